Background: an optimization exercise with open tools, aiming at small area. Do not read the settings as production practice. In this exercise RTL edits were held to simulation tests only and were not proved equivalent to the original. Runs are listed by start time; runs that overlapped did not see each other's results, and the first one shown may already differ from the original design. Some runs may be left out. An edit can pass the tests and still lose a function that they never use. Power is estimated from default activity; no workload was simulated.

[flow/run.sh]
#!/bin/bash
# synth_recipe.tcl (not shown) runs the flow's synth.tcl, then flattens the netlist and writes it again
# the make line also repeats each setting of config.mk as NAME=value (left out here)
make -C /OpenROAD-flow-scripts/flow DESIGN_CONFIG=/design/flow/config.mk WORK_HOME=/design/flow/orfs CLKGATE_MAP_FILE= SYNTH_SCRIPT=/design/flow/synth_recipe.tcl finish
[flow/config.mk]
export PLATFORM = sky130hd
export DESIGN_NAME = abacus_wb_counters
export DESIGN_NICKNAME = abacus_wb_counters
export VERILOG_FILES = /design/flow/design.v
export SDC_FILE = /design/flow/constraint.sdc
export NUM_CORES = 4
export LEC_CHECK = 0
export CAP_MARGIN = 20
export CORE_MARGIN = 2
export CORE_UTILIZATION = 40
export PLACE_DENSITY = 0.6
export SLEW_MARGIN = 20
[flow/constraint.sdc]
create_clock -name core_clock -period 4.5 [get_ports {clk}]
set_input_delay 0.9000 -clock core_clock [delete_from_list [all_inputs] [get_ports {clk}]]
set_output_delay 0.9000 -clock core_clock [all_outputs]
set_load 0.01 [all_outputs]
[flow/design.v]
package abacus_pkg;
  localparam int NUM_EVENTS = 7;
  localparam logic [4:0] REG_CTRL      = 5'd0;
  localparam logic [4:0] REG_STATUS    = 5'd1;
  localparam logic [4:0] REG_ID        = 5'd2;
  localparam logic [4:0] REG_CNT_FIRST = 5'd4;    
  localparam logic [4:0] REG_CNT_LAST  = 5'd17;   
  localparam int CTRL_EN_BIT  = 0;
  localparam int CTRL_CLR_BIT = 1;
  localparam int CTRL_FRZ_BIT = 2;
  typedef enum logic [2:0] {
    EV_INSN_ISSUED = 3'd0,
    EV_IC_REQ      = 3'd1,
    EV_IC_MISS     = 3'd2,
    EV_IC_FILL     = 3'd3,
    EV_DC_REQ      = 3'd4,
    EV_DC_HIT      = 3'd5,
    EV_DC_FILL     = 3'd6
  } event_e;
endpackage
module abacus_counter #(
  parameter int W = 64
) (
  input  logic         clk,
  input  logic         rst,
  input  logic         inc_i,
  input  logic         clr_i,
  input  logic         en_i,
  input  logic         wr_lo_i,
  input  logic         wr_hi_i,
  input  logic [31:0]  wdata_i,
  input  logic [3:0]   wbe_i,
  output logic [W-1:0] value_o,
  output logic         wrap_o
);
  logic [W-1:0] cnt_q, cnt_d;
  logic         bump;
  assign bump   = en_i & inc_i & ~clr_i & ~wr_lo_i & ~wr_hi_i;
  assign wrap_o = bump & (&cnt_q);
  always_comb begin
    cnt_d = cnt_q;
    if (clr_i)     cnt_d = '0;
    else if (bump) cnt_d = cnt_q + W'(1);
    else begin
      for (int b = 0; b < 4; b++) begin
        if (wr_lo_i && wbe_i[b]) cnt_d[8*b +: 8]      = wdata_i[8*b +: 8];
        if (wr_hi_i && wbe_i[b]) cnt_d[32 + 8*b +: 8] = wdata_i[8*b +: 8];
      end
    end
  end
  always_ff @(posedge clk or posedge rst) begin
    if (rst) cnt_q <= '0;
    else     cnt_q <= cnt_d;
  end
  assign value_o = cnt_q;
endmodule
import abacus_pkg::*;
module abacus_wb_counters #(
  parameter int          COUNTER_W       = 64,
  parameter bit          ENABLE_AT_RESET = 1'b1,
  parameter logic [31:0] BLOCK_ID        = 32'hABAC0001
) (
  input  logic        clk,
  input  logic        rst,
  input  logic [29:0] wb_adr,
  input  logic [31:0] wb_dat_w,
  input  logic [3:0]  wb_sel,
  input  logic        wb_cyc,
  input  logic        wb_stb,
  input  logic        wb_we,
  output logic [31:0] wb_dat_r,
  output logic        wb_ack,
  output logic        wb_err,
  input  logic        abacus_instruction_issued,
  input  logic        abacus_icache_request,
  input  logic        abacus_icache_miss,
  input  logic        abacus_icache_line_fill_in_progress,
  input  logic        abacus_dcache_request,
  input  logic        abacus_dcache_hit,
  input  logic        abacus_dcache_line_fill_in_progress
);
  logic [NUM_EVENTS-1:0] ev;
  always_comb begin
    ev                 = '0;
    ev[EV_INSN_ISSUED] = abacus_instruction_issued;
    ev[EV_IC_REQ]      = abacus_icache_request;
    ev[EV_IC_MISS]     = abacus_icache_miss;
    ev[EV_IC_FILL]     = abacus_icache_line_fill_in_progress;
    ev[EV_DC_REQ]      = abacus_dcache_request;
    ev[EV_DC_HIT]      = abacus_dcache_hit;
    ev[EV_DC_FILL]     = abacus_dcache_line_fill_in_progress;
  end
  logic                  ack_q, ack_d, err_q, err_d;
  logic [31:0]           dat_q, dat_d;
  logic                  enable_q, enable_d, freeze_q, freeze_d;
  logic [NUM_EVENTS-1:0] status_q, status_d;
  logic                  shadow_vld_q, shadow_vld_d;
  logic [2:0]            shadow_idx_q, shadow_idx_d;
  logic [31:0]           shadow_hi_q, shadow_hi_d;
  logic [4:0] idx, cnt_off;
  logic       req, mapped, wr, rd;
  logic       cnt_sel, cnt_hi;
  logic [2:0] cnt_k;
  logic       ctrl_wr, status_wr, clr, cnt_en, cnt_wr;
  assign idx       = wb_adr[4:0];
  assign req       = wb_cyc & wb_stb & ~(wb_ack | wb_err);
  assign mapped    = (idx <= REG_ID) | cnt_sel;
  assign wr        = req & mapped & wb_we;
  assign rd        = req & mapped & ~wb_we;
  assign cnt_sel   = (idx >= REG_CNT_FIRST) & (idx <= REG_CNT_LAST);
  assign cnt_off   = idx - REG_CNT_FIRST;
  assign cnt_k     = cnt_off[3:1];
  assign cnt_hi    = cnt_off[0];
  assign ctrl_wr   = wr & (idx == REG_CTRL) & wb_sel[0];
  assign status_wr = wr & (idx == REG_STATUS) & wb_sel[0];
  assign clr       = ctrl_wr & wb_dat_w[CTRL_CLR_BIT];
  assign cnt_en    = enable_q & ~freeze_q;
  assign cnt_wr    = wr & cnt_sel;
  logic [NUM_EVENTS-1:0][COUNTER_W-1:0] cnt_val;
  logic [NUM_EVENTS-1:0]                wrap;
  for (genvar k = 0; k < NUM_EVENTS; k++) begin : g_cnt
    abacus_counter #(.W(COUNTER_W)) u_cnt (
      .clk     (clk),
      .rst     (rst),
      .inc_i   (ev[k]),
      .clr_i   (clr),
      .en_i    (cnt_en),
      .wr_lo_i (cnt_wr & (cnt_k == 3'(k)) & ~cnt_hi),
      .wr_hi_i (cnt_wr & (cnt_k == 3'(k)) &  cnt_hi),
      .wdata_i (wb_dat_w),
      .wbe_i   (wb_sel),
      .value_o (cnt_val[k]),
      .wrap_o  (wrap[k])
    );
  end
  logic [COUNTER_W-1:0] sel_cnt;
  always_comb begin
    sel_cnt = '0;
    for (int k = 0; k < NUM_EVENTS; k++)
      if (cnt_k == 3'(k)) sel_cnt = cnt_val[k];
  end
  logic [31:0] rdata;
  always_comb begin
    rdata = '0;
    if (idx == REG_CTRL) begin
      rdata[CTRL_EN_BIT]  = enable_q;
      rdata[CTRL_FRZ_BIT] = freeze_q;
    end else if (idx == REG_STATUS) begin
      rdata[NUM_EVENTS-1:0] = status_q;
    end else if (idx == REG_ID) begin
      rdata = BLOCK_ID;
    end else if (cnt_sel) begin
      if (!cnt_hi)                                    rdata = sel_cnt[31:0];
      else if (shadow_vld_q && shadow_idx_q == cnt_k) rdata = shadow_hi_q;
      else                                            rdata = sel_cnt[COUNTER_W-1:32];
    end
  end
  always_comb begin
    ack_d        = req & mapped;
    err_d        = req & ~mapped;
    dat_d        = dat_q;
    enable_d     = enable_q;
    freeze_d     = freeze_q;
    status_d     = status_q;
    shadow_vld_d = shadow_vld_q;
    shadow_idx_d = shadow_idx_q;
    shadow_hi_d  = shadow_hi_q;
    if (req) dat_d = mapped ? rdata : '0;
    if (ctrl_wr) begin
      enable_d = wb_dat_w[CTRL_EN_BIT];
      freeze_d = wb_dat_w[CTRL_FRZ_BIT];
    end
    if (status_wr) status_d = status_d & ~wb_dat_w[NUM_EVENTS-1:0];
    status_d = status_d | wrap;
    if (rd && cnt_sel && !cnt_hi) begin
      shadow_vld_d = 1'b1;
      shadow_idx_d = cnt_k;
      shadow_hi_d  = sel_cnt[COUNTER_W-1:32];
    end
    if (clr) shadow_vld_d = 1'b0;
  end
  always_ff @(posedge clk or posedge rst) begin
    if (rst) begin
      ack_q        <= 1'b0;
      err_q        <= 1'b0;
      dat_q        <= '0;
      enable_q     <= ENABLE_AT_RESET;
      freeze_q     <= 1'b0;
      status_q     <= '0;
      shadow_vld_q <= 1'b0;
      shadow_idx_q <= '0;
      shadow_hi_q  <= '0;
    end else begin
      ack_q        <= ack_d;
      err_q        <= err_d;
      dat_q        <= dat_d;
      enable_q     <= enable_d;
      freeze_q     <= freeze_d;
      status_q     <= status_d;
      shadow_vld_q <= shadow_vld_d;
      shadow_idx_q <= shadow_idx_d;
      shadow_hi_q  <= shadow_hi_d;
    end
  end
  assign wb_ack   = ack_q;
  assign wb_err   = err_q;
  assign wb_dat_r = dat_q;
  logic unused_bits;
  assign unused_bits = ^{wb_adr[29:5], cnt_off[4]};
endmodule
==> results of run 1 <==
-- placed cells by master (no fill, tap or decap), types with 58 or more instances in the layout --
cell and instances:
o21ai_0 608, dfrtp_1 526, a21oi_1 474, nand2_1 446, nor2_1 319, buf_4 207
nand3_1 203, nor3_1 147, nand4_1 145, a31oi_1 91, nor4_1 82, inv_1 81
and3_1 80, clkbuf_16 74, o2bb2ai_1 72, o31a_1 69, clkdlybuf4s50_1 68, o22a_1 58
-- Yosys cell counts (all sizes together) (24+ instances only) --
| master | count |
|---|---|
| o31a | 70 |
| o21ai | 645 |
| nor2 | 321 |
| a21oi | 479 |
| nand2 | 446 |
| o211ai | 30 |
| and3 | 81 |
| mux4 | 24 |
| a31oi | 92 |
| nand3 | 205 |
| o22a | 58 |
| o21a | 36 |
| dfrtp | 526 |
| mux2i | 51 |
| a22o | 57 |
| and4 | 52 |
| buf | 125 |
| nor3 | 154 |
| a221oi | 37 |
| nor4 | 93 |
| or3 | 32 |
| a2bb2oi | 31 |
| mux2 | 51 |
| a22oi | 44 |
| o2bb2ai | 72 |
| or2 | 29 |
| o221ai | 29 |
| inv | 83 |
| and2 | 55 |
| o31ai | 51 |
| a21o | 26 |
| nand4 | 148 |
| o22ai | 43 |
| clkbuf | 249 |
-- worst min path at each step --
stage | depth (start not counted) | slack, ns | to
after floorplan | 2 | 0.44 | status_q[2]
after global placement | 2 | 0.45 | shadow_hi_q[19]
after detailed placement | 2 | 0.46 | shadow_hi_q[21]
after CTS | 2 | 0.48 | shadow_hi_q[21]
after global routing | 2 | 0.50 | shadow_hi_q[14]
final | 1 | 0.48 | shadow_hi_q[28]
-- worst reg2reg max path, cell delays in order, from the launching register on --
cell and delay [ns]:
dfrtp_1 0.63, nand4_2 0.28, or4_1 0.80, nor4_4 0.67, o2111ai_1 0.25, mux2_1 0.37
a21oi_2 0.13
-- area by class of cell --
class / instances / area, um2
Fill cell: 9440 / 51300
Sequential cell: 527 / 13200
Multi-Input combinational cell: 3836 / 23500
Clock inverter: 21 / 249
Timing Repair Buffer: 322 / 2920
Clock buffer: 99 / 2040
Tap cell: 1265 / 1580
Inverter: 85 / 323
Antenna cell: 8 / 20.0
-- power breakdown --
part           internal, W  switching [W]
combinational      0.00202        0.00309
sequential         0.00622        0.00313
clock              0.00343        0.00243
total               0.0117        0.00866
-- per-layer routing --
layer / vias to the layer above / wire [um]
li1: 18600 / -
met3: 507 / 30400
met5: - / 61
met4: 8 / 14300
met1: 21600 / 79000
met2: 3232 / 81600
-- metrics by stage --
stage,setup slack [ns],power (W),setup TNS [ns]
after floorplan,-3.56,0.0108,-1874.81
after global placement,0.226,0.0139,0
after detailed placement,0.254,0.0140,0
after CTS,0.923,0.0199,0
after global routing,0.599,0.0209,0
final,0.786,0.0203,0
-- logic make-up after synthesis --
| kind of cell | Yosys count | synth area share |
|---|---|---|
| AOI/OAI and AO/OA | 1968 | 0.328 |
| muxes | 126 | 0.0423 |
| buffers and inverters | 459 | 0.0490 |
| and+or+nand+nor | 1728 | 0.233 |
| DFF | 527 | 0.343 |
| adders and majority gates | 8 | 0.00261 |
| xor gates and xnor gates | 6 | 0.00137 |
-- sequential cells by signal, indices dropped and copies added, names as in the netlist --
name,cells
ack_q,1
dat_q,32
enable_q,1
err_q,1
freeze_q,1
g_cnt.u_cnt.cnt_q,448
shadow_hi_q,32
shadow_idx_q,3
shadow_vld_q,1
status_q,7
==> impl_metrics.tcl, run 1 <==
set metrics [dict create \
    root_buffer "clkbuf_16" \
    synth-edff-count 0 \
    synthCells 4822 \
    cts_tree "done" \
    postSynthNetCount 4908 \
    placed_area_um2 41500 \
    vias_per_cell 7.13 \
    rr_startpoint "g_cnt[0].u_cnt.cnt_q[27]" \
    htree_levels 3 \
    gp_congestion 1.11 \
    endpoint "g_cnt[6].u_cnt.cnt_q[43]" \
    cp_top_family "compound AO/OA/AOI/OAI gates" \
    hold_class "flop to flop" \
    core-area_um2 95200 \
    drc 0 \
    power_density_nw_per_um2 463 \
    track_usage 0.403 \
    fin_crit_sh 0.825 \
    drtAntennaViolNets 0 \
    io_pins 112 \
    utilization 0.461 \
    die_h_um 314 \
    gr-usage-met2 0.552 \
    r2r_end "g_cnt[0].u_cnt.cnt_q[63]" \
    ctsHoldBuffers 0 \
    start_util 0.404 \
    async_flop_share 1.00 \
    cts.repair.resized 0 \
    worst_path_most_repeated_cell "buf_4" \
    clk_latency_ns 0.67 \
    synthFlopType "dfrtp_1" \
    crit_buf_inv 4 \
    ys_types 108 \
    dieArea_um2 98500 \
    vias 43900 \
    grt_max_degree 104 \
    ys_ff_latch 527 \
    dp.cells 6034 \
    critical_path_depth 10 \
    drive_above_1_share 0.113 \
    hpwl_mm 151 \
    crit_fanout 16 \
    fp-row-count 113 \
    final-setup-viol-count 0 \
    crit_type "input pin to flop" \
    rsz0062_at_grt "no" \
    dr.pass1.iters 10 \
    reg2regPathDepth 6 \
    fin_cells 6163 \
    p_leak_nw 17.0 \
    irDropWorstVdd_mv 0.336 \
    yosys-top-cells-area "dfrtp_1 34%, o21ai_0 7.9%, a21oi_1 6.2%, nand2_1 4.4%, nor2_1 3.1%" \
    fin_nets 4928 \
    clk_pin_slew_ns 0.06 \
    synth_seq_area_share 0.343 \
    slowest_delay_ns 0.81 \
    grt_pass1_vias 39400 \
    port_buffers 86 \
    syn_area_um2 38400 \
    yosys_warnings 2 \
    cp-start-kind "input pin" \
    die_w_um 314 \
    grt_pass1_wl_mm 289 \
    clock_skew_ns 0.0437 \
    cts_buffer_depth 3 \
    end_kind "flop" \
    clock_sinks 527 \
    post-cts-setup-buffer-count 0 \
    met3_usage 0.143 \
    wire_per_inst_um 33.3 \
    worst_pin_slew_ns 1.23 \
    final_area_um2 43900 \
    antenna_found_initial 15 \
    synth_area_leader_cell "dfrtp_1" \
    period_needed_ns 3.71 \
    use_met1 0.541 \
    busiest_layer "met2" \
    holdWs_ns 0.478 \
    syn_to_final_growth_pct 14.2 \
    slew_viol_final 0 \
    routed_wl_mm 205 \
    synth.avg_cell_area_um2 7.97 \
    cp.arrival_ns 4.24 \
    status "no timing/DRC/antenna violations" \
    dr.first_iter.drc_count 7080 \
    worstHoldStart "shadow_hi_q[28]" \
    synth_top_area_frac 0.343 \
    relSlewSlack 0.180 \
    crit_chain "clkdlybuf4s50_1, buf_4, or4b_4, o211a_2, buf_4, o311ai_4, buf_4, a31oi_1, o21ai_0, o21ai_0" \
    critPathRequiredTime_ns 5.03 \
    numCtsBuffers 70 \
    cp_slowest_cell "o311ai_4" \
    critPathLaunch "wb_adr[3]" \
    grt_remaining_overflow 0 \
    finalHoldViolCount 0 \
    fmax_mhz 269 \
    r2r_setup_slack_ns 1.31 \
    timing.max_cap.violations 0 \
]
==> run 2, diff against run 1 <==
==> flow/design.v (replaced) <==
package abacus_pkg;
  localparam int NUM_EVENTS = 7;
  localparam logic [4:0] REG_CTRL      = 5'd0;
  localparam logic [4:0] REG_STATUS    = 5'd1;
  localparam logic [4:0] REG_ID        = 5'd2;
  localparam logic [4:0] REG_CNT_FIRST = 5'd4;    
  localparam logic [4:0] REG_CNT_LAST  = 5'd17;   
  localparam int CTRL_EN_BIT  = 0;
  localparam int CTRL_CLR_BIT = 1;
  localparam int CTRL_FRZ_BIT = 2;
  typedef enum logic [2:0] {
    EV_INSN_ISSUED = 3'd0,
    EV_IC_REQ      = 3'd1,
    EV_IC_MISS     = 3'd2,
    EV_IC_FILL     = 3'd3,
    EV_DC_REQ      = 3'd4,
    EV_DC_HIT      = 3'd5,
    EV_DC_FILL     = 3'd6
  } event_e;
endpackage
module abacus_counter #(
  parameter int W = 64
) (
  input  logic         clk,
  input  logic         rst,
  input  logic         bump_i,      
  input  logic [7:0]   we_i,        
  input  logic [31:0]  wdata_i,
  output logic [W-1:0] value_o,
  output logic         wrap_o
);
  localparam int G  = 8;
  localparam int NG = W / G;
  logic [W-1:0]  cnt_q, cnt_d;
  logic [NG-1:0] ones;         
  logic [NG:0]   pre;          
  logic [W:0]    cy;           
  assign pre[0] = 1'b1;
  for (genvar j = 0; j < NG; j++) begin : g_grp
    assign ones[j]  = &cnt_q[G*j +: G];
    assign pre[j+1] = pre[j] & ones[j];
    assign cy[G*j]  = bump_i & pre[j];
    for (genvar b = 0; b < G-1; b++) begin : g_bit
      assign cy[G*j+b+1] = cy[G*j+b] & cnt_q[G*j+b];
    end
  end
  assign cy[W] = bump_i & pre[NG];
  for (genvar i = 0; i < W; i++) begin : g_d
    assign cnt_d[i] = we_i[i/8] ? wdata_i[i%32] : (cnt_q[i] ^ cy[i]);
  end
  always_ff @(posedge clk or posedge rst) begin
    if (rst) cnt_q <= '0;
    else     cnt_q <= cnt_d;
  end
  assign value_o = cnt_q;
  assign wrap_o  = cy[W];
endmodule
import abacus_pkg::*;
module abacus_wb_counters #(
  parameter int          COUNTER_W       = 64,
  parameter bit          ENABLE_AT_RESET = 1'b1,
  parameter logic [31:0] BLOCK_ID        = 32'hABAC0001
) (
  input  logic        clk,
  input  logic        rst,
  input  logic [29:0] wb_adr,
  input  logic [31:0] wb_dat_w,
  input  logic [3:0]  wb_sel,
  input  logic        wb_cyc,
  input  logic        wb_stb,
  input  logic        wb_we,
  output logic [31:0] wb_dat_r,
  output logic        wb_ack,
  output logic        wb_err,
  input  logic        abacus_instruction_issued,
  input  logic        abacus_icache_request,
  input  logic        abacus_icache_miss,
  input  logic        abacus_icache_line_fill_in_progress,
  input  logic        abacus_dcache_request,
  input  logic        abacus_dcache_hit,
  input  logic        abacus_dcache_line_fill_in_progress
);
  logic [NUM_EVENTS-1:0] ev;
  assign ev = {abacus_dcache_line_fill_in_progress, abacus_dcache_hit,
               abacus_dcache_request, abacus_icache_line_fill_in_progress,
               abacus_icache_miss, abacus_icache_request,
               abacus_instruction_issued};
  logic                  ack_q, err_q;
  logic [31:0]           dat_q;
  logic                  enable_q, freeze_q;
  logic [NUM_EVENTS-1:0] status_q;
  logic                  shadow_vld_q;
  logic [2:0]            shadow_idx_q;
  logic [31:0]           shadow_hi_q;
  logic [4:0] idx;
  logic       req, mapped, wr, rd, cnt_sel, cnt_hi;
  logic [6:0] ksel;             
  logic       ctrl_wr, status_wr, clr, cnt_en;
  assign idx     = wb_adr[4:0];
  assign req     = wb_cyc & wb_stb & ~(wb_ack | wb_err);
  assign cnt_sel = (idx >= REG_CNT_FIRST) & (idx <= REG_CNT_LAST);
  assign mapped  = (idx <= REG_ID) | cnt_sel;
  assign wr      = req & mapped & wb_we;
  assign rd      = req & mapped & ~wb_we;
  assign cnt_hi  = idx[0];
  for (genvar k = 0; k < NUM_EVENTS; k++) begin : g_ksel
    assign ksel[k] = (idx[4:1] == 4'(k + 2));
  end
  assign ctrl_wr   = wr & (idx == REG_CTRL) & wb_sel[0];
  assign status_wr = wr & (idx == REG_STATUS) & wb_sel[0];
  assign clr       = ctrl_wr & wb_dat_w[CTRL_CLR_BIT];
  assign cnt_en    = enable_q & ~freeze_q;
  logic [31:0] wdat;
  assign wdat = clr ? 32'd0 : wb_dat_w;
  logic [COUNTER_W-1:0] cnt_val [NUM_EVENTS];
  logic [NUM_EVENTS-1:0]                wrap;
  for (genvar k = 0; k < NUM_EVENTS; k++) begin : g_cnt
    logic       wr_k;
    logic [7:0] we_k;
    assign wr_k = wr & ksel[k];
    assign we_k = {8{clr}} | {{4{wr_k &  cnt_hi}} & wb_sel, {4{wr_k & ~cnt_hi}} & wb_sel};
    abacus_counter #(.W(COUNTER_W)) u_cnt (
      .clk     (clk),
      .rst     (rst),
      .bump_i  (cnt_en & ev[k] & ~clr & ~wr_k),
      .we_i    (we_k),
      .wdata_i (wdat),
      .value_o (cnt_val[k]),
      .wrap_o  (wrap[k])
    );
  end
  logic [31:0] lo_t [NUM_EVENTS+1];
  logic [31:0] hi_t [NUM_EVENTS+1];
  logic [31:0] lo_sel, hi_sel;
  assign lo_t[0] = '0;
  assign hi_t[0] = '0;
  for (genvar k = 0; k < NUM_EVENTS; k++) begin : g_rd
    assign lo_t[k+1] = lo_t[k] | ({32{ksel[k]}} & cnt_val[k][31:0]);
    assign hi_t[k+1] = hi_t[k] | ({32{ksel[k]}} & cnt_val[k][63:32]);
  end
  assign lo_sel = lo_t[NUM_EVENTS];
  assign hi_sel = hi_t[NUM_EVENTS];
  logic        shadow_hit;
  logic [31:0] rdata;
  assign shadow_hit = shadow_vld_q & (shadow_idx_q == idx[3:1] - 3'd2);
  always_comb begin
    rdata = '0;
    if (idx == REG_CTRL) begin
      rdata[CTRL_EN_BIT]  = enable_q;
      rdata[CTRL_FRZ_BIT] = freeze_q;
    end else if (idx == REG_STATUS) begin
      rdata[NUM_EVENTS-1:0] = status_q;
    end else if (idx == REG_ID) begin
      rdata = BLOCK_ID;
    end else if (cnt_sel) begin
      if (!cnt_hi)         rdata = lo_sel;
      else if (shadow_hit) rdata = shadow_hi_q;
      else                 rdata = hi_sel;
    end
  end
  logic shadow_ld;
  assign shadow_ld = rd & cnt_sel & ~cnt_hi;
  always_ff @(posedge clk or posedge rst) begin
    if (rst) begin
      ack_q        <= 1'b0;
      err_q        <= 1'b0;
      dat_q        <= '0;
      enable_q     <= ENABLE_AT_RESET;
      freeze_q     <= 1'b0;
      status_q     <= '0;
      shadow_vld_q <= 1'b0;
      shadow_idx_q <= '0;
      shadow_hi_q  <= '0;
    end else begin
      ack_q <= req & mapped;
      err_q <= req & ~mapped;
      if (req) dat_q <= rdata;
      if (ctrl_wr) begin
        enable_q <= wb_dat_w[CTRL_EN_BIT];
        freeze_q <= wb_dat_w[CTRL_FRZ_BIT];
      end
      status_q <= (status_q & ~({NUM_EVENTS{status_wr}} & wb_dat_w[NUM_EVENTS-1:0])) | wrap;
      if (clr)            shadow_vld_q <= 1'b0;
      else if (shadow_ld) shadow_vld_q <= 1'b1;
      if (shadow_ld) begin
        shadow_idx_q <= idx[3:1] - 3'd2;
        shadow_hi_q  <= hi_sel;
      end
    end
  end
  assign wb_ack   = ack_q;
  assign wb_err   = err_q;
  assign wb_dat_r = dat_q;
  logic unused_bits;
  assign unused_bits = ^wb_adr[29:5];
endmodule
--- a/flow/config.mk
+++ b/flow/config.mk
@@ -5,6 +5,7 @@
 export SDC_FILE = /design/flow/constraint.sdc
 export NUM_CORES = 4
 export LEC_CHECK = 0
+export ABC_AREA = 1
 export CAP_MARGIN = 20
 export CORE_MARGIN = 2
 export CORE_UTILIZATION = 40
==> run 2 against run 1 <==
Synthesized cell count fell by 26%. Total power fell by 44%. Clock skew fell by 0.019 ns. Sequential power fell by 43%. Core utilization rose by 0.063 points. Worst hold slack barely moved. Non-clock buffer count fell by 75. Die area fell by 18%. Cell area fell by 18%. Highest routed layer unchanged.
==> impl_metrics.tcl, run 2 <==
set metrics [dict create \
    io_pins 112 \
    cp-start-kind "input pin" \
    status "no timing/DRC/antenna violations" \
    synthTopCellsByCount "1,020 x nand2_1, 526 x dfrtp_1, 461 x o21ai_1" \
    yosys.area_share.simple 0.190 \
    ff_latch_area_um2 13200 \
    p_leak_nw 18.2 \
    clk_pin_slew_ns 0.06 \
    slowest_delay_ns 0.55 \
    fin_cells 4791 \
    timing.max_cap.violations 0 \
    grt_pass1_vias 25100 \
    grt_remaining_overflow 0 \
    yosys_warnings 7 \
    fin_crit_sh 0.952 \
    top_register "g_cnt.u_cnt.cnt_q" \
    grt_pass1_wl_mm 156 \
    yosys-top-cells-area "dfrtp_1 42%, ha_1 16%, nand2_1 12%, o21ai_1 7.3%, nand4_1 2.8%" \
    synth.avg_cell_area_um2 8.83 \
    dieArea_um2 81100 \
    synth_most_common_cell "nand2_1" \
    whs_path_depth 2 \
    synthFlopType "dfrtp_1" \
    async_flop_share 1.00 \
    fmax_mhz 233 \
    synthCells 3574 \
    critPathRequiredTime_ns 5.05 \
    largest_reg_flops 448 \
    muxShareOfSynthArea 0 \
    hpwl_mm 73.2 \
    final_area_um2 35900 \
    postSynthNetCount 4046 \
    synth_area_leader_cell "dfrtp_1" \
    gp_congestion 0.932 \
    period_needed_ns 4.28 \
    drive_above_1_share 0.0976 \
    final_cell_mix "1,018 x nand2_1, 526 x dfrtp_1, 461 x o21ai_1, 394 x ha_1, 228 x inv_1" \
    fp-row-count 102 \
    port_buffers 86 \
    multi_input_area_um2 16300 \
    synth-edff-count 0 \
    ctsHoldBuffers 0 \
    dp.cells 4678 \
    dr.pass1.iters 5 \
    cp.arrival_ns 4.84 \
    start_util 0.406 \
    cts_tree "done" \
    fin_nets 4176 \
    reg2regPathDepth 19 \
    rsz0062_at_grt "no" \
    grt_max_degree 96 \
    ys_ff_latch 527 \
    crit_type "input pin to flop" \
    slew_viol_final 0 \
    dr.first_iter.drc_count 2361 \
    synth_top_area_frac 0.417 \
    vias 26300 \
    synth_comb_area_leader "simple AND/OR/NAND/NOR gates" \
    die_h_um 285 \
    numCtsBuffers 58 \
    root_buffer "clkbuf_16" \
    power_density_nw_per_um2 320 \
    clk_latency_ns 0.64 \
    die_w_um 285 \
    irDropWorstVdd_mv 0.280 \
    cp_slowest_cell "clkdlybuf4s50_1" \
    drc 0 \
    synthAdderAreaFrac 0.156 \
    n_fill_cell 7585 \
    clock_sinks 527 \
    crit_fanout 7 \
    core-area_um2 77700 \
    htree_levels 2 \
    hold_class "flop to flop" \
    synth_compound_area_frac 0.152 \
    worst_path_most_repeated_cell "ha_1" \
    r2r_setup_slack_ns 0.64 \
    end_kind "flop" \
    relSlewSlack 0.281 \
    wire_per_inst_um 21.6 \
    routed_wl_mm 103 \
    synth_seq_area_share 0.418 \
    worst_pin_slew_ns 1.08 \
    antenna_found_initial 4 \
    track_usage 0.254 \
    syn_area_um2 31600 \
    synthXorXnorAreaFrac 0.0158 \
    final-setup-viol-count 0 \
    top_regs "g_cnt.u_cnt.cnt_q (448), dat_q (32), shadow_hi_q (32)" \
    cts_buffer_depth 3 \
    vias_per_cell 5.48 \
    finalHoldViolCount 0 \
    ys_types 52 \
    clock_skew_ns 0.0245 \
    syn_to_final_growth_pct 13.7 \
    final_common_cell "nand2_1" \
    placed_area_um2 33800 \
    drtAntennaViolNets 0 \
]
## run 2: cell count changes after synthesis, moves of 72 or more
cell	change
clkbuf_1	-214
nor2_1	-196
nand2_1	+574
nor3_1	-121
o21ai_0	-513
and3_1	-80
inv_1	+148
a31oi_1	-89
ha_1	+386
o21ai_1	+435
a21oi_1	-412
o2bb2ai_1	-72
nand3_1	-152
## run 2: per-stage QoR
| step | total power [W] | setup WS, ns | hold WS, ns | utilization | TNS, ns |
|---|---|---|---|---|---|
| after detailed placement | 0.00655 | -0.319 | 0.458 | 0.436 | -20.55 |
| after floorplan | 0.00602 | -3.56 | 0.437 | - | -1874.81 |
| final | 0.0115 | 0.217 | 0.478 | 0.462 | 0 |
| after CTS | 0.0115 | 0.319 | 0.474 | 0.461 | 0 |
| after global routing | 0.0119 | 0.000811 | 0.499 | 0.461 | 0 |
| after global placement | 0.00652 | -0.317 | 0.450 | 0.436 | -18.61 |
## run 2: cells by family (layout without fill, tap and decap cells)
family / Yosys count / after routing
buf+inv: 425 / 601
xor+xnor: 57 / 57
compound gates: 750 / 750
flops: 527 / 527
other cells: 0 / 1
simple gates: 1421 / 1421
fa+ha+maj: 394 / 394
## run 2: final cells by class
class | instances | share of cell area
sequential | 527 | 0.368
inverter | 247 | 0.0267
multi-input combinational | 2622 | 0.453
clock buffer | 86 | 0.0479
timing repair inverter | 1 | 0.000244
clock inverter | 20 | 0.00659
antenna | 1 | 0.0000698
timing repair buffer | 247 | 0.0612
tap | 1040 | 0.0363
## run 2: where the power goes
part	internal [W]	switching, W
Combinational	0.000429	0.000765
Clock	0.00291	0.00208
Sequential	0.00505	0.000236
## run 2: worst paths after layout
kind	startpoint	endpoint
max	wb_adr[2]	g_cnt[5].u_cnt.cnt_q[47]
max in group asynchronous	rst	g_cnt[1].u_cnt.cnt_q[23]
min in group asynchronous	rst	g_cnt[5].u_cnt.cnt_q[1]
max reg2reg	g_cnt[5].u_cnt.cnt_q[7]	g_cnt[5].u_cnt.cnt_q[47]
min reg2reg	shadow_hi_q[18]	shadow_hi_q[18]
min	shadow_hi_q[18]	shadow_hi_q[18]
## run 2: what timing repair did
item,4_1_cts,5_1_grt
endpoints found under the setup margin,0,12
setup buffers,0,5
hold endpoints to repair,0,0
resized for setup,0,8
## run 2: worst max-delay path, delay by kind of cell
kind,cells,cell delay (ns)
AO/OA/AOI/OAI,1,0.08
AND/OR/NAND/NOR,13,1.56
XOR/XNOR,1,0.14
buffers and inverters,4,0.85
adder cells (fa/ha/maj),8,1.29
## run 2: layer usage
layer	vias up	GRT usage	part of all wire
met5	-	0	0.00013
met4	2	0.0753	0.030
met3	175	0.0386	0.082
met2	978	0.398	0.44
met1	12600	0.361	0.44
li1	12500	-	-
==> run 3, diff against run 2 <==
--- a/flow/config.mk
+++ b/flow/config.mk
@@ -8,6 +8,7 @@
 export ABC_AREA = 1
 export CAP_MARGIN = 20
 export CORE_MARGIN = 2
-export CORE_UTILIZATION = 40
-export PLACE_DENSITY = 0.6
+export CORE_UTILIZATION = 55
+export CTS_BUF_LIST = sky130_fd_sc_hd__clkbuf_4
+export PLACE_DENSITY = 0.7
 export SLEW_MARGIN = 20
==> run 3 against run 2 <==
Global-route usage grew 8.4 points. Largest cell class unchanged. Combinational power barely moved. Register-to-register slack got worse by 0.05 ns. Total power down 4.0%. Die area fell by 27%.
==> impl_metrics.tcl, run 3 <==
set metrics [dict create \
    slowest_delay_ns 0.46 \
    crit_type "input pin to flop" \
    start_util 0.557 \
    period_needed_ns 3.93 \
    p_switching_w 0.00311 \
    holdWs_ns 0.340 \
    synthTopCellsByCount "1,020 x nand2_1, 526 x dfrtp_1, 461 x o21ai_1" \
    slew_viol_final 0 \
    synth_top_area_frac 0.417 \
    fin_nets 4249 \
    pre_cts_slack_ns -0.380 \
    clock_power_share 0.414 \
    yosys_warnings 7 \
    post-cts-setup-buffer-count 0 \
    critPathRequiredTime_ns 5.37 \
    synth_seq_area_share 0.418 \
    ctsHoldBuffers 0 \
    timing.max_cap.violations 0 \
    synthCells 3574 \
    clk_latency_ns 1.04 \
    async_flop_share 1.00 \
    grt_max_degree 146 \
    crit_buf_inv 4 \
    worst_pin_slew_ns 1.01 \
    htree_levels 4 \
    status "no timing/DRC/antenna violations" \
    synthFlopType "dfrtp_1" \
    top_register "g_cnt.u_cnt.cnt_q" \
    synth_most_common_cell "nand2_1" \
    comb_power_share 0.106 \
    syn_area_um2 31600 \
    cp.arrival_ns 4.80 \
    cts_buffer_depth 3 \
    clock_skew_ns 0.0611 \
    synth.avg_cell_area_um2 8.83 \
    grt_pass1_wl_mm 151 \
    dr.first_iter.drc_count 2843 \
    cp-start-kind "input pin" \
    synth-edff-count 0 \
    final_cell_mix "1,019 x nand2_1, 526 x dfrtp_1, 461 x o21ai_1, 394 x ha_1, 229 x inv_1" \
    switching_share 0.283 \
    routed_wl_mm 98.3 \
    grt_pass1_vias 25800 \
    p_int_w 0.00790 \
    top_regs "g_cnt.u_cnt.cnt_q (448), dat_q (32), shadow_hi_q (32)" \
    sequentialPowerShare 0.480 \
    wire_per_inst_um 21.2 \
    end_kind "flop" \
    n_fill_cell 5031 \
    core-area_um2 56600 \
    rsz0062_at_grt "no" \
    rr_startpoint "g_cnt[4].u_cnt.cnt_q[0]" \
    fin_tns_setup_ns 0 \
    r2r_setup_slack_ns 0.59 \
    hold_class "input pin to async pin" \
    drc 0 \
    crit_fanout 5 \
    r2r_end "g_cnt[4].u_cnt.cnt_q[55]" \
    fp-row-count 87 \
    numCtsBuffers 149 \
    root_buffer "clkbuf_4" \
    drive_above_1_share 0.124 \
    track_usage 0.337 \
    vias 26900 \
    cp_top_family "adder cells" \
    relSlewSlack 0.318 \
    dr.pass1.iters 5 \
    ys_ff_latch 527 \
    cp_slowest_cell "clkdlybuf4s50_1" \
    fmax_mhz 255 \
    synth_area_leader_cell "dfrtp_1" \
    io_pins 112 \
    finalHoldViolCount 0 \
    p_leak_nw 18.2 \
    port_buffers 86 \
    dieArea_um2 59300 \
    vias_per_cell 5.78 \
    clock_sinks 527 \
    utilization 0.623 \
    ys_types 52 \
    die_h_um 244 \
    reg2regPathDepth 18 \
    cts_tree "done" \
    final_common_cell "nand2_1" \
    grt_remaining_overflow 0 \
    largest_reg_flops 448 \
    cts.repair.resized 0 \
    worst_slack_ns 0.573 \
    clk_pin_slew_ns 0.07 \
    worst_path_most_repeated_cell "ha_1" \
    power_density_nw_per_um2 312 \
    antenna_found_initial 4 \
    fin_crit_sh 0.873 \
    drtAntennaViolNets 0 \
    die_w_um 244 \
    syn_to_final_growth_pct 11.7 \
    irDropWorstVdd_mv 0.229 \
    gp_congestion 0.979 \
    final-setup-viol-count 0 \
    yosys-top-cells-area "dfrtp_1 42%, ha_1 16%, nand2_1 12%, o21ai_1 7.3%, nand4_1 2.8%" \
    hpwl_mm 68.1 \
    postSynthNetCount 4046 \
]
-- run 3: final cells by class --
cell class / instances / area (um2) / share of cell area
repair buffers: 230 / 2000 / 0.0568
clock buffers: 224 / 1680 / 0.0477
well taps: 756 / 946 / 0.0268
clock inverters: 39 / 233 / 0.00660
inverters: 247 / 958 / 0.0272
flip-flops and latches: 527 / 13200 / 0.374
multi-input cells: 2622 / 16200 / 0.461
diodes: 3 / 7.51 / 0.000213
-- run 3: cells by family after synthesis --
logic type	Yosys count	share of synthesized area
AO/OA/AOI/OAI	750	0.152
XOR/XNOR	57	0.0158
adder cells (fa/ha/maj)	394	0.156
buffers and inverters	425	0.0677
flip-flops	527	0.418
AND/OR/NAND/NOR	1421	0.190
-- run 3: through the flow --
| stage | cell area, um2 | std cells | power [W] |
|---|---|---|---|
| 2_1_floorplan | 31600 | 3574 | 0.00602 |
| 3_3_place_gp | 33300 | 4382 | 0.00648 |
| 3_5_place_dp | 33300 | 4382 | 0.00651 |
| 4_1_cts | 35200 | 4645 | 0.0111 |
| 5_1_grt | 35300 | 4647 | 0.0115 |
| 6_report | 35300 | 4648 | 0.0110 |
-- run 3: power groups by stage --
stage | Clock, W | Combinational, W | Sequential (W)
finish | 0.00456 | 0.00116 | 0.00528
detailed placement | 0 | 0.00114 | 0.00536
floorplan | 0 | 0.000705 | 0.00532
global placement | 0 | 0.00112 | 0.00536
CTS | 0.00465 | 0.00115 | 0.00528
global route | 0.00491 | 0.00131 | 0.00532
-- run 3: layer usage --
layer,vias to the layer above,track usage,part of all wire
met4,0,0.170,0.050
met2,1319,0.509,0.43
met5,-,0,0
met1,12600,0.455,0.41
li1,12700,-,-
met3,266,0.0807,0.10
-- run 3: how the worst max path moves through the flow --
| stage | to | from | slack, ns | cells past startpoint |
|---|---|---|---|---|
| 6_report | g_cnt[6].u_cnt.cnt_q[63] | wb_adr[2] | 0.57 | 26 |
| 5_1_grt | g_cnt[6].u_cnt.cnt_q[47] | wb_adr[2] | 0.38 | 28 |
| 4_1_cts | g_cnt[6].u_cnt.cnt_q[63] | wb_adr[2] | 0.71 | 26 |
| 3_5_place_dp | g_cnt[6].u_cnt.cnt_q[63] | wb_adr[2] | -0.38 | 26 |
| 3_3_place_gp | g_cnt[6].u_cnt.cnt_q[63] | wb_adr[2] | -0.32 | 26 |
| 2_1_floorplan | ack_q | rst | -3.56 | 1 |
-- run 3: worst register-to-register path, stage by stage, from the launching register on --
cell	delay, ns
dfrtp_1	0.38
nand4_1	0.12
nor2_1	0.10
nand3_1	0.26
nor3_1	0.63
nand3_1	0.21
nor2_1	0.25
nand4_1	0.31
inv_1	0.20
ha_1	0.17
ha_1	0.14
ha_1	0.14
ha_1	0.16
ha_1	0.16
ha_1	0.14
ha_1	0.15
xor2_1	0.14
nand2_1	0.07
o21ai_1	0.09
==> run 4, diff against run 3 <==
--- a/flow/design.v
+++ b/flow/design.v
@@ -18,6 +18,26 @@
     EV_DC_FILL     = 3'd6
   } event_e;
 endpackage
+module abacus_cpair (
+  input  logic c_i,
+  input  logic q_e,      
+  input  logic n_o,      
+  input  logic we_i,
+  input  logic nwe_i,    
+  input  logic nw_e,     
+  input  logic w_o,      
+  output logic d_e,      
+  output logic dn_o,     
+  output logic c_o
+);
+  logic nc_o, xs_e, s_o;
+  assign nc_o = ~(c_i & q_e);
+  assign xs_e = ~((q_e | c_i) & nc_o);           
+  assign d_e  = ~((nwe_i | nw_e) & (we_i | xs_e));
+  assign c_o  = ~(nc_o | n_o);
+  assign s_o  = ~((n_o & nc_o) | c_o);           
+  assign dn_o = ~((nwe_i | w_o) & (we_i | s_o));
+endmodule
 module abacus_counter #(
   parameter int W = 64
 ) (
@@ -25,35 +45,60 @@
   input  logic         rst,
   input  logic         bump_i,      
   input  logic [7:0]   we_i,        
-  input  logic [31:0]  wdata_i,
-  output logic [W-1:0] value_o,
+  input  logic [7:0]   nwe_i,       
+  input  logic [31:0]  w_i,         
+  input  logic [31:0]  nw_i,        
+  output logic [W-1:0] raw_o,       
   output logic         wrap_o
 );
   localparam int G  = 8;
   localparam int NG = W / G;
-  logic [W-1:0]  cnt_q, cnt_d;
-  logic [NG-1:0] ones;         
-  logic [NG:0]   pre;          
-  logic [W:0]    cy;           
+  logic [W-1:0]  st_q, st_d;      
+  logic [NG-1:0] ones;
+  logic [NG:0]   pre;
+  logic [W/2:0]  cp;              
   assign pre[0] = 1'b1;
   for (genvar j = 0; j < NG; j++) begin : g_grp
-    assign ones[j]  = &cnt_q[G*j +: G];
+    logic [G/2-1:0] ev_b, od_b;
+    for (genvar b = 0; b < G/2; b++) begin : g_sp
+      assign ev_b[b] = st_q[G*j + 2*b];
+      assign od_b[b] = st_q[G*j + 2*b + 1];
+    end
+    assign ones[j]  = (&ev_b) & ~(|od_b);
     assign pre[j+1] = pre[j] & ones[j];
-    assign cy[G*j]  = bump_i & pre[j];
-    for (genvar b = 0; b < G-1; b++) begin : g_bit
-      assign cy[G*j+b+1] = cy[G*j+b] & cnt_q[G*j+b];
-    end
-  end
-  assign cy[W] = bump_i & pre[NG];
-  for (genvar i = 0; i < W; i++) begin : g_d
-    assign cnt_d[i] = we_i[i/8] ? wdata_i[i%32] : (cnt_q[i] ^ cy[i]);
-  end
-  always_ff @(posedge clk or posedge rst) begin
-    if (rst) cnt_q <= '0;
-    else     cnt_q <= cnt_d;
-  end
-  assign value_o = cnt_q;
-  assign wrap_o  = cy[W];
+    assign cp[G/2*j] = bump_i & pre[j];
+  end
+  assign wrap_o = bump_i & pre[NG];
+  for (genvar p = 0; p < W/2; p++) begin : g_p
+    logic c_nxt;
+    abacus_cpair u_p (
+      .c_i   (cp[p]),
+      .q_e   (st_q[2*p]),
+      .n_o   (st_q[2*p+1]),
+      .we_i  (we_i[p/4]),
+      .nwe_i (nwe_i[p/4]),
+      .nw_e  (nw_i[(2*p) % 32]),
+      .w_o   (w_i[(2*p+1) % 32]),
+      .d_e   (st_d[2*p]),
+      .dn_o  (st_d[2*p+1]),
+      .c_o   (c_nxt)
+    );
+    if (p % (G/2) != G/2-1) begin : g_c
+      assign cp[p+1] = c_nxt;
+    end
+  end
+  for (genvar i = 0; i < W; i++) begin : g_ff
+    if (i % 2 == 0) begin : g_t
+      always_ff @(posedge clk or posedge rst)
+        if (rst) st_q[i] <= 1'b0;
+        else     st_q[i] <= st_d[i];
+    end else begin : g_n
+      always_ff @(posedge clk or posedge rst)
+        if (rst) st_q[i] <= 1'b1;
+        else     st_q[i] <= st_d[i];
+    end
+  end
+  assign raw_o = st_q;
 endmodule
 import abacus_pkg::*;
 module abacus_wb_counters #(
@@ -110,8 +155,10 @@
   assign status_wr = wr & (idx == REG_STATUS) & wb_sel[0];
   assign clr       = ctrl_wr & wb_dat_w[CTRL_CLR_BIT];
   assign cnt_en    = enable_q & ~freeze_q;
-  logic [31:0] wdat;
-  assign wdat = clr ? 32'd0 : wb_dat_w;
+  logic [31:0] wdat, nwdat;
+  assign wdat  = wb_dat_w & {32{~clr}};
+  assign nwdat = ~wdat;
+  logic [COUNTER_W-1:0] cnt_raw [NUM_EVENTS];
   logic [COUNTER_W-1:0] cnt_val [NUM_EVENTS];
   logic [NUM_EVENTS-1:0]                wrap;
   for (genvar k = 0; k < NUM_EVENTS; k++) begin : g_cnt
@@ -124,10 +171,13 @@
       .rst     (rst),
       .bump_i  (cnt_en & ev[k] & ~clr & ~wr_k),
       .we_i    (we_k),
-      .wdata_i (wdat),
-      .value_o (cnt_val[k]),
+      .nwe_i   (~we_k),
+      .w_i     (wdat),
+      .nw_i    (nwdat),
+      .raw_o   (cnt_raw[k]),
       .wrap_o  (wrap[k])
     );
+    assign cnt_val[k] = cnt_raw[k] ^ {(COUNTER_W/2){2'b10}};
   end
   logic [31:0] lo_t [NUM_EVENTS+1];
   logic [31:0] hi_t [NUM_EVENTS+1];
==> flow/flow/run.sh (new file) <==
#!/bin/bash
# Own layout flow: the standard flow, with a synthesis script that maps
# the counter bit pairs by hand (cells.v) and the rest with an area-only abc
# script, smaller port buffers. Each tool's output goes to its own log here.
set -uo pipefail
F=$PWD/flow
export MY_ABC_SCRIPT=$F/abc.script
export MY_CELLS_V=$F/cells.v
bash standard.sh SYNTH_SCRIPT=$F/my_synth.tcl SYNTH_BLACKBOXES=abacus_cpair \
  "BUFFER_PORTS_ARGS=-buffer_cell sky130_fd_sc_hd__buf_1" finish > flow_make.log 2>&1
st=$?
cp -r orfs/logs orfs_logs_copy 2>/dev/null || true
exit $st
==> flow/flow/abc.script (new file) <==
&get -n
&st
&dch
&nf -a -R 1000
&put
==> flow/flow/cells.v (new file) <==
// Cell-level implementation of abacus_cpair (see rtl/abacus_counter.sv),
// swapped in by my_synth.tcl for the blackboxed RTL module.
module abacus_cpair (c_i, q_e, n_o, we_i, nwe_i, nw_e, w_o, d_e, dn_o, c_o);
  input c_i, q_e, n_o, we_i, nwe_i, nw_e, w_o;
  output d_e, dn_o, c_o;
  wire nc_o, xs_e, s_o;
  sky130_fd_sc_hd__nand2_1 u_nc (.A(c_i), .B(q_e), .Y(nc_o));
  sky130_fd_sc_hd__o21ai_1 u_xs (.A1(q_e), .A2(c_i), .B1(nc_o), .Y(xs_e));
  sky130_fd_sc_hd__o22ai_1 u_de (.A1(nwe_i), .A2(nw_e), .B1(we_i), .B2(xs_e), .Y(d_e));
  sky130_fd_sc_hd__nor2_1  u_co (.A(nc_o), .B(n_o), .Y(c_o));
  sky130_fd_sc_hd__a21oi_1 u_so (.A1(n_o), .A2(nc_o), .B1(c_o), .Y(s_o));
  sky130_fd_sc_hd__o22ai_1 u_do (.A1(nwe_i), .A2(w_o), .B1(we_i), .B2(s_o), .Y(dn_o));
endmodule
==> flow/flow/my_synth.tcl (new file) <==
# The standard flow's synthesis (synth_recipe.tcl), with two changes: abc runs an
# area-only mapping script, and the modules named in SYNTH_BLACKBOXES are
# replaced by the cell-level versions in cells.v before flattening.
proc synth {args} { yosys synth -nofsm -noshare {*}$args }
proc abc {args} {
  set i [lsearch -exact $args -script]
  if { $i >= 0 } { lset args [expr { $i + 1 }] $::env(MY_ABC_SCRIPT) }
  yosys abc {*}$args
}
source $::env(SCRIPTS_DIR)/synth.tcl
foreach m $::env(SYNTH_BLACKBOXES) { delete $m }
read_verilog $::env(MY_CELLS_V)
hierarchy -check -top $::env(DESIGN_NAME)
tee -o $::env(REPORTS_DIR)/synth_stat_cells.txt stat {*}$lib_args
# left out here: clear keep_hierarchy, flatten, clean up, hide names made inside functions
tee -o $::env(REPORTS_DIR)/synth_stat_flat.txt stat {*}$lib_args
# left out here: write 1_2_yosys.v
==> flow/standard.sh (new file) <==
#!/bin/bash
# synth_recipe.tcl (not shown) runs the flow's synth.tcl, then flattens the netlist and writes it again
# the make line also repeats each setting of config.mk as NAME=value (left out here)
make -C /OpenROAD-flow-scripts/flow DESIGN_CONFIG=/design/flow/config.mk WORK_HOME=/design/flow/orfs CLKGATE_MAP_FILE= SYNTH_SCRIPT=/design/flow/synth_recipe.tcl "${@:-finish}"
removed: flow/run.sh
==> run 4 against run 3 <==
Still clean on timing, DRC and antenna. Global-route usage increased by 8.8 points. Synthesized area decreased by 17%. Clock skew increased by 0.013 ns. Count of clock-buffer cells in the layout increased by 3. Cell area decreased by 7.3%. Via count increased by 8.3%. Critical path type is now flop to flop. Critical endpoint is now g_cnt[1].u_cnt.st_q[63].
==> impl_metrics.tcl, run 4 <==
set metrics [dict create \
    status "no timing/DRC/antenna violations" \
    routed_wl_mm 105 \
    pre_cts_slack_ns -0.306 \
    hpwl_mm 70.9 \
    fmax_mhz 251 \
    comb_power_share 0.097 \
    dp.cells 4048 \
    top_regs "g_cnt.u_cnt.st_q (448), dat_q (32), shadow_hi_q (32)" \
    fp-row-count 79 \
    clock_skew_ns 0.0745 \
    clk_latency_ns 1.09 \
    final-setup-viol-count 0 \
    finalHoldViolCount 0 \
    switching_share 0.283 \
    cp_slowest_cell "nor4_1" \
    drive_above_1_share 0.249 \
    start_util 0.561 \
    cp-start-kind "flop" \
    dr.pass1.iters 7 \
    grt_pass1_vias 27600 \
    relSlewSlack 0.250 \
    fin_nets 3670 \
    crit_chain "nor2_1, nand3_1, nor4_1, and3_1, nand3_1, buf_4, nor3_1, buf_4, nand2_1, nor2_1, nand2_1, nor2_1, nand2_1, nor2_1, nand2_1, nor2_1, a21oi_1, o22ai_1" \
    end_kind "flop" \
    ctsHoldBuffers 1 \
    syn_to_final_growth_pct 24.7 \
    gp_congestion 0.977 \
    slowest_delay_ns 0.78 \
    io_pins 112 \
    drtAntennaViolNets 0 \
    postSynthNetCount 3039 \
    clock_sinks 527 \
    n_fill_cell 3790 \
    hold_class "input pin to flop" \
    dr.first_iter.drc_count 4157 \
    die_h_um 222 \
    final_common_cell "nand2_1" \
    grt_pass1_wl_mm 159 \
    dieArea_um2 49400 \
    largest_reg_flops 448 \
    rsz0062_at_grt "no" \
    cts.repair.resized 0 \
    track_usage 0.425 \
    sequentialPowerShare 0.476 \
    vias_per_cell 6.73 \
    fin_cells 4325 \
    cp.arrival_ns 4.96 \
    worst_slack_ns 0.513 \
    critPathRequiredTime_ns 5.47 \
    post-cts-setup-buffer-count 0 \
    period_needed_ns 3.99 \
    top_register "g_cnt.u_cnt.st_q" \
    wire_per_inst_um 24.4 \
    syn_area_um2 26200 \
    clk_pin_slew_ns 0.07 \
    worst_path_most_repeated_cell "nor2_1" \
    fin_crit_sh 0.886 \
    core-area_um2 46800 \
    port_buffers 86 \
    worst_pin_slew_ns 1.12 \
    power_density_nw_per_um2 346 \
    synthCells 2959 \
    slew_viol_final 0 \
    numCtsBuffers 146 \
    timing.max_cap.violations 0 \
    final_cell_mix "516 x nand2_1, 490 x o22ai_1, 389 x buf_4, 302 x dfrtp_1, 286 x nor2_1" \
    die_w_um 222 \
    p_leak_nw 13.7 \
    synth.avg_cell_area_um2 8.86 \
    multi_input_area_um2 12700 \
    fin_tns_setup_ns 0 \
    drc 0 \
    vias 29100 \
    grt_remaining_overflow 0 \
    ff_latch_area_um2 13500 \
    cts_tree "done" \
    clock_power_share 0.428 \
    antenna_found_initial 3 \
    crit_buf_inv 2 \
    p_switching_w 0.00320 \
    cp_top_family "simple AND/OR/NAND/NOR gates" \
    grt_max_degree 141 \
    p_int_w 0.00810 \
    root_buffer "clkbuf_4" \
    crit_type "flop to flop" \
    htree_levels 4 \
    irDropWorstVdd_mv 0.292 \
    yosys_warnings 10 \
    fin_total_pwr_w 0.0113 \
    cts_buffer_depth 3 \
    crit_fanout 4 \
]
[run 4: final timing paths]
check | start | endpoint | slack (ns) | depth (start not counted)
min reg2reg | dat_q[6] | dat_q[6] | 0.48 | 2
min in group asynchronous | rst | g_cnt[3].u_cnt.st_q[6] | 0.49 | 3
max reg2reg | g_cnt[1].u_cnt.st_q[19] | g_cnt[1].u_cnt.st_q[63] | 0.51 | 18
max | g_cnt[1].u_cnt.st_q[19] | g_cnt[1].u_cnt.st_q[63] | 0.51 | 18
max in group asynchronous | rst | g_cnt[1].u_cnt.st_q[30] | 2.86 | 4
min | wb_dat_w[5] | status_q[5] | 0.15 | 3
[run 4: layout make-up]
class,count,area share
Antenna cell,9,0.000689
Multi-Input combinational cell,2351,0.388
Timing Repair Buffer,483,0.104
Sequential cell,527,0.412
Tap cell,607,0.0232
Inverter,81,0.0101
Clock inverter,40,0.0102
Clock buffer,227,0.0521
[run 4: metrics by stage]
step                      utilization  hold WS, ns  cell area, um2
after floorplan                     -        0.450           26400
after global placement          0.655        0.451           30600
after detailed placement        0.655        0.466           30600
after CTS                       0.699       0.0923           32700
after global routing            0.699        0.154           32700
final                           0.699        0.153           32700
[run 4: worst reg2reg max path, delay by kind of cell, from the launching register on]
kind                   cells  cell delay, ns
AO/OA/AOI/OAI              2            0.17
flip-flops                 1            0.39
AND/OR/NAND/NOR           14            2.95
buffers and inverters      2            0.42
[run 4: power groups by stage]
stage / Sequential [W] / Clock [W] / Combinational (W)
6_report: 0.00538 / 0.00483 / 0.00109
5_1_grt: 0.00541 / 0.00515 / 0.00117
4_1_cts: 0.00536 / 0.00489 / 0.00106
3_5_place_dp: 0.00544 / 0 / 0.00106
3_3_place_gp: 0.00543 / 0 / 0.00103
2_1_floorplan: 0.00537 / 0 / 0.000615
[run 4: layer usage]
layer | global-route usage | wire, um | vias up
met3 | 0.119 | 14000 | 370
met5 | 0 | 0 | -
met2 | 0.617 | 45500 | 2024
li1 | - | - | 12800
met1 | 0.568 | 40000 | 13900
met4 | 0.259 | 6010 | 0
==> run 5, diff against run 4 <==
--- a/flow/design.v
+++ b/flow/design.v
@@ -38,6 +38,20 @@
   assign s_o  = ~((n_o & nc_o) | c_o);           
   assign dn_o = ~((nwe_i | w_o) & (we_i | s_o));
 endmodule
+module abacus_cla (
+  input  logic       p_i,
+  input  logic       bump_i,
+  input  logic [3:0] q_e,      
+  input  logic [3:0] n_o,      
+  output logic       c_o,
+  output logic       p_o
+);
+  logic ne, ao;
+  assign ne  = ~(&q_e);        
+  assign ao  = ~(|n_o);        
+  assign p_o = ~ne & p_i & ao;
+  assign c_o = bump_i & p_i;
+endmodule
 module abacus_counter #(
   parameter int W = 64
 ) (
@@ -54,21 +68,23 @@
   localparam int G  = 8;
   localparam int NG = W / G;
   logic [W-1:0]  st_q, st_d;      
-  logic [NG-1:0] ones;
-  logic [NG:0]   pre;
-  logic [W/2:0]  cp;              
-  assign pre[0] = 1'b1;
-  for (genvar j = 0; j < NG; j++) begin : g_grp
-    logic [G/2-1:0] ev_b, od_b;
-    for (genvar b = 0; b < G/2; b++) begin : g_sp
-      assign ev_b[b] = st_q[G*j + 2*b];
-      assign od_b[b] = st_q[G*j + 2*b + 1];
-    end
-    assign ones[j]  = (&ev_b) & ~(|od_b);
-    assign pre[j+1] = pre[j] & ones[j];
-    assign cp[G/2*j] = bump_i & pre[j];
-  end
-  assign wrap_o = bump_i & pre[NG];
+  logic [NG-1:1] pre;            
+  logic [W/2:0]  cp;             
+  assign cp[0]  = bump_i;
+  assign pre[1] = (&{st_q[6], st_q[4], st_q[2], st_q[0]}) &
+                  ~(|{st_q[7], st_q[5], st_q[3], st_q[1]});
+  for (genvar j = 1; j < NG-1; j++) begin : g_grp
+    abacus_cla u_la (
+      .p_i    (pre[j]),
+      .bump_i (bump_i),
+      .q_e    ({st_q[G*j+6], st_q[G*j+4], st_q[G*j+2], st_q[G*j]}),
+      .n_o    ({st_q[G*j+7], st_q[G*j+5], st_q[G*j+3], st_q[G*j+1]}),
+      .c_o    (cp[G/2*j]),
+      .p_o    (pre[j+1])
+    );
+  end
+  assign cp[G/2*(NG-1)] = bump_i & pre[NG-1];
+  assign wrap_o = cp[W/2];
   for (genvar p = 0; p < W/2; p++) begin : g_p
     logic c_nxt;
     abacus_cpair u_p (
@@ -83,7 +99,7 @@
       .dn_o  (st_d[2*p+1]),
       .c_o   (c_nxt)
     );
-    if (p % (G/2) != G/2-1) begin : g_c
+    if (p % (G/2) != G/2-1 || p == W/2-1) begin : g_c
       assign cp[p+1] = c_nxt;
     end
   end
@@ -99,6 +115,19 @@
     end
   end
   assign raw_o = st_q;
+endmodule
+module abacus_bump (
+  input  logic       en_i,       
+  input  logic       ev_i,
+  input  logic       rqw_i,      
+  input  logic       clrsel_i,   
+  input  logic [3:0] lit_i,      
+  output logic       bump_o
+);
+  logic ks, nwr;
+  assign ks     = &lit_i;
+  assign nwr    = ~((ks | clrsel_i) & rqw_i);
+  assign bump_o = en_i & ev_i & nwr;
 endmodule
 import abacus_pkg::*;
 module abacus_wb_counters #(
@@ -134,8 +163,7 @@
   logic [31:0]           dat_q;
   logic                  enable_q, freeze_q;
   logic [NUM_EVENTS-1:0] status_q;
-  logic                  shadow_vld_q;
-  logic [2:0]            shadow_idx_q;
+  logic [2:0]            shadow_idx_q;    
   logic [31:0]           shadow_hi_q;
   logic [4:0] idx;
   logic       req, mapped, wr, rd, cnt_sel, cnt_hi;
@@ -155,6 +183,9 @@
   assign status_wr = wr & (idx == REG_STATUS) & wb_sel[0];
   assign clr       = ctrl_wr & wb_dat_w[CTRL_CLR_BIT];
   assign cnt_en    = enable_q & ~freeze_q;
+  logic rqw, clrsel;
+  assign rqw    = req & wb_we;
+  assign clrsel = (idx == REG_CTRL) & wb_sel[0] & wb_dat_w[CTRL_CLR_BIT];
   logic [31:0] wdat, nwdat;
   assign wdat  = wb_dat_w & {32{~clr}};
   assign nwdat = ~wdat;
@@ -164,12 +195,23 @@
   for (genvar k = 0; k < NUM_EVENTS; k++) begin : g_cnt
     logic       wr_k;
     logic [7:0] we_k;
+    logic [3:0] lit_k;
+    logic       bump_k;
+    assign lit_k = ~(idx[4:1] ^ 4'(k + 2));
+    abacus_bump u_bump (
+      .en_i     (cnt_en),
+      .ev_i     (ev[k]),
+      .rqw_i    (rqw),
+      .clrsel_i (clrsel),
+      .lit_i    (lit_k),
+      .bump_o   (bump_k)
+    );
     assign wr_k = wr & ksel[k];
     assign we_k = {8{clr}} | {{4{wr_k &  cnt_hi}} & wb_sel, {4{wr_k & ~cnt_hi}} & wb_sel};
     abacus_counter #(.W(COUNTER_W)) u_cnt (
       .clk     (clk),
       .rst     (rst),
-      .bump_i  (cnt_en & ev[k] & ~clr & ~wr_k),
+      .bump_i  (bump_k),
       .we_i    (we_k),
       .nwe_i   (~we_k),
       .w_i     (wdat),
@@ -192,7 +234,7 @@
   assign hi_sel = hi_t[NUM_EVENTS];
   logic        shadow_hit;
   logic [31:0] rdata;
-  assign shadow_hit = shadow_vld_q & (shadow_idx_q == idx[3:1] - 3'd2);
+  assign shadow_hit = (shadow_idx_q == idx[3:1]);
   always_comb begin
     rdata = '0;
     if (idx == REG_CTRL) begin
@@ -218,8 +260,7 @@
       enable_q     <= ENABLE_AT_RESET;
       freeze_q     <= 1'b0;
       status_q     <= '0;
-      shadow_vld_q <= 1'b0;
-      shadow_idx_q <= '0;
+      shadow_idx_q <= 3'd1;
       shadow_hi_q  <= '0;
     end else begin
       ack_q <= req & mapped;
@@ -230,12 +271,9 @@
         freeze_q <= wb_dat_w[CTRL_FRZ_BIT];
       end
       status_q <= (status_q & ~({NUM_EVENTS{status_wr}} & wb_dat_w[NUM_EVENTS-1:0])) | wrap;
-      if (clr)            shadow_vld_q <= 1'b0;
-      else if (shadow_ld) shadow_vld_q <= 1'b1;
-      if (shadow_ld) begin
-        shadow_idx_q <= idx[3:1] - 3'd2;
-        shadow_hi_q  <= hi_sel;
-      end
+      if (clr)            shadow_idx_q <= 3'd1;
+      else if (shadow_ld) shadow_idx_q <= idx[3:1];
+      if (shadow_ld) shadow_hi_q <= hi_sel;
     end
   end
   assign wb_ack   = ack_q;
==> flow/flow/run.sh (replaced) <==
#!/bin/bash
# Own layout flow: the standard flow, with a synthesis script that maps
# the counter bit pairs by hand (cells.v) and the rest with an area-only abc
# script, smaller port buffers. Each tool's output goes to its own log here.
set -uo pipefail
F=$PWD/flow
export MY_ABC_SCRIPT=$F/abc.script
export MY_CELLS_V=$F/cells.v
bash standard.sh SYNTH_SCRIPT=$F/my_synth.tcl "SYNTH_BLACKBOXES=abacus_cpair abacus_cla abacus_bump" \
  "BUFFER_PORTS_ARGS=-buffer_cell sky130_fd_sc_hd__buf_1" \
  "CTS_ARGS=-sink_clustering_enable -repair_clock_nets -dont_use_dummy_load -buf_list sky130_fd_sc_hd__clkbuf_8 -sink_clustering_size 16 -sink_clustering_max_diameter 60" \
  finish > flow_make.log 2>&1
st=$?
exit $st
--- a/flow/flow/cells.v
+++ b/flow/flow/cells.v
@@ -11,3 +11,26 @@
   sky130_fd_sc_hd__a21oi_1 u_so (.A1(n_o), .A2(nc_o), .B1(c_o), .Y(s_o));
   sky130_fd_sc_hd__o22ai_1 u_do (.A1(nwe_i), .A2(w_o), .B1(we_i), .B2(s_o), .Y(dn_o));
 endmodule
+
+// Cell-level implementation of abacus_cla.
+module abacus_cla (p_i, bump_i, q_e, n_o, c_o, p_o);
+  input p_i, bump_i;
+  input [3:0] q_e, n_o;
+  output c_o, p_o;
+  wire ne, ao;
+  sky130_fd_sc_hd__nand4_1 u_ne (.A(q_e[0]), .B(q_e[1]), .C(q_e[2]), .D(q_e[3]), .Y(ne));
+  sky130_fd_sc_hd__nor4_1  u_ao (.A(n_o[0]), .B(n_o[1]), .C(n_o[2]), .D(n_o[3]), .Y(ao));
+  sky130_fd_sc_hd__and3b_1 u_po (.A_N(ne), .B(p_i), .C(ao), .X(p_o));
+  sky130_fd_sc_hd__and2_1  u_co (.A(bump_i), .B(p_i), .X(c_o));
+endmodule
+
+// Cell-level implementation of abacus_bump.
+module abacus_bump (en_i, ev_i, rqw_i, clrsel_i, lit_i, bump_o);
+  input en_i, ev_i, rqw_i, clrsel_i;
+  input [3:0] lit_i;
+  output bump_o;
+  wire ks, nwr;
+  sky130_fd_sc_hd__and4_1  u_ks (.A(lit_i[0]), .B(lit_i[1]), .C(lit_i[2]), .D(lit_i[3]), .X(ks));
+  sky130_fd_sc_hd__o21ai_1 u_nw (.A1(ks), .A2(clrsel_i), .B1(rqw_i), .Y(nwr));
+  sky130_fd_sc_hd__and3_1  u_bp (.A(en_i), .B(ev_i), .C(nwr), .X(bump_o));
+endmodule
--- a/flow/config.mk
+++ b/flow/config.mk
@@ -8,7 +8,7 @@
 export ABC_AREA = 1
 export CAP_MARGIN = 20
 export CORE_MARGIN = 2
-export CORE_UTILIZATION = 55
-export CTS_BUF_LIST = sky130_fd_sc_hd__clkbuf_4
-export PLACE_DENSITY = 0.7
+export CORE_UTILIZATION = 60
+export GPL_TIMING_DRIVEN = 0
+export PLACE_DENSITY = 0.75
 export SLEW_MARGIN = 20
==> run 5 against run 4 <==
Now fails the layout checks on negative setup slack. Largest power group unchanged. Non-clock buffer count fell by 346. Critical path type is now input pin to flop. Die area decreased by 8.7%. Sequential power shrank 1%. Via count decreased by 7.7%. Total power is 22% lower. Sequential cell count down 1. Clock skew is 0.0010 ns higher. Clock power decreased by 49%. First-iteration DRC count is 16% higher. Setup slack got worse by 0.52 ns. Critical path depth decreased by 4.
==> impl_metrics.tcl, run 5 <==
set metrics [dict create \
    worst_path_most_repeated_cell "nand2_1" \
    power_density_nw_per_um2 305 \
    critPathRequiredTime_ns 5.05 \
    comb_power_share 0.121 \
    cts_buffer_depth 3 \
    p_int_w 0.00625 \
    synthCells 2896 \
    cp-start-kind "input pin" \
    clock_skew_ns 0.0756 \
    end_kind "flop" \
    numCtsBuffers 43 \
    clk_latency_ns 0.70 \
    crit_fanout 18 \
    die_w_um 212 \
    dr.first_iter.drc_count 4818 \
    drive_above_1_share 0.141 \
    synth.avg_cell_area_um2 8.99 \
    holdWs_ns 0.373 \
    clk_pin_slew_ns 0.10 \
    dieArea_um2 45100 \
    routed_wl_mm 100 \
    crit_type "input pin to flop" \
    sequentialPowerShare 0.602 \
    dr.pass1.iters 9 \
    fin_crit_sh 1.00 \
    worst_slack_ns -0.00785 \
    vias 26900 \
    vias_per_cell 7.33 \
    utilization 0.674 \
    port_buffers 86 \
    crit_chain "buf_1, nor2_2, nand3_4, buf_16, o21ai_2, buf_6, nor3_1, nor2_1, nand2_2, nor3_4, nand2_1, nand2_1, clkinv_1, o22ai_1" \
    fin_nets 3157 \
    worst_pin_slew_ns 1.15 \
    syn_to_final_growth_pct 11.3 \
    track_usage 0.441 \
    clock_sinks 526 \
    hpwl_mm 66.8 \
    slowest_delay_ns 0.60 \
    antenna_found_initial 5 \
    top_register "g_cnt.u_cnt.st_q" \
    fmax_mhz 222 \
    finalHoldViolCount 0 \
    start_util 0.606 \
    drtAntennaViolNets 0 \
    status "complete, but fails checks" \
    largest_reg_flops 448 \
    placed_area_um2 28000 \
    slew_viol_final 0 \
    die_h_um 212 \
    root_buffer "clkbuf_8" \
    drc 0 \
    switching_share 0.292 \
    postSynthNetCount 2974 \
    top_regs "g_cnt.u_cnt.st_q (448), dat_q (32), shadow_hi_q (32)" \
    io_pins 112 \
    n_fill_cell 3468 \
    relSlewSlack 0.236 \
    gp_congestion 0.924 \
    grt_remaining_overflow 0 \
    p_switching_w 0.00257 \
    cp_slowest_cell "nor3_4" \
    cts_tree "done" \
    grt_pass1_wl_mm 149 \
    period_needed_ns 4.51 \
    cp.arrival_ns 5.06 \
    grt_pass1_vias 25000 \
    timing.max_cap.violations 0 \
    htree_levels 2 \
    final-setup-viol-count 3 \
    core-area_um2 43000 \
    so_faults "negative setup slack" \
    irDropWorstVdd_mv 0.282 \
    syn_area_um2 26000 \
    pre_cts_slack_ns -1.16 \
    fp-row-count 76 \
    grt_max_degree 224 \
    hold_class "input pin to async pin" \
    final_common_cell "o22ai_1" \
    yosys_warnings 12 \
    clock_power_share 0.277 \
    final_cell_mix "519 x o22ai_1, 457 x nand2_1, 300 x dfrtp_1, 254 x nor2_1, 248 x a21oi_1" \
    fin_total_pwr_w 0.00883 \
    final_area_um2 29000 \
    wire_per_inst_um 27.3 \
    p_leak_nw 11.4 \
]
==> run 5: repair_timing <==
item | in CTS | in global routing
cloned | 1 | 0
pin swaps | 2 | 6
endpoints found under the setup margin | 455 | 418
resized for setup | 40 | 68
hold buffers | 0 | 0
setup buffers | 5 | 4
==> run 5: cell type report <==
class	instances	area [um2]	share of cell area
flip-flops and latches	526	13400	0.464
inverters	62	259	0.00894
well taps	585	732	0.0253
multi-input cells	2309	12800	0.443
repair buffers	137	1100	0.0380
diodes	5	12.5	0.000432
clock buffers	43	592	0.0204
==> run 5: layer usage <==
metal  GRT usage  vias to the layer above  routed length (um)
met1       0.589                    12800               36200
li1            -                    11600                   -
met3       0.143                      408               15300
met4       0.252                        0                6480
met5           0                        -                   0
met2       0.632                     2080               42300
==> run 5: path summary, 6_finish.rpt <==
kind | depth (start not counted) | end | start | slack (ns)
max in group asynchronous | 5 | g_cnt[1].u_cnt.st_q[42] | rst | 2.26
min in group core_clock | 2 | dat_q[19] | dat_q[19] | 0.49
max reg2reg | 19 | g_cnt[6].u_cnt.st_q[63] | g_cnt[6].u_cnt.st_q[7] | 0.05
max | 14 | g_cnt[0].u_cnt.st_q[21] | wb_adr[2] | -0.008
min | 3 | shadow_hi_q[28] | rst | 0.37
min reg2reg | 2 | dat_q[19] | dat_q[19] | 0.49
==> run 5: power by group through the flow <==
| stage | clock network (W) | registers [W] | logic, W |
|---|---|---|---|
| 2_1_floorplan | 0 | 0.00532 | 0.000567 |
| 6_report | 0.00245 | 0.00532 | 0.00107 |
| 5_1_grt | 0.00262 | 0.00535 | 0.00113 |
| 3_5_place_dp | 0 | 0.00538 | 0.00101 |
| 4_1_cts | 0.00245 | 0.00530 | 0.00102 |
| 3_3_place_gp | 0 | 0.00537 | 0.000910 |
==> run 5: stage by stage <==
stage                     std cells  setup TNS, ns
after CTS                      3657              0
after detailed placement       3608        -451.00
after global routing           3663          -1.45
final                          3667       -0.00898
after global placement         3567       -2744.49
after floorplan                2896              0
==> run 5: critical path, delay by kind of cell <==
family / cells / cell delay [ns]
AO/OA/AOI/OAI: 2 / 0.49
buffers and inverters: 4 / 1.22
AND/OR/NAND/NOR: 8 / 2.42
==> run 6, diff against run 5 <==
--- a/flow/config.mk
+++ b/flow/config.mk
@@ -9,6 +9,5 @@
 export CAP_MARGIN = 20
 export CORE_MARGIN = 2
 export CORE_UTILIZATION = 60
-export GPL_TIMING_DRIVEN = 0
 export PLACE_DENSITY = 0.75
 export SLEW_MARGIN = 20
==> run 6 against run 5 <==
Now clean on timing, DRC and antenna. Final cell count is 2.2% higher. Via count down 0.20%. Clock power about the same. Synthesized cell count did not move. Sequential power is essentially flat. Non-clock buffer count rose by 83. Highest routed layer is now met5.
==> impl_metrics.tcl, run 6 <==
set metrics [dict create \
    postSynthNetCount 2974 \
    gp_congestion 0.983 \
    period_needed_ns 4.41 \
    synth.avg_cell_area_um2 8.99 \
    cts_tree "done" \
    vias_per_cell 7.16 \
    critPathRequiredTime_ns 5.10 \
    switching_share 0.289 \
    comb_power_share 0.117 \
    wire_per_inst_um 26.4 \
    cp_slowest_cell "or4_1" \
    relSlewSlack 0.259 \
    fp-row-count 76 \
    fin_nets 3239 \
    fin_crit_sh 0.979 \
    timing.max_cap.violations 0 \
    hpwl_mm 67.2 \
    drtAntennaViolNets 0 \
    antenna_found_initial 3 \
    end_kind "flop" \
    dr.pass1.iters 8 \
    crit_type "flop to flop" \
    clock_power_share 0.277 \
    endpoint "g_cnt[6].u_cnt.st_q[63]" \
    grt_remaining_overflow 0 \
    start_util 0.606 \
    numCtsBuffers 43 \
    crit_chain "or4_1, nor2_1, buf_4, and3b_1, and3b_2, and3b_2, and3b_2, and3b_1, and3b_1, and2_0, buf_4, nand2_1, nor2_1, nand2_1, nor2_1, nand2_1, nor2_1, nand2_1, nor2_1, a21oi_1, o22ai_1" \
    grt_pass1_wl_mm 147 \
    worst_slack_ns 0.0923 \
    hold_class "input pin to async pin" \
    yosys_warnings 12 \
    io_pins 112 \
    crit_fanout 4 \
    final_cell_mix "519 x o22ai_1, 469 x nand2_1, 300 x dfrtp_1, 276 x nor2_1, 248 x a21oi_1" \
    critical_path_depth 21 \
    clk_pin_slew_ns 0.09 \
    slew_viol_final 0 \
    cts_buffer_depth 3 \
    drc 0 \
    fin_cells 3746 \
    grt_max_degree 146 \
    p_switching_w 0.00253 \
    clk_latency_ns 0.69 \
    fmax_mhz 227 \
    pre_cts_slack_ns 0.104 \
    vias 26800 \
    r2r_end "g_cnt[6].u_cnt.st_q[63]" \
    rr_startpoint "g_cnt[6].u_cnt.st_q[7]" \
    finalHoldViolCount 0 \
    clock_sinks 526 \
    status "no timing/DRC/antenna violations" \
    p_int_w 0.00623 \
    root_buffer "clkbuf_8" \
    utilization 0.672 \
    r2r_setup_slack_ns 0.09 \
    crit_buf_inv 2 \
    core-area_um2 43000 \
    p_leak_nw 11.7 \
    syn_area_um2 26000 \
    final-setup-viol-count 0 \
    die_w_um 212 \
    n_fill_cell 3530 \
    track_usage 0.439 \
    top_register "g_cnt.u_cnt.st_q" \
    worst_pin_slew_ns 1.11 \
    fin_tns_setup_ns 0 \
    port_buffers 86 \
    largest_reg_flops 448 \
    routed_wl_mm 98.9 \
    dp.cells 3701 \
    cp.arrival_ns 5.01 \
    dieArea_um2 45100 \
    irDropWorstVdd_mv 0.226 \
    clock_skew_ns 0.0646 \
    htree_levels 2 \
    cp_top_family "simple AND/OR/NAND/NOR gates" \
    die_h_um 212 \
    sequentialPowerShare 0.606 \
    worst_path_most_repeated_cell "nor2_1" \
    cp-start-kind "flop" \
    dr.first_iter.drc_count 4172 \
    grt_pass1_vias 24900 \
    critPathLaunch "g_cnt[6].u_cnt.st_q[7]" \
    synthCells 2896 \
    top_regs "g_cnt.u_cnt.st_q (448), dat_q (32), shadow_hi_q (32)" \
    slowest_delay_ns 0.52 \
    drive_above_1_share 0.139 \
    final_common_cell "o22ai_1" \
    reg2regPathDepth 21 \
    power_density_nw_per_um2 303 \
    syn_to_final_growth_pct 10.9 \
    rsz0062_at_grt "no" \
]
run 6: layout make-up:
class                      instances  area [um2]  share of cell area
antenna                            2        5.00            0.000173
inverter                          62         259             0.00896
tap                              585         732              0.0253
clock buffer                      43         592              0.0205
timing repair buffer             220        1370              0.0475
sequential                       526       13400               0.465
multi-input combinational       2308       12500               0.432
run 6: how the worst min path moves through the flow:
stage	slack, ns	start	cells after the start	endpoint
CTS	0.36	rst	2	dat_q[30]
floorplan	0.45	status_q[0]	1	status_q[0]
detailed placement	0.47	dat_q[31]	2	dat_q[31]
global placement	0.46	dat_q[29]	2	dat_q[29]
global route	0.37	rst	2	dat_q[30]
finish	0.30	rst	2	dat_q[30]
run 6: repair_timing:
action,4_1_cts,5_1_grt
hold buffers,0,0
setup buffers,0,0
endpoints found under the setup margin,0,26
gates resized for setup,0,23
hold endpoints to repair,0,0
run 6: worst register-to-register path: stages (launching register included):
cell	delay, ns
dfstp_2	0.39
or4_1	0.52
nor2_1	0.13
buf_4	0.16
and3b_1	0.35
and3b_2	0.32
and3b_2	0.27
and3b_2	0.28
and3b_1	0.26
and3b_1	0.18
and2_0	0.12
buf_4	0.16
nand2_1	0.08
nor2_1	0.14
nand2_1	0.11
nor2_1	0.17
nand2_1	0.10
nor2_1	0.15
nand2_1	0.11
nor2_1	0.19
a21oi_1	0.07
o22ai_1	0.11
run 6: metal layers:
layer	up-vias	wire length (um)	global-route usage
li1	11800	-	-
met1	12800	36000	0.590
met2	1827	41300	0.628
met3	426	14300	0.117
met4	2	7150	0.285
met5	-	14	0
run 6: power groups by stage:
stage / logic, W / clock network, W / registers, W
final: 0.00102 / 0.00243 / 0.00531
after global routing: 0.00110 / 0.00262 / 0.00534
after CTS: 0.000994 / 0.00245 / 0.00530
after detailed placement: 0.000992 / 0 / 0.00538
after global placement: 0.000965 / 0 / 0.00537
after floorplan: 0.000567 / 0 / 0.00532
run 6: stage by stage:
step	hold WS [ns]	instance area, um2	power (W)
floorplan	0.449	26100	0.00588
global placement	0.461	28300	0.00634
detailed placement	0.469	28300	0.00637
CTS	0.364	28900	0.00875
global route	0.373	28900	0.00907
finish	0.302	28900	0.00877
==> run 7, diff against run 6 <==
--- a/flow/design.v
+++ b/flow/design.v
@@ -116,19 +116,96 @@
   end
   assign raw_o = st_q;
 endmodule
-module abacus_bump (
+module abacus_ctl (
   input  logic       en_i,       
   input  logic       ev_i,
   input  logic       rqw_i,      
   input  logic       clrsel_i,   
+  input  logic       clr_i,      
+  input  logic       idx0_i,     
+  input  logic       nidx0_i,    
   input  logic [3:0] lit_i,      
-  output logic       bump_o
+  input  logic [3:0] sel_i,      
+  output logic       bump_o,
+  output logic [7:0] we_o,       
+  output logic [7:0] nwe_o
 );
-  logic ks, nwr;
+  logic ks, nwk, wl, wh, nwr;
   assign ks     = &lit_i;
+  assign nwk    = ~(rqw_i & ks);
+  assign wl     = ~(nwk | idx0_i);
+  assign wh     = ~(nwk | nidx0_i);
+  assign we_o   = {8{clr_i}} | {{4{wh}} & sel_i, {4{wl}} & sel_i};
+  assign nwe_o  = ~we_o;
   assign nwr    = ~((ks | clrsel_i) & rqw_i);
   assign bump_o = en_i & ev_i & nwr;
 endmodule
+module abacus_rd_t (
+  input  logic [6:0] lo_i,     
+  input  logic [6:0] hi_i,     
+  input  logic [6:0] ksl_i,    
+  input  logic [6:0] ks_i,     
+  input  logic       shi_i,    
+  input  logic       ssh_i,    
+  input  logic       hold_i,   
+  input  logic       misc_i,
+  input  logic       sh_i,
+  input  logic       dat_i,
+  output logic       dat_d,
+  output logic       hi_o      
+);
+  assign hi_o   = |(ks_i & hi_i);
+  assign dat_d  = (|(ksl_i & lo_i)) | (shi_i & hi_o) | (ssh_i & sh_i) | (hold_i & dat_i) | misc_i;
+endmodule
+module abacus_rd_n (
+  input  logic [6:0] nlo_i,
+  input  logic [6:0] nhi_i,
+  input  logic [6:0] nksl_i,
+  input  logic [6:0] nks_i,
+  input  logic       shi_i,
+  input  logic       ssh_i,
+  input  logic       hold_i,
+  input  logic       nmisc_i,
+  input  logic       sh_i,
+  input  logic       dat_i,
+  output logic       dat_d,
+  output logic       hi_o      
+);
+  assign hi_o   = |(~nks_i & ~nhi_i);
+  assign dat_d  = (|(~nksl_i & ~nlo_i)) | (shi_i & hi_o) | (ssh_i & sh_i) | (hold_i & dat_i) | ~nmisc_i;
+endmodule
+module abacus_rd_t0 (
+  input  logic [6:0] lo_i,
+  input  logic [6:0] hi_i,
+  input  logic [6:0] ksl_i,
+  input  logic [6:0] ks_i,
+  input  logic       shi_i,
+  input  logic       ssh_i,
+  input  logic       hold_i,
+  input  logic       sh_i,
+  input  logic       dat_i,
+  output logic       dat_d,
+  output logic       hi_o      
+);
+  assign hi_o   = |(ks_i & hi_i);
+  assign dat_d  = (|(ksl_i & lo_i)) | (shi_i & hi_o) | (ssh_i & sh_i) | (hold_i & dat_i);
+endmodule
+module abacus_rd_n0 (
+  input  logic [6:0] nlo_i,
+  input  logic [6:0] nhi_i,
+  input  logic [6:0] nksl_i,
+  input  logic [6:0] nks_i,
+  input  logic       shi_i,
+  input  logic       ssh_i,
+  input  logic       hold_i,
+  input  logic       sh_i,
+  input  logic       dat_i,
+  output logic       dat_d,
+  output logic       hi_o      
+);
+  assign hi_o   = |(~nks_i & ~nhi_i);
+  assign dat_d  = (|(~nksl_i & ~nlo_i)) | (shi_i & hi_o) | (ssh_i & sh_i) | (hold_i & dat_i);
+endmodule
 import abacus_pkg::*;
 module abacus_wb_counters #(
   parameter int          COUNTER_W       = 64,
@@ -181,7 +258,7 @@
   end
   assign ctrl_wr   = wr & (idx == REG_CTRL) & wb_sel[0];
   assign status_wr = wr & (idx == REG_STATUS) & wb_sel[0];
-  assign clr       = ctrl_wr & wb_dat_w[CTRL_CLR_BIT];
+  assign clr       = rqw & clrsel;
   assign cnt_en    = enable_q & ~freeze_q;
   logic rqw, clrsel;
   assign rqw    = req & wb_we;
@@ -190,68 +267,101 @@
   assign wdat  = wb_dat_w & {32{~clr}};
   assign nwdat = ~wdat;
   logic [COUNTER_W-1:0] cnt_raw [NUM_EVENTS];
-  logic [COUNTER_W-1:0] cnt_val [NUM_EVENTS];
   logic [NUM_EVENTS-1:0]                wrap;
   for (genvar k = 0; k < NUM_EVENTS; k++) begin : g_cnt
-    logic       wr_k;
-    logic [7:0] we_k;
+    logic [7:0] we_k, nwe_k;
     logic [3:0] lit_k;
     logic       bump_k;
     assign lit_k = ~(idx[4:1] ^ 4'(k + 2));
-    abacus_bump u_bump (
+    abacus_ctl u_ctl (
       .en_i     (cnt_en),
       .ev_i     (ev[k]),
       .rqw_i    (rqw),
       .clrsel_i (clrsel),
+      .clr_i    (clr),
+      .idx0_i   (idx[0]),
+      .nidx0_i  (~idx[0]),
       .lit_i    (lit_k),
-      .bump_o   (bump_k)
+      .sel_i    (wb_sel),
+      .bump_o   (bump_k),
+      .we_o     (we_k),
+      .nwe_o    (nwe_k)
     );
-    assign wr_k = wr & ksel[k];
-    assign we_k = {8{clr}} | {{4{wr_k &  cnt_hi}} & wb_sel, {4{wr_k & ~cnt_hi}} & wb_sel};
     abacus_counter #(.W(COUNTER_W)) u_cnt (
       .clk     (clk),
       .rst     (rst),
       .bump_i  (bump_k),
       .we_i    (we_k),
-      .nwe_i   (~we_k),
+      .nwe_i   (nwe_k),
       .w_i     (wdat),
       .nw_i    (nwdat),
       .raw_o   (cnt_raw[k]),
       .wrap_o  (wrap[k])
     );
-    assign cnt_val[k] = cnt_raw[k] ^ {(COUNTER_W/2){2'b10}};
-  end
-  logic [31:0] lo_t [NUM_EVENTS+1];
-  logic [31:0] hi_t [NUM_EVENTS+1];
-  logic [31:0] lo_sel, hi_sel;
-  assign lo_t[0] = '0;
-  assign hi_t[0] = '0;
-  for (genvar k = 0; k < NUM_EVENTS; k++) begin : g_rd
-    assign lo_t[k+1] = lo_t[k] | ({32{ksel[k]}} & cnt_val[k][31:0]);
-    assign hi_t[k+1] = hi_t[k] | ({32{ksel[k]}} & cnt_val[k][63:32]);
   end
-  assign lo_sel = lo_t[NUM_EVENTS];
-  assign hi_sel = hi_t[NUM_EVENTS];
   logic        shadow_hit;
-  logic [31:0] rdata;
   assign shadow_hit = (shadow_idx_q == idx[3:1]);
-  always_comb begin
-    rdata = '0;
-    if (idx == REG_CTRL) begin
-      rdata[CTRL_EN_BIT]  = enable_q;
-      rdata[CTRL_FRZ_BIT] = freeze_q;
-    end else if (idx == REG_STATUS) begin
-      rdata[NUM_EVENTS-1:0] = status_q;
-    end else if (idx == REG_ID) begin
-      rdata = BLOCK_ID;
-    end else if (cnt_sel) begin
-      if (!cnt_hi)         rdata = lo_sel;
-      else if (shadow_hit) rdata = shadow_hi_q;
-      else                 rdata = hi_sel;
+  logic [6:0]  ksl, nksl, nks;
+  logic        shi, ssh, hold, shadow_ld, s_id, s_ctrl, s_stat;
+  assign ksl       = {NUM_EVENTS{req & ~cnt_hi}} & ksel;
+  assign nksl      = ~ksl;
+  assign nks       = ~ksel;
+  assign shi       = req & cnt_sel & cnt_hi & ~shadow_hit;
+  assign ssh       = req & cnt_sel & cnt_hi & shadow_hit;
+  assign hold      = ~req;
+  assign shadow_ld = rd & cnt_sel & ~cnt_hi;
+  assign s_id      = req & (idx == REG_ID);
+  assign s_ctrl    = req & (idx == REG_CTRL);
+  assign s_stat    = req & (idx == REG_STATUS);
+  logic [31:0] misc;
+  for (genvar i = 0; i < 32; i++) begin : g_misc
+    if (i == CTRL_EN_BIT)
+      assign misc[i] = (s_id & BLOCK_ID[i]) | (s_stat & status_q[i]) | (s_ctrl & enable_q);
+    else if (i == CTRL_FRZ_BIT)
+      assign misc[i] = (s_id & BLOCK_ID[i]) | (s_stat & status_q[i]) | (s_ctrl & freeze_q);
+    else if (i < NUM_EVENTS)
+      assign misc[i] = (s_id & BLOCK_ID[i]) | (s_stat & status_q[i]);
+    else
+      assign misc[i] = s_id & BLOCK_ID[i];
+  end
+  logic [31:0] dat_d, hi_sel;
+  for (genvar i = 0; i < 32; i++) begin : g_rd
+    logic [6:0] lo_b, hi_b;
+    for (genvar k = 0; k < NUM_EVENTS; k++) begin : g_k
+      assign lo_b[k] = cnt_raw[k][i];
+      assign hi_b[k] = cnt_raw[k][i+32];
+    end
+    localparam bit HAS_MISC = (i < NUM_EVENTS) || BLOCK_ID[i];
+    if (i % 2 == 0 && HAS_MISC) begin : g_tm
+      abacus_rd_t u_rd (
+        .lo_i (lo_b), .hi_i (hi_b), .ksl_i (ksl), .ks_i (ksel),
+        .shi_i (shi), .ssh_i (ssh), .hold_i (hold),
+        .misc_i (misc[i]), .sh_i (shadow_hi_q[i]), .dat_i (dat_q[i]),
+        .dat_d (dat_d[i]), .hi_o (hi_sel[i])
+      );
+    end else if (i % 2 == 0) begin : g_t
+      abacus_rd_t0 u_rd (
+        .lo_i (lo_b), .hi_i (hi_b), .ksl_i (ksl), .ks_i (ksel),
+        .shi_i (shi), .ssh_i (ssh), .hold_i (hold),
+        .sh_i (shadow_hi_q[i]), .dat_i (dat_q[i]),
+        .dat_d (dat_d[i]), .hi_o (hi_sel[i])
+      );
+    end else if (HAS_MISC) begin : g_nm
+      abacus_rd_n u_rd (
+        .nlo_i (lo_b), .nhi_i (hi_b), .nksl_i (nksl), .nks_i (nks),
+        .shi_i (shi), .ssh_i (ssh), .hold_i (hold),
+        .nmisc_i (~misc[i]), .sh_i (shadow_hi_q[i]), .dat_i (dat_q[i]),
+        .dat_d (dat_d[i]), .hi_o (hi_sel[i])
+      );
+    end else begin : g_n
+      abacus_rd_n0 u_rd (
+        .nlo_i (lo_b), .nhi_i (hi_b), .nksl_i (nksl), .nks_i (nks),
+        .shi_i (shi), .ssh_i (ssh), .hold_i (hold),
+        .sh_i (shadow_hi_q[i]), .dat_i (dat_q[i]),
+        .dat_d (dat_d[i]), .hi_o (hi_sel[i])
+      );
     end
   end
-  logic shadow_ld;
-  assign shadow_ld = rd & cnt_sel & ~cnt_hi;
   always_ff @(posedge clk or posedge rst) begin
     if (rst) begin
       ack_q        <= 1'b0;
@@ -265,7 +375,7 @@
     end else begin
       ack_q <= req & mapped;
       err_q <= req & ~mapped;
-      if (req) dat_q <= rdata;
+      dat_q <= dat_d;
       if (ctrl_wr) begin
         enable_q <= wb_dat_w[CTRL_EN_BIT];
         freeze_q <= wb_dat_w[CTRL_FRZ_BIT];
--- a/flow/flow/run.sh
+++ b/flow/flow/run.sh
@@ -6,7 +6,7 @@
 F=$PWD/flow
 export MY_ABC_SCRIPT=$F/abc.script
 export MY_CELLS_V=$F/cells.v
-bash standard.sh SYNTH_SCRIPT=$F/my_synth.tcl "SYNTH_BLACKBOXES=abacus_cpair abacus_cla abacus_bump" \
+bash standard.sh SYNTH_SCRIPT=$F/my_synth.tcl "SYNTH_BLACKBOXES=abacus_cpair abacus_cla abacus_ctl abacus_rd_t abacus_rd_t0 abacus_rd_n abacus_rd_n0" \
   "BUFFER_PORTS_ARGS=-buffer_cell sky130_fd_sc_hd__buf_1" \
   "CTS_ARGS=-sink_clustering_enable -repair_clock_nets -dont_use_dummy_load -buf_list sky130_fd_sc_hd__clkbuf_8 -sink_clustering_size 16 -sink_clustering_max_diameter 60" \
   finish > flow_make.log 2>&1
--- a/flow/flow/cells.v
+++ b/flow/flow/cells.v
@@ -24,13 +24,104 @@
   sky130_fd_sc_hd__and2_1  u_co (.A(bump_i), .B(p_i), .X(c_o));
 endmodule
 
-// Cell-level implementation of abacus_bump.
-module abacus_bump (en_i, ev_i, rqw_i, clrsel_i, lit_i, bump_o);
-  input en_i, ev_i, rqw_i, clrsel_i;
-  input [3:0] lit_i;
+// Cell-level implementation of abacus_ctl.
+module abacus_ctl (en_i, ev_i, rqw_i, clrsel_i, clr_i, idx0_i, nidx0_i, lit_i, sel_i, bump_o, we_o, nwe_o);
+  input en_i, ev_i, rqw_i, clrsel_i, clr_i, idx0_i, nidx0_i;
+  input [3:0] lit_i, sel_i;
   output bump_o;
-  wire ks, nwr;
-  sky130_fd_sc_hd__and4_1  u_ks (.A(lit_i[0]), .B(lit_i[1]), .C(lit_i[2]), .D(lit_i[3]), .X(ks));
-  sky130_fd_sc_hd__o21ai_1 u_nw (.A1(ks), .A2(clrsel_i), .B1(rqw_i), .Y(nwr));
-  sky130_fd_sc_hd__and3_1  u_bp (.A(en_i), .B(ev_i), .C(nwr), .X(bump_o));
+  output [7:0] we_o, nwe_o;
+  wire ks, nwk, wl, wh, nwr;
+  sky130_fd_sc_hd__and4_1  u_ks  (.A(lit_i[0]), .B(lit_i[1]), .C(lit_i[2]), .D(lit_i[3]), .X(ks));
+  sky130_fd_sc_hd__nand2_1 u_nwk (.A(rqw_i), .B(ks), .Y(nwk));
+  sky130_fd_sc_hd__nor2_1  u_wl  (.A(nwk), .B(idx0_i), .Y(wl));
+  sky130_fd_sc_hd__nor2_1  u_wh  (.A(nwk), .B(nidx0_i), .Y(wh));
+  sky130_fd_sc_hd__a21o_1  u_we0 (.A1(wl), .A2(sel_i[0]), .B1(clr_i), .X(we_o[0]));
+  sky130_fd_sc_hd__a21o_1  u_we1 (.A1(wl), .A2(sel_i[1]), .B1(clr_i), .X(we_o[1]));
+  sky130_fd_sc_hd__a21o_1  u_we2 (.A1(wl), .A2(sel_i[2]), .B1(clr_i), .X(we_o[2]));
+  sky130_fd_sc_hd__a21o_1  u_we3 (.A1(wl), .A2(sel_i[3]), .B1(clr_i), .X(we_o[3]));
+  sky130_fd_sc_hd__a21o_1  u_we4 (.A1(wh), .A2(sel_i[0]), .B1(clr_i), .X(we_o[4]));
+  sky130_fd_sc_hd__a21o_1  u_we5 (.A1(wh), .A2(sel_i[1]), .B1(clr_i), .X(we_o[5]));
+  sky130_fd_sc_hd__a21o_1  u_we6 (.A1(wh), .A2(sel_i[2]), .B1(clr_i), .X(we_o[6]));
+  sky130_fd_sc_hd__a21o_1  u_we7 (.A1(wh), .A2(sel_i[3]), .B1(clr_i), .X(we_o[7]));
+  sky130_fd_sc_hd__a21oi_1 u_nw0 (.A1(wl), .A2(sel_i[0]), .B1(clr_i), .Y(nwe_o[0]));
+  sky130_fd_sc_hd__a21oi_1 u_nw1 (.A1(wl), .A2(sel_i[1]), .B1(clr_i), .Y(nwe_o[1]));
+  sky130_fd_sc_hd__a21oi_1 u_nw2 (.A1(wl), .A2(sel_i[2]), .B1(clr_i), .Y(nwe_o[2]));
+  sky130_fd_sc_hd__a21oi_1 u_nw3 (.A1(wl), .A2(sel_i[3]), .B1(clr_i), .Y(nwe_o[3]));
+  sky130_fd_sc_hd__a21oi_1 u_nw4 (.A1(wh), .A2(sel_i[0]), .B1(clr_i), .Y(nwe_o[4]));
+  sky130_fd_sc_hd__a21oi_1 u_nw5 (.A1(wh), .A2(sel_i[1]), .B1(clr_i), .Y(nwe_o[5]));
+  sky130_fd_sc_hd__a21oi_1 u_nw6 (.A1(wh), .A2(sel_i[2]), .B1(clr_i), .Y(nwe_o[6]));
+  sky130_fd_sc_hd__a21oi_1 u_nw7 (.A1(wh), .A2(sel_i[3]), .B1(clr_i), .Y(nwe_o[7]));
+  sky130_fd_sc_hd__o21ai_1 u_nwr (.A1(ks), .A2(clrsel_i), .B1(rqw_i), .Y(nwr));
+  sky130_fd_sc_hd__and3_1  u_bp  (.A(en_i), .B(ev_i), .C(nwr), .X(bump_o));
 endmodule
+
+// Cell-level implementations of the read-path slices (rtl/abacus_wb_counters.sv).
+module abacus_rd_t (lo_i, hi_i, ksl_i, ks_i, shi_i, ssh_i, hold_i, misc_i, sh_i, dat_i, dat_d, hi_o);
+  input [6:0] lo_i, hi_i, ksl_i, ks_i;
+  input shi_i, ssh_i, hold_i, misc_i, sh_i, dat_i;
+  output dat_d, hi_o;
+  wire na, nb, nc, nd, ha, hb, hc;
+  sky130_fd_sc_hd__a222oi_1 u_ha (.A1(ks_i[0]), .A2(hi_i[0]), .B1(ks_i[1]), .B2(hi_i[1]), .C1(ks_i[2]), .C2(hi_i[2]), .Y(ha));
+  sky130_fd_sc_hd__a222oi_1 u_hb (.A1(ks_i[3]), .A2(hi_i[3]), .B1(ks_i[4]), .B2(hi_i[4]), .C1(ks_i[5]), .C2(hi_i[5]), .Y(hb));
+  sky130_fd_sc_hd__nand2_1  u_hc (.A(ks_i[6]), .B(hi_i[6]), .Y(hc));
+  sky130_fd_sc_hd__nand3_1  u_hs (.A(ha), .B(hb), .C(hc), .Y(hi_o));
+  sky130_fd_sc_hd__a222oi_1 u_na (.A1(ksl_i[0]), .A2(lo_i[0]), .B1(ksl_i[1]), .B2(lo_i[1]), .C1(ksl_i[2]), .C2(lo_i[2]), .Y(na));
+  sky130_fd_sc_hd__a222oi_1 u_nb (.A1(ksl_i[3]), .A2(lo_i[3]), .B1(ksl_i[4]), .B2(lo_i[4]), .C1(ksl_i[5]), .C2(lo_i[5]), .Y(nb));
+  sky130_fd_sc_hd__a222oi_1 u_nc (.A1(ksl_i[6]), .A2(lo_i[6]), .B1(shi_i), .B2(hi_o), .C1(ssh_i), .C2(sh_i), .Y(nc));
+  sky130_fd_sc_hd__a21oi_1  u_nd (.A1(hold_i), .A2(dat_i), .B1(misc_i), .Y(nd));
+  sky130_fd_sc_hd__nand4_1  u_dd (.A(na), .B(nb), .C(nc), .D(nd), .Y(dat_d));
+endmodule
+
+module abacus_rd_t0 (lo_i, hi_i, ksl_i, ks_i, shi_i, ssh_i, hold_i, sh_i, dat_i, dat_d, hi_o);
+  input [6:0] lo_i, hi_i, ksl_i, ks_i;
+  input shi_i, ssh_i, hold_i, sh_i, dat_i;
+  output dat_d, hi_o;
+  wire na, nb, nc, nd, ha, hb, hc;
+  sky130_fd_sc_hd__a222oi_1 u_ha (.A1(ks_i[0]), .A2(hi_i[0]), .B1(ks_i[1]), .B2(hi_i[1]), .C1(ks_i[2]), .C2(hi_i[2]), .Y(ha));
+  sky130_fd_sc_hd__a222oi_1 u_hb (.A1(ks_i[3]), .A2(hi_i[3]), .B1(ks_i[4]), .B2(hi_i[4]), .C1(ks_i[5]), .C2(hi_i[5]), .Y(hb));
+  sky130_fd_sc_hd__nand2_1  u_hc (.A(ks_i[6]), .B(hi_i[6]), .Y(hc));
+  sky130_fd_sc_hd__nand3_1  u_hs (.A(ha), .B(hb), .C(hc), .Y(hi_o));
+  sky130_fd_sc_hd__a222oi_1 u_na (.A1(ksl_i[0]), .A2(lo_i[0]), .B1(ksl_i[1]), .B2(lo_i[1]), .C1(ksl_i[2]), .C2(lo_i[2]), .Y(na));
+  sky130_fd_sc_hd__a222oi_1 u_nb (.A1(ksl_i[3]), .A2(lo_i[3]), .B1(ksl_i[4]), .B2(lo_i[4]), .C1(ksl_i[5]), .C2(lo_i[5]), .Y(nb));
+  sky130_fd_sc_hd__a222oi_1 u_nc (.A1(ksl_i[6]), .A2(lo_i[6]), .B1(shi_i), .B2(hi_o), .C1(ssh_i), .C2(sh_i), .Y(nc));
+  sky130_fd_sc_hd__nand2_1  u_nd (.A(hold_i), .B(dat_i), .Y(nd));
+  sky130_fd_sc_hd__nand4_1  u_dd (.A(na), .B(nb), .C(nc), .D(nd), .Y(dat_d));
+endmodule
+
+module abacus_rd_n (nlo_i, nhi_i, nksl_i, nks_i, shi_i, ssh_i, hold_i, nmisc_i, sh_i, dat_i, dat_d, hi_o);
+  input [6:0] nlo_i, nhi_i, nksl_i, nks_i;
+  input shi_i, ssh_i, hold_i, nmisc_i, sh_i, dat_i;
+  output dat_d, hi_o;
+  wire p01, p23, p45, p6, h01, h23, h45, h6, r, q;
+  sky130_fd_sc_hd__o22ai_1 u_h01 (.A1(nks_i[0]), .A2(nhi_i[0]), .B1(nks_i[1]), .B2(nhi_i[1]), .Y(h01));
+  sky130_fd_sc_hd__o22ai_1 u_h23 (.A1(nks_i[2]), .A2(nhi_i[2]), .B1(nks_i[3]), .B2(nhi_i[3]), .Y(h23));
+  sky130_fd_sc_hd__o22ai_1 u_h45 (.A1(nks_i[4]), .A2(nhi_i[4]), .B1(nks_i[5]), .B2(nhi_i[5]), .Y(h45));
+  sky130_fd_sc_hd__nor2_1  u_h6  (.A(nks_i[6]), .B(nhi_i[6]), .Y(h6));
+  sky130_fd_sc_hd__or4_1   u_hs  (.A(h01), .B(h23), .C(h45), .D(h6), .X(hi_o));
+  sky130_fd_sc_hd__o22ai_1 u_p01 (.A1(nksl_i[0]), .A2(nlo_i[0]), .B1(nksl_i[1]), .B2(nlo_i[1]), .Y(p01));
+  sky130_fd_sc_hd__o22ai_1 u_p23 (.A1(nksl_i[2]), .A2(nlo_i[2]), .B1(nksl_i[3]), .B2(nlo_i[3]), .Y(p23));
+  sky130_fd_sc_hd__o22ai_1 u_p45 (.A1(nksl_i[4]), .A2(nlo_i[4]), .B1(nksl_i[5]), .B2(nlo_i[5]), .Y(p45));
+  sky130_fd_sc_hd__nor2_1  u_p6  (.A(nksl_i[6]), .B(nlo_i[6]), .Y(p6));
+  sky130_fd_sc_hd__nor4_1  u_r   (.A(p01), .B(p23), .C(p45), .D(p6), .Y(r));
+  sky130_fd_sc_hd__a222oi_1 u_q  (.A1(shi_i), .A2(hi_o), .B1(ssh_i), .B2(sh_i), .C1(hold_i), .C2(dat_i), .Y(q));
+  sky130_fd_sc_hd__nand3_1 u_dd  (.A(r), .B(q), .C(nmisc_i), .Y(dat_d));
+endmodule
+
+module abacus_rd_n0 (nlo_i, nhi_i, nksl_i, nks_i, shi_i, ssh_i, hold_i, sh_i, dat_i, dat_d, hi_o);
+  input [6:0] nlo_i, nhi_i, nksl_i, nks_i;
+  input shi_i, ssh_i, hold_i, sh_i, dat_i;
+  output dat_d, hi_o;
+  wire p01, p23, p45, p6, h01, h23, h45, h6, r, q;
+  sky130_fd_sc_hd__o22ai_1 u_h01 (.A1(nks_i[0]), .A2(nhi_i[0]), .B1(nks_i[1]), .B2(nhi_i[1]), .Y(h01));
+  sky130_fd_sc_hd__o22ai_1 u_h23 (.A1(nks_i[2]), .A2(nhi_i[2]), .B1(nks_i[3]), .B2(nhi_i[3]), .Y(h23));
+  sky130_fd_sc_hd__o22ai_1 u_h45 (.A1(nks_i[4]), .A2(nhi_i[4]), .B1(nks_i[5]), .B2(nhi_i[5]), .Y(h45));
+  sky130_fd_sc_hd__nor2_1  u_h6  (.A(nks_i[6]), .B(nhi_i[6]), .Y(h6));
+  sky130_fd_sc_hd__or4_1   u_hs  (.A(h01), .B(h23), .C(h45), .D(h6), .X(hi_o));
+  sky130_fd_sc_hd__o22ai_1 u_p01 (.A1(nksl_i[0]), .A2(nlo_i[0]), .B1(nksl_i[1]), .B2(nlo_i[1]), .Y(p01));
+  sky130_fd_sc_hd__o22ai_1 u_p23 (.A1(nksl_i[2]), .A2(nlo_i[2]), .B1(nksl_i[3]), .B2(nlo_i[3]), .Y(p23));
+  sky130_fd_sc_hd__o22ai_1 u_p45 (.A1(nksl_i[4]), .A2(nlo_i[4]), .B1(nksl_i[5]), .B2(nlo_i[5]), .Y(p45));
+  sky130_fd_sc_hd__nor2_1  u_p6  (.A(nksl_i[6]), .B(nlo_i[6]), .Y(p6));
+  sky130_fd_sc_hd__nor4_1  u_r   (.A(p01), .B(p23), .C(p45), .D(p6), .Y(r));
+  sky130_fd_sc_hd__a222oi_1 u_q  (.A1(shi_i), .A2(hi_o), .B1(ssh_i), .B2(sh_i), .C1(hold_i), .C2(dat_i), .Y(q));
+  sky130_fd_sc_hd__nand2_1 u_dd  (.A(r), .B(q), .Y(dat_d));
+endmodule
--- a/flow/config.mk
+++ b/flow/config.mk
@@ -9,5 +9,6 @@
 export CAP_MARGIN = 20
 export CORE_MARGIN = 2
 export CORE_UTILIZATION = 60
+export GPL_TIMING_DRIVEN = 0
 export PLACE_DENSITY = 0.75
 export SLEW_MARGIN = 20
==> run 7 against run 6 <==
The layout now fails its checks (negative setup slack). Cell area shrank 2.3%. Count of clock-buffer cells in the layout is 2 higher. Total power up 5.4%. Critical path depth decreased by 2. Synthesized area down 1.3%. First-iteration DRC count shrank 2.0%. Non-clock buffer count decreased by 104. Clock skew grew 0.033 ns. Critical endpoint is now g_cnt[2].u_cnt.st_q[63]. Routed wire length rose by 0.99%. Die area shrank 1.2%.
==> impl_metrics.tcl, run 7 <==
set metrics [dict create \
    status "complete, but fails checks" \
    so_faults "negative setup slack" \
    timing.max_cap.violations 0 \
    clock_sinks 526 \
    comb_power_share 0.117 \
    postSynthNetCount 2803 \
    ctsHoldBuffers 0 \
    vias 25900 \
    end_kind "flop" \
    clock_power_share 0.268 \
    antenna_found_initial 6 \
    yosys_warnings 10 \
    gp_congestion 1.03 \
    worst_pin_slew_ns 1.05 \
    clk_pin_slew_ns 0.11 \
    dr.first_iter.drc_count 4090 \
    cts_buffer_depth 3 \
    fin_tns_setup_ns -0.0790 \
    top_register "g_cnt.u_cnt.st_q" \
    root_buffer "clkbuf_8" \
    htree_levels 2 \
    worst_path_most_repeated_cell "and3b_2" \
    wire_per_inst_um 29.1 \
    cts_tree "done" \
    slowest_delay_ns 0.56 \
    die_w_um 211 \
    syn_to_final_growth_pct 9.77 \
    crit_type "flop to flop" \
    clk_latency_ns 0.69 \
    dieArea_um2 44500 \
    worst_slack_ns -0.0386 \
    p_int_w 0.00654 \
    p_switching_w 0.00270 \
    largest_reg_flops 448 \
    crit_buf_inv 0 \
    port_buffers 86 \
    drc 0 \
    drtAntennaViolNets 0 \
    finalHoldViolCount 0 \
    fin_total_pwr_w 0.00924 \
    cp.arrival_ns 5.11 \
    top_regs "g_cnt.u_cnt.st_q (448), dat_q (32), shadow_hi_q (32)" \
    vias_per_cell 7.54 \
    routed_wl_mm 99.8 \
    irDropWorstVdd_mv 0.307 \
    fin_nets 2966 \
    critPathRequiredTime_ns 5.07 \
    period_needed_ns 4.54 \
    grt_remaining_overflow 0 \
    n_fill_cell 3422 \
    cp-start-kind "flop" \
    hold_class "flop to flop" \
    cp_slowest_cell "or4_1" \
    slew_viol_final 0 \
    final_cell_mix "544 x o22ai_1, 300 x dfrtp_1, 291 x nand2_1, 291 x a21oi_1, 232 x nor2_1" \
    power_density_nw_per_um2 327 \
    syn_area_um2 25700 \
    grt_pass1_vias 23800 \
    final_common_cell "o22ai_1" \
    dr.pass1.iters 10 \
    clock_skew_ns 0.0978 \
    switching_share 0.292 \
    cp_top_family "simple AND/OR/NAND/NOR gates" \
    crit_chain "or4_1, nor2_4, and3b_2, and3b_2, and3b_2, and3b_2, and3b_2, and3b_2, and2_0, nand2_1, nor2_2, nand2_1, nor2_2, nand2_2, nor2_4, nand2_2, nor2_4, a21oi_1, o22ai_1" \
    sequentialPowerShare 0.614 \
    io_pins 112 \
    p_leak_nw 11.7 \
    fmax_mhz 220 \
    fin_crit_sh 1.01 \
    fp-row-count 75 \
    start_util 0.610 \
    relSlewSlack 0.299 \
    die_h_um 211 \
    crit_fanout 4 \
    grt_max_degree 227 \
    numCtsBuffers 45 \
    synth.avg_cell_area_um2 9.44 \
    drive_above_1_share 0.155 \
    final-setup-viol-count 3 \
    track_usage 0.443 \
    hpwl_mm 65.6 \
    synthCells 2725 \
    utilization 0.670 \
    grt_pass1_wl_mm 146 \
    core-area_um2 42100 \
]
## run 7: final cells by class
cell class | instances | area, um2 | share of cell area
multi-input combinational | 2175 | 12600 | 0.446
clock buffer | 45 | 619 | 0.0219
antenna | 5 | 12.5 | 0.000443
sequential | 526 | 13400 | 0.476
inverter | 24 | 145 | 0.00514
timing repair buffer | 116 | 748 | 0.0265
tap | 539 | 674 | 0.0239
## run 7: metal layers
layer,track usage,vias up,part of all wire
met2,0.632,1892,0.41
met4,0.290,2,0.076
met1,0.583,12400,0.36
li1,-,11200,-
met3,0.141,385,0.15
met5,0,-,0.00017
## run 7: worst register-to-register path, delay by kind of cell, from the launching register on
family	cells	cell delay [ns]
compound gates	2	0.19
flops	1	0.40
simple gates	17	3.81
## run 7: path summary, 6_finish.rpt
| kind | cells after the start | slack (ns) | startpoint | endpoint |
|---|---|---|---|---|
| max in group asynchronous | 5 | 2.10 | rst | g_cnt[6].u_cnt.st_q[44] |
| worst max register to register | 19 | -0.04 | g_cnt[2].u_cnt.st_q[1] | g_cnt[2].u_cnt.st_q[63] |
| worst max-delay path | 19 | -0.04 | g_cnt[2].u_cnt.st_q[1] | g_cnt[2].u_cnt.st_q[63] |
| min in group asynchronous | 3 | 0.51 | rst | g_cnt[1].u_cnt.st_q[52] |
| worst min-delay path | 1 | 0.48 | status_q[5] | status_q[5] |
| worst min register to register | 1 | 0.48 | status_q[5] | status_q[5] |
## run 7: per-stage QoR
stage	setup slack, ns	instance area (um2)	std cells	hold slack (ns)
after global placement	-2.89	26700	3350	0.455
after global routing	-0.0468	28200	3425	0.495
after CTS	0.00170	28000	3414	0.483
after detailed placement	-2.07	27000	3364	0.460
final	-0.0386	28200	3430	0.481
after floorplan	0.102	25700	2725	0.442
## run 7: timing repair
action	CTS	global route
resized for setup	95	49
setup buffers	5	10
endpoints found under the hold margin	0	0
pin swaps	9	19
setup endpoints to repair	79	226
## run 7: power groups by stage
| stage | clock [W] | sequential (W) | combinational (W) |
|---|---|---|---|
| final | 0.00248 | 0.00568 | 0.00108 |
| after global routing | 0.00264 | 0.00573 | 0.00117 |
| after CTS | 0.00248 | 0.00565 | 0.00104 |
| after detailed placement | 0 | 0.00573 | 0.00102 |
| after global placement | 0 | 0.00571 | 0.000960 |
| after floorplan | 0 | 0.00561 | 0.000663 |
==> run 8, diff against run 7 <==
--- a/flow/config.mk
+++ b/flow/config.mk
@@ -9,6 +9,5 @@
 export CAP_MARGIN = 20
 export CORE_MARGIN = 2
 export CORE_UTILIZATION = 60
-export GPL_TIMING_DRIVEN = 0
 export PLACE_DENSITY = 0.75
 export SLEW_MARGIN = 20
==> run 8 against run 7 <==
Sequential cell count did not move. Now clean on timing, DRC and antenna. First-iteration DRC count rose by 9.8%. Largest cell class unchanged. Clock skew fell by 0.051 ns. Final cell count rose by 1.8%.
==> impl_metrics.tcl, run 8 <==
set metrics [dict create \
    status "no timing/DRC/antenna violations" \
    grt_pass1_wl_mm 147 \
    hpwl_mm 69.7 \
    clock_sinks 526 \
    synthCells 2725 \
    final_area_um2 28200 \
    drc 0 \
    critPathRequiredTime_ns 5.10 \
    r2r_end "g_cnt[1].u_cnt.st_q[63]" \
    r2r_setup_slack_ns 0.14 \
    reg2regPathDepth 19 \
    wire_per_inst_um 29.0 \
    grt_pass1_vias 23900 \
    yosys_warnings 10 \
    port_buffers 86 \
    worst_slack_ns 0.139 \
    syn_to_final_growth_pct 9.65 \
    htree_levels 2 \
    crit_fanout 4 \
    final_common_cell "o22ai_1" \
    root_buffer "clkbuf_8" \
    rr_startpoint "g_cnt[1].u_cnt.st_q[3]" \
    top_regs "g_cnt.u_cnt.st_q (448), dat_q (32), shadow_hi_q (32)" \
    timing.max_cap.violations 0 \
    cts_tree "done" \
    period_needed_ns 4.36 \
    fin_crit_sh 0.969 \
    placed_area_um2 27600 \
    fin_tns_setup_ns 0 \
    routed_wl_mm 101 \
    io_pins 112 \
    clock_skew_ns 0.0465 \
    diodes 0 \
    postSynthNetCount 2803 \
    fin_nets 3034 \
    die_w_um 211 \
    slowest_delay_ns 0.53 \
    cp.arrival_ns 4.97 \
    fp-row-count 75 \
    worst_pin_slew_ns 1.16 \
    crit_chain "or4_1, nor2_1, and3b_2, and3b_1, and3b_1, and3b_1, and3b_2, and3b_1, and2_1, nand2_1, nor2_1, nand2_1, nor2_2, nand2_1, nor2_1, nand2_1, nor2_2, a21oi_1, o22ai_1" \
    dr.pass1.iters 12 \
    largest_reg_flops 448 \
    irDropWorstVdd_mv 0.265 \
    vias 26000 \
    drive_above_1_share 0.133 \
    core-area_um2 42100 \
    cts_buffer_depth 3 \
    pre_cts_slack_ns 0.127 \
    syn_area_um2 25700 \
    clk_pin_slew_ns 0.10 \
    end_kind "flop" \
    n_fill_cell 3396 \
    antenna_found_initial 6 \
    dieArea_um2 44500 \
    grt_remaining_overflow 0 \
    fmax_mhz 229 \
    numCtsBuffers 43 \
    relSlewSlack 0.226 \
    clk_latency_ns 0.68 \
    vias_per_cell 7.45 \
    top_register "g_cnt.u_cnt.st_q" \
    endpoint "g_cnt[1].u_cnt.st_q[63]" \
    utilization 0.669 \
    slew_viol_final 0 \
    holdWs_ns 0.339 \
    synth.avg_cell_area_um2 9.44 \
    final-setup-viol-count 0 \
    start_util 0.610 \
    cp-start-kind "flop" \
    cp_slowest_cell "or4_1" \
    critPathLaunch "g_cnt[1].u_cnt.st_q[3]" \
    dr.first_iter.drc_count 4492 \
    gp_congestion 1.06 \
    die_h_um 211 \
    final_cell_mix "544 x o22ai_1, 311 x nand2_1, 300 x dfrtp_1, 291 x a21oi_1, 278 x nor2_1" \
    hold_class "input pin to async pin" \
    track_usage 0.450 \
    drtAntennaViolNets 0 \
    crit_type "flop to flop" \
    power_density_nw_per_um2 328 \
    grt_max_degree 168 \
    finalHoldViolCount 0 \
    p_leak_nw 11.9 \
]
==> run 8: critical path, delay by kind of cell (launching register included) <==
family           cells  cell delay [ns]
AND/OR/NAND/NOR     17             3.71
flip-flops           1             0.40
AO/OA/AOI/OAI        2             0.18
==> run 8: worst min path at each step <==
| stage | end | from | cells after the start |
|---|---|---|---|
| finish | g_cnt[1].u_cnt.st_q[52] | rst | 2 |
| global route | g_cnt[2].u_cnt.st_q[54] | rst | 2 |
| CTS | g_cnt[2].u_cnt.st_q[54] | rst | 2 |
| detailed placement | status_q[0] | status_q[0] | 1 |
| global placement | status_q[4] | status_q[4] | 1 |
| floorplan | status_q[4] | status_q[4] | 1 |
==> run 8: power by group <==
group	internal (W)	switching, W	total [W]
clock	0.000857	0.00157	0.00242
combinational	0.000429	0.000725	0.00115
sequential	0.00524	0.000429	0.00567
==> run 8: metrics by stage <==
step	total power (W)	std cells
final	0.00925	3493
after global routing	0.00956	3493
after CTS	0.00921	3492
after detailed placement	0.00684	3449
after global placement	0.00679	3449
after floorplan	0.00627	2725
==> run 8: area by class of cell <==
cell class | count | area, um2 | share of cell area
Inverter | 24 | 118 | 0.00417
Multi-Input combinational cell | 2175 | 12300 | 0.435
Tap cell | 539 | 674 | 0.0239
Timing Repair Buffer | 186 | 1120 | 0.0397
Sequential cell | 526 | 13400 | 0.477
Clock buffer | 43 | 592 | 0.0210
==> run 8: repair_timing <==
| item | CTS | global route |
|---|---|---|
| resized for setup | 0 | 22 |
| hold buffers | 0 | 0 |
| endpoints found under the setup margin | 0 | 18 |
| setup buffers | 0 | 0 |
==> run 8: routing by layer <==
layer,GRT usage,vias to the layer above,wire length [um]
met1,0.588,12500,36300
met3,0.181,334,16600
met2,0.629,1897,41000
met5,0,-,27
li1,-,11300,-
met4,0.270,4,7340
==> run 9, diff against run 8 <==
--- a/flow/design.v
+++ b/flow/design.v
@@ -38,19 +38,34 @@
   assign s_o  = ~((n_o & nc_o) | c_o);           
   assign dn_o = ~((nwe_i | w_o) & (we_i | s_o));
 endmodule
-module abacus_cla (
+module abacus_cla_t (
   input  logic       p_i,
   input  logic       bump_i,
   input  logic [3:0] q_e,      
   input  logic [3:0] n_o,      
   output logic       c_o,
+  output logic       np_o
+);
+  assign np_o = ~(p_i & (&q_e) & ~(|n_o));
+  assign c_o  = bump_i & p_i;
+endmodule
+module abacus_cla_n (
+  input  logic       np_i,
+  input  logic       nbump_i,  
+  input  logic [3:0] q_e,
+  input  logic [3:0] n_o,
+  output logic       c_o,
   output logic       p_o
 );
-  logic ne, ao;
-  assign ne  = ~(&q_e);        
-  assign ao  = ~(|n_o);        
-  assign p_o = ~ne & p_i & ao;
-  assign c_o = bump_i & p_i;
+  assign p_o = ~np_i & (&q_e) & ~(|n_o);
+  assign c_o = ~(nbump_i | np_i);
+endmodule
+module abacus_cla_0 (
+  input  logic [3:0] q_e,
+  input  logic [3:0] n_o,
+  output logic       p_o
+);
+  assign p_o = (&q_e) & ~(|n_o);
 endmodule
 module abacus_counter #(
   parameter int W = 64
@@ -58,6 +73,7 @@
   input  logic         clk,
   input  logic         rst,
   input  logic         bump_i,      
+  input  logic         nbump_i,     
   input  logic [7:0]   we_i,        
   input  logic [7:0]   nwe_i,       
   input  logic [31:0]  w_i,         
@@ -70,18 +86,32 @@
   logic [W-1:0]  st_q, st_d;      
   logic [NG-1:1] pre;            
   logic [W/2:0]  cp;             
-  assign cp[0]  = bump_i;
-  assign pre[1] = (&{st_q[6], st_q[4], st_q[2], st_q[0]}) &
-                  ~(|{st_q[7], st_q[5], st_q[3], st_q[1]});
+  assign cp[0] = bump_i;
+  abacus_cla_0 u_la0 (
+    .q_e ({st_q[6], st_q[4], st_q[2], st_q[0]}),
+    .n_o ({st_q[7], st_q[5], st_q[3], st_q[1]}),
+    .p_o (pre[1])
+  );
   for (genvar j = 1; j < NG-1; j++) begin : g_grp
-    abacus_cla u_la (
-      .p_i    (pre[j]),
-      .bump_i (bump_i),
-      .q_e    ({st_q[G*j+6], st_q[G*j+4], st_q[G*j+2], st_q[G*j]}),
-      .n_o    ({st_q[G*j+7], st_q[G*j+5], st_q[G*j+3], st_q[G*j+1]}),
-      .c_o    (cp[G/2*j]),
-      .p_o    (pre[j+1])
-    );
+    if (j % 2 == 1) begin : g_t
+      abacus_cla_t u_la (
+        .p_i    (pre[j]),
+        .bump_i (bump_i),
+        .q_e    ({st_q[G*j+6], st_q[G*j+4], st_q[G*j+2], st_q[G*j]}),
+        .n_o    ({st_q[G*j+7], st_q[G*j+5], st_q[G*j+3], st_q[G*j+1]}),
+        .c_o    (cp[G/2*j]),
+        .np_o   (pre[j+1])
+      );
+    end else begin : g_n
+      abacus_cla_n u_la (
+        .np_i    (pre[j]),
+        .nbump_i (nbump_i),
+        .q_e     ({st_q[G*j+6], st_q[G*j+4], st_q[G*j+2], st_q[G*j]}),
+        .n_o     ({st_q[G*j+7], st_q[G*j+5], st_q[G*j+3], st_q[G*j+1]}),
+        .c_o     (cp[G/2*j]),
+        .p_o     (pre[j+1])
+      );
+    end
   end
   assign cp[G/2*(NG-1)] = bump_i & pre[NG-1];
   assign wrap_o = cp[W/2];
@@ -127,6 +157,7 @@
   input  logic [3:0] lit_i,      
   input  logic [3:0] sel_i,      
   output logic       bump_o,
+  output logic       nbump_o,
   output logic [7:0] we_o,       
   output logic [7:0] nwe_o
 );
@@ -138,7 +169,8 @@
   assign we_o   = {8{clr_i}} | {{4{wh}} & sel_i, {4{wl}} & sel_i};
   assign nwe_o  = ~we_o;
   assign nwr    = ~((ks | clrsel_i) & rqw_i);
-  assign bump_o = en_i & ev_i & nwr;
+  assign bump_o  = en_i & ev_i & nwr;
+  assign nbump_o = ~(en_i & ev_i & nwr);
 endmodule
 module abacus_rd_t (
   input  logic [6:0] lo_i,     
@@ -271,7 +303,7 @@
   for (genvar k = 0; k < NUM_EVENTS; k++) begin : g_cnt
     logic [7:0] we_k, nwe_k;
     logic [3:0] lit_k;
-    logic       bump_k;
+    logic       bump_k, nbump_k;
     assign lit_k = ~(idx[4:1] ^ 4'(k + 2));
     abacus_ctl u_ctl (
       .en_i     (cnt_en),
@@ -284,6 +316,7 @@
       .lit_i    (lit_k),
       .sel_i    (wb_sel),
       .bump_o   (bump_k),
+      .nbump_o  (nbump_k),
       .we_o     (we_k),
       .nwe_o    (nwe_k)
     );
@@ -291,6 +324,7 @@
       .clk     (clk),
       .rst     (rst),
       .bump_i  (bump_k),
+      .nbump_i (nbump_k),
       .we_i    (we_k),
       .nwe_i   (nwe_k),
       .w_i     (wdat),
--- a/flow/flow/run.sh
+++ b/flow/flow/run.sh
@@ -6,7 +6,7 @@
 F=$PWD/flow
 export MY_ABC_SCRIPT=$F/abc.script
 export MY_CELLS_V=$F/cells.v
-bash standard.sh SYNTH_SCRIPT=$F/my_synth.tcl "SYNTH_BLACKBOXES=abacus_cpair abacus_cla abacus_ctl abacus_rd_t abacus_rd_t0 abacus_rd_n abacus_rd_n0" \
+bash standard.sh SYNTH_SCRIPT=$F/my_synth.tcl "SYNTH_BLACKBOXES=abacus_cpair abacus_cla_t abacus_cla_n abacus_cla_0 abacus_ctl abacus_rd_t abacus_rd_t0 abacus_rd_n abacus_rd_n0" \
   "BUFFER_PORTS_ARGS=-buffer_cell sky130_fd_sc_hd__buf_1" \
   "CTS_ARGS=-sink_clustering_enable -repair_clock_nets -dont_use_dummy_load -buf_list sky130_fd_sc_hd__clkbuf_8 -sink_clustering_size 16 -sink_clustering_max_diameter 60" \
   finish > flow_make.log 2>&1
--- a/flow/flow/cells.v
+++ b/flow/flow/cells.v
@@ -12,23 +12,43 @@
   sky130_fd_sc_hd__o22ai_1 u_do (.A1(nwe_i), .A2(w_o), .B1(we_i), .B2(s_o), .Y(dn_o));
 endmodule
 
-// Cell-level implementation of abacus_cla.
-module abacus_cla (p_i, bump_i, q_e, n_o, c_o, p_o);
+// Cell-level implementations of the carry lookahead modules.
+module abacus_cla_t (p_i, bump_i, q_e, n_o, c_o, np_o);
   input p_i, bump_i;
+  input [3:0] q_e, n_o;
+  output c_o, np_o;
+  wire ne, ao;
+  sky130_fd_sc_hd__nand4_1  u_ne (.A(q_e[0]), .B(q_e[1]), .C(q_e[2]), .D(q_e[3]), .Y(ne));
+  sky130_fd_sc_hd__nor4_1   u_ao (.A(n_o[0]), .B(n_o[1]), .C(n_o[2]), .D(n_o[3]), .Y(ao));
+  sky130_fd_sc_hd__nand3b_1 u_np (.A_N(ne), .B(p_i), .C(ao), .Y(np_o));
+  sky130_fd_sc_hd__and2_1   u_co (.A(bump_i), .B(p_i), .X(c_o));
+endmodule
+
+module abacus_cla_n (np_i, nbump_i, q_e, n_o, c_o, p_o);
+  input np_i, nbump_i;
   input [3:0] q_e, n_o;
   output c_o, p_o;
   wire ne, ao;
-  sky130_fd_sc_hd__nand4_1 u_ne (.A(q_e[0]), .B(q_e[1]), .C(q_e[2]), .D(q_e[3]), .Y(ne));
-  sky130_fd_sc_hd__nor4_1  u_ao (.A(n_o[0]), .B(n_o[1]), .C(n_o[2]), .D(n_o[3]), .Y(ao));
-  sky130_fd_sc_hd__and3b_1 u_po (.A_N(ne), .B(p_i), .C(ao), .X(p_o));
-  sky130_fd_sc_hd__and2_1  u_co (.A(bump_i), .B(p_i), .X(c_o));
+  sky130_fd_sc_hd__nand4_1  u_ne (.A(q_e[0]), .B(q_e[1]), .C(q_e[2]), .D(q_e[3]), .Y(ne));
+  sky130_fd_sc_hd__nor4_1   u_ao (.A(n_o[0]), .B(n_o[1]), .C(n_o[2]), .D(n_o[3]), .Y(ao));
+  sky130_fd_sc_hd__nor3b_1  u_po (.A(np_i), .B(ne), .C_N(ao), .Y(p_o));
+  sky130_fd_sc_hd__nor2_1   u_co (.A(nbump_i), .B(np_i), .Y(c_o));
+endmodule
+
+module abacus_cla_0 (q_e, n_o, p_o);
+  input [3:0] q_e, n_o;
+  output p_o;
+  wire ne, ao;
+  sky130_fd_sc_hd__nand4_1  u_ne (.A(q_e[0]), .B(q_e[1]), .C(q_e[2]), .D(q_e[3]), .Y(ne));
+  sky130_fd_sc_hd__nor4_1   u_ao (.A(n_o[0]), .B(n_o[1]), .C(n_o[2]), .D(n_o[3]), .Y(ao));
+  sky130_fd_sc_hd__nor2b_1  u_po (.A(ne), .B_N(ao), .Y(p_o));
 endmodule
 
 // Cell-level implementation of abacus_ctl.
-module abacus_ctl (en_i, ev_i, rqw_i, clrsel_i, clr_i, idx0_i, nidx0_i, lit_i, sel_i, bump_o, we_o, nwe_o);
+module abacus_ctl (en_i, ev_i, rqw_i, clrsel_i, clr_i, idx0_i, nidx0_i, lit_i, sel_i, bump_o, nbump_o, we_o, nwe_o);
   input en_i, ev_i, rqw_i, clrsel_i, clr_i, idx0_i, nidx0_i;
   input [3:0] lit_i, sel_i;
-  output bump_o;
+  output bump_o, nbump_o;
   output [7:0] we_o, nwe_o;
   wire ks, nwk, wl, wh, nwr;
   sky130_fd_sc_hd__and4_1  u_ks  (.A(lit_i[0]), .B(lit_i[1]), .C(lit_i[2]), .D(lit_i[3]), .X(ks));
@@ -53,6 +73,7 @@
   sky130_fd_sc_hd__a21oi_1 u_nw7 (.A1(wh), .A2(sel_i[3]), .B1(clr_i), .Y(nwe_o[7]));
   sky130_fd_sc_hd__o21ai_1 u_nwr (.A1(ks), .A2(clrsel_i), .B1(rqw_i), .Y(nwr));
   sky130_fd_sc_hd__and3_1  u_bp  (.A(en_i), .B(ev_i), .C(nwr), .X(bump_o));
+  sky130_fd_sc_hd__nand3_1 u_nbp (.A(en_i), .B(ev_i), .C(nwr), .Y(nbump_o));
 endmodule
 
 // Cell-level implementations of the read-path slices (rtl/abacus_wb_counters.sv).
--- a/flow/config.mk
+++ b/flow/config.mk
@@ -9,5 +9,6 @@
 export CAP_MARGIN = 20
 export CORE_MARGIN = 2
 export CORE_UTILIZATION = 60
+export GPL_TIMING_DRIVEN = 0
 export PLACE_DENSITY = 0.75
 export SLEW_MARGIN = 20
==> run 9 against run 8 <==
Now fails the layout checks on negative setup slack. Synthesized area shrank 0.25%. Non-clock buffer count shrank 42. Via count is essentially flat. Worst hold slack gained 0.13 ns. Synthesized cell count grew 0.11%. Count of clock-buffer cells in the layout is the same. Combinational power is essentially flat. Routed wire length is essentially flat. Fmax shrank 6.2%. Critical path depth shrank 11. Sequential power is essentially flat.
==> impl_metrics.tcl, run 9 <==
set metrics [dict create \
    irDropWorstVdd_mv 0.252 \
    fmax_mhz 215 \
    relSlewSlack 0.146 \
    sequentialPowerShare 0.615 \
    whs_path_depth 3 \
    grt_pass1_vias 24200 \
    die_h_um 211 \
    crit_fanout 17 \
    routed_wl_mm 101 \
    wire_per_inst_um 29.3 \
    syn_area_um2 25700 \
    cp.arrival_ns 5.15 \
    largest_reg_flops 448 \
    htree_levels 2 \
    port_buffers 86 \
    core-area_um2 42000 \
    clock_power_share 0.264 \
    fin_crit_sh 1.03 \
    clk_latency_ns 0.70 \
    worstHoldEndpoint "status_q[3]" \
    vias 26000 \
    hpwl_mm 67.6 \
    antenna_found_initial 6 \
    utilization 0.679 \
    worst_pin_slew_ns 1.28 \
    rsz0062_at_grt "yes" \
    crit_type "input pin to flop" \
    track_usage 0.450 \
    start_util 0.610 \
    vias_per_cell 7.53 \
    so_faults "negative setup slack" \
    power_density_nw_per_um2 324 \
    p_switching_w 0.00270 \
    synthCells 2728 \
    dieArea_um2 44400 \
    final-setup-viol-count 3 \
    switching_share 0.292 \
    dp.cells 3367 \
    die_w_um 211 \
    holdWs_ns 0.470 \
    clock_skew_ns 0.0842 \
    clock_sinks 526 \
    slowest_delay_ns 0.78 \
    grt_max_degree 229 \
    final_area_um2 28500 \
    dr.pass1.iters 11 \
    fin_tns_setup_ns -0.199 \
    fp-row-count 75 \
    ctsHoldBuffers 0 \
    worst_slack_ns -0.151 \
    hold_class "input pin to flop" \
    drc 0 \
    rr_startpoint "g_cnt[4].u_cnt.st_q[1]" \
    p_leak_nw 11.6 \
    gp_congestion 0.983 \
    top_register "g_cnt.u_cnt.st_q" \
    grt_remaining_overflow 0 \
    drive_above_1_share 0.155 \
    p_int_w 0.00654 \
    placed_area_um2 27000 \
    postSynthNetCount 2806 \
    r2r_end "g_cnt[4].u_cnt.st_q[63]" \
    yosys_warnings 12 \
    final_cell_mix "544 x o22ai_1, 300 x dfrtp_1, 293 x nand2_1, 287 x a21oi_1, 259 x nor2_1" \
    end_kind "flop" \
    crit_chain "buf_1, clkinv_1, nand3_2, clkinv_2, nand2_2, clkinvlp_4, a222oi_1, nand4_1" \
    cp_slowest_cell "a222oi_1" \
    final_common_cell "o22ai_1" \
    cp_top_family "buffers and inverters" \
    grt_pass1_wl_mm 147 \
    slew_viol_final 0 \
    critPathRequiredTime_ns 5.00 \
    synth.avg_cell_area_um2 9.41 \
    top_regs "g_cnt.u_cnt.st_q (448), dat_q (32), shadow_hi_q (32)" \
    period_needed_ns 4.65 \
    r2r_setup_slack_ns 0.07 \
    timing.max_cap.violations 0 \
    root_buffer "clkbuf_8" \
    crit_buf_inv 4 \
    comb_power_share 0.121 \
    worstHoldStart "wb_dat_w[3]" \
    fin_cells 3455 \
    cts_tree "done" \
    reg2regPathDepth 23 \
    finalHoldViolCount 0 \
    io_pins 112 \
    dr.first_iter.drc_count 4629 \
    cp-start-kind "input pin" \
    drtAntennaViolNets 0 \
    fin_nets 2995 \
    clk_pin_slew_ns 0.11 \
    syn_to_final_growth_pct 11.2 \
    cts_buffer_depth 3 \
    numCtsBuffers 43 \
    status "complete, but fails checks" \
]
run 9: layout make-up:
type / count / area (um2)
Inverter: 23 / 138
Antenna cell: 1 / 2.50
Timing Repair Buffer: 144 / 990
Fill cell: 3343 / 13500
Clock buffer: 43 / 592
Multi-Input combinational cell: 2179 / 12700
Sequential cell: 526 / 13400
Tap cell: 539 / 674
run 9: per-layer routing:
layer,up-vias,global-route usage,wire length [um]
li1,11300,-,-
met1,12400,0.588,36100
met2,1877,0.647,42500
met3,440,0.152,15300
met4,8,0.278,7150
met5,-,0.0189,138
run 9: how the worst max path moves through the flow:
| stage | from | endpoint | slack, ns | cells past startpoint |
|---|---|---|---|---|
| after floorplan | wb_adr[4] | dat_q[19] | 0.07 | 6 |
| after global placement | wb_adr[4] | dat_q[12] | -4.56 | 7 |
| after detailed placement | g_cnt[1].u_cnt.st_q[1] | g_cnt[1].u_cnt.st_q[63] | -2.35 | 19 |
| after CTS | g_cnt[4].u_cnt.st_q[1] | g_cnt[4].u_cnt.st_q[63] | 0.005 | 23 |
| after global routing | g_cnt[4].u_cnt.st_q[1] | g_cnt[4].u_cnt.st_q[63] | -0.09 | 23 |
| final | wb_adr[2] | dat_q[0] | -0.15 | 8 |
run 9: what timing repair did:
action,CTS,global route
setup buffers,30,13
endpoints found under the hold margin,0,0
resized for setup,93,58
setup endpoints to repair,216,52
pin swaps,25,20
run 9: power groups by stage:
stage               combinational [W]  clock (W)  sequential [W]
global route                  0.00120    0.00262         0.00573
CTS                           0.00107    0.00245         0.00565
detailed placement            0.00103          0         0.00573
finish                        0.00112    0.00244         0.00568
floorplan                    0.000674          0         0.00561
global placement             0.000971          0         0.00571
run 9: worst min-delay path: cells and delay by family:
| family | cells | cell delay [ns] |
|---|---|---|
| and+or+nand+nor | 1 | 0.05 |
| AOI/OAI and AO/OA | 1 | 0.10 |
| buffers and inverters | 1 | 0.08 |
run 9: stage by stage:
stage | power, W | worst slack [ns]
global route | 0.00956 | -0.0857
CTS | 0.00917 | 0.00501
floorplan | 0.00628 | 0.0730
global placement | 0.00668 | -4.56
finish | 0.00924 | -0.151
detailed placement | 0.00676 | -2.35
==> run 10, diff against run 9 <==
--- a/flow/config.mk
+++ b/flow/config.mk
@@ -9,6 +9,6 @@
 export CAP_MARGIN = 20
 export CORE_MARGIN = 2
 export CORE_UTILIZATION = 60
-export GPL_TIMING_DRIVEN = 0
 export PLACE_DENSITY = 0.75
+export SETUP_SLACK_MARGIN = 0.2
 export SLEW_MARGIN = 20
==> run 10 against run 9 <==
Now clean on timing, DRC and antenna. Cell area rose by 3.1%. Sequential power barely moved. Combinational power rose by 5%. First-iteration DRC count fell by 6.6%. Critical endpoint is now status_q[6]. Largest cell class unchanged.
==> impl_metrics.tcl, run 10 <==
set metrics [dict create \
    status "no timing/DRC/antenna violations" \
    grt_remaining_overflow 0 \
    critical_path_depth 22 \
    hold_class "input pin to async pin" \
    postSynthNetCount 2806 \
    slew_viol_final 0 \
    clk_latency_ns 0.68 \
    ff_latch_area_um2 13400 \
    critPathRequiredTime_ns 5.11 \
    fin_tns_setup_ns 0 \
    cts_buffer_depth 3 \
    slowest_delay_ns 0.40 \
    syn_area_um2 25700 \
    worst_path_most_repeated_cell "nand2_2" \
    final_common_cell "o22ai_1" \
    utilization 0.700 \
    irDropWorstVdd_mv 0.287 \
    period_needed_ns 4.28 \
    final-setup-viol-count 0 \
    endpoint "status_q[6]" \
    synthCells 2728 \
    fmax_mhz 234 \
    synth.avg_cell_area_um2 9.41 \
    clk_pin_slew_ns 0.10 \
    port_buffers 86 \
    yosys_warnings 12 \
    finalHoldViolCount 0 \
    top_register "g_cnt.u_cnt.st_q" \
    grt_pass1_wl_mm 151 \
    multi_input_area_um2 12400 \
    pre_cts_slack_ns -0.276 \
    fin_total_pwr_w 0.00932 \
    crit_type "flop to flop" \
    rr_startpoint "g_cnt[6].u_cnt.st_q[7]" \
    n_fill_cell 3321 \
    final_cell_mix "544 x o22ai_1, 300 x nand2_1, 300 x dfrtp_1, 287 x a21oi_1, 276 x nor2_1" \
    timing.max_cap.violations 0 \
    cp_top_family "simple AND/OR/NAND/NOR gates" \
    numCtsBuffers 45 \
    power_density_nw_per_um2 317 \
    drc 0 \
    worst_slack_ns 0.221 \
    dr.first_iter.drc_count 4325 \
    syn_to_final_growth_pct 14.6 \
    placed_area_um2 28400 \
    reg2regPathDepth 22 \
    ctsHoldBuffers 0 \
    crit_fanout 4 \
    final_area_um2 29400 \
    top_regs "g_cnt.u_cnt.st_q (448), dat_q (32), shadow_hi_q (32)" \
    relSlewSlack 0.155 \
    cp.arrival_ns 4.89 \
    die_h_um 211 \
    gp_congestion 1.04 \
    htree_levels 2 \
    antenna_found_initial 2 \
    dr.pass1.iters 9 \
    fp-row-count 75 \
    r2r_end "status_q[6]" \
    rsz0062_at_grt "yes" \
    core-area_um2 42000 \
    end_kind "flop" \
    start_util 0.610 \
    largest_reg_flops 448 \
    fin_nets 3172 \
    cp_slowest_cell "dfstp_2" \
    dieArea_um2 44400 \
    r2r_setup_slack_ns 0.22 \
    vias_per_cell 7.36 \
    p_leak_nw 12.2 \
    io_pins 112 \
    grt_pass1_vias 24600 \
    drtAntennaViolNets 0 \
    root_buffer "clkbuf_8" \
    worst_pin_slew_ns 1.26 \
    critPathLaunch "g_cnt[6].u_cnt.st_q[7]" \
    crit_buf_inv 4 \
    grt_max_degree 155 \
    clock_skew_ns 0.0463 \
    routed_wl_mm 103 \
    drive_above_1_share 0.187 \
    cts_tree "done" \
    clock_sinks 526 \
    crit_chain "nor4_2, nor2b_4, nand3b_1, nor3b_2, buf_4, nand3b_1, nor3b_2, buf_4, nand3b_1, nor3b_2, and2_4, buf_6, nand2_2, nor2_2, nand2_2, nor2_4, nand2_2, nor2_4, nand2_2, nor2_4, buf_4, a21o_1" \
    fin_crit_sh 0.951 \
    cp-start-kind "flop" \
    hpwl_mm 71.3 \
    die_w_um 211 \
    track_usage 0.460 \
    wire_per_inst_um 28.4 \
    vias 26700 \
]
## run 10: cell count changes in the layout (fill, tap and decap cells not counted), moves of 7 or more
cell      delta
and2_0      +14
nor2_1      +17
clkinv_1    +12
nand2_2      -7
buf_4      +190
and2_1      -11
nand2_1      +7
nor2_2      -15
nor3b_4     -20
clkinv_2     -9
nor3b_2     +19
## run 10: per-layer routing
layer	track usage	vias to the layer above	part of all wire
li1	-	11600	-
met2	0.640	1935	0.41
met1	0.614	12800	0.36
met3	0.145	389	0.15
met4	0.315	0	0.077
met5	0	-	0
## run 10: per-stage QoR
step	hold slack, ns	cells
2_1_floorplan	0.442	2728
3_3_place_gp	0.454	3574
3_5_place_dp	0.467	3574
4_1_cts	0.407	3624
5_1_grt	0.435	3631
6_report	0.291	3633
## run 10: final cells by class
class                           count  share of cell area
Tap cell                          539              0.0229
Multi-Input combinational cell   2179               0.423
Timing Repair Buffer              319              0.0721
Sequential cell                   526               0.457
Antenna cell                        2            0.000170
Clock buffer                       45              0.0211
Inverter                           23             0.00387
## run 10: worst min path at each step
stage	startpoint	slack [ns]	cells past startpoint	to
floorplan	status_q[4]	0.44	1	status_q[4]
global placement	status_q[6]	0.45	1	status_q[6]
detailed placement	status_q[6]	0.47	1	status_q[6]
CTS	rst	0.41	2	g_cnt[2].u_cnt.st_q[38]
global route	rst	0.43	2	g_cnt[2].u_cnt.st_q[38]
finish	rst	0.29	2	g_cnt[2].u_cnt.st_q[38]
## run 10: power breakdown
| group | internal (W) | total, W | switching [W] |
|---|---|---|---|
| registers | 0.00524 | 0.00567 | 0.000424 |
| logic | 0.000453 | 0.00118 | 0.000724 |
| clock network | 0.000895 | 0.00248 | 0.00159 |
## run 10: what timing repair did
action,in CTS,in global routing
pin swaps,5,26
gates cloned,0,0
resized for setup,23,62
setup endpoints to repair,24,35
setup buffers,5,7
==> run 11, diff against run 10 <==
--- a/flow/design.v
+++ b/flow/design.v
@@ -38,34 +38,24 @@
   assign s_o  = ~((n_o & nc_o) | c_o);           
   assign dn_o = ~((nwe_i | w_o) & (we_i | s_o));
 endmodule
-module abacus_cla_t (
-  input  logic       p_i,
-  input  logic       bump_i,
-  input  logic [3:0] q_e,      
-  input  logic [3:0] n_o,      
-  output logic       c_o,
-  output logic       np_o
+module abacus_la (
+  input  logic        bump_i,
+  input  logic        nbump_i,   
+  input  logic [27:0] q_e,
+  input  logic [27:0] n_o,
+  output logic [7:1]  c_o
 );
-  assign np_o = ~(p_i & (&q_e) & ~(|n_o));
-  assign c_o  = bump_i & p_i;
-endmodule
-module abacus_cla_n (
-  input  logic       np_i,
-  input  logic       nbump_i,  
-  input  logic [3:0] q_e,
-  input  logic [3:0] n_o,
-  output logic       c_o,
-  output logic       p_o
-);
-  assign p_o = ~np_i & (&q_e) & ~(|n_o);
-  assign c_o = ~(nbump_i | np_i);
-endmodule
-module abacus_cla_0 (
-  input  logic [3:0] q_e,
-  input  logic [3:0] n_o,
-  output logic       p_o
-);
-  assign p_o = (&q_e) & ~(|n_o);
+  logic [6:0] ones;
+  for (genvar j = 0; j < 7; j++) begin : g_o
+    assign ones[j] = (&q_e[4*j +: 4]) & ~(|n_o[4*j +: 4]);
+  end
+  for (genvar j = 1; j < 8; j++) begin : g_c
+    if (j == 1 || j == 4) begin : g_t
+      assign c_o[j] = bump_i & (&ones[j-1:0]);
+    end else begin : g_n
+      assign c_o[j] = ~(nbump_i | ~(&ones[j-1:0]));
+    end
+  end
 endmodule
 module abacus_counter #(
   parameter int W = 64
@@ -84,36 +74,24 @@
   localparam int G  = 8;
   localparam int NG = W / G;
   logic [W-1:0]  st_q, st_d;      
-  logic [NG-1:1] pre;            
   logic [W/2:0]  cp;             
-  assign cp[0] = bump_i;
-  abacus_cla_0 u_la0 (
-    .q_e ({st_q[6], st_q[4], st_q[2], st_q[0]}),
-    .n_o ({st_q[7], st_q[5], st_q[3], st_q[1]}),
-    .p_o (pre[1])
+  logic [27:0] la_e, la_o;
+  for (genvar i = 0; i < 28; i++) begin : g_la
+    assign la_e[i] = st_q[2*i];
+    assign la_o[i] = st_q[2*i+1];
+  end
+  logic [7:1] gc;
+  abacus_la u_la (
+    .bump_i  (bump_i),
+    .nbump_i (nbump_i),
+    .q_e     (la_e),
+    .n_o     (la_o),
+    .c_o     (gc)
   );
-  for (genvar j = 1; j < NG-1; j++) begin : g_grp
-    if (j % 2 == 1) begin : g_t
-      abacus_cla_t u_la (
-        .p_i    (pre[j]),
-        .bump_i (bump_i),
-        .q_e    ({st_q[G*j+6], st_q[G*j+4], st_q[G*j+2], st_q[G*j]}),
-        .n_o    ({st_q[G*j+7], st_q[G*j+5], st_q[G*j+3], st_q[G*j+1]}),
-        .c_o    (cp[G/2*j]),
-        .np_o   (pre[j+1])
-      );
-    end else begin : g_n
-      abacus_cla_n u_la (
-        .np_i    (pre[j]),
-        .nbump_i (nbump_i),
-        .q_e     ({st_q[G*j+6], st_q[G*j+4], st_q[G*j+2], st_q[G*j]}),
-        .n_o     ({st_q[G*j+7], st_q[G*j+5], st_q[G*j+3], st_q[G*j+1]}),
-        .c_o     (cp[G/2*j]),
-        .p_o     (pre[j+1])
-      );
-    end
+  assign cp[0] = bump_i;
+  for (genvar j = 1; j < NG; j++) begin : g_gc
+    assign cp[G/2*j] = gc[j];
   end
-  assign cp[G/2*(NG-1)] = bump_i & pre[NG-1];
   assign wrap_o = cp[W/2];
   for (genvar p = 0; p < W/2; p++) begin : g_p
     logic c_nxt;
@@ -238,6 +216,20 @@
   assign hi_o   = |(~nks_i & ~nhi_i);
   assign dat_d  = (|(~nksl_i & ~nlo_i)) | (shi_i & hi_o) | (ssh_i & sh_i) | (hold_i & dat_i);
 endmodule
+module abacus_sel (
+  input  logic [3:0] lit_i,    
+  input  logic       rl_i,     
+  input  logic       nrl_i,    
+  output logic       ks_o,
+  output logic       nks_o,
+  output logic       ksl_o,
+  output logic       nksl_o
+);
+  assign ks_o   = &lit_i;
+  assign nks_o  = ~(&lit_i);
+  assign ksl_o  = ~(~(&lit_i) | nrl_i);
+  assign nksl_o = ~(&lit_i) | nrl_i;
+endmodule
 import abacus_pkg::*;
 module abacus_wb_counters #(
   parameter int          COUNTER_W       = 64,
@@ -277,6 +269,8 @@
   logic [4:0] idx;
   logic       req, mapped, wr, rd, cnt_sel, cnt_hi;
   logic [6:0] ksel;             
+  logic [6:0] nks, ksl, nksl;   
+  logic       rl;               
   logic       ctrl_wr, status_wr, clr, cnt_en;
   assign idx     = wb_adr[4:0];
   assign req     = wb_cyc & wb_stb & ~(wb_ack | wb_err);
@@ -285,9 +279,7 @@
   assign wr      = req & mapped & wb_we;
   assign rd      = req & mapped & ~wb_we;
   assign cnt_hi  = idx[0];
-  for (genvar k = 0; k < NUM_EVENTS; k++) begin : g_ksel
-    assign ksel[k] = (idx[4:1] == 4'(k + 2));
-  end
+  assign rl      = req & ~cnt_hi;
   assign ctrl_wr   = wr & (idx == REG_CTRL) & wb_sel[0];
   assign status_wr = wr & (idx == REG_STATUS) & wb_sel[0];
   assign clr       = rqw & clrsel;
@@ -305,6 +297,15 @@
     logic [3:0] lit_k;
     logic       bump_k, nbump_k;
     assign lit_k = ~(idx[4:1] ^ 4'(k + 2));
+    abacus_sel u_sel (
+      .lit_i  (lit_k),
+      .rl_i   (rl),
+      .nrl_i  (~rl),
+      .ks_o   (ksel[k]),
+      .nks_o  (nks[k]),
+      .ksl_o  (ksl[k]),
+      .nksl_o (nksl[k])
+    );
     abacus_ctl u_ctl (
       .en_i     (cnt_en),
       .ev_i     (ev[k]),
@@ -335,11 +336,7 @@
   end
   logic        shadow_hit;
   assign shadow_hit = (shadow_idx_q == idx[3:1]);
-  logic [6:0]  ksl, nksl, nks;
   logic        shi, ssh, hold, shadow_ld, s_id, s_ctrl, s_stat;
-  assign ksl       = {NUM_EVENTS{req & ~cnt_hi}} & ksel;
-  assign nksl      = ~ksl;
-  assign nks       = ~ksel;
   assign shi       = req & cnt_sel & cnt_hi & ~shadow_hit;
   assign ssh       = req & cnt_sel & cnt_hi & shadow_hit;
   assign hold      = ~req;
--- a/flow/flow/run.sh
+++ b/flow/flow/run.sh
@@ -6,7 +6,7 @@
 F=$PWD/flow
 export MY_ABC_SCRIPT=$F/abc.script
 export MY_CELLS_V=$F/cells.v
-bash standard.sh SYNTH_SCRIPT=$F/my_synth.tcl "SYNTH_BLACKBOXES=abacus_cpair abacus_cla_t abacus_cla_n abacus_cla_0 abacus_ctl abacus_rd_t abacus_rd_t0 abacus_rd_n abacus_rd_n0" \
+bash standard.sh SYNTH_SCRIPT=$F/my_synth.tcl "SYNTH_BLACKBOXES=abacus_cpair abacus_la abacus_ctl abacus_sel abacus_rd_t abacus_rd_t0 abacus_rd_n abacus_rd_n0" \
   "BUFFER_PORTS_ARGS=-buffer_cell sky130_fd_sc_hd__buf_1" \
   "CTS_ARGS=-sink_clustering_enable -repair_clock_nets -dont_use_dummy_load -buf_list sky130_fd_sc_hd__clkbuf_8 -sink_clustering_size 16 -sink_clustering_max_diameter 60" \
   finish > flow_make.log 2>&1
--- a/flow/flow/cells.v
+++ b/flow/flow/cells.v
@@ -12,36 +12,32 @@
   sky130_fd_sc_hd__o22ai_1 u_do (.A1(nwe_i), .A2(w_o), .B1(we_i), .B2(s_o), .Y(dn_o));
 endmodule
 
-// Cell-level implementations of the carry lookahead modules.
-module abacus_cla_t (p_i, bump_i, q_e, n_o, c_o, np_o);
-  input p_i, bump_i;
-  input [3:0] q_e, n_o;
-  output c_o, np_o;
-  wire ne, ao;
-  sky130_fd_sc_hd__nand4_1  u_ne (.A(q_e[0]), .B(q_e[1]), .C(q_e[2]), .D(q_e[3]), .Y(ne));
-  sky130_fd_sc_hd__nor4_1   u_ao (.A(n_o[0]), .B(n_o[1]), .C(n_o[2]), .D(n_o[3]), .Y(ao));
-  sky130_fd_sc_hd__nand3b_1 u_np (.A_N(ne), .B(p_i), .C(ao), .Y(np_o));
-  sky130_fd_sc_hd__and2_1   u_co (.A(bump_i), .B(p_i), .X(c_o));
-endmodule
-
-module abacus_cla_n (np_i, nbump_i, q_e, n_o, c_o, p_o);
-  input np_i, nbump_i;
-  input [3:0] q_e, n_o;
-  output c_o, p_o;
-  wire ne, ao;
-  sky130_fd_sc_hd__nand4_1  u_ne (.A(q_e[0]), .B(q_e[1]), .C(q_e[2]), .D(q_e[3]), .Y(ne));
-  sky130_fd_sc_hd__nor4_1   u_ao (.A(n_o[0]), .B(n_o[1]), .C(n_o[2]), .D(n_o[3]), .Y(ao));
-  sky130_fd_sc_hd__nor3b_1  u_po (.A(np_i), .B(ne), .C_N(ao), .Y(p_o));
-  sky130_fd_sc_hd__nor2_1   u_co (.A(nbump_i), .B(np_i), .Y(c_o));
-endmodule
-
-module abacus_cla_0 (q_e, n_o, p_o);
-  input [3:0] q_e, n_o;
-  output p_o;
-  wire ne, ao;
-  sky130_fd_sc_hd__nand4_1  u_ne (.A(q_e[0]), .B(q_e[1]), .C(q_e[2]), .D(q_e[3]), .Y(ne));
-  sky130_fd_sc_hd__nor4_1   u_ao (.A(n_o[0]), .B(n_o[1]), .C(n_o[2]), .D(n_o[3]), .Y(ao));
-  sky130_fd_sc_hd__nor2b_1  u_po (.A(ne), .B_N(ao), .Y(p_o));
+// Cell-level implementation of abacus_la.
+module abacus_la (bump_i, nbump_i, q_e, n_o, c_o);
+  input bump_i, nbump_i;
+  input [27:0] q_e, n_o;
+  output [7:1] c_o;
+  wire [6:0] ne, no, ones;
+  wire np2, np3, p4, np5, np6, np7;
+  genvar j;
+  generate for (j = 0; j < 7; j = j + 1) begin : g_o
+    sky130_fd_sc_hd__nand4_1 u_ne (.A(q_e[4*j]), .B(q_e[4*j+1]), .C(q_e[4*j+2]), .D(q_e[4*j+3]), .Y(ne[j]));
+    sky130_fd_sc_hd__or4_1   u_no (.A(n_o[4*j]), .B(n_o[4*j+1]), .C(n_o[4*j+2]), .D(n_o[4*j+3]), .X(no[j]));
+    sky130_fd_sc_hd__nor2_1  u_on (.A(ne[j]), .B(no[j]), .Y(ones[j]));
+  end endgenerate
+  sky130_fd_sc_hd__nand2_1 u_np2 (.A(ones[0]), .B(ones[1]), .Y(np2));
+  sky130_fd_sc_hd__nand3_1 u_np3 (.A(ones[0]), .B(ones[1]), .C(ones[2]), .Y(np3));
+  sky130_fd_sc_hd__and4_1  u_p4  (.A(ones[0]), .B(ones[1]), .C(ones[2]), .D(ones[3]), .X(p4));
+  sky130_fd_sc_hd__nand2_1 u_np5 (.A(p4), .B(ones[4]), .Y(np5));
+  sky130_fd_sc_hd__nand3_1 u_np6 (.A(p4), .B(ones[4]), .C(ones[5]), .Y(np6));
+  sky130_fd_sc_hd__nand4_1 u_np7 (.A(p4), .B(ones[4]), .C(ones[5]), .D(ones[6]), .Y(np7));
+  sky130_fd_sc_hd__and2_1  u_c1  (.A(bump_i), .B(ones[0]), .X(c_o[1]));
+  sky130_fd_sc_hd__nor2_1  u_c2  (.A(nbump_i), .B(np2), .Y(c_o[2]));
+  sky130_fd_sc_hd__nor2_1  u_c3  (.A(nbump_i), .B(np3), .Y(c_o[3]));
+  sky130_fd_sc_hd__and2_1  u_c4  (.A(bump_i), .B(p4), .X(c_o[4]));
+  sky130_fd_sc_hd__nor2_1  u_c5  (.A(nbump_i), .B(np5), .Y(c_o[5]));
+  sky130_fd_sc_hd__nor2_1  u_c6  (.A(nbump_i), .B(np6), .Y(c_o[6]));
+  sky130_fd_sc_hd__nor2_1  u_c7  (.A(nbump_i), .B(np7), .Y(c_o[7]));
 endmodule
 
 // Cell-level implementation of abacus_ctl.
@@ -146,3 +142,16 @@
   sky130_fd_sc_hd__a222oi_1 u_q  (.A1(shi_i), .A2(hi_o), .B1(ssh_i), .B2(sh_i), .C1(hold_i), .C2(dat_i), .Y(q));
   sky130_fd_sc_hd__nand2_1 u_dd  (.A(r), .B(q), .Y(dat_d));
 endmodule
+
+// Cell-level implementation of abacus_sel.
+module abacus_sel (lit_i, rl_i, nrl_i, ks_o, nks_o, ksl_o, nksl_o);
+  input [3:0] lit_i;
+  input rl_i, nrl_i;
+  output ks_o, nks_o, ksl_o, nksl_o;
+  wire n1;
+  sky130_fd_sc_hd__and4_1  u_ks  (.A(lit_i[0]), .B(lit_i[1]), .C(lit_i[2]), .D(lit_i[3]), .X(ks_o));
+  sky130_fd_sc_hd__nand4_1 u_nks (.A(lit_i[0]), .B(lit_i[1]), .C(lit_i[2]), .D(lit_i[3]), .Y(nks_o));
+  sky130_fd_sc_hd__nand4_1 u_n1  (.A(lit_i[0]), .B(lit_i[1]), .C(lit_i[2]), .D(lit_i[3]), .Y(n1));
+  sky130_fd_sc_hd__nor2_1  u_ksl (.A(n1), .B(nrl_i), .Y(ksl_o));
+  sky130_fd_sc_hd__or2_1   u_nksl (.A(n1), .B(nrl_i), .X(nksl_o));
+endmodule
--- a/flow/config.mk
+++ b/flow/config.mk
@@ -9,6 +9,7 @@
 export CAP_MARGIN = 20
 export CORE_MARGIN = 2
 export CORE_UTILIZATION = 60
+export GPL_TIMING_DRIVEN = 0
 export PLACE_DENSITY = 0.75
-export SETUP_SLACK_MARGIN = 0.2
+export SETUP_SLACK_MARGIN = 0.1
 export SLEW_MARGIN = 20
==> run 11 against run 10 <==
The layout now fails its checks (negative setup slack). Fmax shrank 5.4%. First-iteration DRC count grew 13%. Global-route usage shrank 1.1 points. Critical path depth shrank 15. Sequential share of layout area grew 1.8 points. Combinational power shrank 5%. Core utilization shrank 3.9 points. Total power shrank 1.6%. Synthesized cell count grew 1.6%. Largest power group unchanged.
==> impl_metrics.tcl, run 11 <==
set metrics [dict create \
    status "complete, but fails checks" \
    so_faults "negative setup slack" \
    final-setup-viol-count 1 \
    cp_top_family "simple AND/OR/NAND/NOR gates" \
    dieArea_um2 44700 \
    wl_met2_mm 41.6 \
    htree_levels 2 \
    vias 26300 \
    clk_latency_ns 0.68 \
    crit_chain "buf_1, clkinv_1, nand2_1, or2_1, o22ai_1, nor4_1, nand3_1" \
    multi_input_area_um2 12500 \
    ff_latch_area_um2 13400 \
    port_buffers 86 \
    clock_skew_ns 0.0784 \
    grt_pass1_wl_mm 147 \
    ctsHoldBuffers 0 \
    clk_pin_slew_ns 0.09 \
    dr.first_iter.drc_count 4902 \
    top_regs "g_cnt.u_cnt.st_q (448), dat_q (32), shadow_hi_q (32)" \
    r2r_setup_slack_ns 0.23 \
    routed-wl-met3_mm 15.6 \
    reg2regPathDepth 15 \
    fin_nets 3025 \
    crit_type "input pin to flop" \
    timing.max_cap.violations 0 \
    slowest_delay_ns 0.86 \
    rsz0062_at_grt "yes" \
    gp_congestion 0.997 \
    cp.arrival_ns 5.02 \
    track_usage 0.448 \
    fin_total_pwr_w 0.00918 \
    final_area_um2 28300 \
    drt-met1-wl_mm 36.0 \
    worstHoldEndpoint "status_q[6]" \
    cts_tree "done" \
    io_pins 112 \
    fin_crit_sh 1.01 \
    routed_wl_mm 101 \
    wire_per_inst_um 28.8 \
    crit_buf_inv 2 \
    start_util 0.604 \
    power_density_nw_per_um2 324 \
    worst_pin_slew_ns 1.18 \
    critPathLaunch "wb_adr[0]" \
    postSynthNetCount 2850 \
    final_cell_mix "544 x o22ai_1, 333 x nor2_1, 308 x nand2_1, 300 x dfrtp_1, 287 x a21oi_1" \
    grt_remaining_overflow 0 \
    grt_max_degree 218 \
    die_w_um 212 \
    drive_above_1_share 0.129 \
    end_kind "flop" \
    numCtsBuffers 43 \
    drtAntennaViolNets 0 \
    synth.avg_cell_area_um2 9.32 \
    largest_reg_flops 448 \
    r2r_end "g_cnt[2].u_cnt.st_q[63]" \
    placed_area_um2 27600 \
    fp-row-count 76 \
    critPathRequiredTime_ns 5.00 \
    clock_sinks 526 \
    grt_pass1_vias 24000 \
    slew_viol_final 0 \
    finalHoldViolCount 0 \
    fin_tns_setup_ns -0.0229 \
    final_common_cell "o22ai_1" \
    top_register "g_cnt.u_cnt.st_q" \
    hpwl_mm 70.6 \
    n_fill_cell 3432 \
    antenna_found_initial 3 \
    p_leak_nw 11.6 \
    top_layer_used "met5" \
    synthCells 2772 \
    post-cts-setup-buffer-count 0 \
    fmax_mhz 221 \
    die_h_um 212 \
    dr.pass1.iters 10 \
    vias_per_cell 7.52 \
    relSlewSlack 0.209 \
    worst_slack_ns -0.0229 \
    cts_buffer_depth 3 \
    syn_area_um2 25800 \
    syn_to_final_growth_pct 9.49 \
    irDropWorstVdd_mv 0.259 \
    period_needed_ns 4.52 \
    cp_slowest_cell "or2_1" \
    yosys_warnings 11 \
    core-area_um2 42800 \
    worstHoldStart "status_q[6]" \
    root_buffer "clkbuf_8" \
    whs_path_depth 1 \
    hold_class "flop to flop" \
    crit_fanout 16 \
    rr_startpoint "g_cnt[2].u_cnt.st_q[9]" \
    cp-start-kind "input pin" \
    pre_cts_slack_ns -1.04 \
    drc 0 \
]
[run 11: worst max path at each step]
| stage | slack, ns | depth (start not counted) | endpoint |
|---|---|---|---|
| 2_1_floorplan | 0.49 | 1 | ack_q |
| 3_3_place_gp | -2.39 | 6 | dat_q[0] |
| 3_5_place_dp | -1.04 | 18 | g_cnt[4].u_cnt.st_q[63] |
| 4_1_cts | 0.12 | 16 | g_cnt[2].u_cnt.st_q[63] |
| 5_1_grt | 0.04 | 18 | g_cnt[2].u_cnt.st_q[63] |
| 6_report | -0.02 | 7 | dat_q[19] |
[run 11: layout make-up]
cell class | count | area share
Multi-Input combinational cell | 2237 | 0.443
Clock buffer | 43 | 0.0209
Antenna cell | 1 | 0.0000885
Timing Repair inverter | 1 | 0.000177
Timing Repair Buffer | 129 | 0.0345
Sequential cell | 526 | 0.475
Inverter | 9 | 0.00234
Tap cell | 546 | 0.0241
[run 11: worst reg2reg max path: cells and delay by family (launching register included)]
family	cells	cell delay, ns
AOI/OAI and AO/OA	2	0.21
DFF	1	0.40
and+or+nand+nor	13	3.59
[run 11: repair_timing]
action / CTS / global route
endpoints found under the setup margin: 14 / 25
cloned: 0 / 1
hold endpoints to repair: 0 / 0
gates resized for setup: 4 / 17
[run 11: layer usage]
metal  vias up  track usage
met4         2        0.293
li1      11400            -
met5         -            0
met1     12600        0.583
met2      1910        0.629
met3       357        0.166
[run 11: metrics by stage]
stage / instances / hold slack [ns] / utilization
after floorplan: 2772 / 0.442 / -
after global placement: 3404 / 0.454 / 0.628
after detailed placement: 3442 / 0.460 / 0.644
after CTS: 3485 / 0.474 / 0.658
after global routing: 3492 / 0.497 / 0.661
final: 3492 / 0.477 / 0.661
[run 11: power breakdown]
| group | internal (W) | switching, W | total, W |
|---|---|---|---|
| combinational | 0.000424 | 0.000696 | 0.00112 |
| clock | 0.000856 | 0.00154 | 0.00240 |
| sequential | 0.00524 | 0.000418 | 0.00566 |
==> run 12, diff against run 11 <==
--- a/flow/config.mk
+++ b/flow/config.mk
@@ -9,7 +9,5 @@
 export CAP_MARGIN = 20
 export CORE_MARGIN = 2
 export CORE_UTILIZATION = 60
-export GPL_TIMING_DRIVEN = 0
 export PLACE_DENSITY = 0.75
-export SETUP_SLACK_MARGIN = 0.1
 export SLEW_MARGIN = 20
==> run 12 against run 11 <==
Largest power group unchanged. Sequential cell count stayed put. Count of clock-buffer cells in the layout is 1 higher. Fmax rose by 9.9%. Sequential share of layout area is 0.34 points lower. Synthesized cell count is the same. Clock skew increased by 0.011 ns. Core utilization increased by 0.47 points. Final cell count grew 2.2%. Critical endpoint is now status_q[2]. Combinational power is essentially flat. Global-route usage up 1.4 points. The run now finishes clean.
==> impl_metrics.tcl, run 12 <==
set metrics [dict create \
    status "no timing/DRC/antenna violations" \
    clock_power_share 0.265 \
    critPathRequiredTime_ns 5.07 \
    end_kind "flop" \
    gp_congestion 1.07 \
    fin_nets 3100 \
    multi_input_area_um2 12400 \
    start_util 0.604 \
    io_pins 112 \
    r2r_setup_slack_ns 0.39 \
    p_int_w 0.00654 \
    cp-start-kind "flop" \
    routed_wl_mm 104 \
    p_leak_nw 11.9 \
    syn_to_final_growth_pct 10.3 \
    crit_type "flop to flop" \
    htree_levels 2 \
    syn_area_um2 25800 \
    port_buffers 86 \
    dr.pass1.iters 11 \
    n_fill_cell 3562 \
    rsz0062_at_grt "no" \
    final_common_cell "o22ai_1" \
    reg2regPathDepth 15 \
    yosys_warnings 11 \
    sequentialPowerShare 0.615 \
    core-area_um2 42800 \
    die_w_um 212 \
    grt_pass1_wl_mm 152 \
    cp.arrival_ns 4.68 \
    die_h_um 212 \
    relSlewSlack 0.234 \
    timing.max_cap.violations 0 \
    final_cell_mix "544 x o22ai_1, 363 x nor2_1, 308 x nand2_1, 300 x dfrtp_1, 287 x a21oi_1" \
    top_regs "g_cnt.u_cnt.st_q (448), dat_q (32), shadow_hi_q (32)" \
    fin_total_pwr_w 0.00923 \
    utilization 0.666 \
    r2r_end "status_q[2]" \
    hpwl_mm 74.0 \
    vias_per_cell 7.49 \
    fp-row-count 76 \
    hold_class "input pin to async pin" \
    p_switching_w 0.00269 \
    switching_share 0.292 \
    synthCells 2772 \
    cts_buffer_depth 3 \
    grt_max_degree 139 \
    dieArea_um2 44700 \
    finalHoldViolCount 0 \
    rr_startpoint "g_cnt[2].u_cnt.st_q[9]" \
    final-setup-viol-count 0 \
    grt_pass1_vias 24200 \
    numCtsBuffers 44 \
    ctsHoldBuffers 0 \
    clock_sinks 526 \
    ff_latch_area_um2 13400 \
    wire_per_inst_um 29.1 \
    dr.first_iter.drc_count 4403 \
    largest_reg_flops 448 \
    drc 0 \
    holdWs_ns 0.371 \
    root_buffer "clkbuf_8" \
    comb_power_share 0.120 \
    postSynthNetCount 2850 \
    post-cts-setup-buffer-count 0 \
    drtAntennaViolNets 0 \
    top_register "g_cnt.u_cnt.st_q" \
    cts_tree "done" \
    cts.repair.resized 0 \
    crit_fanout 4 \
    vias 26800 \
    drive_above_1_share 0.131 \
    worst_pin_slew_ns 1.15 \
    irDropWorstVdd_mv 0.315 \
    fin_tns_setup_ns 0 \
    pre_cts_slack_ns 0.312 \
    fmax_mhz 243 \
    synth.avg_cell_area_um2 9.32 \
    clock_skew_ns 0.0894 \
    period_needed_ns 4.11 \
    slew_viol_final 0 \
    grt_remaining_overflow 0 \
    track_usage 0.462 \
    clk_latency_ns 0.70 \
    antenna_found_initial 5 \
    worst_slack_ns 0.385 \
    clk_pin_slew_ns 0.10 \
    fin_crit_sh 0.914 \
    power_density_nw_per_um2 324 \
]
## run 12: how the worst max path moves through the flow
stage | endpoint | slack [ns] | depth (start not counted) | startpoint
after floorplan | ack_q | 0.49 | 1 | rst
after global placement | status_q[3] | 0.45 | 16 | wb_cyc
after detailed placement | status_q[3] | 0.31 | 16 | wb_cyc
after CTS | status_q[3] | 0.52 | 15 | g_cnt[3].u_cnt.st_q[9]
after global routing | status_q[5] | 0.12 | 15 | g_cnt[5].u_cnt.st_q[9]
final | status_q[2] | 0.39 | 15 | g_cnt[2].u_cnt.st_q[9]
## run 12: cell type report
class	count	area share
Timing Repair Buffer	204	0.0452
Tap cell	546	0.0240
Antenna cell	4	0.000351
Sequential cell	526	0.472
Clock buffer	44	0.0213
Multi-Input combinational cell	2237	0.435
Inverter	9	0.00211
## run 12: critical path, cell delays in order (launching register included)
cell and delay [ns]:
dfstp_2 0.40, or4_1 0.50, nor2_1 0.60, and4_1 0.49, nand4_1 0.12, nor2_1 0.38
nand2_1 0.17, nor2_1 0.21, nand2_1 0.11, nor2_1 0.20, nand2_1 0.12, nor2_1 0.20
nand2_1 0.11, nor2_1 0.16, buf_4 0.17, a21o_1 0.10
## run 12: stage by stage
step,cells,area (um2)
after global routing,3568,28500
final,3570,28500
after floorplan,2772,25900
after CTS,3565,28500
after detailed placement,3521,27900
after global placement,3521,27900
## run 12: power groups by stage
| stage | registers, W | logic, W | clock network [W] |
|---|---|---|---|
| 2_1_floorplan | 0.00560 | 0.000679 | 0 |
| 3_3_place_gp | 0.00572 | 0.00103 | 0 |
| 3_5_place_dp | 0.00574 | 0.00107 | 0 |
| 4_1_cts | 0.00566 | 0.00107 | 0.00245 |
| 5_1_grt | 0.00573 | 0.00120 | 0.00262 |
| 6_report | 0.00568 | 0.00111 | 0.00245 |
## run 12: layer usage
| metal | up-vias | global-route usage | part of all wire |
|---|---|---|---|
| met5 | - | 0 | 0.00066 |
| met4 | 4 | 0.289 | 0.077 |
| met3 | 440 | 0.165 | 0.16 |
| met2 | 2063 | 0.648 | 0.41 |
| met1 | 12600 | 0.610 | 0.36 |
| li1 | 11600 | - | - |
==> run 13, diff against run 12 <==
--- a/flow/config.mk
+++ b/flow/config.mk
@@ -9,5 +9,7 @@
 export CAP_MARGIN = 20
 export CORE_MARGIN = 2
 export CORE_UTILIZATION = 60
+export GPL_TIMING_DRIVEN = 0
 export PLACE_DENSITY = 0.75
-export SLEW_MARGIN = 20
+export SETUP_SLACK_MARGIN = 0.1
+export SLEW_MARGIN = 65
==> run 13 against run 12 <==
Synthesized area is the same. Clock power is essentially flat. Still clean. Die area is the same. Worst hold slack lost 0.17 ns. Global-route usage shrank 0.27 points.
==> impl_metrics.tcl, run 13 <==
set metrics [dict create \
    synthCells 2772 \
    antenna_found_initial 2 \
    worst_pin_slew_ns 0.603 \
    dieArea_um2 44700 \
    crit_fanout 16 \
    root_buffer "clkbuf_8" \
    p_leak_nw 12.3 \
    irDropWorstVdd_mv 0.287 \
    fin_cells 3578 \
    grt_pass1_vias 24700 \
    numCtsBuffers 45 \
    clock_skew_ns 0.0795 \
    end_kind "flop" \
    sequentialPowerShare 0.606 \
    clk_pin_slew_ns 0.10 \
    fp-row-count 76 \
    dp.cells 3519 \
    gp_congestion 0.997 \
    placed_area_um2 29200 \
    final_area_um2 30000 \
    die_w_um 212 \
    period_needed_ns 4.34 \
    io_pins 112 \
    crit_type "input pin to flop" \
    routed_wl_mm 103 \
    r2r_setup_slack_ns 0.34 \
    drive_above_1_share 0.186 \
    relSlewSlack 0.597 \
    reg2regPathDepth 15 \
    fin_crit_sh 0.965 \
    cp_slowest_cell "nor2_1" \
    final_cell_mix "544 x o22ai_1, 316 x nor2_1, 300 x dfrtp_1, 290 x nand2_1" \
    p_switching_w 0.00275 \
    comb_power_share 0.130 \
    dr.pass1.iters 10 \
    fin_nets 3111 \
    cts_buffer_depth 3 \
    hold_class "input pin to async pin" \
    final-setup-viol-count 0 \
    clock_power_share 0.265 \
    fmax_mhz 230 \
    hpwl_mm 74.4 \
    wire_per_inst_um 28.9 \
    rsz0062_at_grt "yes" \
    slew_viol_final 0 \
    grt_pass1_wl_mm 152 \
    finalHoldViolCount 0 \
    vias 27000 \
    utilization 0.701 \
    ctsHoldBuffers 0 \
    top_register "g_cnt.u_cnt.st_q" \
    drtAntennaViolNets 0 \
    largest_reg_flops 448 \
    power_density_nw_per_um2 312 \
    drc 0 \
    die_h_um 212 \
    p_int_w 0.00660 \
    postSynthNetCount 2850 \
    critPathRequiredTime_ns 5.11 \
    holdWs_ns 0.203 \
    synth.avg_cell_area_um2 9.32 \
    track_usage 0.459 \
    switching_share 0.294 \
    dr.first_iter.drc_count 4718 \
    r2r_end "g_cnt[5].u_cnt.st_q[63]" \
    final_common_cell "o22ai_1" \
    cp-start-kind "input pin" \
    htree_levels 2 \
    grt_remaining_overflow 0 \
    syn_to_final_growth_pct 16.1 \
    syn_area_um2 25800 \
    cp.arrival_ns 4.96 \
    rr_startpoint "g_cnt[5].u_cnt.st_q[3]" \
    start_util 0.604 \
    core-area_um2 42800 \
    vias_per_cell 7.55 \
    port_buffers 86 \
    status "no timing/DRC/antenna violations" \
    clock_sinks 526 \
    cts_tree "done" \
    crit_chain "buf_2, clkinvlp_4, nand2_1, nor3_1, and3_1, o21ai_1, nand3_1, nor2_1, nand2_1, nor2_1, nand2_1, nor2_1, nand2_1, nor2_1, nand2_1, nor2_1, a21oi_1, o22ai_1" \
    grt_max_degree 90 \
    n_fill_cell 3206 \
    fin_tns_setup_ns 0 \
    timing.max_cap.violations 0 \
    slowest_delay_ns 0.44 \
    clk_latency_ns 0.69 \
    yosys_warnings 11 \
    ff_latch_area_um2 13400 \
    top_regs "g_cnt.u_cnt.st_q (448), dat_q (32), shadow_hi_q (32)" \
    multi_input_area_um2 13400 \
]
run 13: cell count changes in the layout (fill, tap and decap cells not counted), sizes merged:
cell           change
inv                +1
clkinvlp           +1
buf                +8
clkdlybuf4s25      +1
clkbuf             +2
diode              -3
clkinv             -2
run 13: worst max-delay path by stage:
stage              start                      end  depth (start not counted)
2_1_floorplan        rst                    ack_q                          1
3_3_place_gp      wb_cyc                 dat_q[0]                          6
3_5_place_dp   wb_adr[4]  g_cnt[0].u_cnt.st_q[63]                         16
4_1_cts        wb_adr[4]  g_cnt[5].u_cnt.st_q[63]                         16
5_1_grt        wb_adr[1]  g_cnt[5].u_cnt.st_q[63]                         18
6_report       wb_adr[1]  g_cnt[1].u_cnt.st_q[63]                         18
run 13: layout make-up:
type / instances / area share
diodes: 1 / 0.0000834
clock buffers: 45 / 0.0206
inverters: 9 / 0.00246
multi-input cells: 2237 / 0.447
flip-flops and latches: 526 / 0.448
well taps: 546 / 0.0228
repair buffers: 214 / 0.0585
run 13: timing repair:
| item | CTS | global route |
|---|---|---|
| gates resized for setup | 0 | 4 |
| setup buffers | 0 | 6 |
| setup endpoints to repair | 0 | 36 |
run 13: power groups by stage:
stage | logic, W | clock network, W | registers [W]
6_report | 0.00121 | 0.00247 | 0.00566
5_1_grt | 0.00130 | 0.00266 | 0.00571
4_1_cts | 0.00116 | 0.00248 | 0.00564
3_5_place_dp | 0.00115 | 0 | 0.00572
3_3_place_gp | 0.000996 | 0 | 0.00571
2_1_floorplan | 0.000679 | 0 | 0.00560
run 13: metal layers:
layer / vias to the layer above / share of wire / track usage
met4: 4 / 0.084 / 0.312
li1: 11600 / - / -
met3: 492 / 0.16 / 0.184
met5: - / 0.0010 / 0
met1: 12800 / 0.35 / 0.593
met2: 2078 / 0.40 / 0.634
run 13: critical path: cells and delay by family:
family                 cells  cell delay [ns]
AND/OR/NAND/NOR           13             3.03
buffers and inverters      2             0.58
AO/OA/AOI/OAI              3             0.46
run 13: stage by stage:
step | worst slack [ns] | total power (W)
after global routing | 0.00599 | 0.00967
final | 0.156 | 0.00935
after global placement | -2.39 | 0.00670
after floorplan | 0.493 | 0.00628
after CTS | 0.156 | 0.00928
after detailed placement | -0.538 | 0.00688
==> run 14, diff against run 13 <==
--- a/flow/flow/run.sh
+++ b/flow/flow/run.sh
@@ -9,6 +9,7 @@
 bash standard.sh SYNTH_SCRIPT=$F/my_synth.tcl "SYNTH_BLACKBOXES=abacus_cpair abacus_la abacus_ctl abacus_sel abacus_rd_t abacus_rd_t0 abacus_rd_n abacus_rd_n0" \
   "BUFFER_PORTS_ARGS=-buffer_cell sky130_fd_sc_hd__buf_1" \
   "CTS_ARGS=-sink_clustering_enable -repair_clock_nets -dont_use_dummy_load -buf_list sky130_fd_sc_hd__clkbuf_8 -sink_clustering_size 16 -sink_clustering_max_diameter 60" \
+  GPL_KEEP_OVERFLOW=0 \
   finish > flow_make.log 2>&1
 st=$?
 exit $st
--- a/flow/config.mk
+++ b/flow/config.mk
@@ -9,7 +9,6 @@
 export CAP_MARGIN = 20
 export CORE_MARGIN = 2
 export CORE_UTILIZATION = 60
-export GPL_TIMING_DRIVEN = 0
 export PLACE_DENSITY = 0.75
 export SETUP_SLACK_MARGIN = 0.1
 export SLEW_MARGIN = 65
==> run 14 against run 13 <==
Total power fell by 0.24%. Clock power barely moved. Synthesized area stayed put. Critical path depth is the same. Via count rose by 1.2%. Worst hold slack better by 0.11 ns. Sequential cell count unchanged. Fmax rose by 5.5%. Combinational power about the same.
==> impl_metrics.tcl, run 14 <==
set metrics [dict create \
    status "no timing/DRC/antenna violations" \
    yosys_warnings 11 \
    start_util 0.604 \
    fmax_mhz 243 \
    cp_top_family "simple AND/OR/NAND/NOR gates" \
    antenna_found_initial 3 \
    drc 0 \
    crit_buf_inv 2 \
    cts_buffer_depth 3 \
    syn_area_um2 25800 \
    dr.pass1.iters 10 \
    fin_crit_sh 0.915 \
    top_register "g_cnt.u_cnt.st_q" \
    worst_pin_slew_ns 0.550 \
    grt_pass1_wl_mm 152 \
    clk_latency_ns 0.68 \
    clk_pin_slew_ns 0.10 \
    rsz0062_at_grt "no" \
    routed-wl-met3_mm 16.4 \
    finalHoldViolCount 0 \
    critPathRequiredTime_ns 5.10 \
    crit_chain "buf_2, inv_4, nand2_1, nor3_1, and3_1, o21ai_1, nand3_1, nor2_1, nand2_1, nor2_1, nand2_1, nor2_1, nand2_1, nor2_1, nand2_1, nor2_2, a21oi_1, o22ai_1" \
    synth.avg_cell_area_um2 9.32 \
    numCtsBuffers 44 \
    htree_levels 2 \
    slew_viol_final 0 \
    p_leak_nw 12.3 \
    clock_sinks 526 \
    timing.max_cap.violations 0 \
    cp_slowest_cell "nor2_1" \
    fin_nets 3108 \
    cp.arrival_ns 4.72 \
    crit_type "input pin to flop" \
    hold_class "input pin to async pin" \
    ctsHoldBuffers 0 \
    cts.repair.resized 1 \
    port_buffers 86 \
    root_buffer "clkbuf_8" \
    wl_met2_mm 43.2 \
    drive_above_1_share 0.186 \
    irDropWorstVdd_mv 0.320 \
    io_pins 112 \
    core-area_um2 42800 \
    critical_path_depth 18 \
    top_regs "g_cnt.u_cnt.st_q (448), dat_q (32), shadow_hi_q (32)" \
    dr.first_iter.drc_count 4844 \
    top_layer_used "met5" \
    reg2regPathDepth 15 \
    post-cts-setup-buffer-count 0 \
    die_h_um 212 \
    grt_max_degree 98 \
    drtAntennaViolNets 0 \
    track_usage 0.461 \
    end_kind "flop" \
    final_cell_mix "544 x o22ai_1, 317 x nor2_1, 300 x dfrtp_1, 290 x nand2_1" \
    fp-row-count 76 \
    dieArea_um2 44700 \
    relSlewSlack 0.632 \
    gp_congestion 1.01 \
    power_density_nw_per_um2 310 \
    grt_remaining_overflow 0 \
    period_needed_ns 4.12 \
    wire_per_inst_um 29.1 \
    largest_reg_flops 448 \
    dp.cells 3522 \
    final-setup-viol-count 0 \
    worst_path_most_repeated_cell "nand2_1" \
    clock_skew_ns 0.0756 \
    grt_pass1_vias 24600 \
    routed_wl_mm 104 \
    cp-start-kind "input pin" \
    crit_fanout 18 \
    vias_per_cell 7.64 \
    cts_tree "done" \
    vias 27300 \
    fin_total_pwr_w 0.00933 \
    slowest_delay_ns 0.38 \
    final_common_cell "o22ai_1" \
    postSynthNetCount 2850 \
    hpwl_mm 75.4 \
    die_w_um 212 \
    synthCells 2772 \
    drt-met1-wl_mm 36.6 \
    syn_to_final_growth_pct 16.5 \
    fin_cells 3580 \
]
[run 14: final cells by class]
cell class / instances / area [um2]
Multi-Input combinational cell: 2237 / 13500
Sequential cell: 526 / 13400
Fill cell: 3299 / 12700
Timing Repair Buffer: 212 / 1780
Tap cell: 546 / 683
Clock buffer: 44 / 606
Inverter: 9 / 73.8
Antenna cell: 6 / 15.0
[run 14: worst reg2reg max path, cell delays in order (launching register included)]
cell	delay, ns
dfstp_2	0.40
or4_1	0.56
nor2_2	0.37
and4_1	0.43
nand4_1	0.14
nor2_1	0.31
nand2_1	0.15
nor2_1	0.20
nand2_1	0.11
nor2_1	0.20
nand2_1	0.12
nor2_1	0.21
nand2_1	0.14
nor2_2	0.40
a21oi_1	0.08
o22ai_1	0.15
[run 14: final timing paths]
path	from	end	slack (ns)
min in group core_clock	status_q[3]	status_q[3]	0.49
max in group asynchronous	rst	g_cnt[5].u_cnt.st_q[19]	2.49
hold / removal	rst	g_cnt[0].u_cnt.st_q[8]	0.31
setup reg to reg	g_cnt[3].u_cnt.st_q[9]	g_cnt[3].u_cnt.st_q[63]	0.45
hold reg to reg	status_q[3]	status_q[3]	0.49
setup / recovery	wb_adr[1]	g_cnt[4].u_cnt.st_q[63]	0.38
[run 14: power by group]
group / switching [W] / internal (W) / total, W
logic: 0.000750 / 0.000461 / 0.00121
clock network: 0.00159 / 0.000876 / 0.00246
registers: 0.000415 / 0.00524 / 0.00566
[run 14: stage by stage]
step	TNS, ns	cell area (um2)	worst slack [ns]	hold WS (ns)	util
2_1_floorplan	0	25900	0.493	0.442	-
3_3_place_gp	-994.99	26900	-2.56	0.455	0.628
3_5_place_dp	-12.61	29300	-0.638	0.463	0.685
4_1_cts	0	29900	0.334	0.285	0.699
5_1_grt	0	30100	0.200	0.311	0.703
6_report	0	30100	0.381	0.310	0.703
[run 14: layer usage]
metal	vias up	global-route usage
met5	-	0.0334
met1	13000	0.601
met2	2204	0.645
met3	507	0.171
met4	6	0.294
li1	11600	-
==> run 15, diff against run 14 <==
--- a/flow/design.v
+++ b/flow/design.v
@@ -150,6 +150,19 @@
   assign bump_o  = en_i & ev_i & nwr;
   assign nbump_o = ~(en_i & ev_i & nwr);
 endmodule
+module abacus_wd (
+  input  logic [31:0] dw_i,     
+  input  logic        nclr_i,   
+  output logic [31:0] wd_o
+);
+  for (genvar i = 0; i < 32; i++) begin : g_w
+    if (i % 2 == 0) begin : g_e
+      assign wd_o[i] = ~(dw_i[i] & nclr_i);
+    end else begin : g_o
+      assign wd_o[i] = dw_i[i] & nclr_i;
+    end
+  end
+endmodule
 module abacus_rd_t (
   input  logic [6:0] lo_i,     
   input  logic [6:0] hi_i,     
@@ -287,9 +300,12 @@
   logic rqw, clrsel;
   assign rqw    = req & wb_we;
   assign clrsel = (idx == REG_CTRL) & wb_sel[0] & wb_dat_w[CTRL_CLR_BIT];
-  logic [31:0] wdat, nwdat;
-  assign wdat  = wb_dat_w & {32{~clr}};
-  assign nwdat = ~wdat;
+  logic [31:0] wd;
+  abacus_wd u_wd (
+    .dw_i   (wb_dat_w),
+    .nclr_i (~clr),
+    .wd_o   (wd)
+  );
   logic [COUNTER_W-1:0] cnt_raw [NUM_EVENTS];
   logic [NUM_EVENTS-1:0]                wrap;
   for (genvar k = 0; k < NUM_EVENTS; k++) begin : g_cnt
@@ -328,8 +344,8 @@
       .nbump_i (nbump_k),
       .we_i    (we_k),
       .nwe_i   (nwe_k),
-      .w_i     (wdat),
-      .nw_i    (nwdat),
+      .w_i     (wd),       
+      .nw_i    (wd),       
       .raw_o   (cnt_raw[k]),
       .wrap_o  (wrap[k])
     );
==> flow/flow/run.sh (replaced) <==
#!/bin/bash
# Own layout flow: the standard flow, with a synthesis script that maps
# the counter bit pairs by hand (cells.v) and the rest with an area-only abc
# script, smaller port buffers. Each tool's output goes to its own log here.
set -uo pipefail
F=$PWD/flow
export MY_ABC_SCRIPT=$F/abc.script
export MY_CELLS_V=$F/cells.v
bash standard.sh SYNTH_SCRIPT=$F/my_synth.tcl "SYNTH_BLACKBOXES=abacus_cpair abacus_la abacus_ctl abacus_sel abacus_wd abacus_rd_t abacus_rd_t0 abacus_rd_n abacus_rd_n0" \
  "BUFFER_PORTS_ARGS=-buffer_cell sky130_fd_sc_hd__buf_1" \
  "CTS_ARGS=-sink_clustering_enable -repair_clock_nets -dont_use_dummy_load -buf_list sky130_fd_sc_hd__clkbuf_8 -sink_clustering_size 16 -sink_clustering_max_diameter 60" \
  finish > flow_make.log 2>&1
st=$?
exit $st
--- a/flow/flow/cells.v
+++ b/flow/flow/cells.v
@@ -49,27 +49,27 @@
   wire ks, nwk, wl, wh, nwr;
   sky130_fd_sc_hd__and4_1  u_ks  (.A(lit_i[0]), .B(lit_i[1]), .C(lit_i[2]), .D(lit_i[3]), .X(ks));
   sky130_fd_sc_hd__nand2_1 u_nwk (.A(rqw_i), .B(ks), .Y(nwk));
-  sky130_fd_sc_hd__nor2_1  u_wl  (.A(nwk), .B(idx0_i), .Y(wl));
-  sky130_fd_sc_hd__nor2_1  u_wh  (.A(nwk), .B(nidx0_i), .Y(wh));
-  sky130_fd_sc_hd__a21o_1  u_we0 (.A1(wl), .A2(sel_i[0]), .B1(clr_i), .X(we_o[0]));
-  sky130_fd_sc_hd__a21o_1  u_we1 (.A1(wl), .A2(sel_i[1]), .B1(clr_i), .X(we_o[1]));
-  sky130_fd_sc_hd__a21o_1  u_we2 (.A1(wl), .A2(sel_i[2]), .B1(clr_i), .X(we_o[2]));
-  sky130_fd_sc_hd__a21o_1  u_we3 (.A1(wl), .A2(sel_i[3]), .B1(clr_i), .X(we_o[3]));
-  sky130_fd_sc_hd__a21o_1  u_we4 (.A1(wh), .A2(sel_i[0]), .B1(clr_i), .X(we_o[4]));
-  sky130_fd_sc_hd__a21o_1  u_we5 (.A1(wh), .A2(sel_i[1]), .B1(clr_i), .X(we_o[5]));
-  sky130_fd_sc_hd__a21o_1  u_we6 (.A1(wh), .A2(sel_i[2]), .B1(clr_i), .X(we_o[6]));
-  sky130_fd_sc_hd__a21o_1  u_we7 (.A1(wh), .A2(sel_i[3]), .B1(clr_i), .X(we_o[7]));
-  sky130_fd_sc_hd__a21oi_1 u_nw0 (.A1(wl), .A2(sel_i[0]), .B1(clr_i), .Y(nwe_o[0]));
-  sky130_fd_sc_hd__a21oi_1 u_nw1 (.A1(wl), .A2(sel_i[1]), .B1(clr_i), .Y(nwe_o[1]));
-  sky130_fd_sc_hd__a21oi_1 u_nw2 (.A1(wl), .A2(sel_i[2]), .B1(clr_i), .Y(nwe_o[2]));
-  sky130_fd_sc_hd__a21oi_1 u_nw3 (.A1(wl), .A2(sel_i[3]), .B1(clr_i), .Y(nwe_o[3]));
-  sky130_fd_sc_hd__a21oi_1 u_nw4 (.A1(wh), .A2(sel_i[0]), .B1(clr_i), .Y(nwe_o[4]));
-  sky130_fd_sc_hd__a21oi_1 u_nw5 (.A1(wh), .A2(sel_i[1]), .B1(clr_i), .Y(nwe_o[5]));
-  sky130_fd_sc_hd__a21oi_1 u_nw6 (.A1(wh), .A2(sel_i[2]), .B1(clr_i), .Y(nwe_o[6]));
-  sky130_fd_sc_hd__a21oi_1 u_nw7 (.A1(wh), .A2(sel_i[3]), .B1(clr_i), .Y(nwe_o[7]));
+  sky130_fd_sc_hd__nor2_2  u_wl  (.A(nwk), .B(idx0_i), .Y(wl));
+  sky130_fd_sc_hd__nor2_2  u_wh  (.A(nwk), .B(nidx0_i), .Y(wh));
+  sky130_fd_sc_hd__a21o_2  u_we0 (.A1(wl), .A2(sel_i[0]), .B1(clr_i), .X(we_o[0]));
+  sky130_fd_sc_hd__a21o_2  u_we1 (.A1(wl), .A2(sel_i[1]), .B1(clr_i), .X(we_o[1]));
+  sky130_fd_sc_hd__a21o_2  u_we2 (.A1(wl), .A2(sel_i[2]), .B1(clr_i), .X(we_o[2]));
+  sky130_fd_sc_hd__a21o_2  u_we3 (.A1(wl), .A2(sel_i[3]), .B1(clr_i), .X(we_o[3]));
+  sky130_fd_sc_hd__a21o_2  u_we4 (.A1(wh), .A2(sel_i[0]), .B1(clr_i), .X(we_o[4]));
+  sky130_fd_sc_hd__a21o_2  u_we5 (.A1(wh), .A2(sel_i[1]), .B1(clr_i), .X(we_o[5]));
+  sky130_fd_sc_hd__a21o_2  u_we6 (.A1(wh), .A2(sel_i[2]), .B1(clr_i), .X(we_o[6]));
+  sky130_fd_sc_hd__a21o_2  u_we7 (.A1(wh), .A2(sel_i[3]), .B1(clr_i), .X(we_o[7]));
+  sky130_fd_sc_hd__inv_2   u_nw0 (.A(we_o[0]), .Y(nwe_o[0]));
+  sky130_fd_sc_hd__inv_2   u_nw1 (.A(we_o[1]), .Y(nwe_o[1]));
+  sky130_fd_sc_hd__inv_2   u_nw2 (.A(we_o[2]), .Y(nwe_o[2]));
+  sky130_fd_sc_hd__inv_2   u_nw3 (.A(we_o[3]), .Y(nwe_o[3]));
+  sky130_fd_sc_hd__inv_2   u_nw4 (.A(we_o[4]), .Y(nwe_o[4]));
+  sky130_fd_sc_hd__inv_2   u_nw5 (.A(we_o[5]), .Y(nwe_o[5]));
+  sky130_fd_sc_hd__inv_2   u_nw6 (.A(we_o[6]), .Y(nwe_o[6]));
+  sky130_fd_sc_hd__inv_2   u_nw7 (.A(we_o[7]), .Y(nwe_o[7]));
   sky130_fd_sc_hd__o21ai_1 u_nwr (.A1(ks), .A2(clrsel_i), .B1(rqw_i), .Y(nwr));
-  sky130_fd_sc_hd__and3_1  u_bp  (.A(en_i), .B(ev_i), .C(nwr), .X(bump_o));
-  sky130_fd_sc_hd__nand3_1 u_nbp (.A(en_i), .B(ev_i), .C(nwr), .Y(nbump_o));
+  sky130_fd_sc_hd__and3_2  u_bp  (.A(en_i), .B(ev_i), .C(nwr), .X(bump_o));
+  sky130_fd_sc_hd__inv_2   u_nbp (.A(bump_o), .Y(nbump_o));
 endmodule
 
 // Cell-level implementations of the read-path slices (rtl/abacus_wb_counters.sv).
@@ -143,15 +143,27 @@
   sky130_fd_sc_hd__nand2_1 u_dd  (.A(r), .B(q), .Y(dat_d));
 endmodule
 
-// Cell-level implementation of abacus_sel.
+// Cell-level implementation of abacus_sel (outputs drive 16 slices each).
 module abacus_sel (lit_i, rl_i, nrl_i, ks_o, nks_o, ksl_o, nksl_o);
   input [3:0] lit_i;
   input rl_i, nrl_i;
   output ks_o, nks_o, ksl_o, nksl_o;
   wire n1;
-  sky130_fd_sc_hd__and4_1  u_ks  (.A(lit_i[0]), .B(lit_i[1]), .C(lit_i[2]), .D(lit_i[3]), .X(ks_o));
-  sky130_fd_sc_hd__nand4_1 u_nks (.A(lit_i[0]), .B(lit_i[1]), .C(lit_i[2]), .D(lit_i[3]), .Y(nks_o));
+  sky130_fd_sc_hd__and4_4  u_ks  (.A(lit_i[0]), .B(lit_i[1]), .C(lit_i[2]), .D(lit_i[3]), .X(ks_o));
+  sky130_fd_sc_hd__inv_4   u_nks (.A(ks_o), .Y(nks_o));
   sky130_fd_sc_hd__nand4_1 u_n1  (.A(lit_i[0]), .B(lit_i[1]), .C(lit_i[2]), .D(lit_i[3]), .Y(n1));
-  sky130_fd_sc_hd__nor2_1  u_ksl (.A(n1), .B(nrl_i), .Y(ksl_o));
-  sky130_fd_sc_hd__or2_1   u_nksl (.A(n1), .B(nrl_i), .X(nksl_o));
+  sky130_fd_sc_hd__nor2_2  u_ksl (.A(n1), .B(nrl_i), .Y(ksl_o));
+  sky130_fd_sc_hd__or2_4   u_nksl (.A(n1), .B(nrl_i), .X(nksl_o));
 endmodule
+
+// Cell-level implementation of abacus_wd (each output feeds 14 counter bits).
+module abacus_wd (dw_i, nclr_i, wd_o);
+  input [31:0] dw_i;
+  input nclr_i;
+  output [31:0] wd_o;
+  genvar i;
+  generate for (i = 0; i < 32; i = i + 2) begin : g_w
+    sky130_fd_sc_hd__nand2_2 u_e (.A(dw_i[i]), .B(nclr_i), .Y(wd_o[i]));
+    sky130_fd_sc_hd__and2_4  u_o (.A(dw_i[i+1]), .B(nclr_i), .X(wd_o[i+1]));
+  end endgenerate
+endmodule
--- a/flow/config.mk
+++ b/flow/config.mk
@@ -10,5 +10,4 @@
 export CORE_MARGIN = 2
 export CORE_UTILIZATION = 60
 export PLACE_DENSITY = 0.75
-export SETUP_SLACK_MARGIN = 0.1
-export SLEW_MARGIN = 65
+export SLEW_MARGIN = 20
==> run 15 against run 14 <==
Global-route usage shrank 2.0 points. Worst hold slack gained 0.075 ns. Final cell count shrank 1.5%. Total power shrank 2.0%. Clock power shrank 3%. Sequential share of layout area grew 3.3 points. Fmax shrank 1.4%. Synthesized cell count is essentially flat. Critical path type is now flop to flop. Routed wire length shrank 4.7%. Register-to-register slack lost 0.13 ns. Critical path depth shrank 3. Highest routed layer unchanged.
==> impl_metrics.tcl, run 15 <==
set metrics [dict create \
    fin_tns_setup_ns 0 \
    top_regs "g_cnt.u_cnt.st_q (448), dat_q (32), shadow_hi_q (32)" \
    critPathRequiredTime_ns 5.10 \
    drtAntennaViolNets 0 \
    syn_to_final_growth_pct 7.82 \
    core-area_um2 42900 \
    irDropWorstVdd_mv 0.281 \
    fin_cells 3527 \
    dieArea_um2 45000 \
    utilization 0.654 \
    crit_fanout 4 \
    slew_viol_final 0 \
    yosys_warnings 12 \
    cts.repair.resized 0 \
    routed_wl_mm 99.4 \
    clock_skew_ns 0.0654 \
    grt_remaining_overflow 0 \
    final-setup-viol-count 0 \
    p_leak_nw 11.3 \
    start_util 0.606 \
    dr.pass1.iters 12 \
    ctsHoldBuffers 0 \
    fin_nets 3021 \
    power_density_nw_per_um2 326 \
    post-cts-setup-buffer-count 0 \
    slowest_delay_ns 0.65 \
    postSynthNetCount 2851 \
    gp_congestion 1.02 \
    vias 25900 \
    worst_path_most_repeated_cell "nor2_1" \
    dp.cells 3483 \
    end_kind "flop" \
    vias_per_cell 7.34 \
    grt_pass1_wl_mm 146 \
    clk_pin_slew_ns 0.09 \
    hold_class "input pin to async pin" \
    final_common_cell "o22ai_1" \
    cts_buffer_depth 3 \
    final_cell_mix "544 x o22ai_1, 343 x nor2_1, 300 x dfrtp_1, 293 x nand2_1, 233 x a21oi_1" \
    hpwl_mm 68.3 \
    crit_chain "or4_1, nor2_1, and4_1, nand4_1, nor2_1, nand2_1, nor2_1, nand2_1, nor2_1, nand2_1, nor2_1, nand2_1, nor2_1, a21oi_1, o22ai_1" \
    antenna_found_initial 3 \
    io_pins 112 \
    period_needed_ns 4.18 \
    crit_type "flop to flop" \
    fp-row-count 76 \
    rsz0062_at_grt "no" \
    drc 0 \
    synthCells 2773 \
    status "no timing/DRC/antenna violations" \
    relSlewSlack 0.139 \
    die_h_um 212 \
    grt_pass1_vias 23900 \
    root_buffer "clkbuf_8" \
    dr.first_iter.drc_count 3885 \
    drive_above_1_share 0.175 \
    wire_per_inst_um 28.2 \
    numCtsBuffers 43 \
    fmax_mhz 239 \
    syn_area_um2 26000 \
    cp-start-kind "flop" \
    clock_sinks 526 \
    top_register "g_cnt.u_cnt.st_q" \
    synth.avg_cell_area_um2 9.38 \
    clk_latency_ns 0.68 \
    die_w_um 212 \
    timing.max_cap.violations 0 \
    fin_crit_sh 0.928 \
    finalHoldViolCount 0 \
    track_usage 0.441 \
    cts_tree "done" \
    grt_max_degree 164 \
    cp.arrival_ns 4.78 \
    htree_levels 2 \
    port_buffers 86 \
    largest_reg_flops 448 \
    worst_pin_slew_ns 1.29 \
    cp_slowest_cell "nor2_1" \
]
==> run 15: worst paths after layout <==
check,start,endpoint,slack (ns),cells past startpoint
max reg2reg,g_cnt[3].u_cnt.st_q[1],g_cnt[3].u_cnt.st_q[63],0.32,15
min,rst,g_cnt[1].u_cnt.st_q[36],0.39,2
max in group asynchronous,rst,g_cnt[5].u_cnt.st_q[48],2.99,3
min reg2reg,shadow_idx_q[0],shadow_idx_q[0],0.47,2
min in group core_clock,shadow_idx_q[0],shadow_idx_q[0],0.47,2
max,g_cnt[3].u_cnt.st_q[1],g_cnt[3].u_cnt.st_q[63],0.32,15
==> run 15: stage by stage <==
stage | power (W) | hold slack (ns) | cell area [um2] | worst slack (ns)
finish | 0.00915 | 0.385 | 28000 | 0.324
global route | 0.00949 | 0.473 | 28000 | 0.136
CTS | 0.00913 | 0.425 | 28000 | 0.546
detailed placement | 0.00678 | 0.458 | 27400 | 0.152
global placement | 0.00673 | 0.453 | 27400 | 0.339
floorplan | 0.00630 | 0.442 | 26000 | 0.0325
==> run 15: power by group <==
group	internal, W	leakage (nW)	switching [W]
sequential	0.00524	6.43	0.000424
combinational	0.000413	4.60	0.000669
clock	0.000855	0.309	0.00154
==> run 15: worst max-delay path: cells and delay by family (launching register included) <==
| family | cells | cell delay (ns) |
|---|---|---|
| flops | 1 | 0.39 |
| simple gates | 13 | 3.53 |
| compound gates | 2 | 0.20 |
==> run 15: layout make-up <==
cell class / count / area [um2]
clock buffer: 43 / 592
fill: 3471 / 14900
timing repair buffer: 125 / 653
inverter: 80 / 344
multi-input combinational: 2167 / 12300
antenna: 1 / 2.50
tap: 585 / 732
sequential: 526 / 13400
==> run 15: per-layer routing <==
layer | vias up | track usage | share of wire
met4 | 2 | 0.275 | 0.072
met1 | 12400 | 0.581 | 0.36
li1 | 11300 | - | -
met5 | - | 0 | 0.000091
met3 | 353 | 0.141 | 0.14
met2 | 1810 | 0.634 | 0.42
==> run 16, diff against run 15 <==
--- a/flow/config.mk
+++ b/flow/config.mk
@@ -9,5 +9,7 @@
 export CAP_MARGIN = 20
 export CORE_MARGIN = 2
 export CORE_UTILIZATION = 60
+export GPL_TIMING_DRIVEN = 0
 export PLACE_DENSITY = 0.75
+export SETUP_SLACK_MARGIN = 0.15
 export SLEW_MARGIN = 20
==> run 16 against run 15 <==
Worst hold slack better by 0.090 ns. Count of clock-buffer cells in the layout is 2 higher. First-iteration DRC count rose by 1.9%. Fmax is 1.6% higher. Critical path depth stayed put. Clock skew is 0.0058 ns lower. Non-clock buffer count fell by 24. Global-route usage fell by 0.65 points. Final cell count shrank 0.48%. Setup slack better by 0.067 ns. Largest power group unchanged. Highest routed layer unchanged.
==> impl_metrics.tcl, run 16 <==
set metrics [dict create \
    status "no timing/DRC/antenna violations" \
    top_register "g_cnt.u_cnt.st_q" \
    fin_cells 3510 \
    critPathRequiredTime_ns 5.10 \
    start_util 0.606 \
    htree_levels 2 \
    cts_buffer_depth 3 \
    postSynthNetCount 2851 \
    crit_type "flop to flop" \
    timing.max_cap.violations 0 \
    synth.avg_cell_area_um2 9.38 \
    clk_pin_slew_ns 0.10 \
    cp-start-kind "flop" \
    io_pins 112 \
    fin_nets 2999 \
    n_fill_cell 3546 \
    core-area_um2 42900 \
    clock_sinks 526 \
    fp-row-count 76 \
    final-setup-viol-count 0 \
    worst_pin_slew_ns 1.30 \
    synthCells 2773 \
    p_leak_nw 11.3 \
    vias 25800 \
    hold_class "flop to flop" \
    root_buffer "clkbuf_8" \
    yosys_warnings 12 \
    ctsHoldBuffers 0 \
    clock_skew_ns 0.0596 \
    antenna_found_initial 5 \
    final_cell_mix "544 x o22ai_1, 338 x nor2_1, 300 x dfrtp_1, 293 x nand2_1, 233 x a21oi_1" \
    grt_max_degree 200 \
    finalHoldViolCount 0 \
    fin_tns_setup_ns 0 \
    hpwl_mm 66.3 \
    drive_above_1_share 0.174 \
    syn_area_um2 26000 \
    cp.arrival_ns 4.71 \
    gp_congestion 0.997 \
    die_h_um 212 \
    grt_pass1_vias 23800 \
    fin_crit_sh 0.913 \
    wire_per_inst_um 27.9 \
    cts_tree "done" \
    vias_per_cell 7.34 \
    grt_pass1_wl_mm 144 \
    period_needed_ns 4.11 \
    end_kind "flop" \
    rsz0062_at_grt "no" \
    fin_total_pwr_w 0.00922 \
    top_regs "g_cnt.u_cnt.st_q (448), dat_q (32), shadow_hi_q (32)" \
    grt_remaining_overflow 0 \
    irDropWorstVdd_mv 0.273 \
    die_w_um 212 \
    largest_reg_flops 448 \
    fmax_mhz 243 \
    crit_fanout 4 \
    clk_latency_ns 0.68 \
    dr.pass1.iters 10 \
    routed_wl_mm 97.9 \
    slew_viol_final 0 \
    dp.cells 3455 \
    dieArea_um2 45000 \
    track_usage 0.435 \
    drtAntennaViolNets 0 \
    numCtsBuffers 45 \
    final_common_cell "o22ai_1" \
    dr.first_iter.drc_count 3960 \
    drc 0 \
    syn_to_final_growth_pct 7.90 \
    port_buffers 86 \
    relSlewSlack 0.133 \
    power_density_nw_per_um2 328 \
]
## run 16: changes by cell type in the layout (fill, tap and decap cells not counted), sizes merged
| cell | delta |
|---|---|
| buf | -27 |
| clkinvlp | +1 |
| clkinv | -1 |
| diode | +5 |
| clkbuf | +5 |
## run 16: power by group
| part | switching [W] | internal, W | leakage, nW |
|---|---|---|---|
| Sequential | 0.000413 | 0.00525 | 6.43 |
| Combinational | 0.000665 | 0.000414 | 4.54 |
| Clock | 0.00158 | 0.000894 | 0.324 |
| Total | 0.00266 | 0.00655 | 11.3 |
## run 16: layout make-up
cell class / count / area [um2] / share of cell area
Tap cell: 585 / 732 / 0.0261
Multi-Input combinational cell: 2167 / 12300 / 0.438
Timing Repair Buffer: 101 / 596 / 0.0212
Clock buffer: 45 / 619 / 0.0221
Antenna cell: 6 / 15.0 / 0.000535
Inverter: 80 / 358 / 0.0128
Sequential cell: 526 / 13400 / 0.479
## run 16: worst paths after layout
check | from | to | slack (ns) | cells after the start
worst max-delay path | g_cnt[2].u_cnt.st_q[1] | g_cnt[2].u_cnt.st_q[63] | 0.39 | 15
worst min register to register | shadow_idx_q[0] | shadow_idx_q[0] | 0.48 | 2
worst max register to register | g_cnt[2].u_cnt.st_q[1] | g_cnt[2].u_cnt.st_q[63] | 0.39 | 15
worst min-delay path | shadow_idx_q[0] | shadow_idx_q[0] | 0.48 | 2
max in group asynchronous | rst | g_cnt[5].u_cnt.st_q[22] | 2.33 | 4
min in group asynchronous | rst | dat_q[4] | 0.55 | 3
## run 16: repair_timing
item | CTS | global route
pin swaps | 0 | 0
setup endpoints to repair | 6 | 54
setup buffers | 0 | 3
gates resized for setup | 4 | 10
## run 16: worst max-delay path, stage by stage (launching register included)
cell and delay (ns):
dfstp_2 0.39, or4_1 0.51, nor2_1 0.62, and4_1 0.46
nand4_1 0.13, nor2_1 0.28, nand2_1 0.14, nor2_1 0.22
nand2_1 0.13, nor2_1 0.23, nand2_1 0.15, nor2_1 0.21
nand2_1 0.12, nor2_1 0.26, a21oi_1 0.07, o22ai_1 0.12
## run 16: metrics by stage
step	util	setup WS (ns)	instance area [um2]	hold WS, ns
detailed placement	0.638	-0.651	27400	0.469
floorplan	-	0.493	26000	0.442
CTS	0.653	0.209	28000	0.457
global placement	0.631	-2.12	27100	0.450
global route	0.654	0.155	28000	0.497
finish	0.654	0.391	28100	0.475
## run 16: metal layers
layer	share of wire	up-vias	track usage
met1	0.36	12400	0.565
li1	-	11200	-
met5	0.00016	-	0
met3	0.13	431	0.128
met2	0.42	1752	0.622
met4	0.082	2	0.313
==> run 17, diff against run 16 <==
--- a/flow/config.mk
+++ b/flow/config.mk
@@ -8,8 +8,6 @@
 export ABC_AREA = 1
 export CAP_MARGIN = 20
 export CORE_MARGIN = 2
-export CORE_UTILIZATION = 60
-export GPL_TIMING_DRIVEN = 0
-export PLACE_DENSITY = 0.75
-export SETUP_SLACK_MARGIN = 0.15
+export CORE_UTILIZATION = 70
+export PLACE_DENSITY = 0.85
 export SLEW_MARGIN = 20
==> run 17 against run 16 <==
Still clean on timing, DRC and antenna. Routed wire length is 1.4% lower. Sequential share of layout area is 0.34 points higher. Non-clock buffer count grew 21.
==> impl_metrics.tcl, run 17 <==
set metrics [dict create \
    status "no timing/DRC/antenna violations" \
    pre_cts_slack_ns 0.326 \
    port_buffers 86 \
    syn_area_um2 26000 \
    track_usage 0.494 \
    clk_latency_ns 0.68 \
    drive_above_1_share 0.174 \
    final_common_cell "o22ai_1" \
    slowest_delay_ns 0.53 \
    vias_per_cell 7.80 \
    final_cell_mix "544 x o22ai_1, 343 x nor2_1, 300 x dfrtp_1, 293 x nand2_1, 233 x a21oi_1" \
    routed_wl_mm 96.5 \
    vias 26600 \
    cts_buffer_depth 3 \
    finalHoldViolCount 0 \
    cts.repair.resized 0 \
    die_w_um 197 \
    yosys_warnings 12 \
    cp.arrival_ns 4.76 \
    placed_area_um2 27300 \
    drc 0 \
    cp-start-kind "flop" \
    timing.max_cap.violations 0 \
    cts_tree "done" \
    fin_nets 3018 \
    n_fill_cell 2617 \
    busiest_layer "met2" \
    top_regs "g_cnt.u_cnt.st_q (448), dat_q (32), shadow_hi_q (32)" \
    root_buffer "clkbuf_8" \
    grt_pass1_wl_mm 142 \
    post-cts-setup-buffer-count 0 \
    dr.first_iter.drc_count 4733 \
    fmax_mhz 241 \
    synth.avg_cell_area_um2 9.38 \
    io_pins 112 \
    slew_viol_final 0 \
    ctsHoldBuffers 0 \
    start_util 0.710 \
    crit_buf_inv 0 \
    hold_class "input pin to async pin" \
    wire_per_inst_um 28.3 \
    gr-usage-met2 0.692 \
    top_register "g_cnt.u_cnt.st_q" \
    cp_slowest_cell "or4_1" \
    crit_type "flop to flop" \
    numCtsBuffers 43 \
    worst_pin_slew_ns 1.28 \
    period_needed_ns 4.16 \
    htree_levels 2 \
    grt_max_degree 188 \
    worst_path_most_repeated_cell "nor2_1" \
    clock_sinks 526 \
    grt_remaining_overflow 0 \
    rsz0062_at_grt "no" \
    critPathRequiredTime_ns 5.10 \
    relSlewSlack 0.149 \
    power_density_nw_per_um2 329 \
    final_area_um2 27900 \
    hpwl_mm 66.0 \
    core-area_um2 36600 \
    postSynthNetCount 2851 \
    fin_tns_setup_ns 0 \
    die_h_um 197 \
    drtAntennaViolNets 0 \
    syn_to_final_growth_pct 7.14 \
    dr.pass1.iters 10 \
    crit_chain "or4_1, nor2_1, and4_1, nand4_1, nor2_1, nand2_1, nor2_1, nand2_1, nor2_1, nand2_1, nor2_1, nand2_1, nor2_1, a21oi_1, o22ai_1" \
    irDropWorstVdd_mv 0.303 \
    dieArea_um2 38700 \
    fin_crit_sh 0.923 \
    p_leak_nw 11.3 \
    gp_congestion 1.09 \
    worst_slack_ns 0.344 \
    largest_reg_flops 448 \
    synthCells 2773 \
    fp-row-count 70 \
    final-setup-viol-count 0 \
    met3_usage 0.169 \
    grt_pass1_vias 24000 \
    cp_top_family "simple AND/OR/NAND/NOR gates" \
    use_met1 0.641 \
    antenna_found_initial 5 \
    clock_skew_ns 0.0712 \
    crit_fanout 4 \
    clk_pin_slew_ns 0.10 \
    end_kind "flop" \
]
## run 17: through the flow
step | utilization | instances | hold slack [ns] | power, W
floorplan | - | 2773 | 0.442 | 0.00630
global placement | 0.745 | 3362 | 0.452 | 0.00669
detailed placement | 0.745 | 3362 | 0.462 | 0.00676
CTS | 0.761 | 3405 | 0.456 | 0.00907
global route | 0.761 | 3406 | 0.490 | 0.00942
finish | 0.761 | 3407 | 0.416 | 0.00917
## run 17: worst reg2reg max path, cell delays in order (launching register included)
cell     delay [ns]
dfstp_2        0.40
or4_1          0.53
nor2_1         0.50
and4_1         0.52
nand4_1        0.13
nor2_1         0.32
nand2_1        0.15
nor2_1         0.23
nand2_1        0.12
nor2_1         0.19
nand2_1        0.11
nor2_1         0.19
nand2_1        0.11
nor2_1         0.36
a21oi_1        0.10
o22ai_1        0.14
## run 17: cell type report
cell class	count	area [um2]	area share
antenna	1	2.50	0.0000898
clock buffer	43	592	0.0212
inverter	80	344	0.0124
multi-input combinational	2167	12300	0.440
sequential	526	13400	0.483
tap	468	586	0.0210
timing repair buffer	122	628	0.0225
## run 17: power breakdown
part / internal, W / leakage (nW) / switching [W]
Clock: 0.000856 / 0.309 / 0.00156
Combinational: 0.000412 / 4.58 / 0.000669
Sequential: 0.00524 / 6.43 / 0.000423
Total: 0.00651 / 11.3 / 0.00265
## run 17: final timing paths
check | end | slack, ns | start | cells after the start
worst min-delay path | dat_q[6] | 0.42 | rst | 2
worst min register to register | shadow_idx_q[0] | 0.47 | shadow_idx_q[0] | 2
min in group core_clock | shadow_idx_q[0] | 0.47 | shadow_idx_q[0] | 2
max in group asynchronous | g_cnt[3].u_cnt.st_q[44] | 2.99 | rst | 3
worst max register to register | g_cnt[5].u_cnt.st_q[63] | 0.34 | g_cnt[5].u_cnt.st_q[1] | 15
worst max-delay path | g_cnt[5].u_cnt.st_q[63] | 0.34 | g_cnt[5].u_cnt.st_q[1] | 15
## run 17: routing by layer
metal	vias up	wire [um]	share of wire
met5	-	86	0.00089
met4	6	8370	0.087
met3	517	16200	0.17
met2	2285	39400	0.41
met1	12500	32500	0.34
li1	11300	-	-
==> run 18, diff against run 17 <==
--- a/flow/config.mk
+++ b/flow/config.mk
@@ -9,5 +9,7 @@
 export CAP_MARGIN = 20
 export CORE_MARGIN = 2
 export CORE_UTILIZATION = 70
+export GPL_TIMING_DRIVEN = 0
 export PLACE_DENSITY = 0.85
+export SETUP_SLACK_MARGIN = 0.15
 export SLEW_MARGIN = 20
==> run 18 against run 17 <==
Setup slack got worse by 0.16 ns. Synthesized area unchanged. Core utilization decreased by 0.24 points. Total power decreased by 0.78%.
==> impl_metrics.tcl, run 18 <==
set metrics [dict create \
    clk_pin_slew_ns 0.10 \
    synth.avg_cell_area_um2 9.38 \
    cts_buffer_depth 3 \
    timing.max_cap.violations 0 \
    clock_sinks 526 \
    start_util 0.710 \
    post-cts-setup-buffer-count 0 \
    ctsHoldBuffers 0 \
    largest_reg_flops 448 \
    dr.pass1.iters 15 \
    clock_skew_ns 0.0550 \
    top_register "g_cnt.u_cnt.st_q" \
    fin_crit_sh 0.959 \
    clk_latency_ns 0.68 \
    final_cell_mix "544 x o22ai_1, 341 x nor2_1, 300 x dfrtp_1, 293 x nand2_1, 233 x a21oi_1" \
    crit_type "flop to flop" \
    r2r_setup_slack_ns 0.19 \
    vias 26100 \
    period_needed_ns 4.31 \
    io_pins 112 \
    synthCells 2773 \
    yosys_warnings 12 \
    rsz0062_at_grt "no" \
    syn_to_final_growth_pct 6.80 \
    utilization 0.759 \
    crit_fanout 4 \
    finalHoldViolCount 0 \
    gp_congestion 1.03 \
    dr.first_iter.drc_count 4490 \
    end_kind "flop" \
    fp-row-count 70 \
    antenna_found_initial 2 \
    hold_class "flop to flop" \
    top_regs "g_cnt.u_cnt.st_q (448), dat_q (32), shadow_hi_q (32)" \
    slowest_delay_ns 0.64 \
    irDropWorstVdd_mv 0.280 \
    fin_total_pwr_w 0.00909 \
    track_usage 0.488 \
    numCtsBuffers 41 \
    holdWs_ns 0.477 \
    worst_pin_slew_ns 1.25 \
    crit_chain "or4_1, nor2_1, and4_1, nand4_1, nor2_1, nand2_1, nor2_1, nand2_1, nor2_1, nand2_1, nor2_1, nand2_1, nor2_1, a21oi_1, o22ai_1" \
    cp_slowest_cell "nor2_1" \
    port_buffers 86 \
    grt_pass1_vias 24200 \
    status "no timing/DRC/antenna violations" \
    power_density_nw_per_um2 328 \
    fin_tns_setup_ns 0 \
    core-area_um2 36600 \
    grt_remaining_overflow 0 \
    drc 0 \
    drive_above_1_share 0.170 \
    fin_nets 2989 \
    grt_pass1_wl_mm 140 \
    fmax_mhz 232 \
    drtAntennaViolNets 0 \
    worst_path_most_repeated_cell "nor2_1" \
    dp.cells 3336 \
    cp-start-kind "flop" \
    final_common_cell "o22ai_1" \
    die_h_um 197 \
    slew_viol_final 0 \
    die_w_um 197 \
    wire_per_inst_um 28.3 \
    postSynthNetCount 2851 \
    cp.arrival_ns 4.89 \
    relSlewSlack 0.163 \
    htree_levels 2 \
    final-setup-viol-count 0 \
    root_buffer "clkbuf_8" \
    fin_cells 3378 \
    hpwl_mm 64.6 \
    critPathRequiredTime_ns 5.08 \
    cts_tree "done" \
    syn_area_um2 26000 \
    dieArea_um2 38700 \
    grt_max_degree 212 \
    routed_wl_mm 95.5 \
    p_leak_nw 11.2 \
    vias_per_cell 7.71 \
]
## run 18: cell type report
cell class	instances	area (um2)
fillers	2619	8840
inverters	80	358
well taps	468	586
flip-flops and latches	526	13400
repair buffers	95	527
clock buffers	41	564
multi-input cells	2167	12300
diodes	1	2.50
## run 18: stage by stage
step | instance area [um2] | setup WS, ns
global placement | 26900 | -1.96
CTS | 27700 | 0.229
finish | 27800 | 0.185
global route | 27800 | 0.170
detailed placement | 27200 | -0.607
floorplan | 26000 | 0.493
## run 18: path summary, 6_finish.rpt
path	cells past startpoint	to	start
min in group asynchronous	3	shadow_hi_q[7]	rst
max reg2reg	15	g_cnt[6].u_cnt.st_q[63]	g_cnt[6].u_cnt.st_q[1]
max	15	g_cnt[6].u_cnt.st_q[63]	g_cnt[6].u_cnt.st_q[1]
min	2	shadow_idx_q[0]	shadow_idx_q[0]
min reg2reg	2	shadow_idx_q[0]	shadow_idx_q[0]
max in group asynchronous	5	g_cnt[4].u_cnt.st_q[50]	rst
## run 18: metal layers
layer / GRT usage / part of all wire
met1: 0.640 / 0.34
met2: 0.684 / 0.41
met3: 0.155 / 0.16
met4: 0.348 / 0.083
met5: 0.0358 / 0.0029
## run 18: what timing repair did
item	in CTS	in global routing
gates resized for setup	4	6
endpoints found under the setup margin	5	37
pin swaps	0	0
## run 18: worst max-delay path, delay by kind of cell, from the launching register on
kind	cells	cell delay, ns
AND/OR/NAND/NOR	13	3.60
AO/OA/AOI/OAI	2	0.20
flip-flops	1	0.40
## run 18: power by group
| part | leakage (nW) | switching (W) | internal (W) |
|---|---|---|---|
| combinational | 4.51 | 0.000668 | 0.000410 |
| clock | 0.295 | 0.00154 | 0.000820 |
| sequential | 6.43 | 0.000415 | 0.00524 |
==> run 19, diff against run 18 <==
--- a/flow/design.v
+++ b/flow/design.v
@@ -129,26 +129,32 @@
   input  logic       ev_i,
   input  logic       rqw_i,      
   input  logic       clrsel_i,   
-  input  logic       clr_i,      
+  input  logic       nclr_i,     
   input  logic       idx0_i,     
   input  logic       nidx0_i,    
   input  logic [3:0] lit_i,      
-  input  logic [3:0] sel_i,      
+  input  logic [3:0] selc_i,     
   output logic       bump_o,
   output logic       nbump_o,
   output logic [7:0] we_o,       
   output logic [7:0] nwe_o
 );
   logic ks, nwk, wl, wh, nwr;
-  assign ks     = &lit_i;
-  assign nwk    = ~(rqw_i & ks);
-  assign wl     = ~(nwk | idx0_i);
-  assign wh     = ~(nwk | nidx0_i);
-  assign we_o   = {8{clr_i}} | {{4{wh}} & sel_i, {4{wl}} & sel_i};
-  assign nwe_o  = ~we_o;
-  assign nwr    = ~((ks | clrsel_i) & rqw_i);
+  assign ks      = &lit_i;
+  assign nwk     = ~(rqw_i & ks);
+  assign wl      = ~((nwk | idx0_i) & nclr_i);
+  assign wh      = ~((nwk | nidx0_i) & nclr_i);
+  assign we_o    = {{4{wh}} & selc_i, {4{wl}} & selc_i};
+  assign nwe_o   = ~we_o;
+  assign nwr     = ~((ks | clrsel_i) & rqw_i);
   assign bump_o  = en_i & ev_i & nwr;
-  assign nbump_o = ~(en_i & ev_i & nwr);
+  assign nbump_o = ~bump_o;
+endmodule
+module abacus_nidx (
+  input  logic [4:0] idx_i,
+  output logic [4:0] nidx_o
+);
+  assign nidx_o = ~idx_i;
 endmodule
 module abacus_wd (
   input  logic [31:0] dw_i,     
@@ -300,10 +306,16 @@
   logic rqw, clrsel;
   assign rqw    = req & wb_we;
   assign clrsel = (idx == REG_CTRL) & wb_sel[0] & wb_dat_w[CTRL_CLR_BIT];
+  logic [4:0] nidx;
+  logic       nclr;
+  logic [3:0] selc;
+  abacus_nidx u_nidx (.idx_i (idx), .nidx_o (nidx));
+  assign nclr = ~clr;
+  assign selc = wb_sel | {4{clr}};
   logic [31:0] wd;
   abacus_wd u_wd (
     .dw_i   (wb_dat_w),
-    .nclr_i (~clr),
+    .nclr_i (nclr),
     .wd_o   (wd)
   );
   logic [COUNTER_W-1:0] cnt_raw [NUM_EVENTS];
@@ -312,7 +324,9 @@
     logic [7:0] we_k, nwe_k;
     logic [3:0] lit_k;
     logic       bump_k, nbump_k;
-    assign lit_k = ~(idx[4:1] ^ 4'(k + 2));
+    for (genvar b = 0; b < 4; b++) begin : g_lit
+      assign lit_k[b] = ((k + 2) >> b) & 1 ? idx[b+1] : nidx[b+1];
+    end
     abacus_sel u_sel (
       .lit_i  (lit_k),
       .rl_i   (rl),
@@ -327,11 +341,11 @@
       .ev_i     (ev[k]),
       .rqw_i    (rqw),
       .clrsel_i (clrsel),
-      .clr_i    (clr),
+      .nclr_i   (nclr),
       .idx0_i   (idx[0]),
-      .nidx0_i  (~idx[0]),
+      .nidx0_i  (nidx[0]),
       .lit_i    (lit_k),
-      .sel_i    (wb_sel),
+      .selc_i   (selc),
       .bump_o   (bump_k),
       .nbump_o  (nbump_k),
       .we_o     (we_k),
--- a/flow/flow/run.sh
+++ b/flow/flow/run.sh
@@ -6,7 +6,7 @@
 F=$PWD/flow
 export MY_ABC_SCRIPT=$F/abc.script
 export MY_CELLS_V=$F/cells.v
-bash standard.sh SYNTH_SCRIPT=$F/my_synth.tcl "SYNTH_BLACKBOXES=abacus_cpair abacus_la abacus_ctl abacus_sel abacus_wd abacus_rd_t abacus_rd_t0 abacus_rd_n abacus_rd_n0" \
+bash standard.sh SYNTH_SCRIPT=$F/my_synth.tcl "SYNTH_BLACKBOXES=abacus_cpair abacus_la abacus_ctl abacus_nidx abacus_sel abacus_wd abacus_rd_t abacus_rd_t0 abacus_rd_n abacus_rd_n0" \
   "BUFFER_PORTS_ARGS=-buffer_cell sky130_fd_sc_hd__buf_1" \
   "CTS_ARGS=-sink_clustering_enable -repair_clock_nets -dont_use_dummy_load -buf_list sky130_fd_sc_hd__clkbuf_8 -sink_clustering_size 16 -sink_clustering_max_diameter 60" \
   finish > flow_make.log 2>&1
--- a/flow/flow/cells.v
+++ b/flow/flow/cells.v
@@ -23,11 +23,11 @@
   generate for (j = 0; j < 7; j = j + 1) begin : g_o
     sky130_fd_sc_hd__nand4_1 u_ne (.A(q_e[4*j]), .B(q_e[4*j+1]), .C(q_e[4*j+2]), .D(q_e[4*j+3]), .Y(ne[j]));
     sky130_fd_sc_hd__or4_1   u_no (.A(n_o[4*j]), .B(n_o[4*j+1]), .C(n_o[4*j+2]), .D(n_o[4*j+3]), .X(no[j]));
-    sky130_fd_sc_hd__nor2_1  u_on (.A(ne[j]), .B(no[j]), .Y(ones[j]));
+    sky130_fd_sc_hd__nor2_2  u_on (.A(ne[j]), .B(no[j]), .Y(ones[j]));
   end endgenerate
   sky130_fd_sc_hd__nand2_1 u_np2 (.A(ones[0]), .B(ones[1]), .Y(np2));
   sky130_fd_sc_hd__nand3_1 u_np3 (.A(ones[0]), .B(ones[1]), .C(ones[2]), .Y(np3));
-  sky130_fd_sc_hd__and4_1  u_p4  (.A(ones[0]), .B(ones[1]), .C(ones[2]), .D(ones[3]), .X(p4));
+  sky130_fd_sc_hd__and4_2  u_p4  (.A(ones[0]), .B(ones[1]), .C(ones[2]), .D(ones[3]), .X(p4));
   sky130_fd_sc_hd__nand2_1 u_np5 (.A(p4), .B(ones[4]), .Y(np5));
   sky130_fd_sc_hd__nand3_1 u_np6 (.A(p4), .B(ones[4]), .C(ones[5]), .Y(np6));
   sky130_fd_sc_hd__nand4_1 u_np7 (.A(p4), .B(ones[4]), .C(ones[5]), .D(ones[6]), .Y(np7));
@@ -41,35 +41,46 @@
 endmodule
 
 // Cell-level implementation of abacus_ctl.
-module abacus_ctl (en_i, ev_i, rqw_i, clrsel_i, clr_i, idx0_i, nidx0_i, lit_i, sel_i, bump_o, nbump_o, we_o, nwe_o);
-  input en_i, ev_i, rqw_i, clrsel_i, clr_i, idx0_i, nidx0_i;
-  input [3:0] lit_i, sel_i;
+module abacus_ctl (en_i, ev_i, rqw_i, clrsel_i, nclr_i, idx0_i, nidx0_i, lit_i, selc_i, bump_o, nbump_o, we_o, nwe_o);
+  input en_i, ev_i, rqw_i, clrsel_i, nclr_i, idx0_i, nidx0_i;
+  input [3:0] lit_i, selc_i;
   output bump_o, nbump_o;
   output [7:0] we_o, nwe_o;
   wire ks, nwk, wl, wh, nwr;
   sky130_fd_sc_hd__and4_1  u_ks  (.A(lit_i[0]), .B(lit_i[1]), .C(lit_i[2]), .D(lit_i[3]), .X(ks));
   sky130_fd_sc_hd__nand2_1 u_nwk (.A(rqw_i), .B(ks), .Y(nwk));
-  sky130_fd_sc_hd__nor2_2  u_wl  (.A(nwk), .B(idx0_i), .Y(wl));
-  sky130_fd_sc_hd__nor2_2  u_wh  (.A(nwk), .B(nidx0_i), .Y(wh));
-  sky130_fd_sc_hd__a21o_2  u_we0 (.A1(wl), .A2(sel_i[0]), .B1(clr_i), .X(we_o[0]));
-  sky130_fd_sc_hd__a21o_2  u_we1 (.A1(wl), .A2(sel_i[1]), .B1(clr_i), .X(we_o[1]));
-  sky130_fd_sc_hd__a21o_2  u_we2 (.A1(wl), .A2(sel_i[2]), .B1(clr_i), .X(we_o[2]));
-  sky130_fd_sc_hd__a21o_2  u_we3 (.A1(wl), .A2(sel_i[3]), .B1(clr_i), .X(we_o[3]));
-  sky130_fd_sc_hd__a21o_2  u_we4 (.A1(wh), .A2(sel_i[0]), .B1(clr_i), .X(we_o[4]));
-  sky130_fd_sc_hd__a21o_2  u_we5 (.A1(wh), .A2(sel_i[1]), .B1(clr_i), .X(we_o[5]));
-  sky130_fd_sc_hd__a21o_2  u_we6 (.A1(wh), .A2(sel_i[2]), .B1(clr_i), .X(we_o[6]));
-  sky130_fd_sc_hd__a21o_2  u_we7 (.A1(wh), .A2(sel_i[3]), .B1(clr_i), .X(we_o[7]));
-  sky130_fd_sc_hd__inv_2   u_nw0 (.A(we_o[0]), .Y(nwe_o[0]));
-  sky130_fd_sc_hd__inv_2   u_nw1 (.A(we_o[1]), .Y(nwe_o[1]));
-  sky130_fd_sc_hd__inv_2   u_nw2 (.A(we_o[2]), .Y(nwe_o[2]));
-  sky130_fd_sc_hd__inv_2   u_nw3 (.A(we_o[3]), .Y(nwe_o[3]));
-  sky130_fd_sc_hd__inv_2   u_nw4 (.A(we_o[4]), .Y(nwe_o[4]));
-  sky130_fd_sc_hd__inv_2   u_nw5 (.A(we_o[5]), .Y(nwe_o[5]));
-  sky130_fd_sc_hd__inv_2   u_nw6 (.A(we_o[6]), .Y(nwe_o[6]));
-  sky130_fd_sc_hd__inv_2   u_nw7 (.A(we_o[7]), .Y(nwe_o[7]));
+  sky130_fd_sc_hd__o21ai_2 u_wl  (.A1(nwk), .A2(idx0_i), .B1(nclr_i), .Y(wl));
+  sky130_fd_sc_hd__o21ai_2 u_wh  (.A1(nwk), .A2(nidx0_i), .B1(nclr_i), .Y(wh));
+  sky130_fd_sc_hd__and2_2  u_we0 (.A(wl), .B(selc_i[0]), .X(we_o[0]));
+  sky130_fd_sc_hd__and2_2  u_we1 (.A(wl), .B(selc_i[1]), .X(we_o[1]));
+  sky130_fd_sc_hd__and2_2  u_we2 (.A(wl), .B(selc_i[2]), .X(we_o[2]));
+  sky130_fd_sc_hd__and2_2  u_we3 (.A(wl), .B(selc_i[3]), .X(we_o[3]));
+  sky130_fd_sc_hd__and2_2  u_we4 (.A(wh), .B(selc_i[0]), .X(we_o[4]));
+  sky130_fd_sc_hd__and2_2  u_we5 (.A(wh), .B(selc_i[1]), .X(we_o[5]));
+  sky130_fd_sc_hd__and2_2  u_we6 (.A(wh), .B(selc_i[2]), .X(we_o[6]));
+  sky130_fd_sc_hd__and2_2  u_we7 (.A(wh), .B(selc_i[3]), .X(we_o[7]));
+  sky130_fd_sc_hd__nand2_2 u_nw0 (.A(wl), .B(selc_i[0]), .Y(nwe_o[0]));
+  sky130_fd_sc_hd__nand2_2 u_nw1 (.A(wl), .B(selc_i[1]), .Y(nwe_o[1]));
+  sky130_fd_sc_hd__nand2_2 u_nw2 (.A(wl), .B(selc_i[2]), .Y(nwe_o[2]));
+  sky130_fd_sc_hd__nand2_2 u_nw3 (.A(wl), .B(selc_i[3]), .Y(nwe_o[3]));
+  sky130_fd_sc_hd__nand2_2 u_nw4 (.A(wh), .B(selc_i[0]), .Y(nwe_o[4]));
+  sky130_fd_sc_hd__nand2_2 u_nw5 (.A(wh), .B(selc_i[1]), .Y(nwe_o[5]));
+  sky130_fd_sc_hd__nand2_2 u_nw6 (.A(wh), .B(selc_i[2]), .Y(nwe_o[6]));
+  sky130_fd_sc_hd__nand2_2 u_nw7 (.A(wh), .B(selc_i[3]), .Y(nwe_o[7]));
   sky130_fd_sc_hd__o21ai_1 u_nwr (.A1(ks), .A2(clrsel_i), .B1(rqw_i), .Y(nwr));
   sky130_fd_sc_hd__and3_2  u_bp  (.A(en_i), .B(ev_i), .C(nwr), .X(bump_o));
   sky130_fd_sc_hd__inv_2   u_nbp (.A(bump_o), .Y(nbump_o));
+endmodule
+
+// Cell-level implementation of abacus_nidx.
+module abacus_nidx (idx_i, nidx_o);
+  input [4:0] idx_i;
+  output [4:0] nidx_o;
+  sky130_fd_sc_hd__inv_2 u_n0 (.A(idx_i[0]), .Y(nidx_o[0]));
+  sky130_fd_sc_hd__inv_2 u_n1 (.A(idx_i[1]), .Y(nidx_o[1]));
+  sky130_fd_sc_hd__inv_2 u_n2 (.A(idx_i[2]), .Y(nidx_o[2]));
+  sky130_fd_sc_hd__inv_2 u_n3 (.A(idx_i[3]), .Y(nidx_o[3]));
+  sky130_fd_sc_hd__inv_2 u_n4 (.A(idx_i[4]), .Y(nidx_o[4]));
 endmodule
 
 // Cell-level implementations of the read-path slices (rtl/abacus_wb_counters.sv).
==> run 19 against run 18 <==
Largest power group unchanged. Highest routed layer unchanged. Count of clock-buffer cells in the layout unchanged. Via count rose by 0.66%. Largest cell class unchanged. Combinational power shrank 6%. Worst hold slack lost 0.23 ns. Synthesized area rose by 1.0%. Synthesized cell count about the same.
==> impl_metrics.tcl, run 19 <==
set metrics [dict create \
    core-area_um2 36800 \
    start_util 0.714 \
    comb_power_share 0.114 \
    critPathRequiredTime_ns 5.12 \
    gp_congestion 1.03 \
    fin_total_pwr_w 0.00886 \
    ff_latch_area_um2 13400 \
    clock_sinks 526 \
    sequentialPowerShare 0.622 \
    postSynthNetCount 2853 \
    root_buffer "clkbuf_8" \
    dr.pass1.iters 10 \
    n_fill_cell 2622 \
    grt_remaining_overflow 0 \
    top_register "g_cnt.u_cnt.st_q" \
    port_buffers 86 \
    synthCells 2775 \
    p_int_w 0.00634 \
    antenna_found_initial 5 \
    drc 0 \
    p_switching_w 0.00252 \
    wire_per_inst_um 28.4 \
    clock_power_share 0.265 \
    numCtsBuffers 41 \
    r2r_end "g_cnt[1].u_cnt.st_q[63]" \
    slew_viol_final 0 \
    fin_crit_sh 0.945 \
    grt_pass1_wl_mm 142 \
    rsz0062_at_grt "no" \
    fmax_mhz 235 \
    vias 26200 \
    htree_levels 2 \
    syn_to_final_growth_pct 6.53 \
    finalHoldViolCount 0 \
    fin_nets 2990 \
    irDropWorstVdd_mv 0.304 \
    r2r_setup_slack_ns 0.47 \
    relSlewSlack 0.147 \
    track_usage 0.491 \
    cts.repair.resized 0 \
    hold_class "input pin to async pin" \
    die_w_um 198 \
    ctsHoldBuffers 0 \
    dieArea_um2 39100 \
    grt_max_degree 199 \
    drtAntennaViolNets 0 \
    power_density_nw_per_um2 317 \
    final-setup-viol-count 0 \
    clk_latency_ns 0.69 \
    crit_type "input pin to flop" \
    p_leak_nw 11.1 \
    cts_buffer_depth 3 \
    vias_per_cell 7.76 \
    grt_pass1_vias 24600 \
    post-cts-setup-buffer-count 0 \
    top_regs "g_cnt.u_cnt.st_q (448), dat_q (32), shadow_hi_q (32)" \
    reg2regPathDepth 17 \
    cp-start-kind "input pin" \
    final_cell_mix "544 x o22ai_1, 300 x dfrtp_1, 295 x nor2_1, 290 x nand2_1" \
    synth.avg_cell_area_um2 9.47 \
    crit_fanout 14 \
    period_needed_ns 4.25 \
    final_common_cell "o22ai_1" \
    fp-row-count 70 \
    io_pins 112 \
    timing.max_cap.violations 0 \
    clk_pin_slew_ns 0.11 \
    drive_above_1_share 0.188 \
    routed_wl_mm 95.9 \
    hpwl_mm 64.8 \
    holdWs_ns 0.244 \
    switching_share 0.284 \
    status "no timing/DRC/antenna violations" \
    multi_input_area_um2 12700 \
    worst_pin_slew_ns 1.28 \
    die_h_um 198 \
    cp.arrival_ns 4.87 \
    dr.first_iter.drc_count 4375 \
    rr_startpoint "err_q" \
    cts_tree "done" \
    clock_skew_ns 0.0781 \
    end_kind "flop" \
    yosys_warnings 13 \
    largest_reg_flops 448 \
    syn_area_um2 26300 \
]
[run 19: layer usage]
layer / track usage / up-vias / wire length [um]
li1: - / 11200 / -
met1: 0.630 / 12400 / 32300
met2: 0.669 / 2165 / 38500
met3: 0.205 / 470 / 16800
met4: 0.355 / 6 / 8240
met5: 0 / - / 98
[run 19: worst max-delay path by stage]
| stage | startpoint | to | slack, ns | cells past startpoint |
|---|---|---|---|---|
| after floorplan | rst | ack_q | 0.49 | 1 |
| after global placement | rst | g_cnt[4].u_cnt.st_q[28] | -0.87 | 2 |
| after detailed placement | wb_adr[2] | g_cnt[1].u_cnt.st_q[63] | -0.32 | 18 |
| after CTS | wb_adr[2] | g_cnt[1].u_cnt.st_q[63] | 0.36 | 18 |
| after global routing | wb_adr[0] | g_cnt[0].u_cnt.st_q[63] | 0.17 | 17 |
| final | wb_adr[0] | g_cnt[1].u_cnt.st_q[63] | 0.25 | 17 |
[run 19: power groups by stage]
stage / clock (W) / sequential (W) / combinational, W
5_1_grt: 0.00252 / 0.00555 / 0.00107
3_3_place_gp: 0 / 0.00555 / 0.000904
2_1_floorplan: 0 / 0.00548 / 0.000641
6_report: 0.00234 / 0.00551 / 0.00101
3_5_place_dp: 0 / 0.00557 / 0.000967
4_1_cts: 0.00234 / 0.00549 / 0.000970
[run 19: stage by stage]
step	setup WS, ns	cell area [um2]	utilization	TNS, ns	instances
after global routing	0.165	28000	0.760	0	3378
after floorplan	0.493	26300	-	0	2775
final	0.248	28000	0.761	0	3381
after CTS	0.362	28000	0.760	0	3378
after detailed placement	-0.320	27400	0.745	-2.68	3337
after global placement	-0.867	27200	0.739	-529.69	3329
[run 19: final cells by class]
class	instances	share of cell area
Multi-Input combinational cell	2225	0.455
Inverter	23	0.00470
Clock buffer	41	0.0202
Tap cell	468	0.0209
Buffer	1	0.000179
Antenna cell	3	0.000268
Timing Repair Buffer	94	0.0178
Sequential cell	526	0.481
[run 19: critical path, cell delays in order]
cell	delay, ns
buf_1	0.64
nor3_1	0.19
and3_1	0.38
o21ai_1	0.27
and3_2	0.32
inv_2	0.10
nor2_1	0.34
nand2_1	0.15
nor2_1	0.25
nand2_1	0.16
nor2_1	0.23
nand2_1	0.13
nor2_1	0.23
nand2_1	0.12
nor2_1	0.26
a21oi_1	0.08
o22ai_1	0.11
==> run 20, diff against run 19 <==
--- a/flow/config.mk
+++ b/flow/config.mk
@@ -9,7 +9,5 @@
 export CAP_MARGIN = 20
 export CORE_MARGIN = 2
 export CORE_UTILIZATION = 70
-export GPL_TIMING_DRIVEN = 0
 export PLACE_DENSITY = 0.85
-export SETUP_SLACK_MARGIN = 0.15
 export SLEW_MARGIN = 20
==> run 20 against run 19 <==
Still clean. Clock power is essentially flat. Count of clock-buffer cells in the layout did not move. Synthesized cell count did not move. Sequential share of layout area about the same. Worst hold slack improved by 0.11 ns. Combinational power about the same. Cell area is essentially flat. First-iteration DRC count rose by 7.3%.
==> impl_metrics.tcl, run 20 <==
set metrics [dict create \
    p_leak_nw 11.1 \
    top_register "g_cnt.u_cnt.st_q" \
    clock_sinks 526 \
    synth.avg_cell_area_um2 9.47 \
    grt_pass1_wl_mm 143 \
    rsz0062_at_grt "no" \
    irDropWorstVdd_mv 0.360 \
    dr.first_iter.drc_count 4694 \
    crit_type "flop to flop" \
    clk_pin_slew_ns 0.09 \
    slew_viol_final 0 \
    finalHoldViolCount 0 \
    wire_per_inst_um 28.4 \
    numCtsBuffers 41 \
    placed_area_um2 27400 \
    timing.max_cap.violations 0 \
    yosys_warnings 13 \
    syn_area_um2 26300 \
    rr_startpoint "g_cnt[4].u_cnt.st_q[1]" \
    power_density_nw_per_um2 316 \
    root_buffer "clkbuf_8" \
    final-setup-viol-count 0 \
    grt_max_degree 179 \
    grt_remaining_overflow 0 \
    top_regs "g_cnt.u_cnt.st_q (448), dat_q (32), shadow_hi_q (32)" \
    relSlewSlack 0.188 \
    ctsHoldBuffers 0 \
    hold_class "input pin to async pin" \
    drc 0 \
    clk_latency_ns 0.67 \
    cts.repair.resized 0 \
    critPathRequiredTime_ns 5.06 \
    fin_nets 3005 \
    cts_buffer_depth 3 \
    cts_tree "done" \
    largest_reg_flops 448 \
    antenna_found_initial 2 \
    track_usage 0.493 \
    dp.cells 3351 \
    port_buffers 86 \
    fp-row-count 70 \
    fin_tns_setup_ns 0 \
    worst_pin_slew_ns 1.22 \
    htree_levels 2 \
    cp-start-kind "flop" \
    core-area_um2 36800 \
    io_pins 112 \
    r2r_setup_slack_ns 0.47 \
    cp.arrival_ns 4.59 \
    fin_crit_sh 0.896 \
    final_area_um2 28000 \
    start_util 0.714 \
    vias 26500 \
    final_common_cell "o22ai_1" \
    die_h_um 198 \
    hpwl_mm 65.4 \
    clock_skew_ns 0.0527 \
    fmax_mhz 248 \
    final_cell_mix "544 x o22ai_1, 300 x dfrtp_1, 295 x nor2_1, 290 x nand2_1" \
    postSynthNetCount 2853 \
    n_fill_cell 2585 \
    end_kind "flop" \
    crit_fanout 4 \
    critPathLaunch "g_cnt[4].u_cnt.st_q[1]" \
    period_needed_ns 4.03 \
    routed_wl_mm 96.5 \
    drive_above_1_share 0.190 \
    die_w_um 198 \
    gp_congestion 1.01 \
    dieArea_um2 39100 \
    status "no timing/DRC/antenna violations" \
    grt_pass1_vias 24600 \
    vias_per_cell 7.80 \
    fin_cells 3395 \
    drtAntennaViolNets 0 \
    synthCells 2775 \
    post-cts-setup-buffer-count 0 \
    dr.pass1.iters 13 \
    syn_to_final_growth_pct 6.60 \
]
-- run 20: changes by cell type in the layout (fill, tap and decap cells not counted), moves of 2 or more --
cell | before | now
buf_4 | 0 | 20
buf_16 | 5 | 0
buf_1 | 83 | 86
buf_12 | 0 | 3
clkbuf_2 | 3 | 0
nand2b_1 | 1 | 4
nand2b_2 | 3 | 0
buf_6 | 3 | 1
-- run 20: where the power goes --
group | internal [W] | switching (W)
Combinational | 0.000360 | 0.000641
Sequential | 0.00516 | 0.000349
Clock | 0.000819 | 0.00152
Total | 0.00634 | 0.00251
-- run 20: metrics by stage --
step                setup WS (ns)  total power, W  hold WS, ns   util
floorplan                 0.00379         0.00612        0.442      -
global placement            0.592         0.00647        0.455  0.745
detailed placement          0.378         0.00654        0.467  0.745
CTS                         0.736         0.00880        0.447  0.761
global route                0.283         0.00912        0.487  0.761
finish                      0.470         0.00885        0.350  0.761
-- run 20: layer usage --
layer | GRT usage | routed length [um] | up-vias
li1 | - | - | 11200
met1 | 0.626 | 32400 | 12500
met2 | 0.679 | 38900 | 2271
met3 | 0.186 | 16500 | 506
met4 | 0.383 | 8610 | 2
met5 | 0 | 58 | -
-- run 20: worst paths after layout --
path / endpoint / depth (start not counted)
min reg2reg: status_q[6] / 1
min in group core_clock: status_q[6] / 1
max: g_cnt[4].u_cnt.st_q[63] / 15
max reg2reg: g_cnt[4].u_cnt.st_q[63] / 15
min: g_cnt[1].u_cnt.st_q[44] / 2
max in group asynchronous: shadow_idx_q[2] / 3
-- run 20: final cells by class --
class	count	area [um2]	share of cell area
Antenna cell	2	5.00	0.000179
Multi-Input combinational cell	2225	12700	0.455
Clock buffer	41	564	0.0202
Sequential cell	526	13400	0.480
Inverter	23	130	0.00465
Tap cell	468	586	0.0209
Timing Repair Buffer	110	544	0.0194
-- run 20: worst max-delay path: stages, from the launching register on --
cell	delay (ns)
dfstp_2	0.39
or4_1	0.56
nor2_2	0.46
and4_2	0.43
nand4_1	0.10
nor2_1	0.36
nand2_1	0.16
nor2_1	0.23
nand2_1	0.13
nor2_1	0.20
nand2_1	0.12
nor2_1	0.21
nand2_1	0.12
nor2_1	0.25
a21oi_1	0.08
o22ai_1	0.12
==> run 21, diff against run 20 <==
--- a/flow/flow/cells.v
+++ b/flow/flow/cells.v
@@ -51,22 +51,22 @@
   sky130_fd_sc_hd__nand2_1 u_nwk (.A(rqw_i), .B(ks), .Y(nwk));
   sky130_fd_sc_hd__o21ai_2 u_wl  (.A1(nwk), .A2(idx0_i), .B1(nclr_i), .Y(wl));
   sky130_fd_sc_hd__o21ai_2 u_wh  (.A1(nwk), .A2(nidx0_i), .B1(nclr_i), .Y(wh));
-  sky130_fd_sc_hd__and2_2  u_we0 (.A(wl), .B(selc_i[0]), .X(we_o[0]));
-  sky130_fd_sc_hd__and2_2  u_we1 (.A(wl), .B(selc_i[1]), .X(we_o[1]));
-  sky130_fd_sc_hd__and2_2  u_we2 (.A(wl), .B(selc_i[2]), .X(we_o[2]));
-  sky130_fd_sc_hd__and2_2  u_we3 (.A(wl), .B(selc_i[3]), .X(we_o[3]));
-  sky130_fd_sc_hd__and2_2  u_we4 (.A(wh), .B(selc_i[0]), .X(we_o[4]));
-  sky130_fd_sc_hd__and2_2  u_we5 (.A(wh), .B(selc_i[1]), .X(we_o[5]));
-  sky130_fd_sc_hd__and2_2  u_we6 (.A(wh), .B(selc_i[2]), .X(we_o[6]));
-  sky130_fd_sc_hd__and2_2  u_we7 (.A(wh), .B(selc_i[3]), .X(we_o[7]));
-  sky130_fd_sc_hd__nand2_2 u_nw0 (.A(wl), .B(selc_i[0]), .Y(nwe_o[0]));
-  sky130_fd_sc_hd__nand2_2 u_nw1 (.A(wl), .B(selc_i[1]), .Y(nwe_o[1]));
-  sky130_fd_sc_hd__nand2_2 u_nw2 (.A(wl), .B(selc_i[2]), .Y(nwe_o[2]));
-  sky130_fd_sc_hd__nand2_2 u_nw3 (.A(wl), .B(selc_i[3]), .Y(nwe_o[3]));
-  sky130_fd_sc_hd__nand2_2 u_nw4 (.A(wh), .B(selc_i[0]), .Y(nwe_o[4]));
-  sky130_fd_sc_hd__nand2_2 u_nw5 (.A(wh), .B(selc_i[1]), .Y(nwe_o[5]));
-  sky130_fd_sc_hd__nand2_2 u_nw6 (.A(wh), .B(selc_i[2]), .Y(nwe_o[6]));
-  sky130_fd_sc_hd__nand2_2 u_nw7 (.A(wh), .B(selc_i[3]), .Y(nwe_o[7]));
+  sky130_fd_sc_hd__and2_1  u_we0 (.A(wl), .B(selc_i[0]), .X(we_o[0]));
+  sky130_fd_sc_hd__and2_1  u_we1 (.A(wl), .B(selc_i[1]), .X(we_o[1]));
+  sky130_fd_sc_hd__and2_1  u_we2 (.A(wl), .B(selc_i[2]), .X(we_o[2]));
+  sky130_fd_sc_hd__and2_1  u_we3 (.A(wl), .B(selc_i[3]), .X(we_o[3]));
+  sky130_fd_sc_hd__and2_1  u_we4 (.A(wh), .B(selc_i[0]), .X(we_o[4]));
+  sky130_fd_sc_hd__and2_1  u_we5 (.A(wh), .B(selc_i[1]), .X(we_o[5]));
+  sky130_fd_sc_hd__and2_1  u_we6 (.A(wh), .B(selc_i[2]), .X(we_o[6]));
+  sky130_fd_sc_hd__and2_1  u_we7 (.A(wh), .B(selc_i[3]), .X(we_o[7]));
+  sky130_fd_sc_hd__nand2_1 u_nw0 (.A(wl), .B(selc_i[0]), .Y(nwe_o[0]));
+  sky130_fd_sc_hd__nand2_1 u_nw1 (.A(wl), .B(selc_i[1]), .Y(nwe_o[1]));
+  sky130_fd_sc_hd__nand2_1 u_nw2 (.A(wl), .B(selc_i[2]), .Y(nwe_o[2]));
+  sky130_fd_sc_hd__nand2_1 u_nw3 (.A(wl), .B(selc_i[3]), .Y(nwe_o[3]));
+  sky130_fd_sc_hd__nand2_1 u_nw4 (.A(wh), .B(selc_i[0]), .Y(nwe_o[4]));
+  sky130_fd_sc_hd__nand2_1 u_nw5 (.A(wh), .B(selc_i[1]), .Y(nwe_o[5]));
+  sky130_fd_sc_hd__nand2_1 u_nw6 (.A(wh), .B(selc_i[2]), .Y(nwe_o[6]));
+  sky130_fd_sc_hd__nand2_1 u_nw7 (.A(wh), .B(selc_i[3]), .Y(nwe_o[7]));
   sky130_fd_sc_hd__o21ai_1 u_nwr (.A1(ks), .A2(clrsel_i), .B1(rqw_i), .Y(nwr));
   sky130_fd_sc_hd__and3_2  u_bp  (.A(en_i), .B(ev_i), .C(nwr), .X(bump_o));
   sky130_fd_sc_hd__inv_2   u_nbp (.A(bump_o), .Y(nbump_o));
--- a/flow/config.mk
+++ b/flow/config.mk
@@ -9,5 +9,7 @@
 export CAP_MARGIN = 20
 export CORE_MARGIN = 2
 export CORE_UTILIZATION = 70
+export GPL_TIMING_DRIVEN = 0
 export PLACE_DENSITY = 0.85
+export SETUP_SLACK_MARGIN = 0.15
 export SLEW_MARGIN = 20
==> run 21 against run 20 <==
Die area shrank 0.79%. Cell area shrank 0.79%. Combinational power is essentially flat. Sequential share of layout area grew 0.38 points. Worst hold slack lost 0.11 ns. Clock power is essentially flat. Global-route usage shrank 0.77 points. Critical path type unchanged.
==> impl_metrics.tcl, run 21 <==
set metrics [dict create \
    status "no timing/DRC/antenna violations" \
    synth.avg_cell_area_um2 9.39 \
    crit_type "flop to flop" \
    cts_buffer_depth 3 \
    critPathRequiredTime_ns 5.08 \
    postSynthNetCount 2853 \
    drtAntennaViolNets 0 \
    dp.cells 3338 \
    cts_tree "done" \
    antenna_found_initial 3 \
    final_common_cell "o22ai_1" \
    cp.arrival_ns 4.62 \
    vias 26100 \
    end_kind "flop" \
    core-area_um2 36600 \
    worst_slack_ns 0.452 \
    crit_fanout 4 \
    syn_to_final_growth_pct 6.61 \
    slew_viol_final 0 \
    track_usage 0.485 \
    fp-row-count 70 \
    clock_skew_ns 0.0714 \
    finalHoldViolCount 0 \
    wire_per_inst_um 27.9 \
    timing.max_cap.violations 0 \
    dr.first_iter.drc_count 4339 \
    final_cell_mix "544 x o22ai_1, 346 x nand2_1, 300 x dfrtp_1, 295 x nor2_1" \
    cts.repair.resized 0 \
    syn_area_um2 26100 \
    irDropWorstVdd_mv 0.305 \
    relSlewSlack 0.137 \
    dr.pass1.iters 10 \
    p_int_w 0.00632 \
    top_regs "g_cnt.u_cnt.st_q (448), dat_q (32), shadow_hi_q (32)" \
    yosys_warnings 13 \
    port_buffers 86 \
    htree_levels 2 \
    period_needed_ns 4.05 \
    pre_cts_slack_ns -0.304 \
    clock_sinks 526 \
    grt_max_degree 185 \
    p_switching_w 0.00249 \
    routed_wl_mm 94.5 \
    placed_area_um2 27200 \
    final-setup-viol-count 0 \
    rsz0062_at_grt "no" \
    numCtsBuffers 40 \
    n_fill_cell 2620 \
    clock_power_share 0.262 \
    clk_pin_slew_ns 0.10 \
    fmax_mhz 247 \
    ff_latch_area_um2 13400 \
    fin_nets 2990 \
    hpwl_mm 63.7 \
    comb_power_share 0.113 \
    final_area_um2 27800 \
    gp_congestion 1.04 \
    start_util 0.712 \
    switching_share 0.282 \
    vias_per_cell 7.73 \
    drive_above_1_share 0.150 \
    grt_remaining_overflow 0 \
    root_buffer "clkbuf_8" \
    sequentialPowerShare 0.625 \
    clk_latency_ns 0.66 \
    grt_pass1_vias 24100 \
    ctsHoldBuffers 0 \
    io_pins 112 \
    top_register "g_cnt.u_cnt.st_q" \
    die_w_um 197 \
    worst_pin_slew_ns 1.29 \
    drc 0 \
    largest_reg_flops 448 \
    multi_input_area_um2 12500 \
    fin_crit_sh 0.900 \
    hold_class "input pin to async pin" \
    die_h_um 197 \
    fin_cells 3380 \
    dieArea_um2 38800 \
    grt_pass1_wl_mm 140 \
    cp-start-kind "flop" \
    synthCells 2775 \
    p_leak_nw 11.0 \
    fin_tns_setup_ns 0 \
    power_density_nw_per_um2 317 \
    post-cts-setup-buffer-count 0 \
]
-- run 21: worst max-delay path, stage by stage (launching register included) --
cell	delay (ns)
dfstp_2	0.40
or4_1	0.54
nor2_2	0.41
and4_2	0.46
nand4_1	0.11
nor2_1	0.38
nand2_1	0.17
nor2_1	0.20
nand2_1	0.11
nor2_1	0.20
nand2_1	0.12
nor2_1	0.22
nand2_1	0.13
nor2_1	0.28
a21oi_1	0.08
o22ai_1	0.13
-- run 21: worst paths after layout --
kind	from	endpoint	slack [ns]	depth (start not counted)
max	g_cnt[1].u_cnt.st_q[1]	g_cnt[1].u_cnt.st_q[63]	0.45	15
min	rst	g_cnt[1].u_cnt.st_q[44]	0.24	2
max reg2reg	g_cnt[1].u_cnt.st_q[1]	g_cnt[1].u_cnt.st_q[63]	0.45	15
min reg2reg	shadow_hi_q[5]	dat_q[5]	0.48	2
max in group asynchronous	rst	g_cnt[4].u_cnt.st_q[28]	2.46	4
min in group core_clock	shadow_hi_q[5]	dat_q[5]	0.48	2
-- run 21: layout make-up --
type / count / share of cell area
Multi-Input combinational cell: 2225 / 0.451
Sequential cell: 526 / 0.484
Inverter: 23 / 0.00473
Tap cell: 468 / 0.0211
Buffer: 1 / 0.000180
Timing Repair Buffer: 95 / 0.0188
Clock buffer: 40 / 0.0198
Antenna cell: 2 / 0.000180
-- run 21: stage by stage --
step | hold WS, ns | utilization | total power, W
after global routing | 0.251 | 0.759 | 0.00908
final | 0.239 | 0.759 | 0.00881
after global placement | 0.455 | 0.737 | 0.00645
after detailed placement | 0.463 | 0.743 | 0.00653
after floorplan | 0.442 | - | 0.00611
after CTS | 0.223 | 0.758 | 0.00876
-- run 21: power by group through the flow --
stage / Combinational, W / Clock, W / Sequential [W]
2_1_floorplan: 0.000636 / 0 / 0.00548
3_3_place_gp: 0.000899 / 0 / 0.00555
3_5_place_dp: 0.000956 / 0 / 0.00557
4_1_cts: 0.000959 / 0.00232 / 0.00549
5_1_grt: 0.00107 / 0.00247 / 0.00554
6_report: 0.000991 / 0.00231 / 0.00550
-- run 21: per-layer routing --
layer,part of all wire,global-route usage
met1,0.35,0.631
met2,0.41,0.675
met3,0.16,0.181
met4,0.083,0.336
met5,0.00021,0
==> run 22, diff against run 21 <==
==> flow/design.v: back to that of run 15 <==
--- a/flow/flow/run.sh
+++ b/flow/flow/run.sh
@@ -6,7 +6,7 @@
 F=$PWD/flow
 export MY_ABC_SCRIPT=$F/abc.script
 export MY_CELLS_V=$F/cells.v
-bash standard.sh SYNTH_SCRIPT=$F/my_synth.tcl "SYNTH_BLACKBOXES=abacus_cpair abacus_la abacus_ctl abacus_nidx abacus_sel abacus_wd abacus_rd_t abacus_rd_t0 abacus_rd_n abacus_rd_n0" \
+bash standard.sh SYNTH_SCRIPT=$F/my_synth.tcl "SYNTH_BLACKBOXES=abacus_cpair abacus_la abacus_ctl abacus_sel abacus_wd abacus_rd_t abacus_rd_t0 abacus_rd_n abacus_rd_n0" \
   "BUFFER_PORTS_ARGS=-buffer_cell sky130_fd_sc_hd__buf_1" \
   "CTS_ARGS=-sink_clustering_enable -repair_clock_nets -dont_use_dummy_load -buf_list sky130_fd_sc_hd__clkbuf_8 -sink_clustering_size 16 -sink_clustering_max_diameter 60" \
   finish > flow_make.log 2>&1
==> flow/flow/cells.v: back to that of run 15 <==
--- a/flow/config.mk
+++ b/flow/config.mk
@@ -8,8 +8,8 @@
 export ABC_AREA = 1
 export CAP_MARGIN = 20
 export CORE_MARGIN = 2
-export CORE_UTILIZATION = 70
+export CORE_UTILIZATION = 80
 export GPL_TIMING_DRIVEN = 0
-export PLACE_DENSITY = 0.85
+export PLACE_DENSITY = 0.9
 export SETUP_SLACK_MARGIN = 0.15
 export SLEW_MARGIN = 20
==> run 22 against run 21 <==
Routed wire length grew 4.8%. Critical path depth unchanged. Setup slack worse by 0.22 ns. Synthesized area shrank 0.22%.
==> impl_metrics.tcl, run 22 <==
set metrics [dict create \
    status "no timing/DRC/antenna violations" \
    track_usage 0.578 \
    htree_levels 2 \
    critPathRequiredTime_ns 5.03 \
    clk_latency_ns 0.67 \
    drive_above_1_share 0.173 \
    ff_latch_area_um2 13400 \
    holdWs_ns 0.319 \
    ctsHoldBuffers 0 \
    core-area_um2 32300 \
    clk_pin_slew_ns 0.11 \
    io_pins 112 \
    critPathLaunch "g_cnt[5].u_cnt.st_q[3]" \
    die_w_um 184 \
    postSynthNetCount 2851 \
    final_area_um2 27800 \
    dr.pass1.iters 14 \
    numCtsBuffers 41 \
    top_regs "g_cnt.u_cnt.st_q (448), dat_q (32), shadow_hi_q (32)" \
    grt_remaining_overflow 0 \
    grt_pass1_vias 25600 \
    gp_congestion 1.05 \
    synthCells 2773 \
    clock_skew_ns 0.0574 \
    worst_pin_slew_ns 1.31 \
    port_buffers 86 \
    fmax_mhz 234 \
    fin_nets 2996 \
    slew_viol_final 0 \
    cp-start-kind "flop" \
    start_util 0.805 \
    final-setup-viol-count 0 \
    fin_crit_sh 0.948 \
    vias 27400 \
    final_common_cell "o22ai_1" \
    drtAntennaViolNets 0 \
    clock_sinks 526 \
    grt_max_degree 164 \
    cts_tree "done" \
    p_leak_nw 11.3 \
    antenna_found_initial 3 \
    utilization 0.861 \
    largest_reg_flops 448 \
    n_fill_cell 1740 \
    power_density_nw_per_um2 329 \
    vias_per_cell 8.16 \
    period_needed_ns 4.27 \
    rsz0062_at_grt "no" \
    routed_wl_mm 98.9 \
    cts_buffer_depth 3 \
    drc 0 \
    hold_class "input pin to async pin" \
    fin_tns_setup_ns 0 \
    dieArea_um2 34000 \
    wire_per_inst_um 29.5 \
    fp-row-count 66 \
    irDropWorstVdd_mv 0.348 \
    dr.first_iter.drc_count 5633 \
    timing.max_cap.violations 0 \
    synth.avg_cell_area_um2 9.38 \
    die_h_um 184 \
    hpwl_mm 64.5 \
    yosys_warnings 12 \
    root_buffer "clkbuf_8" \
    multi_input_area_um2 12300 \
    top_register "g_cnt.u_cnt.st_q" \
    syn_area_um2 26000 \
    syn_to_final_growth_pct 6.88 \
    placed_area_um2 27100 \
    cp.arrival_ns 4.80 \
    end_kind "flop" \
    fin_total_pwr_w 0.00913 \
    crit_type "flop to flop" \
    grt_pass1_wl_mm 145 \
    final_cell_mix "544 x o22ai_1, 336 x nor2_1, 300 x dfrtp_1, 293 x nand2_1, 233 x a21oi_1" \
    relSlewSlack 0.124 \
    finalHoldViolCount 0 \
    crit_fanout 4 \
    rr_startpoint "g_cnt[5].u_cnt.st_q[3]" \
]
==> run 22: cell types whose count changed in the layout (fill, tap and decap cells not counted), moves of 8 or more <==
cell     previous run  this run
inv_2              12        63
and4_1              8        16
o21ai_2            14         0
a21o_2              0        56
nor2_1            295       336
nor2_2             56        27
nand2_1           346       293
and2_1             70        14
==> run 22: power by group <==
group          total, W  leakage (nW)  switching [W]  internal (W)
Sequential      0.00567          6.43       0.000424       0.00524
Combinational   0.00111          4.53       0.000700      0.000413
Clock           0.00235         0.295        0.00153      0.000819
Total           0.00913          11.3        0.00265       0.00648
==> run 22: layer usage <==
layer	global-route usage	wire, um	vias up
li1	-	-	11200
met1	0.705	30500	12600
met2	0.776	39000	2774
met3	0.280	19400	822
met4	0.466	9890	6
met5	0.0148	86	-
==> run 22: worst max-delay path, stage by stage (launching register included) <==
cell and delay (ns):
dfstp_2 0.40, or4_1 0.51, nor2_1 0.58, and4_1 0.54, nand4_1 0.14, nor2_1 0.28
nand2_1 0.17, nor2_1 0.22, nand2_1 0.12, nor2_1 0.22, nand2_1 0.13, nor2_1 0.21
nand2_1 0.13, nor2_2 0.25, a21oi_1 0.08, o22ai_1 0.16
==> run 22: area by class of cell <==
| cell class | count | area share |
|---|---|---|
| antenna | 1 | 0.0000900 |
| clock buffer | 41 | 0.0203 |
| inverter | 80 | 0.0130 |
| multi-input combinational | 2167 | 0.442 |
| sequential | 526 | 0.484 |
| tap | 442 | 0.0199 |
| timing repair buffer | 102 | 0.0206 |
==> run 22: worst paths after layout <==
kind / to / slack (ns) / depth (start not counted)
worst max-delay path: g_cnt[5].u_cnt.st_q[63] / 0.23 / 15
worst min-delay path: g_cnt[5].u_cnt.st_q[38] / 0.32 / 2
worst max register to register: g_cnt[5].u_cnt.st_q[63] / 0.23 / 15
worst min register to register: status_q[6] / 0.49 / 1
max in group asynchronous: g_cnt[2].u_cnt.st_q[22] / 2.57 / 4
min in group core_clock: status_q[6] / 0.49 / 1
==> run 22: per-stage QoR <==
stage,instances,setup WS (ns)
final,3359,0.234
after global placement,3301,-1.84
after global routing,3358,0.173
after CTS,3352,0.224
after floorplan,2773,0.493
after detailed placement,3311,-0.740
==> run 22: what timing repair did <==
action	CTS	global route
gates resized for setup	5	11
setup endpoints to repair	17	28
setup buffers	0	6
==> run 23, diff against run 22 <==
==> flow/design.v: back to that of run 19 <==
==> flow/flow/run.sh (replaced) <==
#!/bin/bash
# Own layout flow: the standard flow, with a synthesis script that maps
# the counter bit pairs by hand (cells.v) and the rest with an area-only abc
# script, smaller port buffers. Each tool's output goes to its own log here.
set -uo pipefail
F=$PWD/flow
export MY_ABC_SCRIPT=$F/abc.script
export MY_CELLS_V=$F/cells.v
bash standard.sh SYNTH_SCRIPT=$F/my_synth.tcl "SYNTH_BLACKBOXES=abacus_cpair abacus_la abacus_ctl abacus_nidx abacus_sel abacus_wd abacus_rd_t abacus_rd_t0 abacus_rd_n abacus_rd_n0" \
  "BUFFER_PORTS_ARGS=-buffer_cell sky130_fd_sc_hd__buf_1" \
  "CTS_ARGS=-sink_clustering_enable -repair_clock_nets -dont_use_dummy_load -buf_list sky130_fd_sc_hd__clkbuf_4 -sink_clustering_size 10 -sink_clustering_max_diameter 45" \
  finish > flow_make.log 2>&1
st=$?
exit $st
==> flow/flow/cells.v: back to that of run 21 <==
--- a/flow/config.mk
+++ b/flow/config.mk
@@ -8,8 +8,8 @@
 export ABC_AREA = 1
 export CAP_MARGIN = 20
 export CORE_MARGIN = 2
-export CORE_UTILIZATION = 80
+export CORE_UTILIZATION = 70
 export GPL_TIMING_DRIVEN = 0
-export PLACE_DENSITY = 0.9
-export SETUP_SLACK_MARGIN = 0.15
+export PLACE_DENSITY = 0.85
+export SETUP_SLACK_MARGIN = 0.1
 export SLEW_MARGIN = 20
==> run 23 against run 22 <==
Still clean. Count of clock-buffer cells in the layout rose by 19. Sequential share of layout area increased by 0.16 points. Cell area is 0.33% lower. Core utilization decreased by 10 points. Worst hold slack lost 0.038 ns. Critical endpoint is now g_cnt[0].u_cnt.st_q[63]. Largest cell class unchanged. Largest power group unchanged.
==> impl_metrics.tcl, run 23 <==
set metrics [dict create \
    irDropWorstVdd_mv 0.223 \
    grt_remaining_overflow 0 \
    relSlewSlack 0.153 \
    track_usage 0.488 \
    io_pins 112 \
    rsz0062_at_grt "no" \
    p_leak_nw 11.0 \
    holdWs_ns 0.281 \
    clk_latency_ns 0.90 \
    final-setup-viol-count 0 \
    numCtsBuffers 60 \
    final_cell_mix "544 x o22ai_1, 346 x nand2_1, 300 x dfrtp_1, 295 x nor2_1" \
    antenna_found_initial 3 \
    whs_path_depth 3 \
    period_needed_ns 4.09 \
    worstHoldEndpoint "status_q[6]" \
    r2r_setup_slack_ns 0.41 \
    worstHoldStart "wb_dat_w[6]" \
    die_w_um 197 \
    hpwl_mm 63.7 \
    fmax_mhz 245 \
    critPathRequiredTime_ns 5.33 \
    cp-start-kind "flop" \
    core-area_um2 36600 \
    root_buffer "clkbuf_4" \
    top_register "g_cnt.u_cnt.st_q" \
    crit_type "flop to flop" \
    htree_levels 2 \
    multi_input_area_um2 12500 \
    grt_pass1_wl_mm 141 \
    cts_tree "done" \
    cp.arrival_ns 4.91 \
    worst_pin_slew_ns 1.27 \
    cts.repair.resized 0 \
    fin_total_pwr_w 0.00865 \
    ctsHoldBuffers 1 \
    fin_nets 3012 \
    drive_above_1_share 0.155 \
    final_common_cell "o22ai_1" \
    rr_startpoint "g_cnt[0].u_cnt.st_q[1]" \
    cts_buffer_depth 3 \
    dr.pass1.iters 7 \
    gp_congestion 1.04 \
    routed_wl_mm 94.8 \
    yosys_warnings 13 \
    synthCells 2775 \
    power_density_nw_per_um2 312 \
    hold_class "input pin to flop" \
    reg2regPathDepth 15 \
    fin_tns_setup_ns 0 \
    drc 0 \
    wire_per_inst_um 27.9 \
    dr.first_iter.drc_count 3954 \
    postSynthNetCount 2853 \
    fin_crit_sh 0.908 \
    syn_area_um2 26100 \
    slew_viol_final 0 \
    start_util 0.712 \
    utilization 0.757 \
    crit_fanout 4 \
    r2r_end "g_cnt[0].u_cnt.st_q[63]" \
    grt_pass1_vias 24300 \
    status "no timing/DRC/antenna violations" \
    grt_max_degree 185 \
    die_h_um 197 \
    synth.avg_cell_area_um2 9.39 \
    fp-row-count 70 \
    timing.max_cap.violations 0 \
    vias_per_cell 7.68 \
    clk_pin_slew_ns 0.11 \
    clock_sinks 526 \
    syn_to_final_growth_pct 6.29 \
    post-cts-setup-buffer-count 0 \
    largest_reg_flops 448 \
    vias 26100 \
    top_regs "g_cnt.u_cnt.st_q (448), dat_q (32), shadow_hi_q (32)" \
    n_fill_cell 2627 \
    port_buffers 86 \
    end_kind "flop" \
    clock_skew_ns 0.0487 \
    drtAntennaViolNets 0 \
    finalHoldViolCount 0 \
    ff_latch_area_um2 13400 \
    dieArea_um2 38800 \
]
-- run 23: layer usage --
layer / GRT usage / routed length [um] / vias to the layer above
met5: 0.0153 / 63 / -
met4: 0.365 / 8150 / 2
met3: 0.178 / 16100 / 441
met2: 0.667 / 38100 / 2055
met1: 0.634 / 32500 / 12300
li1: - / - / 11300
-- run 23: area by class of cell --
class	count	area share
Sequential cell	526	0.485
Multi-Input combinational cell	2225	0.453
Tap cell	468	0.0211
Timing Repair Buffer	97	0.0196
Clock buffer	60	0.0163
Inverter	23	0.00474
Buffer	1	0.000181
Antenna cell	1	0.0000903
-- run 23: critical path, cell delays in order (launching register included) --
cell     delay, ns
dfstp_2       0.40
or4_1         0.55
nor2_2        0.41
and4_2        0.52
nand4_1       0.12
nor2_1        0.37
nand2_1       0.16
nor2_1        0.20
nand2_1       0.11
nor2_1        0.20
nand2_1       0.12
nor2_1        0.19
nand2_1       0.11
nor2_1        0.33
a21oi_1       0.08
o22ai_1       0.15
-- run 23: worst max path at each step --
stage / from / end / slack, ns
after floorplan: wb_adr[2] / g_cnt[0].u_cnt.st_q[10] / 0.20
after global placement: wb_adr[2] / g_cnt[5].u_cnt.st_q[52] / -1.70
after detailed placement: wb_adr[2] / g_cnt[5].u_cnt.st_q[63] / -0.30
after CTS: wb_adr[2] / g_cnt[5].u_cnt.st_q[63] / 0.63
after global routing: wb_adr[3] / g_cnt[5].u_cnt.st_q[63] / 0.11
final: g_cnt[0].u_cnt.st_q[1] / g_cnt[0].u_cnt.st_q[63] / 0.41
-- run 23: report_power, final --
group / internal [W] / switching [W] / total [W]
Clock: 0.000607 / 0.00155 / 0.00215
Sequential: 0.00516 / 0.000342 / 0.00550
Combinational: 0.000359 / 0.000634 / 0.000993
Total: 0.00613 / 0.00252 / 0.00865
-- run 23: per-stage QoR --
step | cells | setup WS, ns | instance area (um2)
final | 3401 | 0.414 | 27700
after detailed placement | 3338 | -0.304 | 27200
after global routing | 3401 | 0.108 | 27700
after CTS | 3399 | 0.630 | 27700
after floorplan | 2775 | 0.201 | 26100
after global placement | 3329 | -1.70 | 27000
==> run 24, diff against run 23 <==
--- a/flow/flow/run.sh
+++ b/flow/flow/run.sh
@@ -8,7 +8,7 @@
 export MY_CELLS_V=$F/cells.v
 bash standard.sh SYNTH_SCRIPT=$F/my_synth.tcl "SYNTH_BLACKBOXES=abacus_cpair abacus_la abacus_ctl abacus_nidx abacus_sel abacus_wd abacus_rd_t abacus_rd_t0 abacus_rd_n abacus_rd_n0" \
   "BUFFER_PORTS_ARGS=-buffer_cell sky130_fd_sc_hd__buf_1" \
-  "CTS_ARGS=-sink_clustering_enable -repair_clock_nets -dont_use_dummy_load -buf_list sky130_fd_sc_hd__clkbuf_4 -sink_clustering_size 10 -sink_clustering_max_diameter 45" \
+  "CTS_ARGS=-sink_clustering_enable -repair_clock_nets -dont_use_dummy_load -buf_list sky130_fd_sc_hd__clkbuf_8 -sink_clustering_size 16 -sink_clustering_max_diameter 60" \
   finish > flow_make.log 2>&1
 st=$?
 exit $st
--- a/flow/config.mk
+++ b/flow/config.mk
@@ -11,5 +11,5 @@
 export CORE_UTILIZATION = 70
 export GPL_TIMING_DRIVEN = 0
 export PLACE_DENSITY = 0.85
-export SETUP_SLACK_MARGIN = 0.1
+export SETUP_SLACK_MARGIN = 0.05
 export SLEW_MARGIN = 20
==> run 24 against run 23 <==
Still clean. Total power is 1.8% higher. Count of clock-buffer cells in the layout is 20 lower. Non-clock buffer count is 2 lower. Combinational power hardly changed. Sequential share of layout area is 0.15 points lower. Setup slack worse by 0.15 ns. Via count hardly changed. Critical path depth is 2 higher.
==> impl_metrics.tcl, run 24 <==
set metrics [dict create \
    switching_share 0.282 \
    fin_cells 3380 \
    slew_viol_final 0 \
    syn_area_um2 26100 \
    dr.first_iter.drc_count 4384 \
    ctsHoldBuffers 0 \
    cp_slowest_cell "clkdlybuf4s15_1" \
    wire_per_inst_um 27.9 \
    yosys_warnings 13 \
    final-setup-viol-count 0 \
    sequentialPowerShare 0.625 \
    start_util 0.712 \
    crit_chain "clkdlybuf4s15_1, nor3_1, and3_1, o21ai_1, and3_2, inv_2, nor2_1, nand2_1, nor2_1, nand2_1, nor2_1, nand2_1, nor2_1, nand2_1, nor2_1, a21oi_1, o22ai_1" \
    hold_class "input pin to async pin" \
    utilization 0.759 \
    root_buffer "clkbuf_8" \
    numCtsBuffers 40 \
    vias 26100 \
    p_switching_w 0.00248 \
    fin_crit_sh 0.942 \
    cts_buffer_depth 3 \
    crit_type "input pin to flop" \
    clk_pin_slew_ns 0.11 \
    drtAntennaViolNets 0 \
    clk_latency_ns 0.66 \
    clock_power_share 0.262 \
    dr.pass1.iters 11 \
    grt_pass1_wl_mm 140 \
    end_kind "flop" \
    fp-row-count 70 \
    rsz0062_at_grt "no" \
    final_cell_mix "544 x o22ai_1, 346 x nand2_1, 300 x dfrtp_1, 295 x nor2_1" \
    clock_skew_ns 0.0738 \
    cts_tree "done" \
    fin_nets 2990 \
    fmax_mhz 236 \
    grt_max_degree 185 \
    hpwl_mm 63.7 \
    grt_remaining_overflow 0 \
    htree_levels 2 \
    critPathLaunch "wb_adr[0]" \
    finalHoldViolCount 0 \
    postSynthNetCount 2853 \
    top_register "g_cnt.u_cnt.st_q" \
    worst_path_most_repeated_cell "nor2_1" \
    relSlewSlack 0.121 \
    core-area_um2 36600 \
    cp.arrival_ns 4.81 \
    routed_wl_mm 94.5 \
    port_buffers 86 \
    largest_reg_flops 448 \
    final_common_cell "o22ai_1" \
    status "no timing/DRC/antenna violations" \
    io_pins 112 \
    comb_power_share 0.113 \
    clock_sinks 526 \
    gp_congestion 1.04 \
    track_usage 0.485 \
    synth.avg_cell_area_um2 9.39 \
    syn_to_final_growth_pct 6.63 \
    irDropWorstVdd_mv 0.305 \
    vias_per_cell 7.73 \
    rr_startpoint "g_cnt[2].u_cnt.st_q[1]" \
    cp-start-kind "input pin" \
    p_int_w 0.00632 \
    slowest_delay_ns 0.65 \
    n_fill_cell 2620 \
    die_h_um 197 \
    grt_pass1_vias 24100 \
    top_regs "g_cnt.u_cnt.st_q (448), dat_q (32), shadow_hi_q (32)" \
    period_needed_ns 4.24 \
    worst_pin_slew_ns 1.32 \
    dp.cells 3338 \
    r2r_setup_slack_ns 0.41 \
    power_density_nw_per_um2 317 \
    critPathRequiredTime_ns 5.07 \
    drc 0 \
    holdWs_ns 0.246 \
    antenna_found_initial 3 \
    drive_above_1_share 0.150 \
    timing.max_cap.violations 0 \
    die_w_um 197 \
    synthCells 2775 \
    crit_fanout 14 \
    fin_tns_setup_ns 0 \
    dieArea_um2 38800 \
    p_leak_nw 11.0 \
]
## run 24: changes by cell type in the layout (fill, tap and decap cells not counted)
cell,previous run,this run
buf_1,86,82
buf_8,2,1
clkbuf_2,0,3
clkbuf_4,60,0
clkbuf_8,0,40
clkdlybuf4s15_1,0,1
diode_2,1,2
dlygate4sd3_1,1,0
## run 24: worst paths after layout
path | end | cells past startpoint
max in group asynchronous | dat_q[27] | 4
worst max-delay path | g_cnt[1].u_cnt.st_q[63] | 17
worst min register to register | dat_q[5] | 2
worst min-delay path | g_cnt[1].u_cnt.st_q[44] | 2
min in group core_clock | dat_q[5] | 2
worst max register to register | g_cnt[2].u_cnt.st_q[63] | 15
## run 24: routing by layer
layer,part of all wire,vias up,GRT usage
li1,-,11200,-
met1,0.34,12400,0.631
met2,0.41,2060,0.675
met3,0.17,440,0.181
met4,0.082,4,0.336
met5,0.00021,-,0
## run 24: critical path, delay by kind of cell
family / cells / cell delay, ns
AOI/OAI and AO/OA: 3 / 0.44
buffers and inverters: 2 / 0.75
and+or+nand+nor: 12 / 2.72
## run 24: metrics by stage
step	total power [W]	area (um2)	worst slack, ns
finish	0.00880	27800	0.262
global route	0.00908	27800	0.0508
CTS	0.00876	27800	0.361
detailed placement	0.00653	27200	-0.304
global placement	0.00645	27000	-1.70
floorplan	0.00611	26100	0.201
## run 24: cell type report
class / instances / area [um2] / share of cell area
inverter: 23 / 131 / 0.00473
multi-input combinational: 2225 / 12500 / 0.451
sequential: 526 / 13400 / 0.484
tap: 468 / 586 / 0.0211
antenna: 2 / 5.00 / 0.000180
timing repair buffer: 95 / 528 / 0.0190
buffer: 1 / 5.00 / 0.000180
clock buffer: 40 / 551 / 0.0198
## run 24: repair_timing
action	CTS	global route
resized for setup	0	5
endpoints found under the setup margin	0	7
setup buffers	0	0
## run 24: power by group through the flow
stage	Combinational [W]	Clock [W]	Sequential, W
finish	0.000993	0.00231	0.00550
floorplan	0.000636	0	0.00548
global placement	0.000899	0	0.00555
global route	0.00107	0.00247	0.00554
detailed placement	0.000956	0	0.00557
CTS	0.000959	0.00232	0.00549
==> run 25, diff against run 24 <==
--- a/flow/flow/run.sh
+++ b/flow/flow/run.sh
@@ -8,7 +8,7 @@
 export MY_CELLS_V=$F/cells.v
 bash standard.sh SYNTH_SCRIPT=$F/my_synth.tcl "SYNTH_BLACKBOXES=abacus_cpair abacus_la abacus_ctl abacus_nidx abacus_sel abacus_wd abacus_rd_t abacus_rd_t0 abacus_rd_n abacus_rd_n0" \
   "BUFFER_PORTS_ARGS=-buffer_cell sky130_fd_sc_hd__buf_1" \
-  "CTS_ARGS=-sink_clustering_enable -repair_clock_nets -dont_use_dummy_load -buf_list sky130_fd_sc_hd__clkbuf_8 -sink_clustering_size 16 -sink_clustering_max_diameter 60" \
+  "CTS_ARGS=-sink_clustering_enable -repair_clock_nets -dont_use_dummy_load -buf_list sky130_fd_sc_hd__clkbuf_4 -sink_clustering_size 10 -sink_clustering_max_diameter 45" \
   finish > flow_make.log 2>&1
 st=$?
 exit $st
==> run 25 against run 24 <==
Clock skew decreased by 0.025 ns. Cell area decreased by 0.32%. Still clean. Highest routed layer unchanged. Largest cell class unchanged. Synthesized cell count unchanged. Count of clock-buffer cells in the layout increased by 20. Critical path depth decreased by 2. Synthesized area unchanged. Critical path type is now flop to flop.
==> impl_metrics.tcl, run 25 <==
set metrics [dict create \
    status "no timing/DRC/antenna violations" \
    die_h_um 197 \
    dieArea_um2 38800 \
    fin_crit_sh 0.908 \
    timing.max_cap.violations 0 \
    cp_slowest_cell "or4_1" \
    finalHoldViolCount 0 \
    fin_nets 3012 \
    final_common_cell "o22ai_1" \
    syn_area_um2 26100 \
    irDropWorstVdd_mv 0.223 \
    crit_fanout 4 \
    routed_wl_mm 94.8 \
    grt_pass1_vias 24300 \
    antenna_found_initial 3 \
    power_density_nw_per_um2 312 \
    fp-row-count 70 \
    clock_skew_ns 0.0487 \
    synth.avg_cell_area_um2 9.39 \
    core-area_um2 36600 \
    worst_path_most_repeated_cell "nor2_1" \
    io_pins 112 \
    clk_pin_slew_ns 0.11 \
    grt_pass1_wl_mm 141 \
    top_register "g_cnt.u_cnt.st_q" \
    htree_levels 2 \
    crit_type "flop to flop" \
    reg2regPathDepth 15 \
    root_buffer "clkbuf_4" \
    drive_above_1_share 0.155 \
    worst_pin_slew_ns 1.27 \
    grt_remaining_overflow 0 \
    hpwl_mm 63.7 \
    dr.first_iter.drc_count 3954 \
    drc 0 \
    slew_viol_final 0 \
    gp_congestion 1.04 \
    post-cts-setup-buffer-count 0 \
    start_util 0.712 \
    numCtsBuffers 60 \
    critPathRequiredTime_ns 5.33 \
    hold_class "input pin to flop" \
    cts_buffer_depth 3 \
    track_usage 0.488 \
    final_cell_mix "544 x o22ai_1, 346 x nand2_1, 300 x dfrtp_1, 295 x nor2_1" \
    rsz0062_at_grt "no" \
    end_kind "flop" \
    vias 26100 \
    final-setup-viol-count 0 \
    syn_to_final_growth_pct 6.29 \
    drtAntennaViolNets 0 \
    period_needed_ns 4.09 \
    synthCells 2775 \
    dr.pass1.iters 7 \
    crit_chain "or4_1, nor2_2, and4_2, nand4_1, nor2_1, nand2_1, nor2_1, nand2_1, nor2_1, nand2_1, nor2_1, nand2_1, nor2_1, a21oi_1, o22ai_1" \
    port_buffers 86 \
    largest_reg_flops 448 \
    vias_per_cell 7.68 \
    cts_tree "done" \
    fmax_mhz 245 \
    yosys_warnings 13 \
    top_regs "g_cnt.u_cnt.st_q (448), dat_q (32), shadow_hi_q (32)" \
    utilization 0.757 \
    clk_latency_ns 0.90 \
    clock_sinks 526 \
    postSynthNetCount 2853 \
    grt_max_degree 185 \
    holdWs_ns 0.281 \
    p_leak_nw 11.0 \
    die_w_um 197 \
    slowest_delay_ns 0.55 \
    relSlewSlack 0.153 \
    whs_path_depth 3 \
    cp.arrival_ns 4.91 \
    cp-start-kind "flop" \
    wire_per_inst_um 27.9 \
]
## run 25: layout make-up
type	instances	area (um2)
Multi-Input combinational cell	2225	12500
Buffer	1	5.00
Clock buffer	60	450
Inverter	23	131
Antenna cell	1	2.50
Timing Repair Buffer	97	543
Tap cell	468	586
Sequential cell	526	13400
Fill cell	2627	8910
## run 25: routing by layer
layer | vias up | global-route usage | part of all wire
met5 | - | 0.0153 | 0.00066
met3 | 441 | 0.178 | 0.17
met1 | 12300 | 0.634 | 0.34
met2 | 2055 | 0.667 | 0.40
met4 | 2 | 0.365 | 0.086
li1 | 11300 | - | -
## run 25: critical path: cells and delay by family, from the launching register on
kind	cells	cell delay, ns
AOI/OAI and AO/OA	2	0.23
DFF	1	0.40
and+or+nand+nor	13	3.39
## run 25: metrics by stage
stage / cells / TNS [ns] / total power [W] / worst slack [ns] / area [um2]
detailed placement: 3338 / -52.05 / 0.00653 / -0.304 / 27200
global placement: 3329 / -931.35 / 0.00645 / -1.70 / 27000
floorplan: 2775 / 0 / 0.00611 / 0.201 / 26100
global route: 3401 / 0 / 0.00894 / 0.108 / 27700
finish: 3401 / 0 / 0.00865 / 0.414 / 27700
CTS: 3399 / 0 / 0.00860 / 0.630 / 27700
## run 25: worst paths after layout
kind / endpoint / start / slack (ns)
min in group asynchronous: g_cnt[1].u_cnt.st_q[44] / rst / 0.56
worst max register to register: g_cnt[0].u_cnt.st_q[63] / g_cnt[0].u_cnt.st_q[1] / 0.41
worst min register to register: status_q[3] / status_q[3] / 0.49
worst max-delay path: g_cnt[0].u_cnt.st_q[63] / g_cnt[0].u_cnt.st_q[1] / 0.41
max in group asynchronous: g_cnt[6].u_cnt.st_q[28] / rst / 2.06
worst min-delay path: status_q[6] / wb_dat_w[6] / 0.28
## run 25: report_power, final
part / internal, W / leakage, nW / switching [W]
Sequential: 0.00516 / 6.44 / 0.000342
Clock: 0.000607 / 0.276 / 0.00155
Combinational: 0.000359 / 4.26 / 0.000634
## run 25: what timing repair did
| item | 4_1_cts | 5_1_grt |
|---|---|---|
| hold buffers | 1 | 0 |
| endpoints found under the hold margin | 1 | 0 |
| endpoints found under the setup margin | 0 | 0 |
| gates resized for setup | 0 | 0 |
==> run 26, diff against run 25 <==
--- a/flow/flow/cells.v
+++ b/flow/flow/cells.v
@@ -17,13 +17,13 @@
   input bump_i, nbump_i;
   input [27:0] q_e, n_o;
   output [7:1] c_o;
-  wire [6:0] ne, no, ones;
+  wire [6:0] ne, ao, ones;
   wire np2, np3, p4, np5, np6, np7;
   genvar j;
   generate for (j = 0; j < 7; j = j + 1) begin : g_o
     sky130_fd_sc_hd__nand4_1 u_ne (.A(q_e[4*j]), .B(q_e[4*j+1]), .C(q_e[4*j+2]), .D(q_e[4*j+3]), .Y(ne[j]));
-    sky130_fd_sc_hd__or4_1   u_no (.A(n_o[4*j]), .B(n_o[4*j+1]), .C(n_o[4*j+2]), .D(n_o[4*j+3]), .X(no[j]));
-    sky130_fd_sc_hd__nor2_2  u_on (.A(ne[j]), .B(no[j]), .Y(ones[j]));
+    sky130_fd_sc_hd__nor4_1  u_ao (.A(n_o[4*j]), .B(n_o[4*j+1]), .C(n_o[4*j+2]), .D(n_o[4*j+3]), .Y(ao[j]));
+    sky130_fd_sc_hd__nor2b_1 u_on (.A(ne[j]), .B_N(ao[j]), .Y(ones[j]));
   end endgenerate
   sky130_fd_sc_hd__nand2_1 u_np2 (.A(ones[0]), .B(ones[1]), .Y(np2));
   sky130_fd_sc_hd__nand3_1 u_np3 (.A(ones[0]), .B(ones[1]), .C(ones[2]), .Y(np3));
@@ -161,7 +161,7 @@
   output ks_o, nks_o, ksl_o, nksl_o;
   wire n1;
   sky130_fd_sc_hd__and4_4  u_ks  (.A(lit_i[0]), .B(lit_i[1]), .C(lit_i[2]), .D(lit_i[3]), .X(ks_o));
-  sky130_fd_sc_hd__inv_4   u_nks (.A(ks_o), .Y(nks_o));
+  sky130_fd_sc_hd__inv_2   u_nks (.A(ks_o), .Y(nks_o));
   sky130_fd_sc_hd__nand4_1 u_n1  (.A(lit_i[0]), .B(lit_i[1]), .C(lit_i[2]), .D(lit_i[3]), .Y(n1));
   sky130_fd_sc_hd__nor2_2  u_ksl (.A(n1), .B(nrl_i), .Y(ksl_o));
   sky130_fd_sc_hd__or2_4   u_nksl (.A(n1), .B(nrl_i), .X(nksl_o));
--- a/flow/config.mk
+++ b/flow/config.mk
@@ -11,5 +11,5 @@
 export CORE_UTILIZATION = 70
 export GPL_TIMING_DRIVEN = 0
 export PLACE_DENSITY = 0.85
-export SETUP_SLACK_MARGIN = 0.05
+export SETUP_SLACK_MARGIN = 0.1
 export SLEW_MARGIN = 20
==> run 26 against run 25 <==
Critical path depth unchanged. Register-to-register slack lost 0.12 ns. Largest power group unchanged. Total power is 0.12% lower. Routed wire length is 0.13% lower. Sequential cell count did not move. Synthesized cell count unchanged. Global-route usage decreased by 0.18 points. Highest routed layer unchanged.
==> impl_metrics.tcl, run 26 <==
set metrics [dict create \
    die_h_um 197 \
    r2r_setup_slack_ns 0.29 \
    hold_class "input pin to async pin" \
    power_density_nw_per_um2 313 \
    final_cell_mix "544 x o22ai_1, 346 x nand2_1, 300 x dfrtp_1, 295 x nor2_1" \
    holdWs_ns 0.286 \
    met3_usage 0.191 \
    critPathRequiredTime_ns 5.34 \
    synthCells 2775 \
    htree_levels 2 \
    comb_power_share 0.113 \
    wire_per_inst_um 27.8 \
    start_util 0.710 \
    crit_type "flop to flop" \
    drc 0 \
    numCtsBuffers 61 \
    vias 26100 \
    largest_reg_flops 448 \
    clk_latency_ns 0.93 \
    port_buffers 86 \
    p_switching_w 0.00249 \
    die_w_um 197 \
    crit_chain "nor4_1, nor2b_1, and4_2, nand4_1, nor2_1, nand2_1, nor2_1, nand2_1, nor2_1, nand2_1, nor2_1, nand2_1, nor2_1, a21oi_1, o22ai_1" \
    slew_viol_final 0 \
    crit_buf_inv 0 \
    finalHoldViolCount 0 \
    cp_top_family "simple AND/OR/NAND/NOR gates" \
    fin_nets 3010 \
    vias_per_cell 7.65 \
    reg2regPathDepth 15 \
    rr_startpoint "g_cnt[0].u_cnt.st_q[1]" \
    grt_pass1_vias 24100 \
    slowest_delay_ns 0.89 \
    postSynthNetCount 2853 \
    dieArea_um2 38700 \
    track_usage 0.486 \
    worst_path_most_repeated_cell "nor2_1" \
    status "no timing/DRC/antenna violations" \
    clk_pin_slew_ns 0.12 \
    cts_buffer_depth 3 \
    p_leak_nw 10.8 \
    yosys_warnings 13 \
    hpwl_mm 63.6 \
    routed_wl_mm 94.7 \
    grt_max_degree 182 \
    cts_tree "done" \
    timing.max_cap.violations 0 \
    relSlewSlack 0.186 \
    use_met1 0.638 \
    root_buffer "clkbuf_4" \
    critical_path_depth 15 \
    gp_congestion 1.03 \
    end_kind "flop" \
    worst_pin_slew_ns 1.22 \
    cp_slowest_cell "nor2b_1" \
    rsz0062_at_grt "no" \
    clock_skew_ns 0.120 \
    top_register "g_cnt.u_cnt.st_q" \
    io_pins 112 \
    irDropWorstVdd_mv 0.280 \
    dp.cells 3337 \
    worst_slack_ns 0.290 \
    grt_pass1_wl_mm 140 \
    cp.arrival_ns 5.05 \
    grt_remaining_overflow 0 \
    dr.pass1.iters 13 \
    crit_fanout 4 \
    syn_to_final_growth_pct 6.29 \
    busiest_layer "met2" \
    clock_sinks 526 \
    core-area_um2 36600 \
    drtAntennaViolNets 0 \
    dr.first_iter.drc_count 4433 \
    sequentialPowerShare 0.638 \
    final-setup-viol-count 0 \
    fmax_mhz 238 \
    pre_cts_slack_ns -0.509 \
    antenna_found_initial 9 \
    final_common_cell "o22ai_1" \
    switching_share 0.289 \
    period_needed_ns 4.21 \
    gr-usage-met2 0.666 \
    clock_power_share 0.249 \
    cp-start-kind "flop" \
    top_regs "g_cnt.u_cnt.st_q (448), dat_q (32), shadow_hi_q (32)" \
    fin_tns_setup_ns 0 \
    post-cts-setup-buffer-count 0 \
    fin_crit_sh 0.935 \
    n_fill_cell 2639 \
    fp-row-count 70 \
    drive_above_1_share 0.138 \
    r2r_end "g_cnt[0].u_cnt.st_q[63]" \
    synth.avg_cell_area_um2 9.36 \
    p_int_w 0.00615 \
    fin_cells 3407 \
    syn_area_um2 26000 \
]
==> run 26: cell types whose count changed in the layout (fill, tap and decap cells not counted), sizes merged <==
cell,before,now
dlygate4sd3,1,0
buf,97,94
or4,65,16
clkbuf,60,61
nor2,352,303
diode,1,9
nor4,16,65
clkdlybuf4s15,0,1
nor2b,2,51
==> run 26: worst register-to-register path: cells and delay by family (launching register included) <==
family          cells  cell delay, ns
compound gates      2            0.20
flops               1            0.40
simple gates       13            3.52
==> run 26: how the worst max path moves through the flow <==
stage | from | endpoint | slack, ns
floorplan | wb_adr[2] | g_cnt[0].u_cnt.st_q[10] | 0.20
global placement | wb_adr[2] | g_cnt[4].u_cnt.st_q[54] | -1.73
detailed placement | wb_adr[2] | g_cnt[1].u_cnt.st_q[49] | -0.51
CTS | err_q | g_cnt[1].u_cnt.st_q[22] | 0.31
global route | wb_adr[2] | g_cnt[1].u_cnt.st_q[31] | 0.11
finish | g_cnt[0].u_cnt.st_q[1] | g_cnt[0].u_cnt.st_q[63] | 0.29
==> run 26: layout make-up <==
class / instances / area [um2] / share of cell area
Antenna cell: 9 / 22.5 / 0.000816
Timing Repair Buffer: 94 / 504 / 0.0183
Clock buffer: 61 / 458 / 0.0166
Inverter: 23 / 114 / 0.00412
Buffer: 1 / 5.00 / 0.000181
Tap cell: 468 / 586 / 0.0212
Multi-Input combinational cell: 2225 / 12500 / 0.452
Sequential cell: 526 / 13400 / 0.487
==> run 26: layer usage <==
| metal | share of wire | vias up |
|---|---|---|
| li1 | - | 11300 |
| met1 | 0.34 | 12200 |
| met2 | 0.40 | 2062 |
| met3 | 0.17 | 463 |
| met4 | 0.080 | 2 |
| met5 | 0.00016 | - |
==> run 26: stage by stage <==
stage	power, W	util	cell area (um2)
2_1_floorplan	0.00611	-	26000
3_3_place_gp	0.00645	0.735	26900
3_5_place_dp	0.00652	0.741	27100
4_1_cts	0.00859	0.753	27600
5_1_grt	0.00893	0.754	27600
6_report	0.00864	0.754	27600
==> run 26: power by group through the flow <==
stage | Combinational [W] | Clock [W] | Sequential, W
4_1_cts | 0.000944 | 0.00215 | 0.00550
6_report | 0.000979 | 0.00215 | 0.00551
3_5_place_dp | 0.000942 | 0 | 0.00558
3_3_place_gp | 0.000886 | 0 | 0.00556
5_1_grt | 0.00105 | 0.00233 | 0.00555
2_1_floorplan | 0.000624 | 0 | 0.00548
==> run 26: what timing repair did <==
action,in CTS,in global routing
endpoints found under the setup margin,0,1
hold buffers,0,0
resized for setup,0,1
==> run 27, diff against run 26 <==
--- a/flow/flow/run.sh
+++ b/flow/flow/run.sh
@@ -8,7 +8,7 @@
 export MY_CELLS_V=$F/cells.v
 bash standard.sh SYNTH_SCRIPT=$F/my_synth.tcl "SYNTH_BLACKBOXES=abacus_cpair abacus_la abacus_ctl abacus_nidx abacus_sel abacus_wd abacus_rd_t abacus_rd_t0 abacus_rd_n abacus_rd_n0" \
   "BUFFER_PORTS_ARGS=-buffer_cell sky130_fd_sc_hd__buf_1" \
-  "CTS_ARGS=-sink_clustering_enable -repair_clock_nets -dont_use_dummy_load -buf_list sky130_fd_sc_hd__clkbuf_4 -sink_clustering_size 10 -sink_clustering_max_diameter 45" \
+  "CTS_ARGS=-sink_clustering_enable -repair_clock_nets -dont_use_dummy_load -buf_list sky130_fd_sc_hd__clkbuf_8 -sink_clustering_size 16 -sink_clustering_max_diameter 60" \
   finish > flow_make.log 2>&1
 st=$?
 exit $st
==> run 27 against run 26 <==
Still clean on timing, DRC and antenna. Cell area grew 0.39%. Setup slack worse by 0.11 ns. Core utilization increased by 0.30 points. Critical path depth rose by 2. Clock skew down 0.052 ns. Critical path type is now input pin to flop.
==> impl_metrics.tcl, run 27 <==
set metrics [dict create \
    final_common_cell "o22ai_1" \
    endpoint "g_cnt[6].u_cnt.st_q[63]" \
    drc 0 \
    cts_tree "done" \
    port_buffers 86 \
    grt_pass1_vias 24100 \
    largest_reg_flops 448 \
    critPathRequiredTime_ns 5.09 \
    yosys_warnings 13 \
    vias 26200 \
    cp_slowest_cell "clkdlybuf4s15_1" \
    critical_path_depth 17 \
    rr_startpoint "err_q" \
    cp.arrival_ns 4.90 \
    clk_pin_slew_ns 0.09 \
    finalHoldViolCount 0 \
    worst_path_most_repeated_cell "nor2_1" \
    core-area_um2 36600 \
    dr.first_iter.drc_count 4553 \
    syn_to_final_growth_pct 6.71 \
    fin_crit_sh 0.960 \
    clock_sinks 526 \
    die_h_um 197 \
    die_w_um 197 \
    cts_buffer_depth 3 \
    dp.cells 3337 \
    n_fill_cell 2632 \
    io_pins 112 \
    fp-row-count 70 \
    met3_usage 0.179 \
    rsz0062_at_grt "no" \
    cp-start-kind "input pin" \
    post-cts-setup-buffer-count 0 \
    timing.max_cap.violations 0 \
    placed_area_um2 27100 \
    reg2regPathDepth 17 \
    top_register "g_cnt.u_cnt.st_q" \
    r2r_setup_slack_ns 0.44 \
    gp_congestion 1.03 \
    final_cell_mix "544 x o22ai_1, 346 x nand2_1, 300 x dfrtp_1, 295 x nor2_1" \
    postSynthNetCount 2853 \
    grt_max_degree 182 \
    ctsHoldBuffers 0 \
    fin_tns_setup_ns 0 \
    crit_chain "clkdlybuf4s15_1, nor3_1, and3_1, o21ai_1, and3_2, inv_2, nor2_1, nand2_1, nor2_1, nand2_1, nor2_1, nand2_1, nor2_1, nand2_1, nor2_1, a21oi_1, o22ai_1" \
    numCtsBuffers 42 \
    period_needed_ns 4.32 \
    fin_nets 2991 \
    drtAntennaViolNets 0 \
    drive_above_1_share 0.133 \
    root_buffer "clkbuf_8" \
    cts.repair.resized 0 \
    synthCells 2775 \
    critPathLaunch "wb_adr[0]" \
    status "no timing/DRC/antenna violations" \
    track_usage 0.486 \
    fin_cells 3382 \
    top_regs "g_cnt.u_cnt.st_q (448), dat_q (32), shadow_hi_q (32)" \
    final-setup-viol-count 0 \
    p_leak_nw 10.8 \
    power_density_nw_per_um2 320 \
    relSlewSlack 0.174 \
    routed_wl_mm 94.6 \
    worst_pin_slew_ns 1.24 \
    fmax_mhz 232 \
    grt_pass1_wl_mm 140 \
    busiest_layer "met2" \
    wire_per_inst_um 28.0 \
    gr-usage-met2 0.670 \
    cp_top_family "simple AND/OR/NAND/NOR gates" \
    use_met1 0.647 \
    slowest_delay_ns 0.68 \
    htree_levels 2 \
    clock_skew_ns 0.0683 \
    crit_buf_inv 2 \
    crit_type "input pin to flop" \
    dieArea_um2 38700 \
    start_util 0.710 \
    hpwl_mm 63.6 \
    dr.pass1.iters 11 \
    slew_viol_final 0 \
    ff_latch_area_um2 13400 \
    clk_latency_ns 0.69 \
    final_area_um2 27700 \
    antenna_found_initial 3 \
    synth.avg_cell_area_um2 9.36 \
    vias_per_cell 7.75 \
    crit_fanout 14 \
    end_kind "flop" \
    grt_remaining_overflow 0 \
    multi_input_area_um2 12500 \
    irDropWorstVdd_mv 0.256 \
    r2r_end "g_cnt[6].u_cnt.st_q[63]" \
    hold_class "flop to flop" \
    syn_area_um2 26000 \
]
## run 27: worst reg2reg max path: stages, from the launching register on
cell and delay (ns):
dfrtp_1 0.36, nor2_1 0.05, and3_1 0.25, and2_0 0.54
o21ai_1 0.30, and3_2 0.32, inv_2 0.11, nor2_1 0.34
nand2_1 0.15, nor2_1 0.21, nand2_1 0.11, nor2_1 0.25
nand2_1 0.15, nor2_1 0.22, nand2_1 0.12, nor2_1 0.31
a21oi_1 0.08, o22ai_1 0.12
## run 27: layout make-up
cell class / instances / share of cell area
repair buffers: 94 / 0.0183
flip-flops and latches: 526 / 0.485
clock buffers: 42 / 0.0209
multi-input cells: 2225 / 0.450
well taps: 468 / 0.0211
plain buffers: 1 / 0.000181
inverters: 23 / 0.00411
diodes: 3 / 0.000271
## run 27: worst min-delay path by stage
stage / from / endpoint / slack, ns / cells after the start
finish: status_q[6] / status_q[6] / 0.48 / 1
global route: status_q[4] / status_q[4] / 0.50 / 1
CTS: status_q[6] / status_q[6] / 0.48 / 1
detailed placement: status_q[6] / status_q[6] / 0.46 / 1
global placement: status_q[6] / status_q[6] / 0.46 / 1
floorplan: status_q[4] / status_q[4] / 0.44 / 1
## run 27: per-layer routing
layer | vias to the layer above | wire length [um]
met5 | - | 0
met4 | 0 | 7370
met3 | 425 | 16300
met2 | 2134 | 38300
met1 | 12500 | 32600
li1 | 11200 | -
## run 27: through the flow
| stage | worst slack (ns) | util | power [W] | hold slack, ns |
|---|---|---|---|---|
| floorplan | 0.201 | - | 0.00611 | 0.442 |
| global placement | -1.73 | 0.735 | 0.00645 | 0.456 |
| detailed placement | -0.509 | 0.741 | 0.00652 | 0.459 |
| CTS | 0.135 | 0.756 | 0.00880 | 0.478 |
| global route | 0.0876 | 0.757 | 0.00913 | 0.502 |
| finish | 0.182 | 0.757 | 0.00886 | 0.477 |
## run 27: power by group
group / leakage [nW] / switching, W / internal [W]
Combinational: 4.04 / 0.000611 / 0.000369
Sequential: 6.44 / 0.000353 / 0.00516
Clock: 0.302 / 0.00153 / 0.000838
Total: 10.8 / 0.00250 / 0.00637
==> run 28, diff against run 27 <==
--- a/flow/flow/run.sh
+++ b/flow/flow/run.sh
@@ -8,7 +8,7 @@
 export MY_CELLS_V=$F/cells.v
 bash standard.sh SYNTH_SCRIPT=$F/my_synth.tcl "SYNTH_BLACKBOXES=abacus_cpair abacus_la abacus_ctl abacus_nidx abacus_sel abacus_wd abacus_rd_t abacus_rd_t0 abacus_rd_n abacus_rd_n0" \
   "BUFFER_PORTS_ARGS=-buffer_cell sky130_fd_sc_hd__buf_1" \
-  "CTS_ARGS=-sink_clustering_enable -repair_clock_nets -dont_use_dummy_load -buf_list sky130_fd_sc_hd__clkbuf_8 -sink_clustering_size 16 -sink_clustering_max_diameter 60" \
+  "CTS_ARGS=-sink_clustering_enable -repair_clock_nets -dont_use_dummy_load -buf_list sky130_fd_sc_hd__clkbuf_4 -sink_clustering_size 10 -sink_clustering_max_diameter 45" \
   finish > flow_make.log 2>&1
 st=$?
 exit $st
--- a/flow/flow/cells.v
+++ b/flow/flow/cells.v
@@ -27,7 +27,7 @@
   end endgenerate
   sky130_fd_sc_hd__nand2_1 u_np2 (.A(ones[0]), .B(ones[1]), .Y(np2));
   sky130_fd_sc_hd__nand3_1 u_np3 (.A(ones[0]), .B(ones[1]), .C(ones[2]), .Y(np3));
-  sky130_fd_sc_hd__and4_2  u_p4  (.A(ones[0]), .B(ones[1]), .C(ones[2]), .D(ones[3]), .X(p4));
+  sky130_fd_sc_hd__and4_1  u_p4  (.A(ones[0]), .B(ones[1]), .C(ones[2]), .D(ones[3]), .X(p4));
   sky130_fd_sc_hd__nand2_1 u_np5 (.A(p4), .B(ones[4]), .Y(np5));
   sky130_fd_sc_hd__nand3_1 u_np6 (.A(p4), .B(ones[4]), .C(ones[5]), .Y(np6));
   sky130_fd_sc_hd__nand4_1 u_np7 (.A(p4), .B(ones[4]), .C(ones[5]), .D(ones[6]), .Y(np7));
@@ -49,8 +49,8 @@
   wire ks, nwk, wl, wh, nwr;
   sky130_fd_sc_hd__and4_1  u_ks  (.A(lit_i[0]), .B(lit_i[1]), .C(lit_i[2]), .D(lit_i[3]), .X(ks));
   sky130_fd_sc_hd__nand2_1 u_nwk (.A(rqw_i), .B(ks), .Y(nwk));
-  sky130_fd_sc_hd__o21ai_2 u_wl  (.A1(nwk), .A2(idx0_i), .B1(nclr_i), .Y(wl));
-  sky130_fd_sc_hd__o21ai_2 u_wh  (.A1(nwk), .A2(nidx0_i), .B1(nclr_i), .Y(wh));
+  sky130_fd_sc_hd__o21ai_1 u_wl  (.A1(nwk), .A2(idx0_i), .B1(nclr_i), .Y(wl));
+  sky130_fd_sc_hd__o21ai_1 u_wh  (.A1(nwk), .A2(nidx0_i), .B1(nclr_i), .Y(wh));
   sky130_fd_sc_hd__and2_1  u_we0 (.A(wl), .B(selc_i[0]), .X(we_o[0]));
   sky130_fd_sc_hd__and2_1  u_we1 (.A(wl), .B(selc_i[1]), .X(we_o[1]));
   sky130_fd_sc_hd__and2_1  u_we2 (.A(wl), .B(selc_i[2]), .X(we_o[2]));
@@ -68,7 +68,7 @@
   sky130_fd_sc_hd__nand2_1 u_nw6 (.A(wh), .B(selc_i[2]), .Y(nwe_o[6]));
   sky130_fd_sc_hd__nand2_1 u_nw7 (.A(wh), .B(selc_i[3]), .Y(nwe_o[7]));
   sky130_fd_sc_hd__o21ai_1 u_nwr (.A1(ks), .A2(clrsel_i), .B1(rqw_i), .Y(nwr));
-  sky130_fd_sc_hd__and3_2  u_bp  (.A(en_i), .B(ev_i), .C(nwr), .X(bump_o));
+  sky130_fd_sc_hd__and3_1  u_bp  (.A(en_i), .B(ev_i), .C(nwr), .X(bump_o));
   sky130_fd_sc_hd__inv_2   u_nbp (.A(bump_o), .Y(nbump_o));
 endmodule
 
@@ -163,8 +163,8 @@
   sky130_fd_sc_hd__and4_4  u_ks  (.A(lit_i[0]), .B(lit_i[1]), .C(lit_i[2]), .D(lit_i[3]), .X(ks_o));
   sky130_fd_sc_hd__inv_2   u_nks (.A(ks_o), .Y(nks_o));
   sky130_fd_sc_hd__nand4_1 u_n1  (.A(lit_i[0]), .B(lit_i[1]), .C(lit_i[2]), .D(lit_i[3]), .Y(n1));
-  sky130_fd_sc_hd__nor2_2  u_ksl (.A(n1), .B(nrl_i), .Y(ksl_o));
-  sky130_fd_sc_hd__or2_4   u_nksl (.A(n1), .B(nrl_i), .X(nksl_o));
+  sky130_fd_sc_hd__nor2_1  u_ksl (.A(n1), .B(nrl_i), .Y(ksl_o));
+  sky130_fd_sc_hd__or2_1   u_nksl (.A(n1), .B(nrl_i), .X(nksl_o));
 endmodule
 
 // Cell-level implementation of abacus_wd (each output feeds 14 counter bits).
==> run 28 against run 27 <==
Clock power shrank 9.3%. Setup slack gained 0.11 ns. Via count fell by 0.68%. Routed wire length fell by 0.62%. First-iteration DRC count shrank 4.0%. Critical endpoint is now g_cnt[2].u_cnt.st_q[63]. Largest cell class unchanged.
==> impl_metrics.tcl, run 28 <==
set metrics [dict create \
    status "no timing/DRC/antenna violations" \
    fin_nets 3020 \
    vias 26000 \
    irDropWorstVdd_mv 0.277 \
    core-area_um2 36500 \
    finalHoldViolCount 0 \
    start_util 0.708 \
    drive_above_1_share 0.132 \
    cts_tree "done" \
    dr.pass1.iters 10 \
    antenna_found_initial 6 \
    final_cell_mix "544 x o22ai_1, 346 x nand2_1, 300 x dfrtp_1, 295 x nor2_1, 237 x o21ai_1" \
    slew_viol_final 0 \
    htree_levels 2 \
    dr.first_iter.drc_count 4373 \
    cts_buffer_depth 3 \
    timing.max_cap.violations 0 \
    largest_reg_flops 448 \
    worst_slack_ns 0.290 \
    grt_pass1_wl_mm 139 \
    clk_latency_ns 0.92 \
    crit_buf_inv 0 \
    die_h_um 196 \
    dieArea_um2 38500 \
    period_needed_ns 4.21 \
    port_buffers 86 \
    r2r_setup_slack_ns 0.29 \
    p_leak_nw 10.8 \
    yosys_warnings 13 \
    critical_path_depth 15 \
    worst_path_most_repeated_cell "nor2_1" \
    syn_to_final_growth_pct 6.89 \
    post-cts-setup-buffer-count 0 \
    n_fill_cell 2588 \
    worst_pin_slew_ns 1.34 \
    top_register "g_cnt.u_cnt.st_q" \
    hpwl_mm 64.0 \
    grt_pass1_vias 24100 \
    pre_cts_slack_ns -0.471 \
    cp_top_family "simple AND/OR/NAND/NOR gates" \
    track_usage 0.485 \
    vias_per_cell 7.63 \
    wire_per_inst_um 27.5 \
    fin_crit_sh 0.936 \
    relSlewSlack 0.102 \
    crit_fanout 4 \
    root_buffer "clkbuf_4" \
    syn_area_um2 25900 \
    io_pins 112 \
    rr_startpoint "g_cnt[2].u_cnt.st_q[1]" \
    postSynthNetCount 2853 \
    final_common_cell "o22ai_1" \
    holdWs_ns 0.227 \
    critPathRequiredTime_ns 5.32 \
    critPathLaunch "g_cnt[2].u_cnt.st_q[1]" \
    power_density_nw_per_um2 313 \
    synthCells 2775 \
    cp.arrival_ns 5.03 \
    grt_max_degree 216 \
    drc 0 \
    clock_skew_ns 0.0749 \
    cp_slowest_cell "nor2b_1" \
    hold_class "input pin to async pin" \
    end_kind "flop" \
    fp-row-count 70 \
    endpoint "g_cnt[2].u_cnt.st_q[63]" \
    crit_type "flop to flop" \
    clk_pin_slew_ns 0.11 \
    numCtsBuffers 61 \
    die_w_um 196 \
    crit_chain "nor4_1, nor2b_1, and4_1, nand4_1, nor2_1, nand2_1, nor2_1, nand2_1, nor2_1, nand2_1, nor2_1, nand2_1, nor2_1, a21oi_1, o22ai_1" \
    final-setup-viol-count 0 \
    reg2regPathDepth 15 \
    gp_congestion 1.04 \
    slowest_delay_ns 0.68 \
    grt_remaining_overflow 0 \
    cp-start-kind "flop" \
    rsz0062_at_grt "no" \
    top_regs "g_cnt.u_cnt.st_q (448), dat_q (32), shadow_hi_q (32)" \
    drtAntennaViolNets 0 \
    clock_sinks 526 \
    r2r_end "g_cnt[2].u_cnt.st_q[63]" \
    routed_wl_mm 94.0 \
    fmax_mhz 238 \
    synth.avg_cell_area_um2 9.32 \
]
[run 28: worst min-delay path by stage]
stage | to | from | cells past startpoint
after floorplan | status_q[4] | status_q[4] | 1
after global placement | status_q[6] | status_q[6] | 1
after detailed placement | status_q[6] | status_q[6] | 1
after CTS | status_q[5] | wb_dat_w[5] | 3
after global routing | status_q[5] | wb_dat_w[5] | 3
final | g_cnt[1].u_cnt.st_q[44] | rst | 3
[run 28: report_power, final]
group / internal, W / total, W / leakage, nW / switching (W)
Sequential: 0.00516 / 0.00552 / 6.44 / 0.000355
Clock: 0.000616 / 0.00215 / 0.281 / 0.00153
Combinational: 0.000370 / 0.000979 / 4.08 / 0.000609
Total: 0.00615 / 0.00865 / 10.8 / 0.00250
[run 28: metrics by stage]
step                      TNS [ns]  area [um2]  total power, W   util  std cells
after floorplan                  0       25900         0.00611      -       2775
after global placement     -883.13       26800         0.00644  0.733       3329
after detailed placement   -125.03       27100         0.00652  0.742       3344
after CTS                        0       27600         0.00859  0.755       3405
after global routing             0       27700         0.00894  0.757       3412
final                            0       27700         0.00865  0.757       3414
[run 28: cell type report]
class / count / area [um2] / share of cell area
clock buffer: 61 / 458 / 0.0166
tap: 468 / 586 / 0.0212
antenna: 6 / 15.0 / 0.000543
sequential: 526 / 13400 / 0.486
multi-input combinational: 2225 / 12400 / 0.449
timing repair buffer: 104 / 618 / 0.0223
buffer: 1 / 5.00 / 0.000181
inverter: 23 / 114 / 0.00412
[run 28: timing repair]
item | 4_1_cts | 5_1_grt
setup endpoints to repair | 0 | 2
resized for setup | 0 | 4
hold buffers | 0 | 0
[run 28: routing by layer]
layer | vias up | share of wire | global-route usage
li1 | 11300 | - | -
met1 | 12200 | 0.35 | 0.628
met2 | 2046 | 0.40 | 0.666
met3 | 471 | 0.17 | 0.200
met4 | 6 | 0.081 | 0.330
met5 | - | 0.0011 | 0.0140
[run 28: worst min-delay path, stage by stage]
cell and delay, ns:
buf_1 0.21, clkinv_16 0.09, buf_16 0.40
==> run 29, diff against run 28 <==
--- a/flow/flow/run.sh
+++ b/flow/flow/run.sh
@@ -8,7 +8,7 @@
 export MY_CELLS_V=$F/cells.v
 bash standard.sh SYNTH_SCRIPT=$F/my_synth.tcl "SYNTH_BLACKBOXES=abacus_cpair abacus_la abacus_ctl abacus_nidx abacus_sel abacus_wd abacus_rd_t abacus_rd_t0 abacus_rd_n abacus_rd_n0" \
   "BUFFER_PORTS_ARGS=-buffer_cell sky130_fd_sc_hd__buf_1" \
-  "CTS_ARGS=-sink_clustering_enable -repair_clock_nets -dont_use_dummy_load -buf_list sky130_fd_sc_hd__clkbuf_4 -sink_clustering_size 10 -sink_clustering_max_diameter 45" \
+  "CTS_ARGS=-sink_clustering_enable -repair_clock_nets -dont_use_dummy_load -buf_list sky130_fd_sc_hd__clkbuf_8 -sink_clustering_size 16 -sink_clustering_max_diameter 60" \
   finish > flow_make.log 2>&1
 st=$?
 exit $st
==> run 29 against run 28 <==
Still clean. Total power increased by 2.0%. Sequential cell count unchanged. Core utilization increased by 0.25 points. Final cell count decreased by 0.79%. Largest cell class unchanged. Largest power group unchanged.
==> impl_metrics.tcl, run 29 <==
set metrics [dict create \
    fmax_mhz 237 \
    worst_slack_ns 0.279 \
    final-setup-viol-count 0 \
    cp_top_family "simple AND/OR/NAND/NOR gates" \
    grt_pass1_wl_mm 139 \
    hpwl_mm 64.0 \
    crit_chain "nor4_1, nor2b_1, and4_1, nand4_1, nor2_1, nand2_1, nor2_1, nand2_1, nor2_1, nand2_1, nor2_1, nand2_1, nor2_1, a21oi_1, o22ai_1" \
    postSynthNetCount 2853 \
    crit_type "flop to flop" \
    grt_pass1_vias 23900 \
    gp_congestion 1.04 \
    grt_remaining_overflow 0 \
    vias 26000 \
    root_buffer "clkbuf_8" \
    fin_crit_sh 0.938 \
    clk_latency_ns 0.67 \
    critPathRequiredTime_ns 5.05 \
    numCtsBuffers 41 \
    n_fill_cell 2551 \
    grt_max_degree 216 \
    top_register "g_cnt.u_cnt.st_q" \
    drtAntennaViolNets 0 \
    cts_tree "done" \
    clk_pin_slew_ns 0.10 \
    diodes 0 \
    drc 0 \
    yosys_warnings 13 \
    start_util 0.708 \
    track_usage 0.484 \
    ff_latch_area_um2 13400 \
    finalHoldViolCount 0 \
    timing.max_cap.violations 0 \
    fin_tns_setup_ns 0 \
    routed_wl_mm 93.7 \
    end_kind "flop" \
    dr.first_iter.drc_count 4468 \
    placed_area_um2 27100 \
    largest_reg_flops 448 \
    relSlewSlack 0.119 \
    slowest_delay_ns 0.73 \
    hold_class "input pin to async pin" \
    fin_nets 2999 \
    dieArea_um2 38500 \
    period_needed_ns 4.22 \
    dr.pass1.iters 10 \
    crit_fanout 4 \
    worst_pin_slew_ns 1.31 \
    pre_cts_slack_ns -0.471 \
    p_leak_nw 10.8 \
    die_w_um 196 \
    syn_area_um2 25900 \
    drive_above_1_share 0.127 \
    fin_total_pwr_w 0.00882 \
    multi_input_area_um2 12400 \
    vias_per_cell 7.68 \
    clock_skew_ns 0.0638 \
    fp-row-count 70 \
    syn_to_final_growth_pct 7.25 \
    cp.arrival_ns 4.77 \
    cp_slowest_cell "nor2b_1" \
    synth.avg_cell_area_um2 9.32 \
    core-area_um2 36500 \
    final_area_um2 27700 \
    top_regs "g_cnt.u_cnt.st_q (448), dat_q (32), shadow_hi_q (32)" \
    final_common_cell "o22ai_1" \
    synthCells 2775 \
    status "no timing/DRC/antenna violations" \
    power_density_nw_per_um2 318 \
    port_buffers 86 \
    holdWs_ns 0.489 \
    crit_buf_inv 0 \
    cts_buffer_depth 3 \
    antenna_found_initial 2 \
    clock_sinks 526 \
    worst_path_most_repeated_cell "nor2_1" \
    rsz0062_at_grt "no" \
    wire_per_inst_um 27.7 \
    final_cell_mix "544 x o22ai_1, 346 x nand2_1, 300 x dfrtp_1, 294 x nor2_1, 236 x o21ai_1" \
    io_pins 112 \
    die_h_um 196 \
    cp-start-kind "flop" \
    irDropWorstVdd_mv 0.272 \
    slew_viol_final 0 \
    htree_levels 2 \
    post-cts-setup-buffer-count 0 \
]
[run 29: report_power, final]
part           total, W  leakage, nW  switching (W)  internal (W)
Sequential      0.00551         6.44       0.000353       0.00516
Combinational  0.000981         4.08       0.000610      0.000371
Clock           0.00232        0.295        0.00150      0.000819
[run 29: final timing paths]
check / end / from / cells after the start / slack (ns)
max in group asynchronous: g_cnt[2].u_cnt.st_q[30] / rst / 6 / 1.79
max reg2reg: g_cnt[2].u_cnt.st_q[63] / g_cnt[2].u_cnt.st_q[1] / 15 / 0.28
min in group core_clock: status_q[6] / status_q[6] / 1 / 0.49
max: g_cnt[2].u_cnt.st_q[63] / g_cnt[2].u_cnt.st_q[1] / 15 / 0.28
min reg2reg: status_q[6] / status_q[6] / 1 / 0.49
min: g_cnt[1].u_cnt.st_q[44] / rst / 3 / 0.49
[run 29: worst min-delay path, stage by stage]
cell and delay (ns):
buf_1 0.21, clkinv_16 0.09, buf_16 0.45
[run 29: what timing repair did]
action                                  4_1_cts  5_1_grt
hold buffers                                  0        0
endpoints found under the setup margin        0       43
gates resized for setup                       0        7
[run 29: area by class of cell]
| cell class | instances | share of cell area |
|---|---|---|
| flip-flops and latches | 526 | 0.485 |
| multi-input cells | 2225 | 0.448 |
| repair buffers | 103 | 0.0221 |
| well taps | 468 | 0.0211 |
| clock buffers | 41 | 0.0203 |
| inverters | 23 | 0.00410 |
| plain buffers | 1 | 0.000180 |
[run 29: layer usage]
metal	GRT usage	part of all wire	wire length (um)
met1	0.639	0.34	32000
met2	0.668	0.41	38000
met3	0.175	0.17	16200
met4	0.328	0.079	7380
met5	0.0140	0.0011	103
[run 29: stage by stage]
stage,utilization,std cells
floorplan,-,2775
global placement,0.733,3329
detailed placement,0.742,3344
CTS,0.758,3385
global route,0.760,3387
finish,0.760,3387

-- static timing again, ports no longer ideal --
No port has a modelled driver above. Below, the same layouts with a new extraction and two added sets of constraints. Step 1 sets driving cells, clkbuf_16 on the clock port and buf_2 on the other inputs (assumed; they add their load-dependent delay and slew). Step 2 moves the port delays by t, midway between the first and last clock arrival at a register: inputs arrive t later, outputs are due t later. That takes back most of the time a late clock gives input paths. Three values: no drivers, after step 1, after step 2; two values: the first two.
run | shift t [ns] | slack for setup (ns) | hold slack, ns | worst setup path after step 2 | cell pins on the clock port's net
run 1 | 0.723 | 0.786 / 0.827 / 0.104 | 0.478 / 0.478 / 0.478 | input to register | 1
run 2 | 0.691 | 0.217 / 0.245 / -0.445 | 0.478 / 0.478 / 0.478 | input to register | 1
run 3 | 1.067 | 0.573 / 0.589 / -0.474 | 0.340 / 0.306 / 0.473 | input to register | 1
run 4 | 1.115 | 0.513 / 0.513 / -0.510 | 0.153 / 0.127 / 0.481 | input to register | 1
run 5 | 0.720 | -0.008 / 0.032 / -0.688 | 0.373 / 0.336 / 0.486 | input to register | 1
run 6 | 0.718 | 0.092 / 0.092 / 0.017 | 0.302 / 0.266 / 0.484 | input to register | 1
run 7 | 0.697 | -0.039 / -0.039 / -0.604 | 0.481 / 0.473 / 0.481 | input to register | 1
run 8 | 0.714 | 0.139 / 0.139 / 0.139 | 0.339 / 0.308 / 0.493 | register to register | 1
run 9 | 0.710 | -0.151 / -0.117 / -0.827 | 0.470 / 0.434 / 0.488 | input to register | 1
run 10 | 0.712 | 0.221 / 0.221 / 0.208 | 0.291 / 0.256 / 0.492 | input to register | 1
run 11 | 0.698 | -0.023 / -0.035 / -0.732 | 0.477 / 0.474 / 0.477 | input to register | 1
run 12 | 0.706 | 0.385 / 0.385 / -0.026 | 0.371 / 0.343 / 0.478 | input to register | 1
run 13 | 0.710 | 0.156 / 0.132 / -0.578 | 0.203 / 0.171 / 0.491 | input to register | 1
run 14 | 0.698 | 0.381 / 0.358 / -0.340 | 0.310 / 0.275 / 0.488 | input to register | 1
run 15 | 0.706 | 0.324 / 0.324 / -0.089 | 0.385 / 0.349 / 0.467 | input to register | 1
run 16 | 0.706 | 0.391 / 0.369 / -0.337 | 0.475 / 0.450 / 0.475 | input to register | 1
run 17 | 0.701 | 0.344 / 0.344 / 0.100 | 0.416 / 0.384 / 0.472 | input to register | 1
run 18 | 0.704 | 0.185 / 0.185 / -0.419 | 0.477 / 0.465 / 0.477 | input to register | 1
run 19 | 0.702 | 0.248 / 0.274 / -0.428 | 0.244 / 0.213 / 0.482 | input to register | 1
run 20 | 0.702 | 0.470 / 0.470 / 0.136 | 0.350 / 0.319 / 0.492 | input to register | 1
run 21 | 0.679 | 0.452 / 0.452 / -0.174 | 0.239 / 0.210 / 0.475 | input to register | 1
run 22 | 0.697 | 0.234 / 0.234 / -0.401 | 0.319 / 0.289 / 0.488 | input to register | 1
run 23 | 0.936 | 0.414 / 0.414 / -0.491 | 0.281 / 0.248 / 0.492 | input to register | 1
run 24 | 0.673 | 0.262 / 0.288 / -0.386 | 0.246 / 0.219 / 0.473 | input to register | 1
run 25 | 0.936 | 0.414 / 0.414 / -0.491 | 0.281 / 0.248 / 0.492 | input to register | 1
run 26 | 0.931 | 0.290 / 0.290 / -0.595 | 0.286 / 0.253 / 0.478 | input to register | 1
run 27 | 0.708 | 0.182 / 0.211 / -0.497 | 0.477 / 0.473 / 0.477 | input to register | 1
run 28 | 0.937 | 0.290 / 0.290 / -0.580 | 0.227 / 0.201 / 0.496 | input to register | 1
run 29 | 0.694 | 0.279 / 0.279 / -0.372 | 0.489 / 0.469 / 0.493 | input to register | 1
With both steps, setup timing fails in 19 of these runs, where it was met with ideal ports. The setup slack of run 3, which loses most, moves by +0.016 ns with the drivers and by -1.047 ns with both steps.
